Background: an optimization exercise with open tools, aiming at small area, a short achievable clock period and few clock cycles per item. Do not read the settings as production practice.
At most, simulation tests tie the RTL to the original design; equivalence was not proved.
Order is by start time. A run may have started before the one above it ended, and the first run may already hold edits.
Not every run is shown, and edits may drop behaviour that the tests do not exercise.
The RTL of runs 2, 8 to 10, 14 and 17 was laid out without a check of its function.

## design/flow/constraint.sdc

```tcl
create_clock -name core_clock -period 8.0 [get_ports {clk}]
set_input_delay 1.6000 -clock core_clock [delete_from_list [all_inputs] [get_ports {clk}]]
set_output_delay 1.6000 -clock core_clock [all_outputs]
set_load 0.01 [all_outputs]
```

## design/flow/design.v

```verilog
package hsv2rgb_pkg;
    localparam int INPUT_W  = 13;
    localparam int CHAN_W   = 8;
    localparam int SECTOR_W = 3;
    localparam int REM_W    = 10;
    localparam int FRACTION_BITS_DEF = 12;
    localparam logic [INPUT_W-1:0] HUE_MAX = INPUT_W'(5744);
    localparam int SECTOR_UNITS = 960;
    localparam int SECTOR_SHIFT = 6;
    localparam int CHAN_SHIFT = 8;
    localparam int QUOT_W = 12;
    localparam logic [QUOT_W-1:0] RECIP15 = QUOT_W'(2185);
    localparam int RECIP_SHIFT = 15;
    localparam int PIPE_DEPTH = 6;
    typedef enum logic [SECTOR_W-1:0] {
        SEC_RED_YELLOW    = 3'd0,
        SEC_YELLOW_GREEN  = 3'd1,
        SEC_GREEN_CYAN    = 3'd2,
        SEC_CYAN_BLUE     = 3'd3,
        SEC_BLUE_MAGENTA  = 3'd4,
        SEC_MAGENTA_RED   = 3'd5
    } sector_t;
    typedef struct packed {
        logic [INPUT_W-1:0] hue;
        logic [INPUT_W-1:0] saturation;
        logic [INPUT_W-1:0] brightness;
    } hsv_pixel_t;
    typedef struct packed {
        logic [CHAN_W-1:0] red;
        logic [CHAN_W-1:0] green;
        logic [CHAN_W-1:0] blue;
    } rgb_pixel_t;
    typedef struct packed {
        logic mul;
        logic scale;
        logic recip;
    } lane_en_t;
endpackage
module hsv2rgb_lane #(
    parameter int FRACTION_BITS = hsv2rgb_pkg::FRACTION_BITS_DEF
) (
    input  logic                          clk,
    input  hsv2rgb_pkg::lane_en_t         en,
    input  logic [((FRACTION_BITS + 1 > hsv2rgb_pkg::INPUT_W) ?
                   FRACTION_BITS + 1 : hsv2rgb_pkg::INPUT_W) - 1:0] bright,
    input  logic [FRACTION_BITS + hsv2rgb_pkg::REM_W - 1:0] comp,
    output logic [hsv2rgb_pkg::CHAN_W-1:0] chan
);
    localparam int VAL_W = (FRACTION_BITS + 1 > hsv2rgb_pkg::INPUT_W) ?
                           FRACTION_BITS + 1 : hsv2rgb_pkg::INPUT_W;
    localparam int ARG_W = FRACTION_BITS + hsv2rgb_pkg::REM_W;
    localparam int PROD_W = VAL_W + ARG_W;
    localparam int SCALED_W = PROD_W + hsv2rgb_pkg::CHAN_SHIFT;
    localparam int DROP = hsv2rgb_pkg::SECTOR_SHIFT + 2 * FRACTION_BITS;
    localparam int RECIP_PROD_W = 2 * hsv2rgb_pkg::QUOT_W;
    logic [PROD_W-1:0]               prod_reg;
    logic [SCALED_W-1:0]             prod_ext;
    logic [SCALED_W-1:0]             scaled;
    logic [hsv2rgb_pkg::QUOT_W-1:0]  quot_next;
    logic [hsv2rgb_pkg::QUOT_W-1:0]  quot_reg;
    logic [RECIP_PROD_W-1:0]         recip_prod;
    logic [hsv2rgb_pkg::CHAN_W-1:0]  chan_next;
    logic [hsv2rgb_pkg::CHAN_W-1:0]  chan_reg;
    always_ff @(posedge clk)
    begin
        if (en.mul)
        begin
            prod_reg <= PROD_W'(bright) * PROD_W'(comp);
        end
    end
    always_comb
    begin
        prod_ext  = SCALED_W'(prod_reg);
        scaled    = (prod_ext << hsv2rgb_pkg::CHAN_SHIFT) - prod_ext;
        quot_next = scaled[DROP +: hsv2rgb_pkg::QUOT_W];
    end
    always_ff @(posedge clk)
    begin
        if (en.scale)
        begin
            quot_reg <= quot_next;
        end
    end
    always_comb
    begin
        recip_prod = RECIP_PROD_W'(quot_reg) * RECIP_PROD_W'(hsv2rgb_pkg::RECIP15);
        chan_next  = recip_prod[hsv2rgb_pkg::RECIP_SHIFT +: hsv2rgb_pkg::CHAN_W];
    end
    always_ff @(posedge clk)
    begin
        if (en.recip)
        begin
            chan_reg <= chan_next;
        end
    end
    assign chan = chan_reg;
endmodule
module hsv_to_rgb_converter_core #(
    parameter int FRACTION_BITS = hsv2rgb_pkg::FRACTION_BITS_DEF
) (
    input  logic                    clk,
    input  logic                    rst_n,
    input  logic                    pixel_valid,
    output logic                    pixel_ready,
    input  hsv2rgb_pkg::hsv_pixel_t pixel,
    output logic                    color_valid,
    input  logic                    color_ready,
    output hsv2rgb_pkg::rgb_pixel_t color
);
    localparam int DEPTH = hsv2rgb_pkg::PIPE_DEPTH;
    localparam int VAL_W = (FRACTION_BITS + 1 > hsv2rgb_pkg::INPUT_W) ?
                           FRACTION_BITS + 1 : hsv2rgb_pkg::INPUT_W;
    localparam int ARG_W = FRACTION_BITS + hsv2rgb_pkg::REM_W;
    localparam int MUL_W = VAL_W + hsv2rgb_pkg::REM_W;
    localparam logic [VAL_W-1:0] ONE = VAL_W'(1) << FRACTION_BITS;
    localparam logic [ARG_W-1:0] A_FULL = ARG_W'(hsv2rgb_pkg::SECTOR_UNITS) << FRACTION_BITS;
    localparam logic [hsv2rgb_pkg::INPUT_W-1:0] BASE1 =
        hsv2rgb_pkg::INPUT_W'(hsv2rgb_pkg::SECTOR_UNITS);
    localparam logic [hsv2rgb_pkg::INPUT_W-1:0] BASE2 =
        hsv2rgb_pkg::INPUT_W'(2 * hsv2rgb_pkg::SECTOR_UNITS);
    localparam logic [hsv2rgb_pkg::INPUT_W-1:0] BASE3 =
        hsv2rgb_pkg::INPUT_W'(3 * hsv2rgb_pkg::SECTOR_UNITS);
    localparam logic [hsv2rgb_pkg::INPUT_W-1:0] BASE4 =
        hsv2rgb_pkg::INPUT_W'(4 * hsv2rgb_pkg::SECTOR_UNITS);
    localparam logic [hsv2rgb_pkg::INPUT_W-1:0] BASE5 =
        hsv2rgb_pkg::INPUT_W'(5 * hsv2rgb_pkg::SECTOR_UNITS);
    logic [DEPTH:1] valid_reg;
    logic [DEPTH:1] valid_next;
    logic [DEPTH:1] stage_en;
    logic [hsv2rgb_pkg::INPUT_W-1:0] hue_clamp;
    logic [hsv2rgb_pkg::INPUT_W-1:0] hue_base;
    hsv2rgb_pkg::sector_t            sector_next;
    logic [VAL_W-1:0]                sat_next;
    logic [VAL_W-1:0]                val_next;
    hsv2rgb_pkg::sector_t            s1_sector_reg;
    logic [hsv2rgb_pkg::REM_W-1:0]   s1_rem_reg;
    logic [VAL_W-1:0]                s1_sat_reg;
    logic [VAL_W-1:0]                s1_val_reg;
    logic [hsv2rgb_pkg::REM_W-1:0]   rem_comp;
    hsv2rgb_pkg::sector_t            s2_sector_reg;
    logic [MUL_W-1:0]                s2_mq_reg;
    logic [MUL_W-1:0]                s2_mt_reg;
    logic [MUL_W-1:0]                s2_mp_reg;
    logic [VAL_W-1:0]                s2_val_reg;
    logic [ARG_W-1:0]                a_p;
    logic [ARG_W-1:0]                a_q;
    logic [ARG_W-1:0]                a_t;
    logic [ARG_W-1:0]                a_red_next;
    logic [ARG_W-1:0]                a_green_next;
    logic [ARG_W-1:0]                a_blue_next;
    logic [ARG_W-1:0]                s3_a_red_reg;
    logic [ARG_W-1:0]                s3_a_green_reg;
    logic [ARG_W-1:0]                s3_a_blue_reg;
    logic [VAL_W-1:0]                s3_val_reg;
    hsv2rgb_pkg::lane_en_t           lane_en;
    always_comb
    begin
        stage_en[DEPTH] = !valid_reg[DEPTH] || color_ready;
        for (int k = DEPTH - 1; k >= 1; k--)
        begin
            stage_en[k] = !valid_reg[k] || stage_en[k + 1];
        end
    end
    always_comb
    begin
        valid_next = valid_reg;
        if (stage_en[1])
        begin
            valid_next[1] = pixel_valid;
        end
        for (int k = 2; k <= DEPTH; k++)
        begin
            if (stage_en[k])
            begin
                valid_next[k] = valid_reg[k - 1];
            end
        end
    end
    always_ff @(posedge clk or negedge rst_n)
    begin
        if (!rst_n)
        begin
            valid_reg <= '0;
        end
        else
        begin
            valid_reg <= valid_next;
        end
    end
    assign pixel_ready = stage_en[1];
    assign color_valid = valid_reg[DEPTH];
    always_comb
    begin
        hue_clamp = (pixel.hue > hsv2rgb_pkg::HUE_MAX) ? hsv2rgb_pkg::HUE_MAX : pixel.hue;
        sat_next  = (VAL_W'(pixel.saturation) > ONE) ? ONE : VAL_W'(pixel.saturation);
        val_next  = (VAL_W'(pixel.brightness) > ONE) ? ONE : VAL_W'(pixel.brightness);
        priority if (hue_clamp >= BASE5)
        begin
            sector_next = hsv2rgb_pkg::SEC_MAGENTA_RED;
            hue_base    = BASE5;
        end
        else if (hue_clamp >= BASE4)
        begin
            sector_next = hsv2rgb_pkg::SEC_BLUE_MAGENTA;
            hue_base    = BASE4;
        end
        else if (hue_clamp >= BASE3)
        begin
            sector_next = hsv2rgb_pkg::SEC_CYAN_BLUE;
            hue_base    = BASE3;
        end
        else if (hue_clamp >= BASE2)
        begin
            sector_next = hsv2rgb_pkg::SEC_GREEN_CYAN;
            hue_base    = BASE2;
        end
        else if (hue_clamp >= BASE1)
        begin
            sector_next = hsv2rgb_pkg::SEC_YELLOW_GREEN;
            hue_base    = BASE1;
        end
        else
        begin
            sector_next = hsv2rgb_pkg::SEC_RED_YELLOW;
            hue_base    = '0;
        end
    end
    always_ff @(posedge clk)
    begin
        if (stage_en[1])
        begin
            s1_sector_reg <= sector_next;
            s1_rem_reg    <= hsv2rgb_pkg::REM_W'(hue_clamp - hue_base);
            s1_sat_reg    <= sat_next;
            s1_val_reg    <= val_next;
        end
    end
    assign rem_comp = hsv2rgb_pkg::REM_W'(hsv2rgb_pkg::SECTOR_UNITS) - s1_rem_reg;
    always_ff @(posedge clk)
    begin
        if (stage_en[2])
        begin
            s2_sector_reg <= s1_sector_reg;
            s2_mq_reg     <= MUL_W'(s1_sat_reg) * MUL_W'(s1_rem_reg);
            s2_mt_reg     <= MUL_W'(s1_sat_reg) * MUL_W'(rem_comp);
            s2_mp_reg     <= MUL_W'(s1_sat_reg) * MUL_W'(hsv2rgb_pkg::SECTOR_UNITS);
            s2_val_reg    <= s1_val_reg;
        end
    end
    always_comb
    begin
        a_p = A_FULL - ARG_W'(s2_mp_reg);
        a_q = A_FULL - ARG_W'(s2_mq_reg);
        a_t = A_FULL - ARG_W'(s2_mt_reg);
        unique case (s2_sector_reg)
            hsv2rgb_pkg::SEC_RED_YELLOW:
            begin
                a_red_next = A_FULL; a_green_next = a_t; a_blue_next = a_p;
            end
            hsv2rgb_pkg::SEC_YELLOW_GREEN:
            begin
                a_red_next = a_q; a_green_next = A_FULL; a_blue_next = a_p;
            end
            hsv2rgb_pkg::SEC_GREEN_CYAN:
            begin
                a_red_next = a_p; a_green_next = A_FULL; a_blue_next = a_t;
            end
            hsv2rgb_pkg::SEC_CYAN_BLUE:
            begin
                a_red_next = a_p; a_green_next = a_q; a_blue_next = A_FULL;
            end
            hsv2rgb_pkg::SEC_BLUE_MAGENTA:
            begin
                a_red_next = a_t; a_green_next = a_p; a_blue_next = A_FULL;
            end
            default:
            begin
                a_red_next = A_FULL; a_green_next = a_p; a_blue_next = a_q;
            end
        endcase
    end
    always_ff @(posedge clk)
    begin
        if (stage_en[3])
        begin
            s3_a_red_reg   <= a_red_next;
            s3_a_green_reg <= a_green_next;
            s3_a_blue_reg  <= a_blue_next;
            s3_val_reg     <= s2_val_reg;
        end
    end
    assign lane_en.mul   = stage_en[4];
    assign lane_en.scale = stage_en[5];
    assign lane_en.recip = stage_en[6];
    hsv2rgb_lane #(
        .FRACTION_BITS(FRACTION_BITS)
    ) u_lane_red (
        .clk    (clk),
        .en     (lane_en),
        .bright (s3_val_reg),
        .comp   (s3_a_red_reg),
        .chan   (color.red)
    );
    hsv2rgb_lane #(
        .FRACTION_BITS(FRACTION_BITS)
    ) u_lane_green (
        .clk    (clk),
        .en     (lane_en),
        .bright (s3_val_reg),
        .comp   (s3_a_green_reg),
        .chan   (color.green)
    );
    hsv2rgb_lane #(
        .FRACTION_BITS(FRACTION_BITS)
    ) u_lane_blue (
        .clk    (clk),
        .en     (lane_en),
        .bright (s3_val_reg),
        .comp   (s3_a_blue_reg),
        .chan   (color.blue)
    );
endmodule
```

## design/flow/config.mk

```make
export PLATFORM = sky130hd
export DESIGN_NAME = hsv_to_rgb_converter_core
export DESIGN_NICKNAME = hsv_to_rgb_converter_core
export VERILOG_FILES = /design/flow/design.v
export SDC_FILE = /design/flow/constraint.sdc
export NUM_CORES = 4
export LEC_CHECK = 0
export CAP_MARGIN = 20
export CORE_MARGIN = 2
export CORE_UTILIZATION = 40
export SLEW_MARGIN = 20
```

## design/flow/run.sh

```bash
#!/bin/bash
# synth_recipe.tcl (not shown) runs the flow's synth.tcl, then flattens the netlist and writes it again
# the make line also repeats each setting of config.mk as NAME=value (left out here)
make -C /OpenROAD-flow-scripts/flow DESIGN_CONFIG=/design/flow/config.mk WORK_HOME=/design/flow/orfs CLKGATE_MAP_FILE= SYNTH_SCRIPT=/design/flow/synth_recipe.tcl finish
```

==> impl_results.md, run 1 <==
- Status: no timing/DRC/antenna violations
- Core Area: 139200 µm²
- Routed len/inst: 16.57 µm
- Post-synthesis compound-gate area fraction: 7.563%
- DR iter-0 viols: 2388
- Reg-to-Reg Start: s3_val_reg[1]$_DFFE_PP_
- Vias in the first global route: 41210
- Ant diodes: 0
- Final Skew: 0.05056 ns
- Final setup violation count: 0
- Post-cts sizing count: 0
- Total GRT Usage: 18.43%
- Dpl cell area: 58720 µm²
- Final worst slack: 1.041 ns
- Setup CP Type: reg2reg
- Crit path from: s3_val_reg[1]$_DFFE_PP_
- EDFF count, synth: 358
- Final hold vios: 0
- Layout filler cell count: 13480
- Critical path capture point type: register
- CTS tree: done
- Synth unique cells: 74
- Clk Latency, worst-skew pair: 0.66 ns
- Clock sinks: 364
- Synth-to-layout area growth: 7.616%
- Largest net degree at the start of global routing: 105
- Post-CTS Setup Inserts: 0
- Leading area contributor after synthesis: fa_1
- RSZ-0062 raised after global routing: no
- Initial antenna violation count: 0
- Xor and xnor area share after synthesis: 3.880%
- YS warnings: 2
- Synth area leaders: fa_1 31%, edfxtp_1 19%, ha_1 14%
- Synthesized cell area: 55980 µm²
- Post-synthesis simple-gate area fraction: 14.95%
- DRC violation count after routing: 0
- Clk pin slew, worst setup/hold paths: 0.08 ns
- Die width: 378.1 µm
- Maximum root-to-sink buffer count: 3
- TritonCTS Buffers: 47
- Total number of vias: 38910
- Congestion Overflow GR: 0
- Starting density of the core: 40.22%
- Io pins: 69
- Worst-path maximum fanout: 29
- R2R setup slack: 1.04 ns
- Setup_tns: 0 ns
- Design Area, Final: 60250 µm²
- Die area: 143000 µm²
- Final period util: 86.99%
- Post-synthesis async set-or-reset flop share: 1.648%
- Max-cap violations: 0
- Relative slew slack: 26.33%
- Minimum clock period: 6.959 ns
- WP data required: 8.40 ns
- R2r worst-path depth: 20
- Arrival time of the worst setup path: 7.36 ns
- TritonRoute pass-1 iters: 9
- Mean post-synth cell area: 9.674 µm²
- Max Fclk: 0.1437 GHz
- Worst R2R End: u_lane_blue.prod_reg[33]$_DFFE_PP_
- Root Driver: clkbuf_16
- Post-synthesis adder-cell area fraction: 45.50%
- Max-slew violations: 0
- H-Tree Depth: 2
- Die height: 378.1 µm
- First-pass GRT wire length: 214000 µm
- Antenna-violating nets left: 0
- Startpoint Class: register
- Top cell type's share of synthesized area: 31.29%
- CP endpoint: u_lane_blue.prod_reg[33]$_DFFE_PP_
- Flops & latches, synth: 364
- Cts-stage hold buffer count: 0
- Sequential area share after synthesis: 19.47%
- Routed WL: 126700 µm
- Hold_sp: s1_val_reg[5]$_SDFFCE_PN0P_
- Vias per cell: 5.088
- Hpwl dp: 100300 µm
- Worst-Margin Slew: 1.105 ns
- Mux contribution to synthesized area: 0.1430%
- Final nets: 7288
- Dpl ws: 1.065 ns
- Main combinational cell family by area after synthesis: adder cells
- Final core occ: 43.29%
- Mapped Cells: 5787
- Fraction of layout cells with a size suffix above 1: 2.789%
- Port bufs: 68
- Top FF cell, synth: edfxtp_1
- Hold Crit Class: reg2reg
- Rows: 137
- Placer Congestion: 0.8763
==> worst max-delay path, stage by stage, from the launching register on <==
cell and delay, ns:
edfxtp_1 1.02, buf_4 0.50, nand2_1 0.14, fa_1 0.56, inv_1 0.05, fa_1 0.46
fa_1 0.51, inv_1 0.05, fa_1 0.54, inv_1 0.05, fa_1 0.43, ha_1 0.37
a21o_1 0.20, a21o_1 0.17, a21oi_1 0.17, o221ai_1 0.18, a2111oi_1 0.52, o41ai_1 0.26
a41oi_1 0.25, o21ai_0 0.11, xor2_1 0.15
==> stage by stage <==
stage                     hold WS [ns]  std cells
final                           0.4153       7648
after global routing            0.4215       7648
after CTS                       0.4184       7647
after detailed placement        0.4045       7560
after global placement          0.4009       7560
after floorplan                 0.4003       5787
==> Yosys cell counts, types with 27 or more instances <==
| library cell | count |
|---|---|
| o21ai_0 | 128 |
| a21oi_1 | 162 |
| nor2_1 | 157 |
| o21a_1 | 33 |
| a22oi_1 | 27 |
| a21o_1 | 79 |
| xor2_1 | 88 |
| edfxtp_1 | 358 |
| ha_1 | 636 |
| nand3_1 | 68 |
| clkbuf_1 | 229 |
| and2_1 | 434 |
| a211oi_1 | 31 |
| nand2_1 | 818 |
| fa_1 | 875 |
| inv_1 | 1033 |
| nor3_1 | 61 |
| and3_1 | 36 |
| nor2b_1 | 47 |
| xnor2_1 | 160 |
==> layout by cell type (no fill, tap or decap), types with 56 or more instances in the layout <==
master / n
buf_4: 56
xnor2_1: 160
nand3_1: 66
a21o_1: 79
a21oi_1: 162
nor3_1: 61
inv_1: 1032
edfxtp_1: 358
xor2_1: 88
nand2_1: 816
fa_1: 875
nor2_1: 157
o21ai_0: 128
and2_1: 434
ha_1: 636
clkdlybuf4s50_1: 68
==> layout make-up <==
type / count / area [µm²] / area share, %
clock inverters: 34 / 324.1 / 0.5379
repair buffers: 131 / 1241 / 2.060
clock buffers: 53 / 1199 / 1.989
flip-flops and latches: 364 / 10900 / 18.09
multi-input cells: 4157 / 40360 / 66.99
inverters: 1033 / 3877 / 6.436
well taps: 1876 / 2347 / 3.896
==> logic make-up after synthesis <==
family | count (synthesis)
AND/OR/NAND/NOR | 1746
adder cells (fa/ha/maj) | 1511
buffers and inverters | 1266
AO/OA/AOI/OAI | 644
flip-flops | 364
XOR/XNOR | 248
multiplexers | 8
==> routing by layer <==
metal | track usage [%] | vias to the layer above | part of all wire [%]
met5 | 0 | - | 0
met4 | 4.811 | 0 | 2.4
met3 | 2.039 | 164 | 4.5
met2 | 30.54 | 850 | 46
met1 | 25.66 | 19530 | 47
li1 | - | 18370 | -
==> worst min-delay path by stage <==
stage	end	slack (ns)	cells past startpoint
final	s2_val_reg[5]$_DFFE_PP_	0.42	0
after global routing	s2_sector_reg[0]$_DFFE_PP_	0.42	0
after CTS	s3_val_reg[8]$_DFFE_PP_	0.42	0
after detailed placement	s2_val_reg[0]$_DFFE_PP_	0.40	0
after floorplan	s2_sector_reg[0]$_DFFE_PP_	0.40	0
after global placement	s3_val_reg[7]$_DFFE_PP_	0.40	0
Testbench counts, summed over its fixed seeds: cycles 16,047, items 16,000.
Power of run 1 is not shown: default switching activity piles up to over one toggle a cycle in this logic, so the estimate is an artifact.
==> run 2, diff against run 1 <==
==> design/flow/design.v (replaced) <==
package hsv2rgb_pkg;
    localparam int INPUT_W = 13;
    localparam int CHAN_W  = 8;
    typedef struct packed {
        logic [INPUT_W-1:0] hue;
        logic [INPUT_W-1:0] saturation;
        logic [INPUT_W-1:0] brightness;
    } hsv_pixel_t;
    typedef struct packed {
        logic [CHAN_W-1:0] red;
        logic [CHAN_W-1:0] green;
        logic [CHAN_W-1:0] blue;
    } rgb_pixel_t;
endpackage
module hsv_to_rgb_converter_core (
    input  logic                    clk,
    input  logic                    rst_n,
    input  logic                    pixel_valid,
    output logic                    pixel_ready,
    input  hsv2rgb_pkg::hsv_pixel_t pixel,
    output logic                    color_valid,
    input  logic                    color_ready,
    output hsv2rgb_pkg::rgb_pixel_t color
);
    logic adv;
    logic [12:0] h0, v0, s0;
    logic [13:0] d0;
    logic [12:0] c0;
    logic [1:0]  j0;
    logic [9:0]  f0;
    logic [2:0]  sec0;
    always_comb begin
        h0 = (pixel.hue > 13'd5744) ? 13'd5744 : pixel.hue;
        s0 = pixel.saturation[12] ? 13'd4096 : pixel.saturation;
        v0 = pixel.brightness[12] ? 13'd4096 : pixel.brightness;
        if (h0 < 13'd1920) begin
            c0 = 13'd960;  j0 = 2'd0;
        end else if (h0 < 13'd3840) begin
            c0 = 13'd2880; j0 = 2'd1;
        end else begin
            c0 = 13'd4800; j0 = 2'd2;
        end
        d0   = {1'b0, h0} - {1'b0, c0};
        f0   = d0[13] ? 10'(-d0) : d0[9:0];
        sec0 = {j0, ~d0[13]};
    end
    logic        val1;
    logic [12:0] v1, s1;
    logic [9:0]  f1;
    logic [2:0]  sec1;
    always_ff @(posedge clk) begin
        if (adv) begin
            v1   <= v0;
            s1   <= s0;
            f1   <= f0;
            sec1 <= sec0;
        end
    end
    logic        val2;
    logic [24:0] m2;
    logic [12:0] v2;
    logic [9:0]  f2;
    logic [2:0]  sec2;
    always_ff @(posedge clk) begin
        if (adv) begin
            m2   <= 25'(v1) * 25'(s1);
            v2   <= v1;
            f2   <= f1;
            sec2 <= sec1;
        end
    end
    logic [7:0]  cv, cp, cx;
    logic [20:0] cv_full;
    logic [32:0] cp_full;
    logic [38:0] cx_full;
    logic [34:0] n2;
    logic [23:0] x2;
    always_comb begin
        cv_full = (21'(v2) << 8) - 21'(v2);
        cv      = cv_full[19:12];
        cp_full = ((33'(v2) << 20) - (33'(v2) << 12)) - ((33'(m2) << 8) - 33'(m2));
        cp      = cp_full[31:24];
        n2      = (35'(v2) << 22) - (35'(v2) << 18) - 35'(m2) * 35'(f2);
        cx_full = (39'(n2) << 4) + 39'(n2);
        cx      = cx_full[37:30];
        case (sec2)
            3'd0:    x2 = {cv, cx, cp};
            3'd1:    x2 = {cx, cv, cp};
            3'd2:    x2 = {cp, cv, cx};
            3'd3:    x2 = {cp, cx, cv};
            3'd4:    x2 = {cx, cp, cv};
            default: x2 = {cv, cp, cx};
        endcase
    end
    logic        o_valid, k_valid;
    logic [23:0] o_data, k_data;
    logic        push, pop;
    assign push = adv && val2;
    assign pop  = o_valid && color_ready;
    always_ff @(posedge clk or negedge rst_n) begin
        if (!rst_n) begin
            val1    <= 1'b0;
            val2    <= 1'b0;
            o_valid <= 1'b0;
            k_valid <= 1'b0;
        end else begin
            if (adv) begin
                val1 <= pixel_valid;
                val2 <= val1;
            end
            if (!o_valid || pop) begin
                o_valid <= k_valid || push;
                k_valid <= k_valid && push;
            end else if (push) begin
                k_valid <= 1'b1;
            end
        end
    end
    always_ff @(posedge clk) begin
        if (!o_valid || pop) begin
            o_data <= k_valid ? k_data : x2;
        end
        if (push && (k_valid || (o_valid && !pop))) begin
            k_data <= x2;
        end
    end
    assign adv         = !k_valid;
    assign pixel_ready = adv;
    assign color_valid = o_valid;
    assign color       = o_data;
endmodule
==> impl_results.md, run 2 <==
- Mean post-synth cell area: 9.367 µm² (was 9.674 µm²)
- Post-synthesis compound-gate area fraction: 8.733% (was 7.563%)
- Synth unique cells: 74 (unchanged)
- WP data required: 8.21 ns (was 8.40 ns)
- H-Tree Depth: 4 (was 2)
- Minimum clock period: 8.305 ns (was 6.959 ns)
- Leading area contributor after synthesis: fa_1 (unchanged)
- Sequential area share after synthesis: 18.22% (was 19.47%)
- Root Driver: clkbuf_16 (unchanged)
- Top delay family on crit path: compound AO/OA/AOI/OAI gates (was adder cells)
- Max-slew violations: 0 (unchanged)
- Final worst slack: -0.3046 ns (was 1.041 ns)
- DR iter-0 viols: 941 (was 2388)
- Total GRT Usage: 20.32% (was 18.43%)
- Routed len/inst: 16.53 µm (was 16.57 µm)
- Vias in the first global route: 19150 (was 41210)
- Biggest register: m2
- Commonest non-fill, non-tap cells in the layout: 492 x inv_1, 333 x fa_1, 284 x nand2_1 (was 1032 x inv_1, 875 x fa_1, 816 x nand2_1)
- Worst-path maximum fanout: 7 (was 29)
- Starting density of the core: 40.45% (was 40.22%)
- Post-synthesis adder-cell area fraction: 43.55% (was 45.50%)
- CTS tree: done (unchanged)
- Final nets: 3378 (was 7288)
- EDFF count, synth: 138 (was 358)
- Commonest cells post-synth: 509 x inv_1, 348 x fa_1, 287 x nand2_1 (was 1033 x inv_1, 875 x fa_1, 818 x nand2_1)
- Final Skew: 0.01788 ns (was 0.05056 ns)
- Initial antenna violation count: 0 (unchanged)
- Core Area: 57590 µm² (was 139200 µm²)
- Antenna-violating nets left: 0 (unchanged)
- DRC violation count after routing: 0 (unchanged)
- Io pins: 69 (unchanged)
- Worst-Margin Slew: 0.7991 ns (was 1.105 ns)
- Die height: 245.3 µm (was 378.1 µm)
- Number of flip-flops under the largest register name: 25
- RSZ-0062 raised after global routing: yes (was no)
- Post-synthesis simple-gate area fraction: 15.44% (was 14.95%)
- Arrival time of the worst setup path: 8.52 ns (was 7.36 ns)
- Flops & latches, synth: 142 (was 364)
- Top FF cell, synth: edfxtp_1 (unchanged)
- Relative slew slack: 46.66% (was 26.33%)
- Synthesized cell area: 23290 µm² (was 55980 µm²)
- Total number of vias: 17670 (was 38910)
- Post-synthesis async set-or-reset flop share: 2.817% (was 1.648%)
- Placer Congestion: 0.8917 (was 0.8763)
- Startpoint Class: register (unchanged)
- Max Fclk: 0.1204 GHz (was 0.1437 GHz)
- Mapped Cells: 2487 (was 5787)
- Synth area leaders: fa_1 30%, edfxtp_1 18%, ha_1 14% (was fa_1 31%, edfxtp_1 19%, ha_1 14%)
- Mux contribution to synthesized area: 1.080% (was 0.1430%)
- Maximum root-to-sink buffer count: 2 (was 3)
- Clock sinks: 142 (was 364)
- Hpwl dp: 48220 µm (was 100300 µm)
- Congestion Overflow GR: 0 (unchanged)
- Cts-stage hold buffer count: 0 (unchanged)
- TritonCTS Buffers: 17 (was 47)
- Clk pin slew, worst setup/hold paths: 0.07 ns (was 0.08 ns)
- Die width: 245.3 µm (was 378.1 µm)
- Count leader, synth: inv_1 (unchanged)
- Ant diodes: 0 (unchanged)
- Most used cell, CP: fa_1 (unchanged)
- Setup_tns: -4.929 ns (was 0 ns)
- Port bufs: 68 (unchanged)
- Max-cap violations: 0 (unchanged)
- Worst path max stage delay: 0.54 ns (was 1.02 ns)
- Top cell type's share of synthesized area: 29.91% (was 31.29%)
- Most common cell after layout, fill and taps aside: inv_1 (unchanged)
- Xor and xnor area share after synthesis: 3.217% (was 3.880%)
- Largest net degree at the start of global routing: 61 (was 105)
- Rows: 88 (was 137)
- Final setup violation count: 34 (was 0)
- First-pass GRT wire length: 97070 µm (was 214000 µm)
- Synth-to-layout area growth: 19.38% (was 7.616%)
- Setup CP Type: reg2reg (unchanged)
- Final hold vios: 0 (unchanged)
- Status: finished with violations (was no timing/DRC/antenna violations)
- Routed WL: 58030 µm (was 126700 µm)
- YS warnings: 1 (was 2)
- TritonRoute pass-1 iters: 5 (was 9)
- Final period util: 103.8% (was 86.99%)
- Vias per cell: 5.031 (was 5.088)
- Layout Check Failures: setup timing
- CP Buf/Inv Count: 6 (was 4)
- Hold Crit Class: reg2reg (unchanged)
- Die area: 60180 µm² (was 143000 µm²)
- Fraction of layout cells with a size suffix above 1: 16.13% (was 2.789%)
- Critical path capture point type: register (unchanged)
- Clk Latency, worst-skew pair: 0.46 ns (was 0.66 ns)
- Main combinational cell family by area after synthesis: adder cells (unchanged)
- Slowest cell on crit path: fa_1 (was edfxtp_1)
-- run 2: worst reg2reg max path, delay by kind of cell, from the launching register on --
family / cells / cell delay [ns]
XOR/XNOR: 1 / 0.10
AND/OR/NAND/NOR: 6 / 0.75
adder cells (fa/ha/maj): 7 / 2.90
flip-flops: 1 / 0.45
multiplexers: 1 / 0.26
buffers and inverters: 6 / 0.55
AO/OA/AOI/OAI: 15 / 3.07
-- run 2: routing by layer --
metal,vias up,part of all wire (%),track usage [%]
met5,-,0,0
met4,0,1.9,5.542
met3,65,4.3,3.350
met2,326,48,34.52
met1,8883,46,26.80
li1,8391,-,-
-- run 2: per-stage QoR --
stage	util, %	cell area [µm²]	setup slack (ns)	std cells	hold slack (ns)
floorplan	-	23400	0.01412	2487	0.4003
global placement	45.44	26170	-0.5477	3420	0.4023
detailed placement	45.44	26170	-0.7359	3420	0.4045
CTS	47.69	27460	-0.2686	3500	0.4196
global route	48.29	27810	-0.7472	3511	0.4243
finish	48.29	27810	-0.3046	3511	0.4183
-- run 2: timing repair --
item,CTS,global route
pin swaps,116,47
gates resized for setup,100,76
setup buffers,48,15
endpoints found under the setup margin,48,48
-- run 2: logic make-up (layout without fill, tap and decap cells) --
group,Yosys count,in the layout
AOI/OAI and AO/OA,306,306
xor gates and xnor gates,84,84
adders and majority gates,602,602
buffers and inverters,604,863
DFF,142,142
muxes,23,23
and+or+nand+nor,726,726
-- run 2: final cells by class --
| cell class | count | area (µm²) |
|---|---|---|
| fill | 5367 | 29770 |
| multi-input combinational | 1741 | 17440 |
| sequential | 142 | 4244 |
| timing repair buffer | 320 | 2715 |
| inverter | 511 | 1921 |
| tap | 765 | 957.2 |
| clock buffer | 18 | 429.2 |
| clock inverter | 14 | 107.6 |
-- run 2: path summary, 6_finish.rpt --
check	endpoint	slack (ns)	start	cells after the start
min in group asynchronous	o_valid$_DFFE_PN0N_	1.35	rst_n	1
max	o_data[18]$_DFFE_PN_	-0.30	f2[3]$_DFFE_PN_	36
min	f2[0]$_DFFE_PN_	0.42	f1[0]$_DFFE_PN_	0
min reg2reg	f2[0]$_DFFE_PN_	0.42	f1[0]$_DFFE_PN_	0
max reg2reg	o_data[18]$_DFFE_PN_	-0.30	f2[3]$_DFFE_PN_	36
max in group asynchronous	val2$_DFFE_PN0N_	6.46	rst_n	1
Power of run 2 is left out for the same reason.
==> run 3, diff against run 2 <==
--- a/design/flow/design.v
+++ b/design/flow/design.v
@@ -71,23 +71,33 @@
     end
-    logic [7:0]  cv, cp, cx;
     logic [20:0] cv_full;
     logic [32:0] cp_full;
+    logic        val3;
+    logic [34:0] n3;
+    logic [7:0]  cv3, cp3;
+    logic [2:0]  sec3;
+    always_comb begin
+        cv_full = (21'(v2) << 8) - 21'(v2);
+        cp_full = ((33'(v2) << 20) - (33'(v2) << 12)) - ((33'(m2) << 8) - 33'(m2));
+    end
+    always_ff @(posedge clk) begin
+        if (adv) begin
+            n3   <= (35'(v2) << 22) - (35'(v2) << 18) - 35'(m2) * 35'(f2);
+            cv3  <= cv_full[19:12];
+            cp3  <= cp_full[31:24];
+            sec3 <= sec2;
+        end
+    end
     logic [38:0] cx_full;
-    logic [34:0] n2;
+    logic [7:0]  cx;
     logic [23:0] x2;
     always_comb begin
-        cv_full = (21'(v2) << 8) - 21'(v2);
-        cv      = cv_full[19:12];
-        cp_full = ((33'(v2) << 20) - (33'(v2) << 12)) - ((33'(m2) << 8) - 33'(m2));
-        cp      = cp_full[31:24];
-        n2      = (35'(v2) << 22) - (35'(v2) << 18) - 35'(m2) * 35'(f2);
-        cx_full = (39'(n2) << 4) + 39'(n2);
+        cx_full = (39'(n3) << 4) + 39'(n3);
         cx      = cx_full[37:30];
-        case (sec2)
-            3'd0:    x2 = {cv, cx, cp};
-            3'd1:    x2 = {cx, cv, cp};
-            3'd2:    x2 = {cp, cv, cx};
-            3'd3:    x2 = {cp, cx, cv};
-            3'd4:    x2 = {cx, cp, cv};
-            default: x2 = {cv, cp, cx};
+        case (sec3)
+            3'd0:    x2 = {cv3, cx, cp3};
+            3'd1:    x2 = {cx, cv3, cp3};
+            3'd2:    x2 = {cp3, cv3, cx};
+            3'd3:    x2 = {cp3, cx, cv3};
+            3'd4:    x2 = {cx, cp3, cv3};
+            default: x2 = {cv3, cp3, cx};
         endcase
@@ -97,3 +107,3 @@
     logic        push, pop;
-    assign push = adv && val2;
+    assign push = adv && val3;
     assign pop  = o_valid && color_ready;
@@ -103,2 +113,3 @@
             val2    <= 1'b0;
+            val3    <= 1'b0;
             o_valid <= 1'b0;
@@ -109,2 +120,3 @@
                 val2 <= val1;
+                val3 <= val2;
             end
==> impl_results.md, run 3 <==
- Max Fclk: 0.1530 GHz (was 0.1204 GHz)
- Critical path capture point type: register (unchanged)
- Final period util: 81.68% (was 103.8%)
- Uppermost layer routed: met4 (unchanged)
- Hold Crit Class: reg2reg (unchanged)
- TritonRoute pass-1 iters: 5 (unchanged)
- Commonest cells post-synth: 539 x inv_1, 348 x fa_1, 279 x nand2_1 (was 509 x inv_1, 348 x fa_1, 287 x nand2_1)
- DR WL met3: 2335 µm (was 2520 µm)
- DRC violation count after routing: 0 (unchanged)
- Port bufs: 68 (unchanged)
- EDFF count, synth: 192 (was 138)
- Biggest register: n3 (was m2)
- RSZ-0062 raised after global routing: no (was yes)
- Flops & latches, synth: 197 (was 142)
- Final hold vios: 0 (unchanged)
- Synthesized cell area: 25110 µm² (was 23290 µm²)
- Arrival time of the worst setup path: 6.90 ns (was 8.52 ns)
- Count leader, synth: inv_1 (unchanged)
- Status: no timing/DRC/antenna violations (was finished with violations)
- Synth unique cells: 68 (was 74)
- Mapped Cells: 2575 (was 2487)
- Met2 wire length: 26200 µm (was 27640 µm)
- Worst-Margin Slew: 1.033 ns (was 0.7991 ns)
- Post-synthesis async set-or-reset flop share: 2.538% (was 2.817%)
- Synth area leaders: fa_1 28%, edfxtp_1 23%, ha_1 13% (was fa_1 30%, edfxtp_1 18%, ha_1 14%)
- Number of flip-flops under the largest register name: 35 (was 25)
- Synth-to-layout area growth: 8.037% (was 19.38%)
- Mean post-synth cell area: 9.752 µm² (was 9.367 µm²)
- WP data required: 8.36 ns (was 8.21 ns)
- Max-slew violations: 0 (unchanged)
- Minimum clock period: 6.534 ns (was 8.305 ns)
- Max-cap violations: 0 (unchanged)
- Final Skew: 0.02002 ns (was 0.01788 ns)
- Final nets: 3221 (was 3378)
- Starting density of the core: 40.54% (was 40.45%)
- H-Tree Depth: 4 (unchanged)
- Setup_tns: 0 ns (was -4.929 ns)
- Top FF cell, synth: edfxtp_1 (unchanged)
- Total GRT Usage: 18.48% (was 20.32%)
- Antenna-violating nets left: 0 (unchanged)
- Largest net degree at the start of global routing: 88 (was 61)
- Sequential area share after synthesis: 23.46% (was 18.22%)
- Leading area contributor after synthesis: fa_1 (unchanged)
- YS warnings: 1 (unchanged)
- Routed WL: 56310 µm (was 58030 µm)
- Initial antenna violation count: 0 (unchanged)
- Post-CTS Setup Inserts: 0 (was 48)
- Relative slew slack: 31.11% (was 46.66%)
- Top cell type's share of synthesized area: 27.74% (was 29.91%)
- Total number of vias: 17120 (was 17670)
- Clk Latency, worst-skew pair: 0.50 ns (was 0.46 ns)
- Congestion Overflow GR: 0 (unchanged)
- Die width: 254.6 µm (was 245.3 µm)
- Commonest non-fill, non-tap cells in the layout: 538 x inv_1, 348 x fa_1, 279 x nand2_1 (was 492 x inv_1, 333 x fa_1, 284 x nand2_1)
- Most common cell after layout, fill and taps aside: inv_1 (unchanged)
- DR iter-0 viols: 1026 (was 941)
- Final worst slack: 1.466 ns (was -0.3046 ns)
- Fraction of layout cells with a size suffix above 1: 2.975% (was 16.13%)
- Maximum root-to-sink buffer count: 2 (unchanged)
- Ant diodes: 0 (unchanged)
- Cts-stage hold buffer count: 0 (unchanged)
- Worst-path maximum fanout: 25 (was 7)
- Core Area: 61940 µm² (was 57590 µm²)
- Clk pin slew, worst setup/hold paths: 0.08 ns (was 0.07 ns)
- Die area: 64800 µm² (was 60180 µm²)
- Setup CP Type: reg2reg (unchanged)
- Clock sinks: 197 (was 142)
- M1 WL: 26210 µm (was 26760 µm)
- Routed len/inst: 16.44 µm (was 16.53 µm)
- Vias per cell: 4.999 (was 5.031)
- First-pass GRT wire length: 94120 µm (was 97070 µm)
- Final setup violation count: 0 (was 34)
- R2R setup slack: 1.47 ns (was -0.30 ns)
- Dpl ws: 1.469 ns (was -0.7359 ns)
- Io pins: 69 (unchanged)
- Hpwl dp: 44900 µm (was 48220 µm)
- Placer Congestion: 0.8856 (was 0.8917)
- CTS tree: done (unchanged)
- TritonCTS Buffers: 17 (unchanged)
- Die height: 254.6 µm (was 245.3 µm)
- Rows: 91 (was 88)
- Startpoint Class: register (unchanged)
- Vias in the first global route: 18190 (was 19150)
- Post-cts sizing count: 0 (was 100)
- Root Driver: clkbuf_16 (unchanged)
[run 3: cell types whose count changed after synthesis, moves of 6 or more]
cell / previous run / this run
a22oi_1: 8 / 2
a311oi_1: 0 / 6
and2_1: 205 / 227
and3_1: 21 / 9
edfxtp_1: 138 / 192
inv_1: 509 / 539
mux2_2: 17 / 24
nand2_1: 287 / 279
nor3_1: 25 / 16
o21ai_1: 1 / 9
or3_1: 10 / 4
xnor2_1: 64 / 56
xor2_1: 19 / 25
[run 3: critical path: stages, from the launching register on]
cell and delay [ns]:
edfxtp_1 0.97, nand2_1 0.16, fa_1 0.54, fa_1 0.57, fa_1 0.43, fa_1 0.49, inv_1 0.05, fa_1 0.48
inv_1 0.04, ha_1 0.32, a21oi_1 0.23, nand2_1 0.08, a211oi_1 0.33, o31ai_1 0.12, a21oi_1 0.41, o21ai_1 0.19
a31oi_1 0.27, o21ai_1 0.20, or4_1 0.42, nand3_1 0.09
[run 3: final cells by class]
cell class | count | area, µm²
multi-input combinational | 1746 | 16850
sequential | 197 | 5891
clock buffer | 17 | 425.4
fill | 5949 | 34810
inverter | 539 | 2028
timing repair buffer | 74 | 725.7
clock inverter | 15 | 160.2
tap | 837 | 1047
[run 3: routing by layer]
layer	vias up	global-route usage (%)
li1	8169	-
met1	8509	25.00
met2	372	30.56
met3	71	2.582
met4	0	6.216
met5	-	0
[run 3: worst paths after layout]
path,start,to,cells past startpoint
worst min-delay path,f1[7]$_DFFE_PN_,f2[7]$_DFFE_PN_,0
worst max register to register,f2[6]$_DFFE_PN_,n3[31]$_DFFE_PN_,19
min in group asynchronous,rst_n,k_valid$_DFFE_PN0P_,1
worst max-delay path,f2[6]$_DFFE_PN_,n3[31]$_DFFE_PN_,19
max in group asynchronous,rst_n,val3$_DFFE_PN0N_,1
worst min register to register,f1[7]$_DFFE_PN_,f2[7]$_DFFE_PN_,0
[run 3: cell families (layout without fill, tap and decap cells)]
kind of cell             Yosys count  in the layout  synth area share (%)
flip-flops                       197            197                 23.46
AND/OR/NAND/NOR                  727            727                 14.46
XOR/XNOR                          81             81                 2.825
adder cells (fa/ha/maj)          603            603                 40.45
multiplexers                      32             32                 1.395
AO/OA/AOI/OAI                    303            303                 7.957
buffers and inverters            632            645                 9.452
[run 3: stage by stage]
stage | hold slack (ns) | utilization (%) | std cells | area, µm²
finish | 0.4104 | 43.80 | 3425 | 27130
floorplan | 0.4003 | - | 2575 | 25110
global placement | 0.4036 | 42.86 | 3393 | 26540
CTS | 0.4138 | 43.80 | 3425 | 27130
detailed placement | 0.4045 | 42.86 | 3393 | 26540
global route | 0.4304 | 43.80 | 3425 | 27130
Testbench counts for the RTL of run 3, summed over its fixed seeds: cycles 16,032, items 16,000.
Power of run 3 is left out for the same reason.
## Run 4: large edit since run 3, in outline
design/flow/design.v: 143 -> 2020 lines; modules unchanged: 0
  hsv2rgb_fa: new, 10 lines
  hsv_to_rgb_converter_core: edited, 129 -> 1996 lines, shown in part
==> module hsv2rgb_fa as of run 4 <==
module hsv2rgb_fa (
    input  logic a,
    input  logic b,
    input  logic c,
    output logic s,
    output logic co
);
    assign s  = a ^ b ^ c;
    assign co = (a & b) | (a & c) | (b & c);
endmodule
==> module hsv_to_rgb_converter_core, changes in run 4, first 63 of 1987 lines <==
@@ -11,2 +11,3 @@
     logic adv;
+    logic val1, val2, val3, o_valid;
     logic [12:0] h0, v0, s0;
@@ -32,3 +33,2 @@
     end
-    logic        val1;
     logic [12:0] v1, s1;
@@ -44,3 +44,2 @@
     end
-    logic        val2;
     logic [24:0] m2;
@@ -49,5 +48,642 @@
     logic [2:0]  sec2;
+    logic [23:0] m_sa, m_sb, m_p;
+    logic [12:0] m_e;
+    logic mpp_0_0;
+    assign mpp_0_0 = ~(v1[0] & s1[0]);
+    logic mpp_0_1;
+    assign mpp_0_1 = ~(v1[0] & s1[1]);
+    logic mpp_0_2;
+    assign mpp_0_2 = ~(v1[0] & s1[2]);
+    logic mpp_0_3;
+    assign mpp_0_3 = ~(v1[0] & s1[3]);
+    logic mpp_0_4;
+    assign mpp_0_4 = ~(v1[0] & s1[4]);
+    logic mpp_0_5;
+    assign mpp_0_5 = ~(v1[0] & s1[5]);
+    logic mpp_0_6;
+    assign mpp_0_6 = ~(v1[0] & s1[6]);
+    logic mpp_0_7;
+    assign mpp_0_7 = ~(v1[0] & s1[7]);
+    logic mpp_0_8;
+    assign mpp_0_8 = ~(v1[0] & s1[8]);
+    logic mpp_0_9;
+    assign mpp_0_9 = ~(v1[0] & s1[9]);
+    logic mpp_0_10;
+    assign mpp_0_10 = ~(v1[0] & s1[10]);
+    logic mpp_0_11;
+    assign mpp_0_11 = ~(v1[0] & s1[11]);
+    logic mpp_1_0;
+    assign mpp_1_0 = ~(v1[1] & s1[0]);
+    logic mpp_1_1;
+    assign mpp_1_1 = ~(v1[1] & s1[1]);
+    logic mpp_1_2;
+    assign mpp_1_2 = ~(v1[1] & s1[2]);
+    logic mpp_1_3;
+    assign mpp_1_3 = ~(v1[1] & s1[3]);
+    logic mpp_1_4;
+    assign mpp_1_4 = ~(v1[1] & s1[4]);
+    logic mpp_1_5;
+    assign mpp_1_5 = ~(v1[1] & s1[5]);
+    logic mpp_1_6;
+    assign mpp_1_6 = ~(v1[1] & s1[6]);
+    logic mpp_1_7;
+    assign mpp_1_7 = ~(v1[1] & s1[7]);
+    logic mpp_1_8;
+    assign mpp_1_8 = ~(v1[1] & s1[8]);
+    logic mpp_1_9;
+    assign mpp_1_9 = ~(v1[1] & s1[9]);
+    logic mpp_1_10;
+    assign mpp_1_10 = ~(v1[1] & s1[10]);
+    logic mpp_1_11;
--- a/design/flow/config.mk
+++ b/design/flow/config.mk
@@ -11 +11,3 @@
 export SLEW_MARGIN = 20
+export SYNTH_HIERARCHICAL = 1
+export SYNTH_MINIMUM_KEEP_SIZE = 0
==> impl_results.md, run 4 <==
- Arrival time of the worst setup path: 6.34 ns (was 6.90 ns)
- Post-CTS Setup Inserts: 0 (unchanged)
- Synth-to-layout area growth: 8.787% (was 8.037%)
- Post-synthesis adder-cell area fraction: 43.13% (was 40.45%)
- H-Tree Depth: 4 (unchanged)
- R2r worst-path depth: 15 (was 19)
- Number of flip-flops under the largest register name: 34 (was 35)
- Synth unique cells: 76 (was 68)
- Synth area leaders: fa_1 32%, edfxtp_1 24%, ha_1 11% (was fa_1 28%, edfxtp_1 23%, ha_1 13%)
- TritonRoute pass-1 iters: 7 (was 5)
- Minimum clock period: 6.089 ns (was 6.534 ns)
- Final Skew: 0.02329 ns (was 0.02002 ns)
- Flops & latches, synth: 171 (was 197)
- Post-synthesis compound-gate area fraction: 9.492% (was 7.957%)
- Relative slew slack: 22.39% (was 31.11%)
- Placer Congestion: 0.9032 (was 0.8856)
- Biggest register: n3 (unchanged)
- Worst-Margin Slew: 1.164 ns (was 1.033 ns)
- Final hold vios: 0 (unchanged)
- Post-synthesis async set-or-reset flop share: 2.339% (was 2.538%)
- DR iter-0 viols: 914 (was 1026)
- Slowest cell on crit path: edfxtp_1 (unchanged)
- Vias in the first global route: 15870 (was 18190)
- Mapped Cells: 2012 (was 2575)
- Mux contribution to synthesized area: 0.6626% (was 1.395%)
- Most common cell after layout, fill and taps aside: nand2_1 (was inv_1)
- Routed WL: 50000 µm (was 56310 µm)
- Clock sinks: 171 (was 197)
- Final nets: 2586 (was 3221)
- Final setup violation count: 0 (unchanged)
- Antenna-violating nets left: 0 (unchanged)
- Core Area: 51510 µm² (was 61940 µm²)
- DRC violation count after routing: 0 (unchanged)
- Reg-to-Reg Start: f2[0]$_DFFE_PP_ (was f2[6]$_DFFE_PN_)
- Routed len/inst: 18.40 µm (was 16.44 µm)
- Hold_sp: f1[8]$_DFFE_PP_ (was f1[7]$_DFFE_PN_)
- Ant diodes: 0 (unchanged)
- Status: no timing/DRC/antenna violations (unchanged)
- Most used cell, CP: fa_1 (unchanged)
- Rows: 83 (was 91)
- Hold Path Cell Cnt: 0 (unchanged)
- YS warnings: 7 (was 1)
- Synthesized cell area: 20960 µm² (was 25110 µm²)
- Startpoint Class: register (unchanged)
- Sequential area share after synthesis: 24.40% (was 23.46%)
- Cts-stage hold buffer count: 0 (unchanged)
- Initial antenna violation count: 0 (unchanged)
- Root Driver: clkbuf_16 (unchanged)
- First-pass GRT wire length: 82430 µm (was 94120 µm)
- Post-cts sizing count: 0 (unchanged)
- Port bufs: 68 (unchanged)
- CP cell instances: nand2_1 -> fa_1 -> fa_1 -> fa_1 -> fa_1 -> fa_1 -> ha_1 -> and3_1 -> a21o_1 -> a21oi_1 -> a21boi_1 -> a31oi_1 -> o211ai_1 -> a2111o_1 -> o211a_1 (was nand2_1 -> fa_1 -> fa_1 -> fa_1 -> fa_1 -> inv_1 -> fa_1 -> inv_1 -> ha_1 -> a21oi_1 -> nand2_1 -> a211oi_1 -> o31ai_1 -> a21oi_1 -> o21ai_1 -> a31oi_1 -> o21ai_1 -> or4_1 -> nand3_1)
- TritonCTS Buffers: 17 (unchanged)
- R2R setup slack: 1.91 ns (was 1.47 ns)
- Leading area contributor after synthesis: fa_1 (unchanged)
- Xor and xnor area share after synthesis: 3.510% (was 2.825%)
- Congestion Overflow GR: 0 (unchanged)
- Count leader, synth: nand2_1 (was inv_1)
- Worst-path maximum fanout: 26 (was 25)
- Largest net degree at the start of global routing: 77 (was 88)
- Fraction of layout cells with a size suffix above 1: 3.093% (was 2.975%)
- Vias per cell: 5.451 (was 4.999)
- Post-synthesis simple-gate area fraction: 14.59% (was 14.46%)
- Setup_tns: 0 ns (unchanged)
- End of the worst hold path: f2[8]$_DFFE_PP_ (was f2[7]$_DFFE_PN_)
- Top FF cell, synth: edfxtp_1 (unchanged)
- Starting density of the core: 40.69% (was 40.54%)
- Max-slew violations: 0 (unchanged)
- # placed instances: 2684 (was 3393)
- Die height: 232.9 µm (was 254.6 µm)
- Commonest non-fill, non-tap cells in the layout: 449 x nand2_1, 339 x fa_1, 180 x ha_1 (was 538 x inv_1, 348 x fa_1, 279 x nand2_1)
- EDFF count, synth: 167 (was 192)
- Worst path max stage delay: 1.02 ns (was 0.97 ns)
- Commonest cells post-synth: 449 x nand2_1, 339 x fa_1, 180 x ha_1 (was 539 x inv_1, 348 x fa_1, 279 x nand2_1)
- Max-cap violations: 0 (unchanged)
- Non-filler cells, final: 2717 (was 3425)
- Io pins: 69 (unchanged)
- Die width: 232.9 µm (was 254.6 µm)
- Total number of vias: 14810 (was 17120)
- Critical path capture point type: register (unchanged)
- WP data required: 8.25 ns (was 8.36 ns)
- Clk Latency, worst-skew pair: 0.50 ns (about the same)
- Maximum root-to-sink buffer count: 2 (unchanged)
- CTS tree: done (unchanged)
- RSZ-0062 raised after global routing: no (unchanged)
- Setup CP Type: reg2reg (unchanged)
- Mean post-synth cell area: 10.42 µm² (was 9.752 µm²)
- Die area: 54240 µm² (was 64800 µm²)
- Top cell type's share of synthesized area: 32.38% (was 27.74%)
- Total GRT Usage: 19.61% (was 18.48%)
- Max Fclk: 0.1642 GHz (was 0.1530 GHz)
- Hold Crit Class: reg2reg (unchanged)
- Final period util: 76.11% (was 81.68%)
- Clk pin slew, worst setup/hold paths: 0.07 ns (was 0.08 ns)
- Hpwl dp: 38670 µm (was 44900 µm)
- Main combinational cell family by area after synthesis: adder cells (unchanged)
- Worst R2R End: n3[33]$_DFFE_PP_ (was n3[31]$_DFFE_PN_)
[run 4: cell count changes after synthesis, moves of 10 or more]
cell,previous run,this run
mux2_2,24,7
a21oi_1,72,82
nand2_1,279,449
a211oi_1,16,5
and2_1,227,33
edfxtp_1,192,167
nor2_1,78,55
ha_1,255,180
inv_1,539,136
[run 4: per-module statistics from Yosys, one instance, submodules excluded]
module | cells | area, µm² | copies in the design | flops+latches
hsv2rgb_fa | 1 | 20.02 | 319 | 0
hsv_to_rgb_converter_core | 1693 | 14570 | 1 | 171
[run 4: layout make-up]
cell class	instances	area (µm²)
Inverter	138	518.0
Timing Repair Buffer	77	755.7
Tap cell	680	850.8
Clock buffer	18	429.2
Sequential cell	171	5115
Clock inverter	14	115.1
Multi-Input combinational cell	1619	15020
Fill cell	4951	28710
[run 4: how the worst max path moves through the flow]
stage,start,endpoint,slack [ns]
after floorplan,color_ready,pixel_ready,0.63
after global placement,f2[0]$_DFFE_PP_,n3[33]$_DFFE_PP_,2.05
after detailed placement,f2[0]$_DFFE_PP_,n3[33]$_DFFE_PP_,1.95
after CTS,f2[0]$_DFFE_PP_,n3[33]$_DFFE_PP_,1.94
after global routing,f2[0]$_DFFE_PP_,n3[33]$_DFFE_PP_,1.52
final,f2[0]$_DFFE_PP_,n3[33]$_DFFE_PP_,1.91
[run 4: layer usage]
metal | up-vias | part of all wire (%) | global-route usage (%)
met2 | 458 | 49 | 32.94
met1 | 7503 | 43 | 24.89
li1 | 6767 | - | -
met4 | 0 | 3.1 | 8.300
met5 | - | 0 | 0
met3 | 83 | 5.3 | 3.505
[run 4: stage by stage]
step | worst slack (ns) | utilization (%) | hold slack [ns] | cell area [µm²]
2_1_floorplan | 0.6270 | - | 0.4003 | 21000
3_3_place_gp | 2.052 | 43.16 | 0.4012 | 22230
3_5_place_dp | 1.954 | 43.19 | 0.4045 | 22250
4_1_cts | 1.939 | 44.25 | 0.4218 | 22790
5_1_grt | 1.523 | 44.27 | 0.4323 | 22800
6_report | 1.911 | 44.27 | 0.4175 | 22800
[run 4: cells by family (layout without fill, tap and decap cells)]
kind of cell | after synthesis | after routing
AOI/OAI and AO/OA | 298 | 298
and+or+nand+nor | 692 | 692
xor gates and xnor gates | 84 | 84
adders and majority gates | 519 | 519
other | 1 | 13
buffers and inverters | 234 | 247
DFF | 171 | 171
muxes | 13 | 13
[run 4: worst max-delay path, delay by kind of cell (launching register included)]
kind	cells	cell delay [ns]
fa+ha+maj	6	2.83
compound gates	7	1.56
flops	1	1.02
simple gates	2	0.41
Testbench counts for the RTL of run 4, summed over its fixed seeds: cycles 16,032, items 16,000.
Power of run 4 is left out for the same reason.
==> run 5, diff against run 4 <==
--- a/design/flow/config.mk
+++ b/design/flow/config.mk
@@ -7,2 +7,3 @@
 export LEC_CHECK = 0
+export ABC_CLOCK_PERIOD_IN_PS = 4000
 export CAP_MARGIN = 20
@@ -10,2 +11,3 @@
 export CORE_UTILIZATION = 40
+export SETUP_SLACK_MARGIN = 3.5
 export SLEW_MARGIN = 20
==> impl_results.md, run 5 <==
- Final nets: 2762 (was 2586)
- Die height: 232.9 µm (unchanged)
- R2R setup slack: 2.77 ns (was 1.91 ns)
- Max-slew violations: 0 (unchanged)
- Reg-to-Reg Start: f2[0]$_DFFE_PP_ (unchanged)
- Synth unique cells: 76 (unchanged)
- Final setup violation count: 0 (unchanged)
- Commonest non-fill, non-tap cells in the layout: 433 x nand2_1, 296 x fa_1, 167 x edfxtp_1 (was 449 x nand2_1, 339 x fa_1, 180 x ha_1)
- Worst-Margin Slew: 1.093 ns (was 1.164 ns)
- Vias per cell: 5.352 (was 5.451)
- Synthesized cell area: 20960 µm² (unchanged)
- Non-filler cells, final: 2893 (was 2717)
- Relative slew slack: 27.16% (was 22.39%)
- # placed instances: 2683 (was 2684)
- Count leader, synth: nand2_1 (unchanged)
- Largest net degree at the start of global routing: 72 (was 77)
- Total GRT Usage: 21.40% (was 19.61%)
- Sequential area share after synthesis: 24.40% (unchanged)
- Port bufs: 68 (unchanged)
- Layout filler cell count: 4711 (was 4951)
- Number of flip-flops under the largest register name: 34 (unchanged)
- Routed WL: 55200 µm (was 50000 µm)
- Ant diodes: 0 (unchanged)
- Final hold vios: 0 (unchanged)
- EDFF count, synth: 167 (unchanged)
- Hold Path Cell Cnt: 0 (unchanged)
- H-Tree Depth: 4 (unchanged)
- Mean post-synth cell area: 10.42 µm² (unchanged)
- Main combinational cell family by area after synthesis: adder cells (unchanged)
- TritonCTS Buffers: 17 (unchanged)
- Post-synthesis adder-cell area fraction: 43.13% (unchanged)
- Hold_sp: sec1[1]$_SDFFCE_PP0P_ (was f1[8]$_DFFE_PP_)
- Post-synthesis compound-gate area fraction: 9.492% (unchanged)
- R2r worst-path depth: 16 (was 15)
- Xor and xnor area share after synthesis: 3.510% (unchanged)
- Hold_ws: 0.4148 ns (was 0.4175 ns)
- Clock sinks: 171 (unchanged)
- Vias in the first global route: 16720 (was 15870)
- Placer Congestion: 0.9010 (was 0.9032)
- Minimum clock period: 5.229 ns (was 6.089 ns)
- First-pass GRT wire length: 88990 µm (was 82430 µm)
- Max-cap violations: 0 (unchanged)
- Top FF cell, synth: edfxtp_1 (unchanged)
- Congestion Overflow GR: 0 (unchanged)
- Synth area leaders: fa_1 32%, edfxtp_1 24%, ha_1 11% (unchanged)
- DRC violation count after routing: 0 (unchanged)
- Arrival time of the worst setup path: 5.48 ns (was 6.34 ns)
- Top cell type's share of synthesized area: 32.38% (unchanged)
- Mapped Cells: 2012 (unchanged)
- Multi-input logic area: 15790 µm² (was 15020 µm²)
- Antenna-violating nets left: 0 (unchanged)
- Post-synthesis simple-gate area fraction: 14.59% (unchanged)
- Final worst slack: 2.771 ns (was 1.911 ns)
- Biggest register: n3 (unchanged)
- Total number of vias: 15480 (was 14810)
- Post-synthesis async set-or-reset flop share: 2.339% (unchanged)
- Final Skew: 0.01328 ns (was 0.02329 ns)
- Die area: 54240 µm² (unchanged)
- Core Area: 51510 µm² (unchanged)
- End of the worst hold path: sec2[1]$_DFFE_PP_ (was f2[8]$_DFFE_PP_)
- Clk pin slew, worst setup/hold paths: 0.07 ns (about the same)
- Cts-stage hold buffer count: 0 (unchanged)
- Starting density of the core: 40.69% (unchanged)
- Setup_tns: 0 ns (unchanged)
- Hold Crit Class: reg2reg (unchanged)
- YS warnings: 7 (unchanged)
- Hpwl dp: 39320 µm (was 38670 µm)
- Seq. cell area: 5115 µm² (unchanged)
- Worst-path maximum fanout: 12 (was 26)
- Leading area contributor after synthesis: fa_1 (unchanged)
- RSZ-0062 raised after global routing: yes (was no)
- Commonest cells post-synth: 449 x nand2_1, 339 x fa_1, 180 x ha_1 (unchanged)
- Die width: 232.9 µm (unchanged)
- WP data required: 8.25 ns (about the same)
- Flops & latches, synth: 171 (unchanged)
- Io pins: 69 (unchanged)
- Critical path capture point type: register (unchanged)
- Status: no timing/DRC/antenna violations (unchanged)
- TritonRoute pass-1 iters: 6 (was 7)
- Root Driver: clkbuf_16 (unchanged)
- Max Fclk: 0.1912 GHz (was 0.1642 GHz)
- Most common cell after layout, fill and taps aside: nand2_1 (unchanged)
- Synth-to-layout area growth: 19.89% (was 8.787%)
- Worst R2R End: n3[33]$_DFFE_PP_ (unchanged)
- Final period util: 65.37% (was 76.11%)
- Routed len/inst: 19.08 µm (was 18.40 µm)
- Mux contribution to synthesized area: 0.6626% (unchanged)
- Initial antenna violation count: 0 (unchanged)
- Fraction of layout cells with a size suffix above 1: 17.58% (was 3.093%)
- Startpoint Class: register (unchanged)
- DR iter-0 viols: 914 (unchanged)
- CTS tree: done (unchanged)
- Rows: 83 (unchanged)
- Clk Latency, worst-skew pair: 0.49 ns (was 0.50 ns)
- Setup CP Type: reg2reg (unchanged)
- Maximum root-to-sink buffer count: 2 (unchanged)
- Dpl ws: 2.196 ns (was 1.954 ns)
run 5: cell type report:
| cell class | instances | area share [%] |
|---|---|---|
| tap | 680 | 3.386 |
| clock buffer | 17 | 1.693 |
| sequential | 171 | 20.36 |
| timing repair buffer | 252 | 9.132 |
| multi-input combinational | 1620 | 62.82 |
| clock inverter | 15 | 0.5179 |
| inverter | 138 | 2.091 |
run 5: repair_timing:
item,CTS,global route
setup endpoints to repair,48,44
setup buffers,145,32
resized for setup,66,42
pin swaps,23,28
endpoints found under the hold margin,0,0
gates cloned,1,0
run 5: how the worst max path moves through the flow:
| stage | start | cells past startpoint | endpoint | slack [ns] |
|---|---|---|---|---|
| 2_1_floorplan | f2[2]$_DFFE_PP_ | 17 | n3[33]$_DFFE_PP_ | 3.10 |
| 3_3_place_gp | f2[0]$_DFFE_PP_ | 16 | n3[33]$_DFFE_PP_ | 2.21 |
| 3_5_place_dp | f2[0]$_DFFE_PP_ | 16 | n3[33]$_DFFE_PP_ | 2.20 |
| 4_1_cts | f2[0]$_DFFE_PP_ | 17 | n3[33]$_DFFE_PP_ | 2.85 |
| 5_1_grt | f2[1]$_DFFE_PP_ | 17 | n3[33]$_DFFE_PP_ | 2.61 |
| 6_report | f2[0]$_DFFE_PP_ | 16 | n3[33]$_DFFE_PP_ | 2.77 |
run 5: Yosys stat by module, one instance, submodules excluded:
| module | copies in the design | cells inside | area (µm²) |
|---|---|---|---|
| hsv2rgb_fa | 319 | 1 | 20.02 |
| hsv_to_rgb_converter_core | 1 | 1693 | 14570 |
run 5: kinds of logic (layout without fill, tap and decap cells):
group | Yosys count | in the layout
simple gates | 692 | 693
fa+ha+maj | 519 | 519
compound gates | 298 | 298
buf+inv | 234 | 422
flops | 171 | 171
xor+xnor | 84 | 84
mux | 13 | 13
other cells | 1 | 13
run 5: metal layers:
metal	vias up	global-route usage, %	share of wire, %
li1	7128	-	-
met4	0	8.678	3.2
met5	-	0	0
met2	523	36.66	49
met1	7737	27.03	42
met3	96	3.333	5.4
run 5: critical path, stage by stage, from the launching register on:
cell	delay (ns)
edfxtp_1	0.44
buf_12	0.18
buf_4	0.14
nand2_1	0.08
fa_1	0.46
fa_1	0.45
fa_1	0.53
fa_1	0.43
fa_1	0.54
ha_4	0.24
a2111oi_4	0.33
a21oi_2	0.11
a21o_1	0.19
a31oi_2	0.20
o211ai_1	0.15
a2111o_1	0.39
o211a_1	0.13
run 5: through the flow:
stage | utilization [%] | cell area [µm²]
after floorplan | - | 21650
after global placement | 43.91 | 22620
after detailed placement | 43.91 | 22620
after CTS | 47.92 | 24680
after global routing | 48.78 | 25130
final | 48.78 | 25130
Power of run 5 is left out for the same reason.
==> run 6, diff against run 5 <==
--- a/design/flow/config.mk
+++ b/design/flow/config.mk
@@ -11,3 +11,3 @@
 export CORE_UTILIZATION = 40
-export SETUP_SLACK_MARGIN = 3.5
+export SETUP_SLACK_MARGIN = 2.5
 export SLEW_MARGIN = 20
==> impl_results.md, run 6 <==
- Status: no timing/DRC/antenna violations (unchanged)
- TritonRoute pass-1 iters: 5 (was 6)
- Clk pin slew, worst setup/hold paths: 0.07 ns (about the same)
- Worst-path maximum fanout: 11 (was 12)
- Non-filler cells, final: 2821 (was 2893)
- Final setup violation count: 0 (unchanged)
- Largest net degree at the start of global routing: 55 (was 72)
- Minimum clock period: 5.318 ns (was 5.229 ns)
- Top delay family on crit path: adder cells (unchanged)
- DRC violation count after routing: 0 (unchanged)
- Post-synthesis async set-or-reset flop share: 2.339% (unchanged)
- Number of flip-flops under the largest register name: 34 (unchanged)
- CP Buf/Inv Count: 2 (unchanged)
- Total GRT Usage: 20.36% (was 21.40%)
- Starting density of the core: 40.69% (unchanged)
- Mean post-synth cell area: 10.42 µm² (unchanged)
- Synth-to-layout area growth: 13.96% (was 19.89%)
- Mapped Cells: 2012 (unchanged)
- Clock sinks: 171 (unchanged)
- Rows: 83 (unchanged)
- Initial antenna violation count: 0 (unchanged)
- Total number of vias: 15190 (was 15480)
- Synth area leaders: fa_1 32%, edfxtp_1 24%, ha_1 11% (unchanged)
- Mux contribution to synthesized area: 0.6626% (unchanged)
- Fraction of layout cells with a size suffix above 1: 9.014% (was 17.58%)
- Io pins: 69 (unchanged)
- Leading area contributor after synthesis: fa_1 (unchanged)
- Dpl cell area: 22240 µm² (was 22620 µm²)
- Hold Crit Class: reg2reg (unchanged)
- Worst path max stage delay: 0.58 ns (was 0.54 ns)
- Arrival time of the worst setup path: 5.56 ns (was 5.48 ns)
- RSZ-0062 raised after global routing: yes (unchanged)
- Worst-Margin Slew: 1.006 ns (was 1.093 ns)
- WP data required: 8.25 ns (about the same)
- Placer Congestion: 0.8933 (was 0.9010)
- Final Skew: 0.01293 ns (was 0.01328 ns)
- Port bufs: 68 (unchanged)
- Hpwl dp: 38310 µm (was 39320 µm)
- Design Area, Final: 23890 µm² (was 25130 µm²)
- Routed WL: 52540 µm (was 55200 µm)
- Setup_tns: 0 ns (unchanged)
- Post-synthesis adder-cell area fraction: 43.13% (unchanged)
- Critical path capture point type: register (unchanged)
- Layout filler cell count: 4841 (was 4711)
- Die area: 54240 µm² (unchanged)
- YS warnings: 7 (unchanged)
- Core Area: 51510 µm² (unchanged)
- H-Tree Depth: 4 (unchanged)
- Root Driver: clkbuf_16 (unchanged)
- Synth unique cells: 76 (unchanged)
- # placed instances: 2683 (unchanged)
- Routed len/inst: 18.62 µm (was 19.08 µm)
- Post-synthesis simple-gate area fraction: 14.59% (unchanged)
- Max-slew violations: 0 (unchanged)
- Sequential area share after synthesis: 24.40% (unchanged)
- Most common cell after layout, fill and taps aside: nand2_1 (unchanged)
- Final hold vios: 0 (unchanged)
- Vias in the first global route: 16010 (was 16720)
- Ant diodes: 0 (unchanged)
- Commonest non-fill, non-tap cells in the layout: 446 x nand2_1, 339 x fa_1, 175 x ha_1 (was 433 x nand2_1, 296 x fa_1, 167 x edfxtp_1)
- Xor and xnor area share after synthesis: 3.510% (unchanged)
- Main combinational cell family by area after synthesis: adder cells (unchanged)
- Count leader, synth: nand2_1 (unchanged)
- Maximum root-to-sink buffer count: 2 (unchanged)
- Biggest register: n3 (unchanged)
- Setup CP Type: reg2reg (unchanged)
- Final core occ: 46.37% (was 48.78%)
- Antenna-violating nets left: 0 (unchanged)
- First-pass GRT wire length: 84750 µm (was 88990 µm)
- Die width: 232.9 µm (unchanged)
- TritonCTS Buffers: 17 (unchanged)
- Startpoint Class: register (unchanged)
- Die height: 232.9 µm (unchanged)
- Commonest cells post-synth: 449 x nand2_1, 339 x fa_1, 180 x ha_1 (unchanged)
- DR iter-0 viols: 1142 (was 914)
- EDFF count, synth: 167 (unchanged)
- Congestion Overflow GR: 0 (unchanged)
- CP cell instances: buf_12 -> buf_4 -> nand2_1 -> fa_1 -> fa_1 -> fa_1 -> fa_1 -> fa_1 -> ha_1 -> a21oi_2 -> o21ai_0 -> nand3_1 -> a21oi_1 -> a21o_1 -> a31oi_4 -> o211ai_1 -> a2111o_1 -> o211a_1 (was buf_12 -> buf_4 -> nand2_1 -> fa_1 -> fa_1 -> fa_1 -> fa_1 -> fa_1 -> ha_4 -> a2111oi_4 -> a21oi_2 -> a21o_1 -> a31oi_2 -> o211ai_1 -> a2111o_1 -> o211a_1)
- Seq. cell area: 5115 µm² (unchanged)
- Most used cell, CP: fa_1 (unchanged)
- Final period util: 66.47% (was 65.37%)
- Slowest cell on crit path: fa_1 (unchanged)
- Synthesized cell area: 20960 µm² (unchanged)
- Top FF cell, synth: edfxtp_1 (unchanged)
- Top cell type's share of synthesized area: 32.38% (unchanged)
- Final nets: 2692 (was 2762)
- Vias per cell: 5.385 (was 5.352)
- Multi-input logic area: 15140 µm² (was 15790 µm²)
- Max-cap violations: 0 (unchanged)
- Relative slew slack: 32.95% (was 27.16%)
- CTS tree: done (unchanged)
- Max Fclk: 0.1880 GHz (was 0.1912 GHz)
- Clk Latency, worst-skew pair: 0.49 ns (about the same)
- Flops & latches, synth: 171 (unchanged)
- Post-synthesis compound-gate area fraction: 9.492% (unchanged)
-- run 6: timing repair --
| item | in CTS | in global routing |
|---|---|---|
| pin swaps | 0 | 6 |
| endpoints found under the setup margin | 14 | 13 |
| setup buffers | 80 | 28 |
| hold buffers | 0 | 0 |
| gates resized for setup | 0 | 28 |
-- run 6: final cells by class --
type	count	area share (%)
well taps	680	3.562
flip-flops and latches	171	21.41
inverters	138	2.169
clock buffers	18	1.797
multi-input cells	1619	63.37
repair buffers	183	7.203
clock inverters	12	0.4819
-- run 6: worst paths after layout --
path                                       start                   to  slack [ns]  cells after the start
min                        sec1[2]$_SDFFCE_PP0P_    sec2[2]$_DFFE_PP_        0.42                      0
min reg2reg                sec1[2]$_SDFFCE_PP0P_    sec2[2]$_DFFE_PP_        0.42                      0
max                              f2[0]$_DFFE_PP_     n3[33]$_DFFE_PP_        2.68                     18
min in group asynchronous                  rst_n     val3$_DFFE_PN0P_        1.30                      1
max in group asynchronous                  rst_n  o_valid$_DFFE_PN0P_        6.53                      1
max reg2reg                      f2[0]$_DFFE_PP_     n3[33]$_DFFE_PP_        2.68                     18
-- run 6: worst register-to-register path: cells and delay by family (launching register included) --
| family | cells | cell delay [ns] |
|---|---|---|
| flip-flops | 1 | 0.37 |
| AND/OR/NAND/NOR | 2 | 0.17 |
| adder cells (fa/ha/maj) | 6 | 2.74 |
| buffers and inverters | 2 | 0.30 |
| AO/OA/AOI/OAI | 8 | 1.50 |
-- run 6: cells by family after synthesis --
group                      Yosys count
adders and majority gates          519
AOI/OAI and AO/OA                  298
and+or+nand+nor                    692
buffers and inverters              234
xor gates and xnor gates            84
muxes                               13
DFF                                171
other                                1
-- run 6: metal layers --
| metal | part of all wire [%] | global-route usage [%] | up-vias |
|---|---|---|---|
| li1 | - | - | 6977 |
| met1 | 43 | 25.91 | 7632 |
| met2 | 49 | 34.35 | 490 |
| met3 | 5.8 | 3.799 | 91 |
| met4 | 2.9 | 7.922 | 0 |
| met5 | 0 | 0 | - |
-- run 6: modules after synthesis, one instance, submodules excluded --
| module | flip-flops and latches | cell area, µm² |
|---|---|---|
| hsv_to_rgb_converter_core | 171 | 14570 |
| hsv2rgb_fa | 0 | 20.02 |
-- run 6: stage by stage --
stage          hold WS (ns)  setup WS [ns]
2_1_floorplan        0.4003          2.589
3_3_place_gp         0.4006          2.053
3_5_place_dp         0.4054          1.933
4_1_cts              0.4217          2.452
5_1_grt              0.4270          2.416
6_report             0.4184          2.682
Power of run 6 is left out for the same reason.
==> run 7, diff against run 6 <==
--- a/design/flow/config.mk
+++ b/design/flow/config.mk
@@ -10,3 +10,3 @@
 export CORE_MARGIN = 2
-export CORE_UTILIZATION = 40
+export CORE_UTILIZATION = 60
 export SETUP_SLACK_MARGIN = 2.5
==> impl_results.md, run 7 <==
- Port bufs: 68 (unchanged)
- Total GRT Usage: 30.70% (was 20.36%)
- Root Driver: clkbuf_16 (unchanged)
- Max-slew violations: 0 (unchanged)
- Final nets: 2675 (was 2692)
- Final period util: 66.67% (was 66.47%)
- Fraction of layout cells with a size suffix above 1: 8.239% (was 9.014%)
- Relative slew slack: 41.27% (was 32.95%)
- Arrival time of the worst setup path: 5.54 ns (was 5.56 ns)
- YS warnings: 7 (unchanged)
- CTS tree: done (unchanged)
- R2R setup slack: 2.67 ns (was 2.68 ns)
- TritonCTS Buffers: 17 (unchanged)
- Synth unique cells: 76 (unchanged)
- Final setup violation count: 0 (unchanged)
- Cts-stage hold buffer count: 0 (unchanged)
- Number of flip-flops under the largest register name: 34 (unchanged)
- Flops & latches, synth: 171 (unchanged)
- R2r worst-path depth: 16 (was 18)
- Die area: 36440 µm² (was 54240 µm²)
- Hold_ws: 0.4191 ns (was 0.4184 ns)
- Congestion Overflow GR: 0 (unchanged)
- Io pins: 69 (unchanged)
- Status: no timing/DRC/antenna violations (unchanged)
- Core Area: 34460 µm² (was 51510 µm²)
- Clock sinks: 171 (unchanged)
- Ant diodes: 0 (unchanged)
- Leading area contributor after synthesis: fa_1 (unchanged)
- Top FF cell, synth: edfxtp_1 (unchanged)
- Post-synthesis async set-or-reset flop share: 2.339% (unchanged)
- Routed len/inst: 20.36 µm (was 18.62 µm)
- Worst-Margin Slew: 0.8810 ns (was 1.006 ns)
- Sequential area share after synthesis: 24.40% (unchanged)
- Final Skew: 0.01305 ns (was 0.01293 ns)
- Maximum root-to-sink buffer count: 2 (unchanged)
- Mapped Cells: 2012 (unchanged)
- Die height: 190.9 µm (was 232.9 µm)
- Startpoint Class: register (unchanged)
- EDFF count, synth: 167 (unchanged)
- Synthesized cell area: 20960 µm² (unchanged)
- Starting density of the core: 60.82% (was 40.69%)
- Clk Latency, worst-skew pair: 0.46 ns (was 0.49 ns)
- WP data required: 8.21 ns (was 8.25 ns)
- Routed WL: 52510 µm (was 52540 µm)
- Critical path capture point type: register (unchanged)
- Hold Crit Class: reg2reg (unchanged)
- Final hold vios: 0 (unchanged)
- First-pass GRT wire length: 85130 µm (was 84750 µm)
- Max-cap violations: 0 (unchanged)
- Count leader, synth: nand2_1 (unchanged)
- Die width: 190.9 µm (was 232.9 µm)
- Rows: 68 (was 83)
- Vias per cell: 5.927 (was 5.385)
- Vias in the first global route: 16330 (was 16010)
- Initial antenna violation count: 0 (unchanged)
- DR iter-0 viols: 1157 (was 1142)
- Hold Path Cell Cnt: 0 (unchanged)
- Antenna-violating nets left: 0 (unchanged)
- Worst-path maximum fanout: 6 (was 11)
- Minimum clock period: 5.334 ns (was 5.318 ns)
- Clk pin slew, worst setup/hold paths: 0.07 ns (about the same)
- TritonRoute pass-1 iters: 5 (unchanged)
- RSZ-0062 raised after global routing: yes (unchanged)
- DRC violation count after routing: 0 (unchanged)
- Largest net degree at the start of global routing: 72 (was 55)
- H-Tree Depth: 4 (unchanged)
- Most common cell after layout, fill and taps aside: nand2_1 (unchanged)
- Top cell type's share of synthesized area: 32.38% (unchanged)
- Total number of vias: 15290 (was 15190)
- Commonest cells post-synth: 449 x nand2_1, 339 x fa_1, 180 x ha_1 (unchanged)
- Synth area leaders: fa_1 32%, edfxtp_1 24%, ha_1 11% (unchanged)
- Max Fclk: 0.1875 GHz (was 0.1880 GHz)
- Commonest non-fill, non-tap cells in the layout: 449 x nand2_1, 339 x fa_1, 175 x ha_1 (was 446 x nand2_1, 339 x fa_1, 175 x ha_1)
- Hpwl dp: 38240 µm (was 38310 µm)
- Setup_tns: 0 ns (unchanged)
- Placer Congestion: 0.9036 (was 0.8933)
- Mean post-synth cell area: 10.42 µm² (unchanged)
- Synth-to-layout area growth: 12.17% (was 13.96%)
- Biggest register: n3 (unchanged)
- Setup CP Type: reg2reg (unchanged)
==> run 7: cell counts after synthesis <==
No cell type changed its count.
==> run 7: final cells by class <==
class                      instances  area [µm²]
multi-input combinational       1619       15120
sequential                       171        5115
clock buffer                      17       425.4
clock inverter                    13       120.1
inverter                         138       518.0
timing repair buffer             166        1638
fill                            2693       10950
tap                              455       569.3
==> run 7: worst paths after layout <==
kind,startpoint,end
max in group asynchronous,rst_n,val3$_DFFE_PN0P_
worst max-delay path,s1[8]$_SDFFCE_PP0P_,m2[21]$_DFFE_PP_
min in group asynchronous,rst_n,o_valid$_DFFE_PN0P_
worst max register to register,s1[8]$_SDFFCE_PP0P_,m2[21]$_DFFE_PP_
worst min register to register,sec1[2]$_SDFFCE_PP0P_,sec2[2]$_DFFE_PP_
worst min-delay path,sec1[2]$_SDFFCE_PP0P_,sec2[2]$_DFFE_PP_
==> run 7: per-layer routing <==
| metal | GRT usage, % | wire (µm) | up-vias | part of all wire (%) |
|---|---|---|---|---|
| li1 | - | - | 6951 | - |
| met1 | 39.60 | 21650 | 7600 | 41 |
| met2 | 51.24 | 25250 | 617 | 48 |
| met3 | 6.260 | 3835 | 118 | 7.3 |
| met4 | 11.90 | 1777 | 0 | 3.4 |
| met5 | 0 | 0 | - | 0 |
==> run 7: metrics by stage <==
step	instance area (µm²)	utilization, %	setup WS (ns)	cells
floorplan	21010	-	2.589	2024
global placement	21940	63.69	2.135	2457
detailed placement	21940	63.69	1.998	2457
CTS	23130	67.12	2.426	2554
global route	23510	68.23	2.454	2579
finish	23510	68.23	2.667	2579
==> run 7: cell families (layout without fill, tap and decap cells) <==
kind of cell,after synthesis,in the layout,share of synthesized area [%]
XOR/XNOR,84,84,3.510
multiplexers,13,13,0.6627
AND/OR/NAND/NOR,692,692,14.59
other,1,13,0.01789
buffers and inverters,234,334,4.197
flip-flops,171,171,24.40
AO/OA/AOI/OAI,298,298,9.492
adder cells (fa/ha/maj),519,519,43.13
==> run 7: modules after synthesis (local to each module, per instance) <==
module                     cells  cell area [µm²]
hsv2rgb_fa                     1            20.02
hsv_to_rgb_converter_core   1693            14570
==> run 7: worst max-delay path, stage by stage, from the launching register on <==
cell and delay (ns):
edfxtp_1 0.52, buf_4 0.21, nand2_1 0.07, fa_1 0.44, fa_1 0.48, fa_1 0.40
fa_1 0.49, fa_1 0.50, inv_1 0.04, ha_1 0.37, and3_1 0.18, a211o_1 0.35
a21oi_2 0.25, o21a_1 0.19, o21ai_0 0.15, xor2_1 0.16, a221o_1 0.27
==> run 7: timing repair <==
item	in CTS	in global routing
setup buffers	67	25
cloned	0	0
pin swaps	0	1
gates resized for setup	1	27
endpoints found under the setup margin	16	12
Power of run 7 is left out for the same reason.
==> run 8, diff against run 7 <==
==> design/flow/design.v (replaced) <==
package hsv2rgb_pkg;
    localparam int INPUT_W = 13;
    localparam int CHAN_W  = 8;
    typedef struct packed {
        logic [INPUT_W-1:0] hue;
        logic [INPUT_W-1:0] saturation;
        logic [INPUT_W-1:0] brightness;
    } hsv_pixel_t;
    typedef struct packed {
        logic [CHAN_W-1:0] red;
        logic [CHAN_W-1:0] green;
        logic [CHAN_W-1:0] blue;
    } rgb_pixel_t;
endpackage
module hsv2rgb_fa (
    input  logic a,
    input  logic b,
    input  logic c,
    output logic s,
    output logic co
);
    assign s  = a ^ b ^ c;
    assign co = (a & b) | (a & c) | (b & c);
endmodule
module hsv_to_rgb_converter_core (
    input  logic                    clk,
    input  logic                    rst_n,
    input  logic                    pixel_valid,
    output logic                    pixel_ready,
    input  hsv2rgb_pkg::hsv_pixel_t pixel,
    output logic                    color_valid,
    input  logic                    color_ready,
    output hsv2rgb_pkg::rgb_pixel_t color
);
    logic adv;
    logic val1, val2, val3, o_valid;
    logic [12:0] h0, v0, s0;
    logic [13:0] d0;
    logic [12:0] c0;
    logic [1:0]  j0;
    logic [9:0]  f0;
    logic [2:0]  sec0;
    always_comb begin
        h0 = (pixel.hue > 13'd5744) ? 13'd5744 : pixel.hue;
        s0 = pixel.saturation[12] ? 13'd4096 : pixel.saturation;
        v0 = pixel.brightness[12] ? 13'd4096 : pixel.brightness;
        if (h0 < 13'd1920) begin
            c0 = 13'd960;  j0 = 2'd0;
        end else if (h0 < 13'd3840) begin
            c0 = 13'd2880; j0 = 2'd1;
        end else begin
            c0 = 13'd4800; j0 = 2'd2;
        end
        d0   = {1'b0, h0} - {1'b0, c0};
        f0   = d0[13] ? 10'(-d0) : d0[9:0];
        sec0 = {j0, ~d0[13]};
    end
    logic [6:0]  sone0, stwo0, sneg0;
    logic [14:0] sx0;
    always_comb begin
        sx0 = {1'b0, s0, 1'b0};
        for (int k = 0; k < 7; k++) begin
            sone0[k] = sx0[2*k+1] ^ sx0[2*k];
            stwo0[k] = (~sx0[2*k+2] & sx0[2*k+1] & sx0[2*k]) | (sx0[2*k+2] & ~sx0[2*k+1] & ~sx0[2*k]);
            sneg0[k] = sx0[2*k+2] & ~(sx0[2*k+1] & sx0[2*k]);
        end
    end
    logic [12:0] v1;
    logic [6:0]  sone1, stwo1, sneg1;
    logic [9:0]  f1;
    logic [2:0]  sec1;
    always_ff @(posedge clk) begin
        if (adv) begin
            v1    <= v0;
            sone1 <= sone0;
            stwo1 <= stwo0;
            sneg1 <= sneg0;
            f1    <= f0;
            sec1  <= sec0;
        end
    end
    logic [24:0] m2;
    logic [12:0] v2;
    logic [5:0]  fone1, ftwo1, fneg1;
    logic [5:0]  fone2, ftwo2, fneg2;
    logic [2:0]  sec2;
    logic [24:0] m_sa, m_sb;
    logic [12:0] fx1;
    logic mpp_0_0;
    assign mpp_0_0 = ((sone1[0] & v1[0]) | 1'b0) ^ sneg1[0];
    logic mpp_0_1;
    assign mpp_0_1 = ((sone1[0] & v1[1]) | (stwo1[0] & v1[0])) ^ sneg1[0];
    logic mpp_0_2;
    assign mpp_0_2 = ((sone1[0] & v1[2]) | (stwo1[0] & v1[1])) ^ sneg1[0];
    logic mpp_0_3;
    assign mpp_0_3 = ((sone1[0] & v1[3]) | (stwo1[0] & v1[2])) ^ sneg1[0];
    logic mpp_0_4;
    assign mpp_0_4 = ((sone1[0] & v1[4]) | (stwo1[0] & v1[3])) ^ sneg1[0];
    logic mpp_0_5;
    assign mpp_0_5 = ((sone1[0] & v1[5]) | (stwo1[0] & v1[4])) ^ sneg1[0];
    logic mpp_0_6;
    assign mpp_0_6 = ((sone1[0] & v1[6]) | (stwo1[0] & v1[5])) ^ sneg1[0];
    logic mpp_0_7;
    assign mpp_0_7 = ((sone1[0] & v1[7]) | (stwo1[0] & v1[6])) ^ sneg1[0];
    logic mpp_0_8;
    assign mpp_0_8 = ((sone1[0] & v1[8]) | (stwo1[0] & v1[7])) ^ sneg1[0];
    logic mpp_0_9;
    assign mpp_0_9 = ((sone1[0] & v1[9]) | (stwo1[0] & v1[8])) ^ sneg1[0];
    logic mpp_0_10;
    assign mpp_0_10 = ((sone1[0] & v1[10]) | (stwo1[0] & v1[9])) ^ sneg1[0];
    logic mpp_0_11;
    assign mpp_0_11 = ((sone1[0] & v1[11]) | (stwo1[0] & v1[10])) ^ sneg1[0];
    logic mpp_0_12;
    assign mpp_0_12 = ((sone1[0] & v1[12]) | (stwo1[0] & v1[11])) ^ sneg1[0];
    logic mpp_0_13;
    assign mpp_0_13 = (1'b0 | (stwo1[0] & v1[12])) ^ sneg1[0];
    logic mpp_1_0;
    assign mpp_1_0 = ((sone1[1] & v1[0]) | 1'b0) ^ sneg1[1];
    logic mpp_1_1;
    assign mpp_1_1 = ((sone1[1] & v1[1]) | (stwo1[1] & v1[0])) ^ sneg1[1];
    logic mpp_1_2;
    assign mpp_1_2 = ((sone1[1] & v1[2]) | (stwo1[1] & v1[1])) ^ sneg1[1];
    logic mpp_1_3;
    assign mpp_1_3 = ((sone1[1] & v1[3]) | (stwo1[1] & v1[2])) ^ sneg1[1];
    logic mpp_1_4;
    assign mpp_1_4 = ((sone1[1] & v1[4]) | (stwo1[1] & v1[3])) ^ sneg1[1];
    logic mpp_1_5;
    assign mpp_1_5 = ((sone1[1] & v1[5]) | (stwo1[1] & v1[4])) ^ sneg1[1];
    logic mpp_1_6;
    assign mpp_1_6 = ((sone1[1] & v1[6]) | (stwo1[1] & v1[5])) ^ sneg1[1];
    logic mpp_1_7;
    assign mpp_1_7 = ((sone1[1] & v1[7]) | (stwo1[1] & v1[6])) ^ sneg1[1];
    logic mpp_1_8;
    assign mpp_1_8 = ((sone1[1] & v1[8]) | (stwo1[1] & v1[7])) ^ sneg1[1];
    logic mpp_1_9;
    assign mpp_1_9 = ((sone1[1] & v1[9]) | (stwo1[1] & v1[8])) ^ sneg1[1];
    logic mpp_1_10;
    assign mpp_1_10 = ((sone1[1] & v1[10]) | (stwo1[1] & v1[9])) ^ sneg1[1];
    logic mpp_1_11;
    assign mpp_1_11 = ((sone1[1] & v1[11]) | (stwo1[1] & v1[10])) ^ sneg1[1];
    logic mpp_1_12;
    assign mpp_1_12 = ((sone1[1] & v1[12]) | (stwo1[1] & v1[11])) ^ sneg1[1];
    logic mpp_1_13;
    assign mpp_1_13 = (1'b0 | (stwo1[1] & v1[12])) ^ sneg1[1];
    logic mpp_2_0;
    assign mpp_2_0 = ((sone1[2] & v1[0]) | 1'b0) ^ sneg1[2];
    logic mpp_2_1;
    assign mpp_2_1 = ((sone1[2] & v1[1]) | (stwo1[2] & v1[0])) ^ sneg1[2];
    logic mpp_2_2;
    assign mpp_2_2 = ((sone1[2] & v1[2]) | (stwo1[2] & v1[1])) ^ sneg1[2];
    logic mpp_2_3;
    assign mpp_2_3 = ((sone1[2] & v1[3]) | (stwo1[2] & v1[2])) ^ sneg1[2];
    logic mpp_2_4;
    assign mpp_2_4 = ((sone1[2] & v1[4]) | (stwo1[2] & v1[3])) ^ sneg1[2];
    logic mpp_2_5;
    assign mpp_2_5 = ((sone1[2] & v1[5]) | (stwo1[2] & v1[4])) ^ sneg1[2];
    logic mpp_2_6;
    assign mpp_2_6 = ((sone1[2] & v1[6]) | (stwo1[2] & v1[5])) ^ sneg1[2];
    logic mpp_2_7;
    assign mpp_2_7 = ((sone1[2] & v1[7]) | (stwo1[2] & v1[6])) ^ sneg1[2];
    logic mpp_2_8;
    assign mpp_2_8 = ((sone1[2] & v1[8]) | (stwo1[2] & v1[7])) ^ sneg1[2];
    logic mpp_2_9;
    assign mpp_2_9 = ((sone1[2] & v1[9]) | (stwo1[2] & v1[8])) ^ sneg1[2];
    logic mpp_2_10;
    assign mpp_2_10 = ((sone1[2] & v1[10]) | (stwo1[2] & v1[9])) ^ sneg1[2];
    logic mpp_2_11;
    assign mpp_2_11 = ((sone1[2] & v1[11]) | (stwo1[2] & v1[10])) ^ sneg1[2];
    logic mpp_2_12;
    assign mpp_2_12 = ((sone1[2] & v1[12]) | (stwo1[2] & v1[11])) ^ sneg1[2];
    logic mpp_2_13;
    assign mpp_2_13 = (1'b0 | (stwo1[2] & v1[12])) ^ sneg1[2];
    logic mpp_3_0;
    assign mpp_3_0 = ((sone1[3] & v1[0]) | 1'b0) ^ sneg1[3];
    logic mpp_3_1;
    assign mpp_3_1 = ((sone1[3] & v1[1]) | (stwo1[3] & v1[0])) ^ sneg1[3];
    logic mpp_3_2;
    assign mpp_3_2 = ((sone1[3] & v1[2]) | (stwo1[3] & v1[1])) ^ sneg1[3];
    logic mpp_3_3;
    assign mpp_3_3 = ((sone1[3] & v1[3]) | (stwo1[3] & v1[2])) ^ sneg1[3];
    logic mpp_3_4;
    assign mpp_3_4 = ((sone1[3] & v1[4]) | (stwo1[3] & v1[3])) ^ sneg1[3];
    logic mpp_3_5;
    assign mpp_3_5 = ((sone1[3] & v1[5]) | (stwo1[3] & v1[4])) ^ sneg1[3];
    logic mpp_3_6;
    assign mpp_3_6 = ((sone1[3] & v1[6]) | (stwo1[3] & v1[5])) ^ sneg1[3];
    logic mpp_3_7;
    assign mpp_3_7 = ((sone1[3] & v1[7]) | (stwo1[3] & v1[6])) ^ sneg1[3];
    logic mpp_3_8;
    assign mpp_3_8 = ((sone1[3] & v1[8]) | (stwo1[3] & v1[7])) ^ sneg1[3];
    logic mpp_3_9;
    assign mpp_3_9 = ((sone1[3] & v1[9]) | (stwo1[3] & v1[8])) ^ sneg1[3];
    logic mpp_3_10;
    assign mpp_3_10 = ((sone1[3] & v1[10]) | (stwo1[3] & v1[9])) ^ sneg1[3];
    logic mpp_3_11;
    assign mpp_3_11 = ((sone1[3] & v1[11]) | (stwo1[3] & v1[10])) ^ sneg1[3];
    logic mpp_3_12;
    assign mpp_3_12 = ((sone1[3] & v1[12]) | (stwo1[3] & v1[11])) ^ sneg1[3];
    logic mpp_3_13;
    assign mpp_3_13 = (1'b0 | (stwo1[3] & v1[12])) ^ sneg1[3];
    logic mpp_4_0;
    assign mpp_4_0 = ((sone1[4] & v1[0]) | 1'b0) ^ sneg1[4];
    logic mpp_4_1;
    assign mpp_4_1 = ((sone1[4] & v1[1]) | (stwo1[4] & v1[0])) ^ sneg1[4];
    logic mpp_4_2;
    assign mpp_4_2 = ((sone1[4] & v1[2]) | (stwo1[4] & v1[1])) ^ sneg1[4];
    logic mpp_4_3;
    assign mpp_4_3 = ((sone1[4] & v1[3]) | (stwo1[4] & v1[2])) ^ sneg1[4];
    logic mpp_4_4;
    assign mpp_4_4 = ((sone1[4] & v1[4]) | (stwo1[4] & v1[3])) ^ sneg1[4];
    logic mpp_4_5;
    assign mpp_4_5 = ((sone1[4] & v1[5]) | (stwo1[4] & v1[4])) ^ sneg1[4];
    logic mpp_4_6;
    assign mpp_4_6 = ((sone1[4] & v1[6]) | (stwo1[4] & v1[5])) ^ sneg1[4];
    logic mpp_4_7;
    assign mpp_4_7 = ((sone1[4] & v1[7]) | (stwo1[4] & v1[6])) ^ sneg1[4];
    logic mpp_4_8;
    assign mpp_4_8 = ((sone1[4] & v1[8]) | (stwo1[4] & v1[7])) ^ sneg1[4];
    logic mpp_4_9;
    assign mpp_4_9 = ((sone1[4] & v1[9]) | (stwo1[4] & v1[8])) ^ sneg1[4];
    logic mpp_4_10;
    assign mpp_4_10 = ((sone1[4] & v1[10]) | (stwo1[4] & v1[9])) ^ sneg1[4];
    logic mpp_4_11;
    assign mpp_4_11 = ((sone1[4] & v1[11]) | (stwo1[4] & v1[10])) ^ sneg1[4];
    logic mpp_4_12;
    assign mpp_4_12 = ((sone1[4] & v1[12]) | (stwo1[4] & v1[11])) ^ sneg1[4];
    logic mpp_4_13;
    assign mpp_4_13 = (1'b0 | (stwo1[4] & v1[12])) ^ sneg1[4];
    logic mpp_5_0;
    assign mpp_5_0 = ((sone1[5] & v1[0]) | 1'b0) ^ sneg1[5];
    logic mpp_5_1;
    assign mpp_5_1 = ((sone1[5] & v1[1]) | (stwo1[5] & v1[0])) ^ sneg1[5];
    logic mpp_5_2;
    assign mpp_5_2 = ((sone1[5] & v1[2]) | (stwo1[5] & v1[1])) ^ sneg1[5];
    logic mpp_5_3;
    assign mpp_5_3 = ((sone1[5] & v1[3]) | (stwo1[5] & v1[2])) ^ sneg1[5];
    logic mpp_5_4;
    assign mpp_5_4 = ((sone1[5] & v1[4]) | (stwo1[5] & v1[3])) ^ sneg1[5];
    logic mpp_5_5;
    assign mpp_5_5 = ((sone1[5] & v1[5]) | (stwo1[5] & v1[4])) ^ sneg1[5];
    logic mpp_5_6;
    assign mpp_5_6 = ((sone1[5] & v1[6]) | (stwo1[5] & v1[5])) ^ sneg1[5];
    logic mpp_5_7;
    assign mpp_5_7 = ((sone1[5] & v1[7]) | (stwo1[5] & v1[6])) ^ sneg1[5];
    logic mpp_5_8;
    assign mpp_5_8 = ((sone1[5] & v1[8]) | (stwo1[5] & v1[7])) ^ sneg1[5];
    logic mpp_5_9;
    assign mpp_5_9 = ((sone1[5] & v1[9]) | (stwo1[5] & v1[8])) ^ sneg1[5];
    logic mpp_5_10;
    assign mpp_5_10 = ((sone1[5] & v1[10]) | (stwo1[5] & v1[9])) ^ sneg1[5];
    logic mpp_5_11;
    assign mpp_5_11 = ((sone1[5] & v1[11]) | (stwo1[5] & v1[10])) ^ sneg1[5];
    logic mpp_5_12;
    assign mpp_5_12 = ((sone1[5] & v1[12]) | (stwo1[5] & v1[11])) ^ sneg1[5];
    logic mpp_5_13;
    assign mpp_5_13 = (1'b0 | (stwo1[5] & v1[12])) ^ sneg1[5];
    logic mpp_6_0;
    assign mpp_6_0 = ((sone1[6] & v1[0]) | 1'b0) ^ sneg1[6];
    logic mpp_6_1;
    assign mpp_6_1 = ((sone1[6] & v1[1]) | (stwo1[6] & v1[0])) ^ sneg1[6];
    logic mpp_6_2;
    assign mpp_6_2 = ((sone1[6] & v1[2]) | (stwo1[6] & v1[1])) ^ sneg1[6];
    logic mpp_6_3;
    assign mpp_6_3 = ((sone1[6] & v1[3]) | (stwo1[6] & v1[2])) ^ sneg1[6];
    logic mpp_6_4;
    assign mpp_6_4 = ((sone1[6] & v1[4]) | (stwo1[6] & v1[3])) ^ sneg1[6];
    logic mpp_6_5;
    assign mpp_6_5 = ((sone1[6] & v1[5]) | (stwo1[6] & v1[4])) ^ sneg1[6];
    logic mpp_6_6;
    assign mpp_6_6 = ((sone1[6] & v1[6]) | (stwo1[6] & v1[5])) ^ sneg1[6];
    logic mpp_6_7;
    assign mpp_6_7 = ((sone1[6] & v1[7]) | (stwo1[6] & v1[6])) ^ sneg1[6];
    logic mpp_6_8;
    assign mpp_6_8 = ((sone1[6] & v1[8]) | (stwo1[6] & v1[7])) ^ sneg1[6];
    logic mpp_6_9;
    assign mpp_6_9 = ((sone1[6] & v1[9]) | (stwo1[6] & v1[8])) ^ sneg1[6];
    logic mpp_6_10;
    assign mpp_6_10 = ((sone1[6] & v1[10]) | (stwo1[6] & v1[9])) ^ sneg1[6];
    logic mpp_6_11;
    assign mpp_6_11 = ((sone1[6] & v1[11]) | (stwo1[6] & v1[10])) ^ sneg1[6];
    logic mpp_6_12;
    assign mpp_6_12 = ((sone1[6] & v1[12]) | (stwo1[6] & v1[11])) ^ sneg1[6];
    logic mpp_6_13;
    assign mpp_6_13 = (1'b0 | (stwo1[6] & v1[12])) ^ sneg1[6];
    logic mt_w0;
    assign mt_w0 = mpp_0_10 ^ mpp_1_8;
    logic mt_w1;
    assign mt_w1 = mpp_0_10 & mpp_1_8;
    logic mt_w2;
    assign mt_w2 = mpp_0_11 ^ mpp_1_9;
    logic mt_w3;
    assign mt_w3 = mpp_0_11 & mpp_1_9;
    logic mt_w4;
    logic mt_w5;
    hsv2rgb_fa u_mt_w4 (.a(mpp_0_12), .b(mpp_1_10), .c(mpp_2_8), .s(mt_w4), .co(mt_w5));
    logic mt_w6;
    assign mt_w6 = mpp_3_6 ^ mpp_4_4;
    logic mt_w7;
    assign mt_w7 = mpp_3_6 & mpp_4_4;
    logic mt_w8;
    logic mt_w9;
    hsv2rgb_fa u_mt_w8 (.a(mpp_0_13), .b(mpp_1_11), .c(mpp_2_9), .s(mt_w8), .co(mt_w9));
    logic mt_w10;
    assign mt_w10 = mpp_3_7 ^ mpp_4_5;
    logic mt_w11;
    assign mt_w11 = mpp_3_7 & mpp_4_5;
    logic mt_w12;
    logic mt_w13;
    hsv2rgb_fa u_mt_w12 (.a(mpp_1_12), .b(mpp_2_10), .c(mpp_3_8), .s(mt_w12), .co(mt_w13));
    logic mt_w14;
    logic mt_w15;
    hsv2rgb_fa u_mt_w14 (.a(mpp_4_6), .b(mpp_5_4), .c(mpp_6_2), .s(mt_w14), .co(mt_w15));
    logic mt_w16;
    logic mt_w17;
    hsv2rgb_fa u_mt_w16 (.a(mpp_1_13), .b(mpp_2_11), .c(mpp_3_9), .s(mt_w16), .co(mt_w17));
    logic mt_w18;
    assign mt_w18 = mpp_4_7 ^ mpp_5_5;
    logic mt_w19;
    assign mt_w19 = mpp_4_7 & mpp_5_5;
    logic mt_w20;
    logic mt_w21;
    hsv2rgb_fa u_mt_w20 (.a(mpp_2_12), .b(mpp_3_10), .c(mpp_4_8), .s(mt_w20), .co(mt_w21));
    logic mt_w22;
    assign mt_w22 = mpp_2_13 ^ mpp_3_11;
    logic mt_w23;
    assign mt_w23 = mpp_2_13 & mpp_3_11;
    logic mt_w24;
    assign mt_w24 = mpp_0_6 ^ mpp_1_4;
    logic mt_w25;
    assign mt_w25 = mpp_0_6 & mpp_1_4;
    logic mt_w26;
    assign mt_w26 = mpp_0_7 ^ mpp_1_5;
    logic mt_w27;
    assign mt_w27 = mpp_0_7 & mpp_1_5;
    logic mt_w28;
    logic mt_w29;
    hsv2rgb_fa u_mt_w28 (.a(mpp_0_8), .b(mpp_1_6), .c(mpp_2_4), .s(mt_w28), .co(mt_w29));
    logic mt_w30;
    assign mt_w30 = mpp_3_2 ^ mpp_4_0;
    logic mt_w31;
    assign mt_w31 = mpp_3_2 & mpp_4_0;
    logic mt_w32;
    logic mt_w33;
    hsv2rgb_fa u_mt_w32 (.a(mpp_0_9), .b(mpp_1_7), .c(mpp_2_5), .s(mt_w32), .co(mt_w33));
    logic mt_w34;
    assign mt_w34 = mpp_3_3 ^ mpp_4_1;
    logic mt_w35;
    assign mt_w35 = mpp_3_3 & mpp_4_1;
    logic mt_w36;
    logic mt_w37;
    hsv2rgb_fa u_mt_w36 (.a(mpp_2_6), .b(mpp_3_4), .c(mpp_4_2), .s(mt_w36), .co(mt_w37));
    logic mt_w38;
    logic mt_w39;
    hsv2rgb_fa u_mt_w38 (.a(mpp_5_0), .b(sneg1[5]), .c(mt_w0), .s(mt_w38), .co(mt_w39));
    logic mt_w40;
    logic mt_w41;
    hsv2rgb_fa u_mt_w40 (.a(mpp_2_7), .b(mpp_3_5), .c(mpp_4_3), .s(mt_w40), .co(mt_w41));
    logic mt_w42;
    logic mt_w43;
    hsv2rgb_fa u_mt_w42 (.a(mpp_5_1), .b(mt_w1), .c(mt_w2), .s(mt_w42), .co(mt_w43));
    logic mt_w44;
    logic mt_w45;
    hsv2rgb_fa u_mt_w44 (.a(mpp_5_2), .b(mpp_6_0), .c(sneg1[6]), .s(mt_w44), .co(mt_w45));
    logic mt_w46;
    logic mt_w47;
    hsv2rgb_fa u_mt_w46 (.a(mt_w3), .b(mt_w4), .c(mt_w6), .s(mt_w46), .co(mt_w47));
    logic mt_w48;
    logic mt_w49;
    hsv2rgb_fa u_mt_w48 (.a(mpp_5_3), .b(mpp_6_1), .c(mt_w5), .s(mt_w48), .co(mt_w49));
    logic mt_w50;
    logic mt_w51;
    hsv2rgb_fa u_mt_w50 (.a(mt_w7), .b(mt_w8), .c(mt_w10), .s(mt_w50), .co(mt_w51));
    logic mt_w52;
    logic mt_w53;
    hsv2rgb_fa u_mt_w52 (.a(1'b1), .b(mt_w9), .c(mt_w11), .s(mt_w52), .co(mt_w53));
    logic mt_w54;
    logic mt_w55;
    hsv2rgb_fa u_mt_w54 (.a(~sneg1[0]), .b(mt_w12), .c(mt_w14), .s(mt_w54), .co(mt_w55));
    logic mt_w56;
    logic mt_w57;
    hsv2rgb_fa u_mt_w56 (.a(mpp_6_3), .b(1'b1), .c(mt_w13), .s(mt_w56), .co(mt_w57));
    logic mt_w58;
    logic mt_w59;
    hsv2rgb_fa u_mt_w58 (.a(mt_w15), .b(mt_w16), .c(mt_w18), .s(mt_w58), .co(mt_w59));
    logic mt_w60;
    logic mt_w61;
    hsv2rgb_fa u_mt_w60 (.a(mpp_5_6), .b(mpp_6_4), .c(mt_w17), .s(mt_w60), .co(mt_w61));
    logic mt_w62;
    logic mt_w63;
    hsv2rgb_fa u_mt_w62 (.a(~sneg1[1]), .b(mt_w19), .c(mt_w20), .s(mt_w62), .co(mt_w63));
    logic mt_w64;
    logic mt_w65;
    hsv2rgb_fa u_mt_w64 (.a(mpp_4_9), .b(mpp_5_7), .c(mpp_6_5), .s(mt_w64), .co(mt_w65));
    logic mt_w66;
    logic mt_w67;
    hsv2rgb_fa u_mt_w66 (.a(1'b1), .b(mt_w21), .c(mt_w22), .s(mt_w66), .co(mt_w67));
    logic mt_w68;
    logic mt_w69;
    hsv2rgb_fa u_mt_w68 (.a(mpp_3_12), .b(mpp_4_10), .c(mpp_5_8), .s(mt_w68), .co(mt_w69));
    logic mt_w70;
    logic mt_w71;
    hsv2rgb_fa u_mt_w70 (.a(~sneg1[2]), .b(mpp_6_6), .c(mt_w23), .s(mt_w70), .co(mt_w71));
    logic mt_w72;
    logic mt_w73;
    hsv2rgb_fa u_mt_w72 (.a(mpp_3_13), .b(mpp_4_11), .c(mpp_5_9), .s(mt_w72), .co(mt_w73));
    logic mt_w74;
    assign mt_w74 = mpp_6_7 ^ 1'b1;
    logic mt_w75;
    assign mt_w75 = mpp_6_7 & 1'b1;
    logic mt_w76;
    logic mt_w77;
    hsv2rgb_fa u_mt_w76 (.a(mpp_4_12), .b(mpp_5_10), .c(mpp_6_8), .s(mt_w76), .co(mt_w77));
    logic mt_w78;
    assign mt_w78 = mpp_4_13 ^ mpp_5_11;
    logic mt_w79;
    assign mt_w79 = mpp_4_13 & mpp_5_11;
    logic mt_w80;
    assign mt_w80 = mpp_0_4 ^ mpp_1_2;
    logic mt_w81;
    assign mt_w81 = mpp_0_4 & mpp_1_2;
    logic mt_w82;
    assign mt_w82 = mpp_0_5 ^ mpp_1_3;
    logic mt_w83;
    assign mt_w83 = mpp_0_5 & mpp_1_3;
    logic mt_w84;
    logic mt_w85;
    hsv2rgb_fa u_mt_w84 (.a(mpp_2_2), .b(mpp_3_0), .c(sneg1[3]), .s(mt_w84), .co(mt_w85));
    logic mt_w86;
    logic mt_w87;
    hsv2rgb_fa u_mt_w86 (.a(mpp_2_3), .b(mpp_3_1), .c(mt_w25), .s(mt_w86), .co(mt_w87));
    logic mt_w88;
    logic mt_w89;
    hsv2rgb_fa u_mt_w88 (.a(sneg1[4]), .b(mt_w27), .c(mt_w28), .s(mt_w88), .co(mt_w89));
    logic mt_w90;
    logic mt_w91;
    hsv2rgb_fa u_mt_w90 (.a(mt_w29), .b(mt_w31), .c(mt_w32), .s(mt_w90), .co(mt_w91));
    logic mt_w92;
    logic mt_w93;
    hsv2rgb_fa u_mt_w92 (.a(mt_w33), .b(mt_w35), .c(mt_w36), .s(mt_w92), .co(mt_w93));
    logic mt_w94;
    logic mt_w95;
    hsv2rgb_fa u_mt_w94 (.a(mt_w37), .b(mt_w39), .c(mt_w40), .s(mt_w94), .co(mt_w95));
    logic mt_w96;
    logic mt_w97;
    hsv2rgb_fa u_mt_w96 (.a(mt_w41), .b(mt_w43), .c(mt_w44), .s(mt_w96), .co(mt_w97));
    logic mt_w98;
    logic mt_w99;
    hsv2rgb_fa u_mt_w98 (.a(mt_w45), .b(mt_w47), .c(mt_w48), .s(mt_w98), .co(mt_w99));
    logic mt_w100;
    logic mt_w101;
    hsv2rgb_fa u_mt_w100 (.a(mt_w49), .b(mt_w51), .c(mt_w52), .s(mt_w100), .co(mt_w101));
    logic mt_w102;
    logic mt_w103;
    hsv2rgb_fa u_mt_w102 (.a(mt_w53), .b(mt_w55), .c(mt_w56), .s(mt_w102), .co(mt_w103));
    logic mt_w104;
    logic mt_w105;
    hsv2rgb_fa u_mt_w104 (.a(mt_w57), .b(mt_w59), .c(mt_w60), .s(mt_w104), .co(mt_w105));
    logic mt_w106;
    logic mt_w107;
    hsv2rgb_fa u_mt_w106 (.a(mt_w61), .b(mt_w63), .c(mt_w64), .s(mt_w106), .co(mt_w107));
    logic mt_w108;
    logic mt_w109;
    hsv2rgb_fa u_mt_w108 (.a(mt_w65), .b(mt_w67), .c(mt_w68), .s(mt_w108), .co(mt_w109));
    logic mt_w110;
    logic mt_w111;
    hsv2rgb_fa u_mt_w110 (.a(mt_w69), .b(mt_w71), .c(mt_w72), .s(mt_w110), .co(mt_w111));
    logic mt_w112;
    logic mt_w113;
    hsv2rgb_fa u_mt_w112 (.a(mt_w73), .b(mt_w75), .c(mt_w76), .s(mt_w112), .co(mt_w113));
    logic mt_w114;
    logic mt_w115;
    hsv2rgb_fa u_mt_w114 (.a(mpp_6_9), .b(1'b1), .c(mt_w77), .s(mt_w114), .co(mt_w115));
    logic mt_w116;
    logic mt_w117;
    hsv2rgb_fa u_mt_w116 (.a(mpp_5_12), .b(mpp_6_10), .c(mt_w79), .s(mt_w116), .co(mt_w117));
    logic mt_w118;
    assign mt_w118 = mpp_5_13 ^ mpp_6_11;
    logic mt_w119;
    assign mt_w119 = mpp_5_13 & mpp_6_11;
    logic mt_w120;
    assign mt_w120 = mpp_0_2 ^ mpp_1_0;
    logic mt_w121;
    assign mt_w121 = mpp_0_2 & mpp_1_0;
    logic mt_w122;
    assign mt_w122 = mpp_0_3 ^ mpp_1_1;
    logic mt_w123;
    assign mt_w123 = mpp_0_3 & mpp_1_1;
    logic mt_w124;
    logic mt_w125;
    hsv2rgb_fa u_mt_w124 (.a(mpp_2_0), .b(sneg1[2]), .c(mt_w80), .s(mt_w124), .co(mt_w125));
    logic mt_w126;
    logic mt_w127;
    hsv2rgb_fa u_mt_w126 (.a(mpp_2_1), .b(mt_w81), .c(mt_w82), .s(mt_w126), .co(mt_w127));
    logic mt_w128;
    logic mt_w129;
    hsv2rgb_fa u_mt_w128 (.a(mt_w24), .b(mt_w83), .c(mt_w84), .s(mt_w128), .co(mt_w129));
    logic mt_w130;
    logic mt_w131;
    hsv2rgb_fa u_mt_w130 (.a(mt_w26), .b(mt_w85), .c(mt_w86), .s(mt_w130), .co(mt_w131));
    logic mt_w132;
    logic mt_w133;
    hsv2rgb_fa u_mt_w132 (.a(mt_w30), .b(mt_w87), .c(mt_w88), .s(mt_w132), .co(mt_w133));
    logic mt_w134;
    logic mt_w135;
    hsv2rgb_fa u_mt_w134 (.a(mt_w34), .b(mt_w89), .c(mt_w90), .s(mt_w134), .co(mt_w135));
    logic mt_w136;
    logic mt_w137;
    hsv2rgb_fa u_mt_w136 (.a(mt_w38), .b(mt_w91), .c(mt_w92), .s(mt_w136), .co(mt_w137));
    logic mt_w138;
    logic mt_w139;
    hsv2rgb_fa u_mt_w138 (.a(mt_w42), .b(mt_w93), .c(mt_w94), .s(mt_w138), .co(mt_w139));
    logic mt_w140;
    logic mt_w141;
    hsv2rgb_fa u_mt_w140 (.a(mt_w46), .b(mt_w95), .c(mt_w96), .s(mt_w140), .co(mt_w141));
    logic mt_w142;
    logic mt_w143;
    hsv2rgb_fa u_mt_w142 (.a(mt_w50), .b(mt_w97), .c(mt_w98), .s(mt_w142), .co(mt_w143));
    logic mt_w144;
    logic mt_w145;
    hsv2rgb_fa u_mt_w144 (.a(mt_w54), .b(mt_w99), .c(mt_w100), .s(mt_w144), .co(mt_w145));
    logic mt_w146;
    logic mt_w147;
    hsv2rgb_fa u_mt_w146 (.a(mt_w58), .b(mt_w101), .c(mt_w102), .s(mt_w146), .co(mt_w147));
    logic mt_w148;
    logic mt_w149;
    hsv2rgb_fa u_mt_w148 (.a(mt_w62), .b(mt_w103), .c(mt_w104), .s(mt_w148), .co(mt_w149));
    logic mt_w150;
    logic mt_w151;
    hsv2rgb_fa u_mt_w150 (.a(mt_w66), .b(mt_w105), .c(mt_w106), .s(mt_w150), .co(mt_w151));
    logic mt_w152;
    logic mt_w153;
    hsv2rgb_fa u_mt_w152 (.a(mt_w70), .b(mt_w107), .c(mt_w108), .s(mt_w152), .co(mt_w153));
    logic mt_w154;
    logic mt_w155;
    hsv2rgb_fa u_mt_w154 (.a(mt_w74), .b(mt_w109), .c(mt_w110), .s(mt_w154), .co(mt_w155));
    logic mt_w156;
    logic mt_w157;
    hsv2rgb_fa u_mt_w156 (.a(~sneg1[3]), .b(mt_w111), .c(mt_w112), .s(mt_w156), .co(mt_w157));
    logic mt_w158;
    logic mt_w159;
    hsv2rgb_fa u_mt_w158 (.a(mt_w78), .b(mt_w113), .c(mt_w114), .s(mt_w158), .co(mt_w159));
    logic mt_w160;
    logic mt_w161;
    hsv2rgb_fa u_mt_w160 (.a(~sneg1[4]), .b(mt_w115), .c(mt_w116), .s(mt_w160), .co(mt_w161));
    logic mt_w162;
    logic mt_w163;
    hsv2rgb_fa u_mt_w162 (.a(1'b1), .b(mt_w117), .c(mt_w118), .s(mt_w162), .co(mt_w163));
    logic mt_w164;
    logic mt_w165;
    hsv2rgb_fa u_mt_w164 (.a(~sneg1[5]), .b(mpp_6_12), .c(mt_w119), .s(mt_w164), .co(mt_w165));
    assign m_sa = {mt_w163, mt_w161, mt_w159, mt_w157, mt_w155, mt_w153, mt_w151, mt_w149, mt_w147, mt_w145, mt_w143, mt_w141, mt_w139, mt_w137, mt_w135, mt_w133, mt_w131, mt_w129, mt_w127, mt_w125, mt_w123, mt_w121, sneg1[1], mpp_0_1, mpp_0_0};
    assign m_sb = {mt_w164, mt_w162, mt_w160, mt_w158, mt_w156, mt_w154, mt_w152, mt_w150, mt_w148, mt_w146, mt_w144, mt_w142, mt_w140, mt_w138, mt_w136, mt_w134, mt_w132, mt_w130, mt_w128, mt_w126, mt_w124, mt_w122, mt_w120, 1'b0, sneg1[0]};
    always_comb begin
        fx1 = {2'b00, f1, 1'b0};
        for (int k = 0; k < 6; k++) begin
            fone1[k] = fx1[2*k+1] ^ fx1[2*k];
            ftwo1[k] = (fx1[2*k+2] & ~fx1[2*k+1] & ~fx1[2*k]) | (~fx1[2*k+2] & fx1[2*k+1] & fx1[2*k]);
            fneg1[k] = ~fx1[2*k+2] & (fx1[2*k+1] | fx1[2*k]);
        end
    end
    always_ff @(posedge clk) begin
        if (adv) begin
            m2    <= m_sa + m_sb;
            v2    <= v1;
            fone2 <= fone1;
            ftwo2 <= ftwo1;
            fneg2 <= fneg1;
            sec2  <= sec1;
        end
    end
    logic [20:0] cv_full;
    logic [32:0] cp_full;
    logic [33:0] n_sa, n_sb;
    logic [33:0] n3;
    logic [7:0]  cv3, cp3;
    logic [2:0]  sec3;
    logic bpp_0_0;
    assign bpp_0_0 = ((fone2[0] & m2[0]) | 1'b0) ^ fneg2[0];
    logic bpp_0_1;
    assign bpp_0_1 = ((fone2[0] & m2[1]) | (ftwo2[0] & m2[0])) ^ fneg2[0];
    logic bpp_0_2;
    assign bpp_0_2 = ((fone2[0] & m2[2]) | (ftwo2[0] & m2[1])) ^ fneg2[0];
    logic bpp_0_3;
    assign bpp_0_3 = ((fone2[0] & m2[3]) | (ftwo2[0] & m2[2])) ^ fneg2[0];
    logic bpp_0_4;
    assign bpp_0_4 = ((fone2[0] & m2[4]) | (ftwo2[0] & m2[3])) ^ fneg2[0];
    logic bpp_0_5;
    assign bpp_0_5 = ((fone2[0] & m2[5]) | (ftwo2[0] & m2[4])) ^ fneg2[0];
    logic bpp_0_6;
    assign bpp_0_6 = ((fone2[0] & m2[6]) | (ftwo2[0] & m2[5])) ^ fneg2[0];
    logic bpp_0_7;
    assign bpp_0_7 = ((fone2[0] & m2[7]) | (ftwo2[0] & m2[6])) ^ fneg2[0];
    logic bpp_0_8;
    assign bpp_0_8 = ((fone2[0] & m2[8]) | (ftwo2[0] & m2[7])) ^ fneg2[0];
    logic bpp_0_9;
    assign bpp_0_9 = ((fone2[0] & m2[9]) | (ftwo2[0] & m2[8])) ^ fneg2[0];
    logic bpp_0_10;
    assign bpp_0_10 = ((fone2[0] & m2[10]) | (ftwo2[0] & m2[9])) ^ fneg2[0];
    logic bpp_0_11;
    assign bpp_0_11 = ((fone2[0] & m2[11]) | (ftwo2[0] & m2[10])) ^ fneg2[0];
    logic bpp_0_12;
    assign bpp_0_12 = ((fone2[0] & m2[12]) | (ftwo2[0] & m2[11])) ^ fneg2[0];
    logic bpp_0_13;
    assign bpp_0_13 = ((fone2[0] & m2[13]) | (ftwo2[0] & m2[12])) ^ fneg2[0];
    logic bpp_0_14;
    assign bpp_0_14 = ((fone2[0] & m2[14]) | (ftwo2[0] & m2[13])) ^ fneg2[0];
    logic bpp_0_15;
    assign bpp_0_15 = ((fone2[0] & m2[15]) | (ftwo2[0] & m2[14])) ^ fneg2[0];
    logic bpp_0_16;
    assign bpp_0_16 = ((fone2[0] & m2[16]) | (ftwo2[0] & m2[15])) ^ fneg2[0];
    logic bpp_0_17;
    assign bpp_0_17 = ((fone2[0] & m2[17]) | (ftwo2[0] & m2[16])) ^ fneg2[0];
    logic bpp_0_18;
    assign bpp_0_18 = ((fone2[0] & m2[18]) | (ftwo2[0] & m2[17])) ^ fneg2[0];
    logic bpp_0_19;
    assign bpp_0_19 = ((fone2[0] & m2[19]) | (ftwo2[0] & m2[18])) ^ fneg2[0];
    logic bpp_0_20;
    assign bpp_0_20 = ((fone2[0] & m2[20]) | (ftwo2[0] & m2[19])) ^ fneg2[0];
    logic bpp_0_21;
    assign bpp_0_21 = ((fone2[0] & m2[21]) | (ftwo2[0] & m2[20])) ^ fneg2[0];
    logic bpp_0_22;
    assign bpp_0_22 = ((fone2[0] & m2[22]) | (ftwo2[0] & m2[21])) ^ fneg2[0];
    logic bpp_0_23;
    assign bpp_0_23 = ((fone2[0] & m2[23]) | (ftwo2[0] & m2[22])) ^ fneg2[0];
    logic bpp_0_24;
    assign bpp_0_24 = ((fone2[0] & m2[24]) | (ftwo2[0] & m2[23])) ^ fneg2[0];
    logic bpp_0_25;
    assign bpp_0_25 = (1'b0 | (ftwo2[0] & m2[24])) ^ fneg2[0];
    logic bpp_1_0;
    assign bpp_1_0 = ((fone2[1] & m2[0]) | 1'b0) ^ fneg2[1];
    logic bpp_1_1;
    assign bpp_1_1 = ((fone2[1] & m2[1]) | (ftwo2[1] & m2[0])) ^ fneg2[1];
    logic bpp_1_2;
    assign bpp_1_2 = ((fone2[1] & m2[2]) | (ftwo2[1] & m2[1])) ^ fneg2[1];
    logic bpp_1_3;
    assign bpp_1_3 = ((fone2[1] & m2[3]) | (ftwo2[1] & m2[2])) ^ fneg2[1];
    logic bpp_1_4;
    assign bpp_1_4 = ((fone2[1] & m2[4]) | (ftwo2[1] & m2[3])) ^ fneg2[1];
    logic bpp_1_5;
    assign bpp_1_5 = ((fone2[1] & m2[5]) | (ftwo2[1] & m2[4])) ^ fneg2[1];
    logic bpp_1_6;
    assign bpp_1_6 = ((fone2[1] & m2[6]) | (ftwo2[1] & m2[5])) ^ fneg2[1];
    logic bpp_1_7;
    assign bpp_1_7 = ((fone2[1] & m2[7]) | (ftwo2[1] & m2[6])) ^ fneg2[1];
    logic bpp_1_8;
    assign bpp_1_8 = ((fone2[1] & m2[8]) | (ftwo2[1] & m2[7])) ^ fneg2[1];
    logic bpp_1_9;
    assign bpp_1_9 = ((fone2[1] & m2[9]) | (ftwo2[1] & m2[8])) ^ fneg2[1];
    logic bpp_1_10;
    assign bpp_1_10 = ((fone2[1] & m2[10]) | (ftwo2[1] & m2[9])) ^ fneg2[1];
    logic bpp_1_11;
    assign bpp_1_11 = ((fone2[1] & m2[11]) | (ftwo2[1] & m2[10])) ^ fneg2[1];
    logic bpp_1_12;
    assign bpp_1_12 = ((fone2[1] & m2[12]) | (ftwo2[1] & m2[11])) ^ fneg2[1];
    logic bpp_1_13;
    assign bpp_1_13 = ((fone2[1] & m2[13]) | (ftwo2[1] & m2[12])) ^ fneg2[1];
    logic bpp_1_14;
    assign bpp_1_14 = ((fone2[1] & m2[14]) | (ftwo2[1] & m2[13])) ^ fneg2[1];
    logic bpp_1_15;
    assign bpp_1_15 = ((fone2[1] & m2[15]) | (ftwo2[1] & m2[14])) ^ fneg2[1];
    logic bpp_1_16;
    assign bpp_1_16 = ((fone2[1] & m2[16]) | (ftwo2[1] & m2[15])) ^ fneg2[1];
    logic bpp_1_17;
    assign bpp_1_17 = ((fone2[1] & m2[17]) | (ftwo2[1] & m2[16])) ^ fneg2[1];
    logic bpp_1_18;
    assign bpp_1_18 = ((fone2[1] & m2[18]) | (ftwo2[1] & m2[17])) ^ fneg2[1];
    logic bpp_1_19;
    assign bpp_1_19 = ((fone2[1] & m2[19]) | (ftwo2[1] & m2[18])) ^ fneg2[1];
    logic bpp_1_20;
    assign bpp_1_20 = ((fone2[1] & m2[20]) | (ftwo2[1] & m2[19])) ^ fneg2[1];
    logic bpp_1_21;
    assign bpp_1_21 = ((fone2[1] & m2[21]) | (ftwo2[1] & m2[20])) ^ fneg2[1];
    logic bpp_1_22;
    assign bpp_1_22 = ((fone2[1] & m2[22]) | (ftwo2[1] & m2[21])) ^ fneg2[1];
    logic bpp_1_23;
    assign bpp_1_23 = ((fone2[1] & m2[23]) | (ftwo2[1] & m2[22])) ^ fneg2[1];
    logic bpp_1_24;
    assign bpp_1_24 = ((fone2[1] & m2[24]) | (ftwo2[1] & m2[23])) ^ fneg2[1];
    logic bpp_1_25;
    assign bpp_1_25 = (1'b0 | (ftwo2[1] & m2[24])) ^ fneg2[1];
    logic bpp_2_0;
    assign bpp_2_0 = ((fone2[2] & m2[0]) | 1'b0) ^ fneg2[2];
    logic bpp_2_1;
    assign bpp_2_1 = ((fone2[2] & m2[1]) | (ftwo2[2] & m2[0])) ^ fneg2[2];
    logic bpp_2_2;
    assign bpp_2_2 = ((fone2[2] & m2[2]) | (ftwo2[2] & m2[1])) ^ fneg2[2];
    logic bpp_2_3;
    assign bpp_2_3 = ((fone2[2] & m2[3]) | (ftwo2[2] & m2[2])) ^ fneg2[2];
    logic bpp_2_4;
    assign bpp_2_4 = ((fone2[2] & m2[4]) | (ftwo2[2] & m2[3])) ^ fneg2[2];
    logic bpp_2_5;
    assign bpp_2_5 = ((fone2[2] & m2[5]) | (ftwo2[2] & m2[4])) ^ fneg2[2];
    logic bpp_2_6;
    assign bpp_2_6 = ((fone2[2] & m2[6]) | (ftwo2[2] & m2[5])) ^ fneg2[2];
    logic bpp_2_7;
    assign bpp_2_7 = ((fone2[2] & m2[7]) | (ftwo2[2] & m2[6])) ^ fneg2[2];
    logic bpp_2_8;
    assign bpp_2_8 = ((fone2[2] & m2[8]) | (ftwo2[2] & m2[7])) ^ fneg2[2];
    logic bpp_2_9;
    assign bpp_2_9 = ((fone2[2] & m2[9]) | (ftwo2[2] & m2[8])) ^ fneg2[2];
    logic bpp_2_10;
    assign bpp_2_10 = ((fone2[2] & m2[10]) | (ftwo2[2] & m2[9])) ^ fneg2[2];
    logic bpp_2_11;
    assign bpp_2_11 = ((fone2[2] & m2[11]) | (ftwo2[2] & m2[10])) ^ fneg2[2];
    logic bpp_2_12;
    assign bpp_2_12 = ((fone2[2] & m2[12]) | (ftwo2[2] & m2[11])) ^ fneg2[2];
    logic bpp_2_13;
    assign bpp_2_13 = ((fone2[2] & m2[13]) | (ftwo2[2] & m2[12])) ^ fneg2[2];
    logic bpp_2_14;
    assign bpp_2_14 = ((fone2[2] & m2[14]) | (ftwo2[2] & m2[13])) ^ fneg2[2];
    logic bpp_2_15;
    assign bpp_2_15 = ((fone2[2] & m2[15]) | (ftwo2[2] & m2[14])) ^ fneg2[2];
    logic bpp_2_16;
    assign bpp_2_16 = ((fone2[2] & m2[16]) | (ftwo2[2] & m2[15])) ^ fneg2[2];
    logic bpp_2_17;
    assign bpp_2_17 = ((fone2[2] & m2[17]) | (ftwo2[2] & m2[16])) ^ fneg2[2];
    logic bpp_2_18;
    assign bpp_2_18 = ((fone2[2] & m2[18]) | (ftwo2[2] & m2[17])) ^ fneg2[2];
    logic bpp_2_19;
    assign bpp_2_19 = ((fone2[2] & m2[19]) | (ftwo2[2] & m2[18])) ^ fneg2[2];
    logic bpp_2_20;
    assign bpp_2_20 = ((fone2[2] & m2[20]) | (ftwo2[2] & m2[19])) ^ fneg2[2];
    logic bpp_2_21;
    assign bpp_2_21 = ((fone2[2] & m2[21]) | (ftwo2[2] & m2[20])) ^ fneg2[2];
    logic bpp_2_22;
    assign bpp_2_22 = ((fone2[2] & m2[22]) | (ftwo2[2] & m2[21])) ^ fneg2[2];
    logic bpp_2_23;
    assign bpp_2_23 = ((fone2[2] & m2[23]) | (ftwo2[2] & m2[22])) ^ fneg2[2];
    logic bpp_2_24;
    assign bpp_2_24 = ((fone2[2] & m2[24]) | (ftwo2[2] & m2[23])) ^ fneg2[2];
    logic bpp_2_25;
    assign bpp_2_25 = (1'b0 | (ftwo2[2] & m2[24])) ^ fneg2[2];
    logic bpp_3_0;
    assign bpp_3_0 = ((fone2[3] & m2[0]) | 1'b0) ^ fneg2[3];
    logic bpp_3_1;
    assign bpp_3_1 = ((fone2[3] & m2[1]) | (ftwo2[3] & m2[0])) ^ fneg2[3];
    logic bpp_3_2;
    assign bpp_3_2 = ((fone2[3] & m2[2]) | (ftwo2[3] & m2[1])) ^ fneg2[3];
    logic bpp_3_3;
    assign bpp_3_3 = ((fone2[3] & m2[3]) | (ftwo2[3] & m2[2])) ^ fneg2[3];
    logic bpp_3_4;
    assign bpp_3_4 = ((fone2[3] & m2[4]) | (ftwo2[3] & m2[3])) ^ fneg2[3];
    logic bpp_3_5;
    assign bpp_3_5 = ((fone2[3] & m2[5]) | (ftwo2[3] & m2[4])) ^ fneg2[3];
    logic bpp_3_6;
    assign bpp_3_6 = ((fone2[3] & m2[6]) | (ftwo2[3] & m2[5])) ^ fneg2[3];
    logic bpp_3_7;
    assign bpp_3_7 = ((fone2[3] & m2[7]) | (ftwo2[3] & m2[6])) ^ fneg2[3];
    logic bpp_3_8;
    assign bpp_3_8 = ((fone2[3] & m2[8]) | (ftwo2[3] & m2[7])) ^ fneg2[3];
    logic bpp_3_9;
    assign bpp_3_9 = ((fone2[3] & m2[9]) | (ftwo2[3] & m2[8])) ^ fneg2[3];
    logic bpp_3_10;
    assign bpp_3_10 = ((fone2[3] & m2[10]) | (ftwo2[3] & m2[9])) ^ fneg2[3];
    logic bpp_3_11;
    assign bpp_3_11 = ((fone2[3] & m2[11]) | (ftwo2[3] & m2[10])) ^ fneg2[3];
    logic bpp_3_12;
    assign bpp_3_12 = ((fone2[3] & m2[12]) | (ftwo2[3] & m2[11])) ^ fneg2[3];
    logic bpp_3_13;
    assign bpp_3_13 = ((fone2[3] & m2[13]) | (ftwo2[3] & m2[12])) ^ fneg2[3];
    logic bpp_3_14;
    assign bpp_3_14 = ((fone2[3] & m2[14]) | (ftwo2[3] & m2[13])) ^ fneg2[3];
    logic bpp_3_15;
    assign bpp_3_15 = ((fone2[3] & m2[15]) | (ftwo2[3] & m2[14])) ^ fneg2[3];
    logic bpp_3_16;
    assign bpp_3_16 = ((fone2[3] & m2[16]) | (ftwo2[3] & m2[15])) ^ fneg2[3];
    logic bpp_3_17;
    assign bpp_3_17 = ((fone2[3] & m2[17]) | (ftwo2[3] & m2[16])) ^ fneg2[3];
    logic bpp_3_18;
    assign bpp_3_18 = ((fone2[3] & m2[18]) | (ftwo2[3] & m2[17])) ^ fneg2[3];
    logic bpp_3_19;
    assign bpp_3_19 = ((fone2[3] & m2[19]) | (ftwo2[3] & m2[18])) ^ fneg2[3];
    logic bpp_3_20;
    assign bpp_3_20 = ((fone2[3] & m2[20]) | (ftwo2[3] & m2[19])) ^ fneg2[3];
    logic bpp_3_21;
    assign bpp_3_21 = ((fone2[3] & m2[21]) | (ftwo2[3] & m2[20])) ^ fneg2[3];
    logic bpp_3_22;
    assign bpp_3_22 = ((fone2[3] & m2[22]) | (ftwo2[3] & m2[21])) ^ fneg2[3];
    logic bpp_3_23;
    assign bpp_3_23 = ((fone2[3] & m2[23]) | (ftwo2[3] & m2[22])) ^ fneg2[3];
    logic bpp_3_24;
    assign bpp_3_24 = ((fone2[3] & m2[24]) | (ftwo2[3] & m2[23])) ^ fneg2[3];
    logic bpp_3_25;
    assign bpp_3_25 = (1'b0 | (ftwo2[3] & m2[24])) ^ fneg2[3];
    logic bpp_4_0;
    assign bpp_4_0 = ((fone2[4] & m2[0]) | 1'b0) ^ fneg2[4];
    logic bpp_4_1;
    assign bpp_4_1 = ((fone2[4] & m2[1]) | (ftwo2[4] & m2[0])) ^ fneg2[4];
    logic bpp_4_2;
    assign bpp_4_2 = ((fone2[4] & m2[2]) | (ftwo2[4] & m2[1])) ^ fneg2[4];
    logic bpp_4_3;
    assign bpp_4_3 = ((fone2[4] & m2[3]) | (ftwo2[4] & m2[2])) ^ fneg2[4];
    logic bpp_4_4;
    assign bpp_4_4 = ((fone2[4] & m2[4]) | (ftwo2[4] & m2[3])) ^ fneg2[4];
    logic bpp_4_5;
    assign bpp_4_5 = ((fone2[4] & m2[5]) | (ftwo2[4] & m2[4])) ^ fneg2[4];
    logic bpp_4_6;
    assign bpp_4_6 = ((fone2[4] & m2[6]) | (ftwo2[4] & m2[5])) ^ fneg2[4];
    logic bpp_4_7;
    assign bpp_4_7 = ((fone2[4] & m2[7]) | (ftwo2[4] & m2[6])) ^ fneg2[4];
    logic bpp_4_8;
    assign bpp_4_8 = ((fone2[4] & m2[8]) | (ftwo2[4] & m2[7])) ^ fneg2[4];
    logic bpp_4_9;
    assign bpp_4_9 = ((fone2[4] & m2[9]) | (ftwo2[4] & m2[8])) ^ fneg2[4];
    logic bpp_4_10;
    assign bpp_4_10 = ((fone2[4] & m2[10]) | (ftwo2[4] & m2[9])) ^ fneg2[4];
    logic bpp_4_11;
    assign bpp_4_11 = ((fone2[4] & m2[11]) | (ftwo2[4] & m2[10])) ^ fneg2[4];
    logic bpp_4_12;
    assign bpp_4_12 = ((fone2[4] & m2[12]) | (ftwo2[4] & m2[11])) ^ fneg2[4];
    logic bpp_4_13;
    assign bpp_4_13 = ((fone2[4] & m2[13]) | (ftwo2[4] & m2[12])) ^ fneg2[4];
    logic bpp_4_14;
    assign bpp_4_14 = ((fone2[4] & m2[14]) | (ftwo2[4] & m2[13])) ^ fneg2[4];
    logic bpp_4_15;
    assign bpp_4_15 = ((fone2[4] & m2[15]) | (ftwo2[4] & m2[14])) ^ fneg2[4];
    logic bpp_4_16;
    assign bpp_4_16 = ((fone2[4] & m2[16]) | (ftwo2[4] & m2[15])) ^ fneg2[4];
    logic bpp_4_17;
    assign bpp_4_17 = ((fone2[4] & m2[17]) | (ftwo2[4] & m2[16])) ^ fneg2[4];
    logic bpp_4_18;
    assign bpp_4_18 = ((fone2[4] & m2[18]) | (ftwo2[4] & m2[17])) ^ fneg2[4];
    logic bpp_4_19;
    assign bpp_4_19 = ((fone2[4] & m2[19]) | (ftwo2[4] & m2[18])) ^ fneg2[4];
    logic bpp_4_20;
    assign bpp_4_20 = ((fone2[4] & m2[20]) | (ftwo2[4] & m2[19])) ^ fneg2[4];
    logic bpp_4_21;
    assign bpp_4_21 = ((fone2[4] & m2[21]) | (ftwo2[4] & m2[20])) ^ fneg2[4];
    logic bpp_4_22;
    assign bpp_4_22 = ((fone2[4] & m2[22]) | (ftwo2[4] & m2[21])) ^ fneg2[4];
    logic bpp_4_23;
    assign bpp_4_23 = ((fone2[4] & m2[23]) | (ftwo2[4] & m2[22])) ^ fneg2[4];
    logic bpp_4_24;
    assign bpp_4_24 = ((fone2[4] & m2[24]) | (ftwo2[4] & m2[23])) ^ fneg2[4];
    logic bpp_4_25;
    assign bpp_4_25 = (1'b0 | (ftwo2[4] & m2[24])) ^ fneg2[4];
    logic bpp_5_0;
    assign bpp_5_0 = ((fone2[5] & m2[0]) | 1'b0) ^ fneg2[5];
    logic bpp_5_1;
    assign bpp_5_1 = ((fone2[5] & m2[1]) | (ftwo2[5] & m2[0])) ^ fneg2[5];
    logic bpp_5_2;
    assign bpp_5_2 = ((fone2[5] & m2[2]) | (ftwo2[5] & m2[1])) ^ fneg2[5];
    logic bpp_5_3;
    assign bpp_5_3 = ((fone2[5] & m2[3]) | (ftwo2[5] & m2[2])) ^ fneg2[5];
    logic bpp_5_4;
    assign bpp_5_4 = ((fone2[5] & m2[4]) | (ftwo2[5] & m2[3])) ^ fneg2[5];
    logic bpp_5_5;
    assign bpp_5_5 = ((fone2[5] & m2[5]) | (ftwo2[5] & m2[4])) ^ fneg2[5];
    logic bpp_5_6;
    assign bpp_5_6 = ((fone2[5] & m2[6]) | (ftwo2[5] & m2[5])) ^ fneg2[5];
    logic bpp_5_7;
    assign bpp_5_7 = ((fone2[5] & m2[7]) | (ftwo2[5] & m2[6])) ^ fneg2[5];
    logic bpp_5_8;
    assign bpp_5_8 = ((fone2[5] & m2[8]) | (ftwo2[5] & m2[7])) ^ fneg2[5];
    logic bpp_5_9;
    assign bpp_5_9 = ((fone2[5] & m2[9]) | (ftwo2[5] & m2[8])) ^ fneg2[5];
    logic bpp_5_10;
    assign bpp_5_10 = ((fone2[5] & m2[10]) | (ftwo2[5] & m2[9])) ^ fneg2[5];
    logic bpp_5_11;
    assign bpp_5_11 = ((fone2[5] & m2[11]) | (ftwo2[5] & m2[10])) ^ fneg2[5];
    logic bpp_5_12;
    assign bpp_5_12 = ((fone2[5] & m2[12]) | (ftwo2[5] & m2[11])) ^ fneg2[5];
    logic bpp_5_13;
    assign bpp_5_13 = ((fone2[5] & m2[13]) | (ftwo2[5] & m2[12])) ^ fneg2[5];
    logic bpp_5_14;
    assign bpp_5_14 = ((fone2[5] & m2[14]) | (ftwo2[5] & m2[13])) ^ fneg2[5];
    logic bpp_5_15;
    assign bpp_5_15 = ((fone2[5] & m2[15]) | (ftwo2[5] & m2[14])) ^ fneg2[5];
    logic bpp_5_16;
    assign bpp_5_16 = ((fone2[5] & m2[16]) | (ftwo2[5] & m2[15])) ^ fneg2[5];
    logic bpp_5_17;
    assign bpp_5_17 = ((fone2[5] & m2[17]) | (ftwo2[5] & m2[16])) ^ fneg2[5];
    logic bpp_5_18;
    assign bpp_5_18 = ((fone2[5] & m2[18]) | (ftwo2[5] & m2[17])) ^ fneg2[5];
    logic bpp_5_19;
    assign bpp_5_19 = ((fone2[5] & m2[19]) | (ftwo2[5] & m2[18])) ^ fneg2[5];
    logic bpp_5_20;
    assign bpp_5_20 = ((fone2[5] & m2[20]) | (ftwo2[5] & m2[19])) ^ fneg2[5];
    logic bpp_5_21;
    assign bpp_5_21 = ((fone2[5] & m2[21]) | (ftwo2[5] & m2[20])) ^ fneg2[5];
    logic bpp_5_22;
    assign bpp_5_22 = ((fone2[5] & m2[22]) | (ftwo2[5] & m2[21])) ^ fneg2[5];
    logic bpp_5_23;
    assign bpp_5_23 = ((fone2[5] & m2[23]) | (ftwo2[5] & m2[22])) ^ fneg2[5];
    logic bpp_5_24;
    assign bpp_5_24 = ((fone2[5] & m2[24]) | (ftwo2[5] & m2[23])) ^ fneg2[5];
    logic bpp_5_25;
    assign bpp_5_25 = (1'b0 | (ftwo2[5] & m2[24])) ^ fneg2[5];
    logic nt_w0;
    assign nt_w0 = bpp_0_10 ^ bpp_1_8;
    logic nt_w1;
    assign nt_w1 = bpp_0_10 & bpp_1_8;
    logic nt_w2;
    assign nt_w2 = bpp_0_11 ^ bpp_1_9;
    logic nt_w3;
    assign nt_w3 = bpp_0_11 & bpp_1_9;
    logic nt_w4;
    assign nt_w4 = bpp_0_12 ^ bpp_1_10;
    logic nt_w5;
    assign nt_w5 = bpp_0_12 & bpp_1_10;
    logic nt_w6;
    assign nt_w6 = bpp_0_13 ^ bpp_1_11;
    logic nt_w7;
    assign nt_w7 = bpp_0_13 & bpp_1_11;
    logic nt_w8;
    assign nt_w8 = bpp_0_14 ^ bpp_1_12;
    logic nt_w9;
    assign nt_w9 = bpp_0_14 & bpp_1_12;
    logic nt_w10;
    assign nt_w10 = bpp_0_15 ^ bpp_1_13;
    logic nt_w11;
    assign nt_w11 = bpp_0_15 & bpp_1_13;
    logic nt_w12;
    assign nt_w12 = bpp_0_16 ^ bpp_1_14;
    logic nt_w13;
    assign nt_w13 = bpp_0_16 & bpp_1_14;
    logic nt_w14;
    assign nt_w14 = bpp_0_17 ^ bpp_1_15;
    logic nt_w15;
    assign nt_w15 = bpp_0_17 & bpp_1_15;
    logic nt_w16;
    logic nt_w17;
    hsv2rgb_fa u_nt_w16 (.a(~v2[0]), .b(bpp_0_18), .c(bpp_1_16), .s(nt_w16), .co(nt_w17));
    logic nt_w18;
    assign nt_w18 = bpp_2_14 ^ bpp_3_12;
    logic nt_w19;
    assign nt_w19 = bpp_2_14 & bpp_3_12;
    logic nt_w20;
    logic nt_w21;
    hsv2rgb_fa u_nt_w20 (.a(~v2[1]), .b(bpp_0_19), .c(bpp_1_17), .s(nt_w20), .co(nt_w21));
    logic nt_w22;
    assign nt_w22 = bpp_2_15 ^ bpp_3_13;
    logic nt_w23;
    assign nt_w23 = bpp_2_15 & bpp_3_13;
    logic nt_w24;
    logic nt_w25;
    hsv2rgb_fa u_nt_w24 (.a(~v2[2]), .b(bpp_0_20), .c(bpp_1_18), .s(nt_w24), .co(nt_w25));
    logic nt_w26;
    assign nt_w26 = bpp_2_16 ^ bpp_3_14;
    logic nt_w27;
    assign nt_w27 = bpp_2_16 & bpp_3_14;
    logic nt_w28;
    logic nt_w29;
    hsv2rgb_fa u_nt_w28 (.a(~v2[3]), .b(bpp_0_21), .c(bpp_1_19), .s(nt_w28), .co(nt_w29));
    logic nt_w30;
    assign nt_w30 = bpp_2_17 ^ bpp_3_15;
    logic nt_w31;
    assign nt_w31 = bpp_2_17 & bpp_3_15;
    logic nt_w32;
    logic nt_w33;
    hsv2rgb_fa u_nt_w32 (.a(v2[0]), .b(~v2[4]), .c(bpp_0_22), .s(nt_w32), .co(nt_w33));
    logic nt_w34;
    logic nt_w35;
    hsv2rgb_fa u_nt_w34 (.a(bpp_1_20), .b(bpp_2_18), .c(bpp_3_16), .s(nt_w34), .co(nt_w35));
    logic nt_w36;
    logic nt_w37;
    hsv2rgb_fa u_nt_w36 (.a(v2[1]), .b(~v2[5]), .c(bpp_0_23), .s(nt_w36), .co(nt_w37));
    logic nt_w38;
    logic nt_w39;
    hsv2rgb_fa u_nt_w38 (.a(bpp_1_21), .b(bpp_2_19), .c(bpp_3_17), .s(nt_w38), .co(nt_w39));
    logic nt_w40;
    logic nt_w41;
    hsv2rgb_fa u_nt_w40 (.a(v2[2]), .b(~v2[6]), .c(bpp_0_24), .s(nt_w40), .co(nt_w41));
    logic nt_w42;
    logic nt_w43;
    hsv2rgb_fa u_nt_w42 (.a(bpp_1_22), .b(bpp_2_20), .c(bpp_3_18), .s(nt_w42), .co(nt_w43));
    logic nt_w44;
    logic nt_w45;
    hsv2rgb_fa u_nt_w44 (.a(v2[3]), .b(~v2[7]), .c(bpp_0_25), .s(nt_w44), .co(nt_w45));
    logic nt_w46;
    logic nt_w47;
    hsv2rgb_fa u_nt_w46 (.a(bpp_1_23), .b(bpp_2_21), .c(bpp_3_19), .s(nt_w46), .co(nt_w47));
    logic nt_w48;
    logic nt_w49;
    hsv2rgb_fa u_nt_w48 (.a(v2[4]), .b(~v2[8]), .c(bpp_1_24), .s(nt_w48), .co(nt_w49));
    logic nt_w50;
    logic nt_w51;
    hsv2rgb_fa u_nt_w50 (.a(bpp_2_22), .b(bpp_3_20), .c(bpp_4_18), .s(nt_w50), .co(nt_w51));
    logic nt_w52;
    assign nt_w52 = bpp_5_16 ^ 1'b1;
    logic nt_w53;
    assign nt_w53 = bpp_5_16 & 1'b1;
    logic nt_w54;
    logic nt_w55;
    hsv2rgb_fa u_nt_w54 (.a(v2[5]), .b(~v2[9]), .c(bpp_1_25), .s(nt_w54), .co(nt_w55));
    logic nt_w56;
    logic nt_w57;
    hsv2rgb_fa u_nt_w56 (.a(bpp_2_23), .b(bpp_3_21), .c(bpp_4_19), .s(nt_w56), .co(nt_w57));
    logic nt_w58;
    assign nt_w58 = bpp_5_17 ^ 1'b1;
    logic nt_w59;
    assign nt_w59 = bpp_5_17 & 1'b1;
    logic nt_w60;
    logic nt_w61;
    hsv2rgb_fa u_nt_w60 (.a(v2[6]), .b(~v2[10]), .c(bpp_2_24), .s(nt_w60), .co(nt_w61));
    logic nt_w62;
    logic nt_w63;
    hsv2rgb_fa u_nt_w62 (.a(bpp_3_22), .b(bpp_4_20), .c(bpp_5_18), .s(nt_w62), .co(nt_w63));
    logic nt_w64;
    logic nt_w65;
    hsv2rgb_fa u_nt_w64 (.a(v2[7]), .b(~v2[11]), .c(bpp_2_25), .s(nt_w64), .co(nt_w65));
    logic nt_w66;
    assign nt_w66 = bpp_3_23 ^ bpp_4_21;
    logic nt_w67;
    assign nt_w67 = bpp_3_23 & bpp_4_21;
    logic nt_w68;
    logic nt_w69;
    hsv2rgb_fa u_nt_w68 (.a(v2[8]), .b(~v2[12]), .c(bpp_3_24), .s(nt_w68), .co(nt_w69));
    logic nt_w70;
    assign nt_w70 = bpp_0_6 ^ bpp_1_4;
    logic nt_w71;
    assign nt_w71 = bpp_0_6 & bpp_1_4;
    logic nt_w72;
    assign nt_w72 = bpp_0_7 ^ bpp_1_5;
    logic nt_w73;
    assign nt_w73 = bpp_0_7 & bpp_1_5;
    logic nt_w74;
    logic nt_w75;
    hsv2rgb_fa u_nt_w74 (.a(bpp_0_8), .b(bpp_1_6), .c(bpp_2_4), .s(nt_w74), .co(nt_w75));
    logic nt_w76;
    assign nt_w76 = bpp_3_2 ^ bpp_4_0;
    logic nt_w77;
    assign nt_w77 = bpp_3_2 & bpp_4_0;
    logic nt_w78;
    logic nt_w79;
    hsv2rgb_fa u_nt_w78 (.a(bpp_0_9), .b(bpp_1_7), .c(bpp_2_5), .s(nt_w78), .co(nt_w79));
    logic nt_w80;
    assign nt_w80 = bpp_3_3 ^ bpp_4_1;
    logic nt_w81;
    assign nt_w81 = bpp_3_3 & bpp_4_1;
    logic nt_w82;
    logic nt_w83;
    hsv2rgb_fa u_nt_w82 (.a(bpp_2_6), .b(bpp_3_4), .c(bpp_4_2), .s(nt_w82), .co(nt_w83));
    logic nt_w84;
    logic nt_w85;
    hsv2rgb_fa u_nt_w84 (.a(bpp_5_0), .b(fneg2[5]), .c(nt_w0), .s(nt_w84), .co(nt_w85));
    logic nt_w86;
    logic nt_w87;
    hsv2rgb_fa u_nt_w86 (.a(bpp_2_7), .b(bpp_3_5), .c(bpp_4_3), .s(nt_w86), .co(nt_w87));
    logic nt_w88;
    logic nt_w89;
    hsv2rgb_fa u_nt_w88 (.a(bpp_5_1), .b(nt_w1), .c(nt_w2), .s(nt_w88), .co(nt_w89));
    logic nt_w90;
    logic nt_w91;
    hsv2rgb_fa u_nt_w90 (.a(bpp_2_8), .b(bpp_3_6), .c(bpp_4_4), .s(nt_w90), .co(nt_w91));
    logic nt_w92;
    logic nt_w93;
    hsv2rgb_fa u_nt_w92 (.a(bpp_5_2), .b(nt_w3), .c(nt_w4), .s(nt_w92), .co(nt_w93));
    logic nt_w94;
    logic nt_w95;
    hsv2rgb_fa u_nt_w94 (.a(bpp_2_9), .b(bpp_3_7), .c(bpp_4_5), .s(nt_w94), .co(nt_w95));
    logic nt_w96;
    logic nt_w97;
    hsv2rgb_fa u_nt_w96 (.a(bpp_5_3), .b(nt_w5), .c(nt_w6), .s(nt_w96), .co(nt_w97));
    logic nt_w98;
    logic nt_w99;
    hsv2rgb_fa u_nt_w98 (.a(bpp_2_10), .b(bpp_3_8), .c(bpp_4_6), .s(nt_w98), .co(nt_w99));
    logic nt_w100;
    logic nt_w101;
    hsv2rgb_fa u_nt_w100 (.a(bpp_5_4), .b(nt_w7), .c(nt_w8), .s(nt_w100), .co(nt_w101));
    logic nt_w102;
    logic nt_w103;
    hsv2rgb_fa u_nt_w102 (.a(bpp_2_11), .b(bpp_3_9), .c(bpp_4_7), .s(nt_w102), .co(nt_w103));
    logic nt_w104;
    logic nt_w105;
    hsv2rgb_fa u_nt_w104 (.a(bpp_5_5), .b(nt_w9), .c(nt_w10), .s(nt_w104), .co(nt_w105));
    logic nt_w106;
    logic nt_w107;
    hsv2rgb_fa u_nt_w106 (.a(bpp_2_12), .b(bpp_3_10), .c(bpp_4_8), .s(nt_w106), .co(nt_w107));
    logic nt_w108;
    logic nt_w109;
    hsv2rgb_fa u_nt_w108 (.a(bpp_5_6), .b(nt_w11), .c(nt_w12), .s(nt_w108), .co(nt_w109));
    logic nt_w110;
    logic nt_w111;
    hsv2rgb_fa u_nt_w110 (.a(bpp_2_13), .b(bpp_3_11), .c(bpp_4_9), .s(nt_w110), .co(nt_w111));
    logic nt_w112;
    logic nt_w113;
    hsv2rgb_fa u_nt_w112 (.a(bpp_5_7), .b(nt_w13), .c(nt_w14), .s(nt_w112), .co(nt_w113));
    logic nt_w114;
    logic nt_w115;
    hsv2rgb_fa u_nt_w114 (.a(bpp_4_10), .b(bpp_5_8), .c(1'b1), .s(nt_w114), .co(nt_w115));
    logic nt_w116;
    logic nt_w117;
    hsv2rgb_fa u_nt_w116 (.a(nt_w15), .b(nt_w16), .c(nt_w18), .s(nt_w116), .co(nt_w117));
    logic nt_w118;
    logic nt_w119;
    hsv2rgb_fa u_nt_w118 (.a(bpp_4_11), .b(bpp_5_9), .c(nt_w17), .s(nt_w118), .co(nt_w119));
    logic nt_w120;
    logic nt_w121;
    hsv2rgb_fa u_nt_w120 (.a(nt_w19), .b(nt_w20), .c(nt_w22), .s(nt_w120), .co(nt_w121));
    logic nt_w122;
    logic nt_w123;
    hsv2rgb_fa u_nt_w122 (.a(bpp_4_12), .b(bpp_5_10), .c(nt_w21), .s(nt_w122), .co(nt_w123));
    logic nt_w124;
    logic nt_w125;
    hsv2rgb_fa u_nt_w124 (.a(nt_w23), .b(nt_w24), .c(nt_w26), .s(nt_w124), .co(nt_w125));
    logic nt_w126;
    logic nt_w127;
    hsv2rgb_fa u_nt_w126 (.a(bpp_4_13), .b(bpp_5_11), .c(nt_w25), .s(nt_w126), .co(nt_w127));
    logic nt_w128;
    logic nt_w129;
    hsv2rgb_fa u_nt_w128 (.a(nt_w27), .b(nt_w28), .c(nt_w30), .s(nt_w128), .co(nt_w129));
    logic nt_w130;
    logic nt_w131;
    hsv2rgb_fa u_nt_w130 (.a(bpp_4_14), .b(bpp_5_12), .c(nt_w29), .s(nt_w130), .co(nt_w131));
    logic nt_w132;
    logic nt_w133;
    hsv2rgb_fa u_nt_w132 (.a(nt_w31), .b(nt_w32), .c(nt_w34), .s(nt_w132), .co(nt_w133));
    logic nt_w134;
    logic nt_w135;
    hsv2rgb_fa u_nt_w134 (.a(bpp_4_15), .b(bpp_5_13), .c(nt_w33), .s(nt_w134), .co(nt_w135));
    logic nt_w136;
    logic nt_w137;
    hsv2rgb_fa u_nt_w136 (.a(nt_w35), .b(nt_w36), .c(nt_w38), .s(nt_w136), .co(nt_w137));
    logic nt_w138;
    logic nt_w139;
    hsv2rgb_fa u_nt_w138 (.a(bpp_4_16), .b(bpp_5_14), .c(nt_w37), .s(nt_w138), .co(nt_w139));
    logic nt_w140;
    logic nt_w141;
    hsv2rgb_fa u_nt_w140 (.a(nt_w39), .b(nt_w40), .c(nt_w42), .s(nt_w140), .co(nt_w141));
    logic nt_w142;
    logic nt_w143;
    hsv2rgb_fa u_nt_w142 (.a(bpp_4_17), .b(bpp_5_15), .c(nt_w41), .s(nt_w142), .co(nt_w143));
    logic nt_w144;
    logic nt_w145;
    hsv2rgb_fa u_nt_w144 (.a(nt_w43), .b(nt_w44), .c(nt_w46), .s(nt_w144), .co(nt_w145));
    logic nt_w146;
    logic nt_w147;
    hsv2rgb_fa u_nt_w146 (.a(nt_w45), .b(nt_w47), .c(nt_w48), .s(nt_w146), .co(nt_w147));
    logic nt_w148;
    logic nt_w149;
    hsv2rgb_fa u_nt_w148 (.a(~fneg2[0]), .b(nt_w50), .c(nt_w52), .s(nt_w148), .co(nt_w149));
    logic nt_w150;
    logic nt_w151;
    hsv2rgb_fa u_nt_w150 (.a(nt_w49), .b(nt_w51), .c(nt_w53), .s(nt_w150), .co(nt_w151));
    logic nt_w152;
    logic nt_w153;
    hsv2rgb_fa u_nt_w152 (.a(nt_w54), .b(nt_w56), .c(nt_w58), .s(nt_w152), .co(nt_w153));
    logic nt_w154;
    logic nt_w155;
    hsv2rgb_fa u_nt_w154 (.a(nt_w55), .b(nt_w57), .c(nt_w59), .s(nt_w154), .co(nt_w155));
    logic nt_w156;
    logic nt_w157;
    hsv2rgb_fa u_nt_w156 (.a(~fneg2[1]), .b(nt_w60), .c(nt_w62), .s(nt_w156), .co(nt_w157));
    logic nt_w158;
    logic nt_w159;
    hsv2rgb_fa u_nt_w158 (.a(bpp_5_19), .b(1'b1), .c(nt_w61), .s(nt_w158), .co(nt_w159));
    logic nt_w160;
    logic nt_w161;
    hsv2rgb_fa u_nt_w160 (.a(nt_w63), .b(nt_w64), .c(nt_w66), .s(nt_w160), .co(nt_w161));
    logic nt_w162;
    logic nt_w163;
    hsv2rgb_fa u_nt_w162 (.a(bpp_4_22), .b(bpp_5_20), .c(nt_w65), .s(nt_w162), .co(nt_w163));
    logic nt_w164;
    logic nt_w165;
    hsv2rgb_fa u_nt_w164 (.a(~fneg2[2]), .b(nt_w67), .c(nt_w68), .s(nt_w164), .co(nt_w165));
    logic nt_w166;
    logic nt_w167;
    hsv2rgb_fa u_nt_w166 (.a(v2[9]), .b(bpp_3_25), .c(bpp_4_23), .s(nt_w166), .co(nt_w167));
    logic nt_w168;
    assign nt_w168 = bpp_5_21 ^ nt_w69;
    logic nt_w169;
    assign nt_w169 = bpp_5_21 & nt_w69;
    logic nt_w170;
    logic nt_w171;
    hsv2rgb_fa u_nt_w170 (.a(v2[10]), .b(bpp_4_24), .c(bpp_5_22), .s(nt_w170), .co(nt_w171));
    logic nt_w172;
    assign nt_w172 = v2[11] ^ bpp_4_25;
    logic nt_w173;
    assign nt_w173 = v2[11] & bpp_4_25;
    logic nt_w174;
    assign nt_w174 = bpp_0_4 ^ bpp_1_2;
    logic nt_w175;
    assign nt_w175 = bpp_0_4 & bpp_1_2;
    logic nt_w176;
    assign nt_w176 = bpp_0_5 ^ bpp_1_3;
    logic nt_w177;
    assign nt_w177 = bpp_0_5 & bpp_1_3;
    logic nt_w178;
    logic nt_w179;
    hsv2rgb_fa u_nt_w178 (.a(bpp_2_2), .b(bpp_3_0), .c(fneg2[3]), .s(nt_w178), .co(nt_w179));
    logic nt_w180;
    logic nt_w181;
    hsv2rgb_fa u_nt_w180 (.a(bpp_2_3), .b(bpp_3_1), .c(nt_w71), .s(nt_w180), .co(nt_w181));
    logic nt_w182;
    logic nt_w183;
    hsv2rgb_fa u_nt_w182 (.a(fneg2[4]), .b(nt_w73), .c(nt_w74), .s(nt_w182), .co(nt_w183));
    logic nt_w184;
    logic nt_w185;
    hsv2rgb_fa u_nt_w184 (.a(nt_w75), .b(nt_w77), .c(nt_w78), .s(nt_w184), .co(nt_w185));
    logic nt_w186;
    logic nt_w187;
    hsv2rgb_fa u_nt_w186 (.a(nt_w79), .b(nt_w81), .c(nt_w82), .s(nt_w186), .co(nt_w187));
    logic nt_w188;
    logic nt_w189;
    hsv2rgb_fa u_nt_w188 (.a(nt_w83), .b(nt_w85), .c(nt_w86), .s(nt_w188), .co(nt_w189));
    logic nt_w190;
    logic nt_w191;
    hsv2rgb_fa u_nt_w190 (.a(nt_w87), .b(nt_w89), .c(nt_w90), .s(nt_w190), .co(nt_w191));
    logic nt_w192;
    logic nt_w193;
    hsv2rgb_fa u_nt_w192 (.a(nt_w91), .b(nt_w93), .c(nt_w94), .s(nt_w192), .co(nt_w193));
    logic nt_w194;
    logic nt_w195;
    hsv2rgb_fa u_nt_w194 (.a(nt_w95), .b(nt_w97), .c(nt_w98), .s(nt_w194), .co(nt_w195));
    logic nt_w196;
    logic nt_w197;
    hsv2rgb_fa u_nt_w196 (.a(nt_w99), .b(nt_w101), .c(nt_w102), .s(nt_w196), .co(nt_w197));
    logic nt_w198;
    logic nt_w199;
    hsv2rgb_fa u_nt_w198 (.a(nt_w103), .b(nt_w105), .c(nt_w106), .s(nt_w198), .co(nt_w199));
    logic nt_w200;
    logic nt_w201;
    hsv2rgb_fa u_nt_w200 (.a(nt_w107), .b(nt_w109), .c(nt_w110), .s(nt_w200), .co(nt_w201));
    logic nt_w202;
    logic nt_w203;
    hsv2rgb_fa u_nt_w202 (.a(nt_w111), .b(nt_w113), .c(nt_w114), .s(nt_w202), .co(nt_w203));
    logic nt_w204;
    logic nt_w205;
    hsv2rgb_fa u_nt_w204 (.a(nt_w115), .b(nt_w117), .c(nt_w118), .s(nt_w204), .co(nt_w205));
    logic nt_w206;
    logic nt_w207;
    hsv2rgb_fa u_nt_w206 (.a(nt_w119), .b(nt_w121), .c(nt_w122), .s(nt_w206), .co(nt_w207));
    logic nt_w208;
    logic nt_w209;
    hsv2rgb_fa u_nt_w208 (.a(nt_w123), .b(nt_w125), .c(nt_w126), .s(nt_w208), .co(nt_w209));
    logic nt_w210;
    logic nt_w211;
    hsv2rgb_fa u_nt_w210 (.a(nt_w127), .b(nt_w129), .c(nt_w130), .s(nt_w210), .co(nt_w211));
    logic nt_w212;
    logic nt_w213;
    hsv2rgb_fa u_nt_w212 (.a(nt_w131), .b(nt_w133), .c(nt_w134), .s(nt_w212), .co(nt_w213));
    logic nt_w214;
    logic nt_w215;
    hsv2rgb_fa u_nt_w214 (.a(nt_w135), .b(nt_w137), .c(nt_w138), .s(nt_w214), .co(nt_w215));
    logic nt_w216;
    logic nt_w217;
    hsv2rgb_fa u_nt_w216 (.a(nt_w139), .b(nt_w141), .c(nt_w142), .s(nt_w216), .co(nt_w217));
    logic nt_w218;
    logic nt_w219;
    hsv2rgb_fa u_nt_w218 (.a(nt_w143), .b(nt_w145), .c(nt_w146), .s(nt_w218), .co(nt_w219));
    logic nt_w220;
    logic nt_w221;
    hsv2rgb_fa u_nt_w220 (.a(nt_w147), .b(nt_w149), .c(nt_w150), .s(nt_w220), .co(nt_w221));
    logic nt_w222;
    logic nt_w223;
    hsv2rgb_fa u_nt_w222 (.a(nt_w151), .b(nt_w153), .c(nt_w154), .s(nt_w222), .co(nt_w223));
    logic nt_w224;
    logic nt_w225;
    hsv2rgb_fa u_nt_w224 (.a(nt_w155), .b(nt_w157), .c(nt_w158), .s(nt_w224), .co(nt_w225));
    logic nt_w226;
    logic nt_w227;
    hsv2rgb_fa u_nt_w226 (.a(nt_w159), .b(nt_w161), .c(nt_w162), .s(nt_w226), .co(nt_w227));
    logic nt_w228;
    logic nt_w229;
    hsv2rgb_fa u_nt_w228 (.a(nt_w163), .b(nt_w165), .c(nt_w166), .s(nt_w228), .co(nt_w229));
    logic nt_w230;
    logic nt_w231;
    hsv2rgb_fa u_nt_w230 (.a(nt_w167), .b(nt_w169), .c(nt_w170), .s(nt_w230), .co(nt_w231));
    logic nt_w232;
    logic nt_w233;
    hsv2rgb_fa u_nt_w232 (.a(bpp_5_23), .b(1'b1), .c(nt_w171), .s(nt_w232), .co(nt_w233));
    logic nt_w234;
    assign nt_w234 = bpp_0_2 ^ bpp_1_0;
    logic nt_w235;
    assign nt_w235 = bpp_0_2 & bpp_1_0;
    logic nt_w236;
    assign nt_w236 = bpp_0_3 ^ bpp_1_1;
    logic nt_w237;
    assign nt_w237 = bpp_0_3 & bpp_1_1;
    logic nt_w238;
    logic nt_w239;
    hsv2rgb_fa u_nt_w238 (.a(bpp_2_0), .b(fneg2[2]), .c(nt_w174), .s(nt_w238), .co(nt_w239));
    logic nt_w240;
    logic nt_w241;
    hsv2rgb_fa u_nt_w240 (.a(bpp_2_1), .b(nt_w175), .c(nt_w176), .s(nt_w240), .co(nt_w241));
    logic nt_w242;
    logic nt_w243;
    hsv2rgb_fa u_nt_w242 (.a(nt_w70), .b(nt_w177), .c(nt_w178), .s(nt_w242), .co(nt_w243));
    logic nt_w244;
    logic nt_w245;
    hsv2rgb_fa u_nt_w244 (.a(nt_w72), .b(nt_w179), .c(nt_w180), .s(nt_w244), .co(nt_w245));
    logic nt_w246;
    logic nt_w247;
    hsv2rgb_fa u_nt_w246 (.a(nt_w76), .b(nt_w181), .c(nt_w182), .s(nt_w246), .co(nt_w247));
    logic nt_w248;
    logic nt_w249;
    hsv2rgb_fa u_nt_w248 (.a(nt_w80), .b(nt_w183), .c(nt_w184), .s(nt_w248), .co(nt_w249));
    logic nt_w250;
    logic nt_w251;
    hsv2rgb_fa u_nt_w250 (.a(nt_w84), .b(nt_w185), .c(nt_w186), .s(nt_w250), .co(nt_w251));
    logic nt_w252;
    logic nt_w253;
    hsv2rgb_fa u_nt_w252 (.a(nt_w88), .b(nt_w187), .c(nt_w188), .s(nt_w252), .co(nt_w253));
    logic nt_w254;
    logic nt_w255;
    hsv2rgb_fa u_nt_w254 (.a(nt_w92), .b(nt_w189), .c(nt_w190), .s(nt_w254), .co(nt_w255));
    logic nt_w256;
    logic nt_w257;
    hsv2rgb_fa u_nt_w256 (.a(nt_w96), .b(nt_w191), .c(nt_w192), .s(nt_w256), .co(nt_w257));
    logic nt_w258;
    logic nt_w259;
    hsv2rgb_fa u_nt_w258 (.a(nt_w100), .b(nt_w193), .c(nt_w194), .s(nt_w258), .co(nt_w259));
    logic nt_w260;
    logic nt_w261;
    hsv2rgb_fa u_nt_w260 (.a(nt_w104), .b(nt_w195), .c(nt_w196), .s(nt_w260), .co(nt_w261));
    logic nt_w262;
    logic nt_w263;
    hsv2rgb_fa u_nt_w262 (.a(nt_w108), .b(nt_w197), .c(nt_w198), .s(nt_w262), .co(nt_w263));
    logic nt_w264;
    logic nt_w265;
    hsv2rgb_fa u_nt_w264 (.a(nt_w112), .b(nt_w199), .c(nt_w200), .s(nt_w264), .co(nt_w265));
    logic nt_w266;
    logic nt_w267;
    hsv2rgb_fa u_nt_w266 (.a(nt_w116), .b(nt_w201), .c(nt_w202), .s(nt_w266), .co(nt_w267));
    logic nt_w268;
    logic nt_w269;
    hsv2rgb_fa u_nt_w268 (.a(nt_w120), .b(nt_w203), .c(nt_w204), .s(nt_w268), .co(nt_w269));
    logic nt_w270;
    logic nt_w271;
    hsv2rgb_fa u_nt_w270 (.a(nt_w124), .b(nt_w205), .c(nt_w206), .s(nt_w270), .co(nt_w271));
    logic nt_w272;
    logic nt_w273;
    hsv2rgb_fa u_nt_w272 (.a(nt_w128), .b(nt_w207), .c(nt_w208), .s(nt_w272), .co(nt_w273));
    logic nt_w274;
    logic nt_w275;
    hsv2rgb_fa u_nt_w274 (.a(nt_w132), .b(nt_w209), .c(nt_w210), .s(nt_w274), .co(nt_w275));
    logic nt_w276;
    logic nt_w277;
    hsv2rgb_fa u_nt_w276 (.a(nt_w136), .b(nt_w211), .c(nt_w212), .s(nt_w276), .co(nt_w277));
    logic nt_w278;
    logic nt_w279;
    hsv2rgb_fa u_nt_w278 (.a(nt_w140), .b(nt_w213), .c(nt_w214), .s(nt_w278), .co(nt_w279));
    logic nt_w280;
    logic nt_w281;
    hsv2rgb_fa u_nt_w280 (.a(nt_w144), .b(nt_w215), .c(nt_w216), .s(nt_w280), .co(nt_w281));
    logic nt_w282;
    logic nt_w283;
    hsv2rgb_fa u_nt_w282 (.a(nt_w148), .b(nt_w217), .c(nt_w218), .s(nt_w282), .co(nt_w283));
    logic nt_w284;
    logic nt_w285;
    hsv2rgb_fa u_nt_w284 (.a(nt_w152), .b(nt_w219), .c(nt_w220), .s(nt_w284), .co(nt_w285));
    logic nt_w286;
    logic nt_w287;
    hsv2rgb_fa u_nt_w286 (.a(nt_w156), .b(nt_w221), .c(nt_w222), .s(nt_w286), .co(nt_w287));
    logic nt_w288;
    logic nt_w289;
    hsv2rgb_fa u_nt_w288 (.a(nt_w160), .b(nt_w223), .c(nt_w224), .s(nt_w288), .co(nt_w289));
    logic nt_w290;
    logic nt_w291;
    hsv2rgb_fa u_nt_w290 (.a(nt_w164), .b(nt_w225), .c(nt_w226), .s(nt_w290), .co(nt_w291));
    logic nt_w292;
    logic nt_w293;
    hsv2rgb_fa u_nt_w292 (.a(nt_w168), .b(nt_w227), .c(nt_w228), .s(nt_w292), .co(nt_w293));
    logic nt_w294;
    logic nt_w295;
    hsv2rgb_fa u_nt_w294 (.a(~fneg2[3]), .b(nt_w229), .c(nt_w230), .s(nt_w294), .co(nt_w295));
    logic nt_w296;
    logic nt_w297;
    hsv2rgb_fa u_nt_w296 (.a(nt_w172), .b(nt_w231), .c(nt_w232), .s(nt_w296), .co(nt_w297));
    assign n_sa = {nt_w295, nt_w293, nt_w291, nt_w289, nt_w287, nt_w285, nt_w283, nt_w281, nt_w279, nt_w277, nt_w275, nt_w273, nt_w271, nt_w269, nt_w267, nt_w265, nt_w263, nt_w261, nt_w259, nt_w257, nt_w255, nt_w253, nt_w251, nt_w249, nt_w247, nt_w245, nt_w243, nt_w241, nt_w239, nt_w237, nt_w235, fneg2[1], bpp_0_1, bpp_0_0};
    assign n_sb = {nt_w296, nt_w294, nt_w292, nt_w290, nt_w288, nt_w286, nt_w284, nt_w282, nt_w280, nt_w278, nt_w276, nt_w274, nt_w272, nt_w270, nt_w268, nt_w266, nt_w264, nt_w262, nt_w260, nt_w258, nt_w256, nt_w254, nt_w252, nt_w250, nt_w248, nt_w246, nt_w244, nt_w242, nt_w240, nt_w238, nt_w236, nt_w234, 1'b0, fneg2[0]};
    always_comb begin
        cv_full = (21'(v2) << 8) - 21'(v2);
        cp_full = ((33'(v2) << 20) - (33'(v2) << 12)) - ((33'(m2) << 8) - 33'(m2));
    end
    always_ff @(posedge clk) begin
        if (adv) begin
            n3   <= n_sa + n_sb;
            cv3  <= cv_full[19:12];
            cp3  <= cp_full[31:24];
            sec3 <= sec2;
        end
    end
    logic [37:0] cx_full;
    logic [7:0]  cx;
    logic [23:0] x3;
    logic [23:0] o_data;
    always_comb begin
        cx_full = (38'(n3) << 4) + 38'(n3);
        cx      = cx_full[37:30];
        case (sec3)
            3'd0:    x3 = {cv3, cx, cp3};
            3'd1:    x3 = {cx, cv3, cp3};
            3'd2:    x3 = {cp3, cv3, cx};
            3'd3:    x3 = {cp3, cx, cv3};
            3'd4:    x3 = {cx, cp3, cv3};
            default: x3 = {cv3, cp3, cx};
        endcase
    end
    always_ff @(posedge clk) begin
        if (adv) begin
            o_data <= x3;
        end
    end
    always_ff @(posedge clk or negedge rst_n) begin
        if (!rst_n) begin
            val1    <= 1'b0;
            val2    <= 1'b0;
            val3    <= 1'b0;
            o_valid <= 1'b0;
        end else if (adv) begin
            val1    <= pixel_valid;
            val2    <= val1;
            val3    <= val2;
            o_valid <= val3;
        end
    end
    assign adv         = !o_valid || color_ready;
    assign pixel_ready = adv;
    assign color_valid = o_valid;
    assign color       = o_data;
endmodule
--- a/design/flow/config.mk
+++ b/design/flow/config.mk
@@ -10,3 +10,3 @@
 export CORE_MARGIN = 2
-export CORE_UTILIZATION = 60
+export CORE_UTILIZATION = 40
 export SETUP_SLACK_MARGIN = 2.5
==> impl_results.md, run 8 <==
- Status: no timing/DRC/antenna violations (unchanged)
- Setup_tns: 0 ns (unchanged)
- Post-synthesis async set-or-reset flop share: 2.174% (was 2.339%)
- Hold_sp: sec1[1]$_SDFFCE_PP0P_ (was sec1[2]$_SDFFCE_PP0P_)
- Minimum clock period: 5.291 ns (was 5.334 ns)
- Initial antenna violation count: 0 (unchanged)
- Root Driver: clkbuf_16 (unchanged)
- Max-cap violations: 0 (unchanged)
- Multi-input logic area: 15510 µm² (was 15120 µm²)
- Layout filler cell count: 5016 (was 2693)
- Synth area leaders: edfxtp_1 25%, fa_1 19%, ha_1 11% (was fa_1 32%, edfxtp_1 24%, ha_1 11%)
- Top FF cell, synth: edfxtp_1 (unchanged)
- Dpl ws: 2.449 ns (was 1.998 ns)
- Hpwl dp: 40570 µm (was 38240 µm)
- EDFF count, synth: 180 (was 167)
- Critical path capture point type: register (unchanged)
- Final nets: 2598 (was 2675)
- Count leader, synth: xnor2_1 (was nand2_1)
- Mapped Cells: 2105 (was 2012)
- Final period util: 66.14% (was 66.67%)
- First-pass GRT wire length: 86240 µm (was 85130 µm)
- Starting density of the core: 40.55% (was 60.82%)
- Max-slew violations: 0 (unchanged)
- Final worst slack: 2.709 ns (was 2.667 ns)
- Arrival time of the worst setup path: 5.59 ns (was 5.54 ns)
- Antenna-violating nets left: 0 (unchanged)
- Mean post-synth cell area: 10.39 µm² (was 10.42 µm²)
- Core Area: 53920 µm² (was 34460 µm²)
- Die area: 56540 µm² (was 36440 µm²)
- DR iter-0 viols: 1271 (was 1157)
- Biggest register: n3 (unchanged)
- YS warnings: 7 (unchanged)
- Total number of vias: 16340 (was 15290)
- Top delay family on crit path: adder cells (unchanged)
- Max Fclk: 0.1890 GHz (was 0.1875 GHz)
- Cts-stage hold buffer count: 0 (unchanged)
- Synth-to-layout area growth: 10.70% (was 12.17%)
- H-Tree Depth: 4 (unchanged)
- Io pins: 69 (unchanged)
- Total GRT Usage: 19.23% (was 30.70%)
- Worst-Margin Slew: 1.085 ns (was 0.8810 ns)
- Routed WL: 54370 µm (was 52510 µm)
- Commonest non-fill, non-tap cells in the layout: 273 x xnor2_1, 209 x fa_1, 198 x ha_1 (was 449 x nand2_1, 339 x fa_1, 175 x ha_1)
- Worst path max stage delay: 0.58 ns (was 0.52 ns)
- WP data required: 8.29 ns (was 8.21 ns)
- Final setup violation count: 0 (unchanged)
- Synth unique cells: 88 (was 76)
- Slowest cell on crit path: edfxtp_1 (unchanged)
- Port bufs: 68 (unchanged)
- Clock sinks: 184 (was 171)
- Leading area contributor after synthesis: edfxtp_1 (was fa_1)
- Final hold vios: 0 (unchanged)
- Top cell type's share of synthesized area: 24.72% (was 32.38%)
- Final Skew: 0.01217 ns (was 0.01305 ns)
- Relative slew slack: 27.64% (was 41.27%)
- Reg-to-Reg Start: sone1[1]$_DFFE_PP_ (was s1[8]$_SDFFCE_PP0P_)
- CP cell instances: a22oi_1 -> xnor2_1 -> fa_1 -> fa_1 -> fa_1 -> fa_1 -> ha_1 -> a21o_1 -> a211oi_1 -> nand2_1 -> a311o_1 -> a41o_1 -> a21o_1 -> mux2i_1 -> a2111oi_0 (was buf_4 -> nand2_1 -> fa_1 -> fa_1 -> fa_1 -> fa_1 -> fa_1 -> inv_1 -> ha_1 -> and3_1 -> a211o_1 -> a21oi_2 -> o21a_1 -> o21ai_0 -> xor2_1 -> a221o_1)
- Congestion Overflow GR: 0 (unchanged)
- Vias in the first global route: 16410 (was 16330)
- Seq. cell area: 5505 µm² (was 5115 µm²)
- Placer Congestion: 0.8560 (was 0.9036)
- Synthesized cell area: 21860 µm² (was 20960 µm²)
- Fraction of layout cells with a size suffix above 1: 7.265% (was 8.239%)
- Commonest cells post-synth: 273 x xnor2_1, 209 x fa_1, 198 x ha_1 (was 449 x nand2_1, 339 x fa_1, 180 x ha_1)
- TritonCTS Buffers: 17 (unchanged)
- Clk pin slew, worst setup/hold paths: 0.07 ns (about the same)
- CP Buf/Inv Count: 0 (was 2)
- Flops & latches, synth: 184 (was 171)
- Clk Latency, worst-skew pair: 0.51 ns (was 0.46 ns)
- RSZ-0062 raised after global routing: yes (unchanged)
- Most common cell after layout, fill and taps aside: xnor2_1 (was nand2_1)
- Ant diodes: 0 (unchanged)
- Worst-path maximum fanout: 13 (was 6)
- Largest net degree at the start of global routing: 65 (was 72)
- Rows: 85 (was 68)
- Crit path from: sone1[1]$_DFFE_PP_ (was s1[8]$_SDFFCE_PP0P_)
- DRC violation count after routing: 0 (unchanged)
- Vias per cell: 5.719 (was 5.927)
- Routed len/inst: 19.03 µm (was 20.36 µm)
- Sequential area share after synthesis: 25.18% (was 24.40%)
- TritonRoute pass-1 iters: 5 (unchanged)
- Die height: 237.8 µm (was 190.9 µm)
- Post-cts sizing count: 0 (was 1)
- Hold Crit Class: reg2reg (unchanged)
- Number of flip-flops under the largest register name: 34 (unchanged)
- Setup CP Type: reg2reg (unchanged)
- CTS tree: done (unchanged)
- Die width: 237.8 µm (was 190.9 µm)
- Most used cell, CP: fa_1 (unchanged)
- Startpoint Class: register (unchanged)
- Maximum root-to-sink buffer count: 2 (unchanged)
==> run 8: cell types whose count changed in the layout (fill, tap and decap cells not counted), moves of 20 or more <==
cell     previous run  this run
nand2_1           449       114
xnor2_1            58       273
a22oi_1             1       193
fa_1              339       209
inv_1             136        99
nor2_1             54        84
nor2b_1            39        64
ha_1              175       198
a21oi_1            75        95
and2_1             33        13
==> run 8: Yosys stat by module (local to each module, per instance) <==
module | times used | cells
hsv_to_rgb_converter_core | 1 | 1915
hsv2rgb_fa | 190 | 1
==> run 8: routing by layer <==
metal / GRT usage (%) / share of wire (%)
met5: 0 / 0
met4: 8.881 / 4.0
met3: 3.217 / 5.0
met2: 31.17 / 47
met1: 25.19 / 44
==> run 8: kinds of logic (layout without fill, tap and decap cells) <==
family,Yosys count,after routing,share of synthesized area [%]
adder cells (fa/ha/maj),407,407,30.47
XOR/XNOR,302,302,12.20
other,2,10,0.03435
AND/OR/NAND/NOR,398,398,9.156
buffers and inverters,236,284,4.063
AO/OA/AOI/OAI,558,558,18.04
flip-flops,184,184,25.18
multiplexers,18,18,0.8527
==> run 8: what timing repair did <==
action	4_1_cts	5_1_grt
cloned	0	0
pin swaps	0	0
setup endpoints to repair	2	11
setup buffers	1	72
==> run 8: layout make-up <==
type	count	area share (%)
Clock inverter	15	0.6772
Clock buffer	17	1.758
Tap cell	696	3.598
Sequential cell	184	22.75
Timing Repair Buffer	152	5.568
Inverter	100	1.551
Multi-Input combinational cell	1693	64.10
==> run 8: worst paths after layout <==
check,to,depth (start not counted),slack [ns]
max in group asynchronous,o_valid$_DFFE_PN0P_,1,6.54
worst max-delay path,m2[24]$_DFFE_PP_,15,2.71
worst min register to register,sec2[1]$_DFFE_PP_,0,0.42
min in group asynchronous,val2$_DFFE_PN0P_,1,1.30
worst min-delay path,sec2[1]$_DFFE_PP_,0,0.42
worst max register to register,m2[24]$_DFFE_PP_,15,2.71
==> run 8: per-stage QoR <==
stage	cells	util, %	hold WS [ns]	cell area, µm²
floorplan	2113	-	0.4003	21900
global placement	2752	42.70	0.4031	23020
detailed placement	2752	42.70	0.4075	23020
CTS	2785	43.80	0.4250	23620
global route	2857	44.89	0.4353	24200
finish	2857	44.89	0.4224	24200
Power of run 8 is left out for the same reason.
==> run 9, diff against run 8 <==
--- a/design/flow/config.mk
+++ b/design/flow/config.mk
@@ -11,3 +11,3 @@
 export CORE_UTILIZATION = 40
-export SETUP_SLACK_MARGIN = 2.5
+export SETUP_SLACK_MARGIN = 3.2
 export SLEW_MARGIN = 20
==> impl_results.md, run 9 <==
- Final worst slack: 3.119 ns (was 2.709 ns)
- Routed WL: 57910 µm (was 54370 µm)
- Most common cell after layout, fill and taps aside: xnor2_1 (unchanged)
- Biggest register: n3 (unchanged)
- Top FF cell, synth: edfxtp_1 (unchanged)
- Placer Congestion: 0.8682 (was 0.8560)
- Startpoint Class: register (unchanged)
- Clk Latency, worst-skew pair: 0.49 ns (was 0.51 ns)
- Final hold vios: 0 (unchanged)
- Sequential area share after synthesis: 25.18% (unchanged)
- Top delay family on crit path: adder cells (unchanged)
- Vias in the first global route: 16910 (was 16410)
- Largest net degree at the start of global routing: 76 (was 65)
- Vias per cell: 5.757 (was 5.719)
- Leading area contributor after synthesis: edfxtp_1 (unchanged)
- Dpl cell area: 23070 µm² (was 23020 µm²)
- Final nets: 2695 (was 2598)
- Synth area leaders: edfxtp_1 25%, fa_1 19%, ha_1 11% (unchanged)
- Design Area, Final: 25830 µm² (was 24200 µm²)
- Slowest cell on crit path: fa_1 (was edfxtp_1)
- Setup CP Type: reg2reg (unchanged)
- Number of flip-flops under the largest register name: 34 (unchanged)
- Root Driver: clkbuf_16 (unchanged)
- Worst-path maximum fanout: 3 (was 13)
- Mean post-synth cell area: 10.39 µm² (unchanged)
- Status: no timing/DRC/antenna violations (unchanged)
- WP data required: 8.22 ns (was 8.29 ns)
- Final setup violation count: 0 (unchanged)
- Synthesized cell area: 21860 µm² (unchanged)
- Rows: 85 (unchanged)
- Hold Crit Class: reg2reg (unchanged)
- Die area: 56540 µm² (unchanged)
- Core Area: 53920 µm² (unchanged)
- Final period util: 61.01% (was 66.14%)
- Routed len/inst: 19.60 µm (was 19.03 µm)
- CTS tree: done (unchanged)
- Minimum clock period: 4.881 ns (was 5.291 ns)
- Synth-to-layout area growth: 18.15% (was 10.70%)
- DRC violation count after routing: 0 (unchanged)
- Die width: 237.8 µm (unchanged)
- Critical path capture point type: register (unchanged)
- Relative slew slack: 31.89% (was 27.64%)
- Multi-input logic area: 16200 µm² (was 15510 µm²)
- Antenna-violating nets left: 0 (unchanged)
- Flops & latches, synth: 184 (unchanged)
- Top cell type's share of synthesized area: 24.72% (unchanged)
- Setup_tns: 0 ns (unchanged)
- Count leader, synth: xnor2_1 (unchanged)
- Commonest cells post-synth: 273 x xnor2_1, 209 x fa_1, 198 x ha_1 (unchanged)
- Initial antenna violation count: 0 (unchanged)
- Mapped Cells: 2105 (unchanged)
- Worst-Margin Slew: 1.022 ns (was 1.085 ns)
- CP cell instances: buf_4 -> a22oi_2 -> xnor2_1 -> fa_2 -> fa_2 -> fa_1 -> fa_1 -> ha_4 -> and4_4 -> nand4_1 -> a21o_1 -> o21ai_2 -> o211ai_1 -> o22ai_2 -> mux2i_1 -> a221oi_1 (was a22oi_1 -> xnor2_1 -> fa_1 -> fa_1 -> fa_1 -> fa_1 -> ha_1 -> a21o_1 -> a211oi_1 -> nand2_1 -> a311o_1 -> a41o_1 -> a21o_1 -> mux2i_1 -> a2111oi_0)
- Max-slew violations: 0 (unchanged)
- Commonest non-fill, non-tap cells in the layout: 264 x xnor2_1, 181 x fa_1, 180 x edfxtp_1 (was 273 x xnor2_1, 209 x fa_1, 198 x ha_1)
- First-pass GRT wire length: 91630 µm (was 86240 µm)
- Total GRT Usage: 20.55% (was 19.23%)
- YS warnings: 7 (unchanged)
- Final Skew: 0.01157 ns (was 0.01217 ns)
- Congestion Overflow GR: 0 (unchanged)
- Cts-stage hold buffer count: 0 (unchanged)
- Io pins: 69 (unchanged)
- Fraction of layout cells with a size suffix above 1: 16.43% (was 7.265%)
- CP Buf/Inv Count: 1 (was 0)
- Total number of vias: 17010 (was 16340)
- Post-synthesis async set-or-reset flop share: 2.174% (unchanged)
- Clock sinks: 184 (unchanged)
- Die height: 237.8 µm (unchanged)
- Hpwl dp: 40450 µm (was 40570 µm)
- Maximum root-to-sink buffer count: 2 (unchanged)
- H-Tree Depth: 4 (unchanged)
- Worst path max stage delay: 0.54 ns (was 0.58 ns)
- TritonCTS Buffers: 17 (unchanged)
- DR iter-0 viols: 1445 (was 1271)
- Ant diodes: 0 (unchanged)
- TritonRoute pass-1 iters: 5 (unchanged)
- Starting density of the core: 40.55% (unchanged)
- Max Fclk: 0.2049 GHz (was 0.1890 GHz)
- Port bufs: 68 (unchanged)
- Arrival time of the worst setup path: 5.11 ns (was 5.59 ns)
- RSZ-0062 raised after global routing: yes (unchanged)
- Clk pin slew, worst setup/hold paths: 0.07 ns (about the same)
- Layout filler cell count: 4755 (was 5016)
- Synth unique cells: 88 (unchanged)
- Max-cap violations: 0 (unchanged)
- Dpl ws: 2.578 ns (was 2.449 ns)
- EDFF count, synth: 180 (unchanged)
- Seq. cell area: 5505 µm² (unchanged)
[run 9: metrics by stage]
stage | hold slack, ns | cells | utilization (%)
final | 0.4216 | 2954 | 47.91
after global routing | 0.4275 | 2954 | 47.91
after CTS | 0.4224 | 2915 | 46.37
after detailed placement | 0.4061 | 2755 | 42.78
after global placement | 0.4075 | 2755 | 42.78
after floorplan | 0.4003 | 2113 | -
[run 9: worst paths after layout]
check	start	endpoint	slack, ns	cells after the start
min reg2reg	sec1[0]$_DFFE_PP_	sec2[0]$_DFFE_PP_	0.42	0
min	sec1[0]$_DFFE_PP_	sec2[0]$_DFFE_PP_	0.42	0
max	m2[17]$_DFFE_PP_	n3[30]$_DFFE_PP_	3.12	16
min in group asynchronous	rst_n	val1$_DFFE_PN0P_	1.30	1
max reg2reg	m2[17]$_DFFE_PP_	n3[30]$_DFFE_PP_	3.12	16
max in group asynchronous	rst_n	val3$_DFFE_PN0P_	6.53	1
[run 9: area by class of cell]
type	instances	area share (%)
flip-flops and latches	184	21.31
clock buffers	18	1.661
clock inverters	14	0.7314
multi-input cells	1693	62.72
repair buffers	249	8.747
well taps	696	3.371
inverters	100	1.453
[run 9: timing repair]
action                                  in CTS  in global routing
pin swaps                                   22                 87
gates resized for setup                     44                114
setup buffers                              128                 39
endpoints found under the setup margin      25                 31
[run 9: kinds of logic after synthesis]
logic type	synth area share (%)
AO/OA/AOI/OAI	18.04
adder cells (fa/ha/maj)	30.47
AND/OR/NAND/NOR	9.156
XOR/XNOR	12.20
buffers and inverters	4.063
flip-flops	25.18
multiplexers	0.8527
other	0.03435
[run 9: metal layers]
layer | GRT usage [%] | part of all wire (%) | vias to the layer above | wire length [µm]
met1 | 26.43 | 42 | 8374 | 24560
met2 | 34.19 | 48 | 645 | 27630
met5 | 0 | 0 | - | 0
met3 | 3.484 | 6.2 | 117 | 3577
li1 | - | - | 7870 | -
met4 | 8.672 | 3.7 | 0 | 2132
[run 9: modules after synthesis (local to each module, per instance)]
module | cell area [µm²] | flip-flops and latches
hsv2rgb_fa | 20.02 | 0
hsv_to_rgb_converter_core | 18060 | 184
Power of run 9 is left out for the same reason.
==> run 10, diff against run 9 <==
--- a/design/flow/design.v
+++ b/design/flow/design.v
@@ -35,3 +35,3 @@
     logic adv;
-    logic val1, val2, val3, o_valid;
+    logic val1, val2, val3;
     logic [12:0] h0, v0, s0;
@@ -1377,3 +1377,2 @@
     logic [23:0] x3;
-    logic [23:0] o_data;
     always_comb begin
@@ -1390,7 +1389,2 @@
     end
-    always_ff @(posedge clk) begin
-        if (adv) begin
-            o_data <= x3;
-        end
-    end
     always_ff @(posedge clk or negedge rst_n) begin
@@ -1400,3 +1394,2 @@
             val3    <= 1'b0;
-            o_valid <= 1'b0;
         end else if (adv) begin
@@ -1405,9 +1398,8 @@
             val3    <= val2;
-            o_valid <= val3;
         end
     end
-    assign adv         = !o_valid || color_ready;
+    assign adv         = !val3 || color_ready;
     assign pixel_ready = adv;
-    assign color_valid = o_valid;
-    assign color       = o_data;
+    assign color_valid = val3;
+    assign color       = x3;
 endmodule
==> impl_results.md, run 10 <==
- CTS tree: done (unchanged)
- Clk Latency, worst-skew pair: 0.49 ns (about the same)
- Mapped Cells: 2054 (was 2105)
- Ant diodes: 0 (unchanged)
- Rows: 83 (was 85)
- Final core occ: 50.06% (was 47.91%)
- # placed instances: 2682 (was 2755)
- Post-synthesis simple-gate area fraction: 9.291% (was 9.156%)
- Congestion Overflow GR: 0 (unchanged)
- Final period util: 65.71% (was 61.01%)
- TritonCTS Buffers: 17 (unchanged)
- Antenna-violating nets left: 0 (unchanged)
- Die area: 53680 µm² (was 56540 µm²)
- Hold Crit Class: reg2reg (unchanged)
- Xor and xnor area share after synthesis: 12.42% (was 12.20%)
- Worst-path maximum fanout: 5 (was 3)
- Arrival time of the worst setup path: 3.66 ns (was 5.11 ns)
- RSZ-0062 raised after global routing: yes (unchanged)
- Setup_tns: 0 ns (unchanged)
- Biggest register: n3 (unchanged)
- Startpoint Class: register (unchanged)
- Die width: 231.7 µm (was 237.8 µm)
- Reg-to-Reg Start: m2[20]$_DFFE_PP_ (was m2[17]$_DFFE_PP_)
- First-pass GRT wire length: 94320 µm (was 91630 µm)
- Vias in the first global route: 17300 (was 16910)
- Final nets: 2710 (was 2695)
- Post-synthesis compound-gate area fraction: 18.47% (was 18.04%)
- Synth unique cells: 77 (was 88)
- Die height: 231.7 µm (was 237.8 µm)
- Most common cell after layout, fill and taps aside: xnor2_1 (unchanged)
- Starting density of the core: 40.42% (was 40.55%)
- Minimum clock period: 5.257 ns (was 4.881 ns)
- Core Area: 51300 µm² (was 53920 µm²)
- Total number of vias: 17090 (was 17010)
- Synthesized cell area: 20740 µm² (was 21860 µm²)
- Status: no timing/DRC/antenna violations (unchanged)
- Setup CP Type: reg2out (was reg2reg)
- Top cell type's share of synthesized area: 22.59% (was 24.72%)
- Max Fclk: 0.1902 GHz (was 0.2049 GHz)
- Hold_sp: sec2[2]$_DFFE_PP_ (was sec1[0]$_DFFE_PP_)
- Placer Congestion: 0.8700 (was 0.8682)
- Routed WL: 61420 µm (was 57910 µm)
- Routed len/inst: 20.80 µm (was 19.60 µm)
- Synth area leaders: edfxtp_1 23%, fa_1 20%, ha_1 12% (was edfxtp_1 25%, fa_1 19%, ha_1 11%)
- YS warnings: 7 (unchanged)
- Mux contribution to synthesized area: 0.3620% (was 0.8527%)
- Initial antenna violation count: 0 (unchanged)
- Commonest cells post-synth: 268 x xnor2_1, 209 x fa_1, 198 x ha_1 (was 273 x xnor2_1, 209 x fa_1, 198 x ha_1)
- Post-synthesis adder-cell area fraction: 32.12% (was 30.47%)
- Fraction of layout cells with a size suffix above 1: 23.01% (was 16.43%)
- DRC violation count after routing: 0 (unchanged)
- Post-synthesis async set-or-reset flop share: 1.887% (was 2.174%)
- Final Skew: 0.009104 ns (was 0.01157 ns)
- Hpwl dp: 40170 µm (was 40450 µm)
- Commonest non-fill, non-tap cells in the layout: 252 x xnor2_1, 209 x buf_4, 178 x fa_1 (was 264 x xnor2_1, 181 x fa_1, 180 x edfxtp_1)
- WP data required: 6.40 ns (was 8.22 ns)
- Synth-to-layout area growth: 23.82% (was 18.15%)
- Number of flip-flops under the largest register name: 34 (unchanged)
- Critical path capture point type: output pin (was register)
- Maximum root-to-sink buffer count: 2 (unchanged)
- Top FF cell, synth: edfxtp_1 (unchanged)
- DR iter-0 viols: 1298 (was 1445)
- Sequential area share after synthesis: 22.95% (was 25.18%)
- Clk pin slew, worst setup/hold paths: 0.07 ns (about the same)
- Non-filler cells, final: 2953 (was 2954)
- Worst-Margin Slew: 0.9463 ns (was 1.022 ns)
- Largest net degree at the start of global routing: 69 (was 76)
- Max-cap violations: 0 (unchanged)
- Leading area contributor after synthesis: edfxtp_1 (unchanged)
- Port bufs: 68 (unchanged)
- Final setup violation count: 0 (unchanged)
- Cts-stage hold buffer count: 0 (unchanged)
- Count leader, synth: xnor2_1 (unchanged)
- EDFF count, synth: 156 (was 180)
- Final hold vios: 0 (unchanged)
- TritonRoute pass-1 iters: 5 (unchanged)
- Main combinational cell family by area after synthesis: adder cells (unchanged)
- Total GRT Usage: 22.55% (was 20.55%)
- Io pins: 69 (unchanged)
- H-Tree Depth: 4 (unchanged)
- Relative slew slack: 36.91% (was 31.89%)
- Vias per cell: 5.787 (was 5.757)
- Mean post-synth cell area: 10.10 µm² (was 10.39 µm²)
- Max-slew violations: 0 (unchanged)
- Root Driver: clkbuf_16 (unchanged)
- Clock sinks: 159 (was 184)
- Flops & latches, synth: 159 (was 184)
- Crit path from: n3[24]$_DFFE_PP_ (was m2[17]$_DFFE_PP_)
run 10: layout make-up:
class,instances,area [µm²]
multi-input combinational,1664,16450
tap,680,850.8
fill,4556,25620
clock inverter,14,128.9
sequential,159,4760
timing repair buffer,314,2670
inverter,104,390.4
clock buffer,18,429.2
run 10: path summary, 6_finish.rpt:
check,cells past startpoint,slack [ns],endpoint
max,12,2.74,color[19]
max in group asynchronous,1,6.56,val1$_DFFE_PN0P_
max reg2reg,18,3.18,n3[32]$_DFFE_PP_
min,0,0.43,sec3[2]$_DFFE_PP_
min reg2reg,0,0.43,sec3[2]$_DFFE_PP_
min in group asynchronous,1,1.30,val3$_DFFE_PN0P_
run 10: kinds of logic after synthesis:
group                      count (synthesis)
other                                      2
DFF                                      159
and+or+nand+nor                          387
adders and majority gates                407
AOI/OAI and AO/OA                        558
xor gates and xnor gates                 294
muxes                                      7
buffers and inverters                    240
run 10: repair_timing:
item,4_1_cts,5_1_grt
gates resized for setup,190,168
pin swaps,66,108
setup endpoints to repair,53,47
gates cloned,1,0
setup buffers,189,48
run 10: critical path: stages (launching register included):
cell	delay [ns]
edfxtp_1	0.45
buf_6	0.16
ha_4	0.28
nand4_1	0.18
or4_1	0.45
a211o_1	0.28
a21oi_4	0.21
o31a_1	0.18
nor2_2	0.07
xnor2_4	0.16
mux2_4	0.28
a221o_1	0.32
buf_2	0.14
run 10: through the flow:
step	setup slack [ns]	cell area [µm²]	hold slack (ns)
2_1_floorplan	3.206	20830	0.4003
3_3_place_gp	2.459	21880	0.4060
3_5_place_dp	2.403	21880	0.4066
4_1_cts	2.710	24540	0.4324
5_1_grt	2.596	25680	0.4465
6_report	2.743	25680	0.4294
run 10: modules after synthesis, one instance, submodules excluded:
module                     flops+latches  times used  cells
hsv_to_rgb_converter_core            159           1   1864
hsv2rgb_fa                             0         190      1
run 10: metal layers:
metal	share of wire, %	GRT usage, %	vias to the layer above
met5	0	0	-
met4	4.4	10.28	0
met3	5.6	3.929	159
met2	49	38.35	635
met1	41	27.92	8502
li1	-	-	7793
Power of run 10 is left out for the same reason.
==> run 11, diff against run 10 <==
--- a/design/flow/design.v
+++ b/design/flow/design.v
@@ -36,22 +36,6 @@
     logic val1, val2, val3;
-    logic [12:0] h0, v0, s0;
-    logic [13:0] d0;
-    logic [12:0] c0;
-    logic [1:0]  j0;
-    logic [9:0]  f0;
-    logic [2:0]  sec0;
+    logic [12:0] v0, s0;
     always_comb begin
-        h0 = (pixel.hue > 13'd5744) ? 13'd5744 : pixel.hue;
         s0 = pixel.saturation[12] ? 13'd4096 : pixel.saturation;
         v0 = pixel.brightness[12] ? 13'd4096 : pixel.brightness;
-        if (h0 < 13'd1920) begin
-            c0 = 13'd960;  j0 = 2'd0;
-        end else if (h0 < 13'd3840) begin
-            c0 = 13'd2880; j0 = 2'd1;
-        end else begin
-            c0 = 13'd4800; j0 = 2'd2;
-        end
-        d0   = {1'b0, h0} - {1'b0, c0};
-        f0   = d0[13] ? 10'(-d0) : d0[9:0];
-        sec0 = {j0, ~d0[13]};
     end
@@ -67,6 +51,4 @@
     end
-    logic [12:0] v1;
+    logic [12:0] v1, h1;
     logic [6:0]  sone1, stwo1, sneg1;
-    logic [9:0]  f1;
-    logic [2:0]  sec1;
     always_ff @(posedge clk) begin
@@ -77,4 +59,3 @@
             sneg1 <= sneg0;
-            f1    <= f0;
-            sec1  <= sec0;
+            h1    <= pixel.hue;
         end
@@ -552,2 +533,20 @@
     assign m_sb = {mt_w164, mt_w162, mt_w160, mt_w158, mt_w156, mt_w154, mt_w152, mt_w150, mt_w148, mt_w146, mt_w144, mt_w142, mt_w140, mt_w138, mt_w136, mt_w134, mt_w132, mt_w130, mt_w128, mt_w126, mt_w124, mt_w122, mt_w120, 1'b0, sneg1[0]};
+    logic [12:0] hc1, c1;
+    logic [13:0] d1;
+    logic [1:0]  j1;
+    logic [9:0]  f1;
+    logic [2:0]  sec1;
+    always_comb begin
+        hc1 = (h1 > 13'd5744) ? 13'd5744 : h1;
+        if (hc1 < 13'd1920) begin
+            c1 = 13'd960;  j1 = 2'd0;
+        end else if (hc1 < 13'd3840) begin
+            c1 = 13'd2880; j1 = 2'd1;
+        end else begin
+            c1 = 13'd4800; j1 = 2'd2;
+        end
+        d1   = {1'b0, hc1} - {1'b0, c1};
+        f1   = d1[13] ? 10'(-d1) : d1[9:0];
+        sec1 = {j1, ~d1[13]};
+    end
     always_comb begin
@@ -1374,16 +1373,28 @@
     end
-    logic [37:0] cx_full;
-    logic [7:0]  cx;
+    logic [25:0] lo_a, lo_b;
+    logic [26:0] lo_sum;
+    logic        c30;
+    logic [7:0]  cx0, cx1, cx;
+    logic [2:0]  is_cx;
+    logic [7:0]  pre_r, pre_g, pre_b;
     logic [23:0] x3;
     always_comb begin
-        cx_full = (38'(n3) << 4) + 38'(n3);
-        cx      = cx_full[37:30];
+        lo_a   = n3[29:4];
+        lo_b   = n3[25:0];
+        lo_sum = {1'b0, lo_a} + {1'b0, lo_b};
+        c30    = lo_sum[26];
+        cx0    = n3[33:26] + 8'(n3[33:30]);
+        cx1    = cx0 + 8'd1;
+        cx     = c30 ? cx1 : cx0;
         case (sec3)
-            3'd0:    x3 = {cv3, cx, cp3};
-            3'd1:    x3 = {cx, cv3, cp3};
-            3'd2:    x3 = {cp3, cv3, cx};
-            3'd3:    x3 = {cp3, cx, cv3};
-            3'd4:    x3 = {cx, cp3, cv3};
-            default: x3 = {cv3, cp3, cx};
+            3'd0:    begin is_cx = 3'b010; pre_r = cv3; pre_g = cv3; pre_b = cp3; end
+            3'd1:    begin is_cx = 3'b100; pre_r = cv3; pre_g = cv3; pre_b = cp3; end
+            3'd2:    begin is_cx = 3'b001; pre_r = cp3; pre_g = cv3; pre_b = cv3; end
+            3'd3:    begin is_cx = 3'b010; pre_r = cp3; pre_g = cv3; pre_b = cv3; end
+            3'd4:    begin is_cx = 3'b100; pre_r = cp3; pre_g = cp3; pre_b = cv3; end
+            default: begin is_cx = 3'b001; pre_r = cv3; pre_g = cp3; pre_b = cp3; end
         endcase
+        x3[23:16] = is_cx[2] ? cx : pre_r;
+        x3[15:8]  = is_cx[1] ? cx : pre_g;
+        x3[7:0]   = is_cx[0] ? cx : pre_b;
     end
--- a/design/flow/config.mk
+++ b/design/flow/config.mk
@@ -11,3 +11,3 @@
 export CORE_UTILIZATION = 40
-export SETUP_SLACK_MARGIN = 3.2
+export SETUP_SLACK_MARGIN = 3.6
 export SLEW_MARGIN = 20
==> impl_results.md, run 11 <==
- Leading area contributor after synthesis: edfxtp_1 (unchanged)
- Starting density of the core: 40.48% (was 40.42%)
- Flops & latches, synth: 159 (unchanged)
- Final hold vios: 0 (unchanged)
- Top cell type's share of synthesized area: 23.07% (was 22.59%)
- Max-slew violations: 0 (unchanged)
- Startpoint Class: register (unchanged)
- Clk pin slew, worst setup/hold paths: 0.07 ns (about the same)
- Worst-Margin Slew: 0.9364 ns (was 0.9463 ns)
- Mapped Cells: 1930 (was 2054)
- Synth-to-layout area growth: 25.24% (was 23.82%)
- Commonest non-fill, non-tap cells in the layout: 256 x xnor2_1, 221 x buf_4, 179 x fa_1 (was 252 x xnor2_1, 209 x buf_4, 178 x fa_1)
- Final period util: 60.73% (was 65.71%)
- Die width: 229.3 µm (was 231.7 µm)
- First-pass GRT wire length: 91070 µm (was 94320 µm)
- Hold Crit Class: reg2reg (unchanged)
- RSZ-0062 raised after global routing: yes (unchanged)
- Setup CP Type: reg2reg (was reg2out)
- CTS tree: done (unchanged)
- Port bufs: 68 (unchanged)
- Number of flip-flops under the largest register name: 34 (unchanged)
- Slowest cell on crit path: fa_1 (was edfxtp_1)
- DRC violation count after routing: 0 (unchanged)
- TritonCTS Buffers: 17 (unchanged)
- Hpwl dp: 37300 µm (was 40170 µm)
- CP Buf/Inv Count: 1 (was 2)
- DR iter-0 viols: 1608 (was 1298)
- Total GRT Usage: 22.11% (was 22.55%)
- TritonRoute pass-1 iters: 8 (was 5)
- Final nets: 2631 (was 2710)
- Sequential area share after synthesis: 23.44% (was 22.95%)
- Routed WL: 56710 µm (was 61420 µm)
- Setup_tns: 0 ns (unchanged)
- R2R setup slack: 3.14 ns (was 3.18 ns)
- Final Skew: 0.01374 ns (was 0.009104 ns)
- Synth area leaders: edfxtp_1 23%, fa_1 21%, ha_1 12% (was edfxtp_1 23%, fa_1 20%, ha_1 12%)
- Top FF cell, synth: edfxtp_1 (unchanged)
- Placer Congestion: 0.8418 (was 0.8700)
- Vias per cell: 5.575 (was 5.787)
- Relative slew slack: 37.34% (was 36.91%)
- Routed len/inst: 19.81 µm (was 20.80 µm)
- Rows: 82 (was 83)
- Worst-path maximum fanout: 6 (was 5)
- Clk Latency, worst-skew pair: 0.50 ns (was 0.49 ns)
- Most common cell after layout, fill and taps aside: xnor2_1 (unchanged)
- Synth unique cells: 75 (was 77)
- Clock sinks: 159 (unchanged)
- Crit path from: ftwo2[0]$_DFFE_PP_ (was n3[24]$_DFFE_PP_)
- CP cell instances: buf_12 -> a22oi_2 -> xnor2_2 -> fa_2 -> fa_1 -> fa_2 -> fa_1 -> ha_4 -> and3_4 -> and3b_1 -> o21a_1 -> a21oi_4 -> nand4_1 -> a31oi_4 -> o21bai_1 -> xor2_1 (was buf_6 -> ha_4 -> nand4_1 -> or4_1 -> a211o_1 -> a21oi_4 -> o31a_1 -> nor2_2 -> xnor2_4 -> mux2_4 -> a221o_1 -> buf_2)
- Initial antenna violation count: 0 (unchanged)
- Synthesized cell area: 20310 µm² (was 20740 µm²)
- Vias in the first global route: 16860 (was 17300)
- Status: no timing/DRC/antenna violations (unchanged)
- Minimum clock period: 4.858 ns (was 5.257 ns)
- Cts-stage hold buffer count: 0 (unchanged)
- Count leader, synth: xnor2_1 (unchanged)
- Biggest register: n3 (unchanged)
- Top delay family on crit path: adder cells (was compound AO/OA/AOI/OAI gates)
- Worst path max stage delay: 0.57 ns (was 0.45 ns)
- Maximum root-to-sink buffer count: 2 (unchanged)
- EDFF count, synth: 156 (unchanged)
- Largest net degree at the start of global routing: 57 (was 69)
- Post-synthesis async set-or-reset flop share: 1.887% (unchanged)
- Antenna-violating nets left: 0 (unchanged)
- Hold_sp: val2$_DFFE_PN0P_ (was sec2[2]$_DFFE_PP_)
- Critical path capture point type: register (was output pin)
- Die area: 52590 µm² (was 53680 µm²)
- Commonest cells post-synth: 271 x xnor2_1, 210 x fa_1, 199 x ha_1 (was 268 x xnor2_1, 209 x fa_1, 198 x ha_1)
- Mean post-synth cell area: 10.52 µm² (was 10.10 µm²)
- Congestion Overflow GR: 0 (unchanged)
- Io pins: 69 (unchanged)
- Ant diodes: 0 (unchanged)
- Fraction of layout cells with a size suffix above 1: 24.28% (was 23.01%)
- Max-cap violations: 0 (unchanged)
- H-Tree Depth: 4 (unchanged)
- Final setup violation count: 0 (unchanged)
- Die height: 229.3 µm (was 231.7 µm)
- Root Driver: clkbuf_16 (unchanged)
- Arrival time of the worst setup path: 5.10 ns (was 3.66 ns)
- WP data required: 8.24 ns (was 6.40 ns)
- Max Fclk: 0.2058 GHz (was 0.1902 GHz)
- Core Area: 50170 µm² (was 51300 µm²)
- YS warnings: 7 (unchanged)
- Reg-to-Reg Start: ftwo2[0]$_DFFE_PP_ (was m2[20]$_DFFE_PP_)
- Total number of vias: 15960 (was 17090)
==> run 11: cell types whose count changed after synthesis, moves of 6 or more <==
| cell | previous run | this run |
|---|---|---|
| o21ai_0 | 62 | 36 |
| mux2i_1 | 3 | 25 |
| inv_1 | 104 | 83 |
| nor2_1 | 89 | 72 |
| clkbuf_1 | 109 | 97 |
| nand2_1 | 104 | 92 |
| o31ai_1 | 13 | 1 |
| a21oi_1 | 92 | 82 |
| a31oi_1 | 17 | 7 |
| o22ai_1 | 11 | 2 |
| nand3_1 | 24 | 18 |
| o211ai_1 | 8 | 2 |
==> run 11: per-stage QoR <==
stage                     hold WS [ns]  cells  setup WS [ns]  util (%)  cell area [µm²]
after CTS                       0.4859   2835          3.043     49.75            24960
after global placement          0.4375   2564          2.823     43.26            21700
after floorplan                 0.4003   1938          3.494         -            20790
after global routing            0.5078   2863          2.960     50.69            25430
after detailed placement        0.4703   2564          2.719     43.26            21700
final                           0.4834   2863          3.142     50.69            25430
==> run 11: cell families after synthesis <==
group                    Yosys count  synth area share (%)
AO/OA/AOI/OAI                    492                 17.10
flip-flops                       159                 23.44
buffers and inverters            207                 3.869
multiplexers                      30                 1.510
XOR/XNOR                         302                 13.03
AND/OR/NAND/NOR                  329                 8.053
adder cells (fa/ha/maj)          409                 32.96
other                              2               0.03698
==> run 11: layout make-up <==
class / instances / area, µm²
Sequential cell: 159 / 4760
Timing Repair Buffer: 342 / 3013
Clock buffer: 18 / 429.2
Tap cell: 672 / 840.8
Clock inverter: 13 / 113.9
Fill cell: 4377 / 24740
Inverter: 85 / 319.1
Multi-Input combinational cell: 1574 / 15960
==> run 11: per-module statistics from Yosys (local to each module, per instance) <==
module / cell area [µm²] / cells / copies in the design
hsv2rgb_fa: 20.02 / 1 / 190
hsv_to_rgb_converter_core: 16500 / 1740 / 1
==> run 11: path summary, 6_finish.rpt <==
kind	to	cells after the start
worst min register to register	val3$_DFFE_PN0P_	1
min in group asynchronous	val1$_DFFE_PN0P_	1
max in group asynchronous	val2$_DFFE_PN0P_	1
worst max-delay path	n3[31]$_DFFE_PP_	16
worst min-delay path	val3$_DFFE_PN0P_	1
worst max register to register	n3[31]$_DFFE_PP_	16
==> run 11: timing repair <==
item,CTS,global route
endpoints found under the setup margin,56,55
pin swaps,110,72
gates resized for setup,233,76
setup buffers,236,28
cloned,4,0
==> run 11: per-layer routing <==
| metal | GRT usage, % | share of wire (%) | vias up | wire length [µm] |
|---|---|---|---|---|
| met1 | 27.44 | 42 | 7899 | 23580 |
| met4 | 9.395 | 3.1 | 0 | 1782 |
| met2 | 37.61 | 49 | 569 | 27880 |
| met5 | 0 | 0 | - | 0 |
| li1 | - | - | 7384 | - |
| met3 | 4.183 | 6.1 | 108 | 3469 |
==> run 11: worst register-to-register path: cells and delay by family, from the launching register on <==
kind	cells	cell delay [ns]
fa+ha+maj	5	2.19
compound gates	5	0.99
simple gates	3	0.52
flops	1	0.46
xor+xnor	2	0.25
buf+inv	1	0.18
Testbench counts for the RTL of run 11, summed over its fixed seeds: cycles 16,024, items 16,000.
Power of run 11 is left out for the same reason.
==> run 12, diff against run 11 <==
--- a/design/flow/config.mk
+++ b/design/flow/config.mk
@@ -11,3 +11,3 @@
 export CORE_UTILIZATION = 40
-export SETUP_SLACK_MARGIN = 3.6
+export SETUP_SLACK_MARGIN = 3.2
 export SLEW_MARGIN = 20
==> impl_results.md, run 12 <==
- Status: no timing/DRC/antenna violations (unchanged)
- Initial antenna violation count: 0 (unchanged)
- Vias per cell: 5.618 (was 5.575)
- Port bufs: 68 (unchanged)
- Antenna-violating nets left: 0 (unchanged)
- Worst-path maximum fanout: 3 (was 6)
- Total number of vias: 15930 (was 15960)
- Io pins: 69 (unchanged)
- First-pass GRT wire length: 86840 µm (was 91070 µm)
- Worst-Margin Slew: 0.9858 ns (was 0.9364 ns)
- Met1 Usage GRT: 26.51% (was 27.44%)
- Core Area: 50170 µm² (unchanged)
- Commonest non-fill, non-tap cells in the layout: 261 x xnor2_1, 217 x buf_4, 185 x fa_1 (was 256 x xnor2_1, 221 x buf_4, 179 x fa_1)
- Root Driver: clkbuf_16 (unchanged)
- Leading area contributor after synthesis: edfxtp_1 (unchanged)
- Max Fclk: 0.2073 GHz (was 0.2058 GHz)
- Clock sinks: 159 (unchanged)
- Biggest register: n3 (unchanged)
- Largest net degree at the start of global routing: 70 (was 57)
- Vias in the first global route: 16140 (was 16860)
- Synth area leaders: edfxtp_1 23%, fa_1 21%, ha_1 12% (unchanged)
- Count leader, synth: xnor2_1 (unchanged)
- YS warnings: 7 (unchanged)
- Worst path max stage delay: 0.53 ns (was 0.57 ns)
- RSZ-0062 raised after global routing: yes (unchanged)
- Synth unique cells: 75 (unchanged)
- Slowest cell on crit path: clkdlybuf4s50_1 (was fa_1)
- CP cell instances: buf_4 -> ha_1 -> nor2b_1 -> o31ai_2 -> a311oi_2 -> o21ai_2 -> nand2_2 -> xnor2_1 -> o21ai_0 -> clkdlybuf4s50_1 (was buf_12 -> a22oi_2 -> xnor2_2 -> fa_2 -> fa_1 -> fa_2 -> fa_1 -> ha_4 -> and3_4 -> and3b_1 -> o21a_1 -> a21oi_4 -> nand4_1 -> a31oi_4 -> o21bai_1 -> xor2_1)
- Final setup violation count: 0 (unchanged)
- Most common cell after layout, fill and taps aside: xnor2_1 (unchanged)
- Ant diodes: 0 (unchanged)
- Post-synthesis async set-or-reset flop share: 1.887% (unchanged)
- Commonest cells post-synth: 271 x xnor2_1, 210 x fa_1, 199 x ha_1 (unchanged)
- Placer Congestion: 0.8567 (was 0.8418)
- R2r worst-path depth: 18 (was 16)
- Rows: 82 (unchanged)
- DR iter-0 viols: 1305 (was 1608)
- Clk Latency, worst-skew pair: 0.48 ns (was 0.50 ns)
- Setup_tns: 0 ns (unchanged)
- Sequential area share after synthesis: 23.44% (unchanged)
- Maximum root-to-sink buffer count: 2 (unchanged)
- Fraction of layout cells with a size suffix above 1: 22.00% (was 24.28%)
- Routed WL: 56240 µm (was 56710 µm)
- Final core occ: 49.65% (was 50.69%)
- Total GRT Usage: 20.93% (was 22.11%)
- Final period util: 60.31% (was 60.73%)
- Synth-to-layout area growth: 22.66% (was 25.24%)
- Hpwl dp: 37160 µm (was 37300 µm)
- Arrival time of the worst setup path: 3.22 ns (was 5.10 ns)
- Relative slew slack: 34.03% (was 37.34%)
- Top Usage Layer GRT: met2 (unchanged)
- Mean post-synth cell area: 10.52 µm² (unchanged)
- CTS tree: done (unchanged)
- Max-cap violations: 0 (unchanged)
- Top FF cell, synth: edfxtp_1 (unchanged)
- Final Skew: 0.01239 ns (was 0.01374 ns)
- Non-filler cells, final: 2836 (was 2863)
- Mapped Cells: 1930 (unchanged)
- Met3 Usage GRT: 3.797% (was 4.183%)
- EDFF count, synth: 156 (unchanged)
- H-Tree Depth: 4 (unchanged)
- Flops & latches, synth: 159 (unchanged)
- WP data required: 6.40 ns (was 8.24 ns)
- Die height: 229.3 µm (unchanged)
- Critical path capture point type: output pin (was register)
- Starting density of the core: 40.48% (unchanged)
- Cts-stage hold buffer count: 0 (unchanged)
- Die width: 229.3 µm (unchanged)
- Minimum clock period: 4.825 ns (was 4.858 ns)
- Grt met2 use: 34.92% (was 37.61%)
- TritonRoute pass-1 iters: 6 (was 8)
- Synthesized cell area: 20310 µm² (unchanged)
- Dpl ws: 2.515 ns (was 2.719 ns)
- Startpoint Class: register (unchanged)
- Final worst slack: 3.175 ns (was 3.142 ns)
- Final nets: 2603 (was 2631)
- TritonCTS Buffers: 17 (unchanged)
- Congestion Overflow GR: 0 (unchanged)
- Top cell type's share of synthesized area: 23.07% (unchanged)
- Final hold vios: 0 (unchanged)
- DRC violation count after routing: 0 (unchanged)
- Number of flip-flops under the largest register name: 34 (unchanged)
- Setup CP Type: reg2out (was reg2reg)
- Hold Crit Class: reg2reg (unchanged)
- Hold Path Cell Cnt: 1 (unchanged)
- Max-slew violations: 0 (unchanged)
- Clk pin slew, worst setup/hold paths: 0.06 ns (was 0.07 ns)
- Die area: 52590 µm² (unchanged)
- # placed instances: 2564 (unchanged)
- Routed len/inst: 19.83 µm (was 19.81 µm)
run 12: cell counts after synthesis:
No cell type changed its count.
run 12: layout make-up:
cell class                      count  area (µm²)
Multi-Input combinational cell   1573       15740
Timing Repair Buffer              315        2676
Tap cell                          672       840.8
Clock inverter                     13       138.9
Inverter                           85       319.1
Clock buffer                       19       432.9
Fill cell                        4367       25260
Sequential cell                   159        4760
run 12: path summary, 6_finish.rpt:
kind,startpoint,end,slack (ns)
worst min-delay path,val2$_DFFE_PN0P_,val3$_DFFE_PN0P_,0.46
min in group asynchronous,rst_n,val2$_DFFE_PN0P_,1.30
worst max register to register,ftwo2[1]$_DFFE_PP_,n3[27]$_DFFE_PP_,3.18
worst max-delay path,n3[6]$_DFFE_PP_,color[0],3.18
max in group asynchronous,rst_n,val3$_DFFE_PN0P_,6.56
worst min register to register,val2$_DFFE_PN0P_,val3$_DFFE_PN0P_,0.46
run 12: per-layer routing:
layer,up-vias,part of all wire (%)
met4,0,4.6
met1,7894,42
met3,137,6.0
met2,574,48
li1,7327,-
met5,-,0
run 12: through the flow:
stage	area (µm²)	hold WS (ns)
after floorplan	20360	0.4003
after global placement	21460	0.4371
after detailed placement	21460	0.4472
after CTS	23700	0.4620
after global routing	24910	0.5010
final	24910	0.4649
run 12: what timing repair did:
item,CTS,global route
setup buffers,170,69
cloned,0,1
pin swaps,40,86
setup endpoints to repair,46,42
resized for setup,146,132
endpoints found under the hold margin,0,0
run 12: worst max-delay path: cells and delay by family, from the launching register on:
family / cells / cell delay [ns]
xor gates and xnor gates: 1 / 0.30
and+or+nand+nor: 2 / 0.25
AOI/OAI and AO/OA: 4 / 0.83
adders and majority gates: 1 / 0.27
DFF: 1 / 0.41
buffers and inverters: 2 / 0.68
run 12: kinds of logic (layout without fill, tap and decap cells):
family | Yosys count | count (layout) | synth area share [%]
AOI/OAI and AO/OA | 492 | 492 | 17.10
adders and majority gates | 409 | 409 | 32.96
and+or+nand+nor | 329 | 330 | 8.053
xor gates and xnor gates | 302 | 302 | 13.03
buffers and inverters | 207 | 432 | 3.869
DFF | 159 | 159 | 23.44
muxes | 30 | 30 | 1.510
other | 2 | 10 | 0.03698
run 12: Yosys stat by module, one instance, submodules excluded:
module,times used,area [µm²],flops+latches,cells
hsv2rgb_fa,190,20.02,0,1
hsv_to_rgb_converter_core,1,16500,159,1740
Power of run 12 is left out for the same reason.
==> run 13, diff against run 12 <==
--- a/design/flow/config.mk
+++ b/design/flow/config.mk
@@ -8,7 +8,7 @@
 export ABC_CLOCK_PERIOD_IN_PS = 4000
-export CAP_MARGIN = 20
+export CAP_MARGIN = 5
 export CORE_MARGIN = 2
-export CORE_UTILIZATION = 40
+export CORE_UTILIZATION = 60
 export SETUP_SLACK_MARGIN = 3.2
-export SLEW_MARGIN = 20
+export SLEW_MARGIN = 5
 export SYNTH_HIERARCHICAL = 1
==> impl_results.md, run 13 <==
- Vias in the first global route: 16260 (was 16140)
- Worst-Margin Slew: 1.013 ns (was 0.9858 ns)
- Fraction of layout cells with a size suffix above 1: 20.93% (was 22.00%)
- Synthesized cell area: 20310 µm² (unchanged)
- Commonest cells post-synth: 271 x xnor2_1, 210 x fa_1, 199 x ha_1 (unchanged)
- Final period util: 60.45% (was 60.31%)
- Number of flip-flops under the largest register name: 34 (unchanged)
- Routed WL: 54760 µm (was 56240 µm)
- WP data required: 8.22 ns (was 6.40 ns)
- End of the worst hold path: val3$_DFFE_PN0P_ (unchanged)
- Placer Congestion: 0.8563 (was 0.8567)
- Hold_sp: val2$_DFFE_PN0P_ (unchanged)
- Maximum root-to-sink buffer count: 2 (unchanged)
- RSZ-0062 raised after global routing: yes (unchanged)
- Synth-to-layout area growth: 21.01% (was 22.66%)
- Clk Latency, worst-skew pair: 0.46 ns (was 0.48 ns)
- Relative slew slack: 32.23% (was 34.03%)
- Core Area: 33450 µm² (was 50170 µm²)
- Antenna-violating nets left: 0 (unchanged)
- Reg-to-Reg Start: m2[17]$_DFFE_PP_ (was ftwo2[1]$_DFFE_PP_)
- Final setup violation count: 0 (unchanged)
- Top FF cell, synth: edfxtp_1 (unchanged)
- Top cell type's share of synthesized area: 23.07% (unchanged)
- Minimum clock period: 4.836 ns (was 4.825 ns)
- Mean post-synth cell area: 10.52 µm² (unchanged)
- Startpoint Class: register (unchanged)
- Synth unique cells: 75 (unchanged)
- Setup CP Type: reg2reg (was reg2out)
- Post-synthesis async set-or-reset flop share: 1.887% (unchanged)
- Worst R2R End: n3[31]$_DFFE_PP_ (was n3[27]$_DFFE_PP_)
- CTS tree: done (unchanged)
- # placed instances: 2340 (was 2564)
- Sequential area share after synthesis: 23.44% (unchanged)
- Final nets: 2599 (was 2603)
- Ant diodes: 0 (unchanged)
- Starting density of the core: 60.71% (was 40.48%)
- Count leader, synth: xnor2_1 (unchanged)
- Most common cell after layout, fill and taps aside: xnor2_1 (unchanged)
- Die area: 35330 µm² (was 52590 µm²)
- Status: no timing/DRC/antenna violations (unchanged)
- Die height: 188.0 µm (was 229.3 µm)
- Final hold vios: 0 (unchanged)
- Rows: 67 (was 82)
- Port bufs: 68 (unchanged)
- Hold_ws: 0.4749 ns (was 0.4649 ns)
- Total number of vias: 16040 (was 15930)
- Max-slew violations: 0 (unchanged)
- Hold Crit Class: reg2reg (unchanged)
- Vias per cell: 6.152 (was 5.618)
- Max-cap violations: 0 (unchanged)
- Critical path capture point type: register (was output pin)
- Flops & latches, synth: 159 (unchanged)
- Clock sinks: 159 (unchanged)
- Non-filler cells, final: 2608 (was 2836)
- Total GRT Usage: 31.13% (was 20.93%)
- R2R setup slack: 3.16 ns (was 3.18 ns)
- TritonRoute pass-1 iters: 8 (was 6)
- Routed len/inst: 21.00 µm (was 19.83 µm)
- TritonCTS Buffers: 17 (unchanged)
- Synth area leaders: edfxtp_1 23%, fa_1 21%, ha_1 12% (unchanged)
- Die width: 188.0 µm (was 229.3 µm)
- Clk pin slew, worst setup/hold paths: 0.08 ns (was 0.06 ns)
- R2r worst-path depth: 15 (was 18)
- Worst-path maximum fanout: 7 (was 3)
- Max Fclk: 0.2068 GHz (was 0.2073 GHz)
- Hpwl dp: 36080 µm (was 37160 µm)
- DRC violation count after routing: 0 (unchanged)
- EDFF count, synth: 156 (unchanged)
- Congestion Overflow GR: 0 (unchanged)
- Root Driver: clkbuf_16 (unchanged)
- Commonest non-fill, non-tap cells in the layout: 261 x xnor2_1, 208 x buf_4, 189 x fa_1 (was 261 x xnor2_1, 217 x buf_4, 185 x fa_1)
- Initial antenna violation count: 0 (unchanged)
- First-pass GRT wire length: 86520 µm (was 86840 µm)
- Hold Path Cell Cnt: 1 (unchanged)
- Setup_tns: 0 ns (unchanged)
- Io pins: 69 (unchanged)
- Mapped Cells: 1930 (unchanged)
- DR iter-0 viols: 1062 (was 1305)
- Arrival time of the worst setup path: 5.05 ns (was 3.22 ns)
- Final Skew: 0.01580 ns (was 0.01239 ns)
- H-Tree Depth: 4 (unchanged)
- YS warnings: 7 (unchanged)
- Largest net degree at the start of global routing: 66 (was 70)
- Leading area contributor after synthesis: edfxtp_1 (unchanged)
- Biggest register: n3 (unchanged)
## run 13: cell count changes in the layout (fill, tap and decap cells not counted), sizes merged
cell           before  now
clkdlybuf4s15       1    0
buf               266  264
dlygate4sd2         2    3
clkdlybuf4s50      45   44
clkbuf             20   21
clkinvlp            2    0
## run 13: worst max-delay path by stage
stage | end | start | slack, ns
final | n3[31]$_DFFE_PP_ | m2[17]$_DFFE_PP_ | 3.16
after global routing | n3[31]$_DFFE_PP_ | m2[17]$_DFFE_PP_ | 3.01
after CTS | color[4] | n3[7]$_DFFE_PP_ | 3.14
after detailed placement | n3[33]$_DFFE_PP_ | fneg2[0]$_DFFE_PP_ | 2.52
after global placement | n3[31]$_DFFE_PP_ | fneg2[0]$_DFFE_PP_ | 2.67
after floorplan | m2[21]$_DFFE_PP_ | sneg1[1]$_DFFE_PP_ | 3.20
## run 13: cells by family (layout without fill, tap and decap cells)
logic type / Yosys count / count (layout) / synth area share, %
compound gates: 492 / 492 / 17.10
xor+xnor: 302 / 302 / 13.03
fa+ha+maj: 409 / 409 / 32.96
buf+inv: 207 / 428 / 3.869
flops: 159 / 159 / 23.44
mux: 30 / 30 / 1.510
other cells: 2 / 10 / 0.03698
simple gates: 329 / 330 / 8.053
## run 13: area by class of cell
class | count | area, µm²
fillers | 2288 | 8875
repair buffers | 311 | 2676
multi-input cells | 1573 | 15670
clock inverters | 11 | 131.4
inverters | 85 | 319.1
flip-flops and latches | 159 | 4760
clock buffers | 21 | 460.4
well taps | 448 | 560.5
## run 13: worst max-delay path, cell delays in order, from the launching register on
cell      delay, ns
edfxtp_1       0.54
buf_6          0.21
a22oi_2        0.23
xnor2_2        0.16
fa_1           0.49
fa_2           0.36
fa_1           0.47
fa_1           0.58
ha_4           0.22
a21o_1         0.15
a21o_1         0.20
a21oi_2        0.21
nand4_1        0.22
a31oi_4        0.28
o21bai_1       0.12
xor2_1         0.14
## run 13: routing by layer
| layer | global-route usage, % | wire (µm) | vias to the layer above |
|---|---|---|---|
| li1 | - | - | 7337 |
| met1 | 40.57 | 22280 | 7897 |
| met5 | 0 | 0 | - |
| met4 | 11.57 | 1814 | 0 |
| met2 | 53.08 | 26950 | 682 |
| met3 | 4.361 | 3709 | 128 |
## run 13: what timing repair did
item / 4_1_cts / 5_1_grt
gates cloned: 0 / 1
setup endpoints to repair: 48 / 41
hold buffers: 0 / 0
setup buffers: 153 / 82
resized for setup: 145 / 116
endpoints found under the hold margin: 0 / 0
pin swaps: 24 / 65
## run 13: modules after synthesis (local to each module, per instance)
module                     area [µm²]  times used
hsv2rgb_fa                      20.02         190
hsv_to_rgb_converter_core       16500           1
## run 13: per-stage QoR
stage / worst slack (ns) / util [%] / area, µm²
floorplan: 3.201 / - / 20360
global placement: 2.672 / 63.32 / 21180
detailed placement: 2.519 / 63.32 / 21180
CTS: 3.137 / 69.86 / 23370
global route: 3.008 / 73.47 / 24570
finish: 3.164 / 73.47 / 24570
Power of run 13 is left out for the same reason.
==> run 14, diff against run 13 <==
--- a/design/flow/design.v
+++ b/design/flow/design.v
@@ -569,4 +569,2 @@
     end
-    logic [20:0] cv_full;
-    logic [32:0] cp_full;
     logic [33:0] n_sa, n_sb;
@@ -1361,5 +1359,17 @@
     assign n_sb = {nt_w296, nt_w294, nt_w292, nt_w290, nt_w288, nt_w286, nt_w284, nt_w282, nt_w280, nt_w278, nt_w276, nt_w274, nt_w272, nt_w270, nt_w268, nt_w266, nt_w264, nt_w262, nt_w260, nt_w258, nt_w256, nt_w254, nt_w252, nt_w250, nt_w248, nt_w246, nt_w244, nt_w242, nt_w240, nt_w238, nt_w236, nt_w234, 1'b0, fneg2[0]};
+    logic [24:0] y2;
+    logic [8:0]  ya2;
+    logic [15:0] yb2;
+    logic [16:0] ylim2;
+    logic        cp_dec2, cv_dec2;
+    logic [7:0]  cv2, cp2;
     always_comb begin
-        cv_full = (21'(v2) << 8) - 21'(v2);
-        cp_full = ((33'(v2) << 20) - (33'(v2) << 12)) - ((33'(m2) << 8) - 33'(m2));
+        cv_dec2 = v2 > {1'b0, v2[3:0], 8'd0};
+        cv2     = 8'(v2[12:4] - 9'(cv_dec2));
+        y2      = {v2, 12'd0} - m2;
+        ya2     = y2[24:16];
+        yb2     = y2[15:0];
+        ylim2   = {ya2, 8'd0} + 17'(ya2);
+        cp_dec2 = (ya2 != 9'd0) && ({1'b0, yb2} <= ylim2);
+        cp2     = 8'(ya2 - 9'(cp_dec2));
     end
@@ -1368,4 +1378,4 @@
             n3   <= n_sa + n_sb;
-            cv3  <= cv_full[19:12];
-            cp3  <= cp_full[31:24];
+            cv3  <= cv2;
+            cp3  <= cp2;
             sec3 <= sec2;
--- a/design/flow/config.mk
+++ b/design/flow/config.mk
@@ -8,7 +8,7 @@
 export ABC_CLOCK_PERIOD_IN_PS = 4000
-export CAP_MARGIN = 5
+export CAP_MARGIN = 20
 export CORE_MARGIN = 2
-export CORE_UTILIZATION = 60
+export CORE_UTILIZATION = 40
 export SETUP_SLACK_MARGIN = 3.2
-export SLEW_MARGIN = 5
+export SLEW_MARGIN = 20
 export SYNTH_HIERARCHICAL = 1
==> impl_results.md, run 14 <==
- Status: no timing/DRC/antenna violations (unchanged)
- CP cell instances: ha_2 -> nand2_1 -> a311o_1 -> a211oi_2 -> or3_1 -> a21oi_2 -> xnor2_2 -> ha_2 -> buf_4 -> nand2_1 -> xnor2_1 -> ha_1 -> nand2_2 -> nor4_4 -> o21ai_1 -> a31o_2 -> a31oi_4 -> a41oi_2 -> o21ai_1 -> mux2i_1 -> ha_2 -> and3_4 -> buf_6 -> xnor2_2 (was buf_6 -> a22oi_2 -> xnor2_2 -> fa_1 -> fa_2 -> fa_1 -> fa_1 -> ha_4 -> a21o_1 -> a21o_1 -> a21oi_2 -> nand4_1 -> a31oi_4 -> o21bai_1 -> xor2_1)
- Top delay family on crit path: compound AO/OA/AOI/OAI gates (was adder cells)
- Starting density of the core: 40.31% (was 60.71%)
- Max-cap violations: 0 (unchanged)
- Final nets: 2670 (was 2599)
- Final hold vios: 0 (unchanged)
- Mean post-synth cell area: 10.10 µm² (was 10.52 µm²)
- Synthesized cell area: 20600 µm² (was 20310 µm²)
- First-pass GRT wire length: 91360 µm (was 86520 µm)
- Routed len/inst: 20.00 µm (was 21.00 µm)
- Cts-stage hold buffer count: 0 (unchanged)
- Max Fclk: 0.1902 GHz (was 0.2068 GHz)
- WP data required: 8.24 ns (was 8.22 ns)
- Leading area contributor after synthesis: edfxtp_1 (unchanged)
- Io pins: 69 (unchanged)
- RSZ-0062 raised after global routing: yes (unchanged)
- Critical path capture point type: register (unchanged)
- Count leader, synth: xnor2_1 (unchanged)
- Worst-path maximum fanout: 9 (was 7)
- Routed WL: 59030 µm (was 54760 µm)
- Relative slew slack: 34.99% (was 32.23%)
- Slowest cell on crit path: edfxtp_1 (was fa_1)
- Number of flip-flops under the largest register name: 34 (unchanged)
- Hold Crit Class: reg2reg (unchanged)
- Worst path max stage delay: 0.53 ns (was 0.58 ns)
- Commonest cells post-synth: 290 x xnor2_1, 192 x a22oi_1, 192 x fa_1 (was 271 x xnor2_1, 210 x fa_1, 199 x ha_1)
- Rows: 83 (was 67)
- Synth unique cells: 73 (was 75)
- YS warnings: 7 (unchanged)
- Minimum clock period: 5.259 ns (was 4.836 ns)
- Post-synthesis async set-or-reset flop share: 1.887% (unchanged)
- TritonCTS Buffers: 17 (unchanged)
- DRC violation count after routing: 0 (unchanged)
- H-Tree Depth: 4 (unchanged)
- Initial antenna violation count: 0 (unchanged)
- Clk pin slew, worst setup/hold paths: 0.07 ns (was 0.08 ns)
- DR iter-0 viols: 1317 (was 1062)
- Sequential area share after synthesis: 23.11% (was 23.44%)
- Total GRT Usage: 21.80% (was 31.13%)
- Top cell type's share of synthesized area: 22.74% (was 23.07%)
- Antenna-violating nets left: 0 (unchanged)
- Total number of vias: 16830 (was 16040)
- Critical path depth: 24 (was 15)
- EDFF count, synth: 156 (unchanged)
- Die area: 53330 µm² (was 35330 µm²)
- Biggest register: n3 (unchanged)
- Die width: 230.9 µm (was 188.0 µm)
- TritonRoute pass-1 iters: 5 (was 8)
- Fraction of layout cells with a size suffix above 1: 24.97% (was 20.93%)
- Startpoint Class: register (unchanged)
- Die height: 230.9 µm (was 188.0 µm)
- Layout filler cell count: 4553 (was 2288)
- Vias per cell: 5.703 (was 6.152)
- Top FF cell, synth: edfxtp_1 (unchanged)
- Clock sinks: 159 (unchanged)
- Hold Path Cell Cnt: 1 (unchanged)
- Port bufs: 68 (unchanged)
- CTS tree: done (unchanged)
- Hpwl dp: 40510 µm (was 36080 µm)
- Mapped Cells: 2039 (was 1930)
- Max-slew violations: 0 (unchanged)
- Worst-Margin Slew: 0.9480 ns (was 1.013 ns)
- Final period util: 65.73% (was 60.45%)
- Arrival time of the worst setup path: 5.50 ns (was 5.05 ns)
- Synth area leaders: edfxtp_1 23%, fa_1 19%, xnor2_1 12% (was edfxtp_1 23%, fa_1 21%, ha_1 12%)
- Ant diodes: 0 (unchanged)
- CP Buf/Inv Count: 2 (was 1)
- Core Area: 51090 µm² (was 33450 µm²)
- Clk Latency, worst-skew pair: 0.49 ns (was 0.46 ns)
- Synth-to-layout area growth: 24.95% (was 21.01%)
- Setup CP Type: reg2reg (unchanged)
- Congestion Overflow GR: 0 (unchanged)
- Flops & latches, synth: 159 (unchanged)
- Maximum root-to-sink buffer count: 2 (unchanged)
- Commonest non-fill, non-tap cells in the layout: 274 x xnor2_1, 238 x buf_4, 169 x fa_1 (was 261 x xnor2_1, 208 x buf_4, 189 x fa_1)
- Root Driver: clkbuf_16 (unchanged)
- Largest net degree at the start of global routing: 73 (was 66)
- Most used cell, CP: ha_2 (was fa_1)
- R2r worst-path depth: 24 (was 15)
- R2R setup slack: 2.74 ns (was 3.16 ns)
- Final Skew: 0.008878 ns (was 0.01580 ns)
- Placer Congestion: 0.9442 (was 0.8563)
- Vias in the first global route: 17110 (was 16260)
- Setup_tns: 0 ns (unchanged)
- Most common cell after layout, fill and taps aside: xnor2_1 (unchanged)
- Final setup violation count: 0 (unchanged)
run 14: cell types whose count changed in the layout (fill, tap and decap cells not counted), sizes merged, moves of 13 or more:
cell,change
buf,+17
fa,-18
ha,-22
nor2,+13
nor2b,+14
xnor2,+19
run 14: timing repair:
| item | CTS | global route |
|---|---|---|
| resized for setup | 188 | 180 |
| pin swaps | 52 | 80 |
| endpoints found under the setup margin | 59 | 50 |
| hold endpoints to repair | 0 | 0 |
| setup buffers | 198 | 54 |
run 14: cell families (layout without fill, tap and decap cells):
family | after synthesis | in the layout | synth area share (%)
mux | 31 | 31 | 1.591
fa+ha+maj | 369 | 369 | 29.41
other cells | 2 | 10 | 0.03646
buf+inv | 220 | 444 | 4.021
compound gates | 516 | 516 | 17.45
simple gates | 418 | 418 | 10.61
flops | 159 | 159 | 23.11
xor+xnor | 324 | 324 | 13.78
run 14: stage by stage:
stage | area (µm²) | hold slack, ns | std cells | util [%] | setup slack [ns]
after floorplan | 20820 | 0.4003 | 2047 | - | 3.050
after detailed placement | 21850 | 0.4481 | 2667 | 42.76 | 2.226
after CTS | 24580 | 0.4642 | 2897 | 48.12 | 2.727
after global routing | 25740 | 0.5011 | 2951 | 50.37 | 2.543
final | 25740 | 0.4649 | 2951 | 50.37 | 2.741
after global placement | 21850 | 0.4376 | 2667 | 42.76 | 2.410
run 14: path summary, 6_finish.rpt:
check / end / from
worst max-delay path: cp3[5]$_DFFE_PP_ / v2[6]$_DFFE_PP_
worst min-delay path: val3$_DFFE_PN0P_ / val2$_DFFE_PN0P_
worst max register to register: cp3[5]$_DFFE_PP_ / v2[6]$_DFFE_PP_
worst min register to register: val3$_DFFE_PN0P_ / val2$_DFFE_PN0P_
max in group asynchronous: val1$_DFFE_PN0P_ / rst_n
min in group asynchronous: val3$_DFFE_PN0P_ / rst_n
run 14: modules after synthesis (local to each module, per instance):
module                     area, µm²  times used
hsv_to_rgb_converter_core      16790           1
hsv2rgb_fa                     20.02         190
run 14: layout make-up:
| cell class | instances | area [µm²] | share of cell area (%) |
|---|---|---|---|
| clock buffer | 17 | 425.4 | 1.653 |
| clock inverter | 15 | 219.0 | 0.8507 |
| inverter | 79 | 299.0 | 1.162 |
| multi-input combinational | 1668 | 16440 | 63.88 |
| sequential | 159 | 4760 | 18.49 |
| tap | 680 | 850.8 | 3.306 |
| timing repair buffer | 333 | 2743 | 10.66 |
run 14: metal layers:
layer,track usage (%),up-vias,wire length [µm],part of all wire [%]
met5,0,-,0,0
met4,10.77,0,2680,4.5
met3,3.743,149,3263,5.5
met2,37.71,638,28860,49
met1,26.15,8272,24230,41
li1,-,7772,-,-
Power of run 14 is left out for the same reason.
==> run 15, diff against run 14 <==
--- a/design/flow/design.v
+++ b/design/flow/design.v
@@ -569,2 +569,4 @@
     end
+    logic [20:0] cv_full;
+    logic [32:0] cp_full;
     logic [33:0] n_sa, n_sb;
@@ -1359,17 +1361,5 @@
     assign n_sb = {nt_w296, nt_w294, nt_w292, nt_w290, nt_w288, nt_w286, nt_w284, nt_w282, nt_w280, nt_w278, nt_w276, nt_w274, nt_w272, nt_w270, nt_w268, nt_w266, nt_w264, nt_w262, nt_w260, nt_w258, nt_w256, nt_w254, nt_w252, nt_w250, nt_w248, nt_w246, nt_w244, nt_w242, nt_w240, nt_w238, nt_w236, nt_w234, 1'b0, fneg2[0]};
-    logic [24:0] y2;
-    logic [8:0]  ya2;
-    logic [15:0] yb2;
-    logic [16:0] ylim2;
-    logic        cp_dec2, cv_dec2;
-    logic [7:0]  cv2, cp2;
     always_comb begin
-        cv_dec2 = v2 > {1'b0, v2[3:0], 8'd0};
-        cv2     = 8'(v2[12:4] - 9'(cv_dec2));
-        y2      = {v2, 12'd0} - m2;
-        ya2     = y2[24:16];
-        yb2     = y2[15:0];
-        ylim2   = {ya2, 8'd0} + 17'(ya2);
-        cp_dec2 = (ya2 != 9'd0) && ({1'b0, yb2} <= ylim2);
-        cp2     = 8'(ya2 - 9'(cp_dec2));
+        cv_full = (21'(v2) << 8) - 21'(v2);
+        cp_full = ((33'(v2) << 20) - (33'(v2) << 12)) - ((33'(m2) << 8) - 33'(m2));
     end
@@ -1378,4 +1368,4 @@
             n3   <= n_sa + n_sb;
-            cv3  <= cv2;
-            cp3  <= cp2;
+            cv3  <= cv_full[19:12];
+            cp3  <= cp_full[31:24];
             sec3 <= sec2;
--- a/design/flow/config.mk
+++ b/design/flow/config.mk
@@ -7,6 +7,6 @@
 export LEC_CHECK = 0
-export ABC_CLOCK_PERIOD_IN_PS = 4000
 export CAP_MARGIN = 20
 export CORE_MARGIN = 2
-export CORE_UTILIZATION = 40
+export CORE_UTILIZATION = 55
+export PLACE_DENSITY = 0.75
 export SETUP_SLACK_MARGIN = 3.2
==> impl_results.md, run 15 <==
- Top cell type's share of synthesized area: 23.07% (was 22.74%)
- CTS tree: done (unchanged)
- Final setup violation count: 0 (unchanged)
- DRC violation count after routing: 0 (unchanged)
- Routed len/inst: 21.34 µm (was 20.00 µm)
- Hold Crit Class: reg2reg (unchanged)
- Max-cap violations: 0 (unchanged)
- EDFF count, synth: 156 (unchanged)
- Final hold vios: 0 (unchanged)
- Worst-Margin Slew: 0.9537 ns (was 0.9480 ns)
- Top FF cell, synth: edfxtp_1 (unchanged)
- Max-slew violations: 0 (unchanged)
- Mean post-synth cell area: 10.52 µm² (was 10.10 µm²)
- Number of flip-flops under the largest register name: 34 (unchanged)
- Starting density of the core: 55.60% (was 40.31%)
- Die area: 38470 µm² (was 53330 µm²)
- CP endpoint: m2[24]$_DFFE_PP_ (was cp3[5]$_DFFE_PP_)
- Worst R2R End: m2[24]$_DFFE_PP_ (was cp3[5]$_DFFE_PP_)
- Reg-to-Reg Start: v1[9]$_SDFFCE_PP0P_ (was v2[6]$_DFFE_PP_)
- Max Fclk: 0.2012 GHz (was 0.1902 GHz)
- Rows: 70 (was 83)
- Crit path from: v1[9]$_SDFFCE_PP0P_ (was v2[6]$_DFFE_PP_)
- TritonCTS Buffers: 17 (unchanged)
- Port bufs: 68 (unchanged)
- Synthesized cell area: 20310 µm² (was 20600 µm²)
- Final Skew: 0.01090 ns (was 0.008878 ns)
- Antenna-violating nets left: 0 (unchanged)
- Mapped Cells: 1930 (was 2039)
- Setup CP Type: reg2reg (unchanged)
- YS warnings: 7 (unchanged)
- R2r worst-path depth: 15 (was 24)
- Flops & latches, synth: 159 (unchanged)
- Worst-path maximum fanout: 4 (was 9)
- TritonRoute pass-1 iters: 9 (was 5)
- Initial antenna violation count: 0 (unchanged)
- Post-synthesis async set-or-reset flop share: 1.887% (unchanged)
- Routed WL: 56080 µm (was 59030 µm)
- Commonest cells post-synth: 271 x xnor2_1, 210 x fa_1, 199 x ha_1 (was 290 x xnor2_1, 192 x a22oi_1, 192 x fa_1)
- Placer Congestion: 0.9009 (was 0.9442)
- Io pins: 69 (unchanged)
- Vias in the first global route: 16350 (was 17110)
- Leading area contributor after synthesis: edfxtp_1 (unchanged)
- Maximum root-to-sink buffer count: 2 (unchanged)
- Synth-to-layout area growth: 20.44% (was 24.95%)
- Clock sinks: 159 (unchanged)
- Relative slew slack: 36.42% (was 34.99%)
- Biggest register: n3 (unchanged)
- Congestion Overflow GR: 0 (unchanged)
- Setup_tns: 0 ns (unchanged)
- Core Area: 36520 µm² (was 51090 µm²)
- Arrival time of the worst setup path: 5.19 ns (was 5.50 ns)
- Vias per cell: 6.197 (was 5.703)
- Die width: 196.2 µm (was 230.9 µm)
- Clk pin slew, worst setup/hold paths: 0.07 ns (about the same)
- RSZ-0062 raised after global routing: yes (unchanged)
- Critical path capture point type: register (unchanged)
- Synth unique cells: 75 (was 73)
- Hpwl dp: 35550 µm (was 40510 µm)
- Fraction of layout cells with a size suffix above 1: 20.00% (was 24.97%)
- WP data required: 8.22 ns (was 8.24 ns)
- R2R setup slack: 3.03 ns (was 2.74 ns)
- Status: no timing/DRC/antenna violations (unchanged)
- Synth area leaders: edfxtp_1 23%, fa_1 21%, ha_1 12% (was edfxtp_1 23%, fa_1 19%, xnor2_1 12%)
- Startpoint Class: register (unchanged)
- Count leader, synth: xnor2_1 (unchanged)
- First-pass GRT wire length: 86570 µm (was 91360 µm)
- DR iter-0 viols: 1439 (was 1317)
- Ant diodes: 0 (unchanged)
- Commonest non-fill, non-tap cells in the layout: 262 x xnor2_1, 209 x buf_4, 200 x fa_1 (was 274 x xnor2_1, 238 x buf_4, 169 x fa_1)
- Final nets: 2599 (was 2670)
- Largest net degree at the start of global routing: 73 (unchanged)
- Clk Latency, worst-skew pair: 0.46 ns (was 0.49 ns)
- H-Tree Depth: 4 (unchanged)
- Total GRT Usage: 28.56% (was 21.80%)
- Most common cell after layout, fill and taps aside: xnor2_1 (unchanged)
- Sequential area share after synthesis: 23.44% (was 23.11%)
- Root Driver: clkbuf_16 (unchanged)
- Die height: 196.2 µm (was 230.9 µm)
- Minimum clock period: 4.969 ns (was 5.259 ns)
- Total number of vias: 16290 (was 16830)
- Final period util: 62.12% (was 65.73%)
[run 15: changes by cell type in the layout (fill, tap and decap cells not counted), sizes merged, moves of 9 or more]
cell   previous run  this run
ha              177       199
buf             281       260
xnor2           290       271
fa              192       210
nor2b            80        66
nor2             85        72
o21ai            65        54
mux2             14         5
[run 15: metal layers]
layer | part of all wire [%] | vias up | track usage, %
li1 | - | 7329 | -
met1 | 39 | 7973 | 36.77
met2 | 48 | 811 | 47.54
met3 | 8.2 | 173 | 5.535
met4 | 4.6 | 0 | 11.64
met5 | 0 | - | 0
[run 15: worst min-delay path by stage]
stage,from,endpoint,depth (start not counted)
2_1_floorplan,sec2[0]$_DFFE_PP_,sec3[0]$_DFFE_PP_,0
6_report,val2$_DFFE_PN0P_,val3$_DFFE_PN0P_,1
3_3_place_gp,val2$_DFFE_PN0P_,val3$_DFFE_PN0P_,1
4_1_cts,val2$_DFFE_PN0P_,val3$_DFFE_PN0P_,1
3_5_place_dp,val2$_DFFE_PN0P_,val3$_DFFE_PN0P_,1
5_1_grt,val2$_DFFE_PN0P_,val3$_DFFE_PN0P_,1
[run 15: worst max-delay path, stage by stage, from the launching register on]
cell,delay [ns]
edfxtp_1,0.53
buf_4,0.23
a22oi_1,0.20
xnor2_1,0.18
fa_1,0.49
fa_1,0.52
fa_1,0.61
fa_1,0.48
ha_4,0.27
a21oi_1,0.17
o21bai_1,0.11
a41oi_2,0.31
o2111ai_2,0.18
a31o_1,0.24
a21oi_2,0.15
xnor2_1,0.07
[run 15: per-stage QoR]
step                hold WS [ns]  util [%]  instances  setup WS [ns]  cell area, µm²
CTS                       0.4742     64.09       2556          3.034           23410
global route              0.4992     66.96       2628          2.943           24460
floorplan                 0.4003         -       1938          3.201           20360
finish                    0.4712     66.96       2628          3.031           24460
global placement          0.4368     58.06       2360          2.720           21200
detailed placement        0.4593     58.06       2360          2.612           21200
[run 15: modules after synthesis, one instance, submodules excluded]
module	cells inside	flip-flops and latches
hsv2rgb_fa	1	0
hsv_to_rgb_converter_core	1740	159
[run 15: logic make-up after synthesis]
logic type	after synthesis	share of synthesized area, %
multiplexers	30	1.510
AND/OR/NAND/NOR	329	8.053
adder cells (fa/ha/maj)	409	32.96
buffers and inverters	207	3.869
XOR/XNOR	302	13.03
AO/OA/AOI/OAI	492	17.10
other	2	0.03698
flip-flops	159	23.44
[run 15: area by class of cell]
cell class | instances | area, µm²
Fill cell | 2662 | 12070
Clock buffer | 17 | 425.4
Inverter | 85 | 319.1
Timing Repair Buffer | 311 | 2649
Clock inverter | 15 | 180.2
Multi-Input combinational cell | 1573 | 15540
Tap cell | 468 | 585.6
Sequential cell | 159 | 4760
[run 15: repair_timing]
item	4_1_cts	5_1_grt
gates resized for setup	123	112
hold buffers	0	0
setup endpoints to repair	45	40
gates cloned	0	1
setup buffers	164	71
pin swaps	24	67
Testbench counts for the RTL of run 15, summed over its fixed seeds: cycles 16,024, items 16,000.
Power of run 15 is left out for the same reason.
==> run 16, diff against run 15 <==
--- a/design/flow/config.mk
+++ b/design/flow/config.mk
@@ -9,4 +9,4 @@
 export CORE_MARGIN = 2
-export CORE_UTILIZATION = 55
-export PLACE_DENSITY = 0.75
+export CORE_UTILIZATION = 40
+export CTS_BUF_LIST = sky130_fd_sc_hd__clkbuf_4 sky130_fd_sc_hd__clkbuf_8
 export SETUP_SLACK_MARGIN = 3.2
==> impl_results.md, run 16 <==
- Status: no timing/DRC/antenna violations (unchanged)
- Total number of vias: 15990 (was 16290)
- Root Driver: clkbuf_8 (was clkbuf_16)
- DR iter-0 viols: 1290 (was 1439)
- Final hold vios: 0 (unchanged)
- Mapped Cells: 1930 (unchanged)
- Total GRT Usage: 20.95% (was 28.56%)
- TritonRoute pass-1 iters: 5 (was 9)
- Final nets: 2610 (was 2599)
- Worst-path maximum fanout: 3 (was 4)
- YS warnings: 7 (unchanged)
- Starting density of the core: 40.48% (was 55.60%)
- Clk pin slew, worst setup/hold paths: 0.09 ns (was 0.07 ns)
- Mean post-synth cell area: 10.52 µm² (unchanged)
- Final setup violation count: 0 (unchanged)
- RSZ-0062 raised after global routing: yes (unchanged)
- EDFF count, synth: 156 (unchanged)
- Top delay family on crit path: compound AO/OA/AOI/OAI gates (was adder cells)
- CP cell instances: ha_2 -> fa_2 -> a21o_1 -> a21oi_2 -> xnor2_2 -> nor4b_2 -> o21ai_1 -> a21oi_2 -> xor2_2 -> buf_4 -> buf_6 -> nand2_2 -> o21ai_1 -> buf_2 (was buf_4 -> a22oi_1 -> xnor2_1 -> fa_1 -> fa_1 -> fa_1 -> fa_1 -> ha_4 -> a21oi_1 -> o21bai_1 -> a41oi_2 -> o2111ai_2 -> a31o_1 -> a21oi_2 -> xnor2_1)
- Synth unique cells: 75 (unchanged)
- Routed WL: 56730 µm (was 56080 µm)
- Count leader, synth: xnor2_1 (unchanged)
- Most common cell after layout, fill and taps aside: xnor2_1 (unchanged)
- Post-synthesis async set-or-reset flop share: 1.887% (unchanged)
- TritonCTS Buffers: 17 (unchanged)
- Commonest cells post-synth: 271 x xnor2_1, 210 x fa_1, 199 x ha_1 (unchanged)
- Setup_tns: 0 ns (unchanged)
- Design Area, Final: 24830 µm² (was 24460 µm²)
- Flops & latches, synth: 159 (unchanged)
- Rows: 82 (was 70)
- Dpl cell area: 21460 µm² (was 21200 µm²)
- Largest net degree at the start of global routing: 70 (was 73)
- Initial antenna violation count: 1 (was 0)
- Hold Crit Class: reg2reg (unchanged)
- Hold_ws: 0.4699 ns (was 0.4712 ns)
- Antenna-violating nets left: 0 (unchanged)
- Maximum root-to-sink buffer count: 2 (unchanged)
- Clk Latency, worst-skew pair: 0.56 ns (was 0.46 ns)
- Minimum clock period: 4.925 ns (was 4.969 ns)
- Layout filler cell count: 4387 (was 2662)
- CP Buf/Inv Count: 3 (was 1)
- Worst path max stage delay: 0.40 ns (was 0.61 ns)
- Leading area contributor after synthesis: edfxtp_1 (unchanged)
- Io pins: 69 (unchanged)
- Commonest non-fill, non-tap cells in the layout: 256 x xnor2_1, 215 x buf_4, 185 x fa_1 (was 262 x xnor2_1, 209 x buf_4, 200 x fa_1)
- DRC violation count after routing: 0 (unchanged)
- Startpoint Class: register (unchanged)
- Placer Congestion: 0.8567 (was 0.9009)
- Final Skew: 0.02021 ns (was 0.01090 ns)
- H-Tree Depth: 4 (unchanged)
- Final period util: 61.57% (was 62.12%)
- CTS tree: done (unchanged)
- Fraction of layout cells with a size suffix above 1: 22.52% (was 20.00%)
- Setup CP Type: reg2out (was reg2reg)
- Max Fclk: 0.2030 GHz (was 0.2012 GHz)
- Vias per cell: 5.622 (was 6.197)
- Critical path capture point type: output pin (was register)
- Worst-Margin Slew: 0.9599 ns (was 0.9537 ns)
- Max-cap violations: 0 (unchanged)
- Clock sinks: 159 (unchanged)
- Routed len/inst: 19.95 µm (was 21.34 µm)
- Relative slew slack: 35.77% (was 36.42%)
- Hpwl dp: 37160 µm (was 35550 µm)
- Die area: 52590 µm² (was 38470 µm²)
- Synthesized cell area: 20310 µm² (unchanged)
- Sequential area share after synthesis: 23.44% (unchanged)
- Congestion Overflow GR: 0 (unchanged)
- Number of flip-flops under the largest register name: 34 (unchanged)
- Top FF cell, synth: edfxtp_1 (unchanged)
- Die height: 229.3 µm (was 196.2 µm)
- Die width: 229.3 µm (was 196.2 µm)
- Arrival time of the worst setup path: 3.33 ns (was 5.19 ns)
- WP data required: 6.40 ns (was 8.22 ns)
- First-pass GRT wire length: 86930 µm (was 86570 µm)
- Cts-stage hold buffer count: 0 (unchanged)
- Synth area leaders: edfxtp_1 23%, fa_1 21%, ha_1 12% (unchanged)
- Port bufs: 68 (unchanged)
- R2R setup slack: 3.17 ns (was 3.03 ns)
- Slowest cell on crit path: edfxtp_1 (was fa_1)
- Vias in the first global route: 16200 (was 16350)
- Max-slew violations: 0 (unchanged)
- Core Area: 50170 µm² (was 36520 µm²)
- Top cell type's share of synthesized area: 23.07% (unchanged)
- Biggest register: n3 (unchanged)
- Synth-to-layout area growth: 22.29% (was 20.44%)
==> run 16: cell counts after synthesis <==
No cell type changed its count.
==> run 16: worst reg2reg max path, cell delays in order, from the launching register on <==
cell	delay, ns
edfxtp_1	0.47
buf_6	0.18
buf_6	0.12
a22oi_2	0.21
xnor2_2	0.15
fa_2	0.47
fa_2	0.35
fa_1	0.50
fa_1	0.57
ha_4	0.22
and3_4	0.16
and3b_1	0.16
o21a_1	0.19
a21oi_2	0.17
nand4_1	0.19
a31oi_4	0.23
o21bai_1	0.11
xor2_1	0.14
==> run 16: through the flow <==
stage	utilization (%)	setup WS [ns]	std cells
after floorplan	-	3.201	1938
after global placement	42.77	2.553	2564
after detailed placement	42.77	2.515	2564
after CTS	46.83	2.937	2765
after global routing	49.50	2.895	2844
final	49.50	3.075	2844
==> run 16: cell families after synthesis <==
group	synth area share [%]
multiplexers	1.510
flip-flops	23.44
adder cells (fa/ha/maj)	32.96
AO/OA/AOI/OAI	17.10
XOR/XNOR	13.03
buffers and inverters	3.869
AND/OR/NAND/NOR	8.053
other	0.03698
==> run 16: what timing repair did <==
| action | 4_1_cts | 5_1_grt |
|---|---|---|
| pin swaps | 40 | 112 |
| endpoints found under the setup margin | 46 | 41 |
| setup buffers | 169 | 77 |
| gates resized for setup | 151 | 150 |
| cloned | 0 | 1 |
| hold endpoints to repair | 0 | 0 |
==> run 16: layer usage <==
metal / share of wire (%) / GRT usage (%)
met2: 48 / 34.85
met4: 4.4 / 9.943
met5: 0 / 0
met3: 5.8 / 3.947
met1: 42 / 26.29
==> run 16: path summary, 6_finish.rpt <==
check	startpoint	to	cells past startpoint
max reg2reg	ftwo2[1]$_DFFE_PP_	n3[31]$_DFFE_PP_	17
max	n3[30]$_DFFE_PP_	color[6]	14
max in group asynchronous	rst_n	val3$_DFFE_PN0P_	1
min in group asynchronous	rst_n	val2$_DFFE_PN0P_	1
min	val2$_DFFE_PN0P_	val3$_DFFE_PN0P_	1
min reg2reg	val2$_DFFE_PN0P_	val3$_DFFE_PN0P_	1
==> run 16: layout make-up <==
type                       count  area (µm²)  share of cell area, %
sequential                   159        4760                  19.17
multi-input combinational   1573       15770                  63.51
clock buffer                  19       249.0                  1.003
clock inverter                13       138.9                 0.5592
antenna                        1       2.502                0.01008
tap                          672       840.8                  3.386
inverter                      85       319.1                  1.285
timing repair buffer         322        2751                  11.08
==> run 16: Yosys stat by module (local to each module, per instance) <==
module	flops+latches	cells	cell area (µm²)	times used
hsv_to_rgb_converter_core	159	1740	16500	1
hsv2rgb_fa	0	1	20.02	190
Power of run 16 is left out for the same reason.
==> run 17, diff against run 16 <==
--- a/design/flow/design.v
+++ b/design/flow/design.v
@@ -67,3 +67,3 @@
     logic [2:0]  sec2;
-    logic [24:0] m_sa, m_sb;
+    logic [24:0] m_sum;
     logic [12:0] fx1;
@@ -531,4 +531,360 @@
     hsv2rgb_fa u_mt_w164 (.a(~sneg1[5]), .b(mpp_6_12), .c(mt_w119), .s(mt_w164), .co(mt_w165));
-    assign m_sa = {mt_w163, mt_w161, mt_w159, mt_w157, mt_w155, mt_w153, mt_w151, mt_w149, mt_w147, mt_w145, mt_w143, mt_w141, mt_w139, mt_w137, mt_w135, mt_w133, mt_w131, mt_w129, mt_w127, mt_w125, mt_w123, mt_w121, sneg1[1], mpp_0_1, mpp_0_0};
-    assign m_sb = {mt_w164, mt_w162, mt_w160, mt_w158, mt_w156, mt_w154, mt_w152, mt_w150, mt_w148, mt_w146, mt_w144, mt_w142, mt_w140, mt_w138, mt_w136, mt_w134, mt_w132, mt_w130, mt_w128, mt_w126, mt_w124, mt_w122, mt_w120, 1'b0, sneg1[0]};
+    logic ma_g0, ma_p0;
+    assign ma_g0 = mpp_0_0 & sneg1[0];
+    assign ma_p0 = mpp_0_0 ^ sneg1[0];
+    logic ma_g1, ma_p1;
+    assign ma_g1 = mpp_0_1 & 1'b0;
+    assign ma_p1 = mpp_0_1 ^ 1'b0;
+    logic ma_g2, ma_p2;
+    assign ma_g2 = sneg1[1] & mt_w120;
+    assign ma_p2 = sneg1[1] ^ mt_w120;
+    logic ma_g3, ma_p3;
+    assign ma_g3 = mt_w121 & mt_w122;
+    assign ma_p3 = mt_w121 ^ mt_w122;
+    logic ma_g4, ma_p4;
+    assign ma_g4 = mt_w123 & mt_w124;
+    assign ma_p4 = mt_w123 ^ mt_w124;
+    logic ma_g5, ma_p5;
+    assign ma_g5 = mt_w125 & mt_w126;
+    assign ma_p5 = mt_w125 ^ mt_w126;
+    logic ma_g6, ma_p6;
+    assign ma_g6 = mt_w127 & mt_w128;
+    assign ma_p6 = mt_w127 ^ mt_w128;
+    logic ma_g7, ma_p7;
+    assign ma_g7 = mt_w129 & mt_w130;
+    assign ma_p7 = mt_w129 ^ mt_w130;
+    logic ma_g8, ma_p8;
+    assign ma_g8 = mt_w131 & mt_w132;
+    assign ma_p8 = mt_w131 ^ mt_w132;
+    logic ma_g9, ma_p9;
+    assign ma_g9 = mt_w133 & mt_w134;
+    assign ma_p9 = mt_w133 ^ mt_w134;
+    logic ma_g10, ma_p10;
+    assign ma_g10 = mt_w135 & mt_w136;
+    assign ma_p10 = mt_w135 ^ mt_w136;
+    logic ma_g11, ma_p11;
+    assign ma_g11 = mt_w137 & mt_w138;
+    assign ma_p11 = mt_w137 ^ mt_w138;
+    logic ma_g12, ma_p12;
+    assign ma_g12 = mt_w139 & mt_w140;
+    assign ma_p12 = mt_w139 ^ mt_w140;
+    logic ma_g13, ma_p13;
+    assign ma_g13 = mt_w141 & mt_w142;
+    assign ma_p13 = mt_w141 ^ mt_w142;
+    logic ma_g14, ma_p14;
+    assign ma_g14 = mt_w143 & mt_w144;
+    assign ma_p14 = mt_w143 ^ mt_w144;
+    logic ma_g15, ma_p15;
+    assign ma_g15 = mt_w145 & mt_w146;
+    assign ma_p15 = mt_w145 ^ mt_w146;
+    logic ma_g16, ma_p16;
+    assign ma_g16 = mt_w147 & mt_w148;
+    assign ma_p16 = mt_w147 ^ mt_w148;
+    logic ma_g17, ma_p17;
+    assign ma_g17 = mt_w149 & mt_w150;
+    assign ma_p17 = mt_w149 ^ mt_w150;
+    logic ma_g18, ma_p18;
+    assign ma_g18 = mt_w151 & mt_w152;
+    assign ma_p18 = mt_w151 ^ mt_w152;
+    logic ma_g19, ma_p19;
+    assign ma_g19 = mt_w153 & mt_w154;
+    assign ma_p19 = mt_w153 ^ mt_w154;
+    logic ma_g20, ma_p20;
+    assign ma_g20 = mt_w155 & mt_w156;
+    assign ma_p20 = mt_w155 ^ mt_w156;
+    logic ma_g21, ma_p21;
+    assign ma_g21 = mt_w157 & mt_w158;
+    assign ma_p21 = mt_w157 ^ mt_w158;
+    logic ma_g22, ma_p22;
+    assign ma_g22 = mt_w159 & mt_w160;
+    assign ma_p22 = mt_w159 ^ mt_w160;
+    logic ma_g23, ma_p23;
+    assign ma_g23 = mt_w161 & mt_w162;
+    assign ma_p23 = mt_w161 ^ mt_w162;
+    logic ma_g24, ma_p24;
+    assign ma_g24 = mt_w163 & mt_w164;
+    assign ma_p24 = mt_w163 ^ mt_w164;
+    logic ma_G1, ma_P1;
+    assign ma_G1 = ma_g1 | (ma_p1 & ma_g0);
+    assign ma_P1 = ma_p1 & ma_p0;
+    logic ma_G2, ma_P2;
+    assign ma_G2 = ma_g2 | (ma_p2 & ma_g1);
+    assign ma_P2 = ma_p2 & ma_p1;
+    logic ma_G3, ma_P3;
+    assign ma_G3 = ma_g3 | (ma_p3 & ma_g2);
+    assign ma_P3 = ma_p3 & ma_p2;
+    logic ma_G4, ma_P4;
+    assign ma_G4 = ma_g4 | (ma_p4 & ma_g3);
+    assign ma_P4 = ma_p4 & ma_p3;
+    logic ma_G5, ma_P5;
+    assign ma_G5 = ma_g5 | (ma_p5 & ma_g4);
+    assign ma_P5 = ma_p5 & ma_p4;
+    logic ma_G6, ma_P6;
+    assign ma_G6 = ma_g6 | (ma_p6 & ma_g5);
+    assign ma_P6 = ma_p6 & ma_p5;
+    logic ma_G7, ma_P7;
+    assign ma_G7 = ma_g7 | (ma_p7 & ma_g6);
+    assign ma_P7 = ma_p7 & ma_p6;
+    logic ma_G8, ma_P8;
+    assign ma_G8 = ma_g8 | (ma_p8 & ma_g7);
+    assign ma_P8 = ma_p8 & ma_p7;
+    logic ma_G9, ma_P9;
+    assign ma_G9 = ma_g9 | (ma_p9 & ma_g8);
+    assign ma_P9 = ma_p9 & ma_p8;
+    logic ma_G10, ma_P10;
+    assign ma_G10 = ma_g10 | (ma_p10 & ma_g9);
+    assign ma_P10 = ma_p10 & ma_p9;
+    logic ma_G11, ma_P11;
+    assign ma_G11 = ma_g11 | (ma_p11 & ma_g10);
+    assign ma_P11 = ma_p11 & ma_p10;
+    logic ma_G12, ma_P12;
+    assign ma_G12 = ma_g12 | (ma_p12 & ma_g11);
+    assign ma_P12 = ma_p12 & ma_p11;
+    logic ma_G13, ma_P13;
+    assign ma_G13 = ma_g13 | (ma_p13 & ma_g12);
+    assign ma_P13 = ma_p13 & ma_p12;
+    logic ma_G14, ma_P14;
+    assign ma_G14 = ma_g14 | (ma_p14 & ma_g13);
+    assign ma_P14 = ma_p14 & ma_p13;
+    logic ma_G15, ma_P15;
+    assign ma_G15 = ma_g15 | (ma_p15 & ma_g14);
+    assign ma_P15 = ma_p15 & ma_p14;
+    logic ma_G16, ma_P16;
+    assign ma_G16 = ma_g16 | (ma_p16 & ma_g15);
+    assign ma_P16 = ma_p16 & ma_p15;
+    logic ma_G17, ma_P17;
+    assign ma_G17 = ma_g17 | (ma_p17 & ma_g16);
+    assign ma_P17 = ma_p17 & ma_p16;
+    logic ma_G18, ma_P18;
+    assign ma_G18 = ma_g18 | (ma_p18 & ma_g17);
+    assign ma_P18 = ma_p18 & ma_p17;
+    logic ma_G19, ma_P19;
+    assign ma_G19 = ma_g19 | (ma_p19 & ma_g18);
+    assign ma_P19 = ma_p19 & ma_p18;
+    logic ma_G20, ma_P20;
+    assign ma_G20 = ma_g20 | (ma_p20 & ma_g19);
+    assign ma_P20 = ma_p20 & ma_p19;
+    logic ma_G21, ma_P21;
+    assign ma_G21 = ma_g21 | (ma_p21 & ma_g20);
+    assign ma_P21 = ma_p21 & ma_p20;
+    logic ma_G22, ma_P22;
+    assign ma_G22 = ma_g22 | (ma_p22 & ma_g21);
+    assign ma_P22 = ma_p22 & ma_p21;
+    logic ma_G23, ma_P23;
+    assign ma_G23 = ma_g23 | (ma_p23 & ma_g22);
+    assign ma_P23 = ma_p23 & ma_p22;
+    logic ma_G24, ma_P24;
+    assign ma_G24 = ma_g24 | (ma_p24 & ma_g23);
+    assign ma_P24 = ma_p24 & ma_p23;
+    logic ma_G25, ma_P25;
+    assign ma_G25 = ma_G2 | (ma_P2 & ma_g0);
+    assign ma_P25 = ma_P2 & ma_p0;
+    logic ma_G26, ma_P26;
+    assign ma_G26 = ma_G3 | (ma_P3 & ma_G1);
+    assign ma_P26 = ma_P3 & ma_P1;
+    logic ma_G27, ma_P27;
+    assign ma_G27 = ma_G4 | (ma_P4 & ma_G2);
+    assign ma_P27 = ma_P4 & ma_P2;
+    logic ma_G28, ma_P28;
+    assign ma_G28 = ma_G5 | (ma_P5 & ma_G3);
+    assign ma_P28 = ma_P5 & ma_P3;
+    logic ma_G29, ma_P29;
+    assign ma_G29 = ma_G6 | (ma_P6 & ma_G4);
+    assign ma_P29 = ma_P6 & ma_P4;
+    logic ma_G30, ma_P30;
+    assign ma_G30 = ma_G7 | (ma_P7 & ma_G5);
+    assign ma_P30 = ma_P7 & ma_P5;
+    logic ma_G31, ma_P31;
+    assign ma_G31 = ma_G8 | (ma_P8 & ma_G6);
+    assign ma_P31 = ma_P8 & ma_P6;
+    logic ma_G32, ma_P32;
+    assign ma_G32 = ma_G9 | (ma_P9 & ma_G7);
+    assign ma_P32 = ma_P9 & ma_P7;
+    logic ma_G33, ma_P33;
+    assign ma_G33 = ma_G10 | (ma_P10 & ma_G8);
+    assign ma_P33 = ma_P10 & ma_P8;
+    logic ma_G34, ma_P34;
+    assign ma_G34 = ma_G11 | (ma_P11 & ma_G9);
+    assign ma_P34 = ma_P11 & ma_P9;
+    logic ma_G35, ma_P35;
+    assign ma_G35 = ma_G12 | (ma_P12 & ma_G10);
+    assign ma_P35 = ma_P12 & ma_P10;
+    logic ma_G36, ma_P36;
+    assign ma_G36 = ma_G13 | (ma_P13 & ma_G11);
+    assign ma_P36 = ma_P13 & ma_P11;
+    logic ma_G37, ma_P37;
+    assign ma_G37 = ma_G14 | (ma_P14 & ma_G12);
+    assign ma_P37 = ma_P14 & ma_P12;
+    logic ma_G38, ma_P38;
+    assign ma_G38 = ma_G15 | (ma_P15 & ma_G13);
+    assign ma_P38 = ma_P15 & ma_P13;
+    logic ma_G39, ma_P39;
+    assign ma_G39 = ma_G16 | (ma_P16 & ma_G14);
+    assign ma_P39 = ma_P16 & ma_P14;
+    logic ma_G40, ma_P40;
+    assign ma_G40 = ma_G17 | (ma_P17 & ma_G15);
+    assign ma_P40 = ma_P17 & ma_P15;
+    logic ma_G41, ma_P41;
+    assign ma_G41 = ma_G18 | (ma_P18 & ma_G16);
+    assign ma_P41 = ma_P18 & ma_P16;
+    logic ma_G42, ma_P42;
+    assign ma_G42 = ma_G19 | (ma_P19 & ma_G17);
+    assign ma_P42 = ma_P19 & ma_P17;
+    logic ma_G43, ma_P43;
+    assign ma_G43 = ma_G20 | (ma_P20 & ma_G18);
+    assign ma_P43 = ma_P20 & ma_P18;
+    logic ma_G44, ma_P44;
+    assign ma_G44 = ma_G21 | (ma_P21 & ma_G19);
+    assign ma_P44 = ma_P21 & ma_P19;
+    logic ma_G45, ma_P45;
+    assign ma_G45 = ma_G22 | (ma_P22 & ma_G20);
+    assign ma_P45 = ma_P22 & ma_P20;
+    logic ma_G46, ma_P46;
+    assign ma_G46 = ma_G23 | (ma_P23 & ma_G21);
+    assign ma_P46 = ma_P23 & ma_P21;
+    logic ma_G47, ma_P47;
+    assign ma_G47 = ma_G24 | (ma_P24 & ma_G22);
+    assign ma_P47 = ma_P24 & ma_P22;
+    logic ma_G48, ma_P48;
+    assign ma_G48 = ma_G27 | (ma_P27 & ma_g0);
+    assign ma_P48 = ma_P27 & ma_p0;
+    logic ma_G49, ma_P49;
+    assign ma_G49 = ma_G28 | (ma_P28 & ma_G1);
+    assign ma_P49 = ma_P28 & ma_P1;
+    logic ma_G50, ma_P50;
+    assign ma_G50 = ma_G29 | (ma_P29 & ma_G25);
+    assign ma_P50 = ma_P29 & ma_P25;
+    logic ma_G51, ma_P51;
+    assign ma_G51 = ma_G30 | (ma_P30 & ma_G26);
+    assign ma_P51 = ma_P30 & ma_P26;
+    logic ma_G52, ma_P52;
+    assign ma_G52 = ma_G31 | (ma_P31 & ma_G27);
+    assign ma_P52 = ma_P31 & ma_P27;
+    logic ma_G53, ma_P53;
+    assign ma_G53 = ma_G32 | (ma_P32 & ma_G28);
+    assign ma_P53 = ma_P32 & ma_P28;
+    logic ma_G54, ma_P54;
+    assign ma_G54 = ma_G33 | (ma_P33 & ma_G29);
+    assign ma_P54 = ma_P33 & ma_P29;
+    logic ma_G55, ma_P55;
+    assign ma_G55 = ma_G34 | (ma_P34 & ma_G30);
+    assign ma_P55 = ma_P34 & ma_P30;
+    logic ma_G56, ma_P56;
+    assign ma_G56 = ma_G35 | (ma_P35 & ma_G31);
+    assign ma_P56 = ma_P35 & ma_P31;
+    logic ma_G57, ma_P57;
+    assign ma_G57 = ma_G36 | (ma_P36 & ma_G32);
+    assign ma_P57 = ma_P36 & ma_P32;
+    logic ma_G58, ma_P58;
+    assign ma_G58 = ma_G37 | (ma_P37 & ma_G33);
+    assign ma_P58 = ma_P37 & ma_P33;
+    logic ma_G59, ma_P59;
+    assign ma_G59 = ma_G38 | (ma_P38 & ma_G34);
+    assign ma_P59 = ma_P38 & ma_P34;
+    logic ma_G60, ma_P60;
+    assign ma_G60 = ma_G39 | (ma_P39 & ma_G35);
+    assign ma_P60 = ma_P39 & ma_P35;
+    logic ma_G61, ma_P61;
+    assign ma_G61 = ma_G40 | (ma_P40 & ma_G36);
+    assign ma_P61 = ma_P40 & ma_P36;
+    logic ma_G62, ma_P62;
+    assign ma_G62 = ma_G41 | (ma_P41 & ma_G37);
+    assign ma_P62 = ma_P41 & ma_P37;
+    logic ma_G63, ma_P63;
+    assign ma_G63 = ma_G42 | (ma_P42 & ma_G38);
+    assign ma_P63 = ma_P42 & ma_P38;
+    logic ma_G64, ma_P64;
+    assign ma_G64 = ma_G43 | (ma_P43 & ma_G39);
+    assign ma_P64 = ma_P43 & ma_P39;
+    logic ma_G65, ma_P65;
+    assign ma_G65 = ma_G44 | (ma_P44 & ma_G40);
+    assign ma_P65 = ma_P44 & ma_P40;
+    logic ma_G66, ma_P66;
+    assign ma_G66 = ma_G45 | (ma_P45 & ma_G41);
+    assign ma_P66 = ma_P45 & ma_P41;
+    logic ma_G67, ma_P67;
+    assign ma_G67 = ma_G46 | (ma_P46 & ma_G42);
+    assign ma_P67 = ma_P46 & ma_P42;
+    logic ma_G68, ma_P68;
+    assign ma_G68 = ma_G47 | (ma_P47 & ma_G43);
+    assign ma_P68 = ma_P47 & ma_P43;
+    logic ma_G69, ma_P69;
+    assign ma_G69 = ma_G52 | (ma_P52 & ma_g0);
+    assign ma_P69 = ma_P52 & ma_p0;
+    logic ma_G70, ma_P70;
+    assign ma_G70 = ma_G53 | (ma_P53 & ma_G1);
+    assign ma_P70 = ma_P53 & ma_P1;
+    logic ma_G71, ma_P71;
+    assign ma_G71 = ma_G54 | (ma_P54 & ma_G25);
+    assign ma_P71 = ma_P54 & ma_P25;
+    logic ma_G72, ma_P72;
+    assign ma_G72 = ma_G55 | (ma_P55 & ma_G26);
+    assign ma_P72 = ma_P55 & ma_P26;
+    logic ma_G73, ma_P73;
+    assign ma_G73 = ma_G56 | (ma_P56 & ma_G48);
+    assign ma_P73 = ma_P56 & ma_P48;
+    logic ma_G74, ma_P74;
+    assign ma_G74 = ma_G57 | (ma_P57 & ma_G49);
+    assign ma_P74 = ma_P57 & ma_P49;
+    logic ma_G75, ma_P75;
+    assign ma_G75 = ma_G58 | (ma_P58 & ma_G50);
+    assign ma_P75 = ma_P58 & ma_P50;
+    logic ma_G76, ma_P76;
+    assign ma_G76 = ma_G59 | (ma_P59 & ma_G51);
+    assign ma_P76 = ma_P59 & ma_P51;
+    logic ma_G77, ma_P77;
+    assign ma_G77 = ma_G60 | (ma_P60 & ma_G52);
+    assign ma_P77 = ma_P60 & ma_P52;
+    logic ma_G78, ma_P78;
+    assign ma_G78 = ma_G61 | (ma_P61 & ma_G53);
+    assign ma_P78 = ma_P61 & ma_P53;
+    logic ma_G79, ma_P79;
+    assign ma_G79 = ma_G62 | (ma_P62 & ma_G54);
+    assign ma_P79 = ma_P62 & ma_P54;
+    logic ma_G80, ma_P80;
+    assign ma_G80 = ma_G63 | (ma_P63 & ma_G55);
+    assign ma_P80 = ma_P63 & ma_P55;
+    logic ma_G81, ma_P81;
+    assign ma_G81 = ma_G64 | (ma_P64 & ma_G56);
+    assign ma_P81 = ma_P64 & ma_P56;
+    logic ma_G82, ma_P82;
+    assign ma_G82 = ma_G65 | (ma_P65 & ma_G57);
+    assign ma_P82 = ma_P65 & ma_P57;
+    logic ma_G83, ma_P83;
+    assign ma_G83 = ma_G66 | (ma_P66 & ma_G58);
+    assign ma_P83 = ma_P66 & ma_P58;
+    logic ma_G84, ma_P84;
+    assign ma_G84 = ma_G67 | (ma_P67 & ma_G59);
+    assign ma_P84 = ma_P67 & ma_P59;
+    logic ma_G85, ma_P85;
+    assign ma_G85 = ma_G68 | (ma_P68 & ma_G60);
+    assign ma_P85 = ma_P68 & ma_P60;
+    logic ma_G86, ma_P86;
+    assign ma_G86 = ma_G77 | (ma_P77 & ma_g0);
+    assign ma_P86 = ma_P77 & ma_p0;
+    logic ma_G87, ma_P87;
+    assign ma_G87 = ma_G78 | (ma_P78 & ma_G1);
+    assign ma_P87 = ma_P78 & ma_P1;
+    logic ma_G88, ma_P88;
+    assign ma_G88 = ma_G79 | (ma_P79 & ma_G25);
+    assign ma_P88 = ma_P79 & ma_P25;
+    logic ma_G89, ma_P89;
+    assign ma_G89 = ma_G80 | (ma_P80 & ma_G26);
+    assign ma_P89 = ma_P80 & ma_P26;
+    logic ma_G90, ma_P90;
+    assign ma_G90 = ma_G81 | (ma_P81 & ma_G48);
+    assign ma_P90 = ma_P81 & ma_P48;
+    logic ma_G91, ma_P91;
+    assign ma_G91 = ma_G82 | (ma_P82 & ma_G49);
+    assign ma_P91 = ma_P82 & ma_P49;
+    logic ma_G92, ma_P92;
+    assign ma_G92 = ma_G83 | (ma_P83 & ma_G50);
+    assign ma_P92 = ma_P83 & ma_P50;
+    logic ma_G93, ma_P93;
+    assign ma_G93 = ma_G84 | (ma_P84 & ma_G51);
+    assign ma_P93 = ma_P84 & ma_P51;
+    logic ma_G94, ma_P94;
+    assign ma_G94 = ma_G85 | (ma_P85 & ma_G69);
+    assign ma_P94 = ma_P85 & ma_P69;
+    assign m_sum = {(ma_p24 ^ ma_G93), (ma_p23 ^ ma_G92), (ma_p22 ^ ma_G91), (ma_p21 ^ ma_G90), (ma_p20 ^ ma_G89), (ma_p19 ^ ma_G88), (ma_p18 ^ ma_G87), (ma_p17 ^ ma_G86), (ma_p16 ^ ma_G76), (ma_p15 ^ ma_G75), (ma_p14 ^ ma_G74), (ma_p13 ^ ma_G73), (ma_p12 ^ ma_G72), (ma_p11 ^ ma_G71), (ma_p10 ^ ma_G70), (ma_p9 ^ ma_G69), (ma_p8 ^ ma_G51), (ma_p7 ^ ma_G50), (ma_p6 ^ ma_G49), (ma_p5 ^ ma_G48), (ma_p4 ^ ma_G26), (ma_p3 ^ ma_G25), (ma_p2 ^ ma_G1), (ma_p1 ^ ma_g0), ma_p0};
     logic [12:0] hc1, c1;
@@ -561,3 +917,3 @@
         if (adv) begin
-            m2    <= m_sa + m_sb;
+            m2    <= m_sum;
             v2    <= v1;
@@ -569,5 +925,5 @@
     end
-    logic [20:0] cv_full;
+    logic [7:0]  cv2;
     logic [32:0] cp_full;
-    logic [33:0] n_sa, n_sb;
+    logic [33:0] n_sum;
     logic [33:0] n3;
@@ -1359,7 +1715,962 @@
     hsv2rgb_fa u_nt_w296 (.a(nt_w172), .b(nt_w231), .c(nt_w232), .s(nt_w296), .co(nt_w297));
-    assign n_sa = {nt_w295, nt_w293, nt_w291, nt_w289, nt_w287, nt_w285, nt_w283, nt_w281, nt_w279, nt_w277, nt_w275, nt_w273, nt_w271, nt_w269, nt_w267, nt_w265, nt_w263, nt_w261, nt_w259, nt_w257, nt_w255, nt_w253, nt_w251, nt_w249, nt_w247, nt_w245, nt_w243, nt_w241, nt_w239, nt_w237, nt_w235, fneg2[1], bpp_0_1, bpp_0_0};
-    assign n_sb = {nt_w296, nt_w294, nt_w292, nt_w290, nt_w288, nt_w286, nt_w284, nt_w282, nt_w280, nt_w278, nt_w276, nt_w274, nt_w272, nt_w270, nt_w268, nt_w266, nt_w264, nt_w262, nt_w260, nt_w258, nt_w256, nt_w254, nt_w252, nt_w250, nt_w248, nt_w246, nt_w244, nt_w242, nt_w240, nt_w238, nt_w236, nt_w234, 1'b0, fneg2[0]};
+    logic na_g0, na_p0;
+    assign na_g0 = bpp_0_0 & fneg2[0];
+    assign na_p0 = bpp_0_0 ^ fneg2[0];
+    logic na_g1, na_p1;
+    assign na_g1 = bpp_0_1 & 1'b0;
+    assign na_p1 = bpp_0_1 ^ 1'b0;
+    logic na_g2, na_p2;
+    assign na_g2 = fneg2[1] & nt_w234;
+    assign na_p2 = fneg2[1] ^ nt_w234;
+    logic na_g3, na_p3;
+    assign na_g3 = nt_w235 & nt_w236;
+    assign na_p3 = nt_w235 ^ nt_w236;
+    logic na_g4, na_p4;
+    assign na_g4 = nt_w237 & nt_w238;
+    assign na_p4 = nt_w237 ^ nt_w238;
+    logic na_g5, na_p5;
+    assign na_g5 = nt_w239 & nt_w240;
+    assign na_p5 = nt_w239 ^ nt_w240;
+    logic na_g6, na_p6;
+    assign na_g6 = nt_w241 & nt_w242;
+    assign na_p6 = nt_w241 ^ nt_w242;
+    logic na_g7, na_p7;
+    assign na_g7 = nt_w243 & nt_w244;
+    assign na_p7 = nt_w243 ^ nt_w244;
+    logic na_g8, na_p8;
+    assign na_g8 = nt_w245 & nt_w246;
+    assign na_p8 = nt_w245 ^ nt_w246;
+    logic na_g9, na_p9;
+    assign na_g9 = nt_w247 & nt_w248;
+    assign na_p9 = nt_w247 ^ nt_w248;
+    logic na_g10, na_p10;
+    assign na_g10 = nt_w249 & nt_w250;
+    assign na_p10 = nt_w249 ^ nt_w250;
+    logic na_g11, na_p11;
+    assign na_g11 = nt_w251 & nt_w252;
+    assign na_p11 = nt_w251 ^ nt_w252;
+    logic na_g12, na_p12;
+    assign na_g12 = nt_w253 & nt_w254;
+    assign na_p12 = nt_w253 ^ nt_w254;
+    logic na_g13, na_p13;
+    assign na_g13 = nt_w255 & nt_w256;
+    assign na_p13 = nt_w255 ^ nt_w256;
+    logic na_g14, na_p14;
+    assign na_g14 = nt_w257 & nt_w258;
+    assign na_p14 = nt_w257 ^ nt_w258;
+    logic na_g15, na_p15;
+    assign na_g15 = nt_w259 & nt_w260;
+    assign na_p15 = nt_w259 ^ nt_w260;
+    logic na_g16, na_p16;
+    assign na_g16 = nt_w261 & nt_w262;
+    assign na_p16 = nt_w261 ^ nt_w262;
+    logic na_g17, na_p17;
+    assign na_g17 = nt_w263 & nt_w264;
+    assign na_p17 = nt_w263 ^ nt_w264;
+    logic na_g18, na_p18;
+    assign na_g18 = nt_w265 & nt_w266;
+    assign na_p18 = nt_w265 ^ nt_w266;
+    logic na_g19, na_p19;
+    assign na_g19 = nt_w267 & nt_w268;
+    assign na_p19 = nt_w267 ^ nt_w268;
+    logic na_g20, na_p20;
+    assign na_g20 = nt_w269 & nt_w270;
+    assign na_p20 = nt_w269 ^ nt_w270;
+    logic na_g21, na_p21;
+    assign na_g21 = nt_w271 & nt_w272;
+    assign na_p21 = nt_w271 ^ nt_w272;
+    logic na_g22, na_p22;
+    assign na_g22 = nt_w273 & nt_w274;
+    assign na_p22 = nt_w273 ^ nt_w274;
+    logic na_g23, na_p23;
+    assign na_g23 = nt_w275 & nt_w276;
+    assign na_p23 = nt_w275 ^ nt_w276;
+    logic na_g24, na_p24;
+    assign na_g24 = nt_w277 & nt_w278;
+    assign na_p24 = nt_w277 ^ nt_w278;
+    logic na_g25, na_p25;
+    assign na_g25 = nt_w279 & nt_w280;
+    assign na_p25 = nt_w279 ^ nt_w280;
+    logic na_g26, na_p26;
+    assign na_g26 = nt_w281 & nt_w282;
+    assign na_p26 = nt_w281 ^ nt_w282;
+    logic na_g27, na_p27;
+    assign na_g27 = nt_w283 & nt_w284;
+    assign na_p27 = nt_w283 ^ nt_w284;
+    logic na_g28, na_p28;
+    assign na_g28 = nt_w285 & nt_w286;
+    assign na_p28 = nt_w285 ^ nt_w286;
+    logic na_g29, na_p29;
+    assign na_g29 = nt_w287 & nt_w288;
+    assign na_p29 = nt_w287 ^ nt_w288;
+    logic na_g30, na_p30;
+    assign na_g30 = nt_w289 & nt_w290;
+    assign na_p30 = nt_w289 ^ nt_w290;
+    logic na_g31, na_p31;
+    assign na_g31 = nt_w291 & nt_w292;
+    assign na_p31 = nt_w291 ^ nt_w292;
+    logic na_g32, na_p32;
+    assign na_g32 = nt_w293 & nt_w294;
+    assign na_p32 = nt_w293 ^ nt_w294;
+    logic na_g33, na_p33;
+    assign na_g33 = nt_w295 & nt_w296;
+    assign na_p33 = nt_w295 ^ nt_w296;
+    logic na_G1, na_P1;
+    assign na_G1 = na_g1 | (na_p1 & na_g0);
+    assign na_P1 = na_p1 & na_p0;
+    logic na_G2, na_P2;
+    assign na_G2 = na_g2 | (na_p2 & na_g1);
+    assign na_P2 = na_p2 & na_p1;
+    logic na_G3, na_P3;
+    assign na_G3 = na_g3 | (na_p3 & na_g2);
+    assign na_P3 = na_p3 & na_p2;
+    logic na_G4, na_P4;
+    assign na_G4 = na_g4 | (na_p4 & na_g3);
+    assign na_P4 = na_p4 & na_p3;
+    logic na_G5, na_P5;
+    assign na_G5 = na_g5 | (na_p5 & na_g4);
+    assign na_P5 = na_p5 & na_p4;
+    logic na_G6, na_P6;
+    assign na_G6 = na_g6 | (na_p6 & na_g5);
+    assign na_P6 = na_p6 & na_p5;
+    logic na_G7, na_P7;
+    assign na_G7 = na_g7 | (na_p7 & na_g6);
+    assign na_P7 = na_p7 & na_p6;
+    logic na_G8, na_P8;
+    assign na_G8 = na_g8 | (na_p8 & na_g7);
+    assign na_P8 = na_p8 & na_p7;
+    logic na_G9, na_P9;
+    assign na_G9 = na_g9 | (na_p9 & na_g8);
+    assign na_P9 = na_p9 & na_p8;
+    logic na_G10, na_P10;
+    assign na_G10 = na_g10 | (na_p10 & na_g9);
+    assign na_P10 = na_p10 & na_p9;
+    logic na_G11, na_P11;
+    assign na_G11 = na_g11 | (na_p11 & na_g10);
+    assign na_P11 = na_p11 & na_p10;
+    logic na_G12, na_P12;
+    assign na_G12 = na_g12 | (na_p12 & na_g11);
+    assign na_P12 = na_p12 & na_p11;
+    logic na_G13, na_P13;
+    assign na_G13 = na_g13 | (na_p13 & na_g12);
+    assign na_P13 = na_p13 & na_p12;
+    logic na_G14, na_P14;
+    assign na_G14 = na_g14 | (na_p14 & na_g13);
+    assign na_P14 = na_p14 & na_p13;
+    logic na_G15, na_P15;
+    assign na_G15 = na_g15 | (na_p15 & na_g14);
+    assign na_P15 = na_p15 & na_p14;
+    logic na_G16, na_P16;
+    assign na_G16 = na_g16 | (na_p16 & na_g15);
+    assign na_P16 = na_p16 & na_p15;
+    logic na_G17, na_P17;
+    assign na_G17 = na_g17 | (na_p17 & na_g16);
+    assign na_P17 = na_p17 & na_p16;
+    logic na_G18, na_P18;
+    assign na_G18 = na_g18 | (na_p18 & na_g17);
+    assign na_P18 = na_p18 & na_p17;
+    logic na_G19, na_P19;
+    assign na_G19 = na_g19 | (na_p19 & na_g18);
+    assign na_P19 = na_p19 & na_p18;
+    logic na_G20, na_P20;
+    assign na_G20 = na_g20 | (na_p20 & na_g19);
+    assign na_P20 = na_p20 & na_p19;
+    logic na_G21, na_P21;
+    assign na_G21 = na_g21 | (na_p21 & na_g20);
+    assign na_P21 = na_p21 & na_p20;
+    logic na_G22, na_P22;
+    assign na_G22 = na_g22 | (na_p22 & na_g21);
+    assign na_P22 = na_p22 & na_p21;
+    logic na_G23, na_P23;
+    assign na_G23 = na_g23 | (na_p23 & na_g22);
+    assign na_P23 = na_p23 & na_p22;
+    logic na_G24, na_P24;
+    assign na_G24 = na_g24 | (na_p24 & na_g23);
+    assign na_P24 = na_p24 & na_p23;
+    logic na_G25, na_P25;
+    assign na_G25 = na_g25 | (na_p25 & na_g24);
+    assign na_P25 = na_p25 & na_p24;
+    logic na_G26, na_P26;
+    assign na_G26 = na_g26 | (na_p26 & na_g25);
+    assign na_P26 = na_p26 & na_p25;
+    logic na_G27, na_P27;
+    assign na_G27 = na_g27 | (na_p27 & na_g26);
+    assign na_P27 = na_p27 & na_p26;
+    logic na_G28, na_P28;
+    assign na_G28 = na_g28 | (na_p28 & na_g27);
+    assign na_P28 = na_p28 & na_p27;
+    logic na_G29, na_P29;
+    assign na_G29 = na_g29 | (na_p29 & na_g28);
+    assign na_P29 = na_p29 & na_p28;
+    logic na_G30, na_P30;
+    assign na_G30 = na_g30 | (na_p30 & na_g29);
+    assign na_P30 = na_p30 & na_p29;
+    logic na_G31, na_P31;
+    assign na_G31 = na_g31 | (na_p31 & na_g30);
+    assign na_P31 = na_p31 & na_p30;
+    logic na_G32, na_P32;
+    assign na_G32 = na_g32 | (na_p32 & na_g31);
+    assign na_P32 = na_p32 & na_p31;
+    logic na_G33, na_P33;
+    assign na_G33 = na_g33 | (na_p33 & na_g32);
+    assign na_P33 = na_p33 & na_p32;
+    logic na_G34, na_P34;
+    assign na_G34 = na_G2 | (na_P2 & na_g0);
+    assign na_P34 = na_P2 & na_p0;
+    logic na_G35, na_P35;
+    assign na_G35 = na_G3 | (na_P3 & na_G1);
+    assign na_P35 = na_P3 & na_P1;
+    logic na_G36, na_P36;
+    assign na_G36 = na_G4 | (na_P4 & na_G2);
+    assign na_P36 = na_P4 & na_P2;
+    logic na_G37, na_P37;
+    assign na_G37 = na_G5 | (na_P5 & na_G3);
+    assign na_P37 = na_P5 & na_P3;
+    logic na_G38, na_P38;
+    assign na_G38 = na_G6 | (na_P6 & na_G4);
+    assign na_P38 = na_P6 & na_P4;
+    logic na_G39, na_P39;
+    assign na_G39 = na_G7 | (na_P7 & na_G5);
+    assign na_P39 = na_P7 & na_P5;
+    logic na_G40, na_P40;
+    assign na_G40 = na_G8 | (na_P8 & na_G6);
+    assign na_P40 = na_P8 & na_P6;
+    logic na_G41, na_P41;
+    assign na_G41 = na_G9 | (na_P9 & na_G7);
+    assign na_P41 = na_P9 & na_P7;
+    logic na_G42, na_P42;
+    assign na_G42 = na_G10 | (na_P10 & na_G8);
+    assign na_P42 = na_P10 & na_P8;
+    logic na_G43, na_P43;
+    assign na_G43 = na_G11 | (na_P11 & na_G9);
+    assign na_P43 = na_P11 & na_P9;
+    logic na_G44, na_P44;
+    assign na_G44 = na_G12 | (na_P12 & na_G10);
+    assign na_P44 = na_P12 & na_P10;
+    logic na_G45, na_P45;
+    assign na_G45 = na_G13 | (na_P13 & na_G11);
+    assign na_P45 = na_P13 & na_P11;
+    logic na_G46, na_P46;
+    assign na_G46 = na_G14 | (na_P14 & na_G12);
+    assign na_P46 = na_P14 & na_P12;
+    logic na_G47, na_P47;
+    assign na_G47 = na_G15 | (na_P15 & na_G13);
+    assign na_P47 = na_P15 & na_P13;
+    logic na_G48, na_P48;
+    assign na_G48 = na_G16 | (na_P16 & na_G14);
+    assign na_P48 = na_P16 & na_P14;
+    logic na_G49, na_P49;
+    assign na_G49 = na_G17 | (na_P17 & na_G15);
+    assign na_P49 = na_P17 & na_P15;
+    logic na_G50, na_P50;
+    assign na_G50 = na_G18 | (na_P18 & na_G16);
+    assign na_P50 = na_P18 & na_P16;
+    logic na_G51, na_P51;
+    assign na_G51 = na_G19 | (na_P19 & na_G17);
+    assign na_P51 = na_P19 & na_P17;
+    logic na_G52, na_P52;
+    assign na_G52 = na_G20 | (na_P20 & na_G18);
+    assign na_P52 = na_P20 & na_P18;
+    logic na_G53, na_P53;
+    assign na_G53 = na_G21 | (na_P21 & na_G19);
+    assign na_P53 = na_P21 & na_P19;
+    logic na_G54, na_P54;
+    assign na_G54 = na_G22 | (na_P22 & na_G20);
+    assign na_P54 = na_P22 & na_P20;
+    logic na_G55, na_P55;
+    assign na_G55 = na_G23 | (na_P23 & na_G21);
+    assign na_P55 = na_P23 & na_P21;
+    logic na_G56, na_P56;
+    assign na_G56 = na_G24 | (na_P24 & na_G22);
+    assign na_P56 = na_P24 & na_P22;
+    logic na_G57, na_P57;
+    assign na_G57 = na_G25 | (na_P25 & na_G23);
+    assign na_P57 = na_P25 & na_P23;
+    logic na_G58, na_P58;
+    assign na_G58 = na_G26 | (na_P26 & na_G24);
+    assign na_P58 = na_P26 & na_P24;
+    logic na_G59, na_P59;
+    assign na_G59 = na_G27 | (na_P27 & na_G25);
+    assign na_P59 = na_P27 & na_P25;
+    logic na_G60, na_P60;
+    assign na_G60 = na_G28 | (na_P28 & na_G26);
+    assign na_P60 = na_P28 & na_P26;
+    logic na_G61, na_P61;
+    assign na_G61 = na_G29 | (na_P29 & na_G27);
+    assign na_P61 = na_P29 & na_P27;
+    logic na_G62, na_P62;
+    assign na_G62 = na_G30 | (na_P30 & na_G28);
+    assign na_P62 = na_P30 & na_P28;
+    logic na_G63, na_P63;
+    assign na_G63 = na_G31 | (na_P31 & na_G29);
+    assign na_P63 = na_P31 & na_P29;
+    logic na_G64, na_P64;
+    assign na_G64 = na_G32 | (na_P32 & na_G30);
+    assign na_P64 = na_P32 & na_P30;
+    logic na_G65, na_P65;
+    assign na_G65 = na_G33 | (na_P33 & na_G31);
+    assign na_P65 = na_P33 & na_P31;
+    logic na_G66, na_P66;
+    assign na_G66 = na_G36 | (na_P36 & na_g0);
+    assign na_P66 = na_P36 & na_p0;
+    logic na_G67, na_P67;
+    assign na_G67 = na_G37 | (na_P37 & na_G1);
+    assign na_P67 = na_P37 & na_P1;
+    logic na_G68, na_P68;
+    assign na_G68 = na_G38 | (na_P38 & na_G34);
+    assign na_P68 = na_P38 & na_P34;
+    logic na_G69, na_P69;
+    assign na_G69 = na_G39 | (na_P39 & na_G35);
+    assign na_P69 = na_P39 & na_P35;
+    logic na_G70, na_P70;
+    assign na_G70 = na_G40 | (na_P40 & na_G36);
+    assign na_P70 = na_P40 & na_P36;
+    logic na_G71, na_P71;
+    assign na_G71 = na_G41 | (na_P41 & na_G37);
+    assign na_P71 = na_P41 & na_P37;
+    logic na_G72, na_P72;
+    assign na_G72 = na_G42 | (na_P42 & na_G38);
+    assign na_P72 = na_P42 & na_P38;
+    logic na_G73, na_P73;
+    assign na_G73 = na_G43 | (na_P43 & na_G39);
+    assign na_P73 = na_P43 & na_P39;
+    logic na_G74, na_P74;
+    assign na_G74 = na_G44 | (na_P44 & na_G40);
+    assign na_P74 = na_P44 & na_P40;
+    logic na_G75, na_P75;
+    assign na_G75 = na_G45 | (na_P45 & na_G41);
+    assign na_P75 = na_P45 & na_P41;
+    logic na_G76, na_P76;
+    assign na_G76 = na_G46 | (na_P46 & na_G42);
+    assign na_P76 = na_P46 & na_P42;
+    logic na_G77, na_P77;
+    assign na_G77 = na_G47 | (na_P47 & na_G43);
+    assign na_P77 = na_P47 & na_P43;
+    logic na_G78, na_P78;
+    assign na_G78 = na_G48 | (na_P48 & na_G44);
+    assign na_P78 = na_P48 & na_P44;
+    logic na_G79, na_P79;
+    assign na_G79 = na_G49 | (na_P49 & na_G45);
+    assign na_P79 = na_P49 & na_P45;
+    logic na_G80, na_P80;
+    assign na_G80 = na_G50 | (na_P50 & na_G46);
+    assign na_P80 = na_P50 & na_P46;
+    logic na_G81, na_P81;
+    assign na_G81 = na_G51 | (na_P51 & na_G47);
+    assign na_P81 = na_P51 & na_P47;
+    logic na_G82, na_P82;
+    assign na_G82 = na_G52 | (na_P52 & na_G48);
+    assign na_P82 = na_P52 & na_P48;
+    logic na_G83, na_P83;
+    assign na_G83 = na_G53 | (na_P53 & na_G49);
+    assign na_P83 = na_P53 & na_P49;
+    logic na_G84, na_P84;
+    assign na_G84 = na_G54 | (na_P54 & na_G50);
+    assign na_P84 = na_P54 & na_P50;
+    logic na_G85, na_P85;
+    assign na_G85 = na_G55 | (na_P55 & na_G51);
+    assign na_P85 = na_P55 & na_P51;
+    logic na_G86, na_P86;
+    assign na_G86 = na_G56 | (na_P56 & na_G52);
+    assign na_P86 = na_P56 & na_P52;
+    logic na_G87, na_P87;
+    assign na_G87 = na_G57 | (na_P57 & na_G53);
+    assign na_P87 = na_P57 & na_P53;
+    logic na_G88, na_P88;
+    assign na_G88 = na_G58 | (na_P58 & na_G54);
+    assign na_P88 = na_P58 & na_P54;
+    logic na_G89, na_P89;
+    assign na_G89 = na_G59 | (na_P59 & na_G55);
+    assign na_P89 = na_P59 & na_P55;
+    logic na_G90, na_P90;
+    assign na_G90 = na_G60 | (na_P60 & na_G56);
+    assign na_P90 = na_P60 & na_P56;
+    logic na_G91, na_P91;
+    assign na_G91 = na_G61 | (na_P61 & na_G57);
+    assign na_P91 = na_P61 & na_P57;
+    logic na_G92, na_P92;
+    assign na_G92 = na_G62 | (na_P62 & na_G58);
+    assign na_P92 = na_P62 & na_P58;
+    logic na_G93, na_P93;
+    assign na_G93 = na_G63 | (na_P63 & na_G59);
+    assign na_P93 = na_P63 & na_P59;
+    logic na_G94, na_P94;
+    assign na_G94 = na_G64 | (na_P64 & na_G60);
+    assign na_P94 = na_P64 & na_P60;
+    logic na_G95, na_P95;
+    assign na_G95 = na_G65 | (na_P65 & na_G61);
+    assign na_P95 = na_P65 & na_P61;
+    logic na_G96, na_P96;
+    assign na_G96 = na_G70 | (na_P70 & na_g0);
+    assign na_P96 = na_P70 & na_p0;
+    logic na_G97, na_P97;
+    assign na_G97 = na_G71 | (na_P71 & na_G1);
+    assign na_P97 = na_P71 & na_P1;
+    logic na_G98, na_P98;
+    assign na_G98 = na_G72 | (na_P72 & na_G34);
+    assign na_P98 = na_P72 & na_P34;
+    logic na_G99, na_P99;
+    assign na_G99 = na_G73 | (na_P73 & na_G35);
+    assign na_P99 = na_P73 & na_P35;
+    logic na_G100, na_P100;
+    assign na_G100 = na_G74 | (na_P74 & na_G66);
+    assign na_P100 = na_P74 & na_P66;
+    logic na_G101, na_P101;
+    assign na_G101 = na_G75 | (na_P75 & na_G67);
+    assign na_P101 = na_P75 & na_P67;
+    logic na_G102, na_P102;
+    assign na_G102 = na_G76 | (na_P76 & na_G68);
+    assign na_P102 = na_P76 & na_P68;
+    logic na_G103, na_P103;
+    assign na_G103 = na_G77 | (na_P77 & na_G69);
+    assign na_P103 = na_P77 & na_P69;
+    logic na_G104, na_P104;
+    assign na_G104 = na_G78 | (na_P78 & na_G70);
+    assign na_P104 = na_P78 & na_P70;
+    logic na_G105, na_P105;
+    assign na_G105 = na_G79 | (na_P79 & na_G71);
+    assign na_P105 = na_P79 & na_P71;
+    logic na_G106, na_P106;
+    assign na_G106 = na_G80 | (na_P80 & na_G72);
+    assign na_P106 = na_P80 & na_P72;
+    logic na_G107, na_P107;
+    assign na_G107 = na_G81 | (na_P81 & na_G73);
+    assign na_P107 = na_P81 & na_P73;
+    logic na_G108, na_P108;
+    assign na_G108 = na_G82 | (na_P82 & na_G74);
+    assign na_P108 = na_P82 & na_P74;
+    logic na_G109, na_P109;
+    assign na_G109 = na_G83 | (na_P83 & na_G75);
+    assign na_P109 = na_P83 & na_P75;
+    logic na_G110, na_P110;
+    assign na_G110 = na_G84 | (na_P84 & na_G76);
+    assign na_P110 = na_P84 & na_P76;
+    logic na_G111, na_P111;
+    assign na_G111 = na_G85 | (na_P85 & na_G77);
+    assign na_P111 = na_P85 & na_P77;
+    logic na_G112, na_P112;
+    assign na_G112 = na_G86 | (na_P86 & na_G78);
+    assign na_P112 = na_P86 & na_P78;
+    logic na_G113, na_P113;
+    assign na_G113 = na_G87 | (na_P87 & na_G79);
+    assign na_P113 = na_P87 & na_P79;
+    logic na_G114, na_P114;
+    assign na_G114 = na_G88 | (na_P88 & na_G80);
+    assign na_P114 = na_P88 & na_P80;
+    logic na_G115, na_P115;
+    assign na_G115 = na_G89 | (na_P89 & na_G81);
+    assign na_P115 = na_P89 & na_P81;
+    logic na_G116, na_P116;
+    assign na_G116 = na_G90 | (na_P90 & na_G82);
+    assign na_P116 = na_P90 & na_P82;
+    logic na_G117, na_P117;
+    assign na_G117 = na_G91 | (na_P91 & na_G83);
+    assign na_P117 = na_P91 & na_P83;
+    logic na_G118, na_P118;
+    assign na_G118 = na_G92 | (na_P92 & na_G84);
+    assign na_P118 = na_P92 & na_P84;
+    logic na_G119, na_P119;
+    assign na_G119 = na_G93 | (na_P93 & na_G85);
+    assign na_P119 = na_P93 & na_P85;
+    logic na_G120, na_P120;
+    assign na_G120 = na_G94 | (na_P94 & na_G86);
+    assign na_P120 = na_P94 & na_P86;
+    logic na_G121, na_P121;
+    assign na_G121 = na_G95 | (na_P95 & na_G87);
+    assign na_P121 = na_P95 & na_P87;
+    logic na_G122, na_P122;
+    assign na_G122 = na_G104 | (na_P104 & na_g0);
+    assign na_P122 = na_P104 & na_p0;
+    logic na_G123, na_P123;
+    assign na_G123 = na_G105 | (na_P105 & na_G1);
+    assign na_P123 = na_P105 & na_P1;
+    logic na_G124, na_P124;
+    assign na_G124 = na_G106 | (na_P106 & na_G34);
+    assign na_P124 = na_P106 & na_P34;
+    logic na_G125, na_P125;
+    assign na_G125 = na_G107 | (na_P107 & na_G35);
+    assign na_P125 = na_P107 & na_P35;
+    logic na_G126, na_P126;
+    assign na_G126 = na_G108 | (na_P108 & na_G66);
+    assign na_P126 = na_P108 & na_P66;
+    logic na_G127, na_P127;
+    assign na_G127 = na_G109 | (na_P109 & na_G67);
+    assign na_P127 = na_P109 & na_P67;
+    logic na_G128, na_P128;
+    assign na_G128 = na_G110 | (na_P110 & na_G68);
+    assign na_P128 = na_P110 & na_P68;
+    logic na_G129, na_P129;
+    assign na_G129 = na_G111 | (na_P111 & na_G69);
+    assign na_P129 = na_P111 & na_P69;
+    logic na_G130, na_P130;
+    assign na_G130 = na_G112 | (na_P112 & na_G96);
+    assign na_P130 = na_P112 & na_P96;
+    logic na_G131, na_P131;
+    assign na_G131 = na_G113 | (na_P113 & na_G97);
+    assign na_P131 = na_P113 & na_P97;
+    logic na_G132, na_P132;
+    assign na_G132 = na_G114 | (na_P114 & na_G98);
+    assign na_P132 = na_P114 & na_P98;
+    logic na_G133, na_P133;
+    assign na_G133 = na_G115 | (na_P115 & na_G99);
+    assign na_P133 = na_P115 & na_P99;
+    logic na_G134, na_P134;
+    assign na_G134 = na_G116 | (na_P116 & na_G100);
+    assign na_P134 = na_P116 & na_P100;
+    logic na_G135, na_P135;
+    assign na_G135 = na_G117 | (na_P117 & na_G101);
+    assign na_P135 = na_P117 & na_P101;
+    logic na_G136, na_P136;
+    assign na_G136 = na_G118 | (na_P118 & na_G102);
+    assign na_P136 = na_P118 & na_P102;
+    logic na_G137, na_P137;
+    assign na_G137 = na_G119 | (na_P119 & na_G103);
+    assign na_P137 = na_P119 & na_P103;
+    logic na_G138, na_P138;
+    assign na_G138 = na_G120 | (na_P120 & na_G104);
+    assign na_P138 = na_P120 & na_P104;
+    logic na_G139, na_P139;
+    assign na_G139 = na_G121 | (na_P121 & na_G105);
+    assign na_P139 = na_P121 & na_P105;
+    logic na_G140, na_P140;
+    assign na_G140 = na_G138 | (na_P138 & na_g0);
+    assign na_P140 = na_P138 & na_p0;
+    logic na_G141, na_P141;
+    assign na_G141 = na_G139 | (na_P139 & na_G1);
+    assign na_P141 = na_P139 & na_P1;
+    assign n_sum = {(na_p33 ^ na_G140), (na_p32 ^ na_G137), (na_p31 ^ na_G136), (na_p30 ^ na_G135), (na_p29 ^ na_G134), (na_p28 ^ na_G133), (na_p27 ^ na_G132), (na_p26 ^ na_G131), (na_p25 ^ na_G130), (na_p24 ^ na_G129), (na_p23 ^ na_G128), (na_p22 ^ na_G127), (na_p21 ^ na_G126), (na_p20 ^ na_G125), (na_p19 ^ na_G124), (na_p18 ^ na_G123), (na_p17 ^ na_G122), (na_p16 ^ na_G103), (na_p15 ^ na_G102), (na_p14 ^ na_G101), (na_p13 ^ na_G100), (na_p12 ^ na_G99), (na_p11 ^ na_G98), (na_p10 ^ na_G97), (na_p9 ^ na_G96), (na_p8 ^ na_G69), (na_p7 ^ na_G68), (na_p6 ^ na_G67), (na_p5 ^ na_G66), (na_p4 ^ na_G35), (na_p3 ^ na_G34), (na_p2 ^ na_G1), (na_p1 ^ na_g0), na_p0};
+    logic pt_w0;
+    assign pt_w0 = ~(v2[0] ^ m2[4]);
+    logic pt_w1;
+    assign pt_w1 = v2[0] | m2[4];
+    logic pt_w2;
+    assign pt_w2 = ~(v2[1] ^ m2[5]);
+    logic pt_w3;
+    assign pt_w3 = v2[1] | m2[5];
+    logic pt_w4;
+    assign pt_w4 = ~(v2[2] ^ m2[6]);
+    logic pt_w5;
+    assign pt_w5 = v2[2] | m2[6];
+    logic pt_w6;
+    assign pt_w6 = ~(v2[3] ^ m2[7]);
+    logic pt_w7;
+    assign pt_w7 = v2[3] | m2[7];
+    logic pt_w8;
+    assign pt_w8 = ~(v2[4] ^ m2[8]);
+    logic pt_w9;
+    assign pt_w9 = v2[4] | m2[8];
+    logic pt_w10;
+    assign pt_w10 = ~(v2[5] ^ m2[9]);
+    logic pt_w11;
+    assign pt_w11 = v2[5] | m2[9];
+    logic pt_w12;
+    assign pt_w12 = ~(v2[6] ^ m2[10]);
+    logic pt_w13;
+    assign pt_w13 = v2[6] | m2[10];
+    logic pt_w14;
+    assign pt_w14 = ~(v2[7] ^ m2[11]);
+    logic pt_w15;
+    assign pt_w15 = v2[7] | m2[11];
+    logic pt_w16;
+    logic pt_w17;
+    hsv2rgb_fa u_pt_w16 (.a(~v2[0]), .b(v2[8]), .c(m2[12]), .s(pt_w16), .co(pt_w17));
+    logic pt_w18;
+    logic pt_w19;
+    hsv2rgb_fa u_pt_w18 (.a(~v2[1]), .b(v2[9]), .c(m2[13]), .s(pt_w18), .co(pt_w19));
+    logic pt_w20;
+    logic pt_w21;
+    hsv2rgb_fa u_pt_w20 (.a(~v2[2]), .b(v2[10]), .c(m2[14]), .s(pt_w20), .co(pt_w21));
+    logic pt_w22;
+    logic pt_w23;
+    hsv2rgb_fa u_pt_w22 (.a(~v2[3]), .b(v2[11]), .c(m2[15]), .s(pt_w22), .co(pt_w23));
+    logic pt_w24;
+    logic pt_w25;
+    hsv2rgb_fa u_pt_w24 (.a(~v2[4]), .b(v2[12]), .c(m2[16]), .s(pt_w24), .co(pt_w25));
+    logic pt_w26;
+    assign pt_w26 = v2[5] ^ 1'b1;
+    logic pt_w27;
+    assign pt_w27 = v2[5] & 1'b1;
+    logic pt_w28;
+    assign pt_w28 = v2[6] ^ 1'b1;
+    logic pt_w29;
+    assign pt_w29 = v2[6] & 1'b1;
+    logic pt_w30;
+    assign pt_w30 = v2[7] ^ 1'b1;
+    logic pt_w31;
+    assign pt_w31 = v2[7] & 1'b1;
+    logic pt_w32;
+    assign pt_w32 = v2[8] ^ 1'b1;
+    logic pt_w33;
+    assign pt_w33 = v2[8] & 1'b1;
+    logic pt_w34;
+    assign pt_w34 = v2[9] ^ 1'b1;
+    logic pt_w35;
+    assign pt_w35 = v2[9] & 1'b1;
+    logic pt_w36;
+    assign pt_w36 = v2[10] ^ 1'b1;
+    logic pt_w37;
+    assign pt_w37 = v2[10] & 1'b1;
+    logic pt_w38;
+    assign pt_w38 = v2[11] ^ 1'b1;
+    logic pt_w39;
+    assign pt_w39 = v2[11] & 1'b1;
+    logic pt_w40;
+    assign pt_w40 = v2[12] ^ 1'b1;
+    logic pt_w41;
+    assign pt_w41 = v2[12] & 1'b1;
+    logic pt_w42;
+    assign pt_w42 = m2[8] ^ 1'b1;
+    logic pt_w43;
+    assign pt_w43 = m2[8] & 1'b1;
+    logic pt_w44;
+    assign pt_w44 = m2[9] ^ m2[1];
+    logic pt_w45;
+    assign pt_w45 = m2[9] & ~m2[1];
+    logic pt_w46;
+    assign pt_w46 = m2[10] ^ m2[2];
+    logic pt_w47;
+    assign pt_w47 = m2[10] & ~m2[2];
+    logic pt_w48;
+    assign pt_w48 = m2[11] ^ m2[3];
+    logic pt_w49;
+    assign pt_w49 = m2[11] & ~m2[3];
+    logic pt_w50;
+    logic pt_w51;
+    hsv2rgb_fa u_pt_w50 (.a(~m2[12]), .b(1'b0), .c(pt_w0), .s(pt_w50), .co(pt_w51));
+    logic pt_w52;
+    logic pt_w53;
+    hsv2rgb_fa u_pt_w52 (.a(~m2[13]), .b(pt_w1), .c(pt_w2), .s(pt_w52), .co(pt_w53));
+    logic pt_w54;
+    logic pt_w55;
+    hsv2rgb_fa u_pt_w54 (.a(~m2[14]), .b(pt_w3), .c(pt_w4), .s(pt_w54), .co(pt_w55));
+    logic pt_w56;
+    logic pt_w57;
+    hsv2rgb_fa u_pt_w56 (.a(~m2[15]), .b(pt_w5), .c(pt_w6), .s(pt_w56), .co(pt_w57));
+    logic pt_w58;
+    logic pt_w59;
+    hsv2rgb_fa u_pt_w58 (.a(~m2[16]), .b(pt_w7), .c(pt_w8), .s(pt_w58), .co(pt_w59));
+    logic pt_w60;
+    logic pt_w61;
+    hsv2rgb_fa u_pt_w60 (.a(~m2[17]), .b(pt_w9), .c(pt_w10), .s(pt_w60), .co(pt_w61));
+    logic pt_w62;
+    logic pt_w63;
+    hsv2rgb_fa u_pt_w62 (.a(~m2[18]), .b(pt_w11), .c(pt_w12), .s(pt_w62), .co(pt_w63));
+    logic pt_w64;
+    logic pt_w65;
+    hsv2rgb_fa u_pt_w64 (.a(~m2[19]), .b(pt_w13), .c(pt_w14), .s(pt_w64), .co(pt_w65));
+    logic pt_w66;
+    logic pt_w67;
+    hsv2rgb_fa u_pt_w66 (.a(~m2[20]), .b(pt_w15), .c(pt_w16), .s(pt_w66), .co(pt_w67));
+    logic pt_w68;
+    logic pt_w69;
+    hsv2rgb_fa u_pt_w68 (.a(~m2[21]), .b(pt_w17), .c(pt_w18), .s(pt_w68), .co(pt_w69));
+    logic pt_w70;
+    logic pt_w71;
+    hsv2rgb_fa u_pt_w70 (.a(~m2[22]), .b(pt_w19), .c(pt_w20), .s(pt_w70), .co(pt_w71));
+    logic pt_w72;
+    logic pt_w73;
+    hsv2rgb_fa u_pt_w72 (.a(~m2[23]), .b(pt_w21), .c(pt_w22), .s(pt_w72), .co(pt_w73));
+    logic pt_w74;
+    logic pt_w75;
+    hsv2rgb_fa u_pt_w74 (.a(~m2[24]), .b(pt_w23), .c(pt_w24), .s(pt_w74), .co(pt_w75));
+    logic pt_w76;
+    logic pt_w77;
+    hsv2rgb_fa u_pt_w76 (.a(m2[17]), .b(pt_w25), .c(~pt_w26), .s(pt_w76), .co(pt_w77));
+    logic pt_w78;
+    logic pt_w79;
+    hsv2rgb_fa u_pt_w78 (.a(~m2[18]), .b(pt_w27), .c(pt_w28), .s(pt_w78), .co(pt_w79));
+    logic pt_w80;
+    logic pt_w81;
+    hsv2rgb_fa u_pt_w80 (.a(~m2[19]), .b(pt_w29), .c(pt_w30), .s(pt_w80), .co(pt_w81));
+    logic pt_w82;
+    logic pt_w83;
+    hsv2rgb_fa u_pt_w82 (.a(~m2[20]), .b(pt_w31), .c(pt_w32), .s(pt_w82), .co(pt_w83));
+    logic pt_w84;
+    logic pt_w85;
+    hsv2rgb_fa u_pt_w84 (.a(~m2[21]), .b(pt_w33), .c(pt_w34), .s(pt_w84), .co(pt_w85));
+    logic pt_w86;
+    logic pt_w87;
+    hsv2rgb_fa u_pt_w86 (.a(~m2[22]), .b(pt_w35), .c(pt_w36), .s(pt_w86), .co(pt_w87));
+    logic pt_w88;
+    logic pt_w89;
+    hsv2rgb_fa u_pt_w88 (.a(~m2[23]), .b(pt_w37), .c(pt_w38), .s(pt_w88), .co(pt_w89));
+    logic pt_w90;
+    logic pt_w91;
+    hsv2rgb_fa u_pt_w90 (.a(~m2[24]), .b(pt_w39), .c(pt_w40), .s(pt_w90), .co(pt_w91));
+    logic pa_g0, pa_p0;
+    assign pa_g0 = m2[0] & 1'b0;
+    assign pa_p0 = m2[0] ^ 1'b0;
+    logic pa_g1, pa_p1;
+    assign pa_g1 = m2[1] & 1'b0;
+    assign pa_p1 = m2[1] ^ 1'b0;
+    logic pa_g2, pa_p2;
+    assign pa_g2 = m2[2] & 1'b0;
+    assign pa_p2 = m2[2] ^ 1'b0;
+    logic pa_g3, pa_p3;
+    assign pa_g3 = m2[3] & 1'b0;
+    assign pa_p3 = m2[3] ^ 1'b0;
+    logic pa_g4, pa_p4;
+    assign pa_g4 = m2[4] & 1'b0;
+    assign pa_p4 = m2[4] ^ 1'b0;
+    logic pa_g5, pa_p5;
+    assign pa_g5 = m2[5] & 1'b0;
+    assign pa_p5 = m2[5] ^ 1'b0;
+    logic pa_g6, pa_p6;
+    assign pa_g6 = m2[6] & 1'b0;
+    assign pa_p6 = m2[6] ^ 1'b0;
+    logic pa_g7, pa_p7;
+    assign pa_g7 = m2[7] & 1'b0;
+    assign pa_p7 = m2[7] ^ 1'b0;
+    logic pa_g8, pa_p8;
+    assign pa_g8 = ~m2[0] & pt_w42;
+    assign pa_p8 = ~m2[0] ^ pt_w42;
+    logic pa_g9, pa_p9;
+    assign pa_g9 = pt_w43 & ~pt_w44;
+    assign pa_p9 = pt_w43 ^ ~pt_w44;
+    logic pa_g10, pa_p10;
+    assign pa_g10 = pt_w45 & ~pt_w46;
+    assign pa_p10 = pt_w45 ^ ~pt_w46;
+    logic pa_g11, pa_p11;
+    assign pa_g11 = pt_w47 & ~pt_w48;
+    assign pa_p11 = pt_w47 ^ ~pt_w48;
+    logic pa_g12, pa_p12;
+    assign pa_g12 = pt_w49 & ~pt_w50;
+    assign pa_p12 = pt_w49 ^ ~pt_w50;
+    logic pa_g13, pa_p13;
+    assign pa_g13 = ~pt_w51 & ~pt_w52;
+    assign pa_p13 = ~pt_w51 ^ ~pt_w52;
+    logic pa_g14, pa_p14;
+    assign pa_g14 = ~pt_w53 & ~pt_w54;
+    assign pa_p14 = ~pt_w53 ^ ~pt_w54;
+    logic pa_g15, pa_p15;
+    assign pa_g15 = ~pt_w55 & ~pt_w56;
+    assign pa_p15 = ~pt_w55 ^ ~pt_w56;
+    logic pa_g16, pa_p16;
+    assign pa_g16 = ~pt_w57 & ~pt_w58;
+    assign pa_p16 = ~pt_w57 ^ ~pt_w58;
+    logic pa_g17, pa_p17;
+    assign pa_g17 = ~pt_w59 & ~pt_w60;
+    assign pa_p17 = ~pt_w59 ^ ~pt_w60;
+    logic pa_g18, pa_p18;
+    assign pa_g18 = ~pt_w61 & ~pt_w62;
+    assign pa_p18 = ~pt_w61 ^ ~pt_w62;
+    logic pa_g19, pa_p19;
+    assign pa_g19 = ~pt_w63 & ~pt_w64;
+    assign pa_p19 = ~pt_w63 ^ ~pt_w64;
+    logic pa_g20, pa_p20;
+    assign pa_g20 = ~pt_w65 & ~pt_w66;
+    assign pa_p20 = ~pt_w65 ^ ~pt_w66;
+    logic pa_g21, pa_p21;
+    assign pa_g21 = ~pt_w67 & ~pt_w68;
+    assign pa_p21 = ~pt_w67 ^ ~pt_w68;
+    logic pa_g22, pa_p22;
+    assign pa_g22 = ~pt_w69 & ~pt_w70;
+    assign pa_p22 = ~pt_w69 ^ ~pt_w70;
+    logic pa_g23, pa_p23;
+    assign pa_g23 = ~pt_w71 & ~pt_w72;
+    assign pa_p23 = ~pt_w71 ^ ~pt_w72;
+    logic pa_g24, pa_p24;
+    assign pa_g24 = ~pt_w73 & ~pt_w74;
+    assign pa_p24 = ~pt_w73 ^ ~pt_w74;
+    logic pa_g25, pa_p25;
+    assign pa_g25 = ~pt_w75 & ~pt_w76;
+    assign pa_p25 = ~pt_w75 ^ ~pt_w76;
+    logic pa_g26, pa_p26;
+    assign pa_g26 = ~pt_w77 & pt_w78;
+    assign pa_p26 = ~pt_w77 ^ pt_w78;
+    logic pa_g27, pa_p27;
+    assign pa_g27 = pt_w79 & pt_w80;
+    assign pa_p27 = pt_w79 ^ pt_w80;
+    logic pa_g28, pa_p28;
+    assign pa_g28 = pt_w81 & pt_w82;
+    assign pa_p28 = pt_w81 ^ pt_w82;
+    logic pa_g29, pa_p29;
+    assign pa_g29 = pt_w83 & pt_w84;
+    assign pa_p29 = pt_w83 ^ pt_w84;
+    logic pa_g30, pa_p30;
+    assign pa_g30 = pt_w85 & pt_w86;
+    assign pa_p30 = pt_w85 ^ pt_w86;
+    logic pa_g31, pa_p31;
+    assign pa_g31 = pt_w87 & pt_w88;
+    assign pa_p31 = pt_w87 ^ pt_w88;
+    logic pa_g32, pa_p32;
+    assign pa_g32 = pt_w89 & pt_w90;
+    assign pa_p32 = pt_w89 ^ pt_w90;
+    logic pa_G1, pa_P1;
+    assign pa_G1 = pa_g1 | (pa_p1 & pa_g0);
+    assign pa_P1 = pa_p1 & pa_p0;
+    logic pa_G2, pa_P2;
+    assign pa_G2 = pa_g3 | (pa_p3 & pa_g2);
+    assign pa_P2 = pa_p3 & pa_p2;
+    logic pa_G3, pa_P3;
+    assign pa_G3 = pa_g5 | (pa_p5 & pa_g4);
+    assign pa_P3 = pa_p5 & pa_p4;
+    logic pa_G4, pa_P4;
+    assign pa_G4 = pa_g7 | (pa_p7 & pa_g6);
+    assign pa_P4 = pa_p7 & pa_p6;
+    logic pa_G5, pa_P5;
+    assign pa_G5 = pa_g9 | (pa_p9 & pa_g8);
+    assign pa_P5 = pa_p9 & pa_p8;
+    logic pa_G6, pa_P6;
+    assign pa_G6 = pa_g11 | (pa_p11 & pa_g10);
+    assign pa_P6 = pa_p11 & pa_p10;
+    logic pa_G7, pa_P7;
+    assign pa_G7 = pa_g13 | (pa_p13 & pa_g12);
+    assign pa_P7 = pa_p13 & pa_p12;
+    logic pa_G8, pa_P8;
+    assign pa_G8 = pa_g15 | (pa_p15 & pa_g14);
+    assign pa_P8 = pa_p15 & pa_p14;
+    logic pa_G9, pa_P9;
+    assign pa_G9 = pa_g17 | (pa_p17 & pa_g16);
+    assign pa_P9 = pa_p17 & pa_p16;
+    logic pa_G10, pa_P10;
+    assign pa_G10 = pa_g19 | (pa_p19 & pa_g18);
+    assign pa_P10 = pa_p19 & pa_p18;
+    logic pa_G11, pa_P11;
+    assign pa_G11 = pa_g21 | (pa_p21 & pa_g20);
+    assign pa_P11 = pa_p21 & pa_p20;
+    logic pa_G12, pa_P12;
+    assign pa_G12 = pa_g23 | (pa_p23 & pa_g22);
+    assign pa_P12 = pa_p23 & pa_p22;
+    logic pa_G13, pa_P13;
+    assign pa_G13 = pa_g25 | (pa_p25 & pa_g24);
+    assign pa_P13 = pa_p25 & pa_p24;
+    logic pa_G14, pa_P14;
+    assign pa_G14 = pa_g27 | (pa_p27 & pa_g26);
+    assign pa_P14 = pa_p27 & pa_p26;
+    logic pa_G15, pa_P15;
+    assign pa_G15 = pa_g29 | (pa_p29 & pa_g28);
+    assign pa_P15 = pa_p29 & pa_p28;
+    logic pa_G16, pa_P16;
+    assign pa_G16 = pa_g31 | (pa_p31 & pa_g30);
+    assign pa_P16 = pa_p31 & pa_p30;
+    logic pa_G17, pa_P17;
+    assign pa_G17 = pa_G2 | (pa_P2 & pa_G1);
+    assign pa_P17 = pa_P2 & pa_P1;
+    logic pa_G18, pa_P18;
+    assign pa_G18 = pa_G4 | (pa_P4 & pa_G3);
+    assign pa_P18 = pa_P4 & pa_P3;
+    logic pa_G19, pa_P19;
+    assign pa_G19 = pa_G6 | (pa_P6 & pa_G5);
+    assign pa_P19 = pa_P6 & pa_P5;
+    logic pa_G20, pa_P20;
+    assign pa_G20 = pa_G8 | (pa_P8 & pa_G7);
+    assign pa_P20 = pa_P8 & pa_P7;
+    logic pa_G21, pa_P21;
+    assign pa_G21 = pa_G10 | (pa_P10 & pa_G9);
+    assign pa_P21 = pa_P10 & pa_P9;
+    logic pa_G22, pa_P22;
+    assign pa_G22 = pa_G12 | (pa_P12 & pa_G11);
+    assign pa_P22 = pa_P12 & pa_P11;
+    logic pa_G23, pa_P23;
+    assign pa_G23 = pa_G14 | (pa_P14 & pa_G13);
+    assign pa_P23 = pa_P14 & pa_P13;
+    logic pa_G24, pa_P24;
+    assign pa_G24 = pa_G16 | (pa_P16 & pa_G15);
+    assign pa_P24 = pa_P16 & pa_P15;
+    logic pa_G25, pa_P25;
+    assign pa_G25 = pa_G18 | (pa_P18 & pa_G17);
+    assign pa_P25 = pa_P18 & pa_P17;
+    logic pa_G26, pa_P26;
+    assign pa_G26 = pa_G20 | (pa_P20 & pa_G19);
+    assign pa_P26 = pa_P20 & pa_P19;
+    logic pa_G27, pa_P27;
+    assign pa_G27 = pa_G22 | (pa_P22 & pa_G21);
+    assign pa_P27 = pa_P22 & pa_P21;
+    logic pa_G28, pa_P28;
+    assign pa_G28 = pa_G24 | (pa_P24 & pa_G23);
+    assign pa_P28 = pa_P24 & pa_P23;
+    logic pa_G29, pa_P29;
+    assign pa_G29 = pa_G26 | (pa_P26 & pa_G25);
+    assign pa_P29 = pa_P26 & pa_P25;
+    logic pa_G30, pa_P30;
+    assign pa_G30 = pa_G28 | (pa_P28 & pa_G27);
+    assign pa_P30 = pa_P28 & pa_P27;
+    logic pa_G31, pa_P31;
+    assign pa_G31 = pa_G30 | (pa_P30 & pa_G29);
+    assign pa_P31 = pa_P30 & pa_P29;
+    logic pa_G32, pa_P32;
+    assign pa_G32 = pa_G27 | (pa_P27 & pa_G29);
+    assign pa_P32 = pa_P27 & pa_P29;
+    logic pa_G33, pa_P33;
+    assign pa_G33 = pa_G19 | (pa_P19 & pa_G25);
+    assign pa_P33 = pa_P19 & pa_P25;
+    logic pa_G34, pa_P34;
+    assign pa_G34 = pa_G21 | (pa_P21 & pa_G29);
+    assign pa_P34 = pa_P21 & pa_P29;
+    logic pa_G35, pa_P35;
+    assign pa_G35 = pa_G23 | (pa_P23 & pa_G32);
+    assign pa_P35 = pa_P23 & pa_P32;
+    logic pa_G36, pa_P36;
+    assign pa_G36 = pa_G3 | (pa_P3 & pa_G17);
+    assign pa_P36 = pa_P3 & pa_P17;
+    logic pa_G37, pa_P37;
+    assign pa_G37 = pa_G5 | (pa_P5 & pa_G25);
+    assign pa_P37 = pa_P5 & pa_P25;
+    logic pa_G38, pa_P38;
+    assign pa_G38 = pa_G7 | (pa_P7 & pa_G33);
+    assign pa_P38 = pa_P7 & pa_P33;
+    logic pa_G39, pa_P39;
+    assign pa_G39 = pa_G9 | (pa_P9 & pa_G29);
+    assign pa_P39 = pa_P9 & pa_P29;
+    logic pa_G40, pa_P40;
+    assign pa_G40 = pa_G11 | (pa_P11 & pa_G34);
+    assign pa_P40 = pa_P11 & pa_P34;
+    logic pa_G41, pa_P41;
+    assign pa_G41 = pa_G13 | (pa_P13 & pa_G32);
+    assign pa_P41 = pa_P13 & pa_P32;
+    logic pa_G42, pa_P42;
+    assign pa_G42 = pa_G15 | (pa_P15 & pa_G35);
+    assign pa_P42 = pa_P15 & pa_P35;
+    logic pa_G43, pa_P43;
+    assign pa_G43 = pa_g2 | (pa_p2 & pa_G1);
+    assign pa_P43 = pa_p2 & pa_P1;
+    logic pa_G44, pa_P44;
+    assign pa_G44 = pa_g4 | (pa_p4 & pa_G17);
+    assign pa_P44 = pa_p4 & pa_P17;
+    logic pa_G45, pa_P45;
+    assign pa_G45 = pa_g6 | (pa_p6 & pa_G36);
+    assign pa_P45 = pa_p6 & pa_P36;
+    logic pa_G46, pa_P46;
+    assign pa_G46 = pa_g8 | (pa_p8 & pa_G25);
+    assign pa_P46 = pa_p8 & pa_P25;
+    logic pa_G47, pa_P47;
+    assign pa_G47 = pa_g10 | (pa_p10 & pa_G37);
+    assign pa_P47 = pa_p10 & pa_P37;
+    logic pa_G48, pa_P48;
+    assign pa_G48 = pa_g12 | (pa_p12 & pa_G33);
+    assign pa_P48 = pa_p12 & pa_P33;
+    logic pa_G49, pa_P49;
+    assign pa_G49 = pa_g14 | (pa_p14 & pa_G38);
+    assign pa_P49 = pa_p14 & pa_P38;
+    logic pa_G50, pa_P50;
+    assign pa_G50 = pa_g16 | (pa_p16 & pa_G29);
+    assign pa_P50 = pa_p16 & pa_P29;
+    logic pa_G51, pa_P51;
+    assign pa_G51 = pa_g18 | (pa_p18 & pa_G39);
+    assign pa_P51 = pa_p18 & pa_P39;
+    logic pa_G52, pa_P52;
+    assign pa_G52 = pa_g20 | (pa_p20 & pa_G34);
+    assign pa_P52 = pa_p20 & pa_P34;
+    logic pa_G53, pa_P53;
+    assign pa_G53 = pa_g22 | (pa_p22 & pa_G40);
+    assign pa_P53 = pa_p22 & pa_P40;
+    logic pa_G54, pa_P54;
+    assign pa_G54 = pa_g24 | (pa_p24 & pa_G32);
+    assign pa_P54 = pa_p24 & pa_P32;
+    logic pa_G55, pa_P55;
+    assign pa_G55 = pa_g26 | (pa_p26 & pa_G41);
+    assign pa_P55 = pa_p26 & pa_P41;
+    logic pa_G56, pa_P56;
+    assign pa_G56 = pa_g28 | (pa_p28 & pa_G35);
+    assign pa_P56 = pa_p28 & pa_P35;
+    logic pa_G57, pa_P57;
+    assign pa_G57 = pa_g30 | (pa_p30 & pa_G42);
+    assign pa_P57 = pa_p30 & pa_P42;
+    logic pa_G58, pa_P58;
+    assign pa_G58 = pa_g32 | (pa_p32 & pa_G31);
+    assign pa_P58 = pa_p32 & pa_P31;
+    assign cp_full = {(pa_p32 ^ pa_G31), (pa_p31 ^ pa_G57), (pa_p30 ^ pa_G42), (pa_p29 ^ pa_G56), (pa_p28 ^ pa_G35), (pa_p27 ^ pa_G55), (pa_p26 ^ pa_G41), (pa_p25 ^ pa_G54), (pa_p24 ^ pa_G32), (pa_p23 ^ pa_G53), (pa_p22 ^ pa_G40), (pa_p21 ^ pa_G52), (pa_p20 ^ pa_G34), (pa_p19 ^ pa_G51), (pa_p18 ^ pa_G39), (pa_p17 ^ pa_G50), (pa_p16 ^ pa_G29), (pa_p15 ^ pa_G49), (pa_p14 ^ pa_G38), (pa_p13 ^ pa_G48), (pa_p12 ^ pa_G33), (pa_p11 ^ pa_G47), (pa_p10 ^ pa_G37), (pa_p9 ^ pa_G46), (pa_p8 ^ pa_G25), (pa_p7 ^ pa_G45), (pa_p6 ^ pa_G36), (pa_p5 ^ pa_G44), (pa_p4 ^ pa_G17), (pa_p3 ^ pa_G43), (pa_p2 ^ pa_G1), (pa_p1 ^ pa_g0), pa_p0};
     always_comb begin
-        cv_full = (21'(v2) << 8) - 21'(v2);
-        cp_full = ((33'(v2) << 20) - (33'(v2) << 12)) - ((33'(m2) << 8) - 33'(m2));
+        cv2 = 8'(v2[12:4] - 9'(v2 > {1'b0, v2[3:0], 8'd0}));
     end
@@ -1367,4 +2678,4 @@
         if (adv) begin
-            n3   <= n_sa + n_sb;
-            cv3  <= cv_full[19:12];
+            n3   <= n_sum;
+            cv3  <= cv2;
             cp3  <= cp_full[31:24];
--- a/design/flow/config.mk
+++ b/design/flow/config.mk
@@ -7,2 +7,3 @@
 export LEC_CHECK = 0
+export ABC_CLOCK_PERIOD_IN_PS = 4000
 export CAP_MARGIN = 20
@@ -10,3 +11,2 @@
 export CORE_UTILIZATION = 40
-export CTS_BUF_LIST = sky130_fd_sc_hd__clkbuf_4 sky130_fd_sc_hd__clkbuf_8
 export SETUP_SLACK_MARGIN = 3.2
==> impl_results.md, run 17 <==
- Status: no timing/DRC/antenna violations (unchanged)
- Initial antenna violation count: 0 (was 1)
- Die width: 230.2 µm (was 229.3 µm)
- RSZ-0062 raised after global routing: yes (unchanged)
- Final setup violation count: 0 (unchanged)
- Startpoint Class: register (unchanged)
- DR iter-0 viols: 1166 (was 1290)
- Minimum clock period: 4.908 ns (was 4.925 ns)
- Worst R2R End: n3[32]$_DFFE_PP_ (was n3[31]$_DFFE_PP_)
- Commonest cells post-synth: 269 x xnor2_1, 221 x fa_1, 193 x a22oi_1 (was 271 x xnor2_1, 210 x fa_1, 199 x ha_1)
- Leading area contributor after synthesis: edfxtp_1 (unchanged)
- Routed len/inst: 19.47 µm (was 19.95 µm)
- Mean post-synth cell area: 10.32 µm² (was 10.52 µm²)
- Port bufs: 68 (unchanged)
- Multi-input logic area: 15870 µm² (was 15770 µm²)
- Reg-to-Reg Start: ftwo2[1]$_DFFE_PP_ (unchanged)
- Setup CP Type: reg2reg (was reg2out)
- Antenna-violating nets left: 0 (unchanged)
- Synth area leaders: edfxtp_1 23%, fa_1 22%, xnor2_1 12% (was edfxtp_1 23%, fa_1 21%, ha_1 12%)
- Final hold vios: 0 (unchanged)
- Count leader, synth: xnor2_1 (unchanged)
- Starting density of the core: 40.62% (was 40.48%)
- Maximum root-to-sink buffer count: 2 (unchanged)
- YS warnings: 7 (unchanged)
- EDFF count, synth: 156 (unchanged)
- Final nets: 2623 (was 2610)
- Sequential area share after synthesis: 23.26% (was 23.44%)
- Synth unique cells: 75 (unchanged)
- Core Area: 50380 µm² (was 50170 µm²)
- Total number of vias: 16200 (was 15990)
- Number of flip-flops under the largest register name: 34 (unchanged)
- Max-cap violations: 0 (unchanged)
- Worst-Margin Slew: 1.069 ns (was 0.9599 ns)
- First-pass GRT wire length: 87950 µm (was 86930 µm)
- WP data required: 8.22 ns (was 6.40 ns)
- Placer Congestion: 0.8538 (was 0.8567)
- Relative slew slack: 28.73% (was 35.77%)
- Top Usage Layer GRT: met2 (unchanged)
- Arrival time of the worst setup path: 5.13 ns (was 3.33 ns)
- Final period util: 61.35% (was 61.57%)
- TritonRoute pass-1 iters: 7 (was 5)
- Congestion Overflow GR: 0 (unchanged)
- Commonest non-fill, non-tap cells in the layout: 253 x xnor2_1, 203 x buf_4, 196 x fa_1 (was 256 x xnor2_1, 215 x buf_4, 185 x fa_1)
- Clk Latency, worst-skew pair: 0.49 ns (was 0.56 ns)
- Hold_sp: sec2[2]$_SDFFCE_PP0P_ (was val2$_DFFE_PN0P_)
- Total GRT Usage: 21.04% (was 20.95%)
- Final core occ: 49.87% (was 49.50%)
- End of the worst hold path: sec3[2]$_DFFE_PP_ (was val3$_DFFE_PN0P_)
- Synthesized cell area: 20460 µm² (was 20310 µm²)
- Root Driver: clkbuf_16 (was clkbuf_8)
- R2R setup slack: 3.09 ns (was 3.17 ns)
- Max Fclk: 0.2037 GHz (was 0.2030 GHz)
- Seq. cell area: 4760 µm² (unchanged)
- Met1 Usage GRT: 25.89% (was 26.29%)
- Final Skew: 0.01343 ns (was 0.02021 ns)
- Flops & latches, synth: 159 (unchanged)
- Layout filler cell count: 4423 (was 4387)
- Die area: 52980 µm² (was 52590 µm²)
- Die height: 230.2 µm (was 229.3 µm)
- Hold Crit Class: reg2reg (unchanged)
- Cts-stage hold buffer count: 0 (unchanged)
- Worst-path maximum fanout: 7 (was 3)
- Mapped Cells: 1983 (was 1930)
- Vias in the first global route: 16440 (was 16200)
- Io pins: 69 (unchanged)
- Rows: 82 (unchanged)
- Routed WL: 55850 µm (was 56730 µm)
- Clk pin slew, worst setup/hold paths: 0.06 ns (was 0.09 ns)
- Setup_tns: 0 ns (unchanged)
- R2r worst-path depth: 16 (was 17)
- Biggest register: n3 (unchanged)
- Max-slew violations: 0 (unchanged)
- Vias per cell: 5.647 (was 5.622)
- Hpwl dp: 37650 µm (was 37160 µm)
- CTS tree: done (unchanged)
- Most common cell after layout, fill and taps aside: xnor2_1 (unchanged)
- DRC violation count after routing: 0 (unchanged)
- Met3 Usage GRT: 4.142% (was 3.947%)
- Top cell type's share of synthesized area: 22.89% (was 23.07%)
- Largest net degree at the start of global routing: 72 (was 70)
- Fraction of layout cells with a size suffix above 1: 21.90% (was 22.52%)
- Grt met2 use: 36.13% (was 34.85%)
- Top FF cell, synth: edfxtp_1 (unchanged)
- H-Tree Depth: 4 (unchanged)
- Ant diodes: 0 (was 1)
- Clock sinks: 159 (unchanged)
- Hold Path Cell Cnt: 0 (was 1)
- Synth-to-layout area growth: 22.76% (was 22.29%)
- TritonCTS Buffers: 17 (unchanged)
- Post-synthesis async set-or-reset flop share: 1.887% (unchanged)
- Critical path capture point type: register (was output pin)
==> run 17: cell types whose count changed in the layout (fill, tap and decap cells not counted), sizes merged, moves of 8 or more <==
cell,change
inv,+41
buf,-23
ha,-23
o22ai,+17
a21o,-14
a21oi,+12
fa,+11
o21a,-9
o22a,+8
==> run 17: Yosys stat by module (local to each module, per instance) <==
| module | flops+latches | cells inside | area [µm²] |
|---|---|---|---|
| hsv_to_rgb_converter_core | 159 | 1768 | 16160 |
| hsv2rgb_fa | 0 | 1 | 20.02 |
==> run 17: layer usage <==
layer	routed length (µm)	vias up
li1	-	7427
met1	23270	8100
met2	27450	536
met4	2130	0
met5	0	-
met3	3002	132
==> run 17: area by class of cell <==
type | count | area share, %
multi-input combinational | 1575 | 63.19
timing repair buffer | 305 | 10.47
sequential | 159 | 18.95
clock inverter | 12 | 0.4433
inverter | 125 | 1.868
tap | 672 | 3.347
clock buffer | 20 | 1.738
==> run 17: worst max path at each step <==
stage / from / end / depth (start not counted)
floorplan: v1[8]$_SDFFCE_PP0P_ / m2[22]$_DFFE_PP_ / 16
global placement: fone2[0]$_DFFE_PP_ / n3[31]$_DFFE_PP_ / 16
detailed placement: ftwo2[0]$_DFFE_PP_ / n3[31]$_DFFE_PP_ / 16
CTS: n3[26]$_DFFE_PP_ / color[21] / 12
global route: m2[23]$_DFFE_PP_ / n3[32]$_DFFE_PP_ / 15
finish: ftwo2[1]$_DFFE_PP_ / n3[32]$_DFFE_PP_ / 16
==> run 17: logic make-up after synthesis <==
logic type	count (synthesis)	share of synthesized area, %
compound gates	501	17.10
xor+xnor	293	12.54
fa+ha+maj	397	32.38
buf+inv	260	4.781
flops	159	23.26
mux	30	1.516
other cells	2	0.03670
simple gates	341	8.383
==> run 17: stage by stage <==
step / worst slack, ns / instances / cell area [µm²] / hold slack, ns
global route: 2.882 / 2868 / 25120 / 0.4560
detailed placement: 2.486 / 2609 / 21630 / 0.4099
global placement: 2.568 / 2609 / 21630 / 0.4194
finish: 3.092 / 2868 / 25120 / 0.4246
floorplan: 3.181 / 1992 / 20600 / 0.4003
CTS: 3.038 / 2790 / 23870 / 0.4284
==> run 17: what timing repair did <==
item	CTS	global route
setup buffers	147	78
cloned	2	0
gates resized for setup	151	149
setup endpoints to repair	52	54
pin swaps	50	86
==> run 17: worst max-delay path: stages (launching register included) <==
cell and delay (ns):
edfxtp_1 0.44, buf_12 0.17, buf_12 0.13, a22oi_2 0.22
xnor2_2 0.12, fa_2 0.58, fa_2 0.44, fa_2 0.57
fa_1 0.46, ha_4 0.26, a41oi_2 0.21, o21ai_2 0.09
a21oi_2 0.24, o21ai_4 0.12, or3b_1 0.35, mux2i_1 0.16
a311oi_1 0.07
Power of run 17 is left out for the same reason.
==> run 18, diff against run 17 <==
--- a/design/flow/design.v
+++ b/design/flow/design.v
@@ -67,3 +67,3 @@
     logic [2:0]  sec2;
-    logic [24:0] m_sum;
+    logic [24:0] m_sa, m_sb;
     logic [12:0] fx1;
@@ -531,360 +531,4 @@
     hsv2rgb_fa u_mt_w164 (.a(~sneg1[5]), .b(mpp_6_12), .c(mt_w119), .s(mt_w164), .co(mt_w165));
-    logic ma_g0, ma_p0;
-    assign ma_g0 = mpp_0_0 & sneg1[0];
-    assign ma_p0 = mpp_0_0 ^ sneg1[0];
-    logic ma_g1, ma_p1;
-    assign ma_g1 = mpp_0_1 & 1'b0;
-    assign ma_p1 = mpp_0_1 ^ 1'b0;
-    logic ma_g2, ma_p2;
-    assign ma_g2 = sneg1[1] & mt_w120;
-    assign ma_p2 = sneg1[1] ^ mt_w120;
-    logic ma_g3, ma_p3;
-    assign ma_g3 = mt_w121 & mt_w122;
-    assign ma_p3 = mt_w121 ^ mt_w122;
-    logic ma_g4, ma_p4;
-    assign ma_g4 = mt_w123 & mt_w124;
-    assign ma_p4 = mt_w123 ^ mt_w124;
-    logic ma_g5, ma_p5;
-    assign ma_g5 = mt_w125 & mt_w126;
-    assign ma_p5 = mt_w125 ^ mt_w126;
-    logic ma_g6, ma_p6;
-    assign ma_g6 = mt_w127 & mt_w128;
-    assign ma_p6 = mt_w127 ^ mt_w128;
-    logic ma_g7, ma_p7;
-    assign ma_g7 = mt_w129 & mt_w130;
-    assign ma_p7 = mt_w129 ^ mt_w130;
-    logic ma_g8, ma_p8;
-    assign ma_g8 = mt_w131 & mt_w132;
-    assign ma_p8 = mt_w131 ^ mt_w132;
-    logic ma_g9, ma_p9;
-    assign ma_g9 = mt_w133 & mt_w134;
-    assign ma_p9 = mt_w133 ^ mt_w134;
-    logic ma_g10, ma_p10;
-    assign ma_g10 = mt_w135 & mt_w136;
-    assign ma_p10 = mt_w135 ^ mt_w136;
-    logic ma_g11, ma_p11;
-    assign ma_g11 = mt_w137 & mt_w138;
-    assign ma_p11 = mt_w137 ^ mt_w138;
-    logic ma_g12, ma_p12;
-    assign ma_g12 = mt_w139 & mt_w140;
-    assign ma_p12 = mt_w139 ^ mt_w140;
-    logic ma_g13, ma_p13;
-    assign ma_g13 = mt_w141 & mt_w142;
-    assign ma_p13 = mt_w141 ^ mt_w142;
-    logic ma_g14, ma_p14;
-    assign ma_g14 = mt_w143 & mt_w144;
-    assign ma_p14 = mt_w143 ^ mt_w144;
-    logic ma_g15, ma_p15;
-    assign ma_g15 = mt_w145 & mt_w146;
-    assign ma_p15 = mt_w145 ^ mt_w146;
-    logic ma_g16, ma_p16;
-    assign ma_g16 = mt_w147 & mt_w148;
-    assign ma_p16 = mt_w147 ^ mt_w148;
-    logic ma_g17, ma_p17;
-    assign ma_g17 = mt_w149 & mt_w150;
-    assign ma_p17 = mt_w149 ^ mt_w150;
-    logic ma_g18, ma_p18;
-    assign ma_g18 = mt_w151 & mt_w152;
-    assign ma_p18 = mt_w151 ^ mt_w152;
-    logic ma_g19, ma_p19;
-    assign ma_g19 = mt_w153 & mt_w154;
-    assign ma_p19 = mt_w153 ^ mt_w154;
-    logic ma_g20, ma_p20;
-    assign ma_g20 = mt_w155 & mt_w156;
-    assign ma_p20 = mt_w155 ^ mt_w156;
-    logic ma_g21, ma_p21;
-    assign ma_g21 = mt_w157 & mt_w158;
-    assign ma_p21 = mt_w157 ^ mt_w158;
-    logic ma_g22, ma_p22;
-    assign ma_g22 = mt_w159 & mt_w160;
-    assign ma_p22 = mt_w159 ^ mt_w160;
-    logic ma_g23, ma_p23;
-    assign ma_g23 = mt_w161 & mt_w162;
-    assign ma_p23 = mt_w161 ^ mt_w162;
-    logic ma_g24, ma_p24;
-    assign ma_g24 = mt_w163 & mt_w164;
-    assign ma_p24 = mt_w163 ^ mt_w164;
-    logic ma_G1, ma_P1;
-    assign ma_G1 = ma_g1 | (ma_p1 & ma_g0);
-    assign ma_P1 = ma_p1 & ma_p0;
-    logic ma_G2, ma_P2;
-    assign ma_G2 = ma_g2 | (ma_p2 & ma_g1);
-    assign ma_P2 = ma_p2 & ma_p1;
-    logic ma_G3, ma_P3;
-    assign ma_G3 = ma_g3 | (ma_p3 & ma_g2);
-    assign ma_P3 = ma_p3 & ma_p2;
-    logic ma_G4, ma_P4;
-    assign ma_G4 = ma_g4 | (ma_p4 & ma_g3);
-    assign ma_P4 = ma_p4 & ma_p3;
-    logic ma_G5, ma_P5;
-    assign ma_G5 = ma_g5 | (ma_p5 & ma_g4);
-    assign ma_P5 = ma_p5 & ma_p4;
-    logic ma_G6, ma_P6;
-    assign ma_G6 = ma_g6 | (ma_p6 & ma_g5);
-    assign ma_P6 = ma_p6 & ma_p5;
-    logic ma_G7, ma_P7;
-    assign ma_G7 = ma_g7 | (ma_p7 & ma_g6);
-    assign ma_P7 = ma_p7 & ma_p6;
-    logic ma_G8, ma_P8;
-    assign ma_G8 = ma_g8 | (ma_p8 & ma_g7);
-    assign ma_P8 = ma_p8 & ma_p7;
-    logic ma_G9, ma_P9;
-    assign ma_G9 = ma_g9 | (ma_p9 & ma_g8);
-    assign ma_P9 = ma_p9 & ma_p8;
-    logic ma_G10, ma_P10;
-    assign ma_G10 = ma_g10 | (ma_p10 & ma_g9);
-    assign ma_P10 = ma_p10 & ma_p9;
-    logic ma_G11, ma_P11;
-    assign ma_G11 = ma_g11 | (ma_p11 & ma_g10);
-    assign ma_P11 = ma_p11 & ma_p10;
-    logic ma_G12, ma_P12;
-    assign ma_G12 = ma_g12 | (ma_p12 & ma_g11);
-    assign ma_P12 = ma_p12 & ma_p11;
-    logic ma_G13, ma_P13;
-    assign ma_G13 = ma_g13 | (ma_p13 & ma_g12);
-    assign ma_P13 = ma_p13 & ma_p12;
-    logic ma_G14, ma_P14;
-    assign ma_G14 = ma_g14 | (ma_p14 & ma_g13);
-    assign ma_P14 = ma_p14 & ma_p13;
-    logic ma_G15, ma_P15;
-    assign ma_G15 = ma_g15 | (ma_p15 & ma_g14);
-    assign ma_P15 = ma_p15 & ma_p14;
-    logic ma_G16, ma_P16;
-    assign ma_G16 = ma_g16 | (ma_p16 & ma_g15);
-    assign ma_P16 = ma_p16 & ma_p15;
-    logic ma_G17, ma_P17;
-    assign ma_G17 = ma_g17 | (ma_p17 & ma_g16);
-    assign ma_P17 = ma_p17 & ma_p16;
-    logic ma_G18, ma_P18;
-    assign ma_G18 = ma_g18 | (ma_p18 & ma_g17);
-    assign ma_P18 = ma_p18 & ma_p17;
-    logic ma_G19, ma_P19;
-    assign ma_G19 = ma_g19 | (ma_p19 & ma_g18);
-    assign ma_P19 = ma_p19 & ma_p18;
-    logic ma_G20, ma_P20;
-    assign ma_G20 = ma_g20 | (ma_p20 & ma_g19);
-    assign ma_P20 = ma_p20 & ma_p19;
-    logic ma_G21, ma_P21;
-    assign ma_G21 = ma_g21 | (ma_p21 & ma_g20);
-    assign ma_P21 = ma_p21 & ma_p20;
-    logic ma_G22, ma_P22;
-    assign ma_G22 = ma_g22 | (ma_p22 & ma_g21);
-    assign ma_P22 = ma_p22 & ma_p21;
-    logic ma_G23, ma_P23;
-    assign ma_G23 = ma_g23 | (ma_p23 & ma_g22);
-    assign ma_P23 = ma_p23 & ma_p22;
-    logic ma_G24, ma_P24;
-    assign ma_G24 = ma_g24 | (ma_p24 & ma_g23);
-    assign ma_P24 = ma_p24 & ma_p23;
-    logic ma_G25, ma_P25;
-    assign ma_G25 = ma_G2 | (ma_P2 & ma_g0);
-    assign ma_P25 = ma_P2 & ma_p0;
-    logic ma_G26, ma_P26;
-    assign ma_G26 = ma_G3 | (ma_P3 & ma_G1);
-    assign ma_P26 = ma_P3 & ma_P1;
-    logic ma_G27, ma_P27;
-    assign ma_G27 = ma_G4 | (ma_P4 & ma_G2);
-    assign ma_P27 = ma_P4 & ma_P2;
-    logic ma_G28, ma_P28;
-    assign ma_G28 = ma_G5 | (ma_P5 & ma_G3);
-    assign ma_P28 = ma_P5 & ma_P3;
-    logic ma_G29, ma_P29;
-    assign ma_G29 = ma_G6 | (ma_P6 & ma_G4);
-    assign ma_P29 = ma_P6 & ma_P4;
-    logic ma_G30, ma_P30;
-    assign ma_G30 = ma_G7 | (ma_P7 & ma_G5);
-    assign ma_P30 = ma_P7 & ma_P5;
-    logic ma_G31, ma_P31;
-    assign ma_G31 = ma_G8 | (ma_P8 & ma_G6);
-    assign ma_P31 = ma_P8 & ma_P6;
-    logic ma_G32, ma_P32;
-    assign ma_G32 = ma_G9 | (ma_P9 & ma_G7);
-    assign ma_P32 = ma_P9 & ma_P7;
-    logic ma_G33, ma_P33;
-    assign ma_G33 = ma_G10 | (ma_P10 & ma_G8);
-    assign ma_P33 = ma_P10 & ma_P8;
-    logic ma_G34, ma_P34;
-    assign ma_G34 = ma_G11 | (ma_P11 & ma_G9);
-    assign ma_P34 = ma_P11 & ma_P9;
-    logic ma_G35, ma_P35;
-    assign ma_G35 = ma_G12 | (ma_P12 & ma_G10);
-    assign ma_P35 = ma_P12 & ma_P10;
-    logic ma_G36, ma_P36;
-    assign ma_G36 = ma_G13 | (ma_P13 & ma_G11);
-    assign ma_P36 = ma_P13 & ma_P11;
-    logic ma_G37, ma_P37;
-    assign ma_G37 = ma_G14 | (ma_P14 & ma_G12);
-    assign ma_P37 = ma_P14 & ma_P12;
-    logic ma_G38, ma_P38;
-    assign ma_G38 = ma_G15 | (ma_P15 & ma_G13);
-    assign ma_P38 = ma_P15 & ma_P13;
-    logic ma_G39, ma_P39;
-    assign ma_G39 = ma_G16 | (ma_P16 & ma_G14);
-    assign ma_P39 = ma_P16 & ma_P14;
-    logic ma_G40, ma_P40;
-    assign ma_G40 = ma_G17 | (ma_P17 & ma_G15);
-    assign ma_P40 = ma_P17 & ma_P15;
-    logic ma_G41, ma_P41;
-    assign ma_G41 = ma_G18 | (ma_P18 & ma_G16);
-    assign ma_P41 = ma_P18 & ma_P16;
-    logic ma_G42, ma_P42;
-    assign ma_G42 = ma_G19 | (ma_P19 & ma_G17);
-    assign ma_P42 = ma_P19 & ma_P17;
-    logic ma_G43, ma_P43;
-    assign ma_G43 = ma_G20 | (ma_P20 & ma_G18);
-    assign ma_P43 = ma_P20 & ma_P18;
-    logic ma_G44, ma_P44;
-    assign ma_G44 = ma_G21 | (ma_P21 & ma_G19);
-    assign ma_P44 = ma_P21 & ma_P19;
-    logic ma_G45, ma_P45;
-    assign ma_G45 = ma_G22 | (ma_P22 & ma_G20);
-    assign ma_P45 = ma_P22 & ma_P20;
-    logic ma_G46, ma_P46;
-    assign ma_G46 = ma_G23 | (ma_P23 & ma_G21);
-    assign ma_P46 = ma_P23 & ma_P21;
-    logic ma_G47, ma_P47;
-    assign ma_G47 = ma_G24 | (ma_P24 & ma_G22);
-    assign ma_P47 = ma_P24 & ma_P22;
-    logic ma_G48, ma_P48;
-    assign ma_G48 = ma_G27 | (ma_P27 & ma_g0);
-    assign ma_P48 = ma_P27 & ma_p0;
-    logic ma_G49, ma_P49;
-    assign ma_G49 = ma_G28 | (ma_P28 & ma_G1);
-    assign ma_P49 = ma_P28 & ma_P1;
-    logic ma_G50, ma_P50;
-    assign ma_G50 = ma_G29 | (ma_P29 & ma_G25);
-    assign ma_P50 = ma_P29 & ma_P25;
-    logic ma_G51, ma_P51;
-    assign ma_G51 = ma_G30 | (ma_P30 & ma_G26);
-    assign ma_P51 = ma_P30 & ma_P26;
-    logic ma_G52, ma_P52;
-    assign ma_G52 = ma_G31 | (ma_P31 & ma_G27);
-    assign ma_P52 = ma_P31 & ma_P27;
-    logic ma_G53, ma_P53;
-    assign ma_G53 = ma_G32 | (ma_P32 & ma_G28);
-    assign ma_P53 = ma_P32 & ma_P28;
-    logic ma_G54, ma_P54;
-    assign ma_G54 = ma_G33 | (ma_P33 & ma_G29);
-    assign ma_P54 = ma_P33 & ma_P29;
-    logic ma_G55, ma_P55;
-    assign ma_G55 = ma_G34 | (ma_P34 & ma_G30);
-    assign ma_P55 = ma_P34 & ma_P30;
-    logic ma_G56, ma_P56;
-    assign ma_G56 = ma_G35 | (ma_P35 & ma_G31);
-    assign ma_P56 = ma_P35 & ma_P31;
-    logic ma_G57, ma_P57;
-    assign ma_G57 = ma_G36 | (ma_P36 & ma_G32);
-    assign ma_P57 = ma_P36 & ma_P32;
-    logic ma_G58, ma_P58;
-    assign ma_G58 = ma_G37 | (ma_P37 & ma_G33);
-    assign ma_P58 = ma_P37 & ma_P33;
-    logic ma_G59, ma_P59;
-    assign ma_G59 = ma_G38 | (ma_P38 & ma_G34);
-    assign ma_P59 = ma_P38 & ma_P34;
-    logic ma_G60, ma_P60;
-    assign ma_G60 = ma_G39 | (ma_P39 & ma_G35);
-    assign ma_P60 = ma_P39 & ma_P35;
-    logic ma_G61, ma_P61;
-    assign ma_G61 = ma_G40 | (ma_P40 & ma_G36);
-    assign ma_P61 = ma_P40 & ma_P36;
-    logic ma_G62, ma_P62;
-    assign ma_G62 = ma_G41 | (ma_P41 & ma_G37);
-    assign ma_P62 = ma_P41 & ma_P37;
-    logic ma_G63, ma_P63;
-    assign ma_G63 = ma_G42 | (ma_P42 & ma_G38);
-    assign ma_P63 = ma_P42 & ma_P38;
-    logic ma_G64, ma_P64;
-    assign ma_G64 = ma_G43 | (ma_P43 & ma_G39);
-    assign ma_P64 = ma_P43 & ma_P39;
-    logic ma_G65, ma_P65;
-    assign ma_G65 = ma_G44 | (ma_P44 & ma_G40);
-    assign ma_P65 = ma_P44 & ma_P40;
-    logic ma_G66, ma_P66;
-    assign ma_G66 = ma_G45 | (ma_P45 & ma_G41);
-    assign ma_P66 = ma_P45 & ma_P41;
-    logic ma_G67, ma_P67;
-    assign ma_G67 = ma_G46 | (ma_P46 & ma_G42);
-    assign ma_P67 = ma_P46 & ma_P42;
-    logic ma_G68, ma_P68;
-    assign ma_G68 = ma_G47 | (ma_P47 & ma_G43);
-    assign ma_P68 = ma_P47 & ma_P43;
-    logic ma_G69, ma_P69;
-    assign ma_G69 = ma_G52 | (ma_P52 & ma_g0);
-    assign ma_P69 = ma_P52 & ma_p0;
-    logic ma_G70, ma_P70;
-    assign ma_G70 = ma_G53 | (ma_P53 & ma_G1);
-    assign ma_P70 = ma_P53 & ma_P1;
-    logic ma_G71, ma_P71;
-    assign ma_G71 = ma_G54 | (ma_P54 & ma_G25);
-    assign ma_P71 = ma_P54 & ma_P25;
-    logic ma_G72, ma_P72;
-    assign ma_G72 = ma_G55 | (ma_P55 & ma_G26);
-    assign ma_P72 = ma_P55 & ma_P26;
-    logic ma_G73, ma_P73;
-    assign ma_G73 = ma_G56 | (ma_P56 & ma_G48);
-    assign ma_P73 = ma_P56 & ma_P48;
-    logic ma_G74, ma_P74;
-    assign ma_G74 = ma_G57 | (ma_P57 & ma_G49);
-    assign ma_P74 = ma_P57 & ma_P49;
-    logic ma_G75, ma_P75;
-    assign ma_G75 = ma_G58 | (ma_P58 & ma_G50);
-    assign ma_P75 = ma_P58 & ma_P50;
-    logic ma_G76, ma_P76;
-    assign ma_G76 = ma_G59 | (ma_P59 & ma_G51);
-    assign ma_P76 = ma_P59 & ma_P51;
-    logic ma_G77, ma_P77;
-    assign ma_G77 = ma_G60 | (ma_P60 & ma_G52);
-    assign ma_P77 = ma_P60 & ma_P52;
-    logic ma_G78, ma_P78;
-    assign ma_G78 = ma_G61 | (ma_P61 & ma_G53);
-    assign ma_P78 = ma_P61 & ma_P53;
-    logic ma_G79, ma_P79;
-    assign ma_G79 = ma_G62 | (ma_P62 & ma_G54);
-    assign ma_P79 = ma_P62 & ma_P54;
-    logic ma_G80, ma_P80;
-    assign ma_G80 = ma_G63 | (ma_P63 & ma_G55);
-    assign ma_P80 = ma_P63 & ma_P55;
-    logic ma_G81, ma_P81;
-    assign ma_G81 = ma_G64 | (ma_P64 & ma_G56);
-    assign ma_P81 = ma_P64 & ma_P56;
-    logic ma_G82, ma_P82;
-    assign ma_G82 = ma_G65 | (ma_P65 & ma_G57);
-    assign ma_P82 = ma_P65 & ma_P57;
-    logic ma_G83, ma_P83;
-    assign ma_G83 = ma_G66 | (ma_P66 & ma_G58);
-    assign ma_P83 = ma_P66 & ma_P58;
-    logic ma_G84, ma_P84;
-    assign ma_G84 = ma_G67 | (ma_P67 & ma_G59);
-    assign ma_P84 = ma_P67 & ma_P59;
-    logic ma_G85, ma_P85;
-    assign ma_G85 = ma_G68 | (ma_P68 & ma_G60);
-    assign ma_P85 = ma_P68 & ma_P60;
-    logic ma_G86, ma_P86;
-    assign ma_G86 = ma_G77 | (ma_P77 & ma_g0);
-    assign ma_P86 = ma_P77 & ma_p0;
-    logic ma_G87, ma_P87;
-    assign ma_G87 = ma_G78 | (ma_P78 & ma_G1);
-    assign ma_P87 = ma_P78 & ma_P1;
-    logic ma_G88, ma_P88;
-    assign ma_G88 = ma_G79 | (ma_P79 & ma_G25);
-    assign ma_P88 = ma_P79 & ma_P25;
-    logic ma_G89, ma_P89;
-    assign ma_G89 = ma_G80 | (ma_P80 & ma_G26);
-    assign ma_P89 = ma_P80 & ma_P26;
-    logic ma_G90, ma_P90;
-    assign ma_G90 = ma_G81 | (ma_P81 & ma_G48);
-    assign ma_P90 = ma_P81 & ma_P48;
-    logic ma_G91, ma_P91;
-    assign ma_G91 = ma_G82 | (ma_P82 & ma_G49);
-    assign ma_P91 = ma_P82 & ma_P49;
-    logic ma_G92, ma_P92;
-    assign ma_G92 = ma_G83 | (ma_P83 & ma_G50);
-    assign ma_P92 = ma_P83 & ma_P50;
-    logic ma_G93, ma_P93;
-    assign ma_G93 = ma_G84 | (ma_P84 & ma_G51);
-    assign ma_P93 = ma_P84 & ma_P51;
-    logic ma_G94, ma_P94;
-    assign ma_G94 = ma_G85 | (ma_P85 & ma_G69);
-    assign ma_P94 = ma_P85 & ma_P69;
-    assign m_sum = {(ma_p24 ^ ma_G93), (ma_p23 ^ ma_G92), (ma_p22 ^ ma_G91), (ma_p21 ^ ma_G90), (ma_p20 ^ ma_G89), (ma_p19 ^ ma_G88), (ma_p18 ^ ma_G87), (ma_p17 ^ ma_G86), (ma_p16 ^ ma_G76), (ma_p15 ^ ma_G75), (ma_p14 ^ ma_G74), (ma_p13 ^ ma_G73), (ma_p12 ^ ma_G72), (ma_p11 ^ ma_G71), (ma_p10 ^ ma_G70), (ma_p9 ^ ma_G69), (ma_p8 ^ ma_G51), (ma_p7 ^ ma_G50), (ma_p6 ^ ma_G49), (ma_p5 ^ ma_G48), (ma_p4 ^ ma_G26), (ma_p3 ^ ma_G25), (ma_p2 ^ ma_G1), (ma_p1 ^ ma_g0), ma_p0};
+    assign m_sa = {mt_w163, mt_w161, mt_w159, mt_w157, mt_w155, mt_w153, mt_w151, mt_w149, mt_w147, mt_w145, mt_w143, mt_w141, mt_w139, mt_w137, mt_w135, mt_w133, mt_w131, mt_w129, mt_w127, mt_w125, mt_w123, mt_w121, sneg1[1], mpp_0_1, mpp_0_0};
+    assign m_sb = {mt_w164, mt_w162, mt_w160, mt_w158, mt_w156, mt_w154, mt_w152, mt_w150, mt_w148, mt_w146, mt_w144, mt_w142, mt_w140, mt_w138, mt_w136, mt_w134, mt_w132, mt_w130, mt_w128, mt_w126, mt_w124, mt_w122, mt_w120, 1'b0, sneg1[0]};
     logic [12:0] hc1, c1;
@@ -917,3 +561,3 @@
         if (adv) begin
-            m2    <= m_sum;
+            m2    <= m_sa + m_sb;
             v2    <= v1;
@@ -927,3 +571,3 @@
     logic [32:0] cp_full;
-    logic [33:0] n_sum;
+    logic [33:0] n_sa, n_sb;
     logic [33:0] n3;
@@ -1715,528 +1359,4 @@
     hsv2rgb_fa u_nt_w296 (.a(nt_w172), .b(nt_w231), .c(nt_w232), .s(nt_w296), .co(nt_w297));
-    logic na_g0, na_p0;
-    assign na_g0 = bpp_0_0 & fneg2[0];
-    assign na_p0 = bpp_0_0 ^ fneg2[0];
-    logic na_g1, na_p1;
-    assign na_g1 = bpp_0_1 & 1'b0;
-    assign na_p1 = bpp_0_1 ^ 1'b0;
-    logic na_g2, na_p2;
-    assign na_g2 = fneg2[1] & nt_w234;
-    assign na_p2 = fneg2[1] ^ nt_w234;
-    logic na_g3, na_p3;
-    assign na_g3 = nt_w235 & nt_w236;
-    assign na_p3 = nt_w235 ^ nt_w236;
-    logic na_g4, na_p4;
-    assign na_g4 = nt_w237 & nt_w238;
-    assign na_p4 = nt_w237 ^ nt_w238;
-    logic na_g5, na_p5;
-    assign na_g5 = nt_w239 & nt_w240;
-    assign na_p5 = nt_w239 ^ nt_w240;
-    logic na_g6, na_p6;
-    assign na_g6 = nt_w241 & nt_w242;
-    assign na_p6 = nt_w241 ^ nt_w242;
-    logic na_g7, na_p7;
-    assign na_g7 = nt_w243 & nt_w244;
-    assign na_p7 = nt_w243 ^ nt_w244;
-    logic na_g8, na_p8;
-    assign na_g8 = nt_w245 & nt_w246;
-    assign na_p8 = nt_w245 ^ nt_w246;
-    logic na_g9, na_p9;
-    assign na_g9 = nt_w247 & nt_w248;
-    assign na_p9 = nt_w247 ^ nt_w248;
-    logic na_g10, na_p10;
-    assign na_g10 = nt_w249 & nt_w250;
-    assign na_p10 = nt_w249 ^ nt_w250;
-    logic na_g11, na_p11;
-    assign na_g11 = nt_w251 & nt_w252;
-    assign na_p11 = nt_w251 ^ nt_w252;
-    logic na_g12, na_p12;
-    assign na_g12 = nt_w253 & nt_w254;
-    assign na_p12 = nt_w253 ^ nt_w254;
-    logic na_g13, na_p13;
-    assign na_g13 = nt_w255 & nt_w256;
-    assign na_p13 = nt_w255 ^ nt_w256;
-    logic na_g14, na_p14;
-    assign na_g14 = nt_w257 & nt_w258;
-    assign na_p14 = nt_w257 ^ nt_w258;
-    logic na_g15, na_p15;
-    assign na_g15 = nt_w259 & nt_w260;
-    assign na_p15 = nt_w259 ^ nt_w260;
-    logic na_g16, na_p16;
-    assign na_g16 = nt_w261 & nt_w262;
-    assign na_p16 = nt_w261 ^ nt_w262;
-    logic na_g17, na_p17;
-    assign na_g17 = nt_w263 & nt_w264;
-    assign na_p17 = nt_w263 ^ nt_w264;
-    logic na_g18, na_p18;
-    assign na_g18 = nt_w265 & nt_w266;
-    assign na_p18 = nt_w265 ^ nt_w266;
-    logic na_g19, na_p19;
-    assign na_g19 = nt_w267 & nt_w268;
-    assign na_p19 = nt_w267 ^ nt_w268;
-    logic na_g20, na_p20;
-    assign na_g20 = nt_w269 & nt_w270;
-    assign na_p20 = nt_w269 ^ nt_w270;
-    logic na_g21, na_p21;
-    assign na_g21 = nt_w271 & nt_w272;
-    assign na_p21 = nt_w271 ^ nt_w272;
-    logic na_g22, na_p22;
-    assign na_g22 = nt_w273 & nt_w274;
-    assign na_p22 = nt_w273 ^ nt_w274;
-    logic na_g23, na_p23;
-    assign na_g23 = nt_w275 & nt_w276;
-    assign na_p23 = nt_w275 ^ nt_w276;
-    logic na_g24, na_p24;
-    assign na_g24 = nt_w277 & nt_w278;
-    assign na_p24 = nt_w277 ^ nt_w278;
-    logic na_g25, na_p25;
-    assign na_g25 = nt_w279 & nt_w280;
-    assign na_p25 = nt_w279 ^ nt_w280;
-    logic na_g26, na_p26;
-    assign na_g26 = nt_w281 & nt_w282;
-    assign na_p26 = nt_w281 ^ nt_w282;
-    logic na_g27, na_p27;
-    assign na_g27 = nt_w283 & nt_w284;
-    assign na_p27 = nt_w283 ^ nt_w284;
-    logic na_g28, na_p28;
-    assign na_g28 = nt_w285 & nt_w286;
-    assign na_p28 = nt_w285 ^ nt_w286;
-    logic na_g29, na_p29;
-    assign na_g29 = nt_w287 & nt_w288;
-    assign na_p29 = nt_w287 ^ nt_w288;
-    logic na_g30, na_p30;
-    assign na_g30 = nt_w289 & nt_w290;
-    assign na_p30 = nt_w289 ^ nt_w290;
-    logic na_g31, na_p31;
-    assign na_g31 = nt_w291 & nt_w292;
-    assign na_p31 = nt_w291 ^ nt_w292;
-    logic na_g32, na_p32;
-    assign na_g32 = nt_w293 & nt_w294;
-    assign na_p32 = nt_w293 ^ nt_w294;
-    logic na_g33, na_p33;
-    assign na_g33 = nt_w295 & nt_w296;
-    assign na_p33 = nt_w295 ^ nt_w296;
-    logic na_G1, na_P1;
-    assign na_G1 = na_g1 | (na_p1 & na_g0);
-    assign na_P1 = na_p1 & na_p0;
-    logic na_G2, na_P2;
-    assign na_G2 = na_g2 | (na_p2 & na_g1);
-    assign na_P2 = na_p2 & na_p1;
-    logic na_G3, na_P3;
-    assign na_G3 = na_g3 | (na_p3 & na_g2);
-    assign na_P3 = na_p3 & na_p2;
-    logic na_G4, na_P4;
-    assign na_G4 = na_g4 | (na_p4 & na_g3);
-    assign na_P4 = na_p4 & na_p3;
-    logic na_G5, na_P5;
-    assign na_G5 = na_g5 | (na_p5 & na_g4);
-    assign na_P5 = na_p5 & na_p4;
-    logic na_G6, na_P6;
-    assign na_G6 = na_g6 | (na_p6 & na_g5);
-    assign na_P6 = na_p6 & na_p5;
-    logic na_G7, na_P7;
-    assign na_G7 = na_g7 | (na_p7 & na_g6);
-    assign na_P7 = na_p7 & na_p6;
-    logic na_G8, na_P8;
-    assign na_G8 = na_g8 | (na_p8 & na_g7);
-    assign na_P8 = na_p8 & na_p7;
-    logic na_G9, na_P9;
-    assign na_G9 = na_g9 | (na_p9 & na_g8);
-    assign na_P9 = na_p9 & na_p8;
-    logic na_G10, na_P10;
-    assign na_G10 = na_g10 | (na_p10 & na_g9);
-    assign na_P10 = na_p10 & na_p9;
-    logic na_G11, na_P11;
-    assign na_G11 = na_g11 | (na_p11 & na_g10);
-    assign na_P11 = na_p11 & na_p10;
-    logic na_G12, na_P12;
-    assign na_G12 = na_g12 | (na_p12 & na_g11);
-    assign na_P12 = na_p12 & na_p11;
-    logic na_G13, na_P13;
-    assign na_G13 = na_g13 | (na_p13 & na_g12);
-    assign na_P13 = na_p13 & na_p12;
-    logic na_G14, na_P14;
-    assign na_G14 = na_g14 | (na_p14 & na_g13);
-    assign na_P14 = na_p14 & na_p13;
-    logic na_G15, na_P15;
-    assign na_G15 = na_g15 | (na_p15 & na_g14);
-    assign na_P15 = na_p15 & na_p14;
-    logic na_G16, na_P16;
-    assign na_G16 = na_g16 | (na_p16 & na_g15);
-    assign na_P16 = na_p16 & na_p15;
-    logic na_G17, na_P17;
-    assign na_G17 = na_g17 | (na_p17 & na_g16);
-    assign na_P17 = na_p17 & na_p16;
-    logic na_G18, na_P18;
-    assign na_G18 = na_g18 | (na_p18 & na_g17);
-    assign na_P18 = na_p18 & na_p17;
-    logic na_G19, na_P19;
-    assign na_G19 = na_g19 | (na_p19 & na_g18);
-    assign na_P19 = na_p19 & na_p18;
-    logic na_G20, na_P20;
-    assign na_G20 = na_g20 | (na_p20 & na_g19);
-    assign na_P20 = na_p20 & na_p19;
-    logic na_G21, na_P21;
-    assign na_G21 = na_g21 | (na_p21 & na_g20);
-    assign na_P21 = na_p21 & na_p20;
-    logic na_G22, na_P22;
-    assign na_G22 = na_g22 | (na_p22 & na_g21);
-    assign na_P22 = na_p22 & na_p21;
-    logic na_G23, na_P23;
-    assign na_G23 = na_g23 | (na_p23 & na_g22);
-    assign na_P23 = na_p23 & na_p22;
-    logic na_G24, na_P24;
-    assign na_G24 = na_g24 | (na_p24 & na_g23);
-    assign na_P24 = na_p24 & na_p23;
-    logic na_G25, na_P25;
-    assign na_G25 = na_g25 | (na_p25 & na_g24);
-    assign na_P25 = na_p25 & na_p24;
-    logic na_G26, na_P26;
-    assign na_G26 = na_g26 | (na_p26 & na_g25);
-    assign na_P26 = na_p26 & na_p25;
-    logic na_G27, na_P27;
-    assign na_G27 = na_g27 | (na_p27 & na_g26);
-    assign na_P27 = na_p27 & na_p26;
-    logic na_G28, na_P28;
-    assign na_G28 = na_g28 | (na_p28 & na_g27);
-    assign na_P28 = na_p28 & na_p27;
-    logic na_G29, na_P29;
-    assign na_G29 = na_g29 | (na_p29 & na_g28);
-    assign na_P29 = na_p29 & na_p28;
-    logic na_G30, na_P30;
-    assign na_G30 = na_g30 | (na_p30 & na_g29);
-    assign na_P30 = na_p30 & na_p29;
-    logic na_G31, na_P31;
-    assign na_G31 = na_g31 | (na_p31 & na_g30);
-    assign na_P31 = na_p31 & na_p30;
-    logic na_G32, na_P32;
-    assign na_G32 = na_g32 | (na_p32 & na_g31);
-    assign na_P32 = na_p32 & na_p31;
-    logic na_G33, na_P33;
-    assign na_G33 = na_g33 | (na_p33 & na_g32);
-    assign na_P33 = na_p33 & na_p32;
-    logic na_G34, na_P34;
-    assign na_G34 = na_G2 | (na_P2 & na_g0);
-    assign na_P34 = na_P2 & na_p0;
-    logic na_G35, na_P35;
-    assign na_G35 = na_G3 | (na_P3 & na_G1);
-    assign na_P35 = na_P3 & na_P1;
-    logic na_G36, na_P36;
-    assign na_G36 = na_G4 | (na_P4 & na_G2);
-    assign na_P36 = na_P4 & na_P2;
-    logic na_G37, na_P37;
-    assign na_G37 = na_G5 | (na_P5 & na_G3);
-    assign na_P37 = na_P5 & na_P3;
-    logic na_G38, na_P38;
-    assign na_G38 = na_G6 | (na_P6 & na_G4);
-    assign na_P38 = na_P6 & na_P4;
-    logic na_G39, na_P39;
-    assign na_G39 = na_G7 | (na_P7 & na_G5);
-    assign na_P39 = na_P7 & na_P5;
-    logic na_G40, na_P40;
-    assign na_G40 = na_G8 | (na_P8 & na_G6);
-    assign na_P40 = na_P8 & na_P6;
-    logic na_G41, na_P41;
-    assign na_G41 = na_G9 | (na_P9 & na_G7);
-    assign na_P41 = na_P9 & na_P7;
-    logic na_G42, na_P42;
-    assign na_G42 = na_G10 | (na_P10 & na_G8);
-    assign na_P42 = na_P10 & na_P8;
-    logic na_G43, na_P43;
-    assign na_G43 = na_G11 | (na_P11 & na_G9);
-    assign na_P43 = na_P11 & na_P9;
-    logic na_G44, na_P44;
-    assign na_G44 = na_G12 | (na_P12 & na_G10);
-    assign na_P44 = na_P12 & na_P10;
-    logic na_G45, na_P45;
-    assign na_G45 = na_G13 | (na_P13 & na_G11);
-    assign na_P45 = na_P13 & na_P11;
-    logic na_G46, na_P46;
-    assign na_G46 = na_G14 | (na_P14 & na_G12);
-    assign na_P46 = na_P14 & na_P12;
-    logic na_G47, na_P47;
-    assign na_G47 = na_G15 | (na_P15 & na_G13);
-    assign na_P47 = na_P15 & na_P13;
-    logic na_G48, na_P48;
-    assign na_G48 = na_G16 | (na_P16 & na_G14);
-    assign na_P48 = na_P16 & na_P14;
-    logic na_G49, na_P49;
-    assign na_G49 = na_G17 | (na_P17 & na_G15);
-    assign na_P49 = na_P17 & na_P15;
-    logic na_G50, na_P50;
-    assign na_G50 = na_G18 | (na_P18 & na_G16);
-    assign na_P50 = na_P18 & na_P16;
-    logic na_G51, na_P51;
-    assign na_G51 = na_G19 | (na_P19 & na_G17);
-    assign na_P51 = na_P19 & na_P17;
-    logic na_G52, na_P52;
-    assign na_G52 = na_G20 | (na_P20 & na_G18);
-    assign na_P52 = na_P20 & na_P18;
-    logic na_G53, na_P53;
-    assign na_G53 = na_G21 | (na_P21 & na_G19);
-    assign na_P53 = na_P21 & na_P19;
-    logic na_G54, na_P54;
-    assign na_G54 = na_G22 | (na_P22 & na_G20);
-    assign na_P54 = na_P22 & na_P20;
-    logic na_G55, na_P55;
-    assign na_G55 = na_G23 | (na_P23 & na_G21);
-    assign na_P55 = na_P23 & na_P21;
-    logic na_G56, na_P56;
-    assign na_G56 = na_G24 | (na_P24 & na_G22);
-    assign na_P56 = na_P24 & na_P22;
-    logic na_G57, na_P57;
-    assign na_G57 = na_G25 | (na_P25 & na_G23);
-    assign na_P57 = na_P25 & na_P23;
-    logic na_G58, na_P58;
-    assign na_G58 = na_G26 | (na_P26 & na_G24);
-    assign na_P58 = na_P26 & na_P24;
-    logic na_G59, na_P59;
-    assign na_G59 = na_G27 | (na_P27 & na_G25);
-    assign na_P59 = na_P27 & na_P25;
-    logic na_G60, na_P60;
-    assign na_G60 = na_G28 | (na_P28 & na_G26);
-    assign na_P60 = na_P28 & na_P26;
-    logic na_G61, na_P61;
-    assign na_G61 = na_G29 | (na_P29 & na_G27);
-    assign na_P61 = na_P29 & na_P27;
-    logic na_G62, na_P62;
-    assign na_G62 = na_G30 | (na_P30 & na_G28);
-    assign na_P62 = na_P30 & na_P28;
-    logic na_G63, na_P63;
-    assign na_G63 = na_G31 | (na_P31 & na_G29);
-    assign na_P63 = na_P31 & na_P29;
-    logic na_G64, na_P64;
-    assign na_G64 = na_G32 | (na_P32 & na_G30);
-    assign na_P64 = na_P32 & na_P30;
-    logic na_G65, na_P65;
-    assign na_G65 = na_G33 | (na_P33 & na_G31);
-    assign na_P65 = na_P33 & na_P31;
-    logic na_G66, na_P66;
-    assign na_G66 = na_G36 | (na_P36 & na_g0);
-    assign na_P66 = na_P36 & na_p0;
-    logic na_G67, na_P67;
-    assign na_G67 = na_G37 | (na_P37 & na_G1);
-    assign na_P67 = na_P37 & na_P1;
-    logic na_G68, na_P68;
-    assign na_G68 = na_G38 | (na_P38 & na_G34);
-    assign na_P68 = na_P38 & na_P34;
-    logic na_G69, na_P69;
-    assign na_G69 = na_G39 | (na_P39 & na_G35);
-    assign na_P69 = na_P39 & na_P35;
-    logic na_G70, na_P70;
-    assign na_G70 = na_G40 | (na_P40 & na_G36);
-    assign na_P70 = na_P40 & na_P36;
-    logic na_G71, na_P71;
-    assign na_G71 = na_G41 | (na_P41 & na_G37);
-    assign na_P71 = na_P41 & na_P37;
-    logic na_G72, na_P72;
-    assign na_G72 = na_G42 | (na_P42 & na_G38);
-    assign na_P72 = na_P42 & na_P38;
-    logic na_G73, na_P73;
-    assign na_G73 = na_G43 | (na_P43 & na_G39);
-    assign na_P73 = na_P43 & na_P39;
-    logic na_G74, na_P74;
-    assign na_G74 = na_G44 | (na_P44 & na_G40);
-    assign na_P74 = na_P44 & na_P40;
-    logic na_G75, na_P75;
-    assign na_G75 = na_G45 | (na_P45 & na_G41);
-    assign na_P75 = na_P45 & na_P41;
-    logic na_G76, na_P76;
-    assign na_G76 = na_G46 | (na_P46 & na_G42);
-    assign na_P76 = na_P46 & na_P42;
-    logic na_G77, na_P77;
-    assign na_G77 = na_G47 | (na_P47 & na_G43);
-    assign na_P77 = na_P47 & na_P43;
-    logic na_G78, na_P78;
-    assign na_G78 = na_G48 | (na_P48 & na_G44);
-    assign na_P78 = na_P48 & na_P44;
-    logic na_G79, na_P79;
-    assign na_G79 = na_G49 | (na_P49 & na_G45);
-    assign na_P79 = na_P49 & na_P45;
-    logic na_G80, na_P80;
-    assign na_G80 = na_G50 | (na_P50 & na_G46);
-    assign na_P80 = na_P50 & na_P46;
-    logic na_G81, na_P81;
-    assign na_G81 = na_G51 | (na_P51 & na_G47);
-    assign na_P81 = na_P51 & na_P47;
-    logic na_G82, na_P82;
-    assign na_G82 = na_G52 | (na_P52 & na_G48);
-    assign na_P82 = na_P52 & na_P48;
-    logic na_G83, na_P83;
-    assign na_G83 = na_G53 | (na_P53 & na_G49);
-    assign na_P83 = na_P53 & na_P49;
-    logic na_G84, na_P84;
-    assign na_G84 = na_G54 | (na_P54 & na_G50);
-    assign na_P84 = na_P54 & na_P50;
-    logic na_G85, na_P85;
-    assign na_G85 = na_G55 | (na_P55 & na_G51);
-    assign na_P85 = na_P55 & na_P51;
-    logic na_G86, na_P86;
-    assign na_G86 = na_G56 | (na_P56 & na_G52);
-    assign na_P86 = na_P56 & na_P52;
-    logic na_G87, na_P87;
-    assign na_G87 = na_G57 | (na_P57 & na_G53);
-    assign na_P87 = na_P57 & na_P53;
-    logic na_G88, na_P88;
-    assign na_G88 = na_G58 | (na_P58 & na_G54);
-    assign na_P88 = na_P58 & na_P54;
-    logic na_G89, na_P89;
-    assign na_G89 = na_G59 | (na_P59 & na_G55);
-    assign na_P89 = na_P59 & na_P55;
-    logic na_G90, na_P90;
-    assign na_G90 = na_G60 | (na_P60 & na_G56);
-    assign na_P90 = na_P60 & na_P56;
-    logic na_G91, na_P91;
-    assign na_G91 = na_G61 | (na_P61 & na_G57);
-    assign na_P91 = na_P61 & na_P57;
-    logic na_G92, na_P92;
-    assign na_G92 = na_G62 | (na_P62 & na_G58);
-    assign na_P92 = na_P62 & na_P58;
-    logic na_G93, na_P93;
-    assign na_G93 = na_G63 | (na_P63 & na_G59);
-    assign na_P93 = na_P63 & na_P59;
-    logic na_G94, na_P94;
-    assign na_G94 = na_G64 | (na_P64 & na_G60);
-    assign na_P94 = na_P64 & na_P60;
-    logic na_G95, na_P95;
-    assign na_G95 = na_G65 | (na_P65 & na_G61);
-    assign na_P95 = na_P65 & na_P61;
-    logic na_G96, na_P96;
-    assign na_G96 = na_G70 | (na_P70 & na_g0);
-    assign na_P96 = na_P70 & na_p0;
-    logic na_G97, na_P97;
-    assign na_G97 = na_G71 | (na_P71 & na_G1);
-    assign na_P97 = na_P71 & na_P1;
-    logic na_G98, na_P98;
-    assign na_G98 = na_G72 | (na_P72 & na_G34);
-    assign na_P98 = na_P72 & na_P34;
-    logic na_G99, na_P99;
-    assign na_G99 = na_G73 | (na_P73 & na_G35);
-    assign na_P99 = na_P73 & na_P35;
-    logic na_G100, na_P100;
-    assign na_G100 = na_G74 | (na_P74 & na_G66);
-    assign na_P100 = na_P74 & na_P66;
-    logic na_G101, na_P101;
-    assign na_G101 = na_G75 | (na_P75 & na_G67);
-    assign na_P101 = na_P75 & na_P67;
-    logic na_G102, na_P102;
-    assign na_G102 = na_G76 | (na_P76 & na_G68);
-    assign na_P102 = na_P76 & na_P68;
-    logic na_G103, na_P103;
-    assign na_G103 = na_G77 | (na_P77 & na_G69);
-    assign na_P103 = na_P77 & na_P69;
-    logic na_G104, na_P104;
-    assign na_G104 = na_G78 | (na_P78 & na_G70);
-    assign na_P104 = na_P78 & na_P70;
-    logic na_G105, na_P105;
-    assign na_G105 = na_G79 | (na_P79 & na_G71);
-    assign na_P105 = na_P79 & na_P71;
-    logic na_G106, na_P106;
-    assign na_G106 = na_G80 | (na_P80 & na_G72);
-    assign na_P106 = na_P80 & na_P72;
-    logic na_G107, na_P107;
-    assign na_G107 = na_G81 | (na_P81 & na_G73);
-    assign na_P107 = na_P81 & na_P73;
-    logic na_G108, na_P108;
-    assign na_G108 = na_G82 | (na_P82 & na_G74);
-    assign na_P108 = na_P82 & na_P74;
-    logic na_G109, na_P109;
-    assign na_G109 = na_G83 | (na_P83 & na_G75);
-    assign na_P109 = na_P83 & na_P75;
-    logic na_G110, na_P110;
-    assign na_G110 = na_G84 | (na_P84 & na_G76);
-    assign na_P110 = na_P84 & na_P76;
-    logic na_G111, na_P111;
-    assign na_G111 = na_G85 | (na_P85 & na_G77);
-    assign na_P111 = na_P85 & na_P77;
-    logic na_G112, na_P112;
-    assign na_G112 = na_G86 | (na_P86 & na_G78);
-    assign na_P112 = na_P86 & na_P78;
-    logic na_G113, na_P113;
-    assign na_G113 = na_G87 | (na_P87 & na_G79);
-    assign na_P113 = na_P87 & na_P79;
-    logic na_G114, na_P114;
-    assign na_G114 = na_G88 | (na_P88 & na_G80);
-    assign na_P114 = na_P88 & na_P80;
-    logic na_G115, na_P115;
-    assign na_G115 = na_G89 | (na_P89 & na_G81);
-    assign na_P115 = na_P89 & na_P81;
-    logic na_G116, na_P116;
-    assign na_G116 = na_G90 | (na_P90 & na_G82);
-    assign na_P116 = na_P90 & na_P82;
-    logic na_G117, na_P117;
-    assign na_G117 = na_G91 | (na_P91 & na_G83);
-    assign na_P117 = na_P91 & na_P83;
-    logic na_G118, na_P118;
-    assign na_G118 = na_G92 | (na_P92 & na_G84);
-    assign na_P118 = na_P92 & na_P84;
-    logic na_G119, na_P119;
-    assign na_G119 = na_G93 | (na_P93 & na_G85);
-    assign na_P119 = na_P93 & na_P85;
-    logic na_G120, na_P120;
-    assign na_G120 = na_G94 | (na_P94 & na_G86);
-    assign na_P120 = na_P94 & na_P86;
-    logic na_G121, na_P121;
-    assign na_G121 = na_G95 | (na_P95 & na_G87);
-    assign na_P121 = na_P95 & na_P87;
-    logic na_G122, na_P122;
-    assign na_G122 = na_G104 | (na_P104 & na_g0);
-    assign na_P122 = na_P104 & na_p0;
-    logic na_G123, na_P123;
-    assign na_G123 = na_G105 | (na_P105 & na_G1);
-    assign na_P123 = na_P105 & na_P1;
-    logic na_G124, na_P124;
-    assign na_G124 = na_G106 | (na_P106 & na_G34);
-    assign na_P124 = na_P106 & na_P34;
-    logic na_G125, na_P125;
-    assign na_G125 = na_G107 | (na_P107 & na_G35);
-    assign na_P125 = na_P107 & na_P35;
-    logic na_G126, na_P126;
-    assign na_G126 = na_G108 | (na_P108 & na_G66);
-    assign na_P126 = na_P108 & na_P66;
-    logic na_G127, na_P127;
-    assign na_G127 = na_G109 | (na_P109 & na_G67);
-    assign na_P127 = na_P109 & na_P67;
-    logic na_G128, na_P128;
-    assign na_G128 = na_G110 | (na_P110 & na_G68);
-    assign na_P128 = na_P110 & na_P68;
-    logic na_G129, na_P129;
-    assign na_G129 = na_G111 | (na_P111 & na_G69);
-    assign na_P129 = na_P111 & na_P69;
-    logic na_G130, na_P130;
-    assign na_G130 = na_G112 | (na_P112 & na_G96);
-    assign na_P130 = na_P112 & na_P96;
-    logic na_G131, na_P131;
-    assign na_G131 = na_G113 | (na_P113 & na_G97);
-    assign na_P131 = na_P113 & na_P97;
-    logic na_G132, na_P132;
-    assign na_G132 = na_G114 | (na_P114 & na_G98);
-    assign na_P132 = na_P114 & na_P98;
-    logic na_G133, na_P133;
-    assign na_G133 = na_G115 | (na_P115 & na_G99);
-    assign na_P133 = na_P115 & na_P99;
-    logic na_G134, na_P134;
-    assign na_G134 = na_G116 | (na_P116 & na_G100);
-    assign na_P134 = na_P116 & na_P100;
-    logic na_G135, na_P135;
-    assign na_G135 = na_G117 | (na_P117 & na_G101);
-    assign na_P135 = na_P117 & na_P101;
-    logic na_G136, na_P136;
-    assign na_G136 = na_G118 | (na_P118 & na_G102);
-    assign na_P136 = na_P118 & na_P102;
-    logic na_G137, na_P137;
-    assign na_G137 = na_G119 | (na_P119 & na_G103);
-    assign na_P137 = na_P119 & na_P103;
-    logic na_G138, na_P138;
-    assign na_G138 = na_G120 | (na_P120 & na_G104);
-    assign na_P138 = na_P120 & na_P104;
-    logic na_G139, na_P139;
-    assign na_G139 = na_G121 | (na_P121 & na_G105);
-    assign na_P139 = na_P121 & na_P105;
-    logic na_G140, na_P140;
-    assign na_G140 = na_G138 | (na_P138 & na_g0);
-    assign na_P140 = na_P138 & na_p0;
-    logic na_G141, na_P141;
-    assign na_G141 = na_G139 | (na_P139 & na_G1);
-    assign na_P141 = na_P139 & na_P1;
-    assign n_sum = {(na_p33 ^ na_G140), (na_p32 ^ na_G137), (na_p31 ^ na_G136), (na_p30 ^ na_G135), (na_p29 ^ na_G134), (na_p28 ^ na_G133), (na_p27 ^ na_G132), (na_p26 ^ na_G131), (na_p25 ^ na_G130), (na_p24 ^ na_G129), (na_p23 ^ na_G128), (na_p22 ^ na_G127), (na_p21 ^ na_G126), (na_p20 ^ na_G125), (na_p19 ^ na_G124), (na_p18 ^ na_G123), (na_p17 ^ na_G122), (na_p16 ^ na_G103), (na_p15 ^ na_G102), (na_p14 ^ na_G101), (na_p13 ^ na_G100), (na_p12 ^ na_G99), (na_p11 ^ na_G98), (na_p10 ^ na_G97), (na_p9 ^ na_G96), (na_p8 ^ na_G69), (na_p7 ^ na_G68), (na_p6 ^ na_G67), (na_p5 ^ na_G66), (na_p4 ^ na_G35), (na_p3 ^ na_G34), (na_p2 ^ na_G1), (na_p1 ^ na_g0), na_p0};
+    assign n_sa = {nt_w295, nt_w293, nt_w291, nt_w289, nt_w287, nt_w285, nt_w283, nt_w281, nt_w279, nt_w277, nt_w275, nt_w273, nt_w271, nt_w269, nt_w267, nt_w265, nt_w263, nt_w261, nt_w259, nt_w257, nt_w255, nt_w253, nt_w251, nt_w249, nt_w247, nt_w245, nt_w243, nt_w241, nt_w239, nt_w237, nt_w235, fneg2[1], bpp_0_1, bpp_0_0};
+    assign n_sb = {nt_w296, nt_w294, nt_w292, nt_w290, nt_w288, nt_w286, nt_w284, nt_w282, nt_w280, nt_w278, nt_w276, nt_w274, nt_w272, nt_w270, nt_w268, nt_w266, nt_w264, nt_w262, nt_w260, nt_w258, nt_w256, nt_w254, nt_w252, nt_w250, nt_w248, nt_w246, nt_w244, nt_w242, nt_w240, nt_w238, nt_w236, nt_w234, 1'b0, fneg2[0]};
     logic pt_w0;
@@ -2678,3 +1798,3 @@
         if (adv) begin
-            n3   <= n_sum;
+            n3   <= n_sa + n_sb;
             cv3  <= cv2;
--- a/design/flow/config.mk
+++ b/design/flow/config.mk
@@ -7,3 +7,2 @@
 export LEC_CHECK = 0
-export ABC_CLOCK_PERIOD_IN_PS = 4000
 export CAP_MARGIN = 20
@@ -11,3 +10,3 @@
 export CORE_UTILIZATION = 40
-export SETUP_SLACK_MARGIN = 3.2
+export SETUP_SLACK_MARGIN = 3.0
 export SLEW_MARGIN = 20
==> impl_results.md, run 18 <==
- Synth unique cells: 67 (was 75)
- Mapped Cells: 1902 (was 1983)
- Sequential area share after synthesis: 23.82% (was 23.26%)
- Die height: 227.5 µm (was 230.2 µm)
- Final nets: 2518 (was 2623)
- Root Driver: clkbuf_16 (unchanged)
- Worst-Margin Slew: 0.8840 ns (was 1.069 ns)
- Maximum root-to-sink buffer count: 2 (unchanged)
- Die area: 51760 µm² (was 52980 µm²)
- Max-cap violations: 0 (unchanged)
- Rows: 81 (was 82)
- Number of flip-flops under the largest register name: 34 (unchanged)
- YS warnings: 7 (unchanged)
- Top FF cell, synth: edfxtp_1 (unchanged)
- Count leader, synth: xnor2_1 (unchanged)
- Setup CP Type: reg2reg (unchanged)
- Antenna-violating nets left: 0 (unchanged)
- Setup_tns: 0 ns (unchanged)
- Vias in the first global route: 15790 (was 16440)
- Total GRT Usage: 21.09% (was 21.04%)
- Commonest non-fill, non-tap cells in the layout: 257 x xnor2_1, 203 x fa_1, 182 x buf_4 (was 253 x xnor2_1, 203 x buf_4, 196 x fa_1)
- Synth-to-layout area growth: 19.89% (was 22.76%)
- Worst-path maximum fanout: 8 (was 7)
- Fraction of layout cells with a size suffix above 1: 17.69% (was 21.90%)
- Io pins: 69 (unchanged)
- Max-slew violations: 0 (unchanged)
- Hold Crit Class: reg2reg (unchanged)
- Synthesized cell area: 19980 µm² (was 20460 µm²)
- First-pass GRT wire length: 84810 µm (was 87950 µm)
- DR iter-0 viols: 1305 (was 1166)
- Synth area leaders: edfxtp_1 23%, fa_1 22%, xnor2_1 12% (unchanged)
- Starting density of the core: 40.65% (was 40.62%)
- TritonCTS Buffers: 17 (unchanged)
- RSZ-0062 raised after global routing: yes (unchanged)
- Total number of vias: 15280 (was 16200)
- Post-synthesis async set-or-reset flop share: 1.887% (unchanged)
- Final period util: 63.69% (was 61.35%)
- Biggest register: n3 (unchanged)
- Minimum clock period: 5.096 ns (was 4.908 ns)
- Hpwl dp: 36480 µm (was 37650 µm)
- Status: no timing/DRC/antenna violations (unchanged)
- Final Skew: 0.01525 ns (was 0.01343 ns)
- TritonRoute pass-1 iters: 6 (was 7)
- Startpoint Class: register (unchanged)
- Initial antenna violation count: 0 (unchanged)
- H-Tree Depth: 4 (unchanged)
- Vias per cell: 5.546 (was 5.647)
- Final setup violation count: 0 (unchanged)
- Routed WL: 53170 µm (was 55850 µm)
- Critical path capture point type: register (unchanged)
- Routed len/inst: 19.30 µm (was 19.47 µm)
- Congestion Overflow GR: 0 (unchanged)
- Clk Latency, worst-skew pair: 0.46 ns (was 0.49 ns)
- Mean post-synth cell area: 10.51 µm² (was 10.32 µm²)
- Port bufs: 68 (unchanged)
- EDFF count, synth: 156 (unchanged)
- Ant diodes: 0 (unchanged)
- Die width: 227.5 µm (was 230.2 µm)
- Relative slew slack: 41.07% (was 28.73%)
- CTS tree: done (unchanged)
- Placer Congestion: 0.8645 (was 0.8538)
- Core Area: 49150 µm² (was 50380 µm²)
- Max Fclk: 0.1963 GHz (was 0.2037 GHz)
- Leading area contributor after synthesis: edfxtp_1 (unchanged)
- WP data required: 8.21 ns (was 8.22 ns)
- Most common cell after layout, fill and taps aside: xnor2_1 (unchanged)
- Commonest cells post-synth: 267 x xnor2_1, 221 x fa_1, 192 x a22oi_1 (was 269 x xnor2_1, 221 x fa_1, 193 x a22oi_1)
- Cts-stage hold buffer count: 0 (unchanged)
- Arrival time of the worst setup path: 5.31 ns (was 5.13 ns)
- Largest net degree at the start of global routing: 69 (was 72)
- Top cell type's share of synthesized area: 23.44% (was 22.89%)
- Final hold vios: 0 (unchanged)
- Flops & latches, synth: 159 (unchanged)
- Clk pin slew, worst setup/hold paths: 0.07 ns (was 0.06 ns)
- Clock sinks: 159 (unchanged)
- DRC violation count after routing: 0 (unchanged)
==> run 18: changes by cell type after synthesis, moves of 7 or more <==
cell and change:
o22ai_1 -16, o21ai_1 -19, o21ai_0 +20, o21bai_1 -11
o22a_1 -8, a211oi_1 +12, a21oi_1 -10, inv_1 -11
nand2_1 -7, a21o_1 +11
==> run 18: cell families (layout without fill, tap and decap cells) <==
group                      count (synthesis)  after routing  share of synthesized area (%)
DFF                                      159            159                          23.82
muxes                                     31             31                          1.703
other                                      2             11                        0.03758
adders and majority gates                397            397                          33.16
and+or+nand+nor                          322            322                          7.977
xor gates and xnor gates                 296            296                          12.97
buffers and inverters                    236            416                          4.440
AOI/OAI and AO/OA                        459            459                          15.89
==> run 18: routing by layer <==
metal / vias up / GRT usage [%] / wire length [µm]
met3: 104 / 3.304 / 2718
met2: 480 / 34.99 / 25440
li1: 7052 / - / -
met4: 0 / 9.572 / 2163
met1: 7644 / 27.17 / 22850
met5: - / 0 / 0
==> run 18: path summary, 6_finish.rpt <==
kind / startpoint / endpoint / slack [ns] / depth (start not counted)
max: stwo1[2]$_DFFE_PP_ / m2[24]$_DFFE_PP_ / 2.90 / 15
min reg2reg: sec2[0]$_DFFE_PP_ / sec3[0]$_DFFE_PP_ / 0.42 / 0
min: sec2[0]$_DFFE_PP_ / sec3[0]$_DFFE_PP_ / 0.42 / 0
min in group asynchronous: rst_n / val1$_DFFE_PN0P_ / 1.32 / 1
max reg2reg: stwo1[2]$_DFFE_PP_ / m2[24]$_DFFE_PP_ / 2.90 / 15
max in group asynchronous: rst_n / val3$_DFFE_PN0P_ / 6.54 / 1
==> run 18: per-stage QoR <==
step | std cells | utilization (%) | hold WS (ns) | area [µm²] | setup slack (ns)
2_1_floorplan | 1911 | - | 0.4003 | 20120 | 3.001
3_3_place_gp | 2528 | 43.06 | 0.4068 | 21160 | 2.320
3_5_place_dp | 2528 | 43.07 | 0.4054 | 21170 | 2.184
4_1_cts | 2731 | 47.67 | 0.4196 | 23430 | 2.795
5_1_grt | 2755 | 48.74 | 0.4424 | 23960 | 2.695
6_report | 2755 | 48.74 | 0.4183 | 23960 | 2.904
==> run 18: repair_timing <==
item | in CTS | in global routing
resized for setup | 79 | 85
hold endpoints to repair | 0 | 0
endpoints found under the setup margin | 44 | 33
pin swaps | 28 | 35
setup buffers | 171 | 24
==> run 18: area by class of cell <==
class                      instances  area, µm²
multi-input combinational       1516      14980
fill                            4372      25200
clock buffer                      19      432.9
sequential                       159       4760
clock inverter                    13      209.0
inverter                         113      424.2
timing repair buffer             271       2320
tap                              664      830.8
==> run 18: critical path, stage by stage, from the launching register on <==
cell,delay [ns]
edfxtp_1,0.49
buf_4,0.22
a22oi_1,0.23
xnor2_1,0.20
fa_1,0.48
fa_1,0.45
fa_1,0.51
fa_1,0.54
ha_4,0.22
o21ai_1,0.10
o311ai_2,0.14
o31a_1,0.37
nor3_4,0.22
o21ai_2,0.08
or4_1,0.39
and3_1,0.18
==> run 18: modules after synthesis, one instance, submodules excluded <==
module / flops+latches / times used / cell area (µm²)
hsv_to_rgb_converter_core: 159 / 1 / 15680
hsv2rgb_fa: 0 / 215 / 20.02
Testbench counts for the RTL of run 18, summed over its fixed seeds: cycles 16,024, items 16,000.
Power of run 18 is left out for the same reason.
==> run 19, diff against run 18 <==
--- a/design/flow/config.mk
+++ b/design/flow/config.mk
@@ -10,3 +10,3 @@
 export CORE_UTILIZATION = 40
-export SETUP_SLACK_MARGIN = 3.0
+export SETUP_SLACK_MARGIN = 3.4
 export SLEW_MARGIN = 20
==> impl_results.md, run 19 <==
- Worst-path maximum fanout: 4 (was 8)
- Rows: 81 (unchanged)
- Port bufs: 68 (unchanged)
- Commonest non-fill, non-tap cells in the layout: 250 x xnor2_1, 196 x buf_4, 184 x fa_1 (was 257 x xnor2_1, 203 x fa_1, 182 x buf_4)
- Routed WL: 54910 µm (was 53170 µm)
- Final setup violation count: 0 (unchanged)
- Starting density of the core: 40.65% (unchanged)
- Total GRT Usage: 21.76% (was 21.09%)
- Number of flip-flops under the largest register name: 34 (unchanged)
- Synth unique cells: 67 (unchanged)
- Synth area leaders: edfxtp_1 23%, fa_1 22%, xnor2_1 12% (unchanged)
- Critical path capture point type: register (unchanged)
- Hold Path Cell Cnt: 1 (was 0)
- TritonRoute pass-1 iters: 5 (was 6)
- # placed instances: 2527 (was 2528)
- Hold Crit Class: reg2reg (unchanged)
- Setup CP Type: reg2reg (unchanged)
- Commonest cells post-synth: 267 x xnor2_1, 221 x fa_1, 192 x a22oi_1 (unchanged)
- Placer Congestion: 0.8395 (was 0.8645)
- Die width: 227.5 µm (unchanged)
- Cts-stage hold buffer count: 0 (unchanged)
- Clk pin slew, worst setup/hold paths: 0.06 ns (was 0.07 ns)
- Most common cell after layout, fill and taps aside: xnor2_1 (unchanged)
- Worst path max stage delay: 0.53 ns (was 0.54 ns)
- TritonCTS Buffers: 17 (unchanged)
- Top FF cell, synth: edfxtp_1 (unchanged)
- Synthesized cell area: 19980 µm² (unchanged)
- Final period util: 62.79% (was 63.69%)
- Status: no timing/DRC/antenna violations (unchanged)
- Fraction of layout cells with a size suffix above 1: 25.04% (was 17.69%)
- Leading area contributor after synthesis: edfxtp_1 (unchanged)
- Worst-Margin Slew: 0.9392 ns (was 0.8840 ns)
- Mapped Cells: 1902 (unchanged)
- H-Tree Depth: 4 (unchanged)
- Final Skew: 0.01169 ns (was 0.01525 ns)
- Max-slew violations: 0 (unchanged)
- Most used cell, CP: o21ai_2 (was fa_1)
- RSZ-0062 raised after global routing: yes (unchanged)
- Largest net degree at the start of global routing: 87 (was 69)
- Final hold vios: 0 (unchanged)
- Antenna-violating nets left: 0 (unchanged)
- Max Fclk: 0.1991 GHz (was 0.1963 GHz)
- Flops & latches, synth: 159 (unchanged)
- Count leader, synth: xnor2_1 (unchanged)
- YS warnings: 7 (unchanged)
- Maximum root-to-sink buffer count: 2 (unchanged)
- Setup_tns: 0 ns (unchanged)
- Die area: 51760 µm² (unchanged)
- Congestion Overflow GR: 0 (unchanged)
- Minimum clock period: 5.023 ns (was 5.096 ns)
- DR iter-0 viols: 1175 (was 1305)
- First-pass GRT wire length: 86810 µm (was 84810 µm)
- Post-synthesis async set-or-reset flop share: 1.887% (unchanged)
- CP Buf/Inv Count: 1 (unchanged)
- Mean post-synth cell area: 10.51 µm² (unchanged)
- Vias per cell: 5.552 (was 5.546)
- Clock sinks: 159 (unchanged)
- Max-cap violations: 0 (unchanged)
- Routed len/inst: 19.57 µm (was 19.30 µm)
- Top delay family on crit path: adder cells (unchanged)
- Core Area: 49150 µm² (unchanged)
- CP cell instances: buf_6 -> a22oi_2 -> xnor2_2 -> fa_2 -> fa_2 -> fa_1 -> fa_1 -> ha_4 -> a21oi_2 -> o21ai_2 -> o21ai_2 -> o311ai_4 -> o31a_1 -> nor3_2 -> o21ai_2 -> or4_1 -> and3_1 (was buf_4 -> a22oi_1 -> xnor2_1 -> fa_1 -> fa_1 -> fa_1 -> fa_1 -> ha_4 -> o21ai_1 -> o311ai_2 -> o31a_1 -> nor3_4 -> o21ai_2 -> or4_1 -> and3_1)
- Sequential area share after synthesis: 23.82% (unchanged)
- Critical path depth: 17 (was 15)
- Non-filler cells, final: 2806 (was 2755)
- WP data required: 8.24 ns (was 8.21 ns)
- CTS tree: done (unchanged)
- Slowest cell on crit path: fa_1 (unchanged)
- Initial antenna violation count: 1 (was 0)
- Die height: 227.5 µm (unchanged)
- Relative slew slack: 37.39% (was 41.07%)
- Root Driver: clkbuf_16 (unchanged)
- Top cell type's share of synthesized area: 23.44% (unchanged)
- Total number of vias: 15580 (was 15280)
- DRC violation count after routing: 0 (unchanged)
- Final nets: 2568 (was 2518)
- R2r worst-path depth: 17 (was 15)
- Io pins: 69 (unchanged)
- Hold_ws: 0.4665 ns (was 0.4183 ns)
- Synth-to-layout area growth: 25.65% (was 19.89%)
- Vias in the first global route: 15880 (was 15790)
- Biggest register: n3 (unchanged)
- Hpwl dp: 36530 µm (was 36480 µm)
- Arrival time of the worst setup path: 5.26 ns (was 5.31 ns)
- EDFF count, synth: 156 (unchanged)
- Startpoint Class: register (unchanged)
- Clk Latency, worst-skew pair: 0.49 ns (was 0.46 ns)
## run 19: changes by cell type in the layout (fill, tap and decap cells not counted), sizes merged, moves of 4 or more
cell	before	now
clkdlybuf4s15	4	0
inv	117	113
clkinv	3	7
buf	203	274
bufinv	5	1
dlygate4sd2	14	1
## run 19: cell families (layout without fill, tap and decap cells)
logic type	after synthesis	in the layout	synth area share (%)
multiplexers	31	31	1.703
flip-flops	159	159	23.82
buffers and inverters	236	464	4.440
other	2	12	0.03758
AND/OR/NAND/NOR	322	324	7.977
AO/OA/AOI/OAI	459	459	15.89
adder cells (fa/ha/maj)	397	397	33.16
XOR/XNOR	296	296	12.97
## run 19: per-module statistics from Yosys (local to each module, per instance)
| module | area [µm²] | cells | times used |
|---|---|---|---|
| hsv_to_rgb_converter_core | 15680 | 1687 | 1 |
| hsv2rgb_fa | 20.02 | 1 | 215 |
## run 19: stage by stage
stage / worst slack [ns] / cell area, µm² / util [%]
after floorplan: 3.168 / 20470 / -
after global placement: 2.571 / 21350 / 43.43
after detailed placement: 2.424 / 21350 / 43.43
after CTS: 3.025 / 24110 / 49.04
after global routing: 2.834 / 25110 / 51.08
final: 2.977 / 25110 / 51.08
## run 19: final timing paths
| path | from | to | slack [ns] |
|---|---|---|---|
| worst max-delay path | stwo1[2]$_DFFE_PP_ | m2[24]$_DFFE_PP_ | 2.98 |
| worst min-delay path | val2$_DFFE_PN0P_ | val3$_DFFE_PN0P_ | 0.47 |
| worst max register to register | stwo1[2]$_DFFE_PP_ | m2[24]$_DFFE_PP_ | 2.98 |
| worst min register to register | val2$_DFFE_PN0P_ | val3$_DFFE_PN0P_ | 0.47 |
| max in group asynchronous | rst_n | val3$_DFFE_PN0P_ | 6.56 |
| min in group asynchronous | rst_n | val2$_DFFE_PN0P_ | 1.30 |
## run 19: repair_timing
action | in CTS | in global routing
gates resized for setup | 194 | 128
pin swaps | 65 | 88
setup buffers | 194 | 46
setup endpoints to repair | 57 | 49
cloned | 5 | 1
## run 19: final cells by class
type / instances / area, µm²
fill: 4271 / 24050
multi-input combinational: 1518 / 15590
sequential: 159 / 4760
timing repair buffer: 319 / 2927
tap: 664 / 830.8
clock buffer: 20 / 456.7
inverter: 113 / 427.9
clock inverter: 12 / 113.9
antenna: 1 / 2.502
## run 19: worst register-to-register path, cell delays in order (launching register included)
cell and delay (ns):
edfxtp_1 0.46, buf_6 0.16, a22oi_2 0.19, xnor2_2 0.15, fa_2 0.48, fa_2 0.35, fa_1 0.45, fa_1 0.53
ha_4 0.22, a21oi_2 0.13, o21ai_2 0.08, o21ai_2 0.19, o311ai_4 0.13, o31a_1 0.34, nor3_2 0.25, o21ai_2 0.10
or4_1 0.39, and3_1 0.17
## run 19: metal layers
layer	routed length [µm]	GRT usage [%]	up-vias
met5	0	0	-
met4	1817	8.623	0
met3	3169	3.433	100
met2	26310	36.10	551
met1	23610	28.50	7767
li1	-	-	7160
Power of run 19 is left out for the same reason.
==> run 20, diff against run 19 <==
--- a/design/flow/config.mk
+++ b/design/flow/config.mk
@@ -7,2 +7,3 @@
 export LEC_CHECK = 0
+export ABC_CLOCK_PERIOD_IN_PS = 4000
 export CAP_MARGIN = 20
@@ -10,3 +11,3 @@
 export CORE_UTILIZATION = 40
-export SETUP_SLACK_MARGIN = 3.4
+export SETUP_SLACK_MARGIN = 3.2
 export SLEW_MARGIN = 20
==> impl_results.md, run 20 <==
- Sequential area share after synthesis: 23.82% (unchanged)
- Placer Congestion: 0.8625 (was 0.8395)
- Final nets: 2538 (was 2568)
- Synth-to-layout area growth: 21.70% (was 25.65%)
- First-pass GRT wire length: 84240 µm (was 86810 µm)
- Core Area: 49150 µm² (unchanged)
- DR iter-0 viols: 1186 (was 1175)
- YS warnings: 7 (unchanged)
- R2r worst-path depth: 16 (was 17)
- DRC violation count after routing: 0 (unchanged)
- Top cell type's share of synthesized area: 23.44% (unchanged)
- Final hold vios: 0 (unchanged)
- Clk pin slew, worst setup/hold paths: 0.06 ns (about the same)
- Mapped Cells: 1902 (unchanged)
- Commonest cells post-synth: 267 x xnor2_1, 221 x fa_1, 192 x a22oi_1 (unchanged)
- Final setup violation count: 0 (unchanged)
- Root Driver: clkbuf_16 (unchanged)
- Vias in the first global route: 15590 (was 15880)
- Top FF cell, synth: edfxtp_1 (unchanged)
- CP Buf/Inv Count: 2 (was 1)
- Number of flip-flops under the largest register name: 34 (unchanged)
- Minimum clock period: 4.937 ns (was 5.023 ns)
- Die width: 227.5 µm (unchanged)
- Arrival time of the worst setup path: 5.18 ns (was 5.26 ns)
- EDFF count, synth: 156 (unchanged)
- Top delay family on crit path: adder cells (unchanged)
- Worst R2R End: n3[32]$_DFFE_PP_ (was m2[24]$_DFFE_PP_)
- Synthesized cell area: 19980 µm² (unchanged)
- Final Skew: 0.01296 ns (was 0.01169 ns)
- Max-slew violations: 0 (unchanged)
- Seq. cell area: 4760 µm² (unchanged)
- Hold Path Cell Cnt: 1 (unchanged)
- Worst-Margin Slew: 0.9349 ns (was 0.9392 ns)
- Final worst slack: 3.063 ns (was 2.977 ns)
- Port bufs: 68 (unchanged)
- R2R setup slack: 3.06 ns (was 2.98 ns)
- Congestion Overflow GR: 0 (unchanged)
- End of the worst hold path: val3$_DFFE_PN0P_ (unchanged)
- Dpl ws: 2.409 ns (was 2.424 ns)
- RSZ-0062 raised after global routing: yes (unchanged)
- Antenna-violating nets left: 0 (unchanged)
- Final core occ: 49.47% (was 51.08%)
- Rows: 81 (unchanged)
- Post-synthesis async set-or-reset flop share: 1.887% (unchanged)
- Setup CP Type: reg2reg (unchanged)
- Count leader, synth: xnor2_1 (unchanged)
- Hpwl dp: 36160 µm (was 36530 µm)
- Io pins: 69 (unchanged)
- Cts-stage hold buffer count: 0 (unchanged)
- CTS tree: done (unchanged)
- Worst-path maximum fanout: 14 (was 4)
- Biggest register: n3 (unchanged)
- Final period util: 61.71% (was 62.79%)
- Worst path max stage delay: 0.61 ns (was 0.53 ns)
- WP data required: 8.24 ns (about the same)
- Mean post-synth cell area: 10.51 µm² (unchanged)
- Starting density of the core: 40.65% (unchanged)
- Setup_tns: 0 ns (unchanged)
- TritonRoute pass-1 iters: 6 (was 5)
- Total number of vias: 15280 (was 15580)
- Routed WL: 53080 µm (was 54910 µm)
- Reg-to-Reg Start: ftwo2[1]$_DFFE_PP_ (was stwo1[2]$_DFFE_PP_)
- Non-filler cells, final: 2775 (was 2806)
- Commonest non-fill, non-tap cells in the layout: 252 x xnor2_1, 198 x fa_1, 180 x buf_4 (was 250 x xnor2_1, 196 x buf_4, 184 x fa_1)
- Relative slew slack: 37.67% (was 37.39%)
- Slowest cell on crit path: fa_1 (unchanged)
- Status: no timing/DRC/antenna violations (unchanged)
- Max Fclk: 0.2026 GHz (was 0.1991 GHz)
- Die area: 51760 µm² (unchanged)
- Clock sinks: 159 (unchanged)
- Maximum root-to-sink buffer count: 2 (unchanged)
- CP cell instances: buf_12 -> a22oi_2 -> xnor2_1 -> fa_2 -> fa_2 -> fa_1 -> fa_1 -> ha_4 -> buf_4 -> a21oi_2 -> o22ai_1 -> a31o_2 -> a2111o_1 -> a311o_1 -> a21oi_2 -> xnor2_1 (was buf_6 -> a22oi_2 -> xnor2_2 -> fa_2 -> fa_2 -> fa_1 -> fa_1 -> ha_4 -> a21oi_2 -> o21ai_2 -> o21ai_2 -> o311ai_4 -> o31a_1 -> nor3_2 -> o21ai_2 -> or4_1 -> and3_1)
- Synth unique cells: 67 (unchanged)
- TritonCTS Buffers: 17 (unchanged)
- Multi-input logic area: 15250 µm² (was 15590 µm²)
- Clk Latency, worst-skew pair: 0.49 ns (about the same)
- Total GRT Usage: 21.03% (was 21.76%)
- Max-cap violations: 0 (unchanged)
- # placed instances: 2528 (was 2527)
- Ant diodes: 0 (was 1)
- Routed len/inst: 19.13 µm (was 19.57 µm)
- Hold Crit Class: reg2reg (unchanged)
- Critical path capture point type: register (unchanged)
- Synth area leaders: edfxtp_1 23%, fa_1 22%, xnor2_1 12% (unchanged)
- Leading area contributor after synthesis: edfxtp_1 (unchanged)
- Die height: 227.5 µm (unchanged)
- Fraction of layout cells with a size suffix above 1: 21.22% (was 25.04%)
- Hold_sp: val2$_DFFE_PN0P_ (unchanged)
- H-Tree Depth: 4 (unchanged)
- Vias per cell: 5.507 (was 5.552)
- Startpoint Class: register (unchanged)
- Initial antenna violation count: 0 (was 1)
- Layout filler cell count: 4357 (was 4271)
- Largest net degree at the start of global routing: 74 (was 87)
- Flops & latches, synth: 159 (unchanged)
- Most common cell after layout, fill and taps aside: xnor2_1 (unchanged)
run 20: timing repair:
item	CTS	global route
setup buffers	173	42
endpoints found under the setup margin	51	42
pin swaps	38	55
resized for setup	163	106
run 20: modules after synthesis (local to each module, per instance):
module | copies in the design | cells inside
hsv_to_rgb_converter_core | 1 | 1687
hsv2rgb_fa | 215 | 1
run 20: final cells by class:
type                    instances  share of cell area [%]
well taps                     664                   3.417
repair buffers                291                   10.47
multi-input cells            1516                   62.72
clock buffers                  20                   1.796
inverters                     113                   1.744
flip-flops and latches        159                   19.57
clock inverters                12                  0.2881
run 20: cells by family after synthesis:
group	count (synthesis)	share of synthesized area, %
other	2	0.03758
adder cells (fa/ha/maj)	397	33.16
multiplexers	31	1.703
buffers and inverters	236	4.440
XOR/XNOR	296	12.97
AND/OR/NAND/NOR	322	7.977
AO/OA/AOI/OAI	459	15.89
flip-flops	159	23.82
run 20: per-stage QoR:
stage,area (µm²),hold WS [ns]
final,24320,0.4672
after detailed placement,21250,0.4618
after global routing,24320,0.4947
after floorplan,20280,0.4003
after CTS,23510,0.4805
after global placement,21250,0.4467
run 20: worst register-to-register path: cells and delay by family (launching register included):
family / cells / cell delay, ns
fa+ha+maj: 5 / 2.18
compound gates: 7 / 1.57
flops: 1 / 0.42
buf+inv: 2 / 0.32
xor+xnor: 2 / 0.24
run 20: how the worst max path moves through the flow:
| stage | start | slack (ns) | cells past startpoint | endpoint |
|---|---|---|---|---|
| after floorplan | v1[7]$_SDFFCE_PP0P_ | 3.17 | 17 | m2[24]$_DFFE_PP_ |
| after global placement | ftwo2[1]$_DFFE_PP_ | 2.52 | 16 | n3[32]$_DFFE_PP_ |
| after detailed placement | ftwo2[1]$_DFFE_PP_ | 2.41 | 15 | n3[32]$_DFFE_PP_ |
| after CTS | v1[8]$_SDFFCE_PP0P_ | 3.08 | 16 | m2[24]$_DFFE_PP_ |
| after global routing | v1[11]$_SDFFCE_PP0P_ | 2.87 | 16 | m2[24]$_DFFE_PP_ |
| final | ftwo2[1]$_DFFE_PP_ | 3.06 | 16 | n3[32]$_DFFE_PP_ |
run 20: layer usage:
layer,track usage (%),wire (µm),up-vias,share of wire [%]
met5,0,0,-,0
met4,7.274,1485,0,2.8
met3,4.337,2979,106,5.6
met2,35.29,25730,494,48
met1,27.00,22890,7585,43
li1,-,-,7098,-
Power of run 20 is left out for the same reason.
==> run 21, diff against run 20 <==
--- a/design/flow/config.mk
+++ b/design/flow/config.mk
@@ -7,6 +7,6 @@
 export LEC_CHECK = 0
-export ABC_CLOCK_PERIOD_IN_PS = 4000
 export CAP_MARGIN = 20
 export CORE_MARGIN = 2
-export CORE_UTILIZATION = 40
+export CORE_UTILIZATION = 50
+export GPL_ROUTABILITY_DRIVEN = 0
 export SETUP_SLACK_MARGIN = 3.2
==> impl_results.md, run 21 <==
- Status: no timing/DRC/antenna violations (unchanged)
- Synth-to-layout area growth: 20.98% (was 21.70%)
- YS warnings: 7 (unchanged)
- Number of flip-flops under the largest register name: 34 (unchanged)
- Routed len/inst: 20.14 µm (was 19.13 µm)
- CP cell instances: buf_6 -> buf_6 -> a22oi_2 -> xnor2_1 -> ha_2 -> fa_2 -> fa_2 -> fa_2 -> ha_4 -> a21o_1 -> a21o_1 -> a21oi_2 -> o22ai_1 -> a31o_2 -> a2111o_1 -> a311o_1 -> a21oi_2 -> xnor2_1 (was buf_12 -> a22oi_2 -> xnor2_1 -> fa_2 -> fa_2 -> fa_1 -> fa_1 -> ha_4 -> buf_4 -> a21oi_2 -> o22ai_1 -> a31o_2 -> a2111o_1 -> a311o_1 -> a21oi_2 -> xnor2_1)
- WP data required: 8.22 ns (was 8.24 ns)
- Worst-Margin Slew: 1.254 ns (was 0.9349 ns)
- Arrival time of the worst setup path: 5.19 ns (was 5.18 ns)
- Clk pin slew, worst setup/hold paths: 0.06 ns (about the same)
- Congestion Overflow GR: 0 (unchanged)
- Most used cell, CP: fa_2
- Rows: 73 (was 81)
- Setup_tns: 0 ns (unchanged)
- Max-cap violations: 0 (unchanged)
- Hold Crit Class: reg2reg (unchanged)
- Worst-path maximum fanout: 3 (was 14)
- Leading area contributor after synthesis: edfxtp_1 (unchanged)
- RSZ-0062 raised after global routing: yes (unchanged)
- Final Skew: 0.008513 ns (was 0.01296 ns)
- Clock sinks: 159 (unchanged)
- Clk Latency, worst-skew pair: 0.47 ns (was 0.49 ns)
- Hpwl dp: 36370 µm (was 36160 µm)
- Relative slew slack: 16.11% (was 37.67%)
- Maximum root-to-sink buffer count: 2 (unchanged)
- Xor and xnor area share after synthesis: 12.97% (unchanged)
- Worst path max stage delay: 0.56 ns (was 0.61 ns)
- TritonCTS Buffers: 17 (unchanged)
- Root Driver: clkbuf_16 (unchanged)
- Flops & latches, synth: 159 (unchanged)
- Commonest non-fill, non-tap cells in the layout: 257 x xnor2_1, 202 x fa_1, 175 x buf_4 (was 252 x xnor2_1, 198 x fa_1, 180 x buf_4)
- Final nets: 2525 (was 2538)
- Top cell type's share of synthesized area: 23.44% (unchanged)
- Post-synthesis adder-cell area fraction: 33.16% (unchanged)
- Startpoint Class: register (unchanged)
- Commonest cells post-synth: 267 x xnor2_1, 221 x fa_1, 192 x a22oi_1 (unchanged)
- Post-synthesis compound-gate area fraction: 15.89% (unchanged)
- Biggest register: n3 (unchanged)
- Top FF cell, synth: edfxtp_1 (unchanged)
- TritonRoute pass-1 iters: 6 (unchanged)
- Synth unique cells: 67 (unchanged)
- Mux contribution to synthesized area: 1.703% (unchanged)
- Core Area: 39550 µm² (was 49150 µm²)
- Count leader, synth: xnor2_1 (unchanged)
- Die width: 203.9 µm (was 227.5 µm)
- First-pass GRT wire length: 85350 µm (was 84240 µm)
- Sequential area share after synthesis: 23.82% (unchanged)
- Main combinational cell family by area after synthesis: adder cells (unchanged)
- Setup CP Type: reg2reg (unchanged)
- Synth area leaders: edfxtp_1 23%, fa_1 22%, xnor2_1 12% (unchanged)
- Die area: 41580 µm² (was 51760 µm²)
- Post-synthesis async set-or-reset flop share: 1.887% (unchanged)
- Final hold vios: 0 (unchanged)
- Port bufs: 68 (unchanged)
- Starting density of the core: 50.52% (was 40.65%)
- DRC violation count after routing: 0 (unchanged)
- Mapped Cells: 1902 (unchanged)
- Total GRT Usage: 26.38% (was 21.03%)
- H-Tree Depth: 4 (unchanged)
- CTS tree: done (unchanged)
- CP Buf/Inv Count: 2 (unchanged)
- Ant diodes: 0 (unchanged)
- Slowest cell on crit path: fa_2 (was fa_1)
- Antenna-violating nets left: 0 (unchanged)
- Io pins: 69 (unchanged)
- Minimum clock period: 4.972 ns (was 4.937 ns)
- Initial antenna violation count: 0 (unchanged)
- Routed WL: 52820 µm (was 53080 µm)
- EDFF count, synth: 156 (unchanged)
- Final setup violation count: 0 (unchanged)
- Vias in the first global route: 15870 (was 15590)
- Post-synthesis simple-gate area fraction: 7.977% (unchanged)
- Final period util: 62.16% (was 61.71%)
- Most common cell after layout, fill and taps aside: xnor2_1 (unchanged)
- Total number of vias: 15380 (was 15280)
- Max-slew violations: 0 (unchanged)
- DR iter-0 viols: 898 (was 1186)
- Critical path capture point type: register (unchanged)
- Die height: 203.9 µm (was 227.5 µm)
- Max Fclk: 0.2011 GHz (was 0.2026 GHz)
- Fraction of layout cells with a size suffix above 1: 20.73% (was 21.22%)
- Mean post-synth cell area: 10.51 µm² (unchanged)
- Largest net degree at the start of global routing: 72 (was 74)
- Synthesized cell area: 19980 µm² (unchanged)
- Vias per cell: 5.863 (was 5.507)
- Top delay family on crit path: adder cells (unchanged)
## run 21: metal layers
| layer | wire length [µm] | part of all wire, % | track usage, % |
|---|---|---|---|
| met2 | 25680 | 49 | 44.66 |
| met1 | 22320 | 42 | 33.88 |
| met3 | 3175 | 6.0 | 4.895 |
| met5 | 0 | 0 | 0 |
| met4 | 1636 | 3.1 | 9.333 |
## run 21: final timing paths
kind | slack (ns) | from | end | depth (start not counted)
min in group asynchronous | 1.31 | rst_n | val1$_DFFE_PN0P_ | 1
min | 0.43 | sec2[1]$_SDFFCE_PP0P_ | sec3[1]$_DFFE_PP_ | 0
min reg2reg | 0.43 | sec2[1]$_SDFFCE_PP0P_ | sec3[1]$_DFFE_PP_ | 0
max | 3.03 | m2[15]$_DFFE_PP_ | n3[32]$_DFFE_PP_ | 18
max reg2reg | 3.03 | m2[15]$_DFFE_PP_ | n3[32]$_DFFE_PP_ | 18
max in group asynchronous | 6.56 | rst_n | val3$_DFFE_PN0P_ | 1
## run 21: what timing repair did
item,in CTS,in global routing
gates cloned,1,0
setup buffers,164,37
pin swaps,65,55
endpoints found under the setup margin,52,42
hold buffers,0,0
resized for setup,146,103
## run 21: metrics by stage
| step | setup WS [ns] | util [%] | hold slack, ns | std cells | area (µm²) |
|---|---|---|---|---|---|
| 2_1_floorplan | 3.168 | - | 0.4003 | 1911 | 20280 |
| 3_3_place_gp | 2.564 | 53.29 | 0.4092 | 2389 | 21080 |
| 3_5_place_dp | 2.457 | 53.29 | 0.4138 | 2389 | 21080 |
| 4_1_cts | 3.044 | 59.65 | 0.4296 | 2586 | 23590 |
| 5_1_grt | 2.893 | 61.12 | 0.4358 | 2623 | 24170 |
| 6_report | 3.028 | 61.12 | 0.4286 | 2623 | 24170 |
## run 21: area by class of cell
class / instances / area (µm²)
clock buffer: 19 / 432.9
clock inverter: 13 / 163.9
fill: 3251 / 15370
inverter: 113 / 424.2
multi-input combinational: 1516 / 15290
sequential: 159 / 4760
tap: 525 / 656.9
timing repair buffer: 278 / 2446
## run 21: per-module statistics from Yosys (local to each module, per instance)
module,flip-flops and latches,cells inside
hsv_to_rgb_converter_core,159,1687
hsv2rgb_fa,0,1
## run 21: worst register-to-register path, delay by kind of cell, from the launching register on
kind                       cells  cell delay (ns)
AOI/OAI and AO/OA              9             1.82
buffers and inverters          2             0.29
DFF                            1             0.51
adders and majority gates      5             1.90
xor gates and xnor gates       2             0.24
## run 21: cells by family after synthesis
| family | Yosys count |
|---|---|
| buf+inv | 236 |
| fa+ha+maj | 397 |
| compound gates | 459 |
| xor+xnor | 296 |
| other cells | 2 |
| simple gates | 322 |
| mux | 31 |
| flops | 159 |
Power of run 21 is left out for the same reason.
==> run 22, diff against run 21 <==
--- a/design/flow/config.mk
+++ b/design/flow/config.mk
@@ -9,4 +9,3 @@
 export CORE_MARGIN = 2
-export CORE_UTILIZATION = 50
-export GPL_ROUTABILITY_DRIVEN = 0
+export CORE_UTILIZATION = 40
 export SETUP_SLACK_MARGIN = 3.2
@@ -15 +14,2 @@
 export SYNTH_MINIMUM_KEEP_SIZE = 0
+export TNS_END_PERCENT = 30
==> impl_results.md, run 22 <==
- Synth unique cells: 67 (unchanged)
- Worst-path maximum fanout: 6 (was 3)
- DR iter-0 viols: 1171 (was 898)
- Rows: 81 (was 73)
- Congestion Overflow GR: 0 (unchanged)
- TritonCTS Buffers: 17 (unchanged)
- Flops & latches, synth: 159 (unchanged)
- TritonRoute pass-1 iters: 7 (was 6)
- Die height: 227.5 µm (was 203.9 µm)
- EDFF count, synth: 156 (unchanged)
- Leading area contributor after synthesis: edfxtp_1 (unchanged)
- Clk Latency, worst-skew pair: 0.49 ns (was 0.47 ns)
- Worst path max stage delay: 0.57 ns (was 0.56 ns)
- Max-cap violations: 0 (unchanged)
- Max-slew violations: 0 (unchanged)
- Routed len/inst: 19.43 µm (was 20.14 µm)
- H-Tree Depth: 4 (unchanged)
- Vias in the first global route: 15970 (was 15870)
- Final setup violation count: 0 (unchanged)
- Arrival time of the worst setup path: 5.26 ns (was 5.19 ns)
- Setup CP Type: reg2reg (unchanged)
- Total number of vias: 15280 (was 15380)
- Core Area: 49150 µm² (was 39550 µm²)
- Minimum clock period: 5.010 ns (was 4.972 ns)
- First-pass GRT wire length: 85260 µm (was 85350 µm)
- Starting density of the core: 40.65% (was 50.52%)
- Routed WL: 53690 µm (was 52820 µm)
- Layout filler cell count: 4394 (was 3251)
- RSZ-0062 raised after global routing: yes (unchanged)
- Initial antenna violation count: 0 (unchanged)
- Largest net degree at the start of global routing: 71 (was 72)
- DRC violation count after routing: 0 (unchanged)
- Port bufs: 68 (unchanged)
- Vias per cell: 5.532 (was 5.863)
- Synthesized cell area: 19980 µm² (unchanged)
- Io pins: 69 (unchanged)
- Hold Crit Class: reg2reg (unchanged)
- Synth-to-layout area growth: 20.21% (was 20.98%)
- Maximum root-to-sink buffer count: 2 (unchanged)
- Antenna-violating nets left: 0 (unchanged)
- Startpoint Class: register (unchanged)
- Status: no timing/DRC/antenna violations (unchanged)
- Clock sinks: 159 (unchanged)
- Final Skew: 0.01898 ns (was 0.008513 ns)
- Clk pin slew, worst setup/hold paths: 0.08 ns (was 0.06 ns)
- Die width: 227.5 µm (was 203.9 µm)
- Ant diodes: 0 (unchanged)
- Sequential area share after synthesis: 23.82% (unchanged)
- Post-synthesis async set-or-reset flop share: 1.887% (unchanged)
- YS warnings: 7 (unchanged)
- Final hold vios: 0 (unchanged)
- Slowest cell on crit path: fa_1 (was fa_2)
- Fraction of layout cells with a size suffix above 1: 19.49% (was 20.73%)
- Relative slew slack: 37.39% (was 16.11%)
- Setup_tns: 0 ns (unchanged)
- Commonest non-fill, non-tap cells in the layout: 257 x xnor2_1, 201 x fa_1, 183 x buf_4 (was 257 x xnor2_1, 202 x fa_1, 175 x buf_4)
- Die area: 51760 µm² (was 41580 µm²)
- Total GRT Usage: 21.43% (was 26.38%)
- Top cell type's share of synthesized area: 23.44% (unchanged)
- CP cell instances: buf_6 -> a22oi_2 -> xnor2_1 -> ha_1 -> fa_2 -> fa_1 -> fa_1 -> ha_4 -> a21o_1 -> a21o_1 -> a21oi_2 -> o22ai_1 -> a31o_2 -> a2111o_1 -> a311o_1 -> a21oi_2 -> xnor2_1 (was buf_6 -> buf_6 -> a22oi_2 -> xnor2_1 -> ha_2 -> fa_2 -> fa_2 -> fa_2 -> ha_4 -> a21o_1 -> a21o_1 -> a21oi_2 -> o22ai_1 -> a31o_2 -> a2111o_1 -> a311o_1 -> a21oi_2 -> xnor2_1)
- Mapped Cells: 1902 (unchanged)
- Synth area leaders: edfxtp_1 23%, fa_1 22%, xnor2_1 12% (unchanged)
- Biggest register: n3 (unchanged)
- Hpwl dp: 36720 µm (was 36370 µm)
- Max Fclk: 0.1996 GHz (was 0.2011 GHz)
- Top FF cell, synth: edfxtp_1 (unchanged)
- Final core occ: 48.87% (was 61.12%)
- Final period util: 62.63% (was 62.16%)
- Worst-Margin Slew: 0.9391 ns (was 1.254 ns)
- Critical path capture point type: register (unchanged)
- Final nets: 2526 (was 2525)
- Mean post-synth cell area: 10.51 µm² (unchanged)
- Number of flip-flops under the largest register name: 34 (unchanged)
- Commonest cells post-synth: 267 x xnor2_1, 221 x fa_1, 192 x a22oi_1 (unchanged)
- Count leader, synth: xnor2_1 (unchanged)
- WP data required: 8.25 ns (was 8.22 ns)
- CTS tree: done (unchanged)
- Root Driver: clkbuf_16 (unchanged)
- Placer Congestion: 0.8583
- Most common cell after layout, fill and taps aside: xnor2_1 (unchanged)
- Cts-stage hold buffer count: 0 (unchanged)
run 22: cell counts after synthesis:
No cell type changed its count.
run 22: worst paths after layout:
path	from	endpoint	slack, ns	cells after the start
worst max register to register	m2[15]$_DFFE_PP_	n3[32]$_DFFE_PP_	2.99	17
max in group asynchronous	rst_n	val3$_DFFE_PN0P_	6.57	1
worst min register to register	sec2[0]$_DFFE_PP_	sec3[0]$_DFFE_PP_	0.44	0
worst min-delay path	sec2[0]$_DFFE_PP_	sec3[0]$_DFFE_PP_	0.44	0
worst max-delay path	m2[15]$_DFFE_PP_	n3[32]$_DFFE_PP_	2.99	17
min in group asynchronous	rst_n	val1$_DFFE_PN0P_	1.29	1
run 22: logic make-up (layout without fill, tap and decap cells):
logic type	count (synthesis)	after routing	synth area share (%)
AND/OR/NAND/NOR	322	322	7.977
buffers and inverters	236	424	4.440
adder cells (fa/ha/maj)	397	397	33.16
other	2	11	0.03758
AO/OA/AOI/OAI	459	459	15.89
multiplexers	31	31	1.703
XOR/XNOR	296	296	12.97
flip-flops	159	159	23.82
run 22: modules after synthesis, one instance, submodules excluded:
| module | times used | area [µm²] | flip-flops and latches |
|---|---|---|---|
| hsv2rgb_fa | 215 | 20.02 | 0 |
| hsv_to_rgb_converter_core | 1 | 15680 | 159 |
run 22: repair_timing:
item / 4_1_cts / 5_1_grt
gates cloned: 0 / 0
pin swaps: 46 / 36
setup buffers: 159 / 43
setup endpoints to repair: 49 / 43
resized for setup: 168 / 60
run 22: critical path: cells and delay by family, from the launching register on:
kind | cells | cell delay [ns]
buffers and inverters | 1 | 0.18
flip-flops | 1 | 0.52
XOR/XNOR | 2 | 0.22
adder cells (fa/ha/maj) | 5 | 1.89
AO/OA/AOI/OAI | 9 | 1.97
run 22: layout make-up:
cell class                      count  area [µm²]  share of cell area [%]
Sequential cell                   159        4760                   19.82
Multi-Input combinational cell   1516       15040                   62.61
Clock buffer                       17       425.4                   1.771
Clock inverter                     15       132.6                  0.5522
Tap cell                          664       830.8                   3.459
Timing Repair Buffer              279        2407                   10.02
Inverter                          113       424.2                   1.766
run 22: routing by layer:
| layer | track usage, % | wire (µm) | vias up |
|---|---|---|---|
| met5 | 0 | 0 | - |
| met3 | 4.117 | 2983 | 116 |
| met4 | 9.277 | 2204 | 0 |
| met1 | 27.12 | 22610 | 7591 |
| li1 | - | - | 7077 |
| met2 | 35.75 | 25890 | 500 |
run 22: stage by stage:
stage	instance area (µm²)	instances	hold WS, ns	setup WS [ns]
after floorplan	20030	1911	0.4003	2.738
after global placement	21140	2529	0.4174	2.363
after detailed placement	21140	2529	0.4209	2.339
after CTS	23380	2720	0.4439	3.059
after global routing	24020	2763	0.4635	2.850
final	24020	2763	0.4403	2.990
Power of run 22 is left out for the same reason.

==> static timing again, ports no longer ideal <==
In the flow no input, the clock included, has a driving cell. The finished layouts below were timed again as built, in two steps.
Step 1 (the two cells are an assumption about what drives the block):
set clk [get_ports {clk}]
set_driving_cell -lib_cell sky130_fd_sc_hd__clkbuf_16 $clk
set_driving_cell -lib_cell sky130_fd_sc_hd__buf_2 [delete_from_list [all_inputs] $clk]
Step 2, shift: input delay + t, output delay - t, t = (earliest + latest rising clock arrival at the registers) / 2. This alone moves slack from input paths to output paths.
Slacks: no drivers / after step 1 / after step 2; pairs: no drivers / after step 1.
run | shift t [ns] | setup slack, ns | worst setup path after step 2 | cell pins on the clock port's net
run 1 | 0.705 | 1.041 / 1.041 / 1.041 | register to register | 1
run 2 | 0.504 | -0.305 / -0.305 / -0.305 | register to register | 1
run 3 | 0.555 | 1.466 / 1.466 / 1.466 | register to register | 1
run 4 | 0.543 | 1.911 / 1.911 / 1.911 | register to register | 1
run 5 | 0.542 | 2.771 / 2.771 / 2.771 | register to register | 1
run 6 | 0.544 | 2.682 / 2.682 / 2.654 | input to register | 1
run 7 | 0.514 | 2.666 / 2.666 / 2.579 | input to register | 1
run 8 | 0.552 | 2.709 / 2.709 / 2.664 | input to register | 1
run 9 | 0.543 | 3.119 / 3.119 / 2.975 | input to register | 1
run 10 | 0.540 | 2.743 / 2.688 / 2.960 | input to register | 1
run 11 | 0.544 | 3.142 / 3.105 / 3.142 | register to register | 1
run 12 | 0.528 | 3.175 / 3.124 / 3.176 | register to register | 1
run 13 | 0.510 | 3.164 / 3.139 / 3.164 | register to register | 1
run 14 | 0.542 | 2.741 / 2.741 / 2.741 | register to register | 1
run 15 | 0.510 | 3.031 / 3.031 / 3.031 | register to register | 1
run 16 | 0.603 | 3.075 / 3.025 / 3.174 | register to register | 1
run 17 | 0.542 | 3.092 / 3.069 / 3.092 | register to register | 1
run 18 | 0.509 | 2.904 / 2.904 / 2.904 | register to register | 1
run 19 | 0.538 | 2.977 / 2.977 / 2.977 | register to register | 1
run 20 | 0.533 | 3.063 / 3.063 / 3.063 | register to register | 1
run 21 | 0.516 | 3.028 / 3.028 / 3.028 | register to register | 1
run 22 | 0.538 | 2.990 / 2.990 / 2.990 | register to register | 1
For run 9, which loses most, drivers alone change the setup slack by 0.000 ns; drivers and shift together by -0.144 ns.
